What follows belongs to an exercise in optimizing a design on an open flow for small area, a short achievable clock period and few clock cycles per item; a production flow would make more cautious choices. Only simulation tests tie the RTL to the original design; equivalence was not proved. Runs are listed by start time; runs that overlapped did not see each other's results, and the first one shown may already differ from the original design. Not every run is shown, and edits may drop behaviour that the tests do not exercise.

==> flow/design.v <==
package xsr256_pkg;
    localparam logic CMD_SEED = 1'b1;
    localparam logic [63:0] SM_GAMMA = 64'h9e3779b97f4a7c15;
endpackage
module xsr256_mul1 (input logic [63:0] x, output logic [63:0] ps, output logic [63:0] pc);
    logic s0, c0;
    assign s0 = x[3] ^ ~x[0] ^ 1'b1;
    assign c0 = (x[3] & ~x[0]) | (x[3] & 1'b1) | (~x[0] & 1'b1);
    logic s1, c1;
    assign s1 = x[4] ^ ~x[1] ^ c0;
    assign c1 = (x[4] & ~x[1]) | (x[4] & c0) | (~x[1] & c0);
    logic s2, c2;
    assign s2 = x[5] ^ ~x[2] ^ c1;
    assign c2 = (x[5] & ~x[2]) | (x[5] & c1) | (~x[2] & c1);
    logic s3, c3;
    assign s3 = x[6] ^ ~x[3] ^ ~x[0];
    assign c3 = (x[6] & ~x[3]) | (x[6] & ~x[0]) | (~x[3] & ~x[0]);
    logic s4, c4;
    assign s4 = 1'b1 ^ s3 ^ c2;
    assign c4 = (1'b1 & s3) | (1'b1 & c2) | (s3 & c2);
    logic s5, c5;
    assign s5 = x[7] ^ ~x[4] ^ ~x[1];
    assign c5 = (x[7] & ~x[4]) | (x[7] & ~x[1]) | (~x[4] & ~x[1]);
    logic s6, c6;
    assign s6 = c3 ^ s5 ^ c4;
    assign c6 = (c3 & s5) | (c3 & c4) | (s5 & c4);
    logic s7, c7;
    assign s7 = x[8] ^ ~x[5] ^ ~x[2];
    assign c7 = (x[8] & ~x[5]) | (x[8] & ~x[2]) | (~x[5] & ~x[2]);
    logic s8, c8;
    assign s8 = c5 ^ s7 ^ c6;
    assign c8 = (c5 & s7) | (c5 & c6) | (s7 & c6);
    logic s9, c9;
    assign s9 = x[9] ^ ~x[6] ^ ~x[3];
    assign c9 = (x[9] & ~x[6]) | (x[9] & ~x[3]) | (~x[6] & ~x[3]);
    logic s10, c10;
    assign s10 = ~x[0] ^ 1'b1 ^ c7;
    assign c10 = (~x[0] & 1'b1) | (~x[0] & c7) | (1'b1 & c7);
    logic s11, c11;
    assign s11 = s9 ^ s10 ^ c8;
    assign c11 = (s9 & s10) | (s9 & c8) | (s10 & c8);
    logic s12, c12;
    assign s12 = x[10] ^ ~x[7] ^ ~x[4];
    assign c12 = (x[10] & ~x[7]) | (x[10] & ~x[4]) | (~x[7] & ~x[4]);
    logic s13, c13;
    assign s13 = ~x[1] ^ c9 ^ s12;
    assign c13 = (~x[1] & c9) | (~x[1] & s12) | (c9 & s12);
    logic s14, c14;
    assign s14 = c10 ^ s13 ^ c11;
    assign c14 = (c10 & s13) | (c10 & c11) | (s13 & c11);
    logic s15, c15;
    assign s15 = x[11] ^ ~x[8] ^ ~x[5];
    assign c15 = (x[11] & ~x[8]) | (x[11] & ~x[5]) | (~x[8] & ~x[5]);
    logic s16, c16;
    assign s16 = ~x[2] ^ x[0] ^ c12;
    assign c16 = (~x[2] & x[0]) | (~x[2] & c12) | (x[0] & c12);
    logic s17, c17;
    assign s17 = s15 ^ c13 ^ s16;
    assign c17 = (s15 & c13) | (s15 & s16) | (c13 & s16);
    logic s18, c18;
    assign s18 = x[12] ^ ~x[9] ^ ~x[6];
    assign c18 = (x[12] & ~x[9]) | (x[12] & ~x[6]) | (~x[9] & ~x[6]);
    logic s19, c19;
    assign s19 = ~x[3] ^ x[1] ^ c15;
    assign c19 = (~x[3] & x[1]) | (~x[3] & c15) | (x[1] & c15);
    logic s20, c20;
    assign s20 = s18 ^ c16 ^ s19;
    assign c20 = (s18 & c16) | (s18 & s19) | (c16 & s19);
    logic s21, c21;
    assign s21 = x[13] ^ ~x[10] ^ ~x[7];
    assign c21 = (x[13] & ~x[10]) | (x[13] & ~x[7]) | (~x[10] & ~x[7]);
    logic s22, c22;
    assign s22 = ~x[4] ^ x[2] ^ ~x[0];
    assign c22 = (~x[4] & x[2]) | (~x[4] & ~x[0]) | (x[2] & ~x[0]);
    logic s23, c23;
    assign s23 = 1'b1 ^ c18 ^ s21;
    assign c23 = (1'b1 & c18) | (1'b1 & s21) | (c18 & s21);
    logic s24, c24;
    assign s24 = s22 ^ c19 ^ s23;
    assign c24 = (s22 & c19) | (s22 & s23) | (c19 & s23);
    logic s25, c25;
    assign s25 = x[14] ^ ~x[11] ^ ~x[8];
    assign c25 = (x[14] & ~x[11]) | (x[14] & ~x[8]) | (~x[11] & ~x[8]);
    logic s26, c26;
    assign s26 = ~x[5] ^ x[3] ^ ~x[1];
    assign c26 = (~x[5] & x[3]) | (~x[5] & ~x[1]) | (x[3] & ~x[1]);
    logic s27, c27;
    assign s27 = c21 ^ c22 ^ s25;
    assign c27 = (c21 & c22) | (c21 & s25) | (c22 & s25);
    logic s28, c28;
    assign s28 = s26 ^ c23 ^ s27;
    assign c28 = (s26 & c23) | (s26 & s27) | (c23 & s27);
    logic s29, c29;
    assign s29 = x[15] ^ ~x[12] ^ ~x[9];
    assign c29 = (x[15] & ~x[12]) | (x[15] & ~x[9]) | (~x[12] & ~x[9]);
    logic s30, c30;
    assign s30 = ~x[6] ^ x[4] ^ ~x[2];
    assign c30 = (~x[6] & x[4]) | (~x[6] & ~x[2]) | (x[4] & ~x[2]);
    logic s31, c31;
    assign s31 = c25 ^ c26 ^ s29;
    assign c31 = (c25 & c26) | (c25 & s29) | (c26 & s29);
    logic s32, c32;
    assign s32 = s30 ^ c27 ^ s31;
    assign c32 = (s30 & c27) | (s30 & s31) | (c27 & s31);
    logic s33, c33;
    assign s33 = x[16] ^ ~x[13] ^ ~x[10];
    assign c33 = (x[16] & ~x[13]) | (x[16] & ~x[10]) | (~x[13] & ~x[10]);
    logic s34, c34;
    assign s34 = ~x[7] ^ x[5] ^ ~x[3];
    assign c34 = (~x[7] & x[5]) | (~x[7] & ~x[3]) | (x[5] & ~x[3]);
    logic s35, c35;
    assign s35 = x[0] ^ c29 ^ c30;
    assign c35 = (x[0] & c29) | (x[0] & c30) | (c29 & c30);
    logic s36, c36;
    assign s36 = s33 ^ s34 ^ c31;
    assign c36 = (s33 & s34) | (s33 & c31) | (s34 & c31);
    logic s37, c37;
    assign s37 = s35 ^ c32 ^ s36;
    assign c37 = (s35 & c32) | (s35 & s36) | (c32 & s36);
    logic s38, c38;
    assign s38 = x[17] ^ ~x[14] ^ ~x[11];
    assign c38 = (x[17] & ~x[14]) | (x[17] & ~x[11]) | (~x[14] & ~x[11]);
    logic s39, c39;
    assign s39 = ~x[8] ^ x[6] ^ ~x[4];
    assign c39 = (~x[8] & x[6]) | (~x[8] & ~x[4]) | (x[6] & ~x[4]);
    logic s40, c40;
    assign s40 = x[1] ^ c33 ^ c34;
    assign c40 = (x[1] & c33) | (x[1] & c34) | (c33 & c34);
    logic s41, c41;
    assign s41 = s38 ^ s39 ^ c35;
    assign c41 = (s38 & s39) | (s38 & c35) | (s39 & c35);
    logic s42, c42;
    assign s42 = s40 ^ c36 ^ s41;
    assign c42 = (s40 & c36) | (s40 & s41) | (c36 & s41);
    logic s43, c43;
    assign s43 = x[18] ^ ~x[15] ^ ~x[12];
    assign c43 = (x[18] & ~x[15]) | (x[18] & ~x[12]) | (~x[15] & ~x[12]);
    logic s44, c44;
    assign s44 = ~x[9] ^ x[7] ^ ~x[5];
    assign c44 = (~x[9] & x[7]) | (~x[9] & ~x[5]) | (x[7] & ~x[5]);
    logic s45, c45;
    assign s45 = x[2] ^ x[0] ^ c38;
    assign c45 = (x[2] & x[0]) | (x[2] & c38) | (x[0] & c38);
    logic s46, c46;
    assign s46 = c39 ^ s43 ^ s44;
    assign c46 = (c39 & s43) | (c39 & s44) | (s43 & s44);
    logic s47, c47;
    assign s47 = c40 ^ s45 ^ s46;
    assign c47 = (c40 & s45) | (c40 & s46) | (s45 & s46);
    logic s48, c48;
    assign s48 = c41 ^ s47 ^ c42;
    assign c48 = (c41 & s47) | (c41 & c42) | (s47 & c42);
    logic s49, c49;
    assign s49 = x[19] ^ ~x[16] ^ ~x[13];
    assign c49 = (x[19] & ~x[16]) | (x[19] & ~x[13]) | (~x[16] & ~x[13]);
    logic s50, c50;
    assign s50 = ~x[10] ^ x[8] ^ ~x[6];
    assign c50 = (~x[10] & x[8]) | (~x[10] & ~x[6]) | (x[8] & ~x[6]);
    logic s51, c51;
    assign s51 = x[3] ^ x[1] ^ c43;
    assign c51 = (x[3] & x[1]) | (x[3] & c43) | (x[1] & c43);
    logic s52, c52;
    assign s52 = c44 ^ s49 ^ s50;
    assign c52 = (c44 & s49) | (c44 & s50) | (s49 & s50);
    logic s53, c53;
    assign s53 = c45 ^ c46 ^ s51;
    assign c53 = (c45 & c46) | (c45 & s51) | (c46 & s51);
    logic s54, c54;
    assign s54 = s52 ^ c47 ^ s53;
    assign c54 = (s52 & c47) | (s52 & s53) | (c47 & s53);
    logic s55, c55;
    assign s55 = x[20] ^ ~x[17] ^ ~x[14];
    assign c55 = (x[20] & ~x[17]) | (x[20] & ~x[14]) | (~x[17] & ~x[14]);
    logic s56, c56;
    assign s56 = ~x[11] ^ x[9] ^ ~x[7];
    assign c56 = (~x[11] & x[9]) | (~x[11] & ~x[7]) | (x[9] & ~x[7]);
    logic s57, c57;
    assign s57 = x[4] ^ x[2] ^ c49;
    assign c57 = (x[4] & x[2]) | (x[4] & c49) | (x[2] & c49);
    logic s58, c58;
    assign s58 = c50 ^ s55 ^ s56;
    assign c58 = (c50 & s55) | (c50 & s56) | (s55 & s56);
    logic s59, c59;
    assign s59 = c51 ^ c52 ^ s57;
    assign c59 = (c51 & c52) | (c51 & s57) | (c52 & s57);
    logic s60, c60;
    assign s60 = s58 ^ c53 ^ s59;
    assign c60 = (s58 & c53) | (s58 & s59) | (c53 & s59);
    logic s61, c61;
    assign s61 = x[21] ^ ~x[18] ^ ~x[15];
    assign c61 = (x[21] & ~x[18]) | (x[21] & ~x[15]) | (~x[18] & ~x[15]);
    logic s62, c62;
    assign s62 = ~x[12] ^ x[10] ^ ~x[8];
    assign c62 = (~x[12] & x[10]) | (~x[12] & ~x[8]) | (x[10] & ~x[8]);
    logic s63, c63;
    assign s63 = x[5] ^ x[3] ^ ~x[0];
    assign c63 = (x[5] & x[3]) | (x[5] & ~x[0]) | (x[3] & ~x[0]);
    logic s64, c64;
    assign s64 = 1'b1 ^ c55 ^ c56;
    assign c64 = (1'b1 & c55) | (1'b1 & c56) | (c55 & c56);
    logic s65, c65;
    assign s65 = s61 ^ s62 ^ s63;
    assign c65 = (s61 & s62) | (s61 & s63) | (s62 & s63);
    logic s66, c66;
    assign s66 = c57 ^ c58 ^ s64;
    assign c66 = (c57 & c58) | (c57 & s64) | (c58 & s64);
    logic s67, c67;
    assign s67 = s65 ^ c59 ^ s66;
    assign c67 = (s65 & c59) | (s65 & s66) | (c59 & s66);
    logic s68, c68;
    assign s68 = x[22] ^ ~x[19] ^ ~x[16];
    assign c68 = (x[22] & ~x[19]) | (x[22] & ~x[16]) | (~x[19] & ~x[16]);
    logic s69, c69;
    assign s69 = ~x[13] ^ x[11] ^ ~x[9];
    assign c69 = (~x[13] & x[11]) | (~x[13] & ~x[9]) | (x[11] & ~x[9]);
    logic s70, c70;
    assign s70 = x[6] ^ x[4] ^ ~x[1];
    assign c70 = (x[6] & x[4]) | (x[6] & ~x[1]) | (x[4] & ~x[1]);
    logic s71, c71;
    assign s71 = c61 ^ c62 ^ c63;
    assign c71 = (c61 & c62) | (c61 & c63) | (c62 & c63);
    logic s72, c72;
    assign s72 = s68 ^ s69 ^ s70;
    assign c72 = (s68 & s69) | (s68 & s70) | (s69 & s70);
    logic s73, c73;
    assign s73 = c64 ^ c65 ^ s71;
    assign c73 = (c64 & c65) | (c64 & s71) | (c65 & s71);
    logic s74, c74;
    assign s74 = s72 ^ c66 ^ s73;
    assign c74 = (s72 & c66) | (s72 & s73) | (c66 & s73);
    logic s75, c75;
    assign s75 = x[23] ^ ~x[20] ^ ~x[17];
    assign c75 = (x[23] & ~x[20]) | (x[23] & ~x[17]) | (~x[20] & ~x[17]);
    logic s76, c76;
    assign s76 = ~x[14] ^ x[12] ^ ~x[10];
    assign c76 = (~x[14] & x[12]) | (~x[14] & ~x[10]) | (x[12] & ~x[10]);
    logic s77, c77;
    assign s77 = x[7] ^ x[5] ^ ~x[2];
    assign c77 = (x[7] & x[5]) | (x[7] & ~x[2]) | (x[5] & ~x[2]);
    logic s78, c78;
    assign s78 = c68 ^ c69 ^ c70;
    assign c78 = (c68 & c69) | (c68 & c70) | (c69 & c70);
    logic s79, c79;
    assign s79 = s75 ^ s76 ^ s77;
    assign c79 = (s75 & s76) | (s75 & s77) | (s76 & s77);
    logic s80, c80;
    assign s80 = c71 ^ c72 ^ s78;
    assign c80 = (c71 & c72) | (c71 & s78) | (c72 & s78);
    logic s81, c81;
    assign s81 = s79 ^ c73 ^ s80;
    assign c81 = (s79 & c73) | (s79 & s80) | (c73 & s80);
    logic s82, c82;
    assign s82 = x[24] ^ ~x[21] ^ ~x[18];
    assign c82 = (x[24] & ~x[21]) | (x[24] & ~x[18]) | (~x[21] & ~x[18]);
    logic s83, c83;
    assign s83 = ~x[15] ^ x[13] ^ ~x[11];
    assign c83 = (~x[15] & x[13]) | (~x[15] & ~x[11]) | (x[13] & ~x[11]);
    logic s84, c84;
    assign s84 = x[8] ^ x[6] ^ ~x[3];
    assign c84 = (x[8] & x[6]) | (x[8] & ~x[3]) | (x[6] & ~x[3]);
    logic s85, c85;
    assign s85 = x[0] ^ c75 ^ c76;
    assign c85 = (x[0] & c75) | (x[0] & c76) | (c75 & c76);
    logic s86, c86;
    assign s86 = c77 ^ s82 ^ s83;
    assign c86 = (c77 & s82) | (c77 & s83) | (s82 & s83);
    logic s87, c87;
    assign s87 = s84 ^ c78 ^ c79;
    assign c87 = (s84 & c78) | (s84 & c79) | (c78 & c79);
    logic s88, c88;
    assign s88 = s85 ^ s86 ^ c80;
    assign c88 = (s85 & s86) | (s85 & c80) | (s86 & c80);
    logic s89, c89;
    assign s89 = s87 ^ c81 ^ s88;
    assign c89 = (s87 & c81) | (s87 & s88) | (c81 & s88);
    logic s90, c90;
    assign s90 = x[25] ^ ~x[22] ^ ~x[19];
    assign c90 = (x[25] & ~x[22]) | (x[25] & ~x[19]) | (~x[22] & ~x[19]);
    logic s91, c91;
    assign s91 = ~x[16] ^ x[14] ^ ~x[12];
    assign c91 = (~x[16] & x[14]) | (~x[16] & ~x[12]) | (x[14] & ~x[12]);
    logic s92, c92;
    assign s92 = x[9] ^ x[7] ^ ~x[4];
    assign c92 = (x[9] & x[7]) | (x[9] & ~x[4]) | (x[7] & ~x[4]);
    logic s93, c93;
    assign s93 = x[1] ^ c82 ^ c83;
    assign c93 = (x[1] & c82) | (x[1] & c83) | (c82 & c83);
    logic s94, c94;
    assign s94 = c84 ^ s90 ^ s91;
    assign c94 = (c84 & s90) | (c84 & s91) | (s90 & s91);
    logic s95, c95;
    assign s95 = s92 ^ c85 ^ c86;
    assign c95 = (s92 & c85) | (s92 & c86) | (c85 & c86);
    logic s96, c96;
    assign s96 = s93 ^ s94 ^ c87;
    assign c96 = (s93 & s94) | (s93 & c87) | (s94 & c87);
    logic s97, c97;
    assign s97 = s95 ^ c88 ^ s96;
    assign c97 = (s95 & c88) | (s95 & s96) | (c88 & s96);
    logic s98, c98;
    assign s98 = x[26] ^ ~x[23] ^ ~x[20];
    assign c98 = (x[26] & ~x[23]) | (x[26] & ~x[20]) | (~x[23] & ~x[20]);
    logic s99, c99;
    assign s99 = ~x[17] ^ x[15] ^ ~x[13];
    assign c99 = (~x[17] & x[15]) | (~x[17] & ~x[13]) | (x[15] & ~x[13]);
    logic s100, c100;
    assign s100 = x[10] ^ x[8] ^ ~x[5];
    assign c100 = (x[10] & x[8]) | (x[10] & ~x[5]) | (x[8] & ~x[5]);
    logic s101, c101;
    assign s101 = x[2] ^ ~x[0] ^ 1'b1;
    assign c101 = (x[2] & ~x[0]) | (x[2] & 1'b1) | (~x[0] & 1'b1);
    logic s102, c102;
    assign s102 = c90 ^ c91 ^ c92;
    assign c102 = (c90 & c91) | (c90 & c92) | (c91 & c92);
    logic s103, c103;
    assign s103 = s98 ^ s99 ^ s100;
    assign c103 = (s98 & s99) | (s98 & s100) | (s99 & s100);
    logic s104, c104;
    assign s104 = s101 ^ c93 ^ c94;
    assign c104 = (s101 & c93) | (s101 & c94) | (c93 & c94);
    logic s105, c105;
    assign s105 = s102 ^ s103 ^ c95;
    assign c105 = (s102 & s103) | (s102 & c95) | (s103 & c95);
    logic s106, c106;
    assign s106 = s104 ^ c96 ^ s105;
    assign c106 = (s104 & c96) | (s104 & s105) | (c96 & s105);
    logic s107, c107;
    assign s107 = x[27] ^ ~x[24] ^ ~x[21];
    assign c107 = (x[27] & ~x[24]) | (x[27] & ~x[21]) | (~x[24] & ~x[21]);
    logic s108, c108;
    assign s108 = ~x[18] ^ x[16] ^ ~x[14];
    assign c108 = (~x[18] & x[16]) | (~x[18] & ~x[14]) | (x[16] & ~x[14]);
    logic s109, c109;
    assign s109 = x[11] ^ x[9] ^ ~x[6];
    assign c109 = (x[11] & x[9]) | (x[11] & ~x[6]) | (x[9] & ~x[6]);
    logic s110, c110;
    assign s110 = x[3] ^ ~x[1] ^ c98;
    assign c110 = (x[3] & ~x[1]) | (x[3] & c98) | (~x[1] & c98);
    logic s111, c111;
    assign s111 = c99 ^ c100 ^ c101;
    assign c111 = (c99 & c100) | (c99 & c101) | (c100 & c101);
    logic s112, c112;
    assign s112 = s107 ^ s108 ^ s109;
    assign c112 = (s107 & s108) | (s107 & s109) | (s108 & s109);
    logic s113, c113;
    assign s113 = c102 ^ c103 ^ s110;
    assign c113 = (c102 & c103) | (c102 & s110) | (c103 & s110);
    logic s114, c114;
    assign s114 = s111 ^ s112 ^ c104;
    assign c114 = (s111 & s112) | (s111 & c104) | (s112 & c104);
    logic s115, c115;
    assign s115 = s113 ^ c105 ^ s114;
    assign c115 = (s113 & c105) | (s113 & s114) | (c105 & s114);
    logic s116, c116;
    assign s116 = x[28] ^ ~x[25] ^ ~x[22];
    assign c116 = (x[28] & ~x[25]) | (x[28] & ~x[22]) | (~x[25] & ~x[22]);
    logic s117, c117;
    assign s117 = ~x[19] ^ x[17] ^ ~x[15];
    assign c117 = (~x[19] & x[17]) | (~x[19] & ~x[15]) | (x[17] & ~x[15]);
    logic s118, c118;
    assign s118 = x[12] ^ x[10] ^ ~x[7];
    assign c118 = (x[12] & x[10]) | (x[12] & ~x[7]) | (x[10] & ~x[7]);
    logic s119, c119;
    assign s119 = x[4] ^ ~x[2] ^ c107;
    assign c119 = (x[4] & ~x[2]) | (x[4] & c107) | (~x[2] & c107);
    logic s120, c120;
    assign s120 = c108 ^ c109 ^ s116;
    assign c120 = (c108 & c109) | (c108 & s116) | (c109 & s116);
    logic s121, c121;
    assign s121 = s117 ^ s118 ^ c110;
    assign c121 = (s117 & s118) | (s117 & c110) | (s118 & c110);
    logic s122, c122;
    assign s122 = c111 ^ c112 ^ s119;
    assign c122 = (c111 & c112) | (c111 & s119) | (c112 & s119);
    logic s123, c123;
    assign s123 = s120 ^ c113 ^ s121;
    assign c123 = (s120 & c113) | (s120 & s121) | (c113 & s121);
    logic s124, c124;
    assign s124 = s122 ^ c114 ^ s123;
    assign c124 = (s122 & c114) | (s122 & s123) | (c114 & s123);
    logic s125, c125;
    assign s125 = x[29] ^ ~x[26] ^ ~x[23];
    assign c125 = (x[29] & ~x[26]) | (x[29] & ~x[23]) | (~x[26] & ~x[23]);
    logic s126, c126;
    assign s126 = ~x[20] ^ x[18] ^ ~x[16];
    assign c126 = (~x[20] & x[18]) | (~x[20] & ~x[16]) | (x[18] & ~x[16]);
    logic s127, c127;
    assign s127 = x[13] ^ x[11] ^ ~x[8];
    assign c127 = (x[13] & x[11]) | (x[13] & ~x[8]) | (x[11] & ~x[8]);
    logic s128, c128;
    assign s128 = x[5] ^ ~x[3] ^ x[0];
    assign c128 = (x[5] & ~x[3]) | (x[5] & x[0]) | (~x[3] & x[0]);
    logic s129, c129;
    assign s129 = c116 ^ c117 ^ c118;
    assign c129 = (c116 & c117) | (c116 & c118) | (c117 & c118);
    logic s130, c130;
    assign s130 = s125 ^ s126 ^ s127;
    assign c130 = (s125 & s126) | (s125 & s127) | (s126 & s127);
    logic s131, c131;
    assign s131 = s128 ^ c119 ^ c120;
    assign c131 = (s128 & c119) | (s128 & c120) | (c119 & c120);
    logic s132, c132;
    assign s132 = s129 ^ s130 ^ c121;
    assign c132 = (s129 & s130) | (s129 & c121) | (s130 & c121);
    logic s133, c133;
    assign s133 = c122 ^ s131 ^ c123;
    assign c133 = (c122 & s131) | (c122 & c123) | (s131 & c123);
    logic s134, c134;
    assign s134 = s132 ^ c124 ^ s133;
    assign c134 = (s132 & c124) | (s132 & s133) | (c124 & s133);
    logic s135, c135;
    assign s135 = x[30] ^ ~x[27] ^ ~x[24];
    assign c135 = (x[30] & ~x[27]) | (x[30] & ~x[24]) | (~x[27] & ~x[24]);
    logic s136, c136;
    assign s136 = ~x[21] ^ x[19] ^ ~x[17];
    assign c136 = (~x[21] & x[19]) | (~x[21] & ~x[17]) | (x[19] & ~x[17]);
    logic s137, c137;
    assign s137 = x[14] ^ x[12] ^ ~x[9];
    assign c137 = (x[14] & x[12]) | (x[14] & ~x[9]) | (x[12] & ~x[9]);
    logic s138, c138;
    assign s138 = x[6] ^ ~x[4] ^ x[1];
    assign c138 = (x[6] & ~x[4]) | (x[6] & x[1]) | (~x[4] & x[1]);
    logic s139, c139;
    assign s139 = c125 ^ c126 ^ c127;
    assign c139 = (c125 & c126) | (c125 & c127) | (c126 & c127);
    logic s140, c140;
    assign s140 = c128 ^ s135 ^ s136;
    assign c140 = (c128 & s135) | (c128 & s136) | (s135 & s136);
    logic s141, c141;
    assign s141 = s137 ^ s138 ^ c129;
    assign c141 = (s137 & s138) | (s137 & c129) | (s138 & c129);
    logic s142, c142;
    assign s142 = c130 ^ s139 ^ s140;
    assign c142 = (c130 & s139) | (c130 & s140) | (s139 & s140);
    logic s143, c143;
    assign s143 = c131 ^ s141 ^ s142;
    assign c143 = (c131 & s141) | (c131 & s142) | (s141 & s142);
    logic s144, c144;
    assign s144 = c132 ^ s143 ^ c133;
    assign c144 = (c132 & s143) | (c132 & c133) | (s143 & c133);
    logic s145, c145;
    assign s145 = x[31] ^ ~x[28] ^ ~x[25];
    assign c145 = (x[31] & ~x[28]) | (x[31] & ~x[25]) | (~x[28] & ~x[25]);
    logic s146, c146;
    assign s146 = ~x[22] ^ x[20] ^ ~x[18];
    assign c146 = (~x[22] & x[20]) | (~x[22] & ~x[18]) | (x[20] & ~x[18]);
    logic s147, c147;
    assign s147 = x[15] ^ x[13] ^ ~x[10];
    assign c147 = (x[15] & x[13]) | (x[15] & ~x[10]) | (x[13] & ~x[10]);
    logic s148, c148;
    assign s148 = x[7] ^ ~x[5] ^ x[2];
    assign c148 = (x[7] & ~x[5]) | (x[7] & x[2]) | (~x[5] & x[2]);
    logic s149, c149;
    assign s149 = c135 ^ c136 ^ c137;
    assign c149 = (c135 & c136) | (c135 & c137) | (c136 & c137);
    logic s150, c150;
    assign s150 = c138 ^ s145 ^ s146;
    assign c150 = (c138 & s145) | (c138 & s146) | (s145 & s146);
    logic s151, c151;
    assign s151 = s147 ^ s148 ^ c139;
    assign c151 = (s147 & s148) | (s147 & c139) | (s148 & c139);
    logic s152, c152;
    assign s152 = c140 ^ s149 ^ s150;
    assign c152 = (c140 & s149) | (c140 & s150) | (s149 & s150);
    logic s153, c153;
    assign s153 = c141 ^ s151 ^ c142;
    assign c153 = (c141 & s151) | (c141 & c142) | (s151 & c142);
    logic s154, c154;
    assign s154 = s152 ^ c143 ^ s153;
    assign c154 = (s152 & c143) | (s152 & s153) | (c143 & s153);
    logic s155, c155;
    assign s155 = x[32] ^ ~x[29] ^ ~x[26];
    assign c155 = (x[32] & ~x[29]) | (x[32] & ~x[26]) | (~x[29] & ~x[26]);
    logic s156, c156;
    assign s156 = ~x[23] ^ x[21] ^ ~x[19];
    assign c156 = (~x[23] & x[21]) | (~x[23] & ~x[19]) | (x[21] & ~x[19]);
    logic s157, c157;
    assign s157 = x[16] ^ x[14] ^ ~x[11];
    assign c157 = (x[16] & x[14]) | (x[16] & ~x[11]) | (x[14] & ~x[11]);
    logic s158, c158;
    assign s158 = x[8] ^ ~x[6] ^ x[3];
    assign c158 = (x[8] & ~x[6]) | (x[8] & x[3]) | (~x[6] & x[3]);
    logic s159, c159;
    assign s159 = x[0] ^ c145 ^ c146;
    assign c159 = (x[0] & c145) | (x[0] & c146) | (c145 & c146);
    logic s160, c160;
    assign s160 = c147 ^ c148 ^ s155;
    assign c160 = (c147 & c148) | (c147 & s155) | (c148 & s155);
    logic s161, c161;
    assign s161 = s156 ^ s157 ^ s158;
    assign c161 = (s156 & s157) | (s156 & s158) | (s157 & s158);
    logic s162, c162;
    assign s162 = c149 ^ c150 ^ s159;
    assign c162 = (c149 & c150) | (c149 & s159) | (c150 & s159);
    logic s163, c163;
    assign s163 = s160 ^ s161 ^ c151;
    assign c163 = (s160 & s161) | (s160 & c151) | (s161 & c151);
    logic s164, c164;
    assign s164 = c152 ^ s162 ^ s163;
    assign c164 = (c152 & s162) | (c152 & s163) | (s162 & s163);
    logic s165, c165;
    assign s165 = c153 ^ s164 ^ c154;
    assign c165 = (c153 & s164) | (c153 & c154) | (s164 & c154);
    logic s166, c166;
    assign s166 = x[33] ^ ~x[30] ^ ~x[27];
    assign c166 = (x[33] & ~x[30]) | (x[33] & ~x[27]) | (~x[30] & ~x[27]);
    logic s167, c167;
    assign s167 = ~x[24] ^ x[22] ^ ~x[20];
    assign c167 = (~x[24] & x[22]) | (~x[24] & ~x[20]) | (x[22] & ~x[20]);
    logic s168, c168;
    assign s168 = x[17] ^ x[15] ^ ~x[12];
    assign c168 = (x[17] & x[15]) | (x[17] & ~x[12]) | (x[15] & ~x[12]);
    logic s169, c169;
    assign s169 = x[9] ^ ~x[7] ^ x[4];
    assign c169 = (x[9] & ~x[7]) | (x[9] & x[4]) | (~x[7] & x[4]);
    logic s170, c170;
    assign s170 = x[1] ^ c155 ^ c156;
    assign c170 = (x[1] & c155) | (x[1] & c156) | (c155 & c156);
    logic s171, c171;
    assign s171 = c157 ^ c158 ^ s166;
    assign c171 = (c157 & c158) | (c157 & s166) | (c158 & s166);
    logic s172, c172;
    assign s172 = s167 ^ s168 ^ s169;
    assign c172 = (s167 & s168) | (s167 & s169) | (s168 & s169);
    logic s173, c173;
    assign s173 = c159 ^ c160 ^ c161;
    assign c173 = (c159 & c160) | (c159 & c161) | (c160 & c161);
    logic s174, c174;
    assign s174 = s170 ^ s171 ^ s172;
    assign c174 = (s170 & s171) | (s170 & s172) | (s171 & s172);
    logic s175, c175;
    assign s175 = c162 ^ s173 ^ s174;
    assign c175 = (c162 & s173) | (c162 & s174) | (s173 & s174);
    logic s176, c176;
    assign s176 = c163 ^ s175 ^ c164;
    assign c176 = (c163 & s175) | (c163 & c164) | (s175 & c164);
    logic s177, c177;
    assign s177 = x[34] ^ ~x[31] ^ ~x[28];
    assign c177 = (x[34] & ~x[31]) | (x[34] & ~x[28]) | (~x[31] & ~x[28]);
    logic s178, c178;
    assign s178 = ~x[25] ^ x[23] ^ ~x[21];
    assign c178 = (~x[25] & x[23]) | (~x[25] & ~x[21]) | (x[23] & ~x[21]);
    logic s179, c179;
    assign s179 = x[18] ^ x[16] ^ ~x[13];
    assign c179 = (x[18] & x[16]) | (x[18] & ~x[13]) | (x[16] & ~x[13]);
    logic s180, c180;
    assign s180 = x[10] ^ ~x[8] ^ x[5];
    assign c180 = (x[10] & ~x[8]) | (x[10] & x[5]) | (~x[8] & x[5]);
    logic s181, c181;
    assign s181 = x[2] ^ ~x[0] ^ 1'b1;
    assign c181 = (x[2] & ~x[0]) | (x[2] & 1'b1) | (~x[0] & 1'b1);
    logic s182, c182;
    assign s182 = c166 ^ c167 ^ c168;
    assign c182 = (c166 & c167) | (c166 & c168) | (c167 & c168);
    logic s183, c183;
    assign s183 = c169 ^ s177 ^ s178;
    assign c183 = (c169 & s177) | (c169 & s178) | (s177 & s178);
    logic s184, c184;
    assign s184 = s179 ^ s180 ^ s181;
    assign c184 = (s179 & s180) | (s179 & s181) | (s180 & s181);
    logic s185, c185;
    assign s185 = c170 ^ c171 ^ c172;
    assign c185 = (c170 & c171) | (c170 & c172) | (c171 & c172);
    logic s186, c186;
    assign s186 = s182 ^ s183 ^ s184;
    assign c186 = (s182 & s183) | (s182 & s184) | (s183 & s184);
    logic s187, c187;
    assign s187 = c173 ^ c174 ^ s185;
    assign c187 = (c173 & c174) | (c173 & s185) | (c174 & s185);
    logic s188, c188;
    assign s188 = s186 ^ c175 ^ s187;
    assign c188 = (s186 & c175) | (s186 & s187) | (c175 & s187);
    logic s189, c189;
    assign s189 = x[35] ^ ~x[32] ^ ~x[29];
    assign c189 = (x[35] & ~x[32]) | (x[35] & ~x[29]) | (~x[32] & ~x[29]);
    logic s190, c190;
    assign s190 = ~x[26] ^ x[24] ^ ~x[22];
    assign c190 = (~x[26] & x[24]) | (~x[26] & ~x[22]) | (x[24] & ~x[22]);
    logic s191, c191;
    assign s191 = x[19] ^ x[17] ^ ~x[14];
    assign c191 = (x[19] & x[17]) | (x[19] & ~x[14]) | (x[17] & ~x[14]);
    logic s192, c192;
    assign s192 = x[11] ^ ~x[9] ^ x[6];
    assign c192 = (x[11] & ~x[9]) | (x[11] & x[6]) | (~x[9] & x[6]);
    logic s193, c193;
    assign s193 = x[3] ^ ~x[1] ^ c177;
    assign c193 = (x[3] & ~x[1]) | (x[3] & c177) | (~x[1] & c177);
    logic s194, c194;
    assign s194 = c178 ^ c179 ^ c180;
    assign c194 = (c178 & c179) | (c178 & c180) | (c179 & c180);
    logic s195, c195;
    assign s195 = c181 ^ s189 ^ s190;
    assign c195 = (c181 & s189) | (c181 & s190) | (s189 & s190);
    logic s196, c196;
    assign s196 = s191 ^ s192 ^ c182;
    assign c196 = (s191 & s192) | (s191 & c182) | (s192 & c182);
    logic s197, c197;
    assign s197 = c183 ^ c184 ^ s193;
    assign c197 = (c183 & c184) | (c183 & s193) | (c184 & s193);
    logic s198, c198;
    assign s198 = s194 ^ s195 ^ c185;
    assign c198 = (s194 & s195) | (s194 & c185) | (s195 & c185);
    logic s199, c199;
    assign s199 = s196 ^ c186 ^ s197;
    assign c199 = (s196 & c186) | (s196 & s197) | (c186 & s197);
    logic s200, c200;
    assign s200 = c187 ^ s198 ^ s199;
    assign c200 = (c187 & s198) | (c187 & s199) | (s198 & s199);
    logic s201, c201;
    assign s201 = x[36] ^ ~x[33] ^ ~x[30];
    assign c201 = (x[36] & ~x[33]) | (x[36] & ~x[30]) | (~x[33] & ~x[30]);
    logic s202, c202;
    assign s202 = ~x[27] ^ x[25] ^ ~x[23];
    assign c202 = (~x[27] & x[25]) | (~x[27] & ~x[23]) | (x[25] & ~x[23]);
    logic s203, c203;
    assign s203 = x[20] ^ x[18] ^ ~x[15];
    assign c203 = (x[20] & x[18]) | (x[20] & ~x[15]) | (x[18] & ~x[15]);
    logic s204, c204;
    assign s204 = x[12] ^ ~x[10] ^ x[7];
    assign c204 = (x[12] & ~x[10]) | (x[12] & x[7]) | (~x[10] & x[7]);
    logic s205, c205;
    assign s205 = x[4] ^ ~x[2] ^ ~x[0];
    assign c205 = (x[4] & ~x[2]) | (x[4] & ~x[0]) | (~x[2] & ~x[0]);
    logic s206, c206;
    assign s206 = 1'b1 ^ c189 ^ c190;
    assign c206 = (1'b1 & c189) | (1'b1 & c190) | (c189 & c190);
    logic s207, c207;
    assign s207 = c191 ^ c192 ^ s201;
    assign c207 = (c191 & c192) | (c191 & s201) | (c192 & s201);
    logic s208, c208;
    assign s208 = s202 ^ s203 ^ s204;
    assign c208 = (s202 & s203) | (s202 & s204) | (s203 & s204);
    logic s209, c209;
    assign s209 = s205 ^ c193 ^ c194;
    assign c209 = (s205 & c193) | (s205 & c194) | (c193 & c194);
    logic s210, c210;
    assign s210 = c195 ^ s206 ^ s207;
    assign c210 = (c195 & s206) | (c195 & s207) | (s206 & s207);
    logic s211, c211;
    assign s211 = s208 ^ c196 ^ c197;
    assign c211 = (s208 & c196) | (s208 & c197) | (c196 & c197);
    logic s212, c212;
    assign s212 = s209 ^ s210 ^ c198;
    assign c212 = (s209 & s210) | (s209 & c198) | (s210 & c198);
    logic s213, c213;
    assign s213 = c199 ^ s211 ^ s212;
    assign c213 = (c199 & s211) | (c199 & s212) | (s211 & s212);
    logic s214, c214;
    assign s214 = x[37] ^ ~x[34] ^ ~x[31];
    assign c214 = (x[37] & ~x[34]) | (x[37] & ~x[31]) | (~x[34] & ~x[31]);
    logic s215, c215;
    assign s215 = ~x[28] ^ x[26] ^ ~x[24];
    assign c215 = (~x[28] & x[26]) | (~x[28] & ~x[24]) | (x[26] & ~x[24]);
    logic s216, c216;
    assign s216 = x[21] ^ x[19] ^ ~x[16];
    assign c216 = (x[21] & x[19]) | (x[21] & ~x[16]) | (x[19] & ~x[16]);
    logic s217, c217;
    assign s217 = x[13] ^ ~x[11] ^ x[8];
    assign c217 = (x[13] & ~x[11]) | (x[13] & x[8]) | (~x[11] & x[8]);
    logic s218, c218;
    assign s218 = x[5] ^ ~x[3] ^ ~x[1];
    assign c218 = (x[5] & ~x[3]) | (x[5] & ~x[1]) | (~x[3] & ~x[1]);
    logic s219, c219;
    assign s219 = c201 ^ c202 ^ c203;
    assign c219 = (c201 & c202) | (c201 & c203) | (c202 & c203);
    logic s220, c220;
    assign s220 = c204 ^ c205 ^ s214;
    assign c220 = (c204 & c205) | (c204 & s214) | (c205 & s214);
    logic s221, c221;
    assign s221 = s215 ^ s216 ^ s217;
    assign c221 = (s215 & s216) | (s215 & s217) | (s216 & s217);
    logic s222, c222;
    assign s222 = s218 ^ c206 ^ c207;
    assign c222 = (s218 & c206) | (s218 & c207) | (c206 & c207);
    logic s223, c223;
    assign s223 = c208 ^ s219 ^ s220;
    assign c223 = (c208 & s219) | (c208 & s220) | (s219 & s220);
    logic s224, c224;
    assign s224 = s221 ^ c209 ^ c210;
    assign c224 = (s221 & c209) | (s221 & c210) | (c209 & c210);
    logic s225, c225;
    assign s225 = s222 ^ s223 ^ c211;
    assign c225 = (s222 & s223) | (s222 & c211) | (s223 & c211);
    logic s226, c226;
    assign s226 = s224 ^ c212 ^ s225;
    assign c226 = (s224 & c212) | (s224 & s225) | (c212 & s225);
    logic s227, c227;
    assign s227 = x[38] ^ ~x[35] ^ ~x[32];
    assign c227 = (x[38] & ~x[35]) | (x[38] & ~x[32]) | (~x[35] & ~x[32]);
    logic s228, c228;
    assign s228 = ~x[29] ^ x[27] ^ ~x[25];
    assign c228 = (~x[29] & x[27]) | (~x[29] & ~x[25]) | (x[27] & ~x[25]);
    logic s229, c229;
    assign s229 = x[22] ^ x[20] ^ ~x[17];
    assign c229 = (x[22] & x[20]) | (x[22] & ~x[17]) | (x[20] & ~x[17]);
    logic s230, c230;
    assign s230 = x[14] ^ ~x[12] ^ x[9];
    assign c230 = (x[14] & ~x[12]) | (x[14] & x[9]) | (~x[12] & x[9]);
    logic s231, c231;
    assign s231 = x[6] ^ ~x[4] ^ ~x[2];
    assign c231 = (x[6] & ~x[4]) | (x[6] & ~x[2]) | (~x[4] & ~x[2]);
    logic s232, c232;
    assign s232 = c214 ^ c215 ^ c216;
    assign c232 = (c214 & c215) | (c214 & c216) | (c215 & c216);
    logic s233, c233;
    assign s233 = c217 ^ c218 ^ s227;
    assign c233 = (c217 & c218) | (c217 & s227) | (c218 & s227);
    logic s234, c234;
    assign s234 = s228 ^ s229 ^ s230;
    assign c234 = (s228 & s229) | (s228 & s230) | (s229 & s230);
    logic s235, c235;
    assign s235 = s231 ^ c219 ^ c220;
    assign c235 = (s231 & c219) | (s231 & c220) | (c219 & c220);
    logic s236, c236;
    assign s236 = c221 ^ s232 ^ s233;
    assign c236 = (c221 & s232) | (c221 & s233) | (s232 & s233);
    logic s237, c237;
    assign s237 = s234 ^ c222 ^ c223;
    assign c237 = (s234 & c222) | (s234 & c223) | (c222 & c223);
    logic s238, c238;
    assign s238 = s235 ^ s236 ^ c224;
    assign c238 = (s235 & s236) | (s235 & c224) | (s236 & c224);
    logic s239, c239;
    assign s239 = s237 ^ c225 ^ s238;
    assign c239 = (s237 & c225) | (s237 & s238) | (c225 & s238);
    logic s240, c240;
    assign s240 = x[39] ^ ~x[36] ^ ~x[33];
    assign c240 = (x[39] & ~x[36]) | (x[39] & ~x[33]) | (~x[36] & ~x[33]);
    logic s241, c241;
    assign s241 = ~x[30] ^ x[28] ^ ~x[26];
    assign c241 = (~x[30] & x[28]) | (~x[30] & ~x[26]) | (x[28] & ~x[26]);
    logic s242, c242;
    assign s242 = x[23] ^ x[21] ^ ~x[18];
    assign c242 = (x[23] & x[21]) | (x[23] & ~x[18]) | (x[21] & ~x[18]);
    logic s243, c243;
    assign s243 = x[15] ^ ~x[13] ^ x[10];
    assign c243 = (x[15] & ~x[13]) | (x[15] & x[10]) | (~x[13] & x[10]);
    logic s244, c244;
    assign s244 = x[7] ^ ~x[5] ^ ~x[3];
    assign c244 = (x[7] & ~x[5]) | (x[7] & ~x[3]) | (~x[5] & ~x[3]);
    logic s245, c245;
    assign s245 = ~x[0] ^ 1'b1 ^ c227;
    assign c245 = (~x[0] & 1'b1) | (~x[0] & c227) | (1'b1 & c227);
    logic s246, c246;
    assign s246 = c228 ^ c229 ^ c230;
    assign c246 = (c228 & c229) | (c228 & c230) | (c229 & c230);
    logic s247, c247;
    assign s247 = c231 ^ s240 ^ s241;
    assign c247 = (c231 & s240) | (c231 & s241) | (s240 & s241);
    logic s248, c248;
    assign s248 = s242 ^ s243 ^ s244;
    assign c248 = (s242 & s243) | (s242 & s244) | (s243 & s244);
    logic s249, c249;
    assign s249 = c232 ^ c233 ^ c234;
    assign c249 = (c232 & c233) | (c232 & c234) | (c233 & c234);
    logic s250, c250;
    assign s250 = s245 ^ s246 ^ s247;
    assign c250 = (s245 & s246) | (s245 & s247) | (s246 & s247);
    logic s251, c251;
    assign s251 = s248 ^ c235 ^ c236;
    assign c251 = (s248 & c235) | (s248 & c236) | (c235 & c236);
    logic s252, c252;
    assign s252 = s249 ^ s250 ^ c237;
    assign c252 = (s249 & s250) | (s249 & c237) | (s250 & c237);
    logic s253, c253;
    assign s253 = s251 ^ c238 ^ s252;
    assign c253 = (s251 & c238) | (s251 & s252) | (c238 & s252);
    logic s254, c254;
    assign s254 = x[40] ^ ~x[37] ^ ~x[34];
    assign c254 = (x[40] & ~x[37]) | (x[40] & ~x[34]) | (~x[37] & ~x[34]);
    logic s255, c255;
    assign s255 = ~x[31] ^ x[29] ^ ~x[27];
    assign c255 = (~x[31] & x[29]) | (~x[31] & ~x[27]) | (x[29] & ~x[27]);
    logic s256, c256;
    assign s256 = x[24] ^ x[22] ^ ~x[19];
    assign c256 = (x[24] & x[22]) | (x[24] & ~x[19]) | (x[22] & ~x[19]);
    logic s257, c257;
    assign s257 = x[16] ^ ~x[14] ^ x[11];
    assign c257 = (x[16] & ~x[14]) | (x[16] & x[11]) | (~x[14] & x[11]);
    logic s258, c258;
    assign s258 = x[8] ^ ~x[6] ^ ~x[4];
    assign c258 = (x[8] & ~x[6]) | (x[8] & ~x[4]) | (~x[6] & ~x[4]);
    logic s259, c259;
    assign s259 = ~x[1] ^ c240 ^ c241;
    assign c259 = (~x[1] & c240) | (~x[1] & c241) | (c240 & c241);
    logic s260, c260;
    assign s260 = c242 ^ c243 ^ c244;
    assign c260 = (c242 & c243) | (c242 & c244) | (c243 & c244);
    logic s261, c261;
    assign s261 = s254 ^ s255 ^ s256;
    assign c261 = (s254 & s255) | (s254 & s256) | (s255 & s256);
    logic s262, c262;
    assign s262 = s257 ^ s258 ^ c245;
    assign c262 = (s257 & s258) | (s257 & c245) | (s258 & c245);
    logic s263, c263;
    assign s263 = c246 ^ c247 ^ c248;
    assign c263 = (c246 & c247) | (c246 & c248) | (c247 & c248);
    logic s264, c264;
    assign s264 = s259 ^ s260 ^ s261;
    assign c264 = (s259 & s260) | (s259 & s261) | (s260 & s261);
    logic s265, c265;
    assign s265 = c249 ^ s262 ^ c250;
    assign c265 = (c249 & s262) | (c249 & c250) | (s262 & c250);
    logic s266, c266;
    assign s266 = s263 ^ s264 ^ c251;
    assign c266 = (s263 & s264) | (s263 & c251) | (s264 & c251);
    logic s267, c267;
    assign s267 = s265 ^ c252 ^ s266;
    assign c267 = (s265 & c252) | (s265 & s266) | (c252 & s266);
    logic s268, c268;
    assign s268 = x[41] ^ ~x[38] ^ ~x[35];
    assign c268 = (x[41] & ~x[38]) | (x[41] & ~x[35]) | (~x[38] & ~x[35]);
    logic s269, c269;
    assign s269 = ~x[32] ^ x[30] ^ ~x[28];
    assign c269 = (~x[32] & x[30]) | (~x[32] & ~x[28]) | (x[30] & ~x[28]);
    logic s270, c270;
    assign s270 = x[25] ^ x[23] ^ ~x[20];
    assign c270 = (x[25] & x[23]) | (x[25] & ~x[20]) | (x[23] & ~x[20]);
    logic s271, c271;
    assign s271 = x[17] ^ ~x[15] ^ x[12];
    assign c271 = (x[17] & ~x[15]) | (x[17] & x[12]) | (~x[15] & x[12]);
    logic s272, c272;
    assign s272 = x[9] ^ ~x[7] ^ ~x[5];
    assign c272 = (x[9] & ~x[7]) | (x[9] & ~x[5]) | (~x[7] & ~x[5]);
    logic s273, c273;
    assign s273 = ~x[2] ^ c254 ^ c255;
    assign c273 = (~x[2] & c254) | (~x[2] & c255) | (c254 & c255);
    logic s274, c274;
    assign s274 = c256 ^ c257 ^ c258;
    assign c274 = (c256 & c257) | (c256 & c258) | (c257 & c258);
    logic s275, c275;
    assign s275 = s268 ^ s269 ^ s270;
    assign c275 = (s268 & s269) | (s268 & s270) | (s269 & s270);
    logic s276, c276;
    assign s276 = s271 ^ s272 ^ c259;
    assign c276 = (s271 & s272) | (s271 & c259) | (s272 & c259);
    logic s277, c277;
    assign s277 = c260 ^ c261 ^ s273;
    assign c277 = (c260 & c261) | (c260 & s273) | (c261 & s273);
    logic s278, c278;
    assign s278 = s274 ^ s275 ^ c262;
    assign c278 = (s274 & s275) | (s274 & c262) | (s275 & c262);
    logic s279, c279;
    assign s279 = c263 ^ s276 ^ c264;
    assign c279 = (c263 & s276) | (c263 & c264) | (s276 & c264);
    logic s280, c280;
    assign s280 = s277 ^ s278 ^ c265;
    assign c280 = (s277 & s278) | (s277 & c265) | (s278 & c265);
    logic s281, c281;
    assign s281 = s279 ^ c266 ^ s280;
    assign c281 = (s279 & c266) | (s279 & s280) | (c266 & s280);
    logic s282, c282;
    assign s282 = x[42] ^ ~x[39] ^ ~x[36];
    assign c282 = (x[42] & ~x[39]) | (x[42] & ~x[36]) | (~x[39] & ~x[36]);
    logic s283, c283;
    assign s283 = ~x[33] ^ x[31] ^ ~x[29];
    assign c283 = (~x[33] & x[31]) | (~x[33] & ~x[29]) | (x[31] & ~x[29]);
    logic s284, c284;
    assign s284 = x[26] ^ x[24] ^ ~x[21];
    assign c284 = (x[26] & x[24]) | (x[26] & ~x[21]) | (x[24] & ~x[21]);
    logic s285, c285;
    assign s285 = x[18] ^ ~x[16] ^ x[13];
    assign c285 = (x[18] & ~x[16]) | (x[18] & x[13]) | (~x[16] & x[13]);
    logic s286, c286;
    assign s286 = x[10] ^ ~x[8] ^ ~x[6];
    assign c286 = (x[10] & ~x[8]) | (x[10] & ~x[6]) | (~x[8] & ~x[6]);
    logic s287, c287;
    assign s287 = ~x[3] ^ c268 ^ c269;
    assign c287 = (~x[3] & c268) | (~x[3] & c269) | (c268 & c269);
    logic s288, c288;
    assign s288 = c270 ^ c271 ^ c272;
    assign c288 = (c270 & c271) | (c270 & c272) | (c271 & c272);
    logic s289, c289;
    assign s289 = s282 ^ s283 ^ s284;
    assign c289 = (s282 & s283) | (s282 & s284) | (s283 & s284);
    logic s290, c290;
    assign s290 = s285 ^ s286 ^ c273;
    assign c290 = (s285 & s286) | (s285 & c273) | (s286 & c273);
    logic s291, c291;
    assign s291 = c274 ^ c275 ^ s287;
    assign c291 = (c274 & c275) | (c274 & s287) | (c275 & s287);
    logic s292, c292;
    assign s292 = s288 ^ s289 ^ c276;
    assign c292 = (s288 & s289) | (s288 & c276) | (s289 & c276);
    logic s293, c293;
    assign s293 = c277 ^ s290 ^ s291;
    assign c293 = (c277 & s290) | (c277 & s291) | (s290 & s291);
    logic s294, c294;
    assign s294 = c278 ^ s292 ^ c279;
    assign c294 = (c278 & s292) | (c278 & c279) | (s292 & c279);
    logic s295, c295;
    assign s295 = s293 ^ c280 ^ s294;
    assign c295 = (s293 & c280) | (s293 & s294) | (c280 & s294);
    logic s296, c296;
    assign s296 = x[43] ^ ~x[40] ^ ~x[37];
    assign c296 = (x[43] & ~x[40]) | (x[43] & ~x[37]) | (~x[40] & ~x[37]);
    logic s297, c297;
    assign s297 = ~x[34] ^ x[32] ^ ~x[30];
    assign c297 = (~x[34] & x[32]) | (~x[34] & ~x[30]) | (x[32] & ~x[30]);
    logic s298, c298;
    assign s298 = x[27] ^ x[25] ^ ~x[22];
    assign c298 = (x[27] & x[25]) | (x[27] & ~x[22]) | (x[25] & ~x[22]);
    logic s299, c299;
    assign s299 = x[19] ^ ~x[17] ^ x[14];
    assign c299 = (x[19] & ~x[17]) | (x[19] & x[14]) | (~x[17] & x[14]);
    logic s300, c300;
    assign s300 = x[11] ^ ~x[9] ^ ~x[7];
    assign c300 = (x[11] & ~x[9]) | (x[11] & ~x[7]) | (~x[9] & ~x[7]);
    logic s301, c301;
    assign s301 = ~x[4] ^ x[0] ^ c282;
    assign c301 = (~x[4] & x[0]) | (~x[4] & c282) | (x[0] & c282);
    logic s302, c302;
    assign s302 = c283 ^ c284 ^ c285;
    assign c302 = (c283 & c284) | (c283 & c285) | (c284 & c285);
    logic s303, c303;
    assign s303 = c286 ^ s296 ^ s297;
    assign c303 = (c286 & s296) | (c286 & s297) | (s296 & s297);
    logic s304, c304;
    assign s304 = s298 ^ s299 ^ s300;
    assign c304 = (s298 & s299) | (s298 & s300) | (s299 & s300);
    logic s305, c305;
    assign s305 = c287 ^ c288 ^ c289;
    assign c305 = (c287 & c288) | (c287 & c289) | (c288 & c289);
    logic s306, c306;
    assign s306 = s301 ^ s302 ^ s303;
    assign c306 = (s301 & s302) | (s301 & s303) | (s302 & s303);
    logic s307, c307;
    assign s307 = s304 ^ c290 ^ c291;
    assign c307 = (s304 & c290) | (s304 & c291) | (c290 & c291);
    logic s308, c308;
    assign s308 = s305 ^ s306 ^ c292;
    assign c308 = (s305 & s306) | (s305 & c292) | (s306 & c292);
    logic s309, c309;
    assign s309 = c293 ^ s307 ^ s308;
    assign c309 = (c293 & s307) | (c293 & s308) | (s307 & s308);
    logic s310, c310;
    assign s310 = c294 ^ s309 ^ c295;
    assign c310 = (c294 & s309) | (c294 & c295) | (s309 & c295);
    logic s311, c311;
    assign s311 = x[44] ^ ~x[41] ^ ~x[38];
    assign c311 = (x[44] & ~x[41]) | (x[44] & ~x[38]) | (~x[41] & ~x[38]);
    logic s312, c312;
    assign s312 = ~x[35] ^ x[33] ^ ~x[31];
    assign c312 = (~x[35] & x[33]) | (~x[35] & ~x[31]) | (x[33] & ~x[31]);
    logic s313, c313;
    assign s313 = x[28] ^ x[26] ^ ~x[23];
    assign c313 = (x[28] & x[26]) | (x[28] & ~x[23]) | (x[26] & ~x[23]);
    logic s314, c314;
    assign s314 = x[20] ^ ~x[18] ^ x[15];
    assign c314 = (x[20] & ~x[18]) | (x[20] & x[15]) | (~x[18] & x[15]);
    logic s315, c315;
    assign s315 = x[12] ^ ~x[10] ^ ~x[8];
    assign c315 = (x[12] & ~x[10]) | (x[12] & ~x[8]) | (~x[10] & ~x[8]);
    logic s316, c316;
    assign s316 = ~x[5] ^ x[1] ^ c296;
    assign c316 = (~x[5] & x[1]) | (~x[5] & c296) | (x[1] & c296);
    logic s317, c317;
    assign s317 = c297 ^ c298 ^ c299;
    assign c317 = (c297 & c298) | (c297 & c299) | (c298 & c299);
    logic s318, c318;
    assign s318 = c300 ^ s311 ^ s312;
    assign c318 = (c300 & s311) | (c300 & s312) | (s311 & s312);
    logic s319, c319;
    assign s319 = s313 ^ s314 ^ s315;
    assign c319 = (s313 & s314) | (s313 & s315) | (s314 & s315);
    logic s320, c320;
    assign s320 = c301 ^ c302 ^ c303;
    assign c320 = (c301 & c302) | (c301 & c303) | (c302 & c303);
    logic s321, c321;
    assign s321 = c304 ^ s316 ^ s317;
    assign c321 = (c304 & s316) | (c304 & s317) | (s316 & s317);
    logic s322, c322;
    assign s322 = s318 ^ s319 ^ c305;
    assign c322 = (s318 & s319) | (s318 & c305) | (s319 & c305);
    logic s323, c323;
    assign s323 = c306 ^ s320 ^ s321;
    assign c323 = (c306 & s320) | (c306 & s321) | (s320 & s321);
    logic s324, c324;
    assign s324 = c307 ^ s322 ^ s323;
    assign c324 = (c307 & s322) | (c307 & s323) | (s322 & s323);
    logic s325, c325;
    assign s325 = c308 ^ s324 ^ c309;
    assign c325 = (c308 & s324) | (c308 & c309) | (s324 & c309);
    logic s326, c326;
    assign s326 = x[45] ^ ~x[42] ^ ~x[39];
    assign c326 = (x[45] & ~x[42]) | (x[45] & ~x[39]) | (~x[42] & ~x[39]);
    logic s327, c327;
    assign s327 = ~x[36] ^ x[34] ^ ~x[32];
    assign c327 = (~x[36] & x[34]) | (~x[36] & ~x[32]) | (x[34] & ~x[32]);
    logic s328, c328;
    assign s328 = x[29] ^ x[27] ^ ~x[24];
    assign c328 = (x[29] & x[27]) | (x[29] & ~x[24]) | (x[27] & ~x[24]);
    logic s329, c329;
    assign s329 = x[21] ^ ~x[19] ^ x[16];
    assign c329 = (x[21] & ~x[19]) | (x[21] & x[16]) | (~x[19] & x[16]);
    logic s330, c330;
    assign s330 = x[13] ^ ~x[11] ^ ~x[9];
    assign c330 = (x[13] & ~x[11]) | (x[13] & ~x[9]) | (~x[11] & ~x[9]);
    logic s331, c331;
    assign s331 = ~x[6] ^ x[2] ^ c311;
    assign c331 = (~x[6] & x[2]) | (~x[6] & c311) | (x[2] & c311);
    logic s332, c332;
    assign s332 = c312 ^ c313 ^ c314;
    assign c332 = (c312 & c313) | (c312 & c314) | (c313 & c314);
    logic s333, c333;
    assign s333 = c315 ^ s326 ^ s327;
    assign c333 = (c315 & s326) | (c315 & s327) | (s326 & s327);
    logic s334, c334;
    assign s334 = s328 ^ s329 ^ s330;
    assign c334 = (s328 & s329) | (s328 & s330) | (s329 & s330);
    logic s335, c335;
    assign s335 = c316 ^ c317 ^ c318;
    assign c335 = (c316 & c317) | (c316 & c318) | (c317 & c318);
    logic s336, c336;
    assign s336 = c319 ^ s331 ^ s332;
    assign c336 = (c319 & s331) | (c319 & s332) | (s331 & s332);
    logic s337, c337;
    assign s337 = s333 ^ s334 ^ c320;
    assign c337 = (s333 & s334) | (s333 & c320) | (s334 & c320);
    logic s338, c338;
    assign s338 = c321 ^ s335 ^ s336;
    assign c338 = (c321 & s335) | (c321 & s336) | (s335 & s336);
    logic s339, c339;
    assign s339 = c322 ^ c323 ^ s337;
    assign c339 = (c322 & c323) | (c322 & s337) | (c323 & s337);
    logic s340, c340;
    assign s340 = s338 ^ c324 ^ s339;
    assign c340 = (s338 & c324) | (s338 & s339) | (c324 & s339);
    logic s341, c341;
    assign s341 = x[46] ^ ~x[43] ^ ~x[40];
    assign c341 = (x[46] & ~x[43]) | (x[46] & ~x[40]) | (~x[43] & ~x[40]);
    logic s342, c342;
    assign s342 = ~x[37] ^ x[35] ^ ~x[33];
    assign c342 = (~x[37] & x[35]) | (~x[37] & ~x[33]) | (x[35] & ~x[33]);
    logic s343, c343;
    assign s343 = x[30] ^ x[28] ^ ~x[25];
    assign c343 = (x[30] & x[28]) | (x[30] & ~x[25]) | (x[28] & ~x[25]);
    logic s344, c344;
    assign s344 = x[22] ^ ~x[20] ^ x[17];
    assign c344 = (x[22] & ~x[20]) | (x[22] & x[17]) | (~x[20] & x[17]);
    logic s345, c345;
    assign s345 = x[14] ^ ~x[12] ^ ~x[10];
    assign c345 = (x[14] & ~x[12]) | (x[14] & ~x[10]) | (~x[12] & ~x[10]);
    logic s346, c346;
    assign s346 = ~x[7] ^ x[3] ^ x[0];
    assign c346 = (~x[7] & x[3]) | (~x[7] & x[0]) | (x[3] & x[0]);
    logic s347, c347;
    assign s347 = c326 ^ c327 ^ c328;
    assign c347 = (c326 & c327) | (c326 & c328) | (c327 & c328);
    logic s348, c348;
    assign s348 = c329 ^ c330 ^ s341;
    assign c348 = (c329 & c330) | (c329 & s341) | (c330 & s341);
    logic s349, c349;
    assign s349 = s342 ^ s343 ^ s344;
    assign c349 = (s342 & s343) | (s342 & s344) | (s343 & s344);
    logic s350, c350;
    assign s350 = s345 ^ s346 ^ c331;
    assign c350 = (s345 & s346) | (s345 & c331) | (s346 & c331);
    logic s351, c351;
    assign s351 = c332 ^ c333 ^ c334;
    assign c351 = (c332 & c333) | (c332 & c334) | (c333 & c334);
    logic s352, c352;
    assign s352 = s347 ^ s348 ^ s349;
    assign c352 = (s347 & s348) | (s347 & s349) | (s348 & s349);
    logic s353, c353;
    assign s353 = c335 ^ c336 ^ s350;
    assign c353 = (c335 & c336) | (c335 & s350) | (c336 & s350);
    logic s354, c354;
    assign s354 = s351 ^ s352 ^ c337;
    assign c354 = (s351 & s352) | (s351 & c337) | (s352 & c337);
    logic s355, c355;
    assign s355 = c338 ^ s353 ^ c339;
    assign c355 = (c338 & s353) | (c338 & c339) | (s353 & c339);
    logic s356, c356;
    assign s356 = s354 ^ c340 ^ s355;
    assign c356 = (s354 & c340) | (s354 & s355) | (c340 & s355);
    logic s357, c357;
    assign s357 = x[47] ^ ~x[44] ^ ~x[41];
    assign c357 = (x[47] & ~x[44]) | (x[47] & ~x[41]) | (~x[44] & ~x[41]);
    logic s358, c358;
    assign s358 = ~x[38] ^ x[36] ^ ~x[34];
    assign c358 = (~x[38] & x[36]) | (~x[38] & ~x[34]) | (x[36] & ~x[34]);
    logic s359, c359;
    assign s359 = x[31] ^ x[29] ^ ~x[26];
    assign c359 = (x[31] & x[29]) | (x[31] & ~x[26]) | (x[29] & ~x[26]);
    logic s360, c360;
    assign s360 = x[23] ^ ~x[21] ^ x[18];
    assign c360 = (x[23] & ~x[21]) | (x[23] & x[18]) | (~x[21] & x[18]);
    logic s361, c361;
    assign s361 = x[15] ^ ~x[13] ^ ~x[11];
    assign c361 = (x[15] & ~x[13]) | (x[15] & ~x[11]) | (~x[13] & ~x[11]);
    logic s362, c362;
    assign s362 = ~x[8] ^ x[4] ^ x[1];
    assign c362 = (~x[8] & x[4]) | (~x[8] & x[1]) | (x[4] & x[1]);
    logic s363, c363;
    assign s363 = c341 ^ c342 ^ c343;
    assign c363 = (c341 & c342) | (c341 & c343) | (c342 & c343);
    logic s364, c364;
    assign s364 = c344 ^ c345 ^ c346;
    assign c364 = (c344 & c345) | (c344 & c346) | (c345 & c346);
    logic s365, c365;
    assign s365 = s357 ^ s358 ^ s359;
    assign c365 = (s357 & s358) | (s357 & s359) | (s358 & s359);
    logic s366, c366;
    assign s366 = s360 ^ s361 ^ s362;
    assign c366 = (s360 & s361) | (s360 & s362) | (s361 & s362);
    logic s367, c367;
    assign s367 = c347 ^ c348 ^ c349;
    assign c367 = (c347 & c348) | (c347 & c349) | (c348 & c349);
    logic s368, c368;
    assign s368 = s363 ^ s364 ^ s365;
    assign c368 = (s363 & s364) | (s363 & s365) | (s364 & s365);
    logic s369, c369;
    assign s369 = s366 ^ c350 ^ c351;
    assign c369 = (s366 & c350) | (s366 & c351) | (c350 & c351);
    logic s370, c370;
    assign s370 = c352 ^ s367 ^ s368;
    assign c370 = (c352 & s367) | (c352 & s368) | (s367 & s368);
    logic s371, c371;
    assign s371 = c353 ^ s369 ^ s370;
    assign c371 = (c353 & s369) | (c353 & s370) | (s369 & s370);
    logic s372, c372;
    assign s372 = c354 ^ s371 ^ c355;
    assign c372 = (c354 & s371) | (c354 & c355) | (s371 & c355);
    logic s373, c373;
    assign s373 = x[48] ^ ~x[45] ^ ~x[42];
    assign c373 = (x[48] & ~x[45]) | (x[48] & ~x[42]) | (~x[45] & ~x[42]);
    logic s374, c374;
    assign s374 = ~x[39] ^ x[37] ^ ~x[35];
    assign c374 = (~x[39] & x[37]) | (~x[39] & ~x[35]) | (x[37] & ~x[35]);
    logic s375, c375;
    assign s375 = x[32] ^ x[30] ^ ~x[27];
    assign c375 = (x[32] & x[30]) | (x[32] & ~x[27]) | (x[30] & ~x[27]);
    logic s376, c376;
    assign s376 = x[24] ^ ~x[22] ^ x[19];
    assign c376 = (x[24] & ~x[22]) | (x[24] & x[19]) | (~x[22] & x[19]);
    logic s377, c377;
    assign s377 = x[16] ^ ~x[14] ^ ~x[12];
    assign c377 = (x[16] & ~x[14]) | (x[16] & ~x[12]) | (~x[14] & ~x[12]);
    logic s378, c378;
    assign s378 = ~x[9] ^ x[5] ^ x[2];
    assign c378 = (~x[9] & x[5]) | (~x[9] & x[2]) | (x[5] & x[2]);
    logic s379, c379;
    assign s379 = c357 ^ c358 ^ c359;
    assign c379 = (c357 & c358) | (c357 & c359) | (c358 & c359);
    logic s380, c380;
    assign s380 = c360 ^ c361 ^ c362;
    assign c380 = (c360 & c361) | (c360 & c362) | (c361 & c362);
    logic s381, c381;
    assign s381 = s373 ^ s374 ^ s375;
    assign c381 = (s373 & s374) | (s373 & s375) | (s374 & s375);
    logic s382, c382;
    assign s382 = s376 ^ s377 ^ s378;
    assign c382 = (s376 & s377) | (s376 & s378) | (s377 & s378);
    logic s383, c383;
    assign s383 = c363 ^ c364 ^ c365;
    assign c383 = (c363 & c364) | (c363 & c365) | (c364 & c365);
    logic s384, c384;
    assign s384 = c366 ^ s379 ^ s380;
    assign c384 = (c366 & s379) | (c366 & s380) | (s379 & s380);
    logic s385, c385;
    assign s385 = s381 ^ s382 ^ c367;
    assign c385 = (s381 & s382) | (s381 & c367) | (s382 & c367);
    logic s386, c386;
    assign s386 = c368 ^ s383 ^ s384;
    assign c386 = (c368 & s383) | (c368 & s384) | (s383 & s384);
    logic s387, c387;
    assign s387 = c369 ^ s385 ^ c370;
    assign c387 = (c369 & s385) | (c369 & c370) | (s385 & c370);
    logic s388, c388;
    assign s388 = s386 ^ c371 ^ s387;
    assign c388 = (s386 & c371) | (s386 & s387) | (c371 & s387);
    logic s389, c389;
    assign s389 = x[49] ^ ~x[46] ^ ~x[43];
    assign c389 = (x[49] & ~x[46]) | (x[49] & ~x[43]) | (~x[46] & ~x[43]);
    logic s390, c390;
    assign s390 = ~x[40] ^ x[38] ^ ~x[36];
    assign c390 = (~x[40] & x[38]) | (~x[40] & ~x[36]) | (x[38] & ~x[36]);
    logic s391, c391;
    assign s391 = x[33] ^ x[31] ^ ~x[28];
    assign c391 = (x[33] & x[31]) | (x[33] & ~x[28]) | (x[31] & ~x[28]);
    logic s392, c392;
    assign s392 = x[25] ^ ~x[23] ^ x[20];
    assign c392 = (x[25] & ~x[23]) | (x[25] & x[20]) | (~x[23] & x[20]);
    logic s393, c393;
    assign s393 = x[17] ^ ~x[15] ^ ~x[13];
    assign c393 = (x[17] & ~x[15]) | (x[17] & ~x[13]) | (~x[15] & ~x[13]);
    logic s394, c394;
    assign s394 = ~x[10] ^ x[6] ^ x[3];
    assign c394 = (~x[10] & x[6]) | (~x[10] & x[3]) | (x[6] & x[3]);
    logic s395, c395;
    assign s395 = c373 ^ c374 ^ c375;
    assign c395 = (c373 & c374) | (c373 & c375) | (c374 & c375);
    logic s396, c396;
    assign s396 = c376 ^ c377 ^ c378;
    assign c396 = (c376 & c377) | (c376 & c378) | (c377 & c378);
    logic s397, c397;
    assign s397 = s389 ^ s390 ^ s391;
    assign c397 = (s389 & s390) | (s389 & s391) | (s390 & s391);
    logic s398, c398;
    assign s398 = s392 ^ s393 ^ s394;
    assign c398 = (s392 & s393) | (s392 & s394) | (s393 & s394);
    logic s399, c399;
    assign s399 = c379 ^ c380 ^ c381;
    assign c399 = (c379 & c380) | (c379 & c381) | (c380 & c381);
    logic s400, c400;
    assign s400 = c382 ^ s395 ^ s396;
    assign c400 = (c382 & s395) | (c382 & s396) | (s395 & s396);
    logic s401, c401;
    assign s401 = s397 ^ s398 ^ c383;
    assign c401 = (s397 & s398) | (s397 & c383) | (s398 & c383);
    logic s402, c402;
    assign s402 = c384 ^ s399 ^ s400;
    assign c402 = (c384 & s399) | (c384 & s400) | (s399 & s400);
    logic s403, c403;
    assign s403 = c385 ^ c386 ^ s401;
    assign c403 = (c385 & c386) | (c385 & s401) | (c386 & s401);
    logic s404, c404;
    assign s404 = s402 ^ c387 ^ s403;
    assign c404 = (s402 & c387) | (s402 & s403) | (c387 & s403);
    logic s405, c405;
    assign s405 = x[50] ^ ~x[47] ^ ~x[44];
    assign c405 = (x[50] & ~x[47]) | (x[50] & ~x[44]) | (~x[47] & ~x[44]);
    logic s406, c406;
    assign s406 = ~x[41] ^ x[39] ^ ~x[37];
    assign c406 = (~x[41] & x[39]) | (~x[41] & ~x[37]) | (x[39] & ~x[37]);
    logic s407, c407;
    assign s407 = x[34] ^ x[32] ^ ~x[29];
    assign c407 = (x[34] & x[32]) | (x[34] & ~x[29]) | (x[32] & ~x[29]);
    logic s408, c408;
    assign s408 = x[26] ^ ~x[24] ^ x[21];
    assign c408 = (x[26] & ~x[24]) | (x[26] & x[21]) | (~x[24] & x[21]);
    logic s409, c409;
    assign s409 = x[18] ^ ~x[16] ^ ~x[14];
    assign c409 = (x[18] & ~x[16]) | (x[18] & ~x[14]) | (~x[16] & ~x[14]);
    logic s410, c410;
    assign s410 = ~x[11] ^ x[7] ^ x[4];
    assign c410 = (~x[11] & x[7]) | (~x[11] & x[4]) | (x[7] & x[4]);
    logic s411, c411;
    assign s411 = c389 ^ c390 ^ c391;
    assign c411 = (c389 & c390) | (c389 & c391) | (c390 & c391);
    logic s412, c412;
    assign s412 = c392 ^ c393 ^ c394;
    assign c412 = (c392 & c393) | (c392 & c394) | (c393 & c394);
    logic s413, c413;
    assign s413 = s405 ^ s406 ^ s407;
    assign c413 = (s405 & s406) | (s405 & s407) | (s406 & s407);
    logic s414, c414;
    assign s414 = s408 ^ s409 ^ s410;
    assign c414 = (s408 & s409) | (s408 & s410) | (s409 & s410);
    logic s415, c415;
    assign s415 = c395 ^ c396 ^ c397;
    assign c415 = (c395 & c396) | (c395 & c397) | (c396 & c397);
    logic s416, c416;
    assign s416 = c398 ^ s411 ^ s412;
    assign c416 = (c398 & s411) | (c398 & s412) | (s411 & s412);
    logic s417, c417;
    assign s417 = s413 ^ s414 ^ c399;
    assign c417 = (s413 & s414) | (s413 & c399) | (s414 & c399);
    logic s418, c418;
    assign s418 = c400 ^ s415 ^ s416;
    assign c418 = (c400 & s415) | (c400 & s416) | (s415 & s416);
    logic s419, c419;
    assign s419 = c401 ^ c402 ^ s417;
    assign c419 = (c401 & c402) | (c401 & s417) | (c402 & s417);
    logic s420, c420;
    assign s420 = s418 ^ c403 ^ s419;
    assign c420 = (s418 & c403) | (s418 & s419) | (c403 & s419);
    logic s421, c421;
    assign s421 = x[51] ^ ~x[48] ^ ~x[45];
    assign c421 = (x[51] & ~x[48]) | (x[51] & ~x[45]) | (~x[48] & ~x[45]);
    logic s422, c422;
    assign s422 = ~x[42] ^ x[40] ^ ~x[38];
    assign c422 = (~x[42] & x[40]) | (~x[42] & ~x[38]) | (x[40] & ~x[38]);
    logic s423, c423;
    assign s423 = x[35] ^ x[33] ^ ~x[30];
    assign c423 = (x[35] & x[33]) | (x[35] & ~x[30]) | (x[33] & ~x[30]);
    logic s424, c424;
    assign s424 = x[27] ^ ~x[25] ^ x[22];
    assign c424 = (x[27] & ~x[25]) | (x[27] & x[22]) | (~x[25] & x[22]);
    logic s425, c425;
    assign s425 = x[19] ^ ~x[17] ^ ~x[15];
    assign c425 = (x[19] & ~x[17]) | (x[19] & ~x[15]) | (~x[17] & ~x[15]);
    logic s426, c426;
    assign s426 = ~x[12] ^ x[8] ^ x[5];
    assign c426 = (~x[12] & x[8]) | (~x[12] & x[5]) | (x[8] & x[5]);
    logic s427, c427;
    assign s427 = ~x[0] ^ 1'b1 ^ c405;
    assign c427 = (~x[0] & 1'b1) | (~x[0] & c405) | (1'b1 & c405);
    logic s428, c428;
    assign s428 = c406 ^ c407 ^ c408;
    assign c428 = (c406 & c407) | (c406 & c408) | (c407 & c408);
    logic s429, c429;
    assign s429 = c409 ^ c410 ^ s421;
    assign c429 = (c409 & c410) | (c409 & s421) | (c410 & s421);
    logic s430, c430;
    assign s430 = s422 ^ s423 ^ s424;
    assign c430 = (s422 & s423) | (s422 & s424) | (s423 & s424);
    logic s431, c431;
    assign s431 = s425 ^ s426 ^ c411;
    assign c431 = (s425 & s426) | (s425 & c411) | (s426 & c411);
    logic s432, c432;
    assign s432 = c412 ^ c413 ^ c414;
    assign c432 = (c412 & c413) | (c412 & c414) | (c413 & c414);
    logic s433, c433;
    assign s433 = s427 ^ s428 ^ s429;
    assign c433 = (s427 & s428) | (s427 & s429) | (s428 & s429);
    logic s434, c434;
    assign s434 = s430 ^ c415 ^ c416;
    assign c434 = (s430 & c415) | (s430 & c416) | (c415 & c416);
    logic s435, c435;
    assign s435 = s431 ^ s432 ^ s433;
    assign c435 = (s431 & s432) | (s431 & s433) | (s432 & s433);
    logic s436, c436;
    assign s436 = c417 ^ c418 ^ s434;
    assign c436 = (c417 & c418) | (c417 & s434) | (c418 & s434);
    logic s437, c437;
    assign s437 = s435 ^ c419 ^ s436;
    assign c437 = (s435 & c419) | (s435 & s436) | (c419 & s436);
    logic s438, c438;
    assign s438 = x[52] ^ ~x[49] ^ ~x[46];
    assign c438 = (x[52] & ~x[49]) | (x[52] & ~x[46]) | (~x[49] & ~x[46]);
    logic s439, c439;
    assign s439 = ~x[43] ^ x[41] ^ ~x[39];
    assign c439 = (~x[43] & x[41]) | (~x[43] & ~x[39]) | (x[41] & ~x[39]);
    logic s440, c440;
    assign s440 = x[36] ^ x[34] ^ ~x[31];
    assign c440 = (x[36] & x[34]) | (x[36] & ~x[31]) | (x[34] & ~x[31]);
    logic s441, c441;
    assign s441 = x[28] ^ ~x[26] ^ x[23];
    assign c441 = (x[28] & ~x[26]) | (x[28] & x[23]) | (~x[26] & x[23]);
    logic s442, c442;
    assign s442 = x[20] ^ ~x[18] ^ ~x[16];
    assign c442 = (x[20] & ~x[18]) | (x[20] & ~x[16]) | (~x[18] & ~x[16]);
    logic s443, c443;
    assign s443 = ~x[13] ^ x[9] ^ x[6];
    assign c443 = (~x[13] & x[9]) | (~x[13] & x[6]) | (x[9] & x[6]);
    logic s444, c444;
    assign s444 = ~x[1] ^ c421 ^ c422;
    assign c444 = (~x[1] & c421) | (~x[1] & c422) | (c421 & c422);
    logic s445, c445;
    assign s445 = c423 ^ c424 ^ c425;
    assign c445 = (c423 & c424) | (c423 & c425) | (c424 & c425);
    logic s446, c446;
    assign s446 = c426 ^ s438 ^ s439;
    assign c446 = (c426 & s438) | (c426 & s439) | (s438 & s439);
    logic s447, c447;
    assign s447 = s440 ^ s441 ^ s442;
    assign c447 = (s440 & s441) | (s440 & s442) | (s441 & s442);
    logic s448, c448;
    assign s448 = s443 ^ c427 ^ c428;
    assign c448 = (s443 & c427) | (s443 & c428) | (c427 & c428);
    logic s449, c449;
    assign s449 = c429 ^ c430 ^ s444;
    assign c449 = (c429 & c430) | (c429 & s444) | (c430 & s444);
    logic s450, c450;
    assign s450 = s445 ^ s446 ^ s447;
    assign c450 = (s445 & s446) | (s445 & s447) | (s446 & s447);
    logic s451, c451;
    assign s451 = c431 ^ c432 ^ s448;
    assign c451 = (c431 & c432) | (c431 & s448) | (c432 & s448);
    logic s452, c452;
    assign s452 = c433 ^ s449 ^ s450;
    assign c452 = (c433 & s449) | (c433 & s450) | (s449 & s450);
    logic s453, c453;
    assign s453 = c434 ^ s451 ^ c435;
    assign c453 = (c434 & s451) | (c434 & c435) | (s451 & c435);
    logic s454, c454;
    assign s454 = s452 ^ c436 ^ s453;
    assign c454 = (s452 & c436) | (s452 & s453) | (c436 & s453);
    logic s455, c455;
    assign s455 = x[53] ^ ~x[50] ^ ~x[47];
    assign c455 = (x[53] & ~x[50]) | (x[53] & ~x[47]) | (~x[50] & ~x[47]);
    logic s456, c456;
    assign s456 = ~x[44] ^ x[42] ^ ~x[40];
    assign c456 = (~x[44] & x[42]) | (~x[44] & ~x[40]) | (x[42] & ~x[40]);
    logic s457, c457;
    assign s457 = x[37] ^ x[35] ^ ~x[32];
    assign c457 = (x[37] & x[35]) | (x[37] & ~x[32]) | (x[35] & ~x[32]);
    logic s458, c458;
    assign s458 = x[29] ^ ~x[27] ^ x[24];
    assign c458 = (x[29] & ~x[27]) | (x[29] & x[24]) | (~x[27] & x[24]);
    logic s459, c459;
    assign s459 = x[21] ^ ~x[19] ^ ~x[17];
    assign c459 = (x[21] & ~x[19]) | (x[21] & ~x[17]) | (~x[19] & ~x[17]);
    logic s460, c460;
    assign s460 = ~x[14] ^ x[10] ^ x[7];
    assign c460 = (~x[14] & x[10]) | (~x[14] & x[7]) | (x[10] & x[7]);
    logic s461, c461;
    assign s461 = ~x[2] ^ ~x[0] ^ 1'b1;
    assign c461 = (~x[2] & ~x[0]) | (~x[2] & 1'b1) | (~x[0] & 1'b1);
    logic s462, c462;
    assign s462 = c438 ^ c439 ^ c440;
    assign c462 = (c438 & c439) | (c438 & c440) | (c439 & c440);
    logic s463, c463;
    assign s463 = c441 ^ c442 ^ c443;
    assign c463 = (c441 & c442) | (c441 & c443) | (c442 & c443);
    logic s464, c464;
    assign s464 = s455 ^ s456 ^ s457;
    assign c464 = (s455 & s456) | (s455 & s457) | (s456 & s457);
    logic s465, c465;
    assign s465 = s458 ^ s459 ^ s460;
    assign c465 = (s458 & s459) | (s458 & s460) | (s459 & s460);
    logic s466, c466;
    assign s466 = s461 ^ c444 ^ c445;
    assign c466 = (s461 & c444) | (s461 & c445) | (c444 & c445);
    logic s467, c467;
    assign s467 = c446 ^ c447 ^ s462;
    assign c467 = (c446 & c447) | (c446 & s462) | (c447 & s462);
    logic s468, c468;
    assign s468 = s463 ^ s464 ^ s465;
    assign c468 = (s463 & s464) | (s463 & s465) | (s464 & s465);
    logic s469, c469;
    assign s469 = c448 ^ c449 ^ s466;
    assign c469 = (c448 & c449) | (c448 & s466) | (c449 & s466);
    logic s470, c470;
    assign s470 = c450 ^ s467 ^ s468;
    assign c470 = (c450 & s467) | (c450 & s468) | (s467 & s468);
    logic s471, c471;
    assign s471 = c451 ^ s469 ^ c452;
    assign c471 = (c451 & s469) | (c451 & c452) | (s469 & c452);
    logic s472, c472;
    assign s472 = s470 ^ c453 ^ s471;
    assign c472 = (s470 & c453) | (s470 & s471) | (c453 & s471);
    logic s473, c473;
    assign s473 = x[54] ^ ~x[51] ^ ~x[48];
    assign c473 = (x[54] & ~x[51]) | (x[54] & ~x[48]) | (~x[51] & ~x[48]);
    logic s474, c474;
    assign s474 = ~x[45] ^ x[43] ^ ~x[41];
    assign c474 = (~x[45] & x[43]) | (~x[45] & ~x[41]) | (x[43] & ~x[41]);
    logic s475, c475;
    assign s475 = x[38] ^ x[36] ^ ~x[33];
    assign c475 = (x[38] & x[36]) | (x[38] & ~x[33]) | (x[36] & ~x[33]);
    logic s476, c476;
    assign s476 = x[30] ^ ~x[28] ^ x[25];
    assign c476 = (x[30] & ~x[28]) | (x[30] & x[25]) | (~x[28] & x[25]);
    logic s477, c477;
    assign s477 = x[22] ^ ~x[20] ^ ~x[18];
    assign c477 = (x[22] & ~x[20]) | (x[22] & ~x[18]) | (~x[20] & ~x[18]);
    logic s478, c478;
    assign s478 = ~x[15] ^ x[11] ^ x[8];
    assign c478 = (~x[15] & x[11]) | (~x[15] & x[8]) | (x[11] & x[8]);
    logic s479, c479;
    assign s479 = ~x[3] ^ ~x[1] ^ c455;
    assign c479 = (~x[3] & ~x[1]) | (~x[3] & c455) | (~x[1] & c455);
    logic s480, c480;
    assign s480 = c456 ^ c457 ^ c458;
    assign c480 = (c456 & c457) | (c456 & c458) | (c457 & c458);
    logic s481, c481;
    assign s481 = c459 ^ c460 ^ c461;
    assign c481 = (c459 & c460) | (c459 & c461) | (c460 & c461);
    logic s482, c482;
    assign s482 = s473 ^ s474 ^ s475;
    assign c482 = (s473 & s474) | (s473 & s475) | (s474 & s475);
    logic s483, c483;
    assign s483 = s476 ^ s477 ^ s478;
    assign c483 = (s476 & s477) | (s476 & s478) | (s477 & s478);
    logic s484, c484;
    assign s484 = c462 ^ c463 ^ c464;
    assign c484 = (c462 & c463) | (c462 & c464) | (c463 & c464);
    logic s485, c485;
    assign s485 = c465 ^ s479 ^ s480;
    assign c485 = (c465 & s479) | (c465 & s480) | (s479 & s480);
    logic s486, c486;
    assign s486 = s481 ^ s482 ^ s483;
    assign c486 = (s481 & s482) | (s481 & s483) | (s482 & s483);
    logic s487, c487;
    assign s487 = c466 ^ c467 ^ c468;
    assign c487 = (c466 & c467) | (c466 & c468) | (c467 & c468);
    logic s488, c488;
    assign s488 = s484 ^ s485 ^ s486;
    assign c488 = (s484 & s485) | (s484 & s486) | (s485 & s486);
    logic s489, c489;
    assign s489 = c469 ^ c470 ^ s487;
    assign c489 = (c469 & c470) | (c469 & s487) | (c470 & s487);
    logic s490, c490;
    assign s490 = s488 ^ c471 ^ s489;
    assign c490 = (s488 & c471) | (s488 & s489) | (c471 & s489);
    logic s491, c491;
    assign s491 = x[55] ^ ~x[52] ^ ~x[49];
    assign c491 = (x[55] & ~x[52]) | (x[55] & ~x[49]) | (~x[52] & ~x[49]);
    logic s492, c492;
    assign s492 = ~x[46] ^ x[44] ^ ~x[42];
    assign c492 = (~x[46] & x[44]) | (~x[46] & ~x[42]) | (x[44] & ~x[42]);
    logic s493, c493;
    assign s493 = x[39] ^ x[37] ^ ~x[34];
    assign c493 = (x[39] & x[37]) | (x[39] & ~x[34]) | (x[37] & ~x[34]);
    logic s494, c494;
    assign s494 = x[31] ^ ~x[29] ^ x[26];
    assign c494 = (x[31] & ~x[29]) | (x[31] & x[26]) | (~x[29] & x[26]);
    logic s495, c495;
    assign s495 = x[23] ^ ~x[21] ^ ~x[19];
    assign c495 = (x[23] & ~x[21]) | (x[23] & ~x[19]) | (~x[21] & ~x[19]);
    logic s496, c496;
    assign s496 = ~x[16] ^ x[12] ^ x[9];
    assign c496 = (~x[16] & x[12]) | (~x[16] & x[9]) | (x[12] & x[9]);
    logic s497, c497;
    assign s497 = ~x[4] ^ ~x[2] ^ ~x[0];
    assign c497 = (~x[4] & ~x[2]) | (~x[4] & ~x[0]) | (~x[2] & ~x[0]);
    logic s498, c498;
    assign s498 = 1'b1 ^ c473 ^ c474;
    assign c498 = (1'b1 & c473) | (1'b1 & c474) | (c473 & c474);
    logic s499, c499;
    assign s499 = c475 ^ c476 ^ c477;
    assign c499 = (c475 & c476) | (c475 & c477) | (c476 & c477);
    logic s500, c500;
    assign s500 = c478 ^ s491 ^ s492;
    assign c500 = (c478 & s491) | (c478 & s492) | (s491 & s492);
    logic s501, c501;
    assign s501 = s493 ^ s494 ^ s495;
    assign c501 = (s493 & s494) | (s493 & s495) | (s494 & s495);
    logic s502, c502;
    assign s502 = s496 ^ s497 ^ c479;
    assign c502 = (s496 & s497) | (s496 & c479) | (s497 & c479);
    logic s503, c503;
    assign s503 = c480 ^ c481 ^ c482;
    assign c503 = (c480 & c481) | (c480 & c482) | (c481 & c482);
    logic s504, c504;
    assign s504 = c483 ^ s498 ^ s499;
    assign c504 = (c483 & s498) | (c483 & s499) | (s498 & s499);
    logic s505, c505;
    assign s505 = s500 ^ s501 ^ c484;
    assign c505 = (s500 & s501) | (s500 & c484) | (s501 & c484);
    logic s506, c506;
    assign s506 = c485 ^ s502 ^ c486;
    assign c506 = (c485 & s502) | (c485 & c486) | (s502 & c486);
    logic s507, c507;
    assign s507 = s503 ^ s504 ^ c487;
    assign c507 = (s503 & s504) | (s503 & c487) | (s504 & c487);
    logic s508, c508;
    assign s508 = s505 ^ c488 ^ s506;
    assign c508 = (s505 & c488) | (s505 & s506) | (c488 & s506);
    logic s509, c509;
    assign s509 = c489 ^ s507 ^ s508;
    assign c509 = (c489 & s507) | (c489 & s508) | (s507 & s508);
    logic s510, c510;
    assign s510 = x[56] ^ ~x[53] ^ ~x[50];
    assign c510 = (x[56] & ~x[53]) | (x[56] & ~x[50]) | (~x[53] & ~x[50]);
    logic s511, c511;
    assign s511 = ~x[47] ^ x[45] ^ ~x[43];
    assign c511 = (~x[47] & x[45]) | (~x[47] & ~x[43]) | (x[45] & ~x[43]);
    logic s512, c512;
    assign s512 = x[40] ^ x[38] ^ ~x[35];
    assign c512 = (x[40] & x[38]) | (x[40] & ~x[35]) | (x[38] & ~x[35]);
    logic s513, c513;
    assign s513 = x[32] ^ ~x[30] ^ x[27];
    assign c513 = (x[32] & ~x[30]) | (x[32] & x[27]) | (~x[30] & x[27]);
    logic s514, c514;
    assign s514 = x[24] ^ ~x[22] ^ ~x[20];
    assign c514 = (x[24] & ~x[22]) | (x[24] & ~x[20]) | (~x[22] & ~x[20]);
    logic s515, c515;
    assign s515 = ~x[17] ^ x[13] ^ x[10];
    assign c515 = (~x[17] & x[13]) | (~x[17] & x[10]) | (x[13] & x[10]);
    logic s516, c516;
    assign s516 = ~x[5] ^ ~x[3] ^ ~x[1];
    assign c516 = (~x[5] & ~x[3]) | (~x[5] & ~x[1]) | (~x[3] & ~x[1]);
    logic s517, c517;
    assign s517 = c491 ^ c492 ^ c493;
    assign c517 = (c491 & c492) | (c491 & c493) | (c492 & c493);
    logic s518, c518;
    assign s518 = c494 ^ c495 ^ c496;
    assign c518 = (c494 & c495) | (c494 & c496) | (c495 & c496);
    logic s519, c519;
    assign s519 = c497 ^ s510 ^ s511;
    assign c519 = (c497 & s510) | (c497 & s511) | (s510 & s511);
    logic s520, c520;
    assign s520 = s512 ^ s513 ^ s514;
    assign c520 = (s512 & s513) | (s512 & s514) | (s513 & s514);
    logic s521, c521;
    assign s521 = s515 ^ s516 ^ c498;
    assign c521 = (s515 & s516) | (s515 & c498) | (s516 & c498);
    logic s522, c522;
    assign s522 = c499 ^ c500 ^ c501;
    assign c522 = (c499 & c500) | (c499 & c501) | (c500 & c501);
    logic s523, c523;
    assign s523 = s517 ^ s518 ^ s519;
    assign c523 = (s517 & s518) | (s517 & s519) | (s518 & s519);
    logic s524, c524;
    assign s524 = s520 ^ c502 ^ c503;
    assign c524 = (s520 & c502) | (s520 & c503) | (c502 & c503);
    logic s525, c525;
    assign s525 = c504 ^ s521 ^ s522;
    assign c525 = (c504 & s521) | (c504 & s522) | (s521 & s522);
    logic s526, c526;
    assign s526 = s523 ^ c505 ^ c506;
    assign c526 = (s523 & c505) | (s523 & c506) | (c505 & c506);
    logic s527, c527;
    assign s527 = s524 ^ s525 ^ c507;
    assign c527 = (s524 & s525) | (s524 & c507) | (s525 & c507);
    logic s528, c528;
    assign s528 = c508 ^ s526 ^ s527;
    assign c528 = (c508 & s526) | (c508 & s527) | (s526 & s527);
    logic s529, c529;
    assign s529 = x[57] ^ ~x[54] ^ ~x[51];
    assign c529 = (x[57] & ~x[54]) | (x[57] & ~x[51]) | (~x[54] & ~x[51]);
    logic s530, c530;
    assign s530 = ~x[48] ^ x[46] ^ ~x[44];
    assign c530 = (~x[48] & x[46]) | (~x[48] & ~x[44]) | (x[46] & ~x[44]);
    logic s531, c531;
    assign s531 = x[41] ^ x[39] ^ ~x[36];
    assign c531 = (x[41] & x[39]) | (x[41] & ~x[36]) | (x[39] & ~x[36]);
    logic s532, c532;
    assign s532 = x[33] ^ ~x[31] ^ x[28];
    assign c532 = (x[33] & ~x[31]) | (x[33] & x[28]) | (~x[31] & x[28]);
    logic s533, c533;
    assign s533 = x[25] ^ ~x[23] ^ ~x[21];
    assign c533 = (x[25] & ~x[23]) | (x[25] & ~x[21]) | (~x[23] & ~x[21]);
    logic s534, c534;
    assign s534 = ~x[18] ^ x[14] ^ x[11];
    assign c534 = (~x[18] & x[14]) | (~x[18] & x[11]) | (x[14] & x[11]);
    logic s535, c535;
    assign s535 = ~x[6] ^ ~x[4] ^ ~x[2];
    assign c535 = (~x[6] & ~x[4]) | (~x[6] & ~x[2]) | (~x[4] & ~x[2]);
    logic s536, c536;
    assign s536 = c510 ^ c511 ^ c512;
    assign c536 = (c510 & c511) | (c510 & c512) | (c511 & c512);
    logic s537, c537;
    assign s537 = c513 ^ c514 ^ c515;
    assign c537 = (c513 & c514) | (c513 & c515) | (c514 & c515);
    logic s538, c538;
    assign s538 = c516 ^ s529 ^ s530;
    assign c538 = (c516 & s529) | (c516 & s530) | (s529 & s530);
    logic s539, c539;
    assign s539 = s531 ^ s532 ^ s533;
    assign c539 = (s531 & s532) | (s531 & s533) | (s532 & s533);
    logic s540, c540;
    assign s540 = s534 ^ s535 ^ c517;
    assign c540 = (s534 & s535) | (s534 & c517) | (s535 & c517);
    logic s541, c541;
    assign s541 = c518 ^ c519 ^ c520;
    assign c541 = (c518 & c519) | (c518 & c520) | (c519 & c520);
    logic s542, c542;
    assign s542 = s536 ^ s537 ^ s538;
    assign c542 = (s536 & s537) | (s536 & s538) | (s537 & s538);
    logic s543, c543;
    assign s543 = s539 ^ c521 ^ c522;
    assign c543 = (s539 & c521) | (s539 & c522) | (c521 & c522);
    logic s544, c544;
    assign s544 = s540 ^ c523 ^ s541;
    assign c544 = (s540 & c523) | (s540 & s541) | (c523 & s541);
    logic s545, c545;
    assign s545 = s542 ^ c524 ^ c525;
    assign c545 = (s542 & c524) | (s542 & c525) | (c524 & c525);
    logic s546, c546;
    assign s546 = s543 ^ s544 ^ c526;
    assign c546 = (s543 & s544) | (s543 & c526) | (s544 & c526);
    logic s547, c547;
    assign s547 = s545 ^ c527 ^ s546;
    assign c547 = (s545 & c527) | (s545 & s546) | (c527 & s546);
    logic s548, c548;
    assign s548 = x[58] ^ ~x[55] ^ ~x[52];
    assign c548 = (x[58] & ~x[55]) | (x[58] & ~x[52]) | (~x[55] & ~x[52]);
    logic s549, c549;
    assign s549 = ~x[49] ^ x[47] ^ ~x[45];
    assign c549 = (~x[49] & x[47]) | (~x[49] & ~x[45]) | (x[47] & ~x[45]);
    logic s550, c550;
    assign s550 = x[42] ^ x[40] ^ ~x[37];
    assign c550 = (x[42] & x[40]) | (x[42] & ~x[37]) | (x[40] & ~x[37]);
    logic s551, c551;
    assign s551 = x[34] ^ ~x[32] ^ x[29];
    assign c551 = (x[34] & ~x[32]) | (x[34] & x[29]) | (~x[32] & x[29]);
    logic s552, c552;
    assign s552 = x[26] ^ ~x[24] ^ ~x[22];
    assign c552 = (x[26] & ~x[24]) | (x[26] & ~x[22]) | (~x[24] & ~x[22]);
    logic s553, c553;
    assign s553 = ~x[19] ^ x[15] ^ x[12];
    assign c553 = (~x[19] & x[15]) | (~x[19] & x[12]) | (x[15] & x[12]);
    logic s554, c554;
    assign s554 = ~x[7] ^ ~x[5] ^ ~x[3];
    assign c554 = (~x[7] & ~x[5]) | (~x[7] & ~x[3]) | (~x[5] & ~x[3]);
    logic s555, c555;
    assign s555 = c529 ^ c530 ^ c531;
    assign c555 = (c529 & c530) | (c529 & c531) | (c530 & c531);
    logic s556, c556;
    assign s556 = c532 ^ c533 ^ c534;
    assign c556 = (c532 & c533) | (c532 & c534) | (c533 & c534);
    logic s557, c557;
    assign s557 = c535 ^ s548 ^ s549;
    assign c557 = (c535 & s548) | (c535 & s549) | (s548 & s549);
    logic s558, c558;
    assign s558 = s550 ^ s551 ^ s552;
    assign c558 = (s550 & s551) | (s550 & s552) | (s551 & s552);
    logic s559, c559;
    assign s559 = s553 ^ s554 ^ c536;
    assign c559 = (s553 & s554) | (s553 & c536) | (s554 & c536);
    logic s560, c560;
    assign s560 = c537 ^ c538 ^ c539;
    assign c560 = (c537 & c538) | (c537 & c539) | (c538 & c539);
    logic s561, c561;
    assign s561 = s555 ^ s556 ^ s557;
    assign c561 = (s555 & s556) | (s555 & s557) | (s556 & s557);
    logic s562, c562;
    assign s562 = s558 ^ c540 ^ c541;
    assign c562 = (s558 & c540) | (s558 & c541) | (c540 & c541);
    logic s563, c563;
    assign s563 = s559 ^ c542 ^ s560;
    assign c563 = (s559 & c542) | (s559 & s560) | (c542 & s560);
    logic s564, c564;
    assign s564 = s561 ^ c543 ^ c544;
    assign c564 = (s561 & c543) | (s561 & c544) | (c543 & c544);
    logic s565, c565;
    assign s565 = s562 ^ s563 ^ c545;
    assign c565 = (s562 & s563) | (s562 & c545) | (s563 & c545);
    logic s566, c566;
    assign s566 = s564 ^ c546 ^ s565;
    assign c566 = (s564 & c546) | (s564 & s565) | (c546 & s565);
    logic s567, c567;
    assign s567 = x[59] ^ ~x[56] ^ ~x[53];
    assign c567 = (x[59] & ~x[56]) | (x[59] & ~x[53]) | (~x[56] & ~x[53]);
    logic s568, c568;
    assign s568 = ~x[50] ^ x[48] ^ ~x[46];
    assign c568 = (~x[50] & x[48]) | (~x[50] & ~x[46]) | (x[48] & ~x[46]);
    logic s569, c569;
    assign s569 = x[43] ^ x[41] ^ ~x[38];
    assign c569 = (x[43] & x[41]) | (x[43] & ~x[38]) | (x[41] & ~x[38]);
    logic s570, c570;
    assign s570 = x[35] ^ ~x[33] ^ x[30];
    assign c570 = (x[35] & ~x[33]) | (x[35] & x[30]) | (~x[33] & x[30]);
    logic s571, c571;
    assign s571 = x[27] ^ ~x[25] ^ ~x[23];
    assign c571 = (x[27] & ~x[25]) | (x[27] & ~x[23]) | (~x[25] & ~x[23]);
    logic s572, c572;
    assign s572 = ~x[20] ^ x[16] ^ x[13];
    assign c572 = (~x[20] & x[16]) | (~x[20] & x[13]) | (x[16] & x[13]);
    logic s573, c573;
    assign s573 = ~x[8] ^ ~x[6] ^ ~x[4];
    assign c573 = (~x[8] & ~x[6]) | (~x[8] & ~x[4]) | (~x[6] & ~x[4]);
    logic s574, c574;
    assign s574 = c548 ^ c549 ^ c550;
    assign c574 = (c548 & c549) | (c548 & c550) | (c549 & c550);
    logic s575, c575;
    assign s575 = c551 ^ c552 ^ c553;
    assign c575 = (c551 & c552) | (c551 & c553) | (c552 & c553);
    logic s576, c576;
    assign s576 = c554 ^ s567 ^ s568;
    assign c576 = (c554 & s567) | (c554 & s568) | (s567 & s568);
    logic s577, c577;
    assign s577 = s569 ^ s570 ^ s571;
    assign c577 = (s569 & s570) | (s569 & s571) | (s570 & s571);
    logic s578, c578;
    assign s578 = s572 ^ s573 ^ c555;
    assign c578 = (s572 & s573) | (s572 & c555) | (s573 & c555);
    logic s579, c579;
    assign s579 = c556 ^ c557 ^ c558;
    assign c579 = (c556 & c557) | (c556 & c558) | (c557 & c558);
    logic s580, c580;
    assign s580 = s574 ^ s575 ^ s576;
    assign c580 = (s574 & s575) | (s574 & s576) | (s575 & s576);
    logic s581, c581;
    assign s581 = s577 ^ c559 ^ c560;
    assign c581 = (s577 & c559) | (s577 & c560) | (c559 & c560);
    logic s582, c582;
    assign s582 = s578 ^ c561 ^ s579;
    assign c582 = (s578 & c561) | (s578 & s579) | (c561 & s579);
    logic s583, c583;
    assign s583 = s580 ^ c562 ^ c563;
    assign c583 = (s580 & c562) | (s580 & c563) | (c562 & c563);
    logic s584, c584;
    assign s584 = s581 ^ s582 ^ c564;
    assign c584 = (s581 & s582) | (s581 & c564) | (s582 & c564);
    logic s585, c585;
    assign s585 = s583 ^ c565 ^ s584;
    assign c585 = (s583 & c565) | (s583 & s584) | (c565 & s584);
    logic s586, c586;
    assign s586 = x[60] ^ ~x[57] ^ ~x[54];
    assign c586 = (x[60] & ~x[57]) | (x[60] & ~x[54]) | (~x[57] & ~x[54]);
    logic s587, c587;
    assign s587 = ~x[51] ^ x[49] ^ ~x[47];
    assign c587 = (~x[51] & x[49]) | (~x[51] & ~x[47]) | (x[49] & ~x[47]);
    logic s588, c588;
    assign s588 = x[44] ^ x[42] ^ ~x[39];
    assign c588 = (x[44] & x[42]) | (x[44] & ~x[39]) | (x[42] & ~x[39]);
    logic s589, c589;
    assign s589 = x[36] ^ ~x[34] ^ x[31];
    assign c589 = (x[36] & ~x[34]) | (x[36] & x[31]) | (~x[34] & x[31]);
    logic s590, c590;
    assign s590 = x[28] ^ ~x[26] ^ ~x[24];
    assign c590 = (x[28] & ~x[26]) | (x[28] & ~x[24]) | (~x[26] & ~x[24]);
    logic s591, c591;
    assign s591 = ~x[21] ^ x[17] ^ x[14];
    assign c591 = (~x[21] & x[17]) | (~x[21] & x[14]) | (x[17] & x[14]);
    logic s592, c592;
    assign s592 = ~x[9] ^ ~x[7] ^ ~x[5];
    assign c592 = (~x[9] & ~x[7]) | (~x[9] & ~x[5]) | (~x[7] & ~x[5]);
    logic s593, c593;
    assign s593 = c567 ^ c568 ^ c569;
    assign c593 = (c567 & c568) | (c567 & c569) | (c568 & c569);
    logic s594, c594;
    assign s594 = c570 ^ c571 ^ c572;
    assign c594 = (c570 & c571) | (c570 & c572) | (c571 & c572);
    logic s595, c595;
    assign s595 = c573 ^ s586 ^ s587;
    assign c595 = (c573 & s586) | (c573 & s587) | (s586 & s587);
    logic s596, c596;
    assign s596 = s588 ^ s589 ^ s590;
    assign c596 = (s588 & s589) | (s588 & s590) | (s589 & s590);
    logic s597, c597;
    assign s597 = s591 ^ s592 ^ c574;
    assign c597 = (s591 & s592) | (s591 & c574) | (s592 & c574);
    logic s598, c598;
    assign s598 = c575 ^ c576 ^ c577;
    assign c598 = (c575 & c576) | (c575 & c577) | (c576 & c577);
    logic s599, c599;
    assign s599 = s593 ^ s594 ^ s595;
    assign c599 = (s593 & s594) | (s593 & s595) | (s594 & s595);
    logic s600, c600;
    assign s600 = s596 ^ c578 ^ c579;
    assign c600 = (s596 & c578) | (s596 & c579) | (c578 & c579);
    logic s601, c601;
    assign s601 = s597 ^ c580 ^ s598;
    assign c601 = (s597 & c580) | (s597 & s598) | (c580 & s598);
    logic s602, c602;
    assign s602 = s599 ^ c581 ^ c582;
    assign c602 = (s599 & c581) | (s599 & c582) | (c581 & c582);
    logic s603, c603;
    assign s603 = s600 ^ s601 ^ c583;
    assign c603 = (s600 & s601) | (s600 & c583) | (s601 & c583);
    logic s604, c604;
    assign s604 = s602 ^ c584 ^ s603;
    assign c604 = (s602 & c584) | (s602 & s603) | (c584 & s603);
    logic s605, c605;
    assign s605 = x[61] ^ ~x[58] ^ ~x[55];
    assign c605 = (x[61] & ~x[58]) | (x[61] & ~x[55]) | (~x[58] & ~x[55]);
    logic s606, c606;
    assign s606 = ~x[52] ^ x[50] ^ ~x[48];
    assign c606 = (~x[52] & x[50]) | (~x[52] & ~x[48]) | (x[50] & ~x[48]);
    logic s607, c607;
    assign s607 = x[45] ^ x[43] ^ ~x[40];
    assign c607 = (x[45] & x[43]) | (x[45] & ~x[40]) | (x[43] & ~x[40]);
    logic s608, c608;
    assign s608 = x[37] ^ ~x[35] ^ x[32];
    assign c608 = (x[37] & ~x[35]) | (x[37] & x[32]) | (~x[35] & x[32]);
    logic s609, c609;
    assign s609 = x[29] ^ ~x[27] ^ ~x[25];
    assign c609 = (x[29] & ~x[27]) | (x[29] & ~x[25]) | (~x[27] & ~x[25]);
    logic s610, c610;
    assign s610 = ~x[22] ^ x[18] ^ x[15];
    assign c610 = (~x[22] & x[18]) | (~x[22] & x[15]) | (x[18] & x[15]);
    logic s611, c611;
    assign s611 = ~x[10] ^ ~x[8] ^ ~x[6];
    assign c611 = (~x[10] & ~x[8]) | (~x[10] & ~x[6]) | (~x[8] & ~x[6]);
    logic s612, c612;
    assign s612 = c586 ^ c587 ^ c588;
    assign c612 = (c586 & c587) | (c586 & c588) | (c587 & c588);
    logic s613, c613;
    assign s613 = c589 ^ c590 ^ c591;
    assign c613 = (c589 & c590) | (c589 & c591) | (c590 & c591);
    logic s614, c614;
    assign s614 = c592 ^ s605 ^ s606;
    assign c614 = (c592 & s605) | (c592 & s606) | (s605 & s606);
    logic s615, c615;
    assign s615 = s607 ^ s608 ^ s609;
    assign c615 = (s607 & s608) | (s607 & s609) | (s608 & s609);
    logic s616, c616;
    assign s616 = s610 ^ s611 ^ c593;
    assign c616 = (s610 & s611) | (s610 & c593) | (s611 & c593);
    logic s617, c617;
    assign s617 = c594 ^ c595 ^ c596;
    assign c617 = (c594 & c595) | (c594 & c596) | (c595 & c596);
    logic s618, c618;
    assign s618 = s612 ^ s613 ^ s614;
    assign c618 = (s612 & s613) | (s612 & s614) | (s613 & s614);
    logic s619, c619;
    assign s619 = s615 ^ c597 ^ c598;
    assign c619 = (s615 & c597) | (s615 & c598) | (c597 & c598);
    logic s620, c620;
    assign s620 = s616 ^ c599 ^ s617;
    assign c620 = (s616 & c599) | (s616 & s617) | (c599 & s617);
    logic s621, c621;
    assign s621 = s618 ^ c600 ^ c601;
    assign c621 = (s618 & c600) | (s618 & c601) | (c600 & c601);
    logic s622, c622;
    assign s622 = s619 ^ s620 ^ c602;
    assign c622 = (s619 & s620) | (s619 & c602) | (s620 & c602);
    logic s623, c623;
    assign s623 = s621 ^ c603 ^ s622;
    assign c623 = (s621 & c603) | (s621 & s622) | (c603 & s622);
    logic s624, c624;
    assign s624 = x[62] ^ ~x[59] ^ ~x[56];
    assign c624 = (x[62] & ~x[59]) | (x[62] & ~x[56]) | (~x[59] & ~x[56]);
    logic s625, c625;
    assign s625 = ~x[53] ^ x[51] ^ ~x[49];
    assign c625 = (~x[53] & x[51]) | (~x[53] & ~x[49]) | (x[51] & ~x[49]);
    logic s626, c626;
    assign s626 = x[46] ^ x[44] ^ ~x[41];
    assign c626 = (x[46] & x[44]) | (x[46] & ~x[41]) | (x[44] & ~x[41]);
    logic s627, c627;
    assign s627 = x[38] ^ ~x[36] ^ x[33];
    assign c627 = (x[38] & ~x[36]) | (x[38] & x[33]) | (~x[36] & x[33]);
    logic s628, c628;
    assign s628 = x[30] ^ ~x[28] ^ ~x[26];
    assign c628 = (x[30] & ~x[28]) | (x[30] & ~x[26]) | (~x[28] & ~x[26]);
    logic s629, c629;
    assign s629 = ~x[23] ^ x[19] ^ x[16];
    assign c629 = (~x[23] & x[19]) | (~x[23] & x[16]) | (x[19] & x[16]);
    logic s630, c630;
    assign s630 = ~x[11] ^ ~x[9] ^ ~x[7];
    assign c630 = (~x[11] & ~x[9]) | (~x[11] & ~x[7]) | (~x[9] & ~x[7]);
    logic s631, c631;
    assign s631 = ~x[0] ^ 1'b1 ^ c605;
    assign c631 = (~x[0] & 1'b1) | (~x[0] & c605) | (1'b1 & c605);
    logic s632, c632;
    assign s632 = c606 ^ c607 ^ c608;
    assign c632 = (c606 & c607) | (c606 & c608) | (c607 & c608);
    logic s633, c633;
    assign s633 = c609 ^ c610 ^ c611;
    assign c633 = (c609 & c610) | (c609 & c611) | (c610 & c611);
    logic s634, c634;
    assign s634 = s624 ^ s625 ^ s626;
    assign c634 = (s624 & s625) | (s624 & s626) | (s625 & s626);
    logic s635, c635;
    assign s635 = s627 ^ s628 ^ s629;
    assign c635 = (s627 & s628) | (s627 & s629) | (s628 & s629);
    logic s636, c636;
    assign s636 = s630 ^ c612 ^ c613;
    assign c636 = (s630 & c612) | (s630 & c613) | (c612 & c613);
    logic s637, c637;
    assign s637 = c614 ^ c615 ^ s631;
    assign c637 = (c614 & c615) | (c614 & s631) | (c615 & s631);
    logic s638, c638;
    assign s638 = s632 ^ s633 ^ s634;
    assign c638 = (s632 & s633) | (s632 & s634) | (s633 & s634);
    logic s639, c639;
    assign s639 = s635 ^ c616 ^ c617;
    assign c639 = (s635 & c616) | (s635 & c617) | (c616 & c617);
    logic s640, c640;
    assign s640 = s636 ^ c618 ^ s637;
    assign c640 = (s636 & c618) | (s636 & s637) | (c618 & s637);
    logic s641, c641;
    assign s641 = s638 ^ c619 ^ c620;
    assign c641 = (s638 & c619) | (s638 & c620) | (c619 & c620);
    logic s642, c642;
    assign s642 = s639 ^ s640 ^ c621;
    assign c642 = (s639 & s640) | (s639 & c621) | (s640 & c621);
    logic s643, c643;
    assign s643 = s641 ^ c622 ^ s642;
    assign c643 = (s641 & c622) | (s641 & s642) | (c622 & s642);
    logic s644, c644;
    assign s644 = x[63] ^ ~x[60] ^ ~x[57];
    assign c644 = (x[63] & ~x[60]) | (x[63] & ~x[57]) | (~x[60] & ~x[57]);
    logic s645, c645;
    assign s645 = ~x[54] ^ x[52] ^ ~x[50];
    assign c645 = (~x[54] & x[52]) | (~x[54] & ~x[50]) | (x[52] & ~x[50]);
    logic s646, c646;
    assign s646 = x[47] ^ x[45] ^ ~x[42];
    assign c646 = (x[47] & x[45]) | (x[47] & ~x[42]) | (x[45] & ~x[42]);
    logic s647, c647;
    assign s647 = x[39] ^ ~x[37] ^ x[34];
    assign c647 = (x[39] & ~x[37]) | (x[39] & x[34]) | (~x[37] & x[34]);
    logic s648, c648;
    assign s648 = x[31] ^ ~x[29] ^ ~x[27];
    assign c648 = (x[31] & ~x[29]) | (x[31] & ~x[27]) | (~x[29] & ~x[27]);
    logic s649, c649;
    assign s649 = ~x[24] ^ x[20] ^ x[17];
    assign c649 = (~x[24] & x[20]) | (~x[24] & x[17]) | (x[20] & x[17]);
    logic s650, c650;
    assign s650 = ~x[12] ^ ~x[10] ^ ~x[8];
    assign c650 = (~x[12] & ~x[10]) | (~x[12] & ~x[8]) | (~x[10] & ~x[8]);
    logic s651, c651;
    assign s651 = ~x[1] ^ c624 ^ c625;
    assign c651 = (~x[1] & c624) | (~x[1] & c625) | (c624 & c625);
    logic s652, c652;
    assign s652 = c626 ^ c627 ^ c628;
    assign c652 = (c626 & c627) | (c626 & c628) | (c627 & c628);
    logic s653, c653;
    assign s653 = c629 ^ c630 ^ s644;
    assign c653 = (c629 & c630) | (c629 & s644) | (c630 & s644);
    logic s654, c654;
    assign s654 = s645 ^ s646 ^ s647;
    assign c654 = (s645 & s646) | (s645 & s647) | (s646 & s647);
    logic s655, c655;
    assign s655 = s648 ^ s649 ^ s650;
    assign c655 = (s648 & s649) | (s648 & s650) | (s649 & s650);
    logic s656, c656;
    assign s656 = c631 ^ c632 ^ c633;
    assign c656 = (c631 & c632) | (c631 & c633) | (c632 & c633);
    logic s657, c657;
    assign s657 = c634 ^ c635 ^ s651;
    assign c657 = (c634 & c635) | (c634 & s651) | (c635 & s651);
    logic s658, c658;
    assign s658 = s652 ^ s653 ^ s654;
    assign c658 = (s652 & s653) | (s652 & s654) | (s653 & s654);
    logic s659, c659;
    assign s659 = s655 ^ c636 ^ c637;
    assign c659 = (s655 & c636) | (s655 & c637) | (c636 & c637);
    logic s660, c660;
    assign s660 = s656 ^ c638 ^ s657;
    assign c660 = (s656 & c638) | (s656 & s657) | (c638 & s657);
    logic s661, c661;
    assign s661 = s658 ^ c639 ^ c640;
    assign c661 = (s658 & c639) | (s658 & c640) | (c639 & c640);
    logic s662, c662;
    assign s662 = s659 ^ s660 ^ c641;
    assign c662 = (s659 & s660) | (s659 & c641) | (s660 & c641);
    logic s663, c663;
    assign s663 = s661 ^ c642 ^ s662;
    assign c663 = (s661 & c642) | (s661 & s662) | (c642 & s662);
    assign ps[0] = x[0];
    assign pc[0] = 1'b0;
    assign ps[1] = x[1];
    assign pc[1] = 1'b0;
    assign ps[2] = x[2];
    assign pc[2] = 1'b0;
    assign ps[3] = s0;
    assign pc[3] = 1'b0;
    assign ps[4] = s1;
    assign pc[4] = 1'b0;
    assign ps[5] = s2;
    assign pc[5] = 1'b0;
    assign ps[6] = s4;
    assign pc[6] = 1'b0;
    assign ps[7] = s6;
    assign pc[7] = 1'b0;
    assign ps[8] = s8;
    assign pc[8] = 1'b0;
    assign ps[9] = s11;
    assign pc[9] = 1'b0;
    assign ps[10] = s14;
    assign pc[10] = 1'b0;
    assign ps[11] = c14;
    assign pc[11] = s17;
    assign ps[12] = c17;
    assign pc[12] = s20;
    assign ps[13] = c20;
    assign pc[13] = s24;
    assign ps[14] = c24;
    assign pc[14] = s28;
    assign ps[15] = c28;
    assign pc[15] = s32;
    assign ps[16] = s37;
    assign pc[16] = 1'b0;
    assign ps[17] = c37;
    assign pc[17] = s42;
    assign ps[18] = s48;
    assign pc[18] = 1'b0;
    assign ps[19] = c48;
    assign pc[19] = s54;
    assign ps[20] = c54;
    assign pc[20] = s60;
    assign ps[21] = c60;
    assign pc[21] = s67;
    assign ps[22] = c67;
    assign pc[22] = s74;
    assign ps[23] = c74;
    assign pc[23] = s81;
    assign ps[24] = s89;
    assign pc[24] = 1'b0;
    assign ps[25] = c89;
    assign pc[25] = s97;
    assign ps[26] = c97;
    assign pc[26] = s106;
    assign ps[27] = c106;
    assign pc[27] = s115;
    assign ps[28] = c115;
    assign pc[28] = s124;
    assign ps[29] = s134;
    assign pc[29] = 1'b0;
    assign ps[30] = c134;
    assign pc[30] = s144;
    assign ps[31] = c144;
    assign pc[31] = s154;
    assign ps[32] = s165;
    assign pc[32] = 1'b0;
    assign ps[33] = c165;
    assign pc[33] = s176;
    assign ps[34] = c176;
    assign pc[34] = s188;
    assign ps[35] = c188;
    assign pc[35] = s200;
    assign ps[36] = c200;
    assign pc[36] = s213;
    assign ps[37] = c213;
    assign pc[37] = s226;
    assign ps[38] = c226;
    assign pc[38] = s239;
    assign ps[39] = c239;
    assign pc[39] = s253;
    assign ps[40] = c253;
    assign pc[40] = s267;
    assign ps[41] = c267;
    assign pc[41] = s281;
    assign ps[42] = c281;
    assign pc[42] = s295;
    assign ps[43] = s310;
    assign pc[43] = 1'b0;
    assign ps[44] = c310;
    assign pc[44] = s325;
    assign ps[45] = c325;
    assign pc[45] = s340;
    assign ps[46] = s356;
    assign pc[46] = 1'b0;
    assign ps[47] = c356;
    assign pc[47] = s372;
    assign ps[48] = c372;
    assign pc[48] = s388;
    assign ps[49] = c388;
    assign pc[49] = s404;
    assign ps[50] = c404;
    assign pc[50] = s420;
    assign ps[51] = c420;
    assign pc[51] = s437;
    assign ps[52] = c437;
    assign pc[52] = s454;
    assign ps[53] = c454;
    assign pc[53] = s472;
    assign ps[54] = c472;
    assign pc[54] = s490;
    assign ps[55] = c490;
    assign pc[55] = s509;
    assign ps[56] = c509;
    assign pc[56] = s528;
    assign ps[57] = c528;
    assign pc[57] = s547;
    assign ps[58] = c547;
    assign pc[58] = s566;
    assign ps[59] = c566;
    assign pc[59] = s585;
    assign ps[60] = c585;
    assign pc[60] = s604;
    assign ps[61] = c604;
    assign pc[61] = s623;
    assign ps[62] = c623;
    assign pc[62] = s643;
    assign ps[63] = c643;
    assign pc[63] = s663;
endmodule
module xsr256_mul2 (input logic [63:0] x, output logic [63:0] ps, output logic [63:0] pc);
    logic s0, c0;
    assign s0 = ~x[2] ^ ~x[0] ^ 1'b1;
    assign c0 = (~x[2] & ~x[0]) | (~x[2] & 1'b1) | (~x[0] & 1'b1);
    logic s1, c1;
    assign s1 = ~x[3] ^ ~x[1] ^ c0;
    assign c1 = (~x[3] & ~x[1]) | (~x[3] & c0) | (~x[1] & c0);
    logic s2, c2;
    assign s2 = ~x[4] ^ ~x[2] ^ ~x[0];
    assign c2 = (~x[4] & ~x[2]) | (~x[4] & ~x[0]) | (~x[2] & ~x[0]);
    logic s3, c3;
    assign s3 = 1'b1 ^ s2 ^ c1;
    assign c3 = (1'b1 & s2) | (1'b1 & c1) | (s2 & c1);
    logic s4, c4;
    assign s4 = ~x[5] ^ ~x[3] ^ ~x[1];
    assign c4 = (~x[5] & ~x[3]) | (~x[5] & ~x[1]) | (~x[3] & ~x[1]);
    logic s5, c5;
    assign s5 = c2 ^ s4 ^ c3;
    assign c5 = (c2 & s4) | (c2 & c3) | (s4 & c3);
    logic s6, c6;
    assign s6 = ~x[6] ^ ~x[4] ^ ~x[2];
    assign c6 = (~x[6] & ~x[4]) | (~x[6] & ~x[2]) | (~x[4] & ~x[2]);
    logic s7, c7;
    assign s7 = c4 ^ s6 ^ c5;
    assign c7 = (c4 & s6) | (c4 & c5) | (s6 & c5);
    logic s8, c8;
    assign s8 = ~x[7] ^ ~x[5] ^ ~x[3];
    assign c8 = (~x[7] & ~x[5]) | (~x[7] & ~x[3]) | (~x[5] & ~x[3]);
    logic s9, c9;
    assign s9 = c6 ^ s8 ^ c7;
    assign c9 = (c6 & s8) | (c6 & c7) | (s8 & c7);
    logic s10, c10;
    assign s10 = ~x[8] ^ ~x[6] ^ ~x[4];
    assign c10 = (~x[8] & ~x[6]) | (~x[8] & ~x[4]) | (~x[6] & ~x[4]);
    logic s11, c11;
    assign s11 = c8 ^ s10 ^ c9;
    assign c11 = (c8 & s10) | (c8 & c9) | (s10 & c9);
    logic s12, c12;
    assign s12 = ~x[9] ^ ~x[7] ^ ~x[5];
    assign c12 = (~x[9] & ~x[7]) | (~x[9] & ~x[5]) | (~x[7] & ~x[5]);
    logic s13, c13;
    assign s13 = x[0] ^ c10 ^ s12;
    assign c13 = (x[0] & c10) | (x[0] & s12) | (c10 & s12);
    logic s14, c14;
    assign s14 = ~x[10] ^ ~x[8] ^ ~x[6];
    assign c14 = (~x[10] & ~x[8]) | (~x[10] & ~x[6]) | (~x[8] & ~x[6]);
    logic s15, c15;
    assign s15 = x[1] ^ c12 ^ s14;
    assign c15 = (x[1] & c12) | (x[1] & s14) | (c12 & s14);
    logic s16, c16;
    assign s16 = ~x[11] ^ ~x[9] ^ ~x[7];
    assign c16 = (~x[11] & ~x[9]) | (~x[11] & ~x[7]) | (~x[9] & ~x[7]);
    logic s17, c17;
    assign s17 = x[2] ^ c14 ^ s16;
    assign c17 = (x[2] & c14) | (x[2] & s16) | (c14 & s16);
    logic s18, c18;
    assign s18 = ~x[12] ^ ~x[10] ^ ~x[8];
    assign c18 = (~x[12] & ~x[10]) | (~x[12] & ~x[8]) | (~x[10] & ~x[8]);
    logic s19, c19;
    assign s19 = x[3] ^ x[0] ^ c16;
    assign c19 = (x[3] & x[0]) | (x[3] & c16) | (x[0] & c16);
    logic s20, c20;
    assign s20 = s18 ^ c17 ^ s19;
    assign c20 = (s18 & c17) | (s18 & s19) | (c17 & s19);
    logic s21, c21;
    assign s21 = ~x[13] ^ ~x[11] ^ ~x[9];
    assign c21 = (~x[13] & ~x[11]) | (~x[13] & ~x[9]) | (~x[11] & ~x[9]);
    logic s22, c22;
    assign s22 = x[4] ^ x[1] ^ c18;
    assign c22 = (x[4] & x[1]) | (x[4] & c18) | (x[1] & c18);
    logic s23, c23;
    assign s23 = s21 ^ c19 ^ s22;
    assign c23 = (s21 & c19) | (s21 & s22) | (c19 & s22);
    logic s24, c24;
    assign s24 = ~x[14] ^ ~x[12] ^ ~x[10];
    assign c24 = (~x[14] & ~x[12]) | (~x[14] & ~x[10]) | (~x[12] & ~x[10]);
    logic s25, c25;
    assign s25 = x[5] ^ x[2] ^ c21;
    assign c25 = (x[5] & x[2]) | (x[5] & c21) | (x[2] & c21);
    logic s26, c26;
    assign s26 = s24 ^ c22 ^ s25;
    assign c26 = (s24 & c22) | (s24 & s25) | (c22 & s25);
    logic s27, c27;
    assign s27 = ~x[15] ^ ~x[13] ^ ~x[11];
    assign c27 = (~x[15] & ~x[13]) | (~x[15] & ~x[11]) | (~x[13] & ~x[11]);
    logic s28, c28;
    assign s28 = x[6] ^ x[3] ^ c24;
    assign c28 = (x[6] & x[3]) | (x[6] & c24) | (x[3] & c24);
    logic s29, c29;
    assign s29 = s27 ^ c25 ^ s28;
    assign c29 = (s27 & c25) | (s27 & s28) | (c25 & s28);
    logic s30, c30;
    assign s30 = ~x[16] ^ ~x[14] ^ ~x[12];
    assign c30 = (~x[16] & ~x[14]) | (~x[16] & ~x[12]) | (~x[14] & ~x[12]);
    logic s31, c31;
    assign s31 = x[7] ^ x[4] ^ x[0];
    assign c31 = (x[7] & x[4]) | (x[7] & x[0]) | (x[4] & x[0]);
    logic s32, c32;
    assign s32 = c27 ^ s30 ^ s31;
    assign c32 = (c27 & s30) | (c27 & s31) | (s30 & s31);
    logic s33, c33;
    assign s33 = c28 ^ s32 ^ c29;
    assign c33 = (c28 & s32) | (c28 & c29) | (s32 & c29);
    logic s34, c34;
    assign s34 = ~x[17] ^ ~x[15] ^ ~x[13];
    assign c34 = (~x[17] & ~x[15]) | (~x[17] & ~x[13]) | (~x[15] & ~x[13]);
    logic s35, c35;
    assign s35 = x[8] ^ x[5] ^ x[1];
    assign c35 = (x[8] & x[5]) | (x[8] & x[1]) | (x[5] & x[1]);
    logic s36, c36;
    assign s36 = c30 ^ c31 ^ s34;
    assign c36 = (c30 & c31) | (c30 & s34) | (c31 & s34);
    logic s37, c37;
    assign s37 = s35 ^ c32 ^ s36;
    assign c37 = (s35 & c32) | (s35 & s36) | (c32 & s36);
    logic s38, c38;
    assign s38 = ~x[18] ^ ~x[16] ^ ~x[14];
    assign c38 = (~x[18] & ~x[16]) | (~x[18] & ~x[14]) | (~x[16] & ~x[14]);
    logic s39, c39;
    assign s39 = x[9] ^ x[6] ^ x[2];
    assign c39 = (x[9] & x[6]) | (x[9] & x[2]) | (x[6] & x[2]);
    logic s40, c40;
    assign s40 = c34 ^ c35 ^ s38;
    assign c40 = (c34 & c35) | (c34 & s38) | (c35 & s38);
    logic s41, c41;
    assign s41 = s39 ^ c36 ^ s40;
    assign c41 = (s39 & c36) | (s39 & s40) | (c36 & s40);
    logic s42, c42;
    assign s42 = ~x[19] ^ ~x[17] ^ ~x[15];
    assign c42 = (~x[19] & ~x[17]) | (~x[19] & ~x[15]) | (~x[17] & ~x[15]);
    logic s43, c43;
    assign s43 = x[10] ^ x[7] ^ x[3];
    assign c43 = (x[10] & x[7]) | (x[10] & x[3]) | (x[7] & x[3]);
    logic s44, c44;
    assign s44 = c38 ^ c39 ^ s42;
    assign c44 = (c38 & c39) | (c38 & s42) | (c39 & s42);
    logic s45, c45;
    assign s45 = s43 ^ c40 ^ s44;
    assign c45 = (s43 & c40) | (s43 & s44) | (c40 & s44);
    logic s46, c46;
    assign s46 = ~x[20] ^ ~x[18] ^ ~x[16];
    assign c46 = (~x[20] & ~x[18]) | (~x[20] & ~x[16]) | (~x[18] & ~x[16]);
    logic s47, c47;
    assign s47 = x[11] ^ x[8] ^ x[4];
    assign c47 = (x[11] & x[8]) | (x[11] & x[4]) | (x[8] & x[4]);
    logic s48, c48;
    assign s48 = ~x[0] ^ 1'b1 ^ c42;
    assign c48 = (~x[0] & 1'b1) | (~x[0] & c42) | (1'b1 & c42);
    logic s49, c49;
    assign s49 = c43 ^ s46 ^ s47;
    assign c49 = (c43 & s46) | (c43 & s47) | (s46 & s47);
    logic s50, c50;
    assign s50 = c44 ^ s48 ^ s49;
    assign c50 = (c44 & s48) | (c44 & s49) | (s48 & s49);
    logic s51, c51;
    assign s51 = ~x[21] ^ ~x[19] ^ ~x[17];
    assign c51 = (~x[21] & ~x[19]) | (~x[21] & ~x[17]) | (~x[19] & ~x[17]);
    logic s52, c52;
    assign s52 = x[12] ^ x[9] ^ x[5];
    assign c52 = (x[12] & x[9]) | (x[12] & x[5]) | (x[9] & x[5]);
    logic s53, c53;
    assign s53 = ~x[1] ^ c46 ^ c47;
    assign c53 = (~x[1] & c46) | (~x[1] & c47) | (c46 & c47);
    logic s54, c54;
    assign s54 = s51 ^ s52 ^ c48;
    assign c54 = (s51 & s52) | (s51 & c48) | (s52 & c48);
    logic s55, c55;
    assign s55 = c49 ^ s53 ^ s54;
    assign c55 = (c49 & s53) | (c49 & s54) | (s53 & s54);
    logic s56, c56;
    assign s56 = ~x[22] ^ ~x[20] ^ ~x[18];
    assign c56 = (~x[22] & ~x[20]) | (~x[22] & ~x[18]) | (~x[20] & ~x[18]);
    logic s57, c57;
    assign s57 = x[13] ^ x[10] ^ x[6];
    assign c57 = (x[13] & x[10]) | (x[13] & x[6]) | (x[10] & x[6]);
    logic s58, c58;
    assign s58 = ~x[2] ^ x[0] ^ c51;
    assign c58 = (~x[2] & x[0]) | (~x[2] & c51) | (x[0] & c51);
    logic s59, c59;
    assign s59 = c52 ^ s56 ^ s57;
    assign c59 = (c52 & s56) | (c52 & s57) | (s56 & s57);
    logic s60, c60;
    assign s60 = c53 ^ s58 ^ s59;
    assign c60 = (c53 & s58) | (c53 & s59) | (s58 & s59);
    logic s61, c61;
    assign s61 = c54 ^ s60 ^ c55;
    assign c61 = (c54 & s60) | (c54 & c55) | (s60 & c55);
    logic s62, c62;
    assign s62 = ~x[23] ^ ~x[21] ^ ~x[19];
    assign c62 = (~x[23] & ~x[21]) | (~x[23] & ~x[19]) | (~x[21] & ~x[19]);
    logic s63, c63;
    assign s63 = x[14] ^ x[11] ^ x[7];
    assign c63 = (x[14] & x[11]) | (x[14] & x[7]) | (x[11] & x[7]);
    logic s64, c64;
    assign s64 = ~x[3] ^ x[1] ^ c56;
    assign c64 = (~x[3] & x[1]) | (~x[3] & c56) | (x[1] & c56);
    logic s65, c65;
    assign s65 = c57 ^ s62 ^ s63;
    assign c65 = (c57 & s62) | (c57 & s63) | (s62 & s63);
    logic s66, c66;
    assign s66 = c58 ^ c59 ^ s64;
    assign c66 = (c58 & c59) | (c58 & s64) | (c59 & s64);
    logic s67, c67;
    assign s67 = s65 ^ c60 ^ s66;
    assign c67 = (s65 & c60) | (s65 & s66) | (c60 & s66);
    logic s68, c68;
    assign s68 = ~x[24] ^ ~x[22] ^ ~x[20];
    assign c68 = (~x[24] & ~x[22]) | (~x[24] & ~x[20]) | (~x[22] & ~x[20]);
    logic s69, c69;
    assign s69 = x[15] ^ x[12] ^ x[8];
    assign c69 = (x[15] & x[12]) | (x[15] & x[8]) | (x[12] & x[8]);
    logic s70, c70;
    assign s70 = ~x[4] ^ x[2] ^ ~x[0];
    assign c70 = (~x[4] & x[2]) | (~x[4] & ~x[0]) | (x[2] & ~x[0]);
    logic s71, c71;
    assign s71 = 1'b1 ^ c62 ^ c63;
    assign c71 = (1'b1 & c62) | (1'b1 & c63) | (c62 & c63);
    logic s72, c72;
    assign s72 = s68 ^ s69 ^ s70;
    assign c72 = (s68 & s69) | (s68 & s70) | (s69 & s70);
    logic s73, c73;
    assign s73 = c64 ^ c65 ^ s71;
    assign c73 = (c64 & c65) | (c64 & s71) | (c65 & s71);
    logic s74, c74;
    assign s74 = s72 ^ c66 ^ s73;
    assign c74 = (s72 & c66) | (s72 & s73) | (c66 & s73);
    logic s75, c75;
    assign s75 = ~x[25] ^ ~x[23] ^ ~x[21];
    assign c75 = (~x[25] & ~x[23]) | (~x[25] & ~x[21]) | (~x[23] & ~x[21]);
    logic s76, c76;
    assign s76 = x[16] ^ x[13] ^ x[9];
    assign c76 = (x[16] & x[13]) | (x[16] & x[9]) | (x[13] & x[9]);
    logic s77, c77;
    assign s77 = ~x[5] ^ x[3] ^ ~x[1];
    assign c77 = (~x[5] & x[3]) | (~x[5] & ~x[1]) | (x[3] & ~x[1]);
    logic s78, c78;
    assign s78 = c68 ^ c69 ^ c70;
    assign c78 = (c68 & c69) | (c68 & c70) | (c69 & c70);
    logic s79, c79;
    assign s79 = s75 ^ s76 ^ s77;
    assign c79 = (s75 & s76) | (s75 & s77) | (s76 & s77);
    logic s80, c80;
    assign s80 = c71 ^ c72 ^ s78;
    assign c80 = (c71 & c72) | (c71 & s78) | (c72 & s78);
    logic s81, c81;
    assign s81 = s79 ^ c73 ^ s80;
    assign c81 = (s79 & c73) | (s79 & s80) | (c73 & s80);
    logic s82, c82;
    assign s82 = ~x[26] ^ ~x[24] ^ ~x[22];
    assign c82 = (~x[26] & ~x[24]) | (~x[26] & ~x[22]) | (~x[24] & ~x[22]);
    logic s83, c83;
    assign s83 = x[17] ^ x[14] ^ x[10];
    assign c83 = (x[17] & x[14]) | (x[17] & x[10]) | (x[14] & x[10]);
    logic s84, c84;
    assign s84 = ~x[6] ^ x[4] ^ ~x[2];
    assign c84 = (~x[6] & x[4]) | (~x[6] & ~x[2]) | (x[4] & ~x[2]);
    logic s85, c85;
    assign s85 = x[0] ^ c75 ^ c76;
    assign c85 = (x[0] & c75) | (x[0] & c76) | (c75 & c76);
    logic s86, c86;
    assign s86 = c77 ^ s82 ^ s83;
    assign c86 = (c77 & s82) | (c77 & s83) | (s82 & s83);
    logic s87, c87;
    assign s87 = s84 ^ c78 ^ c79;
    assign c87 = (s84 & c78) | (s84 & c79) | (c78 & c79);
    logic s88, c88;
    assign s88 = s85 ^ s86 ^ c80;
    assign c88 = (s85 & s86) | (s85 & c80) | (s86 & c80);
    logic s89, c89;
    assign s89 = s87 ^ c81 ^ s88;
    assign c89 = (s87 & c81) | (s87 & s88) | (c81 & s88);
    logic s90, c90;
    assign s90 = ~x[27] ^ ~x[25] ^ ~x[23];
    assign c90 = (~x[27] & ~x[25]) | (~x[27] & ~x[23]) | (~x[25] & ~x[23]);
    logic s91, c91;
    assign s91 = x[18] ^ x[15] ^ x[11];
    assign c91 = (x[18] & x[15]) | (x[18] & x[11]) | (x[15] & x[11]);
    logic s92, c92;
    assign s92 = ~x[7] ^ x[5] ^ ~x[3];
    assign c92 = (~x[7] & x[5]) | (~x[7] & ~x[3]) | (x[5] & ~x[3]);
    logic s93, c93;
    assign s93 = x[1] ^ c82 ^ c83;
    assign c93 = (x[1] & c82) | (x[1] & c83) | (c82 & c83);
    logic s94, c94;
    assign s94 = c84 ^ s90 ^ s91;
    assign c94 = (c84 & s90) | (c84 & s91) | (s90 & s91);
    logic s95, c95;
    assign s95 = s92 ^ c85 ^ c86;
    assign c95 = (s92 & c85) | (s92 & c86) | (c85 & c86);
    logic s96, c96;
    assign s96 = s93 ^ s94 ^ c87;
    assign c96 = (s93 & s94) | (s93 & c87) | (s94 & c87);
    logic s97, c97;
    assign s97 = s95 ^ c88 ^ s96;
    assign c97 = (s95 & c88) | (s95 & s96) | (c88 & s96);
    logic s98, c98;
    assign s98 = ~x[28] ^ ~x[26] ^ ~x[24];
    assign c98 = (~x[28] & ~x[26]) | (~x[28] & ~x[24]) | (~x[26] & ~x[24]);
    logic s99, c99;
    assign s99 = x[19] ^ x[16] ^ x[12];
    assign c99 = (x[19] & x[16]) | (x[19] & x[12]) | (x[16] & x[12]);
    logic s100, c100;
    assign s100 = ~x[8] ^ x[6] ^ ~x[4];
    assign c100 = (~x[8] & x[6]) | (~x[8] & ~x[4]) | (x[6] & ~x[4]);
    logic s101, c101;
    assign s101 = x[2] ^ x[0] ^ c90;
    assign c101 = (x[2] & x[0]) | (x[2] & c90) | (x[0] & c90);
    logic s102, c102;
    assign s102 = c91 ^ c92 ^ s98;
    assign c102 = (c91 & c92) | (c91 & s98) | (c92 & s98);
    logic s103, c103;
    assign s103 = s99 ^ s100 ^ c93;
    assign c103 = (s99 & s100) | (s99 & c93) | (s100 & c93);
    logic s104, c104;
    assign s104 = c94 ^ s101 ^ s102;
    assign c104 = (c94 & s101) | (c94 & s102) | (s101 & s102);
    logic s105, c105;
    assign s105 = c95 ^ s103 ^ s104;
    assign c105 = (c95 & s103) | (c95 & s104) | (s103 & s104);
    logic s106, c106;
    assign s106 = c96 ^ s105 ^ c97;
    assign c106 = (c96 & s105) | (c96 & c97) | (s105 & c97);
    logic s107, c107;
    assign s107 = ~x[29] ^ ~x[27] ^ ~x[25];
    assign c107 = (~x[29] & ~x[27]) | (~x[29] & ~x[25]) | (~x[27] & ~x[25]);
    logic s108, c108;
    assign s108 = x[20] ^ x[17] ^ x[13];
    assign c108 = (x[20] & x[17]) | (x[20] & x[13]) | (x[17] & x[13]);
    logic s109, c109;
    assign s109 = ~x[9] ^ x[7] ^ ~x[5];
    assign c109 = (~x[9] & x[7]) | (~x[9] & ~x[5]) | (x[7] & ~x[5]);
    logic s110, c110;
    assign s110 = x[3] ^ x[1] ^ c98;
    assign c110 = (x[3] & x[1]) | (x[3] & c98) | (x[1] & c98);
    logic s111, c111;
    assign s111 = c99 ^ c100 ^ s107;
    assign c111 = (c99 & c100) | (c99 & s107) | (c100 & s107);
    logic s112, c112;
    assign s112 = s108 ^ s109 ^ c101;
    assign c112 = (s108 & s109) | (s108 & c101) | (s109 & c101);
    logic s113, c113;
    assign s113 = c102 ^ s110 ^ s111;
    assign c113 = (c102 & s110) | (c102 & s111) | (s110 & s111);
    logic s114, c114;
    assign s114 = c103 ^ s112 ^ c104;
    assign c114 = (c103 & s112) | (c103 & c104) | (s112 & c104);
    logic s115, c115;
    assign s115 = s113 ^ c105 ^ s114;
    assign c115 = (s113 & c105) | (s113 & s114) | (c105 & s114);
    logic s116, c116;
    assign s116 = ~x[30] ^ ~x[28] ^ ~x[26];
    assign c116 = (~x[30] & ~x[28]) | (~x[30] & ~x[26]) | (~x[28] & ~x[26]);
    logic s117, c117;
    assign s117 = x[21] ^ x[18] ^ x[14];
    assign c117 = (x[21] & x[18]) | (x[21] & x[14]) | (x[18] & x[14]);
    logic s118, c118;
    assign s118 = ~x[10] ^ x[8] ^ ~x[6];
    assign c118 = (~x[10] & x[8]) | (~x[10] & ~x[6]) | (x[8] & ~x[6]);
    logic s119, c119;
    assign s119 = x[4] ^ x[2] ^ c107;
    assign c119 = (x[4] & x[2]) | (x[4] & c107) | (x[2] & c107);
    logic s120, c120;
    assign s120 = c108 ^ c109 ^ s116;
    assign c120 = (c108 & c109) | (c108 & s116) | (c109 & s116);
    logic s121, c121;
    assign s121 = s117 ^ s118 ^ c110;
    assign c121 = (s117 & s118) | (s117 & c110) | (s118 & c110);
    logic s122, c122;
    assign s122 = c111 ^ s119 ^ s120;
    assign c122 = (c111 & s119) | (c111 & s120) | (s119 & s120);
    logic s123, c123;
    assign s123 = c112 ^ s121 ^ c113;
    assign c123 = (c112 & s121) | (c112 & c113) | (s121 & c113);
    logic s124, c124;
    assign s124 = s122 ^ c114 ^ s123;
    assign c124 = (s122 & c114) | (s122 & s123) | (c114 & s123);
    logic s125, c125;
    assign s125 = ~x[31] ^ ~x[29] ^ ~x[27];
    assign c125 = (~x[31] & ~x[29]) | (~x[31] & ~x[27]) | (~x[29] & ~x[27]);
    logic s126, c126;
    assign s126 = x[22] ^ x[19] ^ x[15];
    assign c126 = (x[22] & x[19]) | (x[22] & x[15]) | (x[19] & x[15]);
    logic s127, c127;
    assign s127 = ~x[11] ^ x[9] ^ ~x[7];
    assign c127 = (~x[11] & x[9]) | (~x[11] & ~x[7]) | (x[9] & ~x[7]);
    logic s128, c128;
    assign s128 = x[5] ^ x[3] ^ c116;
    assign c128 = (x[5] & x[3]) | (x[5] & c116) | (x[3] & c116);
    logic s129, c129;
    assign s129 = c117 ^ c118 ^ s125;
    assign c129 = (c117 & c118) | (c117 & s125) | (c118 & s125);
    logic s130, c130;
    assign s130 = s126 ^ s127 ^ c119;
    assign c130 = (s126 & s127) | (s126 & c119) | (s127 & c119);
    logic s131, c131;
    assign s131 = c120 ^ s128 ^ s129;
    assign c131 = (c120 & s128) | (c120 & s129) | (s128 & s129);
    logic s132, c132;
    assign s132 = c121 ^ s130 ^ c122;
    assign c132 = (c121 & s130) | (c121 & c122) | (s130 & c122);
    logic s133, c133;
    assign s133 = s131 ^ c123 ^ s132;
    assign c133 = (s131 & c123) | (s131 & s132) | (c123 & s132);
    logic s134, c134;
    assign s134 = ~x[32] ^ ~x[30] ^ ~x[28];
    assign c134 = (~x[32] & ~x[30]) | (~x[32] & ~x[28]) | (~x[30] & ~x[28]);
    logic s135, c135;
    assign s135 = x[23] ^ x[20] ^ x[16];
    assign c135 = (x[23] & x[20]) | (x[23] & x[16]) | (x[20] & x[16]);
    logic s136, c136;
    assign s136 = ~x[12] ^ x[10] ^ ~x[8];
    assign c136 = (~x[12] & x[10]) | (~x[12] & ~x[8]) | (x[10] & ~x[8]);
    logic s137, c137;
    assign s137 = x[6] ^ x[4] ^ ~x[0];
    assign c137 = (x[6] & x[4]) | (x[6] & ~x[0]) | (x[4] & ~x[0]);
    logic s138, c138;
    assign s138 = 1'b1 ^ c125 ^ c126;
    assign c138 = (1'b1 & c125) | (1'b1 & c126) | (c125 & c126);
    logic s139, c139;
    assign s139 = c127 ^ s134 ^ s135;
    assign c139 = (c127 & s134) | (c127 & s135) | (s134 & s135);
    logic s140, c140;
    assign s140 = s136 ^ s137 ^ c128;
    assign c140 = (s136 & s137) | (s136 & c128) | (s137 & c128);
    logic s141, c141;
    assign s141 = c129 ^ s138 ^ s139;
    assign c141 = (c129 & s138) | (c129 & s139) | (s138 & s139);
    logic s142, c142;
    assign s142 = c130 ^ s140 ^ c131;
    assign c142 = (c130 & s140) | (c130 & c131) | (s140 & c131);
    logic s143, c143;
    assign s143 = s141 ^ c132 ^ s142;
    assign c143 = (s141 & c132) | (s141 & s142) | (c132 & s142);
    logic s144, c144;
    assign s144 = ~x[33] ^ ~x[31] ^ ~x[29];
    assign c144 = (~x[33] & ~x[31]) | (~x[33] & ~x[29]) | (~x[31] & ~x[29]);
    logic s145, c145;
    assign s145 = x[24] ^ x[21] ^ x[17];
    assign c145 = (x[24] & x[21]) | (x[24] & x[17]) | (x[21] & x[17]);
    logic s146, c146;
    assign s146 = ~x[13] ^ x[11] ^ ~x[9];
    assign c146 = (~x[13] & x[11]) | (~x[13] & ~x[9]) | (x[11] & ~x[9]);
    logic s147, c147;
    assign s147 = x[7] ^ x[5] ^ ~x[1];
    assign c147 = (x[7] & x[5]) | (x[7] & ~x[1]) | (x[5] & ~x[1]);
    logic s148, c148;
    assign s148 = c134 ^ c135 ^ c136;
    assign c148 = (c134 & c135) | (c134 & c136) | (c135 & c136);
    logic s149, c149;
    assign s149 = c137 ^ s144 ^ s145;
    assign c149 = (c137 & s144) | (c137 & s145) | (s144 & s145);
    logic s150, c150;
    assign s150 = s146 ^ s147 ^ c138;
    assign c150 = (s146 & s147) | (s146 & c138) | (s147 & c138);
    logic s151, c151;
    assign s151 = c139 ^ s148 ^ s149;
    assign c151 = (c139 & s148) | (c139 & s149) | (s148 & s149);
    logic s152, c152;
    assign s152 = c140 ^ s150 ^ c141;
    assign c152 = (c140 & s150) | (c140 & c141) | (s150 & c141);
    logic s153, c153;
    assign s153 = s151 ^ c142 ^ s152;
    assign c153 = (s151 & c142) | (s151 & s152) | (c142 & s152);
    logic s154, c154;
    assign s154 = ~x[34] ^ ~x[32] ^ ~x[30];
    assign c154 = (~x[34] & ~x[32]) | (~x[34] & ~x[30]) | (~x[32] & ~x[30]);
    logic s155, c155;
    assign s155 = x[25] ^ x[22] ^ x[18];
    assign c155 = (x[25] & x[22]) | (x[25] & x[18]) | (x[22] & x[18]);
    logic s156, c156;
    assign s156 = ~x[14] ^ x[12] ^ ~x[10];
    assign c156 = (~x[14] & x[12]) | (~x[14] & ~x[10]) | (x[12] & ~x[10]);
    logic s157, c157;
    assign s157 = x[8] ^ x[6] ^ ~x[2];
    assign c157 = (x[8] & x[6]) | (x[8] & ~x[2]) | (x[6] & ~x[2]);
    logic s158, c158;
    assign s158 = ~x[0] ^ 1'b1 ^ c144;
    assign c158 = (~x[0] & 1'b1) | (~x[0] & c144) | (1'b1 & c144);
    logic s159, c159;
    assign s159 = c145 ^ c146 ^ c147;
    assign c159 = (c145 & c146) | (c145 & c147) | (c146 & c147);
    logic s160, c160;
    assign s160 = s154 ^ s155 ^ s156;
    assign c160 = (s154 & s155) | (s154 & s156) | (s155 & s156);
    logic s161, c161;
    assign s161 = s157 ^ c148 ^ c149;
    assign c161 = (s157 & c148) | (s157 & c149) | (c148 & c149);
    logic s162, c162;
    assign s162 = s158 ^ s159 ^ s160;
    assign c162 = (s158 & s159) | (s158 & s160) | (s159 & s160);
    logic s163, c163;
    assign s163 = c150 ^ c151 ^ s161;
    assign c163 = (c150 & c151) | (c150 & s161) | (c151 & s161);
    logic s164, c164;
    assign s164 = s162 ^ c152 ^ s163;
    assign c164 = (s162 & c152) | (s162 & s163) | (c152 & s163);
    logic s165, c165;
    assign s165 = ~x[35] ^ ~x[33] ^ ~x[31];
    assign c165 = (~x[35] & ~x[33]) | (~x[35] & ~x[31]) | (~x[33] & ~x[31]);
    logic s166, c166;
    assign s166 = x[26] ^ x[23] ^ x[19];
    assign c166 = (x[26] & x[23]) | (x[26] & x[19]) | (x[23] & x[19]);
    logic s167, c167;
    assign s167 = ~x[15] ^ x[13] ^ ~x[11];
    assign c167 = (~x[15] & x[13]) | (~x[15] & ~x[11]) | (x[13] & ~x[11]);
    logic s168, c168;
    assign s168 = x[9] ^ x[7] ^ ~x[3];
    assign c168 = (x[9] & x[7]) | (x[9] & ~x[3]) | (x[7] & ~x[3]);
    logic s169, c169;
    assign s169 = ~x[1] ^ c154 ^ c155;
    assign c169 = (~x[1] & c154) | (~x[1] & c155) | (c154 & c155);
    logic s170, c170;
    assign s170 = c156 ^ c157 ^ s165;
    assign c170 = (c156 & c157) | (c156 & s165) | (c157 & s165);
    logic s171, c171;
    assign s171 = s166 ^ s167 ^ s168;
    assign c171 = (s166 & s167) | (s166 & s168) | (s167 & s168);
    logic s172, c172;
    assign s172 = c158 ^ c159 ^ c160;
    assign c172 = (c158 & c159) | (c158 & c160) | (c159 & c160);
    logic s173, c173;
    assign s173 = s169 ^ s170 ^ s171;
    assign c173 = (s169 & s170) | (s169 & s171) | (s170 & s171);
    logic s174, c174;
    assign s174 = c161 ^ c162 ^ s172;
    assign c174 = (c161 & c162) | (c161 & s172) | (c162 & s172);
    logic s175, c175;
    assign s175 = s173 ^ c163 ^ s174;
    assign c175 = (s173 & c163) | (s173 & s174) | (c163 & s174);
    logic s176, c176;
    assign s176 = ~x[36] ^ ~x[34] ^ ~x[32];
    assign c176 = (~x[36] & ~x[34]) | (~x[36] & ~x[32]) | (~x[34] & ~x[32]);
    logic s177, c177;
    assign s177 = x[27] ^ x[24] ^ x[20];
    assign c177 = (x[27] & x[24]) | (x[27] & x[20]) | (x[24] & x[20]);
    logic s178, c178;
    assign s178 = ~x[16] ^ x[14] ^ ~x[12];
    assign c178 = (~x[16] & x[14]) | (~x[16] & ~x[12]) | (x[14] & ~x[12]);
    logic s179, c179;
    assign s179 = x[10] ^ x[8] ^ ~x[4];
    assign c179 = (x[10] & x[8]) | (x[10] & ~x[4]) | (x[8] & ~x[4]);
    logic s180, c180;
    assign s180 = ~x[2] ^ c165 ^ c166;
    assign c180 = (~x[2] & c165) | (~x[2] & c166) | (c165 & c166);
    logic s181, c181;
    assign s181 = c167 ^ c168 ^ s176;
    assign c181 = (c167 & c168) | (c167 & s176) | (c168 & s176);
    logic s182, c182;
    assign s182 = s177 ^ s178 ^ s179;
    assign c182 = (s177 & s178) | (s177 & s179) | (s178 & s179);
    logic s183, c183;
    assign s183 = c169 ^ c170 ^ c171;
    assign c183 = (c169 & c170) | (c169 & c171) | (c170 & c171);
    logic s184, c184;
    assign s184 = s180 ^ s181 ^ s182;
    assign c184 = (s180 & s181) | (s180 & s182) | (s181 & s182);
    logic s185, c185;
    assign s185 = c172 ^ c173 ^ s183;
    assign c185 = (c172 & c173) | (c172 & s183) | (c173 & s183);
    logic s186, c186;
    assign s186 = s184 ^ c174 ^ s185;
    assign c186 = (s184 & c174) | (s184 & s185) | (c174 & s185);
    logic s187, c187;
    assign s187 = ~x[37] ^ ~x[35] ^ ~x[33];
    assign c187 = (~x[37] & ~x[35]) | (~x[37] & ~x[33]) | (~x[35] & ~x[33]);
    logic s188, c188;
    assign s188 = x[28] ^ x[25] ^ x[21];
    assign c188 = (x[28] & x[25]) | (x[28] & x[21]) | (x[25] & x[21]);
    logic s189, c189;
    assign s189 = ~x[17] ^ x[15] ^ ~x[13];
    assign c189 = (~x[17] & x[15]) | (~x[17] & ~x[13]) | (x[15] & ~x[13]);
    logic s190, c190;
    assign s190 = x[11] ^ x[9] ^ ~x[5];
    assign c190 = (x[11] & x[9]) | (x[11] & ~x[5]) | (x[9] & ~x[5]);
    logic s191, c191;
    assign s191 = ~x[3] ^ c176 ^ c177;
    assign c191 = (~x[3] & c176) | (~x[3] & c177) | (c176 & c177);
    logic s192, c192;
    assign s192 = c178 ^ c179 ^ s187;
    assign c192 = (c178 & c179) | (c178 & s187) | (c179 & s187);
    logic s193, c193;
    assign s193 = s188 ^ s189 ^ s190;
    assign c193 = (s188 & s189) | (s188 & s190) | (s189 & s190);
    logic s194, c194;
    assign s194 = c180 ^ c181 ^ c182;
    assign c194 = (c180 & c181) | (c180 & c182) | (c181 & c182);
    logic s195, c195;
    assign s195 = s191 ^ s192 ^ s193;
    assign c195 = (s191 & s192) | (s191 & s193) | (s192 & s193);
    logic s196, c196;
    assign s196 = c183 ^ c184 ^ s194;
    assign c196 = (c183 & c184) | (c183 & s194) | (c184 & s194);
    logic s197, c197;
    assign s197 = s195 ^ c185 ^ s196;
    assign c197 = (s195 & c185) | (s195 & s196) | (c185 & s196);
    logic s198, c198;
    assign s198 = ~x[38] ^ ~x[36] ^ ~x[34];
    assign c198 = (~x[38] & ~x[36]) | (~x[38] & ~x[34]) | (~x[36] & ~x[34]);
    logic s199, c199;
    assign s199 = x[29] ^ x[26] ^ x[22];
    assign c199 = (x[29] & x[26]) | (x[29] & x[22]) | (x[26] & x[22]);
    logic s200, c200;
    assign s200 = ~x[18] ^ x[16] ^ ~x[14];
    assign c200 = (~x[18] & x[16]) | (~x[18] & ~x[14]) | (x[16] & ~x[14]);
    logic s201, c201;
    assign s201 = x[12] ^ x[10] ^ ~x[6];
    assign c201 = (x[12] & x[10]) | (x[12] & ~x[6]) | (x[10] & ~x[6]);
    logic s202, c202;
    assign s202 = ~x[4] ^ ~x[0] ^ 1'b1;
    assign c202 = (~x[4] & ~x[0]) | (~x[4] & 1'b1) | (~x[0] & 1'b1);
    logic s203, c203;
    assign s203 = c187 ^ c188 ^ c189;
    assign c203 = (c187 & c188) | (c187 & c189) | (c188 & c189);
    logic s204, c204;
    assign s204 = c190 ^ s198 ^ s199;
    assign c204 = (c190 & s198) | (c190 & s199) | (s198 & s199);
    logic s205, c205;
    assign s205 = s200 ^ s201 ^ s202;
    assign c205 = (s200 & s201) | (s200 & s202) | (s201 & s202);
    logic s206, c206;
    assign s206 = c191 ^ c192 ^ c193;
    assign c206 = (c191 & c192) | (c191 & c193) | (c192 & c193);
    logic s207, c207;
    assign s207 = s203 ^ s204 ^ s205;
    assign c207 = (s203 & s204) | (s203 & s205) | (s204 & s205);
    logic s208, c208;
    assign s208 = c194 ^ c195 ^ s206;
    assign c208 = (c194 & c195) | (c194 & s206) | (c195 & s206);
    logic s209, c209;
    assign s209 = s207 ^ c196 ^ s208;
    assign c209 = (s207 & c196) | (s207 & s208) | (c196 & s208);
    logic s210, c210;
    assign s210 = ~x[39] ^ ~x[37] ^ ~x[35];
    assign c210 = (~x[39] & ~x[37]) | (~x[39] & ~x[35]) | (~x[37] & ~x[35]);
    logic s211, c211;
    assign s211 = x[30] ^ x[27] ^ x[23];
    assign c211 = (x[30] & x[27]) | (x[30] & x[23]) | (x[27] & x[23]);
    logic s212, c212;
    assign s212 = ~x[19] ^ x[17] ^ ~x[15];
    assign c212 = (~x[19] & x[17]) | (~x[19] & ~x[15]) | (x[17] & ~x[15]);
    logic s213, c213;
    assign s213 = x[13] ^ x[11] ^ ~x[7];
    assign c213 = (x[13] & x[11]) | (x[13] & ~x[7]) | (x[11] & ~x[7]);
    logic s214, c214;
    assign s214 = ~x[5] ^ ~x[1] ^ c198;
    assign c214 = (~x[5] & ~x[1]) | (~x[5] & c198) | (~x[1] & c198);
    logic s215, c215;
    assign s215 = c199 ^ c200 ^ c201;
    assign c215 = (c199 & c200) | (c199 & c201) | (c200 & c201);
    logic s216, c216;
    assign s216 = c202 ^ s210 ^ s211;
    assign c216 = (c202 & s210) | (c202 & s211) | (s210 & s211);
    logic s217, c217;
    assign s217 = s212 ^ s213 ^ c203;
    assign c217 = (s212 & s213) | (s212 & c203) | (s213 & c203);
    logic s218, c218;
    assign s218 = c204 ^ c205 ^ s214;
    assign c218 = (c204 & c205) | (c204 & s214) | (c205 & s214);
    logic s219, c219;
    assign s219 = s215 ^ s216 ^ c206;
    assign c219 = (s215 & s216) | (s215 & c206) | (s216 & c206);
    logic s220, c220;
    assign s220 = s217 ^ c207 ^ s218;
    assign c220 = (s217 & c207) | (s217 & s218) | (c207 & s218);
    logic s221, c221;
    assign s221 = c208 ^ s219 ^ s220;
    assign c221 = (c208 & s219) | (c208 & s220) | (s219 & s220);
    logic s222, c222;
    assign s222 = ~x[40] ^ ~x[38] ^ ~x[36];
    assign c222 = (~x[40] & ~x[38]) | (~x[40] & ~x[36]) | (~x[38] & ~x[36]);
    logic s223, c223;
    assign s223 = x[31] ^ x[28] ^ x[24];
    assign c223 = (x[31] & x[28]) | (x[31] & x[24]) | (x[28] & x[24]);
    logic s224, c224;
    assign s224 = ~x[20] ^ x[18] ^ ~x[16];
    assign c224 = (~x[20] & x[18]) | (~x[20] & ~x[16]) | (x[18] & ~x[16]);
    logic s225, c225;
    assign s225 = x[14] ^ x[12] ^ ~x[8];
    assign c225 = (x[14] & x[12]) | (x[14] & ~x[8]) | (x[12] & ~x[8]);
    logic s226, c226;
    assign s226 = ~x[6] ^ ~x[2] ^ c210;
    assign c226 = (~x[6] & ~x[2]) | (~x[6] & c210) | (~x[2] & c210);
    logic s227, c227;
    assign s227 = c211 ^ c212 ^ c213;
    assign c227 = (c211 & c212) | (c211 & c213) | (c212 & c213);
    logic s228, c228;
    assign s228 = s222 ^ s223 ^ s224;
    assign c228 = (s222 & s223) | (s222 & s224) | (s223 & s224);
    logic s229, c229;
    assign s229 = s225 ^ c214 ^ c215;
    assign c229 = (s225 & c214) | (s225 & c215) | (c214 & c215);
    logic s230, c230;
    assign s230 = c216 ^ s226 ^ s227;
    assign c230 = (c216 & s226) | (c216 & s227) | (s226 & s227);
    logic s231, c231;
    assign s231 = s228 ^ c217 ^ c218;
    assign c231 = (s228 & c217) | (s228 & c218) | (c217 & c218);
    logic s232, c232;
    assign s232 = s229 ^ s230 ^ c219;
    assign c232 = (s229 & s230) | (s229 & c219) | (s230 & c219);
    logic s233, c233;
    assign s233 = c220 ^ s231 ^ s232;
    assign c233 = (c220 & s231) | (c220 & s232) | (s231 & s232);
    logic s234, c234;
    assign s234 = ~x[41] ^ ~x[39] ^ ~x[37];
    assign c234 = (~x[41] & ~x[39]) | (~x[41] & ~x[37]) | (~x[39] & ~x[37]);
    logic s235, c235;
    assign s235 = x[32] ^ x[29] ^ x[25];
    assign c235 = (x[32] & x[29]) | (x[32] & x[25]) | (x[29] & x[25]);
    logic s236, c236;
    assign s236 = ~x[21] ^ x[19] ^ ~x[17];
    assign c236 = (~x[21] & x[19]) | (~x[21] & ~x[17]) | (x[19] & ~x[17]);
    logic s237, c237;
    assign s237 = x[15] ^ x[13] ^ ~x[9];
    assign c237 = (x[15] & x[13]) | (x[15] & ~x[9]) | (x[13] & ~x[9]);
    logic s238, c238;
    assign s238 = ~x[7] ^ ~x[3] ^ x[0];
    assign c238 = (~x[7] & ~x[3]) | (~x[7] & x[0]) | (~x[3] & x[0]);
    logic s239, c239;
    assign s239 = c222 ^ c223 ^ c224;
    assign c239 = (c222 & c223) | (c222 & c224) | (c223 & c224);
    logic s240, c240;
    assign s240 = c225 ^ s234 ^ s235;
    assign c240 = (c225 & s234) | (c225 & s235) | (s234 & s235);
    logic s241, c241;
    assign s241 = s236 ^ s237 ^ s238;
    assign c241 = (s236 & s237) | (s236 & s238) | (s237 & s238);
    logic s242, c242;
    assign s242 = c226 ^ c227 ^ c228;
    assign c242 = (c226 & c227) | (c226 & c228) | (c227 & c228);
    logic s243, c243;
    assign s243 = s239 ^ s240 ^ s241;
    assign c243 = (s239 & s240) | (s239 & s241) | (s240 & s241);
    logic s244, c244;
    assign s244 = c229 ^ c230 ^ s242;
    assign c244 = (c229 & c230) | (c229 & s242) | (c230 & s242);
    logic s245, c245;
    assign s245 = s243 ^ c231 ^ s244;
    assign c245 = (s243 & c231) | (s243 & s244) | (c231 & s244);
    logic s246, c246;
    assign s246 = c232 ^ s245 ^ c233;
    assign c246 = (c232 & s245) | (c232 & c233) | (s245 & c233);
    logic s247, c247;
    assign s247 = ~x[42] ^ ~x[40] ^ ~x[38];
    assign c247 = (~x[42] & ~x[40]) | (~x[42] & ~x[38]) | (~x[40] & ~x[38]);
    logic s248, c248;
    assign s248 = x[33] ^ x[30] ^ x[26];
    assign c248 = (x[33] & x[30]) | (x[33] & x[26]) | (x[30] & x[26]);
    logic s249, c249;
    assign s249 = ~x[22] ^ x[20] ^ ~x[18];
    assign c249 = (~x[22] & x[20]) | (~x[22] & ~x[18]) | (x[20] & ~x[18]);
    logic s250, c250;
    assign s250 = x[16] ^ x[14] ^ ~x[10];
    assign c250 = (x[16] & x[14]) | (x[16] & ~x[10]) | (x[14] & ~x[10]);
    logic s251, c251;
    assign s251 = ~x[8] ^ ~x[4] ^ x[1];
    assign c251 = (~x[8] & ~x[4]) | (~x[8] & x[1]) | (~x[4] & x[1]);
    logic s252, c252;
    assign s252 = c234 ^ c235 ^ c236;
    assign c252 = (c234 & c235) | (c234 & c236) | (c235 & c236);
    logic s253, c253;
    assign s253 = c237 ^ c238 ^ s247;
    assign c253 = (c237 & c238) | (c237 & s247) | (c238 & s247);
    logic s254, c254;
    assign s254 = s248 ^ s249 ^ s250;
    assign c254 = (s248 & s249) | (s248 & s250) | (s249 & s250);
    logic s255, c255;
    assign s255 = s251 ^ c239 ^ c240;
    assign c255 = (s251 & c239) | (s251 & c240) | (c239 & c240);
    logic s256, c256;
    assign s256 = c241 ^ s252 ^ s253;
    assign c256 = (c241 & s252) | (c241 & s253) | (s252 & s253);
    logic s257, c257;
    assign s257 = s254 ^ c242 ^ c243;
    assign c257 = (s254 & c242) | (s254 & c243) | (c242 & c243);
    logic s258, c258;
    assign s258 = s255 ^ s256 ^ c244;
    assign c258 = (s255 & s256) | (s255 & c244) | (s256 & c244);
    logic s259, c259;
    assign s259 = s257 ^ c245 ^ s258;
    assign c259 = (s257 & c245) | (s257 & s258) | (c245 & s258);
    logic s260, c260;
    assign s260 = ~x[43] ^ ~x[41] ^ ~x[39];
    assign c260 = (~x[43] & ~x[41]) | (~x[43] & ~x[39]) | (~x[41] & ~x[39]);
    logic s261, c261;
    assign s261 = x[34] ^ x[31] ^ x[27];
    assign c261 = (x[34] & x[31]) | (x[34] & x[27]) | (x[31] & x[27]);
    logic s262, c262;
    assign s262 = ~x[23] ^ x[21] ^ ~x[19];
    assign c262 = (~x[23] & x[21]) | (~x[23] & ~x[19]) | (x[21] & ~x[19]);
    logic s263, c263;
    assign s263 = x[17] ^ x[15] ^ ~x[11];
    assign c263 = (x[17] & x[15]) | (x[17] & ~x[11]) | (x[15] & ~x[11]);
    logic s264, c264;
    assign s264 = ~x[9] ^ ~x[5] ^ x[2];
    assign c264 = (~x[9] & ~x[5]) | (~x[9] & x[2]) | (~x[5] & x[2]);
    logic s265, c265;
    assign s265 = x[0] ^ c247 ^ c248;
    assign c265 = (x[0] & c247) | (x[0] & c248) | (c247 & c248);
    logic s266, c266;
    assign s266 = c249 ^ c250 ^ c251;
    assign c266 = (c249 & c250) | (c249 & c251) | (c250 & c251);
    logic s267, c267;
    assign s267 = s260 ^ s261 ^ s262;
    assign c267 = (s260 & s261) | (s260 & s262) | (s261 & s262);
    logic s268, c268;
    assign s268 = s263 ^ s264 ^ c252;
    assign c268 = (s263 & s264) | (s263 & c252) | (s264 & c252);
    logic s269, c269;
    assign s269 = c253 ^ c254 ^ s265;
    assign c269 = (c253 & c254) | (c253 & s265) | (c254 & s265);
    logic s270, c270;
    assign s270 = s266 ^ s267 ^ c255;
    assign c270 = (s266 & s267) | (s266 & c255) | (s267 & c255);
    logic s271, c271;
    assign s271 = s268 ^ c256 ^ s269;
    assign c271 = (s268 & c256) | (s268 & s269) | (c256 & s269);
    logic s272, c272;
    assign s272 = c257 ^ s270 ^ s271;
    assign c272 = (c257 & s270) | (c257 & s271) | (s270 & s271);
    logic s273, c273;
    assign s273 = c258 ^ s272 ^ c259;
    assign c273 = (c258 & s272) | (c258 & c259) | (s272 & c259);
    logic s274, c274;
    assign s274 = ~x[44] ^ ~x[42] ^ ~x[40];
    assign c274 = (~x[44] & ~x[42]) | (~x[44] & ~x[40]) | (~x[42] & ~x[40]);
    logic s275, c275;
    assign s275 = x[35] ^ x[32] ^ x[28];
    assign c275 = (x[35] & x[32]) | (x[35] & x[28]) | (x[32] & x[28]);
    logic s276, c276;
    assign s276 = ~x[24] ^ x[22] ^ ~x[20];
    assign c276 = (~x[24] & x[22]) | (~x[24] & ~x[20]) | (x[22] & ~x[20]);
    logic s277, c277;
    assign s277 = x[18] ^ x[16] ^ ~x[12];
    assign c277 = (x[18] & x[16]) | (x[18] & ~x[12]) | (x[16] & ~x[12]);
    logic s278, c278;
    assign s278 = ~x[10] ^ ~x[6] ^ x[3];
    assign c278 = (~x[10] & ~x[6]) | (~x[10] & x[3]) | (~x[6] & x[3]);
    logic s279, c279;
    assign s279 = x[1] ^ c260 ^ c261;
    assign c279 = (x[1] & c260) | (x[1] & c261) | (c260 & c261);
    logic s280, c280;
    assign s280 = c262 ^ c263 ^ c264;
    assign c280 = (c262 & c263) | (c262 & c264) | (c263 & c264);
    logic s281, c281;
    assign s281 = s274 ^ s275 ^ s276;
    assign c281 = (s274 & s275) | (s274 & s276) | (s275 & s276);
    logic s282, c282;
    assign s282 = s277 ^ s278 ^ c265;
    assign c282 = (s277 & s278) | (s277 & c265) | (s278 & c265);
    logic s283, c283;
    assign s283 = c266 ^ c267 ^ s279;
    assign c283 = (c266 & c267) | (c266 & s279) | (c267 & s279);
    logic s284, c284;
    assign s284 = s280 ^ s281 ^ c268;
    assign c284 = (s280 & s281) | (s280 & c268) | (s281 & c268);
    logic s285, c285;
    assign s285 = c269 ^ s282 ^ s283;
    assign c285 = (c269 & s282) | (c269 & s283) | (s282 & s283);
    logic s286, c286;
    assign s286 = c270 ^ s284 ^ c271;
    assign c286 = (c270 & s284) | (c270 & c271) | (s284 & c271);
    logic s287, c287;
    assign s287 = s285 ^ c272 ^ s286;
    assign c287 = (s285 & c272) | (s285 & s286) | (c272 & s286);
    logic s288, c288;
    assign s288 = ~x[45] ^ ~x[43] ^ ~x[41];
    assign c288 = (~x[45] & ~x[43]) | (~x[45] & ~x[41]) | (~x[43] & ~x[41]);
    logic s289, c289;
    assign s289 = x[36] ^ x[33] ^ x[29];
    assign c289 = (x[36] & x[33]) | (x[36] & x[29]) | (x[33] & x[29]);
    logic s290, c290;
    assign s290 = ~x[25] ^ x[23] ^ ~x[21];
    assign c290 = (~x[25] & x[23]) | (~x[25] & ~x[21]) | (x[23] & ~x[21]);
    logic s291, c291;
    assign s291 = x[19] ^ x[17] ^ ~x[13];
    assign c291 = (x[19] & x[17]) | (x[19] & ~x[13]) | (x[17] & ~x[13]);
    logic s292, c292;
    assign s292 = ~x[11] ^ ~x[7] ^ x[4];
    assign c292 = (~x[11] & ~x[7]) | (~x[11] & x[4]) | (~x[7] & x[4]);
    logic s293, c293;
    assign s293 = x[2] ^ c274 ^ c275;
    assign c293 = (x[2] & c274) | (x[2] & c275) | (c274 & c275);
    logic s294, c294;
    assign s294 = c276 ^ c277 ^ c278;
    assign c294 = (c276 & c277) | (c276 & c278) | (c277 & c278);
    logic s295, c295;
    assign s295 = s288 ^ s289 ^ s290;
    assign c295 = (s288 & s289) | (s288 & s290) | (s289 & s290);
    logic s296, c296;
    assign s296 = s291 ^ s292 ^ c279;
    assign c296 = (s291 & s292) | (s291 & c279) | (s292 & c279);
    logic s297, c297;
    assign s297 = c280 ^ c281 ^ s293;
    assign c297 = (c280 & c281) | (c280 & s293) | (c281 & s293);
    logic s298, c298;
    assign s298 = s294 ^ s295 ^ c282;
    assign c298 = (s294 & s295) | (s294 & c282) | (s295 & c282);
    logic s299, c299;
    assign s299 = c283 ^ s296 ^ s297;
    assign c299 = (c283 & s296) | (c283 & s297) | (s296 & s297);
    logic s300, c300;
    assign s300 = c284 ^ s298 ^ c285;
    assign c300 = (c284 & s298) | (c284 & c285) | (s298 & c285);
    logic s301, c301;
    assign s301 = s299 ^ c286 ^ s300;
    assign c301 = (s299 & c286) | (s299 & s300) | (c286 & s300);
    logic s302, c302;
    assign s302 = ~x[46] ^ ~x[44] ^ ~x[42];
    assign c302 = (~x[46] & ~x[44]) | (~x[46] & ~x[42]) | (~x[44] & ~x[42]);
    logic s303, c303;
    assign s303 = x[37] ^ x[34] ^ x[30];
    assign c303 = (x[37] & x[34]) | (x[37] & x[30]) | (x[34] & x[30]);
    logic s304, c304;
    assign s304 = ~x[26] ^ x[24] ^ ~x[22];
    assign c304 = (~x[26] & x[24]) | (~x[26] & ~x[22]) | (x[24] & ~x[22]);
    logic s305, c305;
    assign s305 = x[20] ^ x[18] ^ ~x[14];
    assign c305 = (x[20] & x[18]) | (x[20] & ~x[14]) | (x[18] & ~x[14]);
    logic s306, c306;
    assign s306 = ~x[12] ^ ~x[8] ^ x[5];
    assign c306 = (~x[12] & ~x[8]) | (~x[12] & x[5]) | (~x[8] & x[5]);
    logic s307, c307;
    assign s307 = x[3] ^ x[0] ^ c288;
    assign c307 = (x[3] & x[0]) | (x[3] & c288) | (x[0] & c288);
    logic s308, c308;
    assign s308 = c289 ^ c290 ^ c291;
    assign c308 = (c289 & c290) | (c289 & c291) | (c290 & c291);
    logic s309, c309;
    assign s309 = c292 ^ s302 ^ s303;
    assign c309 = (c292 & s302) | (c292 & s303) | (s302 & s303);
    logic s310, c310;
    assign s310 = s304 ^ s305 ^ s306;
    assign c310 = (s304 & s305) | (s304 & s306) | (s305 & s306);
    logic s311, c311;
    assign s311 = c293 ^ c294 ^ c295;
    assign c311 = (c293 & c294) | (c293 & c295) | (c294 & c295);
    logic s312, c312;
    assign s312 = s307 ^ s308 ^ s309;
    assign c312 = (s307 & s308) | (s307 & s309) | (s308 & s309);
    logic s313, c313;
    assign s313 = s310 ^ c296 ^ c297;
    assign c313 = (s310 & c296) | (s310 & c297) | (c296 & c297);
    logic s314, c314;
    assign s314 = s311 ^ s312 ^ c298;
    assign c314 = (s311 & s312) | (s311 & c298) | (s312 & c298);
    logic s315, c315;
    assign s315 = c299 ^ s313 ^ s314;
    assign c315 = (c299 & s313) | (c299 & s314) | (s313 & s314);
    logic s316, c316;
    assign s316 = c300 ^ s315 ^ c301;
    assign c316 = (c300 & s315) | (c300 & c301) | (s315 & c301);
    logic s317, c317;
    assign s317 = ~x[47] ^ ~x[45] ^ ~x[43];
    assign c317 = (~x[47] & ~x[45]) | (~x[47] & ~x[43]) | (~x[45] & ~x[43]);
    logic s318, c318;
    assign s318 = x[38] ^ x[35] ^ x[31];
    assign c318 = (x[38] & x[35]) | (x[38] & x[31]) | (x[35] & x[31]);
    logic s319, c319;
    assign s319 = ~x[27] ^ x[25] ^ ~x[23];
    assign c319 = (~x[27] & x[25]) | (~x[27] & ~x[23]) | (x[25] & ~x[23]);
    logic s320, c320;
    assign s320 = x[21] ^ x[19] ^ ~x[15];
    assign c320 = (x[21] & x[19]) | (x[21] & ~x[15]) | (x[19] & ~x[15]);
    logic s321, c321;
    assign s321 = ~x[13] ^ ~x[9] ^ x[6];
    assign c321 = (~x[13] & ~x[9]) | (~x[13] & x[6]) | (~x[9] & x[6]);
    logic s322, c322;
    assign s322 = x[4] ^ x[1] ^ c302;
    assign c322 = (x[4] & x[1]) | (x[4] & c302) | (x[1] & c302);
    logic s323, c323;
    assign s323 = c303 ^ c304 ^ c305;
    assign c323 = (c303 & c304) | (c303 & c305) | (c304 & c305);
    logic s324, c324;
    assign s324 = c306 ^ s317 ^ s318;
    assign c324 = (c306 & s317) | (c306 & s318) | (s317 & s318);
    logic s325, c325;
    assign s325 = s319 ^ s320 ^ s321;
    assign c325 = (s319 & s320) | (s319 & s321) | (s320 & s321);
    logic s326, c326;
    assign s326 = c307 ^ c308 ^ c309;
    assign c326 = (c307 & c308) | (c307 & c309) | (c308 & c309);
    logic s327, c327;
    assign s327 = c310 ^ s322 ^ s323;
    assign c327 = (c310 & s322) | (c310 & s323) | (s322 & s323);
    logic s328, c328;
    assign s328 = s324 ^ s325 ^ c311;
    assign c328 = (s324 & s325) | (s324 & c311) | (s325 & c311);
    logic s329, c329;
    assign s329 = c312 ^ s326 ^ s327;
    assign c329 = (c312 & s326) | (c312 & s327) | (s326 & s327);
    logic s330, c330;
    assign s330 = c313 ^ s328 ^ s329;
    assign c330 = (c313 & s328) | (c313 & s329) | (s328 & s329);
    logic s331, c331;
    assign s331 = c314 ^ s330 ^ c315;
    assign c331 = (c314 & s330) | (c314 & c315) | (s330 & c315);
    logic s332, c332;
    assign s332 = ~x[48] ^ ~x[46] ^ ~x[44];
    assign c332 = (~x[48] & ~x[46]) | (~x[48] & ~x[44]) | (~x[46] & ~x[44]);
    logic s333, c333;
    assign s333 = x[39] ^ x[36] ^ x[32];
    assign c333 = (x[39] & x[36]) | (x[39] & x[32]) | (x[36] & x[32]);
    logic s334, c334;
    assign s334 = ~x[28] ^ x[26] ^ ~x[24];
    assign c334 = (~x[28] & x[26]) | (~x[28] & ~x[24]) | (x[26] & ~x[24]);
    logic s335, c335;
    assign s335 = x[22] ^ x[20] ^ ~x[16];
    assign c335 = (x[22] & x[20]) | (x[22] & ~x[16]) | (x[20] & ~x[16]);
    logic s336, c336;
    assign s336 = ~x[14] ^ ~x[10] ^ x[7];
    assign c336 = (~x[14] & ~x[10]) | (~x[14] & x[7]) | (~x[10] & x[7]);
    logic s337, c337;
    assign s337 = x[5] ^ x[2] ^ c317;
    assign c337 = (x[5] & x[2]) | (x[5] & c317) | (x[2] & c317);
    logic s338, c338;
    assign s338 = c318 ^ c319 ^ c320;
    assign c338 = (c318 & c319) | (c318 & c320) | (c319 & c320);
    logic s339, c339;
    assign s339 = c321 ^ s332 ^ s333;
    assign c339 = (c321 & s332) | (c321 & s333) | (s332 & s333);
    logic s340, c340;
    assign s340 = s334 ^ s335 ^ s336;
    assign c340 = (s334 & s335) | (s334 & s336) | (s335 & s336);
    logic s341, c341;
    assign s341 = c322 ^ c323 ^ c324;
    assign c341 = (c322 & c323) | (c322 & c324) | (c323 & c324);
    logic s342, c342;
    assign s342 = c325 ^ s337 ^ s338;
    assign c342 = (c325 & s337) | (c325 & s338) | (s337 & s338);
    logic s343, c343;
    assign s343 = s339 ^ s340 ^ c326;
    assign c343 = (s339 & s340) | (s339 & c326) | (s340 & c326);
    logic s344, c344;
    assign s344 = c327 ^ s341 ^ s342;
    assign c344 = (c327 & s341) | (c327 & s342) | (s341 & s342);
    logic s345, c345;
    assign s345 = c328 ^ c329 ^ s343;
    assign c345 = (c328 & c329) | (c328 & s343) | (c329 & s343);
    logic s346, c346;
    assign s346 = s344 ^ c330 ^ s345;
    assign c346 = (s344 & c330) | (s344 & s345) | (c330 & s345);
    logic s347, c347;
    assign s347 = ~x[49] ^ ~x[47] ^ ~x[45];
    assign c347 = (~x[49] & ~x[47]) | (~x[49] & ~x[45]) | (~x[47] & ~x[45]);
    logic s348, c348;
    assign s348 = x[40] ^ x[37] ^ x[33];
    assign c348 = (x[40] & x[37]) | (x[40] & x[33]) | (x[37] & x[33]);
    logic s349, c349;
    assign s349 = ~x[29] ^ x[27] ^ ~x[25];
    assign c349 = (~x[29] & x[27]) | (~x[29] & ~x[25]) | (x[27] & ~x[25]);
    logic s350, c350;
    assign s350 = x[23] ^ x[21] ^ ~x[17];
    assign c350 = (x[23] & x[21]) | (x[23] & ~x[17]) | (x[21] & ~x[17]);
    logic s351, c351;
    assign s351 = ~x[15] ^ ~x[11] ^ x[8];
    assign c351 = (~x[15] & ~x[11]) | (~x[15] & x[8]) | (~x[11] & x[8]);
    logic s352, c352;
    assign s352 = x[6] ^ x[3] ^ c332;
    assign c352 = (x[6] & x[3]) | (x[6] & c332) | (x[3] & c332);
    logic s353, c353;
    assign s353 = c333 ^ c334 ^ c335;
    assign c353 = (c333 & c334) | (c333 & c335) | (c334 & c335);
    logic s354, c354;
    assign s354 = c336 ^ s347 ^ s348;
    assign c354 = (c336 & s347) | (c336 & s348) | (s347 & s348);
    logic s355, c355;
    assign s355 = s349 ^ s350 ^ s351;
    assign c355 = (s349 & s350) | (s349 & s351) | (s350 & s351);
    logic s356, c356;
    assign s356 = c337 ^ c338 ^ c339;
    assign c356 = (c337 & c338) | (c337 & c339) | (c338 & c339);
    logic s357, c357;
    assign s357 = c340 ^ s352 ^ s353;
    assign c357 = (c340 & s352) | (c340 & s353) | (s352 & s353);
    logic s358, c358;
    assign s358 = s354 ^ s355 ^ c341;
    assign c358 = (s354 & s355) | (s354 & c341) | (s355 & c341);
    logic s359, c359;
    assign s359 = c342 ^ s356 ^ s357;
    assign c359 = (c342 & s356) | (c342 & s357) | (s356 & s357);
    logic s360, c360;
    assign s360 = c343 ^ c344 ^ s358;
    assign c360 = (c343 & c344) | (c343 & s358) | (c344 & s358);
    logic s361, c361;
    assign s361 = s359 ^ c345 ^ s360;
    assign c361 = (s359 & c345) | (s359 & s360) | (c345 & s360);
    logic s362, c362;
    assign s362 = ~x[50] ^ ~x[48] ^ ~x[46];
    assign c362 = (~x[50] & ~x[48]) | (~x[50] & ~x[46]) | (~x[48] & ~x[46]);
    logic s363, c363;
    assign s363 = x[41] ^ x[38] ^ x[34];
    assign c363 = (x[41] & x[38]) | (x[41] & x[34]) | (x[38] & x[34]);
    logic s364, c364;
    assign s364 = ~x[30] ^ x[28] ^ ~x[26];
    assign c364 = (~x[30] & x[28]) | (~x[30] & ~x[26]) | (x[28] & ~x[26]);
    logic s365, c365;
    assign s365 = x[24] ^ x[22] ^ ~x[18];
    assign c365 = (x[24] & x[22]) | (x[24] & ~x[18]) | (x[22] & ~x[18]);
    logic s366, c366;
    assign s366 = ~x[16] ^ ~x[12] ^ x[9];
    assign c366 = (~x[16] & ~x[12]) | (~x[16] & x[9]) | (~x[12] & x[9]);
    logic s367, c367;
    assign s367 = x[7] ^ x[4] ^ c347;
    assign c367 = (x[7] & x[4]) | (x[7] & c347) | (x[4] & c347);
    logic s368, c368;
    assign s368 = c348 ^ c349 ^ c350;
    assign c368 = (c348 & c349) | (c348 & c350) | (c349 & c350);
    logic s369, c369;
    assign s369 = c351 ^ s362 ^ s363;
    assign c369 = (c351 & s362) | (c351 & s363) | (s362 & s363);
    logic s370, c370;
    assign s370 = s364 ^ s365 ^ s366;
    assign c370 = (s364 & s365) | (s364 & s366) | (s365 & s366);
    logic s371, c371;
    assign s371 = c352 ^ c353 ^ c354;
    assign c371 = (c352 & c353) | (c352 & c354) | (c353 & c354);
    logic s372, c372;
    assign s372 = c355 ^ s367 ^ s368;
    assign c372 = (c355 & s367) | (c355 & s368) | (s367 & s368);
    logic s373, c373;
    assign s373 = s369 ^ s370 ^ c356;
    assign c373 = (s369 & s370) | (s369 & c356) | (s370 & c356);
    logic s374, c374;
    assign s374 = c357 ^ s371 ^ s372;
    assign c374 = (c357 & s371) | (c357 & s372) | (s371 & s372);
    logic s375, c375;
    assign s375 = c358 ^ c359 ^ s373;
    assign c375 = (c358 & c359) | (c358 & s373) | (c359 & s373);
    logic s376, c376;
    assign s376 = s374 ^ c360 ^ s375;
    assign c376 = (s374 & c360) | (s374 & s375) | (c360 & s375);
    logic s377, c377;
    assign s377 = ~x[51] ^ ~x[49] ^ ~x[47];
    assign c377 = (~x[51] & ~x[49]) | (~x[51] & ~x[47]) | (~x[49] & ~x[47]);
    logic s378, c378;
    assign s378 = x[42] ^ x[39] ^ x[35];
    assign c378 = (x[42] & x[39]) | (x[42] & x[35]) | (x[39] & x[35]);
    logic s379, c379;
    assign s379 = ~x[31] ^ x[29] ^ ~x[27];
    assign c379 = (~x[31] & x[29]) | (~x[31] & ~x[27]) | (x[29] & ~x[27]);
    logic s380, c380;
    assign s380 = x[25] ^ x[23] ^ ~x[19];
    assign c380 = (x[25] & x[23]) | (x[25] & ~x[19]) | (x[23] & ~x[19]);
    logic s381, c381;
    assign s381 = ~x[17] ^ ~x[13] ^ x[10];
    assign c381 = (~x[17] & ~x[13]) | (~x[17] & x[10]) | (~x[13] & x[10]);
    logic s382, c382;
    assign s382 = x[8] ^ x[5] ^ c362;
    assign c382 = (x[8] & x[5]) | (x[8] & c362) | (x[5] & c362);
    logic s383, c383;
    assign s383 = c363 ^ c364 ^ c365;
    assign c383 = (c363 & c364) | (c363 & c365) | (c364 & c365);
    logic s384, c384;
    assign s384 = c366 ^ s377 ^ s378;
    assign c384 = (c366 & s377) | (c366 & s378) | (s377 & s378);
    logic s385, c385;
    assign s385 = s379 ^ s380 ^ s381;
    assign c385 = (s379 & s380) | (s379 & s381) | (s380 & s381);
    logic s386, c386;
    assign s386 = c367 ^ c368 ^ c369;
    assign c386 = (c367 & c368) | (c367 & c369) | (c368 & c369);
    logic s387, c387;
    assign s387 = c370 ^ s382 ^ s383;
    assign c387 = (c370 & s382) | (c370 & s383) | (s382 & s383);
    logic s388, c388;
    assign s388 = s384 ^ s385 ^ c371;
    assign c388 = (s384 & s385) | (s384 & c371) | (s385 & c371);
    logic s389, c389;
    assign s389 = c372 ^ s386 ^ s387;
    assign c389 = (c372 & s386) | (c372 & s387) | (s386 & s387);
    logic s390, c390;
    assign s390 = c373 ^ c374 ^ s388;
    assign c390 = (c373 & c374) | (c373 & s388) | (c374 & s388);
    logic s391, c391;
    assign s391 = s389 ^ c375 ^ s390;
    assign c391 = (s389 & c375) | (s389 & s390) | (c375 & s390);
    logic s392, c392;
    assign s392 = ~x[52] ^ ~x[50] ^ ~x[48];
    assign c392 = (~x[52] & ~x[50]) | (~x[52] & ~x[48]) | (~x[50] & ~x[48]);
    logic s393, c393;
    assign s393 = x[43] ^ x[40] ^ x[36];
    assign c393 = (x[43] & x[40]) | (x[43] & x[36]) | (x[40] & x[36]);
    logic s394, c394;
    assign s394 = ~x[32] ^ x[30] ^ ~x[28];
    assign c394 = (~x[32] & x[30]) | (~x[32] & ~x[28]) | (x[30] & ~x[28]);
    logic s395, c395;
    assign s395 = x[26] ^ x[24] ^ ~x[20];
    assign c395 = (x[26] & x[24]) | (x[26] & ~x[20]) | (x[24] & ~x[20]);
    logic s396, c396;
    assign s396 = ~x[18] ^ ~x[14] ^ x[11];
    assign c396 = (~x[18] & ~x[14]) | (~x[18] & x[11]) | (~x[14] & x[11]);
    logic s397, c397;
    assign s397 = x[9] ^ x[6] ^ x[0];
    assign c397 = (x[9] & x[6]) | (x[9] & x[0]) | (x[6] & x[0]);
    logic s398, c398;
    assign s398 = c377 ^ c378 ^ c379;
    assign c398 = (c377 & c378) | (c377 & c379) | (c378 & c379);
    logic s399, c399;
    assign s399 = c380 ^ c381 ^ s392;
    assign c399 = (c380 & c381) | (c380 & s392) | (c381 & s392);
    logic s400, c400;
    assign s400 = s393 ^ s394 ^ s395;
    assign c400 = (s393 & s394) | (s393 & s395) | (s394 & s395);
    logic s401, c401;
    assign s401 = s396 ^ s397 ^ c382;
    assign c401 = (s396 & s397) | (s396 & c382) | (s397 & c382);
    logic s402, c402;
    assign s402 = c383 ^ c384 ^ c385;
    assign c402 = (c383 & c384) | (c383 & c385) | (c384 & c385);
    logic s403, c403;
    assign s403 = s398 ^ s399 ^ s400;
    assign c403 = (s398 & s399) | (s398 & s400) | (s399 & s400);
    logic s404, c404;
    assign s404 = c386 ^ c387 ^ s401;
    assign c404 = (c386 & c387) | (c386 & s401) | (c387 & s401);
    logic s405, c405;
    assign s405 = s402 ^ s403 ^ c388;
    assign c405 = (s402 & s403) | (s402 & c388) | (s403 & c388);
    logic s406, c406;
    assign s406 = c389 ^ s404 ^ c390;
    assign c406 = (c389 & s404) | (c389 & c390) | (s404 & c390);
    logic s407, c407;
    assign s407 = s405 ^ c391 ^ s406;
    assign c407 = (s405 & c391) | (s405 & s406) | (c391 & s406);
    logic s408, c408;
    assign s408 = ~x[53] ^ ~x[51] ^ ~x[49];
    assign c408 = (~x[53] & ~x[51]) | (~x[53] & ~x[49]) | (~x[51] & ~x[49]);
    logic s409, c409;
    assign s409 = x[44] ^ x[41] ^ x[37];
    assign c409 = (x[44] & x[41]) | (x[44] & x[37]) | (x[41] & x[37]);
    logic s410, c410;
    assign s410 = ~x[33] ^ x[31] ^ ~x[29];
    assign c410 = (~x[33] & x[31]) | (~x[33] & ~x[29]) | (x[31] & ~x[29]);
    logic s411, c411;
    assign s411 = x[27] ^ x[25] ^ ~x[21];
    assign c411 = (x[27] & x[25]) | (x[27] & ~x[21]) | (x[25] & ~x[21]);
    logic s412, c412;
    assign s412 = ~x[19] ^ ~x[15] ^ x[12];
    assign c412 = (~x[19] & ~x[15]) | (~x[19] & x[12]) | (~x[15] & x[12]);
    logic s413, c413;
    assign s413 = x[10] ^ x[7] ^ x[1];
    assign c413 = (x[10] & x[7]) | (x[10] & x[1]) | (x[7] & x[1]);
    logic s414, c414;
    assign s414 = c392 ^ c393 ^ c394;
    assign c414 = (c392 & c393) | (c392 & c394) | (c393 & c394);
    logic s415, c415;
    assign s415 = c395 ^ c396 ^ c397;
    assign c415 = (c395 & c396) | (c395 & c397) | (c396 & c397);
    logic s416, c416;
    assign s416 = s408 ^ s409 ^ s410;
    assign c416 = (s408 & s409) | (s408 & s410) | (s409 & s410);
    logic s417, c417;
    assign s417 = s411 ^ s412 ^ s413;
    assign c417 = (s411 & s412) | (s411 & s413) | (s412 & s413);
    logic s418, c418;
    assign s418 = c398 ^ c399 ^ c400;
    assign c418 = (c398 & c399) | (c398 & c400) | (c399 & c400);
    logic s419, c419;
    assign s419 = s414 ^ s415 ^ s416;
    assign c419 = (s414 & s415) | (s414 & s416) | (s415 & s416);
    logic s420, c420;
    assign s420 = s417 ^ c401 ^ c402;
    assign c420 = (s417 & c401) | (s417 & c402) | (c401 & c402);
    logic s421, c421;
    assign s421 = c403 ^ s418 ^ s419;
    assign c421 = (c403 & s418) | (c403 & s419) | (s418 & s419);
    logic s422, c422;
    assign s422 = c404 ^ s420 ^ s421;
    assign c422 = (c404 & s420) | (c404 & s421) | (s420 & s421);
    logic s423, c423;
    assign s423 = c405 ^ s422 ^ c406;
    assign c423 = (c405 & s422) | (c405 & c406) | (s422 & c406);
    logic s424, c424;
    assign s424 = ~x[54] ^ ~x[52] ^ ~x[50];
    assign c424 = (~x[54] & ~x[52]) | (~x[54] & ~x[50]) | (~x[52] & ~x[50]);
    logic s425, c425;
    assign s425 = x[45] ^ x[42] ^ x[38];
    assign c425 = (x[45] & x[42]) | (x[45] & x[38]) | (x[42] & x[38]);
    logic s426, c426;
    assign s426 = ~x[34] ^ x[32] ^ ~x[30];
    assign c426 = (~x[34] & x[32]) | (~x[34] & ~x[30]) | (x[32] & ~x[30]);
    logic s427, c427;
    assign s427 = x[28] ^ x[26] ^ ~x[22];
    assign c427 = (x[28] & x[26]) | (x[28] & ~x[22]) | (x[26] & ~x[22]);
    logic s428, c428;
    assign s428 = ~x[20] ^ ~x[16] ^ x[13];
    assign c428 = (~x[20] & ~x[16]) | (~x[20] & x[13]) | (~x[16] & x[13]);
    logic s429, c429;
    assign s429 = x[11] ^ x[8] ^ x[2];
    assign c429 = (x[11] & x[8]) | (x[11] & x[2]) | (x[8] & x[2]);
    logic s430, c430;
    assign s430 = ~x[0] ^ 1'b1 ^ c408;
    assign c430 = (~x[0] & 1'b1) | (~x[0] & c408) | (1'b1 & c408);
    logic s431, c431;
    assign s431 = c409 ^ c410 ^ c411;
    assign c431 = (c409 & c410) | (c409 & c411) | (c410 & c411);
    logic s432, c432;
    assign s432 = c412 ^ c413 ^ s424;
    assign c432 = (c412 & c413) | (c412 & s424) | (c413 & s424);
    logic s433, c433;
    assign s433 = s425 ^ s426 ^ s427;
    assign c433 = (s425 & s426) | (s425 & s427) | (s426 & s427);
    logic s434, c434;
    assign s434 = s428 ^ s429 ^ c414;
    assign c434 = (s428 & s429) | (s428 & c414) | (s429 & c414);
    logic s435, c435;
    assign s435 = c415 ^ c416 ^ c417;
    assign c435 = (c415 & c416) | (c415 & c417) | (c416 & c417);
    logic s436, c436;
    assign s436 = s430 ^ s431 ^ s432;
    assign c436 = (s430 & s431) | (s430 & s432) | (s431 & s432);
    logic s437, c437;
    assign s437 = s433 ^ c418 ^ s434;
    assign c437 = (s433 & c418) | (s433 & s434) | (c418 & s434);
    logic s438, c438;
    assign s438 = c419 ^ s435 ^ s436;
    assign c438 = (c419 & s435) | (c419 & s436) | (s435 & s436);
    logic s439, c439;
    assign s439 = c420 ^ s437 ^ c421;
    assign c439 = (c420 & s437) | (c420 & c421) | (s437 & c421);
    logic s440, c440;
    assign s440 = s438 ^ c422 ^ s439;
    assign c440 = (s438 & c422) | (s438 & s439) | (c422 & s439);
    logic s441, c441;
    assign s441 = ~x[55] ^ ~x[53] ^ ~x[51];
    assign c441 = (~x[55] & ~x[53]) | (~x[55] & ~x[51]) | (~x[53] & ~x[51]);
    logic s442, c442;
    assign s442 = x[46] ^ x[43] ^ x[39];
    assign c442 = (x[46] & x[43]) | (x[46] & x[39]) | (x[43] & x[39]);
    logic s443, c443;
    assign s443 = ~x[35] ^ x[33] ^ ~x[31];
    assign c443 = (~x[35] & x[33]) | (~x[35] & ~x[31]) | (x[33] & ~x[31]);
    logic s444, c444;
    assign s444 = x[29] ^ x[27] ^ ~x[23];
    assign c444 = (x[29] & x[27]) | (x[29] & ~x[23]) | (x[27] & ~x[23]);
    logic s445, c445;
    assign s445 = ~x[21] ^ ~x[17] ^ x[14];
    assign c445 = (~x[21] & ~x[17]) | (~x[21] & x[14]) | (~x[17] & x[14]);
    logic s446, c446;
    assign s446 = x[12] ^ x[9] ^ x[3];
    assign c446 = (x[12] & x[9]) | (x[12] & x[3]) | (x[9] & x[3]);
    logic s447, c447;
    assign s447 = ~x[1] ^ c424 ^ c425;
    assign c447 = (~x[1] & c424) | (~x[1] & c425) | (c424 & c425);
    logic s448, c448;
    assign s448 = c426 ^ c427 ^ c428;
    assign c448 = (c426 & c427) | (c426 & c428) | (c427 & c428);
    logic s449, c449;
    assign s449 = c429 ^ s441 ^ s442;
    assign c449 = (c429 & s441) | (c429 & s442) | (s441 & s442);
    logic s450, c450;
    assign s450 = s443 ^ s444 ^ s445;
    assign c450 = (s443 & s444) | (s443 & s445) | (s444 & s445);
    logic s451, c451;
    assign s451 = s446 ^ c430 ^ c431;
    assign c451 = (s446 & c430) | (s446 & c431) | (c430 & c431);
    logic s452, c452;
    assign s452 = c432 ^ c433 ^ s447;
    assign c452 = (c432 & c433) | (c432 & s447) | (c433 & s447);
    logic s453, c453;
    assign s453 = s448 ^ s449 ^ s450;
    assign c453 = (s448 & s449) | (s448 & s450) | (s449 & s450);
    logic s454, c454;
    assign s454 = c434 ^ c435 ^ s451;
    assign c454 = (c434 & c435) | (c434 & s451) | (c435 & s451);
    logic s455, c455;
    assign s455 = c436 ^ s452 ^ s453;
    assign c455 = (c436 & s452) | (c436 & s453) | (s452 & s453);
    logic s456, c456;
    assign s456 = c437 ^ s454 ^ c438;
    assign c456 = (c437 & s454) | (c437 & c438) | (s454 & c438);
    logic s457, c457;
    assign s457 = s455 ^ c439 ^ s456;
    assign c457 = (s455 & c439) | (s455 & s456) | (c439 & s456);
    logic s458, c458;
    assign s458 = ~x[56] ^ ~x[54] ^ ~x[52];
    assign c458 = (~x[56] & ~x[54]) | (~x[56] & ~x[52]) | (~x[54] & ~x[52]);
    logic s459, c459;
    assign s459 = x[47] ^ x[44] ^ x[40];
    assign c459 = (x[47] & x[44]) | (x[47] & x[40]) | (x[44] & x[40]);
    logic s460, c460;
    assign s460 = ~x[36] ^ x[34] ^ ~x[32];
    assign c460 = (~x[36] & x[34]) | (~x[36] & ~x[32]) | (x[34] & ~x[32]);
    logic s461, c461;
    assign s461 = x[30] ^ x[28] ^ ~x[24];
    assign c461 = (x[30] & x[28]) | (x[30] & ~x[24]) | (x[28] & ~x[24]);
    logic s462, c462;
    assign s462 = ~x[22] ^ ~x[18] ^ x[15];
    assign c462 = (~x[22] & ~x[18]) | (~x[22] & x[15]) | (~x[18] & x[15]);
    logic s463, c463;
    assign s463 = x[13] ^ x[10] ^ x[4];
    assign c463 = (x[13] & x[10]) | (x[13] & x[4]) | (x[10] & x[4]);
    logic s464, c464;
    assign s464 = ~x[2] ^ x[0] ^ c441;
    assign c464 = (~x[2] & x[0]) | (~x[2] & c441) | (x[0] & c441);
    logic s465, c465;
    assign s465 = c442 ^ c443 ^ c444;
    assign c465 = (c442 & c443) | (c442 & c444) | (c443 & c444);
    logic s466, c466;
    assign s466 = c445 ^ c446 ^ s458;
    assign c466 = (c445 & c446) | (c445 & s458) | (c446 & s458);
    logic s467, c467;
    assign s467 = s459 ^ s460 ^ s461;
    assign c467 = (s459 & s460) | (s459 & s461) | (s460 & s461);
    logic s468, c468;
    assign s468 = s462 ^ s463 ^ c447;
    assign c468 = (s462 & s463) | (s462 & c447) | (s463 & c447);
    logic s469, c469;
    assign s469 = c448 ^ c449 ^ c450;
    assign c469 = (c448 & c449) | (c448 & c450) | (c449 & c450);
    logic s470, c470;
    assign s470 = s464 ^ s465 ^ s466;
    assign c470 = (s464 & s465) | (s464 & s466) | (s465 & s466);
    logic s471, c471;
    assign s471 = s467 ^ c451 ^ c452;
    assign c471 = (s467 & c451) | (s467 & c452) | (c451 & c452);
    logic s472, c472;
    assign s472 = s468 ^ c453 ^ s469;
    assign c472 = (s468 & c453) | (s468 & s469) | (c453 & s469);
    logic s473, c473;
    assign s473 = s470 ^ c454 ^ s471;
    assign c473 = (s470 & c454) | (s470 & s471) | (c454 & s471);
    logic s474, c474;
    assign s474 = c455 ^ s472 ^ c456;
    assign c474 = (c455 & s472) | (c455 & c456) | (s472 & c456);
    logic s475, c475;
    assign s475 = s473 ^ c457 ^ s474;
    assign c475 = (s473 & c457) | (s473 & s474) | (c457 & s474);
    logic s476, c476;
    assign s476 = ~x[57] ^ ~x[55] ^ ~x[53];
    assign c476 = (~x[57] & ~x[55]) | (~x[57] & ~x[53]) | (~x[55] & ~x[53]);
    logic s477, c477;
    assign s477 = x[48] ^ x[45] ^ x[41];
    assign c477 = (x[48] & x[45]) | (x[48] & x[41]) | (x[45] & x[41]);
    logic s478, c478;
    assign s478 = ~x[37] ^ x[35] ^ ~x[33];
    assign c478 = (~x[37] & x[35]) | (~x[37] & ~x[33]) | (x[35] & ~x[33]);
    logic s479, c479;
    assign s479 = x[31] ^ x[29] ^ ~x[25];
    assign c479 = (x[31] & x[29]) | (x[31] & ~x[25]) | (x[29] & ~x[25]);
    logic s480, c480;
    assign s480 = ~x[23] ^ ~x[19] ^ x[16];
    assign c480 = (~x[23] & ~x[19]) | (~x[23] & x[16]) | (~x[19] & x[16]);
    logic s481, c481;
    assign s481 = x[14] ^ x[11] ^ x[5];
    assign c481 = (x[14] & x[11]) | (x[14] & x[5]) | (x[11] & x[5]);
    logic s482, c482;
    assign s482 = ~x[3] ^ x[1] ^ c458;
    assign c482 = (~x[3] & x[1]) | (~x[3] & c458) | (x[1] & c458);
    logic s483, c483;
    assign s483 = c459 ^ c460 ^ c461;
    assign c483 = (c459 & c460) | (c459 & c461) | (c460 & c461);
    logic s484, c484;
    assign s484 = c462 ^ c463 ^ s476;
    assign c484 = (c462 & c463) | (c462 & s476) | (c463 & s476);
    logic s485, c485;
    assign s485 = s477 ^ s478 ^ s479;
    assign c485 = (s477 & s478) | (s477 & s479) | (s478 & s479);
    logic s486, c486;
    assign s486 = s480 ^ s481 ^ c464;
    assign c486 = (s480 & s481) | (s480 & c464) | (s481 & c464);
    logic s487, c487;
    assign s487 = c465 ^ c466 ^ c467;
    assign c487 = (c465 & c466) | (c465 & c467) | (c466 & c467);
    logic s488, c488;
    assign s488 = s482 ^ s483 ^ s484;
    assign c488 = (s482 & s483) | (s482 & s484) | (s483 & s484);
    logic s489, c489;
    assign s489 = s485 ^ c468 ^ c469;
    assign c489 = (s485 & c468) | (s485 & c469) | (c468 & c469);
    logic s490, c490;
    assign s490 = s486 ^ c470 ^ s487;
    assign c490 = (s486 & c470) | (s486 & s487) | (c470 & s487);
    logic s491, c491;
    assign s491 = s488 ^ c471 ^ c472;
    assign c491 = (s488 & c471) | (s488 & c472) | (c471 & c472);
    logic s492, c492;
    assign s492 = s489 ^ s490 ^ c473;
    assign c492 = (s489 & s490) | (s489 & c473) | (s490 & c473);
    logic s493, c493;
    assign s493 = s491 ^ c474 ^ s492;
    assign c493 = (s491 & c474) | (s491 & s492) | (c474 & s492);
    logic s494, c494;
    assign s494 = ~x[58] ^ ~x[56] ^ ~x[54];
    assign c494 = (~x[58] & ~x[56]) | (~x[58] & ~x[54]) | (~x[56] & ~x[54]);
    logic s495, c495;
    assign s495 = x[49] ^ x[46] ^ x[42];
    assign c495 = (x[49] & x[46]) | (x[49] & x[42]) | (x[46] & x[42]);
    logic s496, c496;
    assign s496 = ~x[38] ^ x[36] ^ ~x[34];
    assign c496 = (~x[38] & x[36]) | (~x[38] & ~x[34]) | (x[36] & ~x[34]);
    logic s497, c497;
    assign s497 = x[32] ^ x[30] ^ ~x[26];
    assign c497 = (x[32] & x[30]) | (x[32] & ~x[26]) | (x[30] & ~x[26]);
    logic s498, c498;
    assign s498 = ~x[24] ^ ~x[20] ^ x[17];
    assign c498 = (~x[24] & ~x[20]) | (~x[24] & x[17]) | (~x[20] & x[17]);
    logic s499, c499;
    assign s499 = x[15] ^ x[12] ^ x[6];
    assign c499 = (x[15] & x[12]) | (x[15] & x[6]) | (x[12] & x[6]);
    logic s500, c500;
    assign s500 = ~x[4] ^ x[2] ^ x[0];
    assign c500 = (~x[4] & x[2]) | (~x[4] & x[0]) | (x[2] & x[0]);
    logic s501, c501;
    assign s501 = c476 ^ c477 ^ c478;
    assign c501 = (c476 & c477) | (c476 & c478) | (c477 & c478);
    logic s502, c502;
    assign s502 = c479 ^ c480 ^ c481;
    assign c502 = (c479 & c480) | (c479 & c481) | (c480 & c481);
    logic s503, c503;
    assign s503 = s494 ^ s495 ^ s496;
    assign c503 = (s494 & s495) | (s494 & s496) | (s495 & s496);
    logic s504, c504;
    assign s504 = s497 ^ s498 ^ s499;
    assign c504 = (s497 & s498) | (s497 & s499) | (s498 & s499);
    logic s505, c505;
    assign s505 = s500 ^ c482 ^ c483;
    assign c505 = (s500 & c482) | (s500 & c483) | (c482 & c483);
    logic s506, c506;
    assign s506 = c484 ^ c485 ^ s501;
    assign c506 = (c484 & c485) | (c484 & s501) | (c485 & s501);
    logic s507, c507;
    assign s507 = s502 ^ s503 ^ s504;
    assign c507 = (s502 & s503) | (s502 & s504) | (s503 & s504);
    logic s508, c508;
    assign s508 = c486 ^ c487 ^ s505;
    assign c508 = (c486 & c487) | (c486 & s505) | (c487 & s505);
    logic s509, c509;
    assign s509 = c488 ^ s506 ^ s507;
    assign c509 = (c488 & s506) | (c488 & s507) | (s506 & s507);
    logic s510, c510;
    assign s510 = c489 ^ c490 ^ s508;
    assign c510 = (c489 & c490) | (c489 & s508) | (c490 & s508);
    logic s511, c511;
    assign s511 = s509 ^ c491 ^ s510;
    assign c511 = (s509 & c491) | (s509 & s510) | (c491 & s510);
    logic s512, c512;
    assign s512 = c492 ^ s511 ^ c493;
    assign c512 = (c492 & s511) | (c492 & c493) | (s511 & c493);
    logic s513, c513;
    assign s513 = ~x[59] ^ ~x[57] ^ ~x[55];
    assign c513 = (~x[59] & ~x[57]) | (~x[59] & ~x[55]) | (~x[57] & ~x[55]);
    logic s514, c514;
    assign s514 = x[50] ^ x[47] ^ x[43];
    assign c514 = (x[50] & x[47]) | (x[50] & x[43]) | (x[47] & x[43]);
    logic s515, c515;
    assign s515 = ~x[39] ^ x[37] ^ ~x[35];
    assign c515 = (~x[39] & x[37]) | (~x[39] & ~x[35]) | (x[37] & ~x[35]);
    logic s516, c516;
    assign s516 = x[33] ^ x[31] ^ ~x[27];
    assign c516 = (x[33] & x[31]) | (x[33] & ~x[27]) | (x[31] & ~x[27]);
    logic s517, c517;
    assign s517 = ~x[25] ^ ~x[21] ^ x[18];
    assign c517 = (~x[25] & ~x[21]) | (~x[25] & x[18]) | (~x[21] & x[18]);
    logic s518, c518;
    assign s518 = x[16] ^ x[13] ^ x[7];
    assign c518 = (x[16] & x[13]) | (x[16] & x[7]) | (x[13] & x[7]);
    logic s519, c519;
    assign s519 = ~x[5] ^ x[3] ^ x[1];
    assign c519 = (~x[5] & x[3]) | (~x[5] & x[1]) | (x[3] & x[1]);
    logic s520, c520;
    assign s520 = c494 ^ c495 ^ c496;
    assign c520 = (c494 & c495) | (c494 & c496) | (c495 & c496);
    logic s521, c521;
    assign s521 = c497 ^ c498 ^ c499;
    assign c521 = (c497 & c498) | (c497 & c499) | (c498 & c499);
    logic s522, c522;
    assign s522 = c500 ^ s513 ^ s514;
    assign c522 = (c500 & s513) | (c500 & s514) | (s513 & s514);
    logic s523, c523;
    assign s523 = s515 ^ s516 ^ s517;
    assign c523 = (s515 & s516) | (s515 & s517) | (s516 & s517);
    logic s524, c524;
    assign s524 = s518 ^ s519 ^ c501;
    assign c524 = (s518 & s519) | (s518 & c501) | (s519 & c501);
    logic s525, c525;
    assign s525 = c502 ^ c503 ^ c504;
    assign c525 = (c502 & c503) | (c502 & c504) | (c503 & c504);
    logic s526, c526;
    assign s526 = s520 ^ s521 ^ s522;
    assign c526 = (s520 & s521) | (s520 & s522) | (s521 & s522);
    logic s527, c527;
    assign s527 = s523 ^ c505 ^ c506;
    assign c527 = (s523 & c505) | (s523 & c506) | (c505 & c506);
    logic s528, c528;
    assign s528 = s524 ^ c507 ^ s525;
    assign c528 = (s524 & c507) | (s524 & s525) | (c507 & s525);
    logic s529, c529;
    assign s529 = s526 ^ c508 ^ s527;
    assign c529 = (s526 & c508) | (s526 & s527) | (c508 & s527);
    logic s530, c530;
    assign s530 = c509 ^ s528 ^ c510;
    assign c530 = (c509 & s528) | (c509 & c510) | (s528 & c510);
    logic s531, c531;
    assign s531 = s529 ^ c511 ^ s530;
    assign c531 = (s529 & c511) | (s529 & s530) | (c511 & s530);
    logic s532, c532;
    assign s532 = ~x[60] ^ ~x[58] ^ ~x[56];
    assign c532 = (~x[60] & ~x[58]) | (~x[60] & ~x[56]) | (~x[58] & ~x[56]);
    logic s533, c533;
    assign s533 = x[51] ^ x[48] ^ x[44];
    assign c533 = (x[51] & x[48]) | (x[51] & x[44]) | (x[48] & x[44]);
    logic s534, c534;
    assign s534 = ~x[40] ^ x[38] ^ ~x[36];
    assign c534 = (~x[40] & x[38]) | (~x[40] & ~x[36]) | (x[38] & ~x[36]);
    logic s535, c535;
    assign s535 = x[34] ^ x[32] ^ ~x[28];
    assign c535 = (x[34] & x[32]) | (x[34] & ~x[28]) | (x[32] & ~x[28]);
    logic s536, c536;
    assign s536 = ~x[26] ^ ~x[22] ^ x[19];
    assign c536 = (~x[26] & ~x[22]) | (~x[26] & x[19]) | (~x[22] & x[19]);
    logic s537, c537;
    assign s537 = x[17] ^ x[14] ^ x[8];
    assign c537 = (x[17] & x[14]) | (x[17] & x[8]) | (x[14] & x[8]);
    logic s538, c538;
    assign s538 = ~x[6] ^ x[4] ^ x[2];
    assign c538 = (~x[6] & x[4]) | (~x[6] & x[2]) | (x[4] & x[2]);
    logic s539, c539;
    assign s539 = x[0] ^ c513 ^ c514;
    assign c539 = (x[0] & c513) | (x[0] & c514) | (c513 & c514);
    logic s540, c540;
    assign s540 = c515 ^ c516 ^ c517;
    assign c540 = (c515 & c516) | (c515 & c517) | (c516 & c517);
    logic s541, c541;
    assign s541 = c518 ^ c519 ^ s532;
    assign c541 = (c518 & c519) | (c518 & s532) | (c519 & s532);
    logic s542, c542;
    assign s542 = s533 ^ s534 ^ s535;
    assign c542 = (s533 & s534) | (s533 & s535) | (s534 & s535);
    logic s543, c543;
    assign s543 = s536 ^ s537 ^ s538;
    assign c543 = (s536 & s537) | (s536 & s538) | (s537 & s538);
    logic s544, c544;
    assign s544 = c520 ^ c521 ^ c522;
    assign c544 = (c520 & c521) | (c520 & c522) | (c521 & c522);
    logic s545, c545;
    assign s545 = c523 ^ s539 ^ s540;
    assign c545 = (c523 & s539) | (c523 & s540) | (s539 & s540);
    logic s546, c546;
    assign s546 = s541 ^ s542 ^ s543;
    assign c546 = (s541 & s542) | (s541 & s543) | (s542 & s543);
    logic s547, c547;
    assign s547 = c524 ^ c525 ^ c526;
    assign c547 = (c524 & c525) | (c524 & c526) | (c525 & c526);
    logic s548, c548;
    assign s548 = s544 ^ s545 ^ s546;
    assign c548 = (s544 & s545) | (s544 & s546) | (s545 & s546);
    logic s549, c549;
    assign s549 = c527 ^ c528 ^ s547;
    assign c549 = (c527 & c528) | (c527 & s547) | (c528 & s547);
    logic s550, c550;
    assign s550 = s548 ^ c529 ^ s549;
    assign c550 = (s548 & c529) | (s548 & s549) | (c529 & s549);
    logic s551, c551;
    assign s551 = c530 ^ s550 ^ c531;
    assign c551 = (c530 & s550) | (c530 & c531) | (s550 & c531);
    logic s552, c552;
    assign s552 = ~x[61] ^ ~x[59] ^ ~x[57];
    assign c552 = (~x[61] & ~x[59]) | (~x[61] & ~x[57]) | (~x[59] & ~x[57]);
    logic s553, c553;
    assign s553 = x[52] ^ x[49] ^ x[45];
    assign c553 = (x[52] & x[49]) | (x[52] & x[45]) | (x[49] & x[45]);
    logic s554, c554;
    assign s554 = ~x[41] ^ x[39] ^ ~x[37];
    assign c554 = (~x[41] & x[39]) | (~x[41] & ~x[37]) | (x[39] & ~x[37]);
    logic s555, c555;
    assign s555 = x[35] ^ x[33] ^ ~x[29];
    assign c555 = (x[35] & x[33]) | (x[35] & ~x[29]) | (x[33] & ~x[29]);
    logic s556, c556;
    assign s556 = ~x[27] ^ ~x[23] ^ x[20];
    assign c556 = (~x[27] & ~x[23]) | (~x[27] & x[20]) | (~x[23] & x[20]);
    logic s557, c557;
    assign s557 = x[18] ^ x[15] ^ x[9];
    assign c557 = (x[18] & x[15]) | (x[18] & x[9]) | (x[15] & x[9]);
    logic s558, c558;
    assign s558 = ~x[7] ^ x[5] ^ x[3];
    assign c558 = (~x[7] & x[5]) | (~x[7] & x[3]) | (x[5] & x[3]);
    logic s559, c559;
    assign s559 = x[1] ^ c532 ^ c533;
    assign c559 = (x[1] & c532) | (x[1] & c533) | (c532 & c533);
    logic s560, c560;
    assign s560 = c534 ^ c535 ^ c536;
    assign c560 = (c534 & c535) | (c534 & c536) | (c535 & c536);
    logic s561, c561;
    assign s561 = c537 ^ c538 ^ s552;
    assign c561 = (c537 & c538) | (c537 & s552) | (c538 & s552);
    logic s562, c562;
    assign s562 = s553 ^ s554 ^ s555;
    assign c562 = (s553 & s554) | (s553 & s555) | (s554 & s555);
    logic s563, c563;
    assign s563 = s556 ^ s557 ^ s558;
    assign c563 = (s556 & s557) | (s556 & s558) | (s557 & s558);
    logic s564, c564;
    assign s564 = c539 ^ c540 ^ c541;
    assign c564 = (c539 & c540) | (c539 & c541) | (c540 & c541);
    logic s565, c565;
    assign s565 = c542 ^ c543 ^ s559;
    assign c565 = (c542 & c543) | (c542 & s559) | (c543 & s559);
    logic s566, c566;
    assign s566 = s560 ^ s561 ^ s562;
    assign c566 = (s560 & s561) | (s560 & s562) | (s561 & s562);
    logic s567, c567;
    assign s567 = s563 ^ c544 ^ c545;
    assign c567 = (s563 & c544) | (s563 & c545) | (c544 & c545);
    logic s568, c568;
    assign s568 = c546 ^ s564 ^ s565;
    assign c568 = (c546 & s564) | (c546 & s565) | (s564 & s565);
    logic s569, c569;
    assign s569 = s566 ^ c547 ^ s567;
    assign c569 = (s566 & c547) | (s566 & s567) | (c547 & s567);
    logic s570, c570;
    assign s570 = c548 ^ s568 ^ c549;
    assign c570 = (c548 & s568) | (c548 & c549) | (s568 & c549);
    logic s571, c571;
    assign s571 = s569 ^ c550 ^ s570;
    assign c571 = (s569 & c550) | (s569 & s570) | (c550 & s570);
    logic s572, c572;
    assign s572 = ~x[62] ^ ~x[60] ^ ~x[58];
    assign c572 = (~x[62] & ~x[60]) | (~x[62] & ~x[58]) | (~x[60] & ~x[58]);
    logic s573, c573;
    assign s573 = x[53] ^ x[50] ^ x[46];
    assign c573 = (x[53] & x[50]) | (x[53] & x[46]) | (x[50] & x[46]);
    logic s574, c574;
    assign s574 = ~x[42] ^ x[40] ^ ~x[38];
    assign c574 = (~x[42] & x[40]) | (~x[42] & ~x[38]) | (x[40] & ~x[38]);
    logic s575, c575;
    assign s575 = x[36] ^ x[34] ^ ~x[30];
    assign c575 = (x[36] & x[34]) | (x[36] & ~x[30]) | (x[34] & ~x[30]);
    logic s576, c576;
    assign s576 = ~x[28] ^ ~x[24] ^ x[21];
    assign c576 = (~x[28] & ~x[24]) | (~x[28] & x[21]) | (~x[24] & x[21]);
    logic s577, c577;
    assign s577 = x[19] ^ x[16] ^ x[10];
    assign c577 = (x[19] & x[16]) | (x[19] & x[10]) | (x[16] & x[10]);
    logic s578, c578;
    assign s578 = ~x[8] ^ x[6] ^ x[4];
    assign c578 = (~x[8] & x[6]) | (~x[8] & x[4]) | (x[6] & x[4]);
    logic s579, c579;
    assign s579 = x[2] ^ c552 ^ c553;
    assign c579 = (x[2] & c552) | (x[2] & c553) | (c552 & c553);
    logic s580, c580;
    assign s580 = c554 ^ c555 ^ c556;
    assign c580 = (c554 & c555) | (c554 & c556) | (c555 & c556);
    logic s581, c581;
    assign s581 = c557 ^ c558 ^ s572;
    assign c581 = (c557 & c558) | (c557 & s572) | (c558 & s572);
    logic s582, c582;
    assign s582 = s573 ^ s574 ^ s575;
    assign c582 = (s573 & s574) | (s573 & s575) | (s574 & s575);
    logic s583, c583;
    assign s583 = s576 ^ s577 ^ s578;
    assign c583 = (s576 & s577) | (s576 & s578) | (s577 & s578);
    logic s584, c584;
    assign s584 = c559 ^ c560 ^ c561;
    assign c584 = (c559 & c560) | (c559 & c561) | (c560 & c561);
    logic s585, c585;
    assign s585 = c562 ^ c563 ^ s579;
    assign c585 = (c562 & c563) | (c562 & s579) | (c563 & s579);
    logic s586, c586;
    assign s586 = s580 ^ s581 ^ s582;
    assign c586 = (s580 & s581) | (s580 & s582) | (s581 & s582);
    logic s587, c587;
    assign s587 = s583 ^ c564 ^ c565;
    assign c587 = (s583 & c564) | (s583 & c565) | (c564 & c565);
    logic s588, c588;
    assign s588 = c566 ^ s584 ^ s585;
    assign c588 = (c566 & s584) | (c566 & s585) | (s584 & s585);
    logic s589, c589;
    assign s589 = s586 ^ c567 ^ c568;
    assign c589 = (s586 & c567) | (s586 & c568) | (c567 & c568);
    logic s590, c590;
    assign s590 = s587 ^ s588 ^ c569;
    assign c590 = (s587 & s588) | (s587 & c569) | (s588 & c569);
    logic s591, c591;
    assign s591 = s589 ^ c570 ^ s590;
    assign c591 = (s589 & c570) | (s589 & s590) | (c570 & s590);
    logic s592, c592;
    assign s592 = ~x[63] ^ ~x[61] ^ ~x[59];
    assign c592 = (~x[63] & ~x[61]) | (~x[63] & ~x[59]) | (~x[61] & ~x[59]);
    logic s593, c593;
    assign s593 = x[54] ^ x[51] ^ x[47];
    assign c593 = (x[54] & x[51]) | (x[54] & x[47]) | (x[51] & x[47]);
    logic s594, c594;
    assign s594 = ~x[43] ^ x[41] ^ ~x[39];
    assign c594 = (~x[43] & x[41]) | (~x[43] & ~x[39]) | (x[41] & ~x[39]);
    logic s595, c595;
    assign s595 = x[37] ^ x[35] ^ ~x[31];
    assign c595 = (x[37] & x[35]) | (x[37] & ~x[31]) | (x[35] & ~x[31]);
    logic s596, c596;
    assign s596 = ~x[29] ^ ~x[25] ^ x[22];
    assign c596 = (~x[29] & ~x[25]) | (~x[29] & x[22]) | (~x[25] & x[22]);
    logic s597, c597;
    assign s597 = x[20] ^ x[17] ^ x[11];
    assign c597 = (x[20] & x[17]) | (x[20] & x[11]) | (x[17] & x[11]);
    logic s598, c598;
    assign s598 = ~x[9] ^ x[7] ^ x[5];
    assign c598 = (~x[9] & x[7]) | (~x[9] & x[5]) | (x[7] & x[5]);
    logic s599, c599;
    assign s599 = x[3] ^ x[0] ^ c572;
    assign c599 = (x[3] & x[0]) | (x[3] & c572) | (x[0] & c572);
    logic s600, c600;
    assign s600 = c573 ^ c574 ^ c575;
    assign c600 = (c573 & c574) | (c573 & c575) | (c574 & c575);
    logic s601, c601;
    assign s601 = c576 ^ c577 ^ c578;
    assign c601 = (c576 & c577) | (c576 & c578) | (c577 & c578);
    logic s602, c602;
    assign s602 = s592 ^ s593 ^ s594;
    assign c602 = (s592 & s593) | (s592 & s594) | (s593 & s594);
    logic s603, c603;
    assign s603 = s595 ^ s596 ^ s597;
    assign c603 = (s595 & s596) | (s595 & s597) | (s596 & s597);
    logic s604, c604;
    assign s604 = s598 ^ c579 ^ c580;
    assign c604 = (s598 & c579) | (s598 & c580) | (c579 & c580);
    logic s605, c605;
    assign s605 = c581 ^ c582 ^ c583;
    assign c605 = (c581 & c582) | (c581 & c583) | (c582 & c583);
    logic s606, c606;
    assign s606 = s599 ^ s600 ^ s601;
    assign c606 = (s599 & s600) | (s599 & s601) | (s600 & s601);
    logic s607, c607;
    assign s607 = s602 ^ s603 ^ c584;
    assign c607 = (s602 & s603) | (s602 & c584) | (s603 & c584);
    logic s608, c608;
    assign s608 = c585 ^ s604 ^ c586;
    assign c608 = (c585 & s604) | (c585 & c586) | (s604 & c586);
    logic s609, c609;
    assign s609 = s605 ^ s606 ^ c587;
    assign c609 = (s605 & s606) | (s605 & c587) | (s606 & c587);
    logic s610, c610;
    assign s610 = c588 ^ s607 ^ s608;
    assign c610 = (c588 & s607) | (c588 & s608) | (s607 & s608);
    logic s611, c611;
    assign s611 = c589 ^ s609 ^ s610;
    assign c611 = (c589 & s609) | (c589 & s610) | (s609 & s610);
    logic s612, c612;
    assign s612 = c590 ^ s611 ^ c591;
    assign c612 = (c590 & s611) | (c590 & c591) | (s611 & c591);
    assign ps[0] = ~x[0];
    assign pc[0] = 1'b1;
    assign ps[1] = ~x[1];
    assign pc[1] = 1'b0;
    assign ps[2] = s0;
    assign pc[2] = 1'b0;
    assign ps[3] = s1;
    assign pc[3] = 1'b0;
    assign ps[4] = s3;
    assign pc[4] = 1'b0;
    assign ps[5] = s5;
    assign pc[5] = 1'b0;
    assign ps[6] = s7;
    assign pc[6] = 1'b0;
    assign ps[7] = s9;
    assign pc[7] = 1'b0;
    assign ps[8] = s11;
    assign pc[8] = 1'b0;
    assign ps[9] = c11;
    assign pc[9] = s13;
    assign ps[10] = c13;
    assign pc[10] = s15;
    assign ps[11] = c15;
    assign pc[11] = s17;
    assign ps[12] = s20;
    assign pc[12] = 1'b0;
    assign ps[13] = c20;
    assign pc[13] = s23;
    assign ps[14] = c23;
    assign pc[14] = s26;
    assign ps[15] = c26;
    assign pc[15] = s29;
    assign ps[16] = s33;
    assign pc[16] = 1'b0;
    assign ps[17] = c33;
    assign pc[17] = s37;
    assign ps[18] = c37;
    assign pc[18] = s41;
    assign ps[19] = c41;
    assign pc[19] = s45;
    assign ps[20] = c45;
    assign pc[20] = s50;
    assign ps[21] = c50;
    assign pc[21] = s55;
    assign ps[22] = s61;
    assign pc[22] = 1'b0;
    assign ps[23] = c61;
    assign pc[23] = s67;
    assign ps[24] = c67;
    assign pc[24] = s74;
    assign ps[25] = c74;
    assign pc[25] = s81;
    assign ps[26] = s89;
    assign pc[26] = 1'b0;
    assign ps[27] = c89;
    assign pc[27] = s97;
    assign ps[28] = s106;
    assign pc[28] = 1'b0;
    assign ps[29] = c106;
    assign pc[29] = s115;
    assign ps[30] = c115;
    assign pc[30] = s124;
    assign ps[31] = c124;
    assign pc[31] = s133;
    assign ps[32] = c133;
    assign pc[32] = s143;
    assign ps[33] = c143;
    assign pc[33] = s153;
    assign ps[34] = c153;
    assign pc[34] = s164;
    assign ps[35] = c164;
    assign pc[35] = s175;
    assign ps[36] = c175;
    assign pc[36] = s186;
    assign ps[37] = c186;
    assign pc[37] = s197;
    assign ps[38] = c197;
    assign pc[38] = s209;
    assign ps[39] = c209;
    assign pc[39] = s221;
    assign ps[40] = c221;
    assign pc[40] = s233;
    assign ps[41] = s246;
    assign pc[41] = 1'b0;
    assign ps[42] = c246;
    assign pc[42] = s259;
    assign ps[43] = s273;
    assign pc[43] = 1'b0;
    assign ps[44] = c273;
    assign pc[44] = s287;
    assign ps[45] = c287;
    assign pc[45] = s301;
    assign ps[46] = s316;
    assign pc[46] = 1'b0;
    assign ps[47] = c316;
    assign pc[47] = s331;
    assign ps[48] = c331;
    assign pc[48] = s346;
    assign ps[49] = c346;
    assign pc[49] = s361;
    assign ps[50] = c361;
    assign pc[50] = s376;
    assign ps[51] = c376;
    assign pc[51] = s391;
    assign ps[52] = s407;
    assign pc[52] = 1'b0;
    assign ps[53] = c407;
    assign pc[53] = s423;
    assign ps[54] = c423;
    assign pc[54] = s440;
    assign ps[55] = c440;
    assign pc[55] = s457;
    assign ps[56] = s475;
    assign pc[56] = 1'b0;
    assign ps[57] = c475;
    assign pc[57] = s493;
    assign ps[58] = s512;
    assign pc[58] = 1'b0;
    assign ps[59] = c512;
    assign pc[59] = s531;
    assign ps[60] = s551;
    assign pc[60] = 1'b0;
    assign ps[61] = c551;
    assign pc[61] = s571;
    assign ps[62] = c571;
    assign pc[62] = s591;
    assign ps[63] = s612;
    assign pc[63] = 1'b0;
endmodule
import xsr256_pkg::*;
module xoshiro256ss_generator
(
    input  logic      i_clk,
    input  logic      i_rst_n,
    input  logic      i_in_valid,
    output logic      o_in_stall,
    input  logic [64:0]  i_in_data,
    output logic      o_out_valid,
    input  logic      i_out_stall,
    output logic [116:0] o_out_data
);
    logic        r_ir_v, r_ir_k;
    logic [63:0] r_ir_d;
    logic       r_vb, r_vc, r_vd, r_ve;
    logic [1:0] r_ccount;
    logic       r_zf;
    logic [63:0] r_s0, r_s1, r_s2, r_s3;
    logic        r_p_v;
    logic [63:0] r_p;
    logic        r_om_v, r_os_v;
    logic [63:0] r_om, r_os;
    logic [63:0] r_m1s, r_m1c, r_z3, r_m2s, r_m2c;
    logic busy, start, ctr_step, ready, exec, p_moves, pop;
    assign busy     = r_vb | r_vc | r_vd | r_ve;
    assign start    = r_ir_v & (r_ir_k == CMD_SEED) & !r_vb;
    assign ctr_step = start | (r_vb & (r_ccount != 2'd0));
    assign p_moves  = r_p_v & !r_os_v;
    assign exec     = r_ir_v & (r_ir_k != CMD_SEED) & !busy & (!r_p_v | !r_os_v);
    assign ready    = !ctr_step & (!r_ir_v | exec);
    assign pop      = r_om_v & !i_out_stall;
    assign o_in_stall = !ready;
    always_ff @(posedge i_clk) begin
        if (ctr_step)
            r_ir_d <= r_ir_d + SM_GAMMA;
        else if (ready)
            r_ir_d <= i_in_data[63:0];
    end
    always_ff @(posedge i_clk) begin
        if (!i_rst_n) begin
            r_ir_v <= 1'b0;
            r_ir_k <= 1'b0;
        end else if (ready) begin
            r_ir_v <= i_in_valid;
            r_ir_k <= i_in_data[64];
        end else if (start | exec) begin
            r_ir_v <= 1'b0;
        end
    end
    always_ff @(posedge i_clk) begin
        if (!i_rst_n) begin
            r_vb     <= 1'b0;
            r_vc     <= 1'b0;
            r_vd     <= 1'b0;
            r_ve     <= 1'b0;
            r_ccount <= 2'd0;
            r_zf     <= 1'b1;
        end else begin
            if (start) begin
                r_vb     <= 1'b1;
                r_ccount <= 2'd3;
                r_zf     <= 1'b0;
            end else if (r_vb) begin
                if (r_ccount == 2'd0)
                    r_vb <= 1'b0;
                else
                    r_ccount <= r_ccount - 2'd1;
            end
            r_vc <= r_vb;
            r_vd <= r_vc;
            r_ve <= r_vd;
        end
    end
    logic [63:0] z1, m1s, m1c, z2, m2s, m2c, z4, word;
    assign z1 = r_ir_d ^ (r_ir_d >> 30);
    xsr256_mul1 u_mul1 (.x(z1), .ps(m1s), .pc(m1c));
    assign z2 = r_m1s + r_m1c;
    xsr256_mul2 u_mul2 (.x(r_z3), .ps(m2s), .pc(m2c));
    assign z4 = r_m2s + r_m2c;
    assign word = z4 ^ (z4 >> 31);
    always_ff @(posedge i_clk) begin
        r_m1s <= m1s;
        r_m1c <= m1c;
        r_z3  <= z2 ^ (z2 >> 27);
        r_m2s <= m2s;
        r_m2c <= m2c;
    end
    logic [63:0] t, w2, w3;
    assign t  = r_s1 << 17;
    assign w2 = r_s2 ^ r_s0;
    assign w3 = r_s3 ^ r_s1;
    always_ff @(posedge i_clk) begin
        if (r_ve) begin
            r_s0 <= r_s1;
            r_s1 <= r_s2;
            r_s2 <= r_s3;
            r_s3 <= word;
        end else if (exec) begin
            r_s0 <= r_s0 ^ w3;
            r_s1 <= r_s1 ^ w2;
            r_s2 <= w2 ^ t;
            r_s3 <= {w3[18:0], w3[63:19]};
        end
    end
    always_ff @(posedge i_clk) begin
        if (exec)
            r_p <= r_zf ? 64'd0 : (r_s1 + {r_s1[61:0], 2'b00});
    end
    always_ff @(posedge i_clk) begin
        if (!i_rst_n)
            r_p_v <= 1'b0;
        else if (exec)
            r_p_v <= 1'b1;
        else if (p_moves)
            r_p_v <= 1'b0;
    end
    logic [63:0] rp, res;
    assign rp  = {r_p[56:0], r_p[63:57]};
    assign res = rp + {rp[60:0], 3'b000};
    always_ff @(posedge i_clk) begin
        if (!r_os_v)
            r_os <= res;
        if (!r_om_v | pop)
            r_om <= r_os_v ? r_os : res;
    end
    always_ff @(posedge i_clk) begin
        if (!i_rst_n) begin
            r_om_v <= 1'b0;
            r_os_v <= 1'b0;
        end else begin
            if (!r_om_v | pop)
                r_om_v <= r_os_v | p_moves;
            if (r_os_v)
                r_os_v <= !pop;
            else
                r_os_v <= p_moves & r_om_v & !pop;
        end
    end
    assign o_out_valid = r_om_v;
    assign o_out_data  = {r_om, r_om[63:11]};
endmodule
==> flow/run.sh <==
#!/bin/bash
# synth_recipe.tcl (not shown) runs the flow's synth.tcl, then flattens the netlist and writes it again
# the make line also repeats each setting of config.mk as NAME=value (left out here)
make -C /OpenROAD-flow-scripts/flow DESIGN_CONFIG=/design/flow/config.mk WORK_HOME=/design/flow/orfs CLKGATE_MAP_FILE= SYNTH_SCRIPT=/design/flow/synth_recipe.tcl finish
==> flow/config.mk <==
export PLATFORM = sky130hd
export DESIGN_NAME = xoshiro256ss_generator
export DESIGN_NICKNAME = xoshiro256ss_generator
export VERILOG_FILES = /design/flow/design.v
export SDC_FILE = /design/flow/constraint.sdc
export NUM_CORES = 4
export LEC_CHECK = 0
export CAP_MARGIN = 20
export CORE_MARGIN = 2
export CORE_UTILIZATION = 40
export SLEW_MARGIN = 20
==> flow/constraint.sdc <==
create_clock -name core_clock -period 12.0 [get_ports {i_clk}]
set_input_delay 2.4000 -clock core_clock [delete_from_list [all_inputs] [get_ports {i_clk}]]
set_output_delay 2.4000 -clock core_clock [all_outputs]
set_load 0.01 [all_outputs]
==> out/results.ini, run 1 <==
[global_route]
met1_usage=0.3186
grt-busiest-layer=met2
gr-total-overflow=0
grt_max_degree=186
met2_usage=0.4172
grt_pass1_vias=50790
grt_use_total=0.2502
antenna_found_initial=3
grt_pass1_wl_um=338200
grtUsageMet3=0.04603

[clock_tree]
post_cts_buffers=0
clk_pin_slew_ns=0.06
cts_buffer_depth=3
root_buffer=clkbuf_16
cts_tree=built
clk_latency_ns=0.78
cts_inserted_buffers=96
cts.sinks=804
cts_resized=0
cts-hold-fix-buffers=0
h-tree-depth=3

[sta]
hold_viol_final=0
rsz0062_at_grt=false
relSlewSlack=0.2255
hold_ws_ns=0.4307
tightest_slew_ns=1.162
fmax_mhz=184.8
final_max_slew_viol_count=0
fin_skew_ns=0.1020
fin_crit_sh=0.4510
tns_ns=0
layout_setup_ws_ns=6.588
setup_violations=0
fin_crit_ns=5.412

[cells_and_area]
drive_gt1_frac=0.04714
multiInputGateArea_um2=45950
seq_area_um2=20590
fillCellCount=16720
syn_to_final_growth_pct=10.96
fin_nets=8320

[synth]
syn_area_um2=72140
syn_nets=8153
synth_edf_count=448
async_flop_share=0
avgSynthCellArea_um2=10.89
yosysMostFrequentCell=inv_1
ys_seq_area_frac=0.2853
synth_top_area_frac=0.3380
ys_top_cells_by_count=inv_1 (1275), fa_1 (1218), xnor2_1 (488), nand2_1 (472), edfxtp_1 (448)
synth_warnings=1
synth_seq_cells=804
synthCells=6626
synth_top_area_cell=fa_1
yosys-top-cells-area=fa_1 (34%), edfxtp_1 (19%), dfxtp_1 (9.9%)
ys.flop_type=edfxtp_1
synth.distinct_cells=90

[critical_path]
slowest_delay_ns=0.85
reg2reg_slack_ns=6.59
reg2reg_depth=11
crit_required_ns=12.61
rr_endpoint=r_m1c[60]$_DFF_P_
cp-start-kind=register
worstSetupPathType=reg -> reg
crit_chain=xor2_2 > buf_4 > inv_1 > fa_1 > inv_1 > fa_1 > fa_1 > fa_1 > fa_1 > inv_1 > fa_1
crit_top_cell=fa_1
worstReg2RegStart=r_ir_d[35]$_DFFE_PP_
crit_path_max_fanout=12
endpoint_kind=register
worstPathArrival_ns=6.02
crit_path_top_delay_cell=edfxtp_1

[die]
start_util=0.4034
die-area_um2=183800
ioPinCount=188
die_y_um=428.7
core_area_um2=178800
fp-row-count=155
fp.dieW_um=428.7

[route]
vias=47320
drt_iter0_drc=3717
viasPerCell=5.128
ant_nets=0
drc_errors=0
dr.pass1.iters=6
post_drt_wl_per_cell_um=24.62
drt-total-wl_um=227200

[min_path]
worstHoldPathCells=1
hold_start=r_m1s[2]$_DFF_P_
holdPathEnd=r_z3[2]$_DFF_P_
hold_class=reg -> reg

[placement]
gp_congestion=1.002
hpwl_um=183700
portBuffers=187
dpl_worst_slack_ns=6.648

[status]
status=finished clean

[job]
maxCapViolations=0

-- sequential cells by signal, summed over array words and instances, names as in the netlist, 2 cells and up --
register  flops
r_m2c        42
r_os         64
r_s2         64
r_ccount      2
r_m1s        64
r_p          64
r_s3         64
r_om         64
r_m2s        64
r_s0         64
r_s1         64
r_ir_d       64
r_z3         64
r_m1c        46
-- area by class of cell --
cell class                 count  area share
multi-input combinational   4339      0.5740
sequential                   804      0.2572
inverter                    1275     0.05985
tap                         2355     0.03681
timing repair buffer         277     0.03198
clock buffer                 118     0.03182
clock inverter                60    0.008269
antenna                        1  0.00003126
-- layout by cell type, fill, tap and decap left out, types with 9 or more instances in the layout --
| cell | count |
|---|---|
| a211oi_1 | 21 |
| a21o_1 | 116 |
| a21oi_1 | 255 |
| a31o_2 | 11 |
| a31oi_1 | 42 |
| and2_1 | 22 |
| and3_1 | 22 |
| and4_1 | 9 |
| buf_4 | 89 |
| clkbuf_1 | 18 |
| clkbuf_16 | 98 |
| clkdlybuf4s50_1 | 187 |
| clkinv_2 | 10 |
| dfxtp_1 | 353 |
| edfxtp_1 | 448 |
| fa_1 | 1218 |
| ha_1 | 240 |
| inv_1 | 1273 |
| inv_6 | 13 |
| nand2_1 | 470 |
| nand2b_1 | 22 |
| nand3_1 | 61 |
| nand4_1 | 48 |
| nor2_1 | 242 |
| nor2b_1 | 36 |
| nor3_1 | 41 |
| nor4_1 | 9 |
| o21a_1 | 29 |
| o21ai_0 | 297 |
| o21ai_1 | 21 |
| o21bai_1 | 40 |
| o31ai_1 | 20 |
| or2_2 | 10 |
| or3_1 | 12 |
| xnor2_1 | 487 |
| xor2_1 | 371 |
| xor2_2 | 17 |
-- logic make-up (layout without fill, tap and decap cells) --
family | after synthesis | count (layout) | share of synthesized area
xor+xnor | 878 | 878 | 0.1069
fa+ha+maj | 1458 | 1458 | 0.3796
flops | 804 | 804 | 0.2853
compound gates | 961 | 961 | 0.08251
mux | 12 | 12 | 0.001804
simple gates | 1030 | 1030 | 0.06388
buf+inv | 1483 | 1730 | 0.08001
other cells | 0 | 1 | 0
-- per-layer routing --
layer / up-vias / share of wire
li1: 21020 / -
met1: 24260 / 0.40
met2: 1607 / 0.48
met3: 437 / 0.065
met4: 4 / 0.048
met5: - / 0.00015
-- worst max path at each step --
stage,startpoint,depth (start not counted),endpoint,slack [ns]
3_3_place_gp,r_z3[5]$_DFF_P_,14,r_m2s[63]$_DFF_P_,6.69
6_report,r_ir_d[35]$_DFFE_PP_,11,r_m1c[60]$_DFF_P_,6.59
2_1_floorplan,r_ve$_SDFF_PN0_,6,r_s0[0]$_DFFE_PP_,4.50
4_1_cts,r_ir_d[32]$_DFFE_PP_,11,r_m1c[56]$_DFF_P_,6.64
5_1_grt,r_ir_d[35]$_DFFE_PP_,11,r_m1c[60]$_DFF_P_,6.44
3_5_place_dp,r_z3[5]$_DFF_P_,14,r_m2s[63]$_DFF_P_,6.65
-- worst max-delay path, delay by kind of cell (launching register included) --
family	cells	cell delay, ns
adders and majority gates	6	3.17
buffers and inverters	4	1.01
DFF	1	0.85
xor gates and xnor gates	1	0.17
-- per-stage QoR --
step / utilization / std cells / area (µm²)
2_1_floorplan: - / 6626 / 72140
3_3_place_gp: 0.4297 / 9050 / 76840
3_5_place_dp: 0.4297 / 9050 / 76840
4_1_cts: 0.4477 / 9228 / 80050
5_1_grt: 0.4477 / 9228 / 80050
6_report: 0.4477 / 9229 / 80050
Testbench counts, summed over its fixed seeds: cycles 7,949, items 6,380.
Power of run 1 is not shown: default switching activity piles up to over one toggle a cycle in this logic, so the estimate is an artifact.
==> run 2, diff against run 1 <==
--- a/flow/design.v
+++ b/flow/design.v
@@ -4111,17 +4111,14 @@
     logic [1:0] r_ccount;
     logic       r_zf;
     logic [63:0] r_s0, r_s1, r_s2, r_s3;
-    logic        r_p_v;
-    logic [63:0] r_p;
     logic        r_om_v, r_os_v;
     logic [63:0] r_om, r_os;
     logic [63:0] r_m1s, r_m1c, r_z3, r_m2s, r_m2c;
-    logic busy, start, ctr_step, ready, exec, p_moves, pop;
+    logic busy, start, ctr_step, ready, exec, pop;
     assign busy     = r_vb | r_vc | r_vd | r_ve;
     assign start    = r_ir_v & (r_ir_k == CMD_SEED) & !r_vb;
     assign ctr_step = start | (r_vb & (r_ccount != 2'd0));
-    assign p_moves  = r_p_v & !r_os_v;
-    assign exec     = r_ir_v & (r_ir_k != CMD_SEED) & !busy & (!r_p_v | !r_os_v);
+    assign exec     = r_ir_v & (r_ir_k != CMD_SEED) & !busy & !r_os_v;
     assign ready    = !ctr_step & (!r_ir_v | exec);
     assign pop      = r_om_v & !i_out_stall;
     assign o_in_stall = !ready;
@@ -4197,20 +4194,10 @@
             r_s3 <= {w3[18:0], w3[63:19]};
         end
     end
-    always_ff @(posedge i_clk) begin
-        if (exec)
-            r_p <= r_zf ? 64'd0 : (r_s1 + {r_s1[61:0], 2'b00});
-    end
-    always_ff @(posedge i_clk) begin
-        if (!i_rst_n)
-            r_p_v <= 1'b0;
-        else if (exec)
-            r_p_v <= 1'b1;
-        else if (p_moves)
-            r_p_v <= 1'b0;
-    end
-    logic [63:0] rp, res;
-    assign rp  = {r_p[56:0], r_p[63:57]};
+    logic [63:0] s1g, p, rp, res;
+    assign s1g = r_zf ? 64'd0 : r_s1;
+    assign p   = s1g + {s1g[61:0], 2'b00};
+    assign rp  = {p[56:0], p[63:57]};
     assign res = rp + {rp[60:0], 3'b000};
     always_ff @(posedge i_clk) begin
         if (!r_os_v)
@@ -4224,11 +4211,11 @@
             r_os_v <= 1'b0;
         end else begin
             if (!r_om_v | pop)
-                r_om_v <= r_os_v | p_moves;
+                r_om_v <= r_os_v | exec;
             if (r_os_v)
                 r_os_v <= !pop;
             else
-                r_os_v <= p_moves & r_om_v & !pop;
+                r_os_v <= exec & r_om_v & !pop;
         end
     end
     assign o_out_valid = r_om_v;
==> flow/flow/run.sh (new file) <==
#!/bin/bash
# Standard ORFS layout, with repair_timing aiming for extra setup slack
# (the clock and constraints are the design's own).
set -euo pipefail
bash standard.sh SETUP_SLACK_MARGIN=7.5 finish > standard_flow.log 2>&1
==> flow/standard.sh (new file) <==
#!/bin/bash
# synth_recipe.tcl (not shown) runs the flow's synth.tcl, then flattens the netlist and writes it again
# the make line also repeats each setting of config.mk as NAME=value (left out here)
make -C /OpenROAD-flow-scripts/flow DESIGN_CONFIG=/design/flow/config.mk WORK_HOME=/design/flow/orfs CLKGATE_MAP_FILE= SYNTH_SCRIPT=/design/flow/synth_recipe.tcl "${@:-finish}"
removed: flow/run.sh
==> out/results.ini, run 2 <==
[clock_tree]
clk_latency_ns=0.73  ; was 0.78 ns
cts_inserted_buffers=87  ; was 96
cts.sinks=739  ; was 804
h-tree-depth=3  ; unchanged
cts_tree=built  ; unchanged
root_buffer=clkbuf_16  ; unchanged
cts_buffer_depth=3  ; unchanged
clk_pin_slew_ns=0.07  ; was 0.06 ns

[synth]
synth_xor_xnor_area_share=0.1117  ; was 0.1069
synthAdderAreaFrac=0.3753  ; was 0.3796
avgSynthCellArea_um2=10.44  ; was 10.89 µm²
synthCells=6874  ; was 6626
async_flop_share=0  ; unchanged
synthSimpleGateAreaFrac=0.07429  ; was 0.06388
synth-compound-area-share=0.09249  ; was 0.08251
synth_warnings=1  ; unchanged
syn_area_um2=71770  ; was 72140 µm²
synth_top_area_frac=0.3395  ; was 0.3380
synth_edf_count=384  ; was 448
synth.distinct_cells=104  ; was 90
syn_nets=8358  ; was 8153
yosys-top-cells-area=fa_1 (34%), edfxtp_1 (16%), dfxtp_1 (9.9%)  ; was fa_1 (34%), edfxtp_1 (19%), dfxtp_1 (9.9%)
synth_comb_area_leader=adder cells  ; unchanged
ys_seq_area_frac=0.2597  ; was 0.2853
ys.flop_type=edfxtp_1  ; unchanged
ys_top_cells_by_count=inv_1 (1294), fa_1 (1217), xnor2_1 (540), nor2_1 (412), edfxtp_1 (384)  ; was inv_1 (1275), fa_1 (1218), xnor2_1 (488), nand2_1 (472), edfxtp_1 (448)
yosysMostFrequentCell=inv_1  ; unchanged
synth_top_area_cell=fa_1  ; unchanged
yosys-mux-area-fraction=0.001935  ; was 0.001804
synth_seq_cells=739  ; was 804

[cells_and_area]
syn_to_final_growth_pct=20.98  ; was 10.96%
mostFrequentLayoutCell=inv_1  ; unchanged
final_cell_mix=inv_1 (1181), fa_1 (1074), xnor2_1 (517)  ; was inv_1 (1273), fa_1 (1218), xnor2_1 (487)
fillCellCount=16270  ; was 16720
seq_area_um2=18700  ; was 20590 µm²
multiInputGateArea_um2=49010  ; was 45950 µm²
drive_gt1_frac=0.1799  ; was 0.04714
fin_nets=9047  ; was 8320

[status]
status=finished clean  ; unchanged

[sta]
tightest_slew_ns=1.138  ; was 1.162 ns
fmax_mhz=162.0  ; was 184.8 MHz
setup_violations=0  ; unchanged
fin_crit_ns=6.173  ; was 5.412 ns
rsz0062_at_grt=true  ; was false
fin_crit_sh=0.5144  ; was 0.4510
relSlewSlack=0.2416  ; was 0.2255
final_max_slew_viol_count=0  ; unchanged
tns_ns=0  ; unchanged
fin_skew_ns=0.05460  ; was 0.1020 ns
hold_viol_final=0  ; unchanged

[critical_path]
worstPathArrival_ns=6.63  ; was 6.02 ns
worstSetupPathType=reg -> reg  ; unchanged
crit_path_top_delay_cell=edfxtp_1  ; unchanged
cp-start-kind=register  ; unchanged
crit_path_max_fanout=3  ; was 12
slowest_delay_ns=0.42  ; was 0.85 ns
crit_required_ns=12.46  ; was 12.61 ns
endpoint_kind=register  ; unchanged

[route]
viasPerCell=5.245  ; was 5.128
drt_iter0_drc=5222  ; was 3717
ant_nets=0  ; unchanged
drt-total-wl_um=244100  ; was 227200 µm
post_drt_wl_per_cell_um=24.43  ; was 24.62 µm
drc_errors=0  ; unchanged
dr.pass1.iters=6  ; unchanged
vias=52410  ; was 47320

[die]
fp-row-count=155  ; unchanged
start_util=0.4022  ; was 0.4034
die-area_um2=182800  ; was 183800 µm²
ioPinCount=188  ; unchanged
fp.dieW_um=427.6  ; was 428.7 µm
core_area_um2=178400  ; was 178800 µm²
die_y_um=427.6  ; was 428.7 µm

[placement]
hpwl_um=178800  ; was 183700 µm
portBuffers=187  ; unchanged
gp_congestion=0.9972  ; was 1.002

[global_route]
antenna_found_initial=2  ; was 3
gr-total-overflow=0  ; unchanged
grt_pass1_wl_um=355100  ; was 338200 µm
grt_pass1_vias=52930  ; was 50790
grt_use_total=0.2669  ; was 0.2502
grt_max_degree=234  ; was 186

[job]
maxCapViolations=0  ; unchanged

[min_path]
hold_class=reg -> reg  ; unchanged

## run 2: cell count changes after synthesis, sizes merged, moves of 16 or more
| cell | delta |
|---|---|
| edfxtp | -64 |
| a21o | -41 |
| nor2 | +170 |
| xnor2 | +52 |
| clkbuf | +16 |
| buf | +33 |
| xor2 | -30 |
| a21oi | +62 |
| nor3 | +29 |
| nand2 | -105 |
| inv | +20 |
| ha | -42 |
## run 2: area by class of cell
cell class | count | share of cell area
Inverter | 1295 | 0.05889
Timing Repair Buffer | 857 | 0.09324
Clock buffer | 110 | 0.02815
Sequential cell | 739 | 0.2154
Tap cell | 2355 | 0.03394
Multi-Input combinational cell | 4583 | 0.5646
Antenna cell | 1 | 0.00002882
Clock inverter | 52 | 0.005808
## run 2: cells by family after synthesis
group | count (synthesis)
buffers and inverters | 1552
adder cells (fa/ha/maj) | 1424
AND/OR/NAND/NOR | 1174
AO/OA/AOI/OAI | 1067
XOR/XNOR | 905
flip-flops | 739
multiplexers | 13
## run 2: final timing paths
check,depth (start not counted),start,slack (ns),to
worst max-delay path,26,r_s1[7]$_DFFE_PP_,5.83,r_om[54]$_DFFE_PP_
worst min-delay path,1,r_m1s[5]$_DFF_P_,0.40,r_z3[5]$_DFF_P_
worst max register to register,26,r_s1[7]$_DFFE_PP_,5.83,r_om[54]$_DFFE_PP_
worst min register to register,1,r_m1s[5]$_DFF_P_,0.40,r_z3[5]$_DFF_P_
## run 2: metal layers
layer / wire, µm / global-route usage
met5: 10 / 0
met4: 13830 / 0.1174
met3: 21050 / 0.06096
met2: 112200 / 0.4232
met1: 97030 / 0.3504
## run 2: through the flow
stage | cell area [µm²] | hold slack (ns) | util | instances | worst slack (ns)
floorplan | 72130 | 0.4095 | - | 6874 | 5.396
global placement | 76620 | 0.4106 | 0.4295 | 9262 | 4.778
detailed placement | 76640 | 0.4135 | 0.4295 | 9263 | 4.665
CTS | 84800 | 0.4010 | 0.4753 | 9846 | 5.804
global route | 86820 | 0.4272 | 0.4866 | 9991 | 5.561
finish | 86820 | 0.4040 | 0.4866 | 9992 | 5.827
## run 2: repair_timing
| action | in CTS | in global routing |
|---|---|---|
| pin swaps | 159 | 126 |
| hold buffers | 0 | 0 |
| gates resized for setup | 493 | 246 |
| endpoints found under the setup margin | 270 | 197 |
| setup buffers | 419 | 143 |
| gates cloned | 2 | 1 |
## run 2: critical path, delay by kind of cell (launching register included)
kind / cells / cell delay, ns
DFF: 1 / 0.42
AOI/OAI and AO/OA: 16 / 3.48
buffers and inverters: 1 / 0.20
adders and majority gates: 4 / 1.00
xor gates and xnor gates: 1 / 0.15
and+or+nand+nor: 4 / 0.66
Testbench counts for the RTL of run 2, summed over its fixed seeds: cycles 7,946, items 6,380.
Power of run 2 is left out for the same reason.
==> run 3, diff against run 2 <==
==> flow/flow/run.sh (replaced) <==
#!/bin/bash
# Standard ORFS layout, with repair_timing aiming for extra setup slack
# (the clock and constraints are the design's own).
set -euo pipefail
bash standard.sh SETUP_SLACK_MARGIN=8.5 finish > standard_flow.log 2>&1
==> out/results.ini, run 3 <==
[min_path]
hold_start=r_m1s[5]$_DFF_P_  ; unchanged
hold_class=reg -> reg  ; unchanged

[synth]
async_flop_share=0  ; unchanged
synth_seq_cells=739  ; unchanged
yosysMostFrequentCell=inv_1  ; unchanged
ys_top_cells_by_count=inv_1 (1294), fa_1 (1217), xnor2_1 (540), nor2_1 (412), edfxtp_1 (384)  ; unchanged
ys_seq_area_frac=0.2597  ; unchanged
ys.flop_type=edfxtp_1  ; unchanged
synth_top_area_frac=0.3395  ; unchanged
synth_warnings=1  ; unchanged
avgSynthCellArea_um2=10.44  ; unchanged
synth.distinct_cells=104  ; unchanged
syn_area_um2=71770  ; unchanged
synth_edf_count=384  ; unchanged
yosys-top-cells-area=fa_1 (34%), edfxtp_1 (16%), dfxtp_1 (9.9%)  ; unchanged
synthCells=6874  ; unchanged
syn_nets=8358  ; unchanged
synth_top_area_cell=fa_1  ; unchanged

[route]
drt_iter0_drc=5183  ; was 5222
ant_nets=0  ; unchanged
post_drt_wl_per_cell_um=24.79  ; was 24.43 µm
drc_errors=0  ; unchanged
dr.pass1.iters=7  ; was 6
viasPerCell=5.284  ; was 5.245
drt-total-wl_um=254600  ; was 244100 µm
vias=54260  ; was 52410

[die]
ioPinCount=188  ; unchanged
core_area_um2=178400  ; unchanged
die-area_um2=182800  ; unchanged
fp.dieW_um=427.6  ; unchanged
die_y_um=427.6  ; unchanged
start_util=0.4022  ; unchanged
fp-row-count=155  ; unchanged

[global_route]
antenna_found_initial=1  ; was 2
grt_max_degree=234  ; unchanged
grt_use_total=0.2755  ; was 0.2669
gr-total-overflow=0  ; unchanged
grt_pass1_wl_um=366400  ; was 355100 µm
grt-busiest-layer=met2  ; unchanged
met2_usage=0.4391  ; was 0.4232
grtUsageMet3=0.06546  ; was 0.06096
met1_usage=0.3557  ; was 0.3504
grt_pass1_vias=54780  ; was 52930

[critical_path]
crit_path_max_fanout=8  ; was 3
crit_top_cell=buf_6
crit_required_ns=12.42  ; was 12.46 ns
cp-start-kind=register  ; unchanged
cp-startpoint=r_zf$_SDFFE_PN1P_  ; was r_s1[7]$_DFFE_PP_
slowest_delay_ns=0.44  ; was 0.42 ns
crit_path_top_delay_cell=dfxtp_4  ; was edfxtp_1
endpoint_kind=register  ; unchanged
worstPathArrival_ns=6.64  ; was 6.63 ns
worstSetupPathType=reg -> reg  ; unchanged
worstReg2RegStart=r_zf$_SDFFE_PN1P_  ; was r_s1[7]$_DFFE_PP_

[placement]
portBuffers=187  ; unchanged
dpl_cell_area_um2=76640  ; unchanged
dp_cells=9263  ; unchanged
gp_congestion=0.9972  ; unchanged
hpwl_um=178800  ; unchanged

[sta]
tightest_slew_ns=1.142  ; was 1.138 ns
fin_crit_ns=6.215  ; was 6.173 ns
fmax_mhz=160.9  ; was 162.0 MHz
hold_viol_final=0  ; unchanged
setup_violations=0  ; unchanged
fin_skew_ns=0.05263  ; was 0.05460 ns
rsz0062_at_grt=true  ; unchanged
relSlewSlack=0.2382  ; was 0.2416
tns_ns=0  ; unchanged
final_max_slew_viol_count=0  ; unchanged
fin_crit_sh=0.5179  ; was 0.5144

[clock_tree]
cts-hold-fix-buffers=0  ; unchanged
clk_latency_ns=0.73  ; about the same
cts_buffer_depth=3  ; unchanged
root_buffer=clkbuf_16  ; unchanged
cts.sinks=739  ; unchanged
cts_inserted_buffers=87  ; unchanged
clk_pin_slew_ns=0.07  ; about the same
h-tree-depth=3  ; unchanged
cts_tree=built  ; unchanged

[cells_and_area]
drive_gt1_frac=0.3001  ; was 0.1799
mostFrequentLayoutCell=inv_1  ; unchanged
final_cell_mix=inv_1 (1056), fa_1 (842), buf_4 (598)  ; was inv_1 (1181), fa_1 (1074), xnor2_1 (517)
stdcell_count=10270  ; was 9992
fin_nets=9322  ; was 9047
final_area_um2=92340  ; was 86820 µm²
syn_to_final_growth_pct=28.67  ; was 20.98%

[job]
maxCapViolations=0  ; unchanged

[status]
status=finished clean  ; unchanged

[run 3: kinds of logic (layout without fill, tap and decap cells)]
logic type	count (synthesis)	count (layout)	synth area share
xor gates and xnor gates	905	905	0.1117
DFF	739	739	0.2597
adders and majority gates	1424	1424	0.3753
and+or+nand+nor	1174	1174	0.07429
other	0	2	0
muxes	13	13	0.001935
AOI/OAI and AO/OA	1067	1067	0.09249
buffers and inverters	1552	2589	0.08456
[run 3: stage by stage]
| step | hold slack, ns | setup WS [ns] | util |
|---|---|---|---|
| global placement | 0.4106 | 4.778 | 0.4295 |
| finish | 0.4019 | 5.785 | 0.5175 |
| global route | 0.4277 | 5.471 | 0.5175 |
| detailed placement | 0.4135 | 4.665 | 0.4295 |
| floorplan | 0.4095 | 5.396 | - |
| CTS | 0.4010 | 5.805 | 0.4965 |
[run 3: critical path, delay by kind of cell (launching register included)]
kind            cells  cell delay, ns
compound gates     13            2.49
fa+ha+maj           4            1.02
buf+inv             8            0.86
simple gates        6            0.77
flops               1            0.44
xor+xnor            2            0.29
[run 3: layout make-up]
cell class / instances / area (µm²)
Multi-Input combinational cell: 4583 / 51640
Inverter: 1295 / 5142
Timing Repair Buffer: 1132 / 10890
Clock buffer: 110 / 2444
Antenna cell: 2 / 5.005
Clock inverter: 52 / 504.2
Tap cell: 2355 / 2947
Sequential cell: 739 / 18770
Fill cell: 15570 / 86080
[run 3: timing repair]
action	in CTS	in global routing
gates resized for setup	1672	590
setup endpoints to repair	548	583
setup buffers	647	191
gates cloned	2	1
pin swaps	351	377
[run 3: routing by layer]
metal / wire (µm) / up-vias
li1: - / 23450
met1: 98070 / 27500
met2: 118200 / 2582
met3: 23100 / 725
met4: 15180 / 4
met5: 77 / -
[run 3: worst paths after layout]
kind,end,slack [ns],cells after the start
worst max-delay path,r_om[24]$_DFFE_PP_,5.79,33
worst min register to register,r_z3[5]$_DFF_P_,0.40,1
worst max register to register,r_om[24]$_DFFE_PP_,5.79,33
worst min-delay path,r_z3[5]$_DFF_P_,0.40,1
Power of run 3 is left out for the same reason.
--- run 4: outline of the changes from run 3 ---
flow/design.v: 4223 -> 4236 lines; modules unchanged: 0
  xsr256_mul1: edited, 2122 -> 2122 lines, shown in part
  xsr256_mul2: edited, 1969 -> 1969 lines, not shown
  xoshiro256ss_generator: edited, 127 -> 140 lines
==> module xsr256_mul1, changes in run 4, first 44 of 2661 lines <==
@@ -1,1996 +1,1996 @@
 module xsr256_mul1 (input logic [63:0] x, output logic [63:0] ps, output logic [63:0] pc);
     logic s0, c0;
     assign s0 = x[3] ^ ~x[0] ^ 1'b1;
-    assign c0 = (x[3] & ~x[0]) | (x[3] & 1'b1) | (~x[0] & 1'b1);
+    assign c0 = (x[3] ^ ~x[0]) ? 1'b1 : x[3];
     logic s1, c1;
     assign s1 = x[4] ^ ~x[1] ^ c0;
-    assign c1 = (x[4] & ~x[1]) | (x[4] & c0) | (~x[1] & c0);
+    assign c1 = (x[4] ^ ~x[1]) ? c0 : x[4];
     logic s2, c2;
     assign s2 = x[5] ^ ~x[2] ^ c1;
-    assign c2 = (x[5] & ~x[2]) | (x[5] & c1) | (~x[2] & c1);
+    assign c2 = (x[5] ^ ~x[2]) ? c1 : x[5];
     logic s3, c3;
     assign s3 = x[6] ^ ~x[3] ^ ~x[0];
-    assign c3 = (x[6] & ~x[3]) | (x[6] & ~x[0]) | (~x[3] & ~x[0]);
+    assign c3 = (x[6] ^ ~x[3]) ? ~x[0] : x[6];
     logic s4, c4;
     assign s4 = 1'b1 ^ s3 ^ c2;
-    assign c4 = (1'b1 & s3) | (1'b1 & c2) | (s3 & c2);
+    assign c4 = (1'b1 ^ s3) ? c2 : 1'b1;
     logic s5, c5;
     assign s5 = x[7] ^ ~x[4] ^ ~x[1];
-    assign c5 = (x[7] & ~x[4]) | (x[7] & ~x[1]) | (~x[4] & ~x[1]);
+    assign c5 = (x[7] ^ ~x[4]) ? ~x[1] : x[7];
     logic s6, c6;
     assign s6 = c3 ^ s5 ^ c4;
-    assign c6 = (c3 & s5) | (c3 & c4) | (s5 & c4);
+    assign c6 = (c3 ^ s5) ? c4 : c3;
     logic s7, c7;
     assign s7 = x[8] ^ ~x[5] ^ ~x[2];
-    assign c7 = (x[8] & ~x[5]) | (x[8] & ~x[2]) | (~x[5] & ~x[2]);
+    assign c7 = (x[8] ^ ~x[5]) ? ~x[2] : x[8];
     logic s8, c8;
     assign s8 = c5 ^ s7 ^ c6;
-    assign c8 = (c5 & s7) | (c5 & c6) | (s7 & c6);
+    assign c8 = (c5 ^ s7) ? c6 : c5;
     logic s9, c9;
     assign s9 = x[9] ^ ~x[6] ^ ~x[3];
-    assign c9 = (x[9] & ~x[6]) | (x[9] & ~x[3]) | (~x[6] & ~x[3]);
+    assign c9 = (x[9] ^ ~x[6]) ? ~x[3] : x[9];
     logic s10, c10;
     assign s10 = ~x[0] ^ 1'b1 ^ c7;
==> module xoshiro256ss_generator, changes in run 4 <==
@@ -15,14 +15,17 @@
     logic [1:0] r_ccount;
     logic       r_zf;
     logic [63:0] r_s0, r_s1, r_s2, r_s3;
+    logic        r_p_v;
+    logic [63:0] r_p;
     logic        r_om_v, r_os_v;
     logic [63:0] r_om, r_os;
     logic [63:0] r_m1s, r_m1c, r_z3, r_m2s, r_m2c;
-    logic busy, start, ctr_step, ready, exec, pop;
+    logic busy, start, ctr_step, ready, exec, p_moves, pop;
     assign busy     = r_vb | r_vc | r_vd | r_ve;
     assign start    = r_ir_v & (r_ir_k == CMD_SEED) & !r_vb;
     assign ctr_step = start | (r_vb & (r_ccount != 2'd0));
-    assign exec     = r_ir_v & (r_ir_k != CMD_SEED) & !busy & !r_os_v;
+    assign p_moves  = r_p_v & !r_os_v;
+    assign exec     = r_ir_v & (r_ir_k != CMD_SEED) & !busy & (!r_p_v | !r_os_v);
     assign ready    = !ctr_step & (!r_ir_v | exec);
     assign pop      = r_om_v & !i_out_stall;
     assign o_in_stall = !ready;
@@ -98,10 +101,20 @@
             r_s3 <= {w3[18:0], w3[63:19]};
         end
     end
-    logic [63:0] s1g, p, rp, res;
-    assign s1g = r_zf ? 64'd0 : r_s1;
-    assign p   = s1g + {s1g[61:0], 2'b00};
-    assign rp  = {p[56:0], p[63:57]};
+    always_ff @(posedge i_clk) begin
+        if (exec)
+            r_p <= r_zf ? 64'd0 : (r_s1 + {r_s1[61:0], 2'b00});
+    end
+    always_ff @(posedge i_clk) begin
+        if (!i_rst_n)
+            r_p_v <= 1'b0;
+        else if (exec)
+            r_p_v <= 1'b1;
+        else if (p_moves)
+            r_p_v <= 1'b0;
+    end
+    logic [63:0] rp, res;
+    assign rp  = {r_p[56:0], r_p[63:57]};
     assign res = rp + {rp[60:0], 3'b000};
     always_ff @(posedge i_clk) begin
         if (!r_os_v)
@@ -115,11 +128,11 @@
             r_os_v <= 1'b0;
         end else begin
             if (!r_om_v | pop)
-                r_om_v <= r_os_v | exec;
+                r_om_v <= r_os_v | p_moves;
             if (r_os_v)
                 r_os_v <= !pop;
             else
-                r_os_v <= exec & r_om_v & !pop;
+                r_os_v <= p_moves & r_om_v & !pop;
         end
     end
     assign o_out_valid = r_om_v;
==> flow/flow/run.sh (replaced) <==
#!/bin/bash
# Standard ORFS layout, with repair_timing aiming for extra setup slack
# (the clock and constraints are the design's own).
set -euo pipefail
bash standard.sh SETUP_SLACK_MARGIN=8 finish > standard_flow.log 2>&1
==> out/results.ini, run 4 <==
[critical_path]
worstSetupPathType=reg -> out  ; was reg -> reg
crit_path_max_fanout=2  ; was 8
slowest_delay_ns=0.34  ; was 0.44 ns
cp-start-kind=register  ; unchanged
crit_path_top_delay_cell=nor4_4  ; was dfxtp_4
worstPathArrival_ns=1.73  ; was 6.64 ns
crit_required_ns=9.60  ; was 12.42 ns
crit_chain=nor4_4 > nand3_4 > nand2_2 > nand2_4 > buf_6
endpoint_kind=output port  ; was register

[synth]
ys_seq_area_frac=0.2670  ; was 0.2597
yosys-top-cells-area=xnor2_1 (22%), edfxtp_1 (17%), dfxtp_1 (9.2%)  ; was fa_1 (34%), edfxtp_1 (16%), dfxtp_1 (9.9%)
syn_nets=9042  ; was 8358
synth_warnings=1  ; unchanged
avgSynthCellArea_um2=8.853  ; was 10.44 µm²
synth_edf_count=448  ; was 384
synth_top_area_frac=0.2176  ; was 0.3395
synth.distinct_cells=94  ; was 104
ys.flop_type=edfxtp_1  ; unchanged
ys_top_cells_by_count=xnor2_1 (1915), xor2_1 (749), a21oi_1 (731), nor2_1 (724), nand2_1 (629)  ; was inv_1 (1294), fa_1 (1217), xnor2_1 (540), nor2_1 (412), edfxtp_1 (384)
synth_seq_cells=804  ; was 739
synth_top_area_cell=xnor2_1  ; was fa_1
syn_area_um2=77090  ; was 71770 µm²
yosysMostFrequentCell=xnor2_1  ; was inv_1
synthCells=8708  ; was 6874
async_flop_share=0  ; unchanged

[global_route]
gr-total-overflow=0  ; unchanged
grt_use_total=0.2889  ; was 0.2755
antenna_found_initial=10  ; was 1
grt_pass1_vias=61680  ; was 54780
grt_max_degree=233  ; was 234
grt_pass1_wl_um=420400  ; was 366400 µm

[min_path]
hold_class=reg -> reg  ; unchanged

[clock_tree]
cts_inserted_buffers=94  ; was 87
h-tree-depth=3  ; unchanged
cts.sinks=804  ; was 739
cts_buffer_depth=3  ; unchanged
clk_pin_slew_ns=0.05  ; was 0.07 ns
cts-hold-fix-buffers=0  ; unchanged
clk_latency_ns=0.79  ; was 0.73 ns
root_buffer=clkbuf_16  ; unchanged
cts_tree=built  ; unchanged

[placement]
portBuffers=187  ; unchanged
hpwl_um=221200  ; was 178800 µm
gp_congestion=1.004  ; was 0.9972
dp_cells=11140  ; was 9263

[route]
post_drt_wl_per_cell_um=25.47  ; was 24.79 µm
ant_nets=0  ; unchanged
dr.pass1.iters=6  ; was 7
drt_iter0_drc=6732  ; was 5183
drt-total-wl_um=295200  ; was 254600 µm
viasPerCell=5.576  ; was 5.284
vias=64630  ; was 54260
drc_errors=0  ; unchanged

[sta]
tns_ns=0  ; unchanged
tightest_slew_ns=1.217  ; was 1.142 ns
final_max_slew_viol_count=0  ; unchanged
fin_crit_ns=4.134  ; was 6.215 ns
hold_viol_final=0  ; unchanged
rsz0062_at_grt=true  ; unchanged
fin_skew_ns=0.08985  ; was 0.05263 ns
fin_crit_sh=0.3445  ; was 0.5179
setup_violations=0  ; unchanged
relSlewSlack=0.1800  ; was 0.2382
fmax_mhz=241.9  ; was 160.9 MHz

[die]
fp-row-count=161  ; was 155
ioPinCount=188  ; unchanged
fp.dieW_um=443.0  ; was 427.6 µm
start_util=0.4015  ; was 0.4022
die_y_um=443.0  ; was 427.6 µm
die-area_um2=196200  ; was 182800 µm²
core_area_um2=192000  ; was 178400 µm²

[cells_and_area]
stdcell_count=11590  ; was 10270
final_cell_mix=xnor2_1 (1815), xor2_1 (726), nor2_1 (718)  ; was inv_1 (1056), fa_1 (842), buf_4 (598)
syn_to_final_growth_pct=15.91  ; was 28.67%
drive_gt1_frac=0.1199  ; was 0.3001
fillCellCount=18490  ; was 15570
fin_nets=9315  ; was 9322
mostFrequentLayoutCell=xnor2_1  ; was inv_1

[job]
maxCapViolations=0  ; unchanged

[status]
status=finished clean  ; unchanged

## run 4: cell type report
class | instances | area, µm² | area share
repair buffers | 608 | 5652 | 0.06325
clock buffers | 129 | 2764 | 0.03093
multi-input cells | 7192 | 55430 | 0.6204
clock inverters | 46 | 566.8 | 0.006343
well taps | 2526 | 3161 | 0.03537
diodes | 4 | 10.01 | 0.0001120
flip-flops and latches | 804 | 20630 | 0.2309
inverters | 281 | 1131 | 0.01266
## run 4: what timing repair did
item,CTS,global route
setup buffers,123,142
gates cloned,3,5
pin swaps,34,56
gates resized for setup,337,271
setup endpoints to repair,376,177
## run 4: critical path: cells and delay by family (launching register included)
kind                   cells  cell delay (ns)
and+or+nand+nor            4             0.59
buffers and inverters      1             0.11
DFF                        1             0.33
## run 4: layer usage
metal / wire length, µm / vias up / GRT usage
met4: 17330 / 6 / 0.1447
met2: 132300 / 2766 / 0.4633
met5: 41 / - / 0
met1: 122400 / 31200 / 0.3754
li1: - / 29930 / -
met3: 23080 / 724 / 0.04668
## run 4: path summary, 6_finish.rpt
| check | cells after the start | slack [ns] | to | from |
|---|---|---|---|---|
| setup / recovery | 5 | 7.87 | o_in_stall | r_vc$_SDFF_PN0_ |
| hold / removal | 1 | 0.42 | r_z3[0]$_DFF_P_ | r_m1s[0]$_DFF_P_ |
| setup reg to reg | 14 | 7.96 | r_m1s[43]$_DFF_P_ | r_ir_d[33]$_DFFE_PP_ |
| hold reg to reg | 1 | 0.42 | r_z3[0]$_DFF_P_ | r_m1s[0]$_DFF_P_ |
## run 4: kinds of logic (layout without fill, tap and decap cells)
logic type               after synthesis  in the layout  synth area share
other                                  0              4                 0
buffers and inverters                713           1064           0.04134
adder cells (fa/ha/maj)              860            860            0.1243
multiplexers                          24             24          0.003571
flip-flops                           804            804            0.2670
AND/OR/NAND/NOR                     1753           1753           0.09752
XOR/XNOR                            2788           2789            0.3350
AO/OA/AOI/OAI                       1766           1766            0.1313
## run 4: metrics by stage
step	setup slack (ns)	area, µm²	util	hold slack (ns)
final	7.866	89350	0.4654	0.4208
after global routing	7.786	89340	0.4654	0.4331
after CTS	7.791	86820	0.4522	0.4197
after detailed placement	6.829	81250	0.4232	0.4149
after global placement	6.993	81250	0.4232	0.4114
after floorplan	8.227	77100	-	0.4095
Testbench counts for the RTL of run 4, summed over its fixed seeds: cycles 7,949, items 6,380.
Power of run 4 is left out for the same reason.
==> run 5, diff against run 4 <==
==> flow/design.v: back to that of run 1 <==
==> out/results.ini, run 5 <==
[synth]
yosysMostFrequentCell=inv_1  ; was xnor2_1
synth_edf_count=448  ; unchanged
synth_seq_cells=804  ; unchanged
yosys-top-cells-area=fa_1 (34%), edfxtp_1 (19%), dfxtp_1 (9.9%)  ; was xnor2_1 (22%), edfxtp_1 (17%), dfxtp_1 (9.2%)
async_flop_share=0  ; unchanged
avgSynthCellArea_um2=10.89  ; was 8.853 µm²
synth_top_area_cell=fa_1  ; was xnor2_1
syn_area_um2=72140  ; was 77090 µm²
ys.flop_type=edfxtp_1  ; unchanged
ys_top_cells_by_count=inv_1 (1275), fa_1 (1218), xnor2_1 (488), nand2_1 (472), edfxtp_1 (448)  ; was xnor2_1 (1915), xor2_1 (749), a21oi_1 (731), nor2_1 (724), nand2_1 (629)
synth.distinct_cells=90  ; was 94
synthCells=6626  ; was 8708
synth_warnings=1  ; unchanged
ys_seq_area_frac=0.2853  ; was 0.2670
synth_top_area_frac=0.3380  ; was 0.2176
syn_nets=8153  ; was 9042

[critical_path]
rr_endpoint=r_m1c[59]$_DFF_P_  ; was r_m1s[43]$_DFF_P_
endpoint_kind=register  ; was output port
worstReg2RegStart=r_ir_d[52]$_DFFE_PP_  ; was r_ir_d[33]$_DFFE_PP_
worstPathArrival_ns=5.17  ; was 1.73 ns
crit_path_max_fanout=4  ; was 2
crit_required_ns=12.65  ; was 9.60 ns
crit_path_top_delay_cell=fa_2  ; was nor4_4
crit_top_cell=fa_2
reg2reg_depth=12  ; was 14
reg2reg_slack_ns=7.48  ; was 7.96 ns
crit_chain=xor2_4 > clkinvlp_4 > buf_4 > buf_6 > fa_2 > fa_2 > fa_2 > fa_2 > fa_2 > fa_2 > inv_2 > fa_2  ; was nor4_4 > nand3_4 > nand2_2 > nand2_4 > buf_6
crit_buf_inv=4  ; was 1
worstSetupPathType=reg -> reg  ; was reg -> out
path_delay_family=adder cells  ; was simple AND/OR/NAND/NOR gates
cp-start-kind=register  ; unchanged
slowest_delay_ns=0.53  ; was 0.34 ns

[global_route]
antenna_found_initial=5  ; was 10
gr-total-overflow=0  ; unchanged
grt_use_total=0.2637  ; was 0.2889
grtUsageMet3=0.05332  ; was 0.04668
met2_usage=0.4296  ; was 0.4633
grt_max_degree=126  ; was 233
grt_pass1_vias=52830  ; was 61680
met1_usage=0.3347  ; was 0.3754
grt_pass1_wl_um=354700  ; was 420400 µm
grt-busiest-layer=met2  ; unchanged

[min_path]
hold_class=reg -> reg  ; unchanged
worstHoldPathCells=1  ; unchanged
hold_start=r_m1s[10]$_DFF_P_  ; was r_m1s[0]$_DFF_P_
holdPathEnd=r_z3[10]$_DFF_P_  ; was r_z3[0]$_DFF_P_

[route]
vias=50420  ; was 64630
drc_errors=0  ; unchanged
post_drt_wl_per_cell_um=24.89  ; was 25.47 µm
viasPerCell=5.156  ; was 5.576
drt-total-wl_um=243400  ; was 295200 µm
ant_nets=0  ; unchanged
dr.pass1.iters=7  ; was 6
drt_iter0_drc=4194  ; was 6732

[placement]
gp_congestion=1.005  ; was 1.004
dpl_cell_area_um2=77450  ; was 81250 µm²
portBuffers=187  ; unchanged
dp_cells=9005  ; was 11140
hpwl_um=183500  ; was 221200 µm
dpl_worst_slack_ns=6.547  ; was 6.829 ns

[sta]
fmax_mhz=221.1  ; was 241.9 MHz
relSlewSlack=0.2931  ; was 0.1800
tns_ns=0  ; unchanged
fin_skew_ns=0.04512  ; was 0.08985 ns
hold_viol_final=0  ; unchanged
final_max_slew_viol_count=0  ; unchanged
fin_crit_ns=4.524  ; was 4.134 ns
fin_crit_sh=0.3770  ; was 0.3445
rsz0062_at_grt=true  ; unchanged
setup_violations=0  ; unchanged
tightest_slew_ns=1.060  ; was 1.217 ns
layout_setup_ws_ns=7.476  ; was 7.866 ns

[clock_tree]
cts_tree=built  ; unchanged
cts_buffer_depth=3  ; unchanged
clk_latency_ns=0.74  ; was 0.79 ns
cts-hold-fix-buffers=0  ; unchanged
h-tree-depth=3  ; unchanged
clk_pin_slew_ns=0.07  ; was 0.05 ns
cts.sinks=804  ; unchanged
root_buffer=clkbuf_16  ; unchanged
cts_inserted_buffers=93  ; was 94

[cells_and_area]
fin_nets=8870  ; was 9315
mostFrequentLayoutCell=inv_1  ; was xnor2_1
final_cell_mix=inv_1 (1068), fa_1 (892), buf_4 (504)  ; was xnor2_1 (1815), xor2_1 (726), nor2_1 (718)
syn_to_final_growth_pct=22.09  ; was 15.91%
fillCellCount=16140  ; was 18490
stdcell_count=9780  ; was 11590
drive_gt1_frac=0.2204  ; was 0.1199
final_area_um2=88080  ; was 89350 µm²

[status]
status=finished clean  ; unchanged

[die]
ioPinCount=188  ; unchanged
fp-row-count=155  ; was 161
start_util=0.4034  ; was 0.4015
core_area_um2=178800  ; was 192000 µm²
fp.dieW_um=428.7  ; was 443.0 µm
die_y_um=428.7  ; was 443.0 µm
die-area_um2=183800  ; was 196200 µm²

[job]
maxCapViolations=0  ; unchanged

-- run 5: cell types whose count changed after synthesis, sizes merged, moves of 31 or more --
cell and delta:
fa +1184, clkbuf -31, xnor2 -1492, a21oi -474, maj3 -595, xor2 -383
nand2 -158, inv +1005, nor2 -487, o21ai -239, buf -193, nor2b -34
a21o -45
-- run 5: routing by layer --
metal | vias up | routed length [µm]
met4 | 6 | 14750
met3 | 640 | 17820
li1 | 22130 | -
met2 | 1996 | 115100
met1 | 25650 | 95680
met5 | - | 74
-- run 5: how the worst max path moves through the flow --
stage                    startpoint                 to  slack (ns)  cells past startpoint
2_1_floorplan  r_ir_d[38]$_DFFE_PP_  r_m1s[43]$_DFF_P_        7.14                     12
4_1_cts        r_ir_d[55]$_DFFE_PP_  r_m1c[57]$_DFF_P_        7.48                     11
3_3_place_gp   r_ir_d[54]$_DFFE_PP_  r_m1c[56]$_DFF_P_        6.63                     12
6_report       r_ir_d[52]$_DFFE_PP_  r_m1c[59]$_DFF_P_        7.48                     12
5_1_grt        r_ir_d[25]$_DFFE_PP_  r_m1c[63]$_DFF_P_        7.37                     15
3_5_place_dp   r_ir_d[54]$_DFFE_PP_  r_m1c[56]$_DFF_P_        6.55                     12
-- run 5: what timing repair did --
action / CTS / global route
gates cloned: 2 / 0
setup endpoints to repair: 378 / 179
pin swaps: 209 / 160
resized for setup: 672 / 250
setup buffers: 463 / 133
hold endpoints to repair: 0 / 0
-- run 5: cells by family (layout without fill, tap and decap cells) --
family | Yosys count | count (layout) | share of synthesized area
AO/OA/AOI/OAI | 961 | 961 | 0.08251
XOR/XNOR | 878 | 878 | 0.1069
adder cells (fa/ha/maj) | 1458 | 1458 | 0.3796
buffers and inverters | 1483 | 2281 | 0.08001
flip-flops | 804 | 804 | 0.2853
multiplexers | 12 | 12 | 0.001804
other | 0 | 1 | 0
AND/OR/NAND/NOR | 1030 | 1030 | 0.06388
-- run 5: layout make-up --
class,instances,area [µm²],area share
inverters,1275,5062,0.05748
diodes,1,2.502,0.00002841
well taps,2355,2947,0.03346
repair buffers,830,7579,0.08605
clock buffers,124,2724,0.03093
clock inverters,52,500.5,0.005682
multi-input cells,4339,48490,0.5505
flip-flops and latches,804,20770,0.2359
-- run 5: worst register-to-register path, cell delays in order, from the launching register on --
cell	delay [ns]
edfxtp_1	0.52
xor2_4	0.30
clkinvlp_4	0.21
buf_4	0.18
buf_6	0.11
fa_2	0.45
fa_2	0.43
fa_2	0.47
fa_2	0.37
fa_2	0.35
fa_2	0.53
inv_2	0.04
fa_2	0.51
-- run 5: stage by stage --
step	utilization	hold WS, ns
2_1_floorplan	-	0.3993
3_3_place_gp	0.4332	0.4024
3_5_place_dp	0.4332	0.4073
4_1_cts	0.4819	0.3856
5_1_grt	0.4926	0.4160
6_report	0.4926	0.3817
Testbench counts for the RTL of run 5, summed over its fixed seeds: cycles 7,949, items 6,380.
Power of run 5 is left out for the same reason.
--- run 6: outline of the changes from run 5 ---
flow/design.v: 4236 -> 4262 lines; modules unchanged: 0
  xsr256_mul1: edited, 2122 -> 2122 lines, shown in part
  xsr256_mul2: edited, 1969 -> 1969 lines, not shown
  xoshiro256ss_generator: edited, 140 -> 166 lines
==> module xsr256_mul1, changes in run 6, first 44 of 2661 lines <==
@@ -1,1996 +1,1996 @@
 module xsr256_mul1 (input logic [63:0] x, output logic [63:0] ps, output logic [63:0] pc);
     logic s0, c0;
     assign s0 = x[3] ^ ~x[0] ^ 1'b1;
-    assign c0 = (x[3] & ~x[0]) | (x[3] & 1'b1) | (~x[0] & 1'b1);
+    assign c0 = (x[3] ^ ~x[0]) ? 1'b1 : x[3];
     logic s1, c1;
     assign s1 = x[4] ^ ~x[1] ^ c0;
-    assign c1 = (x[4] & ~x[1]) | (x[4] & c0) | (~x[1] & c0);
+    assign c1 = (x[4] ^ ~x[1]) ? c0 : x[4];
     logic s2, c2;
     assign s2 = x[5] ^ ~x[2] ^ c1;
-    assign c2 = (x[5] & ~x[2]) | (x[5] & c1) | (~x[2] & c1);
+    assign c2 = (x[5] ^ ~x[2]) ? c1 : x[5];
     logic s3, c3;
     assign s3 = x[6] ^ ~x[3] ^ ~x[0];
-    assign c3 = (x[6] & ~x[3]) | (x[6] & ~x[0]) | (~x[3] & ~x[0]);
+    assign c3 = (x[6] ^ ~x[3]) ? ~x[0] : x[6];
     logic s4, c4;
     assign s4 = 1'b1 ^ s3 ^ c2;
-    assign c4 = (1'b1 & s3) | (1'b1 & c2) | (s3 & c2);
+    assign c4 = (1'b1 ^ s3) ? c2 : 1'b1;
     logic s5, c5;
     assign s5 = x[7] ^ ~x[4] ^ ~x[1];
-    assign c5 = (x[7] & ~x[4]) | (x[7] & ~x[1]) | (~x[4] & ~x[1]);
+    assign c5 = (x[7] ^ ~x[4]) ? ~x[1] : x[7];
     logic s6, c6;
     assign s6 = c3 ^ s5 ^ c4;
-    assign c6 = (c3 & s5) | (c3 & c4) | (s5 & c4);
+    assign c6 = (c3 ^ s5) ? c4 : c3;
     logic s7, c7;
     assign s7 = x[8] ^ ~x[5] ^ ~x[2];
-    assign c7 = (x[8] & ~x[5]) | (x[8] & ~x[2]) | (~x[5] & ~x[2]);
+    assign c7 = (x[8] ^ ~x[5]) ? ~x[2] : x[8];
     logic s8, c8;
     assign s8 = c5 ^ s7 ^ c6;
-    assign c8 = (c5 & s7) | (c5 & c6) | (s7 & c6);
+    assign c8 = (c5 ^ s7) ? c6 : c5;
     logic s9, c9;
     assign s9 = x[9] ^ ~x[6] ^ ~x[3];
-    assign c9 = (x[9] & ~x[6]) | (x[9] & ~x[3]) | (~x[6] & ~x[3]);
+    assign c9 = (x[9] ^ ~x[6]) ? ~x[3] : x[9];
     logic s10, c10;
     assign s10 = ~x[0] ^ 1'b1 ^ c7;
==> module xoshiro256ss_generator, changes in run 6 <==
@@ -26,9 +26,35 @@
     assign ctr_step = start | (r_vb & (r_ccount != 2'd0));
     assign p_moves  = r_p_v & !r_os_v;
     assign exec     = r_ir_v & (r_ir_k != CMD_SEED) & !busy & (!r_p_v | !r_os_v);
-    assign ready    = !ctr_step & (!r_ir_v | exec);
     assign pop      = r_om_v & !i_out_stall;
-    assign o_in_stall = !ready;
+    logic       r_ready;
+    logic       n_ir_v, n_ir_k, n_vb, n_vc, n_vd, n_ve, n_p_v, n_os_v;
+    logic [1:0] n_ccount;
+    logic       n_busy, n_start, n_ctr_step, n_exec, n_ready;
+    assign ready = r_ready;
+    always_comb begin
+        n_ir_v   = ready ? i_in_valid : (r_ir_v & !(start | exec));
+        n_ir_k   = ready ? i_in_data[64] : r_ir_k;
+        n_vb     = start | (r_vb & (r_ccount != 2'd0));
+        n_ccount = start ? 2'd3 : ((r_vb & (r_ccount != 2'd0)) ? r_ccount - 2'd1 : r_ccount);
+        n_vc     = r_vb;
+        n_vd     = r_vc;
+        n_ve     = r_vd;
+        n_p_v    = exec | (r_p_v & !p_moves);
+        n_os_v   = r_os_v ? !pop : (p_moves & r_om_v & !pop);
+        n_busy     = n_vb | n_vc | n_vd | n_ve;
+        n_start    = n_ir_v & (n_ir_k == CMD_SEED) & !n_vb;
+        n_ctr_step = n_start | (n_vb & (n_ccount != 2'd0));
+        n_exec     = n_ir_v & (n_ir_k != CMD_SEED) & !n_busy & (!n_p_v | !n_os_v);
+        n_ready    = !n_ctr_step & (!n_ir_v | n_exec);
+    end
+    always_ff @(posedge i_clk) begin
+        if (!i_rst_n)
+            r_ready <= 1'b1;
+        else
+            r_ready <= n_ready;
+    end
+    assign o_in_stall = !r_ready;
     always_ff @(posedge i_clk) begin
         if (ctr_step)
             r_ir_d <= r_ir_d + SM_GAMMA;
==> out/results.ini, run 6 <==
[clock_tree]
cts.sinks=805  ; was 804
cts_inserted_buffers=94  ; was 93
cts_tree=built  ; unchanged
clk_latency_ns=0.80  ; was 0.74 ns
h-tree-depth=3  ; unchanged
cts_buffer_depth=3  ; unchanged
clk_pin_slew_ns=0.06  ; was 0.07 ns
root_buffer=clkbuf_16  ; unchanged

[synth]
synth_warnings=1  ; unchanged
syn_area_um2=76910  ; was 72140 µm²
synth_edf_count=448  ; unchanged
synthCells=8717  ; was 6626
yosys-top-cells-area=xnor2_1 (23%), edfxtp_1 (17%), dfxtp_1 (9.3%)  ; was fa_1 (34%), edfxtp_1 (19%), dfxtp_1 (9.9%)
synth_top_area_cell=xnor2_1  ; was fa_1
synth.distinct_cells=92  ; was 90
synth_seq_cells=805  ; was 804
syn_nets=9051  ; was 8153
ys.flop_type=edfxtp_1  ; unchanged
yosysMostFrequentCell=xnor2_1  ; was inv_1
ys_seq_area_frac=0.2678  ; was 0.2853
async_flop_share=0  ; unchanged
synth_top_area_frac=0.2252  ; was 0.3380
avgSynthCellArea_um2=8.823  ; was 10.89 µm²
ys_top_cells_by_count=xnor2_1 (1978), nor2_1 (743), xor2_1 (703), a21oi_1 (701), nand2_1 (645)  ; was inv_1 (1275), fa_1 (1218), xnor2_1 (488), nand2_1 (472), edfxtp_1 (448)

[sta]
layout_setup_ws_ns=7.994  ; was 7.476 ns
final_max_slew_viol_count=0  ; unchanged
hold_viol_final=0  ; unchanged
fin_crit_sh=0.3339  ; was 0.3770
tns_ns=0  ; unchanged
setup_violations=0  ; unchanged
fmax_mhz=249.6  ; was 221.1 MHz
fin_crit_ns=4.006  ; was 4.524 ns
fin_skew_ns=0.1050  ; was 0.04512 ns
tightest_slew_ns=1.138  ; was 1.060 ns
rsz0062_at_grt=true  ; unchanged
relSlewSlack=0.2336  ; was 0.2931

[route]
drc_errors=0  ; unchanged
post_drt_wl_per_cell_um=25.75  ; was 24.89 µm
vias=64780  ; was 50420
viasPerCell=5.586  ; was 5.156
dr.pass1.iters=8  ; was 7
drt-total-wl_um=298600  ; was 243400 µm
ant_nets=0  ; unchanged
drt_iter0_drc=6233  ; was 4194

[critical_path]
worstSetupPathType=reg -> reg  ; unchanged
cp-start-kind=register  ; unchanged
endpoint_kind=register  ; unchanged
crit_required_ns=12.62  ; was 12.65 ns
worstPathArrival_ns=4.62  ; was 5.17 ns
reg2reg_depth=13  ; was 12
crit_path_max_fanout=17  ; was 4

[cells_and_area]
syn_to_final_growth_pct=17.12  ; was 22.09%
mostFrequentLayoutCell=xnor2_1  ; was inv_1
stdcell_count=11600  ; was 9780
fin_nets=9340  ; was 8870
drive_gt1_frac=0.1278  ; was 0.2204
fillCellCount=18330  ; was 16140
final_cell_mix=xnor2_1 (1855), nor2_1 (727), xor2_1 (672)  ; was inv_1 (1068), fa_1 (892), buf_4 (504)
final_area_um2=90080  ; was 88080 µm²

[placement]
hpwl_um=226900  ; was 183500 µm
dpl_cell_area_um2=80900  ; was 77450 µm²
dpl_worst_slack_ns=6.821  ; was 6.547 ns
dp_cells=11090  ; was 9005
gp_congestion=1.003  ; was 1.005
portBuffers=187  ; unchanged

[die]
fp-row-count=160  ; was 155
die_y_um=442.5  ; was 428.7 µm
start_util=0.4036  ; was 0.4034
ioPinCount=188  ; unchanged
core_area_um2=190600  ; was 178800 µm²
fp.dieW_um=442.5  ; was 428.7 µm
die-area_um2=195800  ; was 183800 µm²

[global_route]
grt_pass1_vias=60720  ; was 52830
gr-total-overflow=0  ; unchanged
grt_max_degree=111  ; was 126
antenna_found_initial=4  ; was 5
grt_use_total=0.2914  ; was 0.2637
grt_pass1_wl_um=422200  ; was 354700 µm

[min_path]
hold_class=reg -> reg  ; unchanged
worstHoldPathCells=1  ; unchanged

[job]
maxCapViolations=0  ; unchanged

[status]
status=finished clean  ; unchanged

-- run 6: final timing paths --
| kind | slack (ns) | startpoint | endpoint |
|---|---|---|---|
| setup reg to reg | 7.99 | r_ir_d[34]$_DFFE_PP_ | r_m1s[53]$_DFF_P_ |
| setup / recovery | 7.99 | r_ir_d[34]$_DFFE_PP_ | r_m1s[53]$_DFF_P_ |
| hold reg to reg | 0.39 | r_m1s[0]$_DFF_P_ | r_z3[0]$_DFF_P_ |
| hold / removal | 0.39 | r_m1s[0]$_DFF_P_ | r_z3[0]$_DFF_P_ |
-- run 6: cell families after synthesis --
family,Yosys count,synth area share
DFF,805,0.2678
muxes,13,0.001838
AOI/OAI and AO/OA,1778,0.1337
buffers and inverters,710,0.04052
adders and majority gates,844,0.1223
xor gates and xnor gates,2797,0.3356
and+or+nand+nor,1770,0.09827
-- run 6: metrics by stage --
stage	hold WS (ns)	utilization
4_1_cts	0.3953	0.4559
3_5_place_dp	0.4179	0.4245
2_1_floorplan	0.4095	-
3_3_place_gp	0.4179	0.4244
6_report	0.3888	0.4726
5_1_grt	0.4099	0.4726
-- run 6: area by class of cell --
| class | count | area (µm²) | share of cell area |
|---|---|---|---|
| antenna | 1 | 2.502 | 0.00002778 |
| timing repair buffer | 637 | 6032 | 0.06696 |
| clock buffer | 116 | 2547 | 0.02828 |
| sequential | 805 | 20680 | 0.2296 |
| clock inverter | 60 | 732.0 | 0.008126 |
| inverter | 264 | 1066 | 0.01183 |
| multi-input combinational | 7204 | 55870 | 0.6203 |
| tap | 2511 | 3142 | 0.03488 |
-- run 6: worst max-delay path, cell delays in order, from the launching register on --
cell and delay, ns:
edfxtp_1 0.48, buf_6 0.23, xnor2_1 0.18, buf_4 0.33, a21oi_1 0.11, a21oi_1 0.35, xor2_1 0.13, xnor2_1 0.38
xnor2_1 0.17, xnor2_1 0.20, maj3_1 0.37, fa_1 0.50, inv_1 0.06, maj3_1 0.33
-- run 6: layer usage --
layer  up-vias  global-route usage  routed length [µm]
li1      30050                   -                   -
met1     31540              0.3846              127200
met2      2584              0.4651              134400
met4         2              0.1258               14630
met5         -                   0                  13
met3       603             0.05318               22340
-- run 6: timing repair --
action,4_1_cts,5_1_grt
hold buffers,0,0
gates resized for setup,420,331
setup buffers,146,174
gates cloned,3,5
setup endpoints to repair,498,166
pin swaps,25,61
Testbench counts for the RTL of run 6, summed over its fixed seeds: cycles 7,949, items 6,380.
Power of run 6 is left out for the same reason.
==> run 7, diff against run 6 <==
--- a/flow/design.v
+++ b/flow/design.v
@@ -4132,8 +4132,8 @@
         n_ir_v   = ready ? i_in_valid : (r_ir_v & !(start | exec));
         n_ir_k   = ready ? i_in_data[64] : r_ir_k;
         n_vb     = start | (r_vb & (r_ccount != 2'd0));
-        n_ccount = start ? 2'd3 : ((r_vb & (r_ccount != 2'd0)) ? r_ccount - 2'd1 : r_ccount);
-        n_vc     = r_vb;
+        n_ccount = start ? 2'd2 : ((r_vb & (r_ccount != 2'd0)) ? r_ccount - 2'd1 : r_ccount);
+        n_vc     = start | r_vb;
         n_vd     = r_vc;
         n_ve     = r_vd;
         n_p_v    = exec | (r_p_v & !p_moves);
@@ -4152,10 +4152,8 @@
     end
     assign o_in_stall = !r_ready;
     always_ff @(posedge i_clk) begin
-        if (ctr_step)
-            r_ir_d <= r_ir_d + SM_GAMMA;
-        else if (ready)
-            r_ir_d <= i_in_data[63:0];
+        if (ctr_step | ready)
+            r_ir_d <= (ctr_step ? r_ir_d : i_in_data[63:0]) + SM_GAMMA;
     end
     always_ff @(posedge i_clk) begin
         if (!i_rst_n) begin
@@ -4179,7 +4177,7 @@
         end else begin
             if (start) begin
                 r_vb     <= 1'b1;
-                r_ccount <= 2'd3;
+                r_ccount <= 2'd2;
                 r_zf     <= 1'b0;
             end else if (r_vb) begin
                 if (r_ccount == 2'd0)
@@ -4187,7 +4185,7 @@
                 else
                     r_ccount <= r_ccount - 2'd1;
             end
-            r_vc <= r_vb;
+            r_vc <= start | r_vb;
             r_vd <= r_vc;
             r_ve <= r_vd;
         end
==> flow/flow/run.sh (replaced) <==
#!/bin/bash
# Standard ORFS layout, with repair_timing aiming for extra setup slack
# (the clock and constraints are the design's own).
set -euo pipefail
bash standard.sh SETUP_SLACK_MARGIN=8.2 finish > standard_flow.log 2>&1
==> out/results.ini, run 7 <==
[status]
status=finished clean  ; unchanged

[synth]
synthCells=8742  ; was 8717
syn_area_um2=77320  ; was 76910 µm²
ys_seq_area_frac=0.2664  ; was 0.2678
synth_warnings=1  ; unchanged
synth_top_area_frac=0.2165  ; was 0.2252
synth_top_area_cell=xnor2_1  ; unchanged
yosys-top-cells-area=xnor2_1 (22%), edfxtp_1 (17%), dfxtp_1 (9.2%)  ; was xnor2_1 (23%), edfxtp_1 (17%), dfxtp_1 (9.3%)
synth_seq_cells=805  ; unchanged
syn_nets=9077  ; was 9051
ys_top_cells_by_count=xnor2_1 (1911), xor2_1 (717), nor2_1 (688), a21oi_1 (672), nand2_1 (664)  ; was xnor2_1 (1978), nor2_1 (743), xor2_1 (703), a21oi_1 (701), nand2_1 (645)
async_flop_share=0  ; unchanged
avgSynthCellArea_um2=8.845  ; was 8.823 µm²
ys.flop_type=edfxtp_1  ; unchanged
synth.distinct_cells=96  ; was 92
yosysMostFrequentCell=xnor2_1  ; unchanged
synth_edf_count=448  ; unchanged

[route]
drt-met1-wl_um=124200  ; was 127200 µm
dr.pass1.iters=6  ; was 8
drt_iter0_drc=6443  ; was 6233
vias=67120  ; was 64780
drt-total-wl_um=306400  ; was 298600 µm
post_drt_wl_per_cell_um=25.73  ; was 25.75 µm
viasPerCell=5.638  ; was 5.586
route.met3.wl_um=27310  ; was 22340 µm
detailroute.wirelength.met2_um=136600  ; was 134400 µm
topRoutingLayerUsed=met5  ; unchanged
ant_nets=0  ; unchanged
drc_errors=0  ; unchanged

[global_route]
grt_use_total=0.2945  ; was 0.2914
grt_max_degree=180  ; was 111
grt_pass1_wl_um=430900  ; was 422200 µm
gr-total-overflow=0  ; unchanged
grt_pass1_vias=63530  ; was 60720
antenna_found_initial=8  ; was 4

[clock_tree]
clk_pin_slew_ns=0.06  ; about the same
root_buffer=clkbuf_16  ; unchanged
cts-hold-fix-buffers=0  ; unchanged
cts_inserted_buffers=94  ; unchanged
cts_tree=built  ; unchanged
clk_latency_ns=0.78  ; was 0.80 ns
cts.sinks=805  ; unchanged
cts_buffer_depth=3  ; unchanged
h-tree-depth=3  ; unchanged

[critical_path]
crit_chain=buf_6 > mux2i_4 > or4_4 > buf_6 > o31ai_4 > a21bo_2 > a211oi_4 > a21o_4 > a21oi_4 > and2_4 > o21bai_1 > xor2_1  ; was buf_6 > xnor2_1 > buf_4 > a21oi_1 > a21oi_1 > xor2_1 > xnor2_1 > xnor2_1 > xnor2_1 > maj3_1 > fa_1 > inv_1 > maj3_1
slowest_delay_ns=0.56  ; was 0.50 ns
crit_path_max_fanout=5  ; was 17
worstPathArrival_ns=4.86  ; was 4.62 ns
crit_top_cell=buf_6  ; was xnor2_1
crit_path_top_delay_cell=or4_4  ; was fa_1
crit_required_ns=12.44  ; was 12.62 ns
path_delay_family=compound AO/OA/AOI/OAI gates  ; was adder cells
worstSetupPathType=in -> reg  ; was reg -> reg
endpoint_kind=register  ; unchanged
cp-start-kind=input port  ; was register
crit_buf_inv=2  ; was 3

[cells_and_area]
syn_to_final_growth_pct=22.62  ; was 17.12%
fillCellCount=17970  ; was 18330
final_cell_mix=xnor2_1 (1725), xor2_1 (670), nor2_1 (664)  ; was xnor2_1 (1855), nor2_1 (727), xor2_1 (672)
final_util=0.4928  ; was 0.4726
fin_nets=9631  ; was 9340
mostFrequentLayoutCell=xnor2_1  ; unchanged
drive_gt1_frac=0.1955  ; was 0.1278

[die]
fp-row-count=161  ; was 160
fp.dieW_um=443.7  ; was 442.5 µm
start_util=0.4019  ; was 0.4036
core_area_um2=192400  ; was 190600 µm²
die_y_um=443.7  ; was 442.5 µm
die-area_um2=196800  ; was 195800 µm²
ioPinCount=188  ; unchanged

[sta]
rsz0062_at_grt=true  ; unchanged
fmax_mhz=226.4  ; was 249.6 MHz
relSlewSlack=0.2267  ; was 0.2336
layout_setup_ws_ns=7.583  ; was 7.994 ns
fin_crit_sh=0.3681  ; was 0.3339
final_max_slew_viol_count=0  ; unchanged
fin_crit_ns=4.417  ; was 4.006 ns
setup_violations=0  ; unchanged
tns_ns=0  ; unchanged
fin_skew_ns=0.07240  ; was 0.1050 ns
tightest_slew_ns=1.148  ; was 1.138 ns
hold_viol_final=0  ; unchanged

[placement]
dpl_worst_slack_ns=6.217  ; was 6.821 ns
hpwl_um=222300  ; was 226900 µm
portBuffers=187  ; unchanged
gp_congestion=1.027  ; was 1.003

[job]
maxCapViolations=0  ; unchanged

[min_path]
hold_class=reg -> reg  ; unchanged

-- run 7: cell count changes in the layout (fill, tap and decap cells not counted), moves of 24 or more --
| cell | delta |
|---|---|
| xnor2_2 | +52 |
| maj3_2 | +64 |
| o21ai_0 | -28 |
| buf_4 | +166 |
| maj3_1 | -51 |
| nor2_1 | -63 |
| buf_6 | +46 |
| dlygate4sd2_1 | -109 |
| buf_12 | +33 |
| a21oi_1 | -55 |
| xnor2_1 | -130 |
| mux2i_1 | +24 |
| buf_2 | +120 |
-- run 7: timing repair --
action,4_1_cts,5_1_grt
pin swaps,111,192
gates cloned,7,9
setup endpoints to repair,458,214
gates resized for setup,1161,513
setup buffers,313,218
-- run 7: metrics by stage --
| step | cells | area [µm²] | hold slack (ns) |
|---|---|---|---|
| after global placement | 11180 | 81880 | 0.4196 |
| after global routing | 11900 | 94800 | 0.4529 |
| after floorplan | 8742 | 77540 | 0.4095 |
| after CTS | 11670 | 90410 | 0.4331 |
| final | 11910 | 94810 | 0.4260 |
| after detailed placement | 11180 | 81880 | 0.4163 |
-- run 7: cell type report --
cell class / count / area, µm² / share of cell area
Antenna cell: 5 / 12.51 / 0.0001320
Clock buffer: 135 / 2774 / 0.02926
Clock inverter: 40 / 469.2 / 0.004949
Inverter: 288 / 1214 / 0.01280
Multi-Input combinational cell: 7226 / 58370 / 0.6156
Sequential cell: 805 / 20700 / 0.2183
Tap cell: 2526 / 3161 / 0.03334
Timing Repair Buffer: 881 / 8114 / 0.08558
-- run 7: worst reg2reg max path, stage by stage, from the launching register on --
cell	delay, ns
dfxtp_1	0.34
inv_1	0.08
ha_1	0.19
nand2b_2	0.33
nand2_8	0.30
mux2i_4	0.32
or4_4	0.56
buf_6	0.14
o31ai_4	0.32
a21bo_2	0.24
a211oi_4	0.08
a21o_4	0.24
a21oi_4	0.27
and2_4	0.21
o21bai_1	0.10
xor2_1	0.17
-- run 7: final timing paths --
path,startpoint,to,slack [ns],cells after the start
max,i_in_data[9],r_ir_d[62]$_DFFE_PP_,7.58,12
min reg2reg,r_m1s[10]$_DFF_P_,r_z3[10]$_DFF_P_,0.43,1
max reg2reg,r_ccount[0]$_SDFFE_PP0P_,r_ir_d[62]$_DFFE_PP_,7.83,15
min,r_m1s[10]$_DFF_P_,r_z3[10]$_DFF_P_,0.43,1
-- run 7: metal layers --
layer | track usage | vias to the layer above
met5 | 0 | -
met4 | 0.1413 | 6
met3 | 0.06177 | 885
met2 | 0.4689 | 2959
met1 | 0.3794 | 32520
li1 | - | 30750
-- run 7: kinds of logic (layout without fill, tap and decap cells) --
kind of cell | count (synthesis) | in the layout | synth area share
simple gates | 1816 | 1817 | 0.1027
other cells | 0 | 5 | 0
buf+inv | 712 | 1344 | 0.03960
mux | 55 | 55 | 0.007314
xor+xnor | 2751 | 2751 | 0.3295
flops | 805 | 805 | 0.2664
compound gates | 1745 | 1745 | 0.1312
fa+ha+maj | 858 | 858 | 0.1234
Testbench counts for the RTL of run 7, summed over its fixed seeds: cycles 7,756, items 6,380.
Power of run 7 is left out for the same reason.
==> run 8, diff against run 7 <==
--- a/flow/design.v
+++ b/flow/design.v
@@ -4109,6 +4109,7 @@
     logic [63:0] r_ir_d;
     logic       r_vb, r_vc, r_vd, r_ve;
     logic [1:0] r_ccount;
+    logic [1:0] r_widx;      
     logic       r_zf;
     logic [63:0] r_s0, r_s1, r_s2, r_s3;
     logic        r_p_v;
@@ -4117,7 +4118,7 @@
     logic [63:0] r_om, r_os;
     logic [63:0] r_m1s, r_m1c, r_z3, r_m2s, r_m2c;
     logic busy, start, ctr_step, ready, exec, p_moves, pop;
-    assign busy     = r_vb | r_vc | r_vd | r_ve;
+    assign busy     = r_vb | r_vc | r_vd | (r_ve & (r_widx != 2'd3));
     assign start    = r_ir_v & (r_ir_k == CMD_SEED) & !r_vb;
     assign ctr_step = start | (r_vb & (r_ccount != 2'd0));
     assign p_moves  = r_p_v & !r_os_v;
@@ -4125,7 +4126,7 @@
     assign pop      = r_om_v & !i_out_stall;
     logic       r_ready;
     logic       n_ir_v, n_ir_k, n_vb, n_vc, n_vd, n_ve, n_p_v, n_os_v;
-    logic [1:0] n_ccount;
+    logic [1:0] n_ccount, n_widx;
     logic       n_busy, n_start, n_ctr_step, n_exec, n_ready;
     assign ready = r_ready;
     always_comb begin
@@ -4136,9 +4137,10 @@
         n_vc     = start | r_vb;
         n_vd     = r_vc;
         n_ve     = r_vd;
+        n_widx   = r_widx + {1'b0, r_ve};
         n_p_v    = exec | (r_p_v & !p_moves);
         n_os_v   = r_os_v ? !pop : (p_moves & r_om_v & !pop);
-        n_busy     = n_vb | n_vc | n_vd | n_ve;
+        n_busy     = n_vb | n_vc | n_vd | (n_ve & (n_widx != 2'd3));
         n_start    = n_ir_v & (n_ir_k == CMD_SEED) & !n_vb;
         n_ctr_step = n_start | (n_vb & (n_ccount != 2'd0));
         n_exec     = n_ir_v & (n_ir_k != CMD_SEED) & !n_busy & (!n_p_v | !n_os_v);
@@ -4173,6 +4175,7 @@
             r_vd     <= 1'b0;
             r_ve     <= 1'b0;
             r_ccount <= 2'd0;
+            r_widx   <= 2'd0;
             r_zf     <= 1'b1;
         end else begin
             if (start) begin
@@ -4188,6 +4191,8 @@
             r_vc <= start | r_vb;
             r_vd <= r_vc;
             r_ve <= r_vd;
+            if (r_ve)
+                r_widx <= r_widx + 2'd1;
         end
     end
     logic [63:0] z1, m1s, m1c, z2, m2s, m2c, z4, word;
@@ -4204,21 +4209,22 @@
         r_m2s <= m2s;
         r_m2c <= m2c;
     end
-    logic [63:0] t, w2, w3;
-    assign t  = r_s1 << 17;
-    assign w2 = r_s2 ^ r_s0;
-    assign w3 = r_s3 ^ r_s1;
-    always_ff @(posedge i_clk) begin
-        if (r_ve) begin
-            r_s0 <= r_s1;
-            r_s1 <= r_s2;
-            r_s2 <= r_s3;
-            r_s3 <= word;
-        end else if (exec) begin
+    logic [63:0] s3e, t, w2, w3;
+    assign s3e = r_ve ? word : r_s3;
+    assign t   = r_s1 << 17;
+    assign w2  = r_s2 ^ r_s0;
+    assign w3  = s3e ^ r_s1;
+    always_ff @(posedge i_clk) begin
+        if (exec) begin
             r_s0 <= r_s0 ^ w3;
             r_s1 <= r_s1 ^ w2;
             r_s2 <= w2 ^ t;
             r_s3 <= {w3[18:0], w3[63:19]};
+        end else if (r_ve) begin
+            if (r_widx == 2'd0) r_s0 <= word;
+            if (r_widx == 2'd1) r_s1 <= word;
+            if (r_widx == 2'd2) r_s2 <= word;
+            if (r_widx == 2'd3) r_s3 <= word;
         end
     end
     always_ff @(posedge i_clk) begin
--- a/flow/config.mk
+++ b/flow/config.mk
@@ -7,5 +7,5 @@
 export LEC_CHECK = 0
 export CAP_MARGIN = 20
 export CORE_MARGIN = 2
-export CORE_UTILIZATION = 40
+export CORE_UTILIZATION = 60
 export SLEW_MARGIN = 20
==> out/results.ini, run 8 <==
[status]
status=finished clean  ; unchanged

[route]
dr.pass1.iters=10  ; was 6
drt-total-wl_um=313900  ; was 306400 µm
ant_nets=0  ; unchanged
drt_iter0_drc=9589  ; was 6443
vias=73770  ; was 67120
post_drt_wl_per_cell_um=27.34  ; was 25.73 µm
drc_errors=0  ; unchanged
viasPerCell=6.426  ; was 5.638

[global_route]
grtUsageMet3=0.1532  ; was 0.06177
grt_pass1_wl_um=442100  ; was 430900 µm
antenna_found_initial=18  ; was 8
grt_pass1_vias=68810  ; was 63530
met1_usage=0.5506  ; was 0.3794
gr-total-overflow=0  ; unchanged
grt_max_degree=110  ; was 180
met2_usage=0.6428  ; was 0.4689
grt_use_total=0.4356  ; was 0.2945
grt-busiest-layer=met2  ; unchanged

[critical_path]
reg2reg_slack_ns=7.69  ; was 7.83 ns
path_delay_family=simple AND/OR/NAND/NOR gates  ; was compound AO/OA/AOI/OAI gates
crit_buf_inv=1  ; was 2
cp-startpoint=i_in_data[18]  ; was i_in_data[9]
slowest_delay_ns=0.47  ; was 0.56 ns
crit_path_max_fanout=4  ; was 5
worstReg2RegStart=r_vb$_SDFF_PN0_  ; was r_ccount[0]$_SDFFE_PP0P_
crit_path_top_delay_cell=mux2i_1  ; was or4_4
endpoint_kind=register  ; unchanged
crit_chain=clkdlybuf4s50_1 > mux2i_1 > o21ai_4 > o311a_4 > o21a_4 > o31ai_4 > nand3_2 > and4_4 > or3b_4 > xor2_1  ; was buf_6 > mux2i_4 > or4_4 > buf_6 > o31ai_4 > a21bo_2 > a211oi_4 > a21o_4 > a21oi_4 > and2_4 > o21bai_1 > xor2_1
crit_required_ns=12.48  ; was 12.44 ns
worstPathArrival_ns=4.98  ; was 4.86 ns
cp-start-kind=input port  ; unchanged
worstSetupPathType=in -> reg  ; unchanged

[sta]
rsz0062_at_grt=true  ; unchanged
fin_skew_ns=0.06085  ; was 0.07240 ns
hold_viol_final=0  ; unchanged
tns_ns=0  ; unchanged
relSlewSlack=0.1967  ; was 0.2267
fin_crit_sh=0.3754  ; was 0.3681
fmax_mhz=222.0  ; was 226.4 MHz
final_max_slew_viol_count=0  ; unchanged
tightest_slew_ns=1.201  ; was 1.148 ns
setup_violations=0  ; unchanged
fin_crit_ns=4.505  ; was 4.417 ns

[die]
fp.dieW_um=368.8  ; was 443.7 µm
die_y_um=368.8  ; was 443.7 µm
fp-row-count=133  ; was 161
core_area_um2=131800  ; was 192400 µm²
ioPinCount=188  ; unchanged
die-area_um2=136000  ; was 196800 µm²
start_util=0.6059  ; was 0.4019

[placement]
portBuffers=187  ; unchanged
gp_congestion=1.063  ; was 1.027
hpwl_um=224700  ; was 222300 µm
dpl_cell_area_um2=83250  ; was 81880 µm²

[clock_tree]
cts_tree=built  ; unchanged
clk_latency_ns=0.77  ; was 0.78 ns
cts_buffer_depth=3  ; unchanged
cts-hold-fix-buffers=0  ; unchanged
h-tree-depth=3  ; unchanged
cts_inserted_buffers=91  ; was 94
cts.sinks=807  ; was 805
root_buffer=clkbuf_16  ; unchanged
clk_pin_slew_ns=0.06  ; about the same

[synth]
syn_area_um2=79860  ; was 77320 µm²
synth_top_area_frac=0.2130  ; was 0.2165
avgSynthCellArea_um2=8.715  ; was 8.845 µm²
yosysMostFrequentCell=xnor2_1  ; unchanged
synth_warnings=1  ; unchanged
ys_seq_area_frac=0.2585  ; was 0.2664
synth_edf_count=448  ; unchanged
syn_nets=9472  ; was 9077
synthCells=9163  ; was 8742
synth_top_area_cell=xnor2_1  ; unchanged
yosys-top-cells-area=xnor2_1 (21%), edfxtp_1 (17%), dfxtp_1 (9.0%)  ; was xnor2_1 (22%), edfxtp_1 (17%), dfxtp_1 (9.2%)
ys.flop_type=edfxtp_1  ; unchanged
ys_top_cells_by_count=xnor2_1 (1942), xor2_1 (711), nand2_1 (699), a21oi_1 (678), o21ai_0 (674)  ; was xnor2_1 (1911), xor2_1 (717), nor2_1 (688), a21oi_1 (672), nand2_1 (664)
synth.distinct_cells=108  ; was 96
synth_seq_cells=807  ; was 805
async_flop_share=0  ; unchanged

[cells_and_area]
final_area_um2=96040  ; was 94810 µm²
drive_gt1_frac=0.1857  ; was 0.1955
fin_nets=9952  ; was 9631
mostFrequentLayoutCell=xnor2_1  ; unchanged
final_cell_mix=xnor2_1 (1695), nand2_1 (667), xor2_1 (660)  ; was xnor2_1 (1725), xor2_1 (670), nor2_1 (664)
syn_to_final_growth_pct=20.27  ; was 22.62%
fillCellCount=10010  ; was 17970

[min_path]
hold_start=r_m1s[7]$_DFF_P_  ; was r_m1s[10]$_DFF_P_
hold_class=reg -> reg  ; unchanged

[job]
maxCapViolations=0  ; unchanged

[run 8: changes by cell type in the layout (fill, tap and decap cells not counted), moves of 30 or more]
cell / before / now
xnor2_1: 1725 / 1695
maj3_2: 108 / 66
o21ai_0: 472 / 578
maj3_1: 484 / 567
xnor2_2: 172 / 208
mux2i_1: 28 / 100
o221ai_1: 3 / 38
[run 8: cell type report]
class | count | area, µm² | area share
inverter | 273 | 1186 | 0.01235
tap | 1755 | 2196 | 0.02286
sequential | 807 | 20680 | 0.2154
clock inverter | 53 | 508.0 | 0.005289
clock buffer | 116 | 2594 | 0.02701
antenna | 7 | 17.52 | 0.0001824
multi-input combinational | 7623 | 61270 | 0.6380
timing repair buffer | 847 | 7581 | 0.07894
[run 8: timing repair]
item	CTS	global route
pin swaps	124	206
setup buffers	223	274
gates cloned	1	2
hold endpoints to repair	0	0
setup endpoints to repair	559	328
resized for setup	1092	642
[run 8: stage by stage]
stage / std cells / hold WS [ns] / util / setup slack (ns)
after floorplan: 9163 / 0.4095 / - / 6.926
after global placement: 10800 / 0.4138 / 0.6316 / 5.859
after detailed placement: 10800 / 0.4141 / 0.6316 / 5.880
after CTS: 11200 / 0.4256 / 0.6898 / 7.480
after global routing: 11480 / 0.4392 / 0.7286 / 7.445
final: 11480 / 0.4254 / 0.7287 / 7.495
[run 8: worst paths after layout]
check	cells after the start	to
setup reg to reg	12	r_ir_d[50]$_DFFE_PP_
hold / removal	1	r_z3[7]$_DFF_P_
hold reg to reg	1	r_z3[7]$_DFF_P_
setup / recovery	10	r_ir_d[50]$_DFFE_PP_
[run 8: logic make-up (layout without fill, tap and decap cells)]
group                    after synthesis  in the layout  synth area share
XOR/XNOR                            2745           2745            0.3150
AO/OA/AOI/OAI                       1965           1965            0.1446
AND/OR/NAND/NOR                     1901           1901            0.1052
adder cells (fa/ha/maj)              876            876            0.1177
flip-flops                           807            807            0.2585
buffers and inverters                733           1289           0.04140
multiplexers                         136            136           0.01747
other                                  0              7                 0
[run 8: metal layers]
| layer | vias up | share of wire |
|---|---|---|
| met5 | - | 0.00067 |
| met2 | 4806 | 0.41 |
| met1 | 35150 | 0.37 |
| met3 | 1364 | 0.14 |
| met4 | 12 | 0.073 |
| li1 | 32450 | - |
Testbench counts for the RTL of run 8, summed over its fixed seeds: cycles 7,572, items 6,380.
Power of run 8 is left out for the same reason.
==> run 9, diff against run 8 <==
--- a/flow/design.v
+++ b/flow/design.v
@@ -4133,8 +4133,8 @@
         n_ir_v   = ready ? i_in_valid : (r_ir_v & !(start | exec));
         n_ir_k   = ready ? i_in_data[64] : r_ir_k;
         n_vb     = start | (r_vb & (r_ccount != 2'd0));
-        n_ccount = start ? 2'd2 : ((r_vb & (r_ccount != 2'd0)) ? r_ccount - 2'd1 : r_ccount);
-        n_vc     = start | r_vb;
+        n_ccount = start ? 2'd3 : ((r_vb & (r_ccount != 2'd0)) ? r_ccount - 2'd1 : r_ccount);
+        n_vc     = r_vb;
         n_vd     = r_vc;
         n_ve     = r_vd;
         n_widx   = r_widx + {1'b0, r_ve};
@@ -4154,8 +4154,10 @@
     end
     assign o_in_stall = !r_ready;
     always_ff @(posedge i_clk) begin
-        if (ctr_step | ready)
-            r_ir_d <= (ctr_step ? r_ir_d : i_in_data[63:0]) + SM_GAMMA;
+        if (ctr_step)
+            r_ir_d <= r_ir_d + SM_GAMMA;
+        else if (ready)
+            r_ir_d <= i_in_data[63:0];
     end
     always_ff @(posedge i_clk) begin
         if (!i_rst_n) begin
@@ -4180,7 +4182,7 @@
         end else begin
             if (start) begin
                 r_vb     <= 1'b1;
-                r_ccount <= 2'd2;
+                r_ccount <= 2'd3;
                 r_zf     <= 1'b0;
             end else if (r_vb) begin
                 if (r_ccount == 2'd0)
@@ -4188,7 +4190,7 @@
                 else
                     r_ccount <= r_ccount - 2'd1;
             end
-            r_vc <= start | r_vb;
+            r_vc <= r_vb;
             r_vd <= r_vc;
             r_ve <= r_vd;
             if (r_ve)
==> flow/flow/run.sh (replaced) <==
#!/bin/bash
# Standard ORFS layout, with repair_timing aiming for extra setup slack and
# plain buffers on the ports (the clock and constraints are the design's own).
set -euo pipefail
bash standard.sh SETUP_SLACK_MARGIN=8.2 "BUFFER_PORTS_ARGS=-buffer_cell sky130_fd_sc_hd__buf_2" finish > standard_flow.log 2>&1
--- a/flow/config.mk
+++ b/flow/config.mk
@@ -7,5 +7,5 @@
 export LEC_CHECK = 0
 export CAP_MARGIN = 20
 export CORE_MARGIN = 2
-export CORE_UTILIZATION = 60
+export CORE_UTILIZATION = 40
 export SLEW_MARGIN = 20
==> out/results.ini, run 9 <==
[clock_tree]
h-tree-depth=3  ; unchanged
cts_inserted_buffers=97  ; was 91
cts.sinks=807  ; unchanged
clk_pin_slew_ns=0.06  ; about the same
root_buffer=clkbuf_16  ; unchanged
cts_tree=built  ; unchanged
clk_latency_ns=0.80  ; was 0.77 ns
cts_buffer_depth=3  ; unchanged
cts-hold-fix-buffers=0  ; unchanged

[placement]
portBuffers=187  ; unchanged
dpl_cell_area_um2=82370  ; was 83250 µm²
gp_congestion=0.9992  ; was 1.063
hpwl_um=237400  ; was 224700 µm

[critical_path]
cp-startpoint=r_p[60]$_SDFFCE_PP0P_  ; was i_in_data[18]
rr_endpoint=r_om[63]$_DFFE_PP_  ; was r_ir_d[50]$_DFFE_PP_
crit_buf_inv=1  ; unchanged
worstPathArrival_ns=4.43  ; was 4.98 ns
crit_path_top_delay_cell=a211oi_4  ; was mux2i_1
reg2reg_slack_ns=8.09  ; was 7.69 ns
endpoint_kind=register  ; unchanged
crit_chain=ha_2 > inv_2 > fa_2 > nor2b_2 > o21ai_2 > a21boi_2 > o21a_4 > o31ai_4 > a211oi_2 > o2111ai_2 > a211oi_4 > o31ai_4 > o21a_2 > o41ai_4 > xnor2_1 > mux2_2  ; was clkdlybuf4s50_1 > mux2i_1 > o21ai_4 > o311a_4 > o21a_4 > o31ai_4 > nand3_2 > and4_4 > or3b_4 > xor2_1
reg2reg_depth=16  ; was 12
crit_path_max_fanout=3  ; was 4
crit_required_ns=12.52  ; was 12.48 ns
worstSetupPathDepth=16  ; was 10
crit_top_cell=o31ai_4
cp-start-kind=register  ; was input port
worstSetupPathType=reg -> reg  ; was in -> reg
path_delay_family=compound AO/OA/AOI/OAI gates  ; was simple AND/OR/NAND/NOR gates
slowest_delay_ns=0.39  ; was 0.47 ns
worstReg2RegStart=r_p[60]$_SDFFCE_PP0P_  ; was r_vb$_SDFF_PN0_

[min_path]
worstHoldPathCells=1  ; unchanged
hold_class=reg -> reg  ; unchanged
holdPathEnd=r_z3[0]$_DFF_P_  ; was r_z3[7]$_DFF_P_
hold_start=r_m1s[0]$_DFF_P_  ; was r_m1s[7]$_DFF_P_

[status]
status=finished clean  ; unchanged

[die]
ioPinCount=188  ; unchanged
start_util=0.4015  ; was 0.6059
core_area_um2=196800  ; was 131800 µm²
fp-row-count=163  ; was 133
die_y_um=448.4  ; was 368.8 µm
die-area_um2=201100  ; was 136000 µm²
fp.dieW_um=448.4  ; was 368.8 µm

[route]
post_drt_wl_per_cell_um=26.37  ; was 27.34 µm
dr.pass1.iters=7  ; was 10
drt_iter0_drc=7108  ; was 9589
vias=69840  ; was 73770
viasPerCell=5.687  ; was 6.426
drt-total-wl_um=323800  ; was 313900 µm
ant_nets=0  ; unchanged
drc_errors=0  ; unchanged

[synth]
avgSynthCellArea_um2=8.695  ; was 8.715 µm²
synth_top_area_cell=xnor2_1  ; unchanged
synth_edf_count=448  ; unchanged
ys_seq_area_frac=0.2612  ; was 0.2585
synthCells=9087  ; was 9163
synth_top_area_frac=0.2194  ; was 0.2130
ys.flop_type=edfxtp_1  ; unchanged
syn_nets=9395  ; was 9472
async_flop_share=0  ; unchanged
ys_top_cells_by_count=xnor2_1 (1979), a21oi_1 (779), nand2_1 (651), nor2_1 (651), xor2_1 (644)  ; was xnor2_1 (1942), xor2_1 (711), nand2_1 (699), a21oi_1 (678), o21ai_0 (674)
syn_area_um2=79010  ; was 79860 µm²
yosys-top-cells-area=xnor2_1 (22%), edfxtp_1 (17%), dfxtp_1 (9.1%)  ; was xnor2_1 (21%), edfxtp_1 (17%), dfxtp_1 (9.0%)
synth_warnings=1  ; unchanged
synth.distinct_cells=95  ; was 108
yosysMostFrequentCell=xnor2_1  ; unchanged
synth_seq_cells=807  ; unchanged

[cells_and_area]
drive_gt1_frac=0.1883  ; was 0.1857
fillCellCount=18490  ; was 10010
multiInputGateArea_um2=59940  ; was 61270 µm²
syn_to_final_growth_pct=21.23  ; was 20.27%
final_cell_mix=xnor2_1 (1766), a21oi_1 (705), nand2_1 (641)  ; was xnor2_1 (1695), nand2_1 (667), xor2_1 (660)
final_area_um2=95780  ; was 96040 µm²
fin_nets=9864  ; was 9952
final_util=0.4867  ; was 0.7287
seq_area_um2=20720  ; was 20680 µm²
mostFrequentLayoutCell=xnor2_1  ; unchanged

[global_route]
antenna_found_initial=10  ; was 18
grt_pass1_wl_um=455100  ; was 442100 µm
grt_pass1_vias=65550  ; was 68810
gr-total-overflow=0  ; unchanged
grt_use_total=0.3091  ; was 0.4356
grt_max_degree=105  ; was 110

[sta]
rsz0062_at_grt=true  ; unchanged
setup_violations=0  ; unchanged
tightest_slew_ns=1.131  ; was 1.201 ns
fin_crit_sh=0.3260  ; was 0.3754
fin_skew_ns=0.1074  ; was 0.06085 ns
hold_viol_final=0  ; unchanged
relSlewSlack=0.2460  ; was 0.1967
tns_ns=0  ; unchanged
fmax_mhz=255.6  ; was 222.0 MHz
final_max_slew_viol_count=0  ; unchanged
hold_ws_ns=0.4172  ; was 0.4254 ns
fin_crit_ns=3.912  ; was 4.505 ns

[job]
maxCapViolations=0  ; unchanged

run 9: changes by cell type in the layout (fill, tap and decap cells not counted), sizes merged, moves of 20 or more:
cell           previous run  this run
nand2                   699       651
buf                     758       813
inv                     257       287
a21oi                   679       780
mux2i                   109        77
nor3                     68        42
clkdlybuf4s50            39         0
xnor2                  1975      2031
xor2                    712       660
maj3                    636       571
and2                     56        36
o21ai                   688       709
run 9: cell type report:
class,instances,area share
Antenna cell,2,0.00005225
Clock inverter,56,0.008073
Tap cell,2640,0.03449
Multi-Input combinational cell,7524,0.6257
Timing Repair Buffer,824,0.07412
Inverter,302,0.01315
Sequential cell,807,0.2163
Clock buffer,124,0.02811
run 9: through the flow:
step / setup WS, ns / std cells
5_1_grt: 7.918 / 12280
6_report: 8.088 / 12280
2_1_floorplan: 8.240 / 9087
3_5_place_dp: 7.053 / 11600
3_3_place_gp: 6.778 / 11600
4_1_cts: 8.072 / 12040
run 9: what timing repair did:
action                     in CTS  in global routing
setup endpoints to repair     483                324
gates cloned                    3                  5
setup buffers                 252                233
pin swaps                      91                165
gates resized for setup       509                574
run 9: metal layers:
metal / GRT usage / up-vias / routed length, µm / part of all wire
met5: 0 / - / 65 / 0.00020
met4: 0.1543 / 10 / 19240 / 0.059
met3: 0.05976 / 789 / 27490 / 0.085
met2: 0.4903 / 3209 / 144800 / 0.45
met1: 0.4002 / 33800 / 132200 / 0.41
li1: - / 32030 / - / -
run 9: worst max path at each step:
stage          slack (ns)                    end
2_1_floorplan        8.24  r_p[61]$_SDFFCE_PP0P_
3_3_place_gp         6.78      r_m1c[58]$_DFF_P_
3_5_place_dp         7.05     r_s0[38]$_DFFE_PP_
4_1_cts              8.07     r_om[63]$_DFFE_PP_
5_1_grt              7.92     r_om[63]$_DFFE_PP_
6_report             8.09     r_om[63]$_DFFE_PP_
run 9: logic make-up after synthesis:
family | Yosys count | synth area share
buf+inv | 756 | 0.04209
fa+ha+maj | 810 | 0.1110
xor+xnor | 2739 | 0.3207
simple gates | 1815 | 0.1007
flops | 807 | 0.2612
mux | 100 | 0.01303
compound gates | 2060 | 0.1513
Testbench counts for the RTL of run 9, summed over its fixed seeds: cycles 7,752, items 6,380.
Power of run 9 is left out for the same reason.
==> run 10, diff against run 9 <==
--- a/flow/config.mk
+++ b/flow/config.mk
@@ -7,5 +7,6 @@
 export LEC_CHECK = 0
 export CAP_MARGIN = 20
 export CORE_MARGIN = 2
-export CORE_UTILIZATION = 40
+export CORE_UTILIZATION = 55
+export PLACE_DENSITY = 0.8
 export SLEW_MARGIN = 20
==> out/results.ini, run 10 <==
[status]
status=finished clean  ; unchanged

[clock_tree]
clk_pin_slew_ns=0.06  ; about the same
cts-hold-fix-buffers=0  ; unchanged
h-tree-depth=3  ; unchanged
cts_tree=built  ; unchanged
cts_buffer_depth=3  ; unchanged
clk_latency_ns=0.78  ; was 0.80 ns
cts_inserted_buffers=92  ; was 97
root_buffer=clkbuf_16  ; unchanged
cts.sinks=807  ; unchanged

[critical_path]
worstSetupPathType=reg -> reg  ; unchanged
cp-start-kind=register  ; unchanged
crit_path_max_fanout=3  ; unchanged
worstPathArrival_ns=4.47  ; was 4.43 ns
endpoint_kind=register  ; unchanged
crit_required_ns=12.51  ; was 12.52 ns

[global_route]
grt_use_total=0.4022  ; was 0.3091
grt_max_degree=246  ; was 105
grt_pass1_wl_um=439800  ; was 455100 µm
gr-total-overflow=0  ; unchanged
grt_pass1_vias=67000  ; was 65550
antenna_found_initial=10  ; unchanged

[synth]
ys_seq_area_frac=0.2612  ; unchanged
ys_top_cells_by_count=xnor2_1 (1979), a21oi_1 (779), nand2_1 (651), nor2_1 (651), xor2_1 (644)  ; unchanged
synth_warnings=1  ; unchanged
avgSynthCellArea_um2=8.695  ; unchanged
syn_nets=9395  ; unchanged
syn_area_um2=79010  ; unchanged
synth_edf_count=448  ; unchanged
synth_seq_cells=807  ; unchanged
yosys-top-cells-area=xnor2_1 (22%), edfxtp_1 (17%), dfxtp_1 (9.1%)  ; unchanged
ys.flop_type=edfxtp_1  ; unchanged
synth_top_area_frac=0.2194  ; unchanged
async_flop_share=0  ; unchanged
synthCells=9087  ; unchanged
yosysMostFrequentCell=xnor2_1  ; unchanged
synth.distinct_cells=95  ; unchanged
synth_top_area_cell=xnor2_1  ; unchanged

[sta]
fmax_mhz=252.4  ; was 255.6 MHz
relSlewSlack=0.1980  ; was 0.2460
fin_crit_ns=3.962  ; was 3.912 ns
rsz0062_at_grt=true  ; unchanged
hold_viol_final=0  ; unchanged
setup_violations=0  ; unchanged
tns_ns=0  ; unchanged
fin_crit_sh=0.3302  ; was 0.3260
tightest_slew_ns=1.203  ; was 1.131 ns
layout_setup_ws_ns=8.038  ; was 8.088 ns
final_max_slew_viol_count=0  ; unchanged
fin_skew_ns=0.09373  ; was 0.1074 ns

[route]
dr.pass1.iters=8  ; was 7
drt-total-wl_um=315500  ; was 323800 µm
ant_nets=0  ; unchanged
viasPerCell=6.302  ; was 5.687
post_drt_wl_per_cell_um=27.42  ; was 26.37 µm
vias=72510  ; was 69840
drt_iter0_drc=9132  ; was 7108
drc_errors=0  ; unchanged

[cells_and_area]
fin_nets=9830  ; was 9864
final_cell_mix=xnor2_1 (1771), a21oi_1 (696), nand2_1 (641)  ; was xnor2_1 (1766), a21oi_1 (705), nand2_1 (641)
final_area_um2=94330  ; was 95780 µm²
drive_gt1_frac=0.1869  ; was 0.1883
final_util=0.6590  ; was 0.4867
mostFrequentLayoutCell=xnor2_1  ; unchanged
syn_to_final_growth_pct=19.38  ; was 21.23%
fillCellCount=11480  ; was 18490

[die]
die-area_um2=146700  ; was 201100 µm²
die_y_um=383.0  ; was 448.4 µm
core_area_um2=143100  ; was 196800 µm²
fp.dieW_um=383.0  ; was 448.4 µm
ioPinCount=188  ; unchanged
fp-row-count=139  ; was 163
start_util=0.5520  ; was 0.4015

[placement]
gp_congestion=1.077  ; was 0.9992
dpl_worst_slack_ns=7.135  ; was 7.053 ns
hpwl_um=226000  ; was 237400 µm
dpl_cell_area_um2=81450  ; was 82370 µm²
portBuffers=187  ; unchanged

[job]
maxCapViolations=0  ; unchanged

[min_path]
hold_class=reg -> reg  ; unchanged

## run 10: cell counts after synthesis
No cell type changed its count.
## run 10: repair_timing
item                                   4_1_cts  5_1_grt
cloned                                       1       10
pin swaps                                   63      173
setup buffers                              212      243
setup endpoints to repair                  417      307
resized for setup                          422      657
endpoints found under the hold margin        0        0
## run 10: area by class of cell
type / instances / area (µm²) / share of cell area
multi-input cells: 7525 / 59910 / 0.6351
diodes: 3 / 7.507 / 0.00007959
flip-flops and latches: 807 / 20730 / 0.2198
inverters: 302 / 1257 / 0.01333
clock buffers: 114 / 2581 / 0.02736
repair buffers: 794 / 6823 / 0.07233
clock inverters: 59 / 635.6 / 0.006738
well taps: 1903 / 2381 / 0.02524
## run 10: final timing paths
path              slack (ns)  cells past startpoint                 end                   from
hold / removal          0.43                      1     r_z3[1]$_DFF_P_       r_m1s[1]$_DFF_P_
setup reg to reg        8.04                     16  r_om[63]$_DFFE_PP_  r_p[57]$_SDFFCE_PP0P_
setup / recovery        8.04                     16  r_om[63]$_DFFE_PP_  r_p[57]$_SDFFCE_PP0P_
hold reg to reg         0.43                      1     r_z3[1]$_DFF_P_       r_m1s[1]$_DFF_P_
## run 10: routing by layer
layer  wire length, µm  track usage  vias to the layer above
met5               300            0                        -
met4             21330       0.2133                       12
met3             40390       0.1154                     1205
met2            133500       0.6040                     4598
met1            120000       0.5220                    34720
li1                  -            -                    31980
## run 10: worst max-delay path, stage by stage (launching register included)
cell	delay [ns]
edfxtp_1	0.44
ha_2	0.23
inv_2	0.04
fa_2	0.38
nor2b_2	0.14
o21ai_2	0.08
a21boi_2	0.15
o21a_1	0.24
o31ai_4	0.08
a211oi_2	0.32
o2111ai_2	0.24
a211oi_4	0.37
o31ai_4	0.12
o21a_2	0.24
o41ai_2	0.26
xnor2_1	0.11
mux2_2	0.28
## run 10: stage by stage
| stage | hold WS (ns) | cells |
|---|---|---|
| after detailed placement | 0.4186 | 10870 |
| after global placement | 0.4142 | 10860 |
| after CTS | 0.4269 | 11250 |
| after global routing | 0.4326 | 11500 |
| final | 0.4263 | 11510 |
| after floorplan | 0.4095 | 9087 |
## run 10: cells by family after synthesis
logic type | Yosys count | synth area share
XOR/XNOR | 2739 | 0.3207
AO/OA/AOI/OAI | 2060 | 0.1513
AND/OR/NAND/NOR | 1815 | 0.1007
adder cells (fa/ha/maj) | 810 | 0.1110
flip-flops | 807 | 0.2612
buffers and inverters | 756 | 0.04209
multiplexers | 100 | 0.01303
Power of run 10 is left out for the same reason.
==> run 11, diff against run 10 <==
==> flow/flow/run.sh (replaced) <==
#!/bin/bash
# Standard ORFS layout, with repair_timing aiming for extra setup slack and
# plain buffers on the ports (the clock and constraints are the design's own).
set -euo pipefail
bash standard.sh SETUP_SLACK_MARGIN=7.8 "BUFFER_PORTS_ARGS=-buffer_cell sky130_fd_sc_hd__buf_2" finish > standard_flow.log 2>&1
--- a/flow/config.mk
+++ b/flow/config.mk
@@ -7,6 +7,5 @@
 export LEC_CHECK = 0
 export CAP_MARGIN = 20
 export CORE_MARGIN = 2
-export CORE_UTILIZATION = 55
-export PLACE_DENSITY = 0.8
+export CORE_UTILIZATION = 40
 export SLEW_MARGIN = 20
==> out/results.ini, run 11 <==
[placement]
hpwl_um=236400  ; was 226000 µm
gp_congestion=0.9924  ; was 1.077
portBuffers=187  ; unchanged

[synth]
ys_seq_area_frac=0.2612  ; unchanged
ys.flop_type=edfxtp_1  ; unchanged
synthCells=9087  ; unchanged
yosysMostFrequentCell=xnor2_1  ; unchanged
yosys-top-cells-area=xnor2_1 (22%), edfxtp_1 (17%), dfxtp_1 (9.1%)  ; unchanged
avgSynthCellArea_um2=8.695  ; unchanged
synth_warnings=1  ; unchanged
syn_nets=9395  ; unchanged
synth_edf_count=448  ; unchanged
synth.distinct_cells=95  ; unchanged
async_flop_share=0  ; unchanged
ys_top_cells_by_count=xnor2_1 (1979), a21oi_1 (779), nand2_1 (651), nor2_1 (651), xor2_1 (644)  ; unchanged
synth_top_area_cell=xnor2_1  ; unchanged
synth_top_area_frac=0.2194  ; unchanged
syn_area_um2=79010  ; unchanged
synth_seq_cells=807  ; unchanged

[die]
core_area_um2=196800  ; was 143100 µm²
ioPinCount=188  ; unchanged
die-area_um2=201100  ; was 146700 µm²
die_y_um=448.4  ; was 383.0 µm
fp.dieW_um=448.4  ; was 383.0 µm
fp-row-count=163  ; was 139
start_util=0.4015  ; was 0.5520

[sta]
relSlewSlack=0.1737  ; was 0.1980
setup_violations=0  ; unchanged
tns_ns=0  ; unchanged
fin_skew_ns=0.09486  ; was 0.09373 ns
rsz0062_at_grt=true  ; unchanged
tightest_slew_ns=1.226  ; was 1.203 ns
final_max_slew_viol_count=0  ; unchanged
fin_crit_sh=0.3478  ; was 0.3302
fmax_mhz=239.6  ; was 252.4 MHz
hold_viol_final=0  ; unchanged
fin_crit_ns=4.173  ; was 3.962 ns

[route]
drc_errors=0  ; unchanged
drt-total-wl_um=310100  ; was 315500 µm
dr.pass1.iters=6  ; was 8
viasPerCell=5.684  ; was 6.302
post_drt_wl_per_cell_um=25.99  ; was 27.42 µm
drt_iter0_drc=6651  ; was 9132
ant_nets=0  ; unchanged
vias=67830  ; was 72510

[global_route]
grt_pass1_wl_um=441900  ; was 439800 µm
grt_use_total=0.2994  ; was 0.4022
grt_pass1_vias=64270  ; was 67000
grt_max_degree=152  ; was 246
antenna_found_initial=10  ; unchanged
gr-total-overflow=0  ; unchanged

[cells_and_area]
final_cell_mix=xnor2_1 (1894), a21oi_1 (760), nor2_1 (648)  ; was xnor2_1 (1771), a21oi_1 (696), nand2_1 (641)
final_util=0.4499  ; was 0.6590
fillCellCount=19140  ; was 11480
drive_gt1_frac=0.1136  ; was 0.1869
mostFrequentLayoutCell=xnor2_1  ; unchanged
seq_area_um2=20660  ; was 20730 µm²
syn_to_final_growth_pct=12.07  ; was 19.38%
multiInputGateArea_um2=56680  ; was 59910 µm²
fin_nets=9510  ; was 9830

[critical_path]
worstReg2RegStart=r_z3[28]$_DFF_P_  ; was r_p[57]$_SDFFCE_PP0P_
crit_path_max_fanout=12  ; was 3
crit_path_top_delay_cell=dfxtp_2  ; was edfxtp_1
crit_required_ns=12.54  ; was 12.51 ns
crit_buf_inv=2  ; was 1
slowest_delay_ns=0.67  ; was 0.44 ns
path_delay_family=XOR/XNOR gates  ; was compound AO/OA/AOI/OAI gates
endpoint_kind=register  ; unchanged
cp-startpoint=r_z3[28]$_DFF_P_  ; was r_p[57]$_SDFFCE_PP0P_
worstPathArrival_ns=4.72  ; was 4.47 ns
worstSetupPathType=reg -> reg  ; unchanged
cp-start-kind=register  ; unchanged
crit_chain=xor2_4 > xnor2_1 > inv_1 > maj3_1 > xor2_1 > xnor2_1 > a21o_1 > o21ai_0 > maj3_1 > maj3_1 > inv_1 > xnor2_1  ; was ha_2 > inv_2 > fa_2 > nor2b_2 > o21ai_2 > a21boi_2 > o21a_1 > o31ai_4 > a211oi_2 > o2111ai_2 > a211oi_4 > o31ai_4 > o21a_2 > o41ai_2 > xnor2_1 > mux2_2

[clock_tree]
cts-hold-fix-buffers=0  ; unchanged
cts.sinks=807  ; unchanged
cts_buffer_depth=3  ; unchanged
clk_pin_slew_ns=0.06  ; about the same
cts_tree=built  ; unchanged
cts_inserted_buffers=96  ; was 92
root_buffer=clkbuf_16  ; unchanged
h-tree-depth=3  ; unchanged
clk_latency_ns=0.78  ; about the same

[min_path]
hold_start=r_m1s[9]$_DFF_P_  ; was r_m1s[1]$_DFF_P_
hold_class=reg -> reg  ; unchanged

[status]
status=finished clean  ; unchanged

[job]
maxCapViolations=0  ; unchanged

run 11: what timing repair did:
| action | CTS | global route |
|---|---|---|
| pin swaps | 8 | 25 |
| setup endpoints to repair | 175 | 189 |
| gates resized for setup | 107 | 171 |
| setup buffers | 57 | 75 |
run 11: cell type report:
type                       instances  area share
antenna                            7   0.0001978
timing repair buffer             471     0.03752
inverter                         302     0.01345
sequential                       807      0.2334
multi-input combinational       7524      0.6401
clock buffer                     122     0.02960
tap                             2640     0.03730
clock inverter                    59    0.008478
run 11: logic make-up after synthesis:
| group | after synthesis | synth area share |
|---|---|---|
| buf+inv | 756 | 0.04209 |
| compound gates | 2060 | 0.1513 |
| flops | 807 | 0.2612 |
| fa+ha+maj | 810 | 0.1110 |
| simple gates | 1815 | 0.1007 |
| xor+xnor | 2739 | 0.3207 |
| mux | 100 | 0.01303 |
run 11: path summary, 6_finish.rpt:
kind,slack (ns),depth (start not counted),endpoint
setup reg to reg,7.83,12,r_m2s[52]$_DFF_P_
hold reg to reg,0.40,1,r_z3[9]$_DFF_P_
setup / recovery,7.83,12,r_m2s[52]$_DFF_P_
hold / removal,0.40,1,r_z3[9]$_DFF_P_
run 11: per-layer routing:
metal	vias up	part of all wire	track usage	routed length (µm)
li1	31310	-	-	-
met1	32890	0.41	0.3859	128500
met2	2869	0.45	0.4772	138600
met3	757	0.078	0.05168	24260
met4	2	0.060	0.1594	18620
met5	-	0.000035	0	11
run 11: per-stage QoR:
step,setup slack [ns],instances,hold WS (ns),area [µm²]
after floorplan,7.805,9087,0.4095,79010
after global placement,7.218,11610,0.4076,82370
after detailed placement,7.087,11610,0.4167,82430
after CTS,7.730,11850,0.4026,86890
after global routing,7.684,11930,0.4249,88540
final,7.827,11930,0.4040,88550
Power of run 11 is left out for the same reason.
==> run 12, diff against run 11 <==
==> flow/flow/run.sh (replaced) <==
#!/bin/bash
# Standard ORFS layout, with repair_timing aiming for extra setup slack and
# plain buffers on the ports (the clock and constraints are the design's own).
set -euo pipefail
bash standard.sh SETUP_SLACK_MARGIN=8.0 "BUFFER_PORTS_ARGS=-buffer_cell sky130_fd_sc_hd__buf_2" finish > standard_flow.log 2>&1
==> out/results.ini, run 12 <==
[status]
status=finished clean  ; unchanged

[cells_and_area]
mostFrequentLayoutCell=xnor2_1  ; unchanged
syn_to_final_growth_pct=14.65  ; was 12.07%
fin_nets=9588  ; was 9510
drive_gt1_frac=0.1348  ; was 0.1136
final_cell_mix=xnor2_1 (1853), a21oi_1 (738), nand2_1 (645), nor2_1 (645), o21ai_0 (607)  ; was xnor2_1 (1894), a21oi_1 (760), nor2_1 (648)
stdcell_count=12010  ; was 11930

[critical_path]
cp-start-kind=register  ; unchanged
crit_path_max_fanout=22  ; was 12
reg2reg_depth=13  ; was 12
worstPathArrival_ns=4.70  ; was 4.72 ns
crit_top_cell=xnor2_1
path_delay_family=XOR/XNOR gates  ; unchanged
crit_chain=buf_6 > xnor2_4 > buf_6 > xnor2_4 > xnor2_1 > xnor2_1 > xnor2_1 > xnor2_1 > xnor2_1 > xnor2_1 > xnor2_1 > xnor2_1 > xnor2_1  ; was xor2_4 > xnor2_1 > inv_1 > maj3_1 > xor2_1 > xnor2_1 > a21o_1 > o21ai_0 > maj3_1 > maj3_1 > inv_1 > xnor2_1
worstSetupPathDepth=13  ; was 12
endpoint_kind=register  ; unchanged
crit_path_top_delay_cell=xnor2_1  ; was dfxtp_2
slowest_delay_ns=0.62  ; was 0.67 ns
worstSetupPathType=reg -> reg  ; unchanged
crit_buf_inv=2  ; unchanged
crit_required_ns=12.68  ; was 12.54 ns

[clock_tree]
cts-hold-fix-buffers=0  ; unchanged
root_buffer=clkbuf_16  ; unchanged
clk_pin_slew_ns=0.06  ; about the same
cts_inserted_buffers=94  ; was 96
cts_buffer_depth=3  ; unchanged
h-tree-depth=3  ; unchanged
clk_latency_ns=0.79  ; was 0.78 ns
cts.sinks=807  ; unchanged
cts_tree=built  ; unchanged

[min_path]
worstHoldPathCells=1  ; unchanged
hold_class=reg -> reg  ; unchanged

[sta]
relSlewSlack=0.2103  ; was 0.1737
final_max_slew_viol_count=0  ; unchanged
layout_setup_ws_ns=7.982  ; was 7.827 ns
fmax_mhz=248.9  ; was 239.6 MHz
fin_crit_sh=0.3349  ; was 0.3478
hold_viol_final=0  ; unchanged
rsz0062_at_grt=true  ; unchanged
setup_violations=0  ; unchanged
fin_crit_ns=4.018  ; was 4.173 ns
tightest_slew_ns=1.184  ; was 1.226 ns
tns_ns=0  ; unchanged
fin_skew_ns=0.1107  ; was 0.09486 ns

[synth]
syn_area_um2=79010  ; unchanged
synth_seq_cells=807  ; unchanged
avgSynthCellArea_um2=8.695  ; unchanged
ys_seq_area_frac=0.2612  ; unchanged
yosysMostFrequentCell=xnor2_1  ; unchanged
ys_top_cells_by_count=xnor2_1 (1979), a21oi_1 (779), nand2_1 (651), nor2_1 (651), xor2_1 (644)  ; unchanged
synth_edf_count=448  ; unchanged
async_flop_share=0  ; unchanged
synth_top_area_frac=0.2194  ; unchanged
synth_top_area_cell=xnor2_1  ; unchanged
ys.flop_type=edfxtp_1  ; unchanged
synth.distinct_cells=95  ; unchanged
synthCells=9087  ; unchanged
yosys-top-cells-area=xnor2_1 (22%), edfxtp_1 (17%), dfxtp_1 (9.1%)  ; unchanged
synth_warnings=1  ; unchanged
syn_nets=9395  ; unchanged

[route]
ant_nets=0  ; unchanged
drt-total-wl_um=306200  ; was 310100 µm
drc_errors=0  ; unchanged
drt_iter0_drc=7649  ; was 6651
post_drt_wl_per_cell_um=25.50  ; was 25.99 µm
dr.pass1.iters=6  ; unchanged
vias=69090  ; was 67830
viasPerCell=5.754  ; was 5.684

[die]
fp.dieW_um=448.4  ; unchanged
core_area_um2=196800  ; unchanged
start_util=0.4015  ; unchanged
ioPinCount=188  ; unchanged
fp-row-count=163  ; unchanged
die_y_um=448.4  ; unchanged
die-area_um2=201100  ; unchanged

[global_route]
antenna_found_initial=21  ; was 10
grt_use_total=0.2945  ; was 0.2994
grt_max_degree=182  ; was 152
gr-total-overflow=0  ; unchanged
grt_pass1_wl_um=438600  ; was 441900 µm
grt_pass1_vias=65260  ; was 64270

[placement]
dpl_worst_slack_ns=7.085  ; was 7.087 ns
portBuffers=187  ; unchanged
dp_cells=11590  ; was 11610
gp_congestion=1.048  ; was 0.9924
hpwl_um=227800  ; was 236400 µm

[job]
maxCapViolations=0  ; unchanged

-- run 12: cell counts after synthesis --
No cell type changed its count.
-- run 12: worst paths after layout --
kind / start / to / slack (ns)
setup / recovery: r_ir_d[38]$_DFFE_PP_ / r_m1c[63]$_DFF_P_ / 7.98
hold / removal: r_m1s[4]$_DFF_P_ / r_z3[4]$_DFF_P_ / 0.42
setup reg to reg: r_ir_d[38]$_DFFE_PP_ / r_m1c[63]$_DFF_P_ / 7.98
hold reg to reg: r_m1s[4]$_DFF_P_ / r_z3[4]$_DFF_P_ / 0.42
-- run 12: routing by layer --
| metal | wire length [µm] | vias to the layer above | global-route usage |
|---|---|---|---|
| met4 | 19800 | 6 | 0.1618 |
| li1 | - | 31510 | - |
| met3 | 26970 | 892 | 0.05558 |
| met1 | 124000 | 33360 | 0.3800 |
| met5 | 106 | - | 0 |
| met2 | 135400 | 3322 | 0.4630 |
-- run 12: layout make-up --
cell class | instances | area [µm²]
diodes | 5 | 12.51
well taps | 2640 | 3303
clock buffers | 128 | 2693
inverters | 302 | 1212
multi-input cells | 7524 | 57860
fillers | 18970 | 106200
clock inverters | 50 | 648.1
flip-flops and latches | 807 | 20700
repair buffers | 551 | 4159
-- run 12: what timing repair did --
action	CTS	global route
pin swaps	24	60
setup buffers	102	126
resized for setup	231	304
hold endpoints to repair	0	0
cloned	2	2
setup endpoints to repair	311	229
-- run 12: per-stage QoR --
step                hold slack, ns  cell area, µm²  utilization
global route                0.4208           90580       0.4602
floorplan                   0.4095           79010            -
detailed placement          0.4092           82280       0.4181
finish                      0.4182           90590       0.4603
CTS                         0.4168           87890       0.4466
global placement            0.4108           82260       0.4179
-- run 12: cells by family after synthesis --
kind of cell             count (synthesis)  synth area share
buffers and inverters                  756           0.04209
AO/OA/AOI/OAI                         2060            0.1513
XOR/XNOR                              2739            0.3207
adder cells (fa/ha/maj)                810            0.1110
multiplexers                           100           0.01303
flip-flops                             807            0.2612
AND/OR/NAND/NOR                       1815            0.1007
-- run 12: worst reg2reg max path, delay by kind of cell, from the launching register on --
family                    cells  cell delay [ns]
xor gates and xnor gates     11             3.05
buffers and inverters         2             0.54
DFF                           1             0.37
Power of run 12 is left out for the same reason.
==> run 13, diff against run 12 <==
--- a/flow/config.mk
+++ b/flow/config.mk
@@ -8,4 +8,5 @@
 export CAP_MARGIN = 20
 export CORE_MARGIN = 2
 export CORE_UTILIZATION = 40
+export GPL_ROUTABILITY_DRIVEN = 0
 export SLEW_MARGIN = 20
==> out/results.ini, run 13 <==
[status]
status=finished clean  ; unchanged

[critical_path]
worstSetupPathType=reg -> reg  ; unchanged
crit_path_max_fanout=6  ; was 22
reg2reg_depth=13  ; unchanged
reg2reg_slack_ns=8.00  ; was 7.98 ns
endpoint_kind=register  ; unchanged
cp-startpoint=r_ir_d[17]$_DFFE_PP_  ; was r_ir_d[38]$_DFFE_PP_
cp-start-kind=register  ; unchanged
worstSetupPathDepth=13  ; unchanged
crit_buf_inv=3  ; was 2
crit_required_ns=12.57  ; was 12.68 ns
slowest_delay_ns=0.60  ; was 0.62 ns
crit_path_top_delay_cell=edfxtp_1  ; was xnor2_1
worstPathArrival_ns=4.58  ; was 4.70 ns
rr_endpoint=r_m1s[55]$_DFF_P_  ; was r_m1c[63]$_DFF_P_
crit_chain=xnor2_4 > buf_4 > buf_4 > o21ai_0 > nand2_1 > xnor2_1 > xnor2_1 > inv_1 > maj3_1 > maj3_1 > xor2_1 > xnor2_1 > maj3_1  ; was buf_6 > xnor2_4 > buf_6 > xnor2_4 > xnor2_1 > xnor2_1 > xnor2_1 > xnor2_1 > xnor2_1 > xnor2_1 > xnor2_1 > xnor2_1 > xnor2_1
worstReg2RegStart=r_ir_d[17]$_DFFE_PP_  ; was r_ir_d[38]$_DFFE_PP_
path_delay_family=XOR/XNOR gates  ; unchanged

[clock_tree]
h-tree-depth=3  ; unchanged
cts_tree=built  ; unchanged
cts_buffer_depth=3  ; unchanged
cts.sinks=807  ; unchanged
clk_latency_ns=0.72  ; was 0.79 ns
cts-hold-fix-buffers=0  ; unchanged
cts_inserted_buffers=90  ; was 94
root_buffer=clkbuf_16  ; unchanged
clk_pin_slew_ns=0.06  ; about the same

[synth]
synth_top_area_frac=0.2194  ; unchanged
synthSimpleGateAreaFrac=0.1007  ; unchanged
synth-compound-area-share=0.1513  ; unchanged
synth_xor_xnor_area_share=0.3207  ; unchanged
async_flop_share=0  ; unchanged
yosys-mux-area-fraction=0.01303  ; unchanged
ys.flop_type=edfxtp_1  ; unchanged
ys_seq_area_frac=0.2612  ; unchanged
synth_warnings=1  ; unchanged
avgSynthCellArea_um2=8.695  ; unchanged
synthAdderAreaFrac=0.1110  ; unchanged
syn_nets=9395  ; unchanged
ys_top_cells_by_count=xnor2_1 (1979), a21oi_1 (779), nand2_1 (651), nor2_1 (651), xor2_1 (644)  ; unchanged
synthCells=9087  ; unchanged
yosysMostFrequentCell=xnor2_1  ; unchanged
synth_top_area_cell=xnor2_1  ; unchanged
synth_comb_area_leader=XOR/XNOR gates  ; unchanged
synth_edf_count=448  ; unchanged
syn_area_um2=79010  ; unchanged
yosys-top-cells-area=xnor2_1 (22%), edfxtp_1 (17%), dfxtp_1 (9.1%)  ; unchanged
synth_seq_cells=807  ; unchanged
synth.distinct_cells=95  ; unchanged

[min_path]
hold_start=r_m1s[0]$_DFF_P_  ; was r_m1s[4]$_DFF_P_
worstHoldPathCells=1  ; unchanged
holdPathEnd=r_z3[0]$_DFF_P_  ; was r_z3[4]$_DFF_P_
hold_class=reg -> reg  ; unchanged

[cells_and_area]
fin_nets=9570  ; was 9588
syn_to_final_growth_pct=13.48  ; was 14.65%
drive_gt1_frac=0.1274  ; was 0.1348
mostFrequentLayoutCell=xnor2_1  ; unchanged
final_cell_mix=xnor2_1 (1879), a21oi_1 (750), nor2_1 (648)  ; was xnor2_1 (1853), a21oi_1 (738), nand2_1 (645), nor2_1 (645), o21ai_0 (607)
fillCellCount=18750  ; was 18970

[sta]
final_max_slew_viol_count=0  ; unchanged
hold_ws_ns=0.4151  ; was 0.4182 ns
fin_skew_ns=0.04220  ; was 0.1107 ns
fin_crit_sh=0.3337  ; was 0.3349
tns_ns=0  ; unchanged
fmax_mhz=249.7  ; was 248.9 MHz
setup_violations=0  ; unchanged
relSlewSlack=0.1792  ; was 0.2103
hold_viol_final=0  ; unchanged
tightest_slew_ns=1.222  ; was 1.184 ns
rsz0062_at_grt=true  ; unchanged
fin_crit_ns=4.004  ; was 4.018 ns

[die]
die_y_um=448.4  ; unchanged
start_util=0.4015  ; unchanged
core_area_um2=196800  ; unchanged
fp.dieW_um=448.4  ; unchanged
fp-row-count=163  ; unchanged
ioPinCount=188  ; unchanged
die-area_um2=201100  ; unchanged

[route]
viasPerCell=5.757  ; was 5.754
vias=68980  ; was 69090
dr.pass1.iters=12  ; was 6
ant_nets=0  ; unchanged
drc_errors=0  ; unchanged
route.met3.wl_um=32600  ; was 26970 µm
drt-met1-wl_um=111900  ; was 124000 µm
topRoutingLayerUsed=met5  ; unchanged
detailroute.wirelength.met2_um=119900  ; was 135400 µm
drt_iter0_drc=8193  ; was 7649
drt-total-wl_um=284400  ; was 306200 µm
post_drt_wl_per_cell_um=23.74  ; was 25.50 µm

[job]
maxCapViolations=0  ; unchanged

[global_route]
grt_use_total=0.2729  ; was 0.2945
grt_pass1_wl_um=415200  ; was 438600 µm
antenna_found_initial=3  ; was 21
grt_pass1_vias=65400  ; was 65260
gr-total-overflow=0  ; unchanged
grt_max_degree=160  ; was 182

[placement]
hpwl_um=210300  ; was 227800 µm
portBuffers=187  ; unchanged

run 13: cell count changes in the layout (fill, tap and decap cells not counted), sizes merged:
| cell | delta |
|---|---|
| inv | +3 |
| bufbuf | -2 |
| clkinv | -3 |
| clkbuf | -16 |
| buf | -9 |
| diode | +1 |
| bufinv | +1 |
run 13: layer usage:
metal / up-vias / GRT usage
li1: 31450 / -
met1: 32570 / 0.3453
met2: 3829 / 0.4117
met3: 1123 / 0.08089
met4: 4 / 0.1566
met5: - / 0
run 13: how the worst max path moves through the flow:
stage / end / slack [ns]
after detailed placement: r_om[62]$_DFFE_PP_ / 7.09
after global routing: r_s3[48]$_DFFE_PP_ / 7.90
after floorplan: r_s1[10]$_DFFE_PP_ / 8.13
final: r_m1s[55]$_DFF_P_ / 8.00
after global placement: r_om[62]$_DFFE_PP_ / 7.18
after CTS: r_s3[6]$_DFFE_PP_ / 7.94
run 13: repair_timing:
item / 4_1_cts / 5_1_grt
setup endpoints to repair: 307 / 253
resized for setup: 171 / 270
pin swaps: 19 / 58
setup buffers: 89 / 124
run 13: final cells by class:
class | instances | area [µm²] | area share
multi-input cells | 7524 | 57320 | 0.6393
flip-flops and latches | 807 | 20680 | 0.2306
repair buffers | 537 | 3899 | 0.04348
well taps | 2640 | 3303 | 0.03684
clock buffers | 115 | 2616 | 0.02918
inverters | 302 | 1206 | 0.01345
clock inverters | 51 | 618.1 | 0.006894
diodes | 6 | 15.01 | 0.0001675
run 13: stage by stage:
step,area [µm²],instances,util,setup WS (ns)
2_1_floorplan,79010,9087,-,8.126
3_3_place_gp,82220,11600,0.4178,7.180
3_5_place_dp,82220,11600,0.4178,7.088
4_1_cts,87190,11850,0.4430,7.937
5_1_grt,89650,11980,0.4555,7.897
6_report,89660,11980,0.4556,7.996
run 13: logic make-up after synthesis:
logic type / Yosys count
compound gates: 2060
xor+xnor: 2739
fa+ha+maj: 810
simple gates: 1815
mux: 100
buf+inv: 756
flops: 807
run 13: worst reg2reg max path, stage by stage (launching register included):
cell	delay (ns)
edfxtp_1	0.60
xnor2_4	0.27
buf_4	0.21
buf_4	0.17
o21ai_0	0.25
nand2_1	0.15
xnor2_1	0.17
xnor2_1	0.41
inv_1	0.15
maj3_1	0.41
maj3_1	0.38
xor2_1	0.17
xnor2_1	0.16
maj3_1	0.38
Power of run 13 is left out for the same reason.
==> run 14, diff against run 13 <==
==> flow/flow/run.sh (replaced) <==
#!/bin/bash
# Standard ORFS layout, with repair_timing aiming for extra setup slack and
# plain buffers on the ports (the clock and constraints are the design's own).
set -euo pipefail
bash standard.sh SETUP_SLACK_MARGIN=8.1 "BUFFER_PORTS_ARGS=-buffer_cell sky130_fd_sc_hd__buf_2" finish > standard_flow.log 2>&1
--- a/flow/config.mk
+++ b/flow/config.mk
@@ -8,5 +8,4 @@
 export CAP_MARGIN = 20
 export CORE_MARGIN = 2
 export CORE_UTILIZATION = 40
-export GPL_ROUTABILITY_DRIVEN = 0
 export SLEW_MARGIN = 20
==> out/results.ini, run 14 <==
[die]
core_area_um2=196800  ; unchanged
fp-row-count=163  ; unchanged
die-area_um2=201100  ; unchanged
ioPinCount=188  ; unchanged
start_util=0.4015  ; unchanged
die_y_um=448.4  ; unchanged
fp.dieW_um=448.4  ; unchanged

[placement]
portBuffers=187  ; unchanged
gp_congestion=1.048
hpwl_um=227800  ; was 210300 µm
dpl_cell_area_um2=82280  ; was 82220 µm²

[cells_and_area]
final_cell_mix=xnor2_1 (1816), a21oi_1 (726), nand2_1 (645)  ; was xnor2_1 (1879), a21oi_1 (750), nor2_1 (648)
final_area_um2=92310  ; was 89660 µm²
syn_to_final_growth_pct=16.83  ; was 13.48%
fin_nets=9672  ; was 9570
multiInputGateArea_um2=58590  ; was 57320 µm²
drive_gt1_frac=0.1531  ; was 0.1274
mostFrequentLayoutCell=xnor2_1  ; unchanged
fillCellCount=18830  ; was 18750
seq_area_um2=20720  ; was 20680 µm²

[clock_tree]
h-tree-depth=3  ; unchanged
clk_pin_slew_ns=0.06  ; about the same
root_buffer=clkbuf_16  ; unchanged
cts-hold-fix-buffers=0  ; unchanged
cts.sinks=807  ; unchanged
cts_buffer_depth=3  ; unchanged
cts_inserted_buffers=94  ; was 90
cts_tree=built  ; unchanged
clk_latency_ns=0.79  ; was 0.72 ns

[synth]
syn_nets=9395  ; unchanged
yosys-top-cells-area=xnor2_1 (22%), edfxtp_1 (17%), dfxtp_1 (9.1%)  ; unchanged
synth_edf_count=448  ; unchanged
synthCells=9087  ; unchanged
yosys-mux-area-fraction=0.01303  ; unchanged
synth_seq_cells=807  ; unchanged
ys_seq_area_frac=0.2612  ; unchanged
synth_top_area_cell=xnor2_1  ; unchanged
avgSynthCellArea_um2=8.695  ; unchanged
synthSimpleGateAreaFrac=0.1007  ; unchanged
synth.distinct_cells=95  ; unchanged
synth_warnings=1  ; unchanged
yosysMostFrequentCell=xnor2_1  ; unchanged
synth_xor_xnor_area_share=0.3207  ; unchanged
syn_area_um2=79010  ; unchanged
ys_top_cells_by_count=xnor2_1 (1979), a21oi_1 (779), nand2_1 (651), nor2_1 (651), xor2_1 (644)  ; unchanged
synthAdderAreaFrac=0.1110  ; unchanged
async_flop_share=0  ; unchanged
synth_top_area_frac=0.2194  ; unchanged
ys.flop_type=edfxtp_1  ; unchanged
synth_comb_area_leader=XOR/XNOR gates  ; unchanged
synth-compound-area-share=0.1513  ; unchanged

[critical_path]
crit_path_top_delay_cell=dfxtp_1  ; was edfxtp_1
crit_buf_inv=3  ; unchanged
crit_chain=and3_2 > nand4_1 > a21oi_2 > o21ai_4 > a2111oi_4 > o211ai_1 > buf_4 > buf_6 > o41ai_4 > mux2_4 > o211ai_1 > xor2_1 > buf_4 > nor2_2 > a21oi_1 > o211ai_1  ; was xnor2_4 > buf_4 > buf_4 > o21ai_0 > nand2_1 > xnor2_1 > xnor2_1 > inv_1 > maj3_1 > maj3_1 > xor2_1 > xnor2_1 > maj3_1
cp-start-kind=register  ; unchanged
reg2reg_depth=16  ; was 13
path_delay_family=compound AO/OA/AOI/OAI gates  ; was XOR/XNOR gates
reg2reg_slack_ns=7.95  ; was 8.00 ns
crit_top_cell=o211ai_1
worstPathArrival_ns=4.56  ; was 4.58 ns
worstSetupPathType=reg -> reg  ; unchanged
slowest_delay_ns=0.45  ; was 0.60 ns
rr_endpoint=r_s0[32]$_DFFE_PP_  ; was r_m1s[55]$_DFF_P_
crit_path_max_fanout=6  ; unchanged
endpoint_kind=register  ; unchanged
worstReg2RegStart=r_m2s[2]$_DFF_P_  ; was r_ir_d[17]$_DFFE_PP_
crit_required_ns=12.51  ; was 12.57 ns

[sta]
fin_crit_sh=0.3375  ; was 0.3337
tightest_slew_ns=1.147  ; was 1.222 ns
fin_crit_ns=4.050  ; was 4.004 ns
setup_violations=0  ; unchanged
tns_ns=0  ; unchanged
fmax_mhz=246.9  ; was 249.7 MHz
relSlewSlack=0.2297  ; was 0.1792
rsz0062_at_grt=true  ; unchanged
hold_viol_final=0  ; unchanged
fin_skew_ns=0.1086  ; was 0.04220 ns
final_max_slew_viol_count=0  ; unchanged

[min_path]
worstHoldPathCells=1  ; unchanged
hold_start=r_m1s[4]$_DFF_P_  ; was r_m1s[0]$_DFF_P_
hold_class=reg -> reg  ; unchanged
holdPathEnd=r_z3[4]$_DFF_P_  ; was r_z3[0]$_DFF_P_

[global_route]
grt_max_degree=182  ; was 160
antenna_found_initial=20  ; was 3
grt_pass1_wl_um=440500  ; was 415200 µm
grt_pass1_vias=65630  ; was 65400
grt_use_total=0.2957  ; was 0.2729
gr-total-overflow=0  ; unchanged

[route]
ant_nets=0  ; unchanged
drc_errors=0  ; unchanged
vias=69380  ; was 68980
post_drt_wl_per_cell_um=25.48  ; was 23.74 µm
viasPerCell=5.738  ; was 5.757
drt-total-wl_um=308100  ; was 284400 µm
drt_iter0_drc=7165  ; was 8193
dr.pass1.iters=8  ; was 12

[status]
status=finished clean  ; unchanged

[job]
maxCapViolations=0  ; unchanged

## run 14: worst reg2reg max path: cells and delay by family (launching register included)
kind                   cells  cell delay [ns]
AND/OR/NAND/NOR            3             0.50
XOR/XNOR                   1             0.32
multiplexers               1             0.34
flip-flops                 1             0.45
buffers and inverters      3             0.45
AO/OA/AOI/OAI              8             1.81
## run 14: routing by layer
layer / global-route usage / wire, µm / vias up
met5: 0 / 46 / -
met4: 0.1586 / 20500 / 8
met3: 0.05497 / 27930 / 928
met2: 0.4687 / 136100 / 3359
met1: 0.3805 / 123500 / 33420
li1: - / - / 31670
## run 14: layout make-up
cell class,count,share of cell area
Clock buffer,128,0.02917
Timing Repair Buffer,635,0.05530
Inverter,302,0.01334
Multi-Input combinational cell,7524,0.6348
Tap cell,2640,0.03578
Antenna cell,5,0.0001355
Clock inverter,50,0.007021
Sequential cell,807,0.2245
## run 14: worst max path at each step
stage	start	to	depth (start not counted)
after floorplan	r_widx[0]$_SDFFE_PN0P_	r_s1[10]$_DFFE_PP_	8
after global placement	r_ir_d[30]$_DFFE_PP_	r_m1c[58]$_DFF_P_	12
after CTS	r_m2s[9]$_DFF_P_	r_s3[48]$_DFFE_PP_	15
final	r_m2s[2]$_DFF_P_	r_s0[32]$_DFFE_PP_	16
after global routing	r_m2s[9]$_DFF_P_	r_s0[32]$_DFFE_PP_	17
after detailed placement	r_ir_d[30]$_DFFE_PP_	r_m1s[39]$_DFF_P_	12
## run 14: cells by family after synthesis
family / count (synthesis)
muxes: 100
buffers and inverters: 756
DFF: 807
AOI/OAI and AO/OA: 2060
xor gates and xnor gates: 2739
adders and majority gates: 810
and+or+nand+nor: 1815
## run 14: per-stage QoR
step / instances / setup slack, ns / util / hold WS (ns)
floorplan: 9087 / 8.126 / - / 0.4095
global placement: 11590 / 6.836 / 0.4179 / 0.4108
detailed placement: 11590 / 7.085 / 0.4181 / 0.4092
CTS: 11920 / 8.055 / 0.4519 / 0.4168
global route: 12090 / 7.855 / 0.4690 / 0.4207
finish: 12090 / 7.950 / 0.4690 / 0.4197
## run 14: timing repair
item / in CTS / in global routing
setup buffers: 145 / 163
gates cloned: 2 / 4
gates resized for setup: 351 / 381
pin swaps: 34 / 85
endpoints found under the setup margin: 369 / 252
Power of run 14 is left out for the same reason.
==> run 15, diff against run 14 <==
==> flow/flow/run.sh (replaced) <==
#!/bin/bash
# Standard ORFS layout, with repair_timing aiming for extra setup slack and
# plain buffers on the ports (the clock and constraints are the design's own).
set -euo pipefail
bash standard.sh SETUP_SLACK_MARGIN=8.0 "BUFFER_PORTS_ARGS=-buffer_cell sky130_fd_sc_hd__buf_2" finish > standard_flow.log 2>&1
--- a/flow/config.mk
+++ b/flow/config.mk
@@ -8,4 +8,5 @@
 export CAP_MARGIN = 20
 export CORE_MARGIN = 2
 export CORE_UTILIZATION = 40
+export CTS_BUF_LIST = sky130_fd_sc_hd__clkbuf_4 sky130_fd_sc_hd__clkbuf_8
 export SLEW_MARGIN = 20
==> out/results.ini, run 15 <==
[min_path]
hold_class=reg -> reg  ; unchanged

[global_route]
grt_use_total=0.2954  ; was 0.2957
grt_pass1_vias=65880  ; was 65630
gr-total-overflow=0  ; unchanged
antenna_found_initial=19  ; was 20
grt_pass1_wl_um=439900  ; was 440500 µm
grt_max_degree=182  ; unchanged

[sta]
fmax_mhz=243.4  ; was 246.9 MHz
fin_crit_sh=0.3423  ; was 0.3375
rsz0062_at_grt=true  ; unchanged
final_max_slew_viol_count=0  ; unchanged
setup_violations=0  ; unchanged
fin_crit_ns=4.108  ; was 4.050 ns
relSlewSlack=0.2296  ; was 0.2297
fin_skew_ns=0.09233  ; was 0.1086 ns
hold_viol_final=0  ; unchanged
tns_ns=0  ; unchanged
tightest_slew_ns=1.152  ; was 1.147 ns

[critical_path]
cp-start-kind=register  ; unchanged
endpoint_kind=register  ; unchanged
rr_endpoint=r_m2c[54]$_DFF_P_  ; was r_s0[32]$_DFFE_PP_
endpoint=r_m2c[54]$_DFF_P_  ; was r_s0[32]$_DFFE_PP_
worstPathArrival_ns=4.78  ; was 4.56 ns
crit_path_max_fanout=28  ; was 6
cp-startpoint=r_z3[9]$_DFF_P_  ; was r_m2s[2]$_DFF_P_
worstReg2RegStart=r_z3[9]$_DFF_P_  ; was r_m2s[2]$_DFF_P_
reg2reg_slack_ns=7.89  ; was 7.95 ns
reg2reg_depth=8  ; was 16
crit_required_ns=12.67  ; was 12.51 ns
worstSetupPathType=reg -> reg  ; unchanged

[clock_tree]
h-tree-depth=4  ; was 3
root_buffer=clkbuf_8  ; was clkbuf_16
cts_inserted_buffers=150  ; was 94
cts_buffer_depth=3  ; unchanged
cts.sinks=807  ; unchanged
clk_pin_slew_ns=0.06  ; about the same
cts_tree=built  ; unchanged
clk_latency_ns=0.93  ; was 0.79 ns
cts-hold-fix-buffers=0  ; unchanged

[die]
die_y_um=448.4  ; unchanged
ioPinCount=188  ; unchanged
die-area_um2=201100  ; unchanged
core_area_um2=196800  ; unchanged
fp.dieW_um=448.4  ; unchanged
fp-row-count=163  ; unchanged
start_util=0.4015  ; unchanged

[cells_and_area]
fillCellCount=19070  ; was 18830
mostFrequentLayoutCell=xnor2_1  ; unchanged
final_util=0.4610  ; was 0.4690
syn_to_final_growth_pct=14.84  ; was 16.83%
fin_nets=9650  ; was 9672
drive_gt1_frac=0.1470  ; was 0.1531
final_cell_mix=xnor2_1 (1847), a21oi_1 (741), nand2_1 (645)  ; was xnor2_1 (1816), a21oi_1 (726), nand2_1 (645)

[synth]
avgSynthCellArea_um2=8.695  ; unchanged
synth_seq_cells=807  ; unchanged
synth_top_area_frac=0.2194  ; unchanged
synth_edf_count=448  ; unchanged
synth_top_area_cell=xnor2_1  ; unchanged
ys_top_cells_by_count=xnor2_1 (1979), a21oi_1 (779), nand2_1 (651), nor2_1 (651), xor2_1 (644)  ; unchanged
ys_seq_area_frac=0.2612  ; unchanged
syn_nets=9395  ; unchanged
ys.flop_type=edfxtp_1  ; unchanged
synth_warnings=1  ; unchanged
synthAdderAreaFrac=0.1110  ; unchanged
synth_comb_area_leader=XOR/XNOR gates  ; unchanged
synth_xor_xnor_area_share=0.3207  ; unchanged
synthSimpleGateAreaFrac=0.1007  ; unchanged
yosysMostFrequentCell=xnor2_1  ; unchanged
synth-compound-area-share=0.1513  ; unchanged
syn_area_um2=79010  ; unchanged
yosys-top-cells-area=xnor2_1 (22%), edfxtp_1 (17%), dfxtp_1 (9.1%)  ; unchanged
synthCells=9087  ; unchanged
synth.distinct_cells=95  ; unchanged
async_flop_share=0  ; unchanged
yosys-mux-area-fraction=0.01303  ; unchanged

[route]
drc_errors=0  ; unchanged
post_drt_wl_per_cell_um=25.34  ; was 25.48 µm
viasPerCell=5.724  ; was 5.738
ant_nets=0  ; unchanged
drt_iter0_drc=7169  ; was 7165
vias=69330  ; was 69380
drt-total-wl_um=307000  ; was 308100 µm
dr.pass1.iters=9  ; was 8

[placement]
hpwl_um=227800  ; unchanged
gp_congestion=1.048  ; unchanged
portBuffers=187  ; unchanged

[job]
maxCapViolations=0  ; unchanged

[status]
status=finished clean  ; unchanged

run 15: cell counts after synthesis:
Identical to the previous run, type by type.
run 15: cell type report:
class	count	area, µm²	share of cell area
Multi-Input combinational cell	7524	57960	0.6387
Clock buffer	229	2795	0.03081
Sequential cell	807	20700	0.2281
Tap cell	2640	3303	0.03640
Inverter	302	1209	0.01332
Timing Repair Buffer	557	4223	0.04654
Antenna cell	5	12.51	0.0001379
Clock inverter	49	536.8	0.005916
run 15: through the flow:
| step | hold slack, ns | instance area, µm² | setup WS (ns) | instances |
|---|---|---|---|---|
| 5_1_grt | 0.4167 | 90730 | 7.797 | 12110 |
| 6_report | 0.4106 | 90740 | 7.892 | 12110 |
| 4_1_cts | 0.3926 | 87910 | 7.925 | 11970 |
| 2_1_floorplan | 0.4095 | 79010 | 8.126 | 9087 |
| 3_3_place_gp | 0.4108 | 82260 | 6.836 | 11590 |
| 3_5_place_dp | 0.4092 | 82280 | 7.085 | 11590 |
run 15: how the worst min path moves through the flow:
stage / start / end / slack, ns / cells past startpoint
2_1_floorplan: r_m1s[0]$_DFF_P_ / r_z3[0]$_DFF_P_ / 0.41 / 1
3_5_place_dp: r_m1s[4]$_DFF_P_ / r_z3[4]$_DFF_P_ / 0.41 / 1
3_3_place_gp: r_m1s[4]$_DFF_P_ / r_z3[4]$_DFF_P_ / 0.41 / 1
6_report: r_m1s[8]$_DFF_P_ / r_z3[8]$_DFF_P_ / 0.41 / 1
5_1_grt: r_m1s[8]$_DFF_P_ / r_z3[8]$_DFF_P_ / 0.42 / 1
4_1_cts: r_m1s[8]$_DFF_P_ / r_z3[8]$_DFF_P_ / 0.39 / 1
run 15: logic make-up (layout without fill, tap and decap cells):
logic type,after synthesis,count (layout)
AO/OA/AOI/OAI,2060,2060
XOR/XNOR,2739,2739
adder cells (fa/ha/maj),810,810
buffers and inverters,756,1137
flip-flops,807,807
multiplexers,100,100
other,0,5
AND/OR/NAND/NOR,1815,1815
run 15: what timing repair did:
action                                 CTS  global route
cloned                                   2             2
resized for setup                      241           325
setup endpoints to repair              331           259
endpoints found under the hold margin    0             0
setup buffers                           99           135
pin swaps                               24            64
run 15: layer usage:
layer / track usage / up-vias / share of wire / wire (µm)
met3: 0.05764 / 931 / 0.090 / 27740
met4: 0.1681 / 6 / 0.067 / 20480
met1: 0.3786 / 33350 / 0.40 / 123500
met5: 0 / - / 0.00015 / 46
li1: - / 31640 / - / -
met2: 0.4635 / 3401 / 0.44 / 135100
run 15: critical path, stage by stage (launching register included):
cell and delay [ns]:
dfxtp_1 0.34, buf_6 0.36, xor2_1 0.94, xnor2_1 0.23
xnor2_1 0.56, a21oi_1 0.21, maj3_1 0.44, xnor2_1 0.16
xnor2_1 0.61
Power of run 15 is left out for the same reason.
==> run 16, diff against run 15 <==
==> flow/config.mk (replaced) <==
export PLATFORM = sky130hd
export DESIGN_NAME = xoshiro256ss_generator
export DESIGN_NICKNAME = xoshiro256ss_generator
export VERILOG_FILES = /design/flow/design.v
export SDC_FILE = /design/flow/constraint.sdc
export NUM_CORES = 4
export LEC_CHECK = 0
export CAP_MARGIN = 5
export CORE_MARGIN = 2
export CORE_UTILIZATION = 40
export SLEW_MARGIN = 5
==> out/results.ini, run 16 <==
[status]
status=finished clean  ; unchanged

[sta]
tns_ns=0  ; unchanged
fmax_mhz=247.5  ; was 243.4 MHz
fin_skew_ns=0.08772  ; was 0.09233 ns
setup_violations=0  ; unchanged
tightest_slew_ns=1.193  ; was 1.152 ns
final_max_slew_viol_count=0  ; unchanged
fin_crit_sh=0.3367  ; was 0.3423
fin_crit_ns=4.040  ; was 4.108 ns
rsz0062_at_grt=true  ; unchanged
hold_viol_final=0  ; unchanged
relSlewSlack=0.2045  ; was 0.2296

[synth]
async_flop_share=0  ; unchanged
avgSynthCellArea_um2=8.695  ; unchanged
synth_top_area_cell=xnor2_1  ; unchanged
ys_seq_area_frac=0.2612  ; unchanged
yosys-top-cells-area=xnor2_1 (22%), edfxtp_1 (17%), dfxtp_1 (9.1%)  ; unchanged
synth_edf_count=448  ; unchanged
synth_seq_cells=807  ; unchanged
ys_top_cells_by_count=xnor2_1 (1979), a21oi_1 (779), nand2_1 (651), nor2_1 (651), xor2_1 (644)  ; unchanged
yosysMostFrequentCell=xnor2_1  ; unchanged
synth_warnings=1  ; unchanged
syn_nets=9395  ; unchanged
synth.distinct_cells=95  ; unchanged
synth_top_area_frac=0.2194  ; unchanged
synthCells=9087  ; unchanged
syn_area_um2=79010  ; unchanged
ys.flop_type=edfxtp_1  ; unchanged

[die]
die_y_um=448.4  ; unchanged
start_util=0.4015  ; unchanged
core_area_um2=196800  ; unchanged
fp.dieW_um=448.4  ; unchanged
fp-row-count=163  ; unchanged
ioPinCount=188  ; unchanged
die-area_um2=201100  ; unchanged

[route]
viasPerCell=5.713  ; was 5.724
drt-met1-wl_um=122600  ; was 123500 µm
topRoutingLayerUsed=met5  ; unchanged
dr.pass1.iters=7  ; was 9
drt_iter0_drc=7143  ; was 7169
drc_errors=0  ; unchanged
post_drt_wl_per_cell_um=25.44  ; was 25.34 µm
route.met3.wl_um=28370  ; was 27740 µm
ant_nets=0  ; unchanged
vias=68650  ; was 69330
drt-total-wl_um=305700  ; was 307000 µm
detailroute.wirelength.met2_um=134300  ; was 135100 µm

[global_route]
grt_pass1_vias=65180  ; was 65880
gr-total-overflow=0  ; unchanged
antenna_found_initial=21  ; was 19
grt_pass1_wl_um=436700  ; was 439900 µm
grt_max_degree=182  ; unchanged
grt_use_total=0.2932  ; was 0.2954

[placement]
portBuffers=187  ; unchanged
gp_congestion=1.048  ; unchanged
dpl_cell_area_um2=82260  ; was 82280 µm²
hpwl_um=227700  ; was 227800 µm

[clock_tree]
clk_pin_slew_ns=0.06  ; about the same
cts_inserted_buffers=93  ; was 150
root_buffer=clkbuf_16  ; was clkbuf_8
cts_tree=built  ; unchanged
cts.sinks=807  ; unchanged
cts_buffer_depth=3  ; unchanged
clk_latency_ns=0.76  ; was 0.93 ns
cts-hold-fix-buffers=0  ; unchanged
h-tree-depth=3  ; was 4

[critical_path]
crit_required_ns=12.47  ; was 12.67 ns
endpoint_kind=register  ; unchanged
worstPathArrival_ns=4.51  ; was 4.78 ns
cp-start-kind=register  ; unchanged
crit_path_max_fanout=4  ; was 28
worstSetupPathType=reg -> reg  ; unchanged

[cells_and_area]
seq_area_um2=20700  ; about the same
final_cell_mix=xnor2_1 (1848), a21oi_1 (741), nor2_1 (646)  ; was xnor2_1 (1847), a21oi_1 (741), nand2_1 (645)
fillCellCount=18950  ; was 19070
mostFrequentLayoutCell=xnor2_1  ; unchanged
syn_to_final_growth_pct=14.97  ; was 14.84%
drive_gt1_frac=0.1375  ; was 0.1470
fin_nets=9607  ; was 9650
multiInputGateArea_um2=57920  ; was 57960 µm²
final_area_um2=90840  ; was 90740 µm²

[min_path]
hold_class=reg -> reg  ; unchanged

[job]
maxCapViolations=0  ; unchanged

## run 16: cell counts after synthesis
No cell type changed its count.
## run 16: worst max-delay path, cell delays in order (launching register included)
cell       delay (ns)
dfxtp_2          0.32
ha_4             0.26
and3_4           0.17
nand4_1          0.15
a21oi_2          0.26
o21ai_4          0.11
a2111oi_4        0.46
o211ai_1         0.14
buf_4            0.17
buf_6            0.11
o41ai_4          0.37
mux2_4           0.34
o211ai_1         0.21
xor2_1           0.33
mux2i_1          0.15
xor2_1           0.16
a21oi_1          0.09
## run 16: worst paths after layout
check                     from            endpoint  slack, ns  depth (start not counted)
max reg2reg   r_m2s[9]$_DFF_P_  r_s3[13]$_DFFE_PP_       7.96                         16
min          r_m1s[10]$_DFF_P_    r_z3[10]$_DFF_P_       0.39                          1
min reg2reg  r_m1s[10]$_DFF_P_    r_z3[10]$_DFF_P_       0.39                          1
max           r_m2s[9]$_DFF_P_  r_s3[13]$_DFFE_PP_       7.96                         16
## run 16: layer usage
layer | global-route usage | up-vias
met2 | 0.4601 | 3320
met4 | 0.1658 | 6
met3 | 0.05500 | 910
met5 | 0 | -
li1 | - | 31500
met1 | 0.3775 | 32920
## run 16: logic make-up (layout without fill, tap and decap cells)
kind of cell,after synthesis,count (layout),synth area share
AOI/OAI and AO/OA,2060,2060,0.1513
adders and majority gates,810,810,0.1110
other,0,2,0
xor gates and xnor gates,2739,2739,0.3207
and+or+nand+nor,1815,1815,0.1007
DFF,807,807,0.2612
buffers and inverters,756,1043,0.04209
muxes,100,100,0.01303
## run 16: final cells by class
cell class | count | share of cell area
clock inverter | 37 | 0.004862
tap | 2640 | 0.03636
antenna | 2 | 0.00005509
sequential | 807 | 0.2279
timing repair buffer | 571 | 0.04898
inverter | 302 | 0.01328
clock buffer | 133 | 0.03094
multi-input combinational | 7524 | 0.6376
## run 16: what timing repair did
| action | in CTS | in global routing |
|---|---|---|
| resized for setup | 256 | 313 |
| setup endpoints to repair | 328 | 256 |
| pin swaps | 27 | 73 |
| setup buffers | 116 | 132 |
| cloned | 2 | 2 |
## run 16: through the flow
step | hold WS [ns] | util | std cells | setup slack (ns)
final | 0.3910 | 0.4616 | 12020 | 7.960
after global routing | 0.4004 | 0.4616 | 12020 | 7.782
after CTS | 0.3936 | 0.4477 | 11880 | 7.893
after detailed placement | 0.4092 | 0.4179 | 11590 | 6.766
after global placement | 0.4108 | 0.4179 | 11590 | 6.836
after floorplan | 0.4095 | - | 9087 | 8.126
Power of run 16 is left out for the same reason.
==> run 17, diff against run 16 <==
--- a/flow/design.v
+++ b/flow/design.v
@@ -4133,8 +4133,8 @@
         n_ir_v   = ready ? i_in_valid : (r_ir_v & !(start | exec));
         n_ir_k   = ready ? i_in_data[64] : r_ir_k;
         n_vb     = start | (r_vb & (r_ccount != 2'd0));
-        n_ccount = start ? 2'd3 : ((r_vb & (r_ccount != 2'd0)) ? r_ccount - 2'd1 : r_ccount);
-        n_vc     = r_vb;
+        n_ccount = start ? 2'd2 : ((r_vb & (r_ccount != 2'd0)) ? r_ccount - 2'd1 : r_ccount);
+        n_vc     = start | r_vb;
         n_vd     = r_vc;
         n_ve     = r_vd;
         n_widx   = r_widx + {1'b0, r_ve};
@@ -4157,7 +4157,7 @@
         if (ctr_step)
             r_ir_d <= r_ir_d + SM_GAMMA;
         else if (ready)
-            r_ir_d <= i_in_data[63:0];
+            r_ir_d <= i_in_data[63:0] + SM_GAMMA;
     end
     always_ff @(posedge i_clk) begin
         if (!i_rst_n) begin
@@ -4182,7 +4182,7 @@
         end else begin
             if (start) begin
                 r_vb     <= 1'b1;
-                r_ccount <= 2'd3;
+                r_ccount <= 2'd2;
                 r_zf     <= 1'b0;
             end else if (r_vb) begin
                 if (r_ccount == 2'd0)
@@ -4190,7 +4190,7 @@
                 else
                     r_ccount <= r_ccount - 2'd1;
             end
-            r_vc <= r_vb;
+            r_vc <= start | r_vb;
             r_vd <= r_vc;
             r_ve <= r_vd;
             if (r_ve)
--- a/flow/config.mk
+++ b/flow/config.mk
@@ -5,7 +5,8 @@
 export SDC_FILE = /design/flow/constraint.sdc
 export NUM_CORES = 4
 export LEC_CHECK = 0
-export CAP_MARGIN = 5
+export CAP_MARGIN = 20
 export CORE_MARGIN = 2
 export CORE_UTILIZATION = 40
-export SLEW_MARGIN = 5
+export GPL_ROUTABILITY_DRIVEN = 0
+export SLEW_MARGIN = 20
==> out/results.ini, run 17 <==
[die]
fp.dieW_um=448.7  ; was 448.4 µm
die_y_um=448.7  ; was 448.4 µm
start_util=0.4015  ; about the same
die-area_um2=201300  ; was 201100 µm²
ioPinCount=188  ; unchanged
fp-row-count=163  ; unchanged
core_area_um2=197000  ; was 196800 µm²

[synth]
yosys-top-cells-area=xnor2_1 (22%), edfxtp_1 (17%), dfxtp_1 (9.1%)  ; unchanged
ys_seq_area_frac=0.2609  ; was 0.2612
ys_top_cells_by_count=xnor2_1 (1967), a21oi_1 (762), xor2_1 (688), nand2_1 (683), nor2_1 (678)  ; was xnor2_1 (1979), a21oi_1 (779), nand2_1 (651), nor2_1 (651), xor2_1 (644)
synth_top_area_frac=0.2178  ; was 0.2194
synth_edf_count=448  ; unchanged
synth.distinct_cells=95  ; unchanged
syn_nets=9439  ; was 9395
synth_top_area_cell=xnor2_1  ; unchanged
yosysMostFrequentCell=xnor2_1  ; unchanged
synth_warnings=1  ; unchanged
synthCells=9130  ; was 9087
async_flop_share=0  ; unchanged
ys.flop_type=edfxtp_1  ; unchanged
synth_seq_cells=807  ; unchanged
avgSynthCellArea_um2=8.664  ; was 8.695 µm²
syn_area_um2=79100  ; was 79010 µm²

[global_route]
grt_max_degree=96  ; was 182
gr-total-overflow=0  ; unchanged
grt_pass1_vias=66310  ; was 65180
grt_use_total=0.2697  ; was 0.2932
antenna_found_initial=6  ; was 21
grt_pass1_wl_um=418300  ; was 436700 µm

[critical_path]
cp-start-kind=input port  ; was register
cp-startpoint=i_in_data[1]  ; was r_m2s[9]$_DFF_P_
crit_required_ns=12.40  ; was 12.47 ns
reg2reg_depth=16  ; unchanged
reg2reg_slack_ns=7.65  ; was 7.96 ns
endpoint_kind=register  ; unchanged
rr_endpoint=r_ir_d[42]$_DFFE_PP_  ; was r_s3[13]$_DFFE_PP_
worstPathArrival_ns=5.04  ; was 4.51 ns
worstSetupPathType=in -> reg  ; was reg -> reg
crit_path_max_fanout=5  ; was 4
endpoint=r_ir_d[36]$_DFFE_PP_  ; was r_s3[13]$_DFFE_PP_
worstReg2RegStart=r_ccount[0]$_SDFFE_PP0P_  ; was r_m2s[9]$_DFF_P_

[clock_tree]
cts_buffer_depth=3  ; unchanged
cts-hold-fix-buffers=0  ; unchanged
cts_inserted_buffers=94  ; was 93
clk_pin_slew_ns=0.07  ; was 0.06 ns
cts.sinks=807  ; unchanged
clk_latency_ns=0.76  ; about the same
root_buffer=clkbuf_16  ; unchanged
cts_tree=built  ; unchanged
h-tree-depth=3  ; unchanged

[route]
viasPerCell=5.736  ; was 5.713
drt-met1-wl_um=112700  ; was 122600 µm
drc_errors=0  ; unchanged
drt-total-wl_um=285200  ; was 305700 µm
topRoutingLayerUsed=met5  ; unchanged
post_drt_wl_per_cell_um=23.61  ; was 25.44 µm
drt_iter0_drc=7512  ; was 7143
route.met3.wl_um=29810  ; was 28370 µm
vias=69300  ; was 68650
dr.pass1.iters=10  ; was 7
ant_nets=0  ; unchanged
detailroute.wirelength.met2_um=122500  ; was 134300 µm

[placement]
hpwl_um=210300  ; was 227700 µm
dpl_worst_slack_ns=6.469  ; was 6.766 ns
portBuffers=187  ; unchanged

[cells_and_area]
final_cell_mix=xnor2_1 (1860), a21oi_1 (723), nand2_1 (667)  ; was xnor2_1 (1848), a21oi_1 (741), nor2_1 (646)
fillCellCount=18740  ; was 18950
fin_nets=9661  ; was 9607
mostFrequentLayoutCell=xnor2_1  ; unchanged
syn_to_final_growth_pct=15.43  ; was 14.97%
drive_gt1_frac=0.1408  ; was 0.1375

[sta]
layout_setup_ws_ns=7.355  ; was 7.960 ns
fin_crit_ns=4.645  ; was 4.040 ns
fin_crit_sh=0.3871  ; was 0.3367
tightest_slew_ns=1.201  ; was 1.193 ns
rsz0062_at_grt=true  ; unchanged
setup_violations=0  ; unchanged
relSlewSlack=0.1935  ; was 0.2045
final_max_slew_viol_count=0  ; unchanged
fin_skew_ns=0.07631  ; was 0.08772 ns
tns_ns=0  ; unchanged
fmax_mhz=215.3  ; was 247.5 MHz
hold_viol_final=0  ; unchanged

[status]
status=finished clean  ; unchanged

[job]
maxCapViolations=0  ; unchanged

[min_path]
hold_class=reg -> reg  ; unchanged

[run 17: cell count changes after synthesis, sizes merged, moves of 16 or more]
cell   before  now
and2       36   52
nor2      654  685
buf       251  233
inv       290  262
nand2     651  683
xor2      660  696
a21o      174  196
maj3      571  555
mux2i      77  117
o21ai     709  691
[run 17: worst min-delay path by stage]
stage / start / end / slack [ns] / cells after the start
floorplan: r_m1s[10]$_DFF_P_ / r_z3[10]$_DFF_P_ / 0.41 / 1
global placement: r_m1s[9]$_DFF_P_ / r_z3[9]$_DFF_P_ / 0.42 / 1
detailed placement: r_m1s[4]$_DFF_P_ / r_z3[4]$_DFF_P_ / 0.42 / 1
CTS: r_m1s[3]$_DFF_P_ / r_z3[3]$_DFF_P_ / 0.41 / 1
global route: r_m1s[7]$_DFF_P_ / r_z3[7]$_DFF_P_ / 0.42 / 1
finish: r_m1s[3]$_DFF_P_ / r_z3[3]$_DFF_P_ / 0.40 / 1
[run 17: worst max-delay path: stages]
cell	delay (ns)
buf_2	0.07
nand3_1	0.13
nand2_2	0.15
ha_4	0.14
inv_2	0.04
a32o_2	0.25
a2111o_1	0.44
a21bo_4	0.27
a21oi_4	0.17
buf_4	0.14
or2_4	0.13
nor2_2	0.05
o21ai_4	0.22
a21oi_2	0.09
xor2_1	0.19
nor2_1	0.11
a21oi_1	0.06
[run 17: through the flow]
| step | utilization | cell area, µm² | instances | hold WS, ns |
|---|---|---|---|---|
| final | 0.4635 | 91310 | 12080 | 0.3962 |
| after floorplan | - | 79180 | 9130 | 0.4095 |
| after CTS | 0.4495 | 88560 | 11950 | 0.4079 |
| after global placement | 0.4187 | 82490 | 11650 | 0.4164 |
| after detailed placement | 0.4187 | 82490 | 11650 | 0.4169 |
| after global routing | 0.4634 | 91300 | 12080 | 0.4227 |
[run 17: area by class of cell]
class / instances / area, µm² / area share
repair buffers: 569 / 4349 / 0.04763
clock inverters: 45 / 645.6 / 0.007071
well taps: 2640 / 3303 / 0.03618
flip-flops and latches: 807 / 20720 / 0.2269
inverters: 281 / 1135 / 0.01243
diodes: 6 / 15.01 / 0.0001644
clock buffers: 133 / 2903 / 0.03179
multi-input cells: 7599 / 58240 / 0.6378
[run 17: layer usage]
layer	global-route usage	up-vias
li1	-	31710
met1	0.3390	32740
met2	0.4155	3698
met3	0.07440	1138
met4	0.1520	6
met5	0	-
[run 17: kinds of logic after synthesis]
| logic type | share of synthesized area |
|---|---|
| AND/OR/NAND/NOR | 0.1023 |
| buffers and inverters | 0.03948 |
| AO/OA/AOI/OAI | 0.1524 |
| adder cells (fa/ha/maj) | 0.1089 |
| flip-flops | 0.2609 |
| multiplexers | 0.01637 |
| XOR/XNOR | 0.3196 |
[run 17: repair_timing]
| item | CTS | global route |
|---|---|---|
| cloned | 0 | 2 |
| resized for setup | 292 | 338 |
| pin swaps | 55 | 97 |
| setup endpoints to repair | 502 | 283 |
| setup buffers | 120 | 120 |
Testbench counts for the RTL of run 17, summed over its fixed seeds: cycles 7,572, items 6,380.
Power of run 17 is left out for the same reason.

-- port drivers added, routing unchanged --
No port has a modelled driver above. Below, the same layouts with a new extraction and two added sets of constraints.
Step 1, drivers: a clkbuf_16 drives i_clk and a buf_2 each remaining input, both assumed.
Step 2 also shifts input and output timing later by t, the mid clock arrival at the registers, as if the neighbouring blocks saw the same clock.
Slacks: ideal ports / drivers / drivers and shift; pairs: ideal ports / drivers.
| run | t, ns | setup slack, ns | worst register clock-pin slew, ns | cell pins on the clock port's net |
|---|---|---|---|---|
| run 1 | 0.810 | 6.588 / 6.588 / 6.588 | 0.08 / 0.08 | 1 |
| run 2 | 0.792 | 5.827 / 5.827 / 5.827 | 0.07 / 0.07 | 1 |
| run 3 | 0.788 | 5.785 / 5.785 / 5.785 | 0.07 / 0.07 | 1 |
| run 4 | 0.828 | 7.866 / 7.780 / 7.963 | 0.07 / 0.07 | 1 |
| run 5 | 0.811 | 7.476 / 7.476 / 7.476 | 0.07 / 0.07 | 1 |
| run 6 | 0.834 | 7.994 / 7.985 / 7.984 | 0.07 / 0.07 | 1 |
| run 7 | 0.827 | 7.583 / 7.630 / 6.803 | 0.07 / 0.07 | 1 |
| run 8 | 0.811 | 7.495 / 7.537 / 6.725 | 0.08 / 0.08 | 1 |
| run 9 | 0.833 | 8.088 / 8.069 / 8.088 | 0.09 / 0.09 | 1 |
| run 10 | 0.824 | 8.038 / 7.987 / 8.038 | 0.07 / 0.07 | 1 |
| run 11 | 0.822 | 7.827 / 7.827 / 7.827 | 0.08 / 0.08 | 1 |
| run 12 | 0.819 | 7.982 / 7.982 / 7.982 | 0.08 / 0.08 | 1 |
| run 13 | 0.784 | 7.996 / 7.996 / 7.996 | 0.07 / 0.07 | 1 |
| run 14 | 0.822 | 7.950 / 7.950 / 7.950 | 0.07 / 0.07 | 1 |
| run 15 | 0.968 | 7.892 / 7.892 / 7.892 | 0.09 / 0.09 | 1 |
| run 16 | 0.801 | 7.960 / 7.960 / 7.960 | 0.07 / 0.07 | 1 |
| run 17 | 0.804 | 7.355 / 7.421 / 6.617 | 0.07 / 0.07 | 1 |
After both steps setup and hold are still met in every run listed. The setup slack of run 7, which loses most, moves by +0.047 ns with the drivers and by -0.780 ns with both steps.
